This design comes from an exercise in tuning for small area, a short achievable clock period and few clock cycles on the open sky130 flow, not from production work.
At most, simulation tests tie the RTL to the original design; equivalence was not proved.
Order is by start time. A run may have started before the one above it ended, and the first run may already hold edits.
Not every run is shown, and edits may drop behaviour that the tests do not exercise.
The RTL of runs 3 to 14, 20 to 24, 30, 31, 34, 35, 37 and 39 to 42 was laid out without a check of its function.
Power and IR drop assume default switching activity.

`config.mk`:
```
export PLATFORM = sky130hd
export DESIGN_NAME = mac_frame_deframer_crc32
export DESIGN_NICKNAME = mac_frame_deframer_crc32
export VERILOG_FILES = /design/flow/design.v
export SDC_FILE = /design/flow/constraint.sdc
export NUM_CORES = 4
export LEC_CHECK = 0
export CAP_MARGIN = 20
export CORE_MARGIN = 2
export CORE_UTILIZATION = 45
export GPL_ROUTABILITY_DRIVEN = 1
export PLACE_DENSITY = 0.65
export SLEW_MARGIN = 20
```
`constraint.sdc`:
```
create_clock -name core_clock -period 5.0 [get_ports {clk}]
set_input_delay 1.0000 -clock core_clock [delete_from_list [all_inputs] [get_ports {clk}]]
set_output_delay 1.0000 -clock core_clock [all_outputs]
set_load 0.01 [all_outputs]
```
`design.v`:
```
`timescale 1ns / 1ps
package dfr_pkg;
    localparam int unsigned MIN_FRAME_BYTES = 1 + 4 + 1 + 2 + 4;
    localparam int unsigned HEADER_BYTES    = 8;
    localparam int unsigned MIC_BYTES       = 4;
    localparam logic [31:0] CRC_INIT     = 32'hFFFF_FFFF;
    localparam logic [31:0] CRC_POLY     = 32'hEDB8_8320;
    localparam logic [7:0]  FOPTS_MASK   = 8'h0F;
    localparam logic [7:0]  VERSION_MASK = 8'h03;
    typedef enum logic [1:0] {
        KIND_OPTION  = 2'd0,
        KIND_PAYLOAD = 2'd1,
        KIND_SUMMARY = 2'd2
    } kind_t;
    typedef enum logic [2:0] {
        ST_OK       = 3'd0,
        ST_SHORT    = 3'd1,
        ST_MISMATCH = 3'd2,
        ST_OVERRUN  = 3'd3,
        ST_TOO_LONG = 3'd4
    } status_t;
    typedef struct packed {
        kind_t       kind;
        logic [7:0]  byte_value;
        status_t     status;
        logic [2:0]  message_type;
        logic [1:0]  major_version;
        logic [31:0] device_address;
        logic [7:0]  frame_control;
        logic [15:0] frame_counter;
        logic [7:0]  payload_length;
        logic        last_of_run;
    } result_t;
    localparam int unsigned RESULT_W = 2 + 8 + 3 + 3 + 2 + 32 + 8 + 16 + 8 + 1;
    typedef struct packed {
        logic    byte_valid;
        logic    sum_valid;
        result_t byte_res;
        result_t sum_res;
    } push_t;
endpackage
`timescale 1ns / 1ps
import dfr_pkg::*;
module dfr_parser #(
    parameter int unsigned MAX_FRAME_BYTES = 255
) (
    input  logic           clk,
    input  logic           rst_n,
    input  logic           in_valid,
    output logic           in_ready,
    input  logic [7:0]     in_data,
    input  logic           in_eof,
    input  logic           queue_room,
    output dfr_pkg::push_t push
);
    localparam int unsigned BS_W  = $clog2(MAX_FRAME_BYTES + 2);
    localparam int unsigned CMP_W = BS_W + 1;
    localparam logic [BS_W-1:0] MAX_BS  = BS_W'(MAX_FRAME_BYTES);
    localparam logic [BS_W-1:0] OVER_BS = BS_W'(MAX_FRAME_BYTES + 1);
    logic       stage_valid_reg, stage_valid_next;
    logic [7:0] stage_byte_reg;
    logic       stage_eof_reg;
    logic       take, advance;
    logic [7:0]      held_reg [MIC_BYTES];
    logic [7:0]      held_next [MIC_BYTES];
    logic [BS_W-1:0] seen_reg, seen_next;
    logic [31:0]     crc_reg, crc_next;
    logic [7:0]      header_reg, header_next;
    logic [31:0]     address_reg, address_next;
    logic [7:0]      control_reg, control_next;
    logic [15:0]     counter_reg, counter_next;
    logic [BS_W-1:0]  pos, pos_opt;
    logic [7:0]       rel;
    logic [3:0]       fopts;
    logic [CMP_W-1:0] body, hdr_opts;
    logic [31:0]      mic;
    logic [2:0]       status;
    logic [7:0]       plen;
    function automatic [31:0] crc32_byte(input [31:0] crc_in, input [7:0] data);
        integer k;
        begin
            crc32_byte = crc_in ^ {24'd0, data};
            for (k = 0; k < 8; k = k + 1)
            begin
                if (crc32_byte[0])
                begin
                    crc32_byte = (crc32_byte >> 1) ^ dfr_pkg::CRC_POLY;
                end
                else
                begin
                    crc32_byte = crc32_byte >> 1;
                end
            end
        end
    endfunction
    assign advance           = stage_valid_reg && queue_room;
    assign in_ready = !stage_valid_reg || queue_room;
    assign take              = in_valid && in_ready;
    always_comb
    begin
        stage_valid_next = stage_valid_reg;
        if (take)
        begin
            stage_valid_next = 1'b1;
        end
        else if (advance)
        begin
            stage_valid_next = 1'b0;
        end
    end
    always_comb
    begin
        for (int i = 0; i < MIC_BYTES; i++)
        begin
            held_next[i] = held_reg[i];
        end
        seen_next    = seen_reg;
        crc_next     = crc_reg;
        header_next  = header_reg;
        address_next = address_reg;
        control_next = control_reg;
        counter_next = counter_reg;
        pos          = seen_reg - BS_W'(MIC_BYTES);
        pos_opt      = pos - BS_W'(HEADER_BYTES);
        rel          = held_reg[0];
        push         = '0;
        if (seen_reg < MAX_BS)
        begin
            if (seen_reg >= BS_W'(MIC_BYTES))
            begin
                crc_next = crc32_byte(crc_reg, rel);
                if (pos == BS_W'(0))
                begin
                    header_next = rel;
                end
                else if (pos <= BS_W'(4))
                begin
                    address_next[8 * 2'(pos - BS_W'(1)) +: 8] = rel;
                end
                else if (pos == BS_W'(5))
                begin
                    control_next = rel;
                end
                else if (pos == BS_W'(6))
                begin
                    counter_next[7:0] = rel;
                end
                else if (pos == BS_W'(7))
                begin
                    counter_next[15:8] = rel;
                end
                else
                begin
                    push.byte_valid          = 1'b1;
                    push.byte_res.kind       = (pos_opt < BS_W'(control_reg[3:0])) ?
                                               KIND_OPTION : KIND_PAYLOAD;
                    push.byte_res.byte_value = rel;
                    push.byte_res.last_of_run = !stage_eof_reg;
                end
            end
            for (int i = 0; i < MIC_BYTES - 1; i++)
            begin
                held_next[i] = held_reg[i + 1];
            end
            held_next[MIC_BYTES - 1] = stage_byte_reg;
            seen_next = seen_reg + BS_W'(1);
        end
        else
        begin
            seen_next = OVER_BS;
        end
        fopts    = control_next[3:0];
        body     = CMP_W'(seen_next) - CMP_W'(MIC_BYTES);
        hdr_opts = CMP_W'(HEADER_BYTES) + CMP_W'(fopts);
        mic      = {held_next[3], held_next[2], held_next[1], held_next[0]};
        plen     = 8'd0;
        if (seen_next > MAX_BS)
        begin
            status = ST_TOO_LONG;
        end
        else if (seen_next < BS_W'(MIN_FRAME_BYTES))
        begin
            status = ST_SHORT;
        end
        else if (mic != ~crc_next)
        begin
            status = ST_MISMATCH;
        end
        else if (hdr_opts > body)
        begin
            status = ST_OVERRUN;
        end
        else
        begin
            status = ST_OK;
            plen   = 8'(body - hdr_opts);
        end
        if (stage_eof_reg)
        begin
            push.sum_valid                  = 1'b1;
            push.sum_res.kind               = KIND_SUMMARY;
            push.sum_res.status             = dfr_pkg::status_t'(status);
            push.sum_res.message_type       = header_next[7:5];
            push.sum_res.major_version      = 2'(header_next & VERSION_MASK);
            push.sum_res.device_address     = address_next;
            push.sum_res.frame_control      = control_next;
            push.sum_res.frame_counter      = counter_next;
            push.sum_res.payload_length     = plen;
            push.sum_res.last_of_run        = 1'b1;
            for (int i = 0; i < MIC_BYTES; i++)
            begin
                held_next[i] = 8'd0;
            end
            seen_next    = '0;
            crc_next     = CRC_INIT;
            header_next  = 8'd0;
            address_next = 32'd0;
            control_next = 8'd0;
            counter_next = 16'd0;
        end
        if (!advance)
        begin
            push = '0;
        end
    end
    always_ff @(posedge clk or negedge rst_n)
    begin
        if (!rst_n)
        begin
            stage_valid_reg <= 1'b0;
            for (int i = 0; i < MIC_BYTES; i++)
            begin
                held_reg[i] <= 8'd0;
            end
            seen_reg    <= '0;
            crc_reg     <= CRC_INIT;
            header_reg  <= 8'd0;
            address_reg <= 32'd0;
            control_reg <= 8'd0;
            counter_reg <= 16'd0;
        end
        else
        begin
            stage_valid_reg <= stage_valid_next;
            if (advance)
            begin
                for (int i = 0; i < MIC_BYTES; i++)
                begin
                    held_reg[i] <= held_next[i];
                end
                seen_reg    <= seen_next;
                crc_reg     <= crc_next;
                header_reg  <= header_next;
                address_reg <= address_next;
                control_reg <= control_next;
                counter_reg <= counter_next;
            end
        end
    end
    always_ff @(posedge clk)
    begin
        if (take)
        begin
            stage_byte_reg <= in_data;
            stage_eof_reg  <= in_eof;
        end
    end
endmodule
`timescale 1ns / 1ps
import dfr_pkg::*;
module dfr_result_fifo (
    input  logic           clk,
    input  logic           rst_n,
    input  dfr_pkg::push_t push,
    output logic           queue_room,
    output logic           out_valid,
    input  logic           out_ready,
    output dfr_pkg::result_t out_res
);
    localparam int unsigned DEPTH = 4;
    localparam int unsigned PTR_W = $clog2(DEPTH);
    localparam int unsigned CNT_W = $clog2(DEPTH + 1);
    logic [dfr_pkg::RESULT_W-1:0] mem [DEPTH];
    logic [PTR_W-1:0] wr_ptr_reg, wr_ptr_next;
    logic [PTR_W-1:0] rd_ptr_reg, rd_ptr_next;
    logic [CNT_W-1:0] count_reg, count_next;
    logic             pop;
    logic [PTR_W-1:0] sum_ptr;
    dfr_pkg::result_t          head;
    assign queue_room = count_reg <= CNT_W'(DEPTH - 2);
    assign pop        = out_valid && out_ready;
    assign sum_ptr    = wr_ptr_reg + PTR_W'(push.byte_valid);
    always_comb
    begin
        wr_ptr_next = wr_ptr_reg + PTR_W'(push.byte_valid) + PTR_W'(push.sum_valid);
        rd_ptr_next = rd_ptr_reg + PTR_W'(pop);
        count_next  = count_reg + CNT_W'(push.byte_valid) + CNT_W'(push.sum_valid)
                      - CNT_W'(pop);
    end
    always_ff @(posedge clk or negedge rst_n)
    begin
        if (!rst_n)
        begin
            wr_ptr_reg <= '0;
            rd_ptr_reg <= '0;
            count_reg  <= '0;
        end
        else
        begin
            wr_ptr_reg <= wr_ptr_next;
            rd_ptr_reg <= rd_ptr_next;
            count_reg  <= count_next;
        end
    end
    always_ff @(posedge clk)
    begin
        if (push.byte_valid)
        begin
            mem[wr_ptr_reg] <= push.byte_res;
        end
        if (push.sum_valid)
        begin
            mem[sum_ptr] <= push.sum_res;
        end
    end
    assign head                   = mem[rd_ptr_reg];
    assign out_valid = count_reg != '0;
    assign out_res   = head;
endmodule
`timescale 1ns / 1ps
import dfr_pkg::*;
module mac_frame_deframer_crc32 (
    input  logic        clk,
    input  logic        rst_n,
    input  logic        in_valid,
    output logic        in_ready,
    input  logic [7:0]  in_data,
    input  logic        in_eof,
    output logic        out_valid,
    input  logic        out_ready,
    output logic [1:0]  out_kind,
    output logic [7:0]  out_byte_value,
    output logic [2:0]  out_status,
    output logic [2:0]  out_message_type,
    output logic [1:0]  out_major_version,
    output logic [31:0] out_device_address,
    output logic [7:0]  out_frame_control,
    output logic [15:0] out_frame_counter,
    output logic [7:0]  out_payload_length,
    output logic        out_last_of_run
);
    localparam int unsigned MAX_FRAME_BYTES = 255;
    dfr_pkg::push_t   push;
    logic    queue_room;
    dfr_pkg::result_t head;
    dfr_parser #(
        .MAX_FRAME_BYTES (MAX_FRAME_BYTES)
    ) u_parser (
        .clk        (clk),
        .rst_n      (rst_n),
        .in_valid   (in_valid),
        .in_ready   (in_ready),
        .in_data    (in_data),
        .in_eof     (in_eof),
        .queue_room (queue_room),
        .push       (push)
    );
    dfr_result_fifo u_result_fifo (
        .clk        (clk),
        .rst_n      (rst_n),
        .push       (push),
        .queue_room (queue_room),
        .out_valid  (out_valid),
        .out_ready  (out_ready),
        .out_res    (head)
    );
    assign out_kind           = head.kind;
    assign out_byte_value     = head.byte_value;
    assign out_status         = head.status;
    assign out_message_type   = head.message_type;
    assign out_major_version  = head.major_version;
    assign out_device_address = head.device_address;
    assign out_frame_control  = head.frame_control;
    assign out_frame_counter  = head.frame_counter;
    assign out_payload_length = head.payload_length;
    assign out_last_of_run    = head.last_of_run;
endmodule
```
`run.sh`:
```
#!/bin/bash
# synth_recipe.tcl (not shown) runs the flow's synth.tcl, then flattens the netlist and writes it again
# the make line also repeats each setting of config.mk as NAME=value (left out here)
make -C /OpenROAD-flow-scripts/flow DESIGN_CONFIG=/design/flow/config.mk WORK_HOME=/design/flow/orfs CLKGATE_MAP_FILE= SYNTH_SCRIPT=/design/flow/synth_recipe.tcl finish
```
==> results of run 1 <==
==> metrics by stage <==
step / instance area [sq um] / power [uW] / utilization [%] / cells
after floorplan: 23960 / 11620 / - / 1919
after global placement: 25910 / 14450 / 49.31 / 2633
after detailed placement: 25910 / 14570 / 49.31 / 2633
after CTS: 27540 / 18250 / 52.40 / 2731
after global routing: 27580 / 19060 / 52.48 / 2732
final: 27580 / 18140 / 52.48 / 2732
==> power groups by stage <==
stage	clock network (uW)	registers [uW]	logic (uW)
after global routing	3870	5870	9320
final	3640	5780	8720
after detailed placement	0	5860	8710
after floorplan	0	5520	6100
after global placement	0	5820	8630
after CTS	3700	5790	8760
==> logic make-up after synthesis <==
logic type,count (synthesis),synth area share [%]
xor+xnor,138,6.519
buf+inv,177,3.113
flops,483,56.25
fa+ha+maj,36,1.975
simple gates,579,10.61
mux,189,12.28
compound gates,317,9.251
==> how the worst max path moves through the flow <==
stage / endpoint / slack (ns) / cells after the start
after floorplan: u_result_fifo.mem[1][0]$_DFFE_PP_ / 0.20 / 14
after global placement: u_result_fifo.mem[0][8]$_DFFE_PP_ / 0.27 / 20
after detailed placement: u_result_fifo.mem[0][3]$_DFFE_PP_ / 0.03 / 19
after CTS: u_result_fifo.mem[0][6]$_DFFE_PP_ / 0.08 / 19
after global routing: u_result_fifo.mem[3][6]$_DFFE_PP_ / 0.02 / 19
final: u_result_fifo.mem[0][6]$_DFFE_PP_ / 0.46 / 19
==> layout by cell type, fill, tap and decap left out, drive strengths merged, types with 5 or more instances in the layout <==
| master | netlist | routed |
|---|---|---|
| and3 | 6 | 6 |
| xnor2 | 87 | 87 |
| a211oi | 5 | 5 |
| a22o | 35 | 35 |
| nand4 | 6 | 7 |
| clkinv | 1 | 14 |
| xor2 | 40 | 40 |
| nand3 | 22 | 22 |
| mux2i | 104 | 104 |
| clkdlybuf4s50 | 0 | 96 |
| o22ai | 10 | 10 |
| clkinvlp | 0 | 5 |
| mux4 | 83 | 83 |
| buf | 41 | 65 |
| nand2b | 8 | 8 |
| dfxtp | 36 | 36 |
| a22oi | 64 | 64 |
| dfrtp | 110 | 110 |
| dfstp | 32 | 32 |
| a31oi | 9 | 9 |
| nor2b | 6 | 6 |
| xnor3 | 9 | 9 |
| nor4 | 7 | 7 |
| a21oi | 39 | 39 |
| ha | 33 | 33 |
| clkbuf | 94 | 79 |
| nor3b | 5 | 5 |
| o21ai | 78 | 78 |
| inv | 41 | 42 |
| edfxtp | 305 | 305 |
| o22a | 48 | 48 |
| nand2 | 107 | 107 |
| nor3 | 37 | 37 |
| and2 | 5 | 5 |
| nor2 | 349 | 349 |
==> routing by layer <==
layer,GRT usage (%),vias to the layer above
met5,0,-
met4,5.677,0
met1,29.52,8073
met2,38.40,446
li1,-,7191
met3,3.548,97
==> cell type report <==
cell class	count	area (sq um)
fillers	4453	24970
flip-flops and latches	483	13480
multi-input cells	1260	9856
repair buffers	161	1603
clock buffers	79	1461
well taps	688	860.8
clock inverters	19	160.2
inverters	42	157.7
==> repair_timing <==
item	4_1_cts	5_1_grt
gates resized for setup	1	5
endpoints found under the setup margin	1	35
pin swaps	0	0
cloned	0	1
==> impl_summary.txt, run 1 <==
----------------------------------------------------
[Run status]
  Result of the run ... complete, no violations

[GRT]
  Vias in the first global route ... 16210
  Overflow left after global routing ... 0
  GR Util All Layers ... 22.31%
  Initial antenna violation count ... 0
  First-pass GRT wire length ... 96.55 mm
  Largest net degree at the start of global routing ... 75

[Setup path]
  Slowest library cell on the worst path ... sky130_fd_sc_hd__dfrtp_1
  Largest incremental delay on the critical path ... 0.38 ns
  Cell count of the worst reg-to-reg path ... 19
  CP max FO ... 16
  Critical setup path kind ... register to register
  Crit-path leading delay family ... simple AND/OR/NAND/NOR gates
  Source of the critical timing path ... u_parser.seen_reg[2]$_DFFE_PN0P_
  Worst endpoint data arrival time ... 4.96 ns
  Number of buffers and inverters on the critical path ... 2
  Cell chain of the critical path ... inv_1 > ha_1 > nor4bb_2 > a31oi_1 > o32ai_1 > nand2_1 > nor3_2 > nand2_2 > mux2i_1 > inv_1 > ha_1 > a21oi_1 > nor2b_1 > o21ai_0 > a21oi_1 > and3_1 > nor2_4 > nand4_4 > nor3_1
  R2R Path End ... u_result_fifo.mem[0][6]$_DFFE_PP_
  Flop2flop setup slack ... 0.46 ns
  Category of the worst setup path capture point ... register
  Startpoint class of the critical path ... register
  Origin of the critical flop-to-flop path ... u_parser.seen_reg[2]$_DFFE_PN0P_
  Required time at the endpoint of the critical path ... 5.41 ns

[Power]
  Switching share of power ... 38.54%
  Combinational share of power ... 48.1%
  PD cells ... 657.6 nW/um^2
  Cell-internal power ... 11150 uW
  Relative contribution of the clock network to total power ... 20.0%
  LEAKAGE ... 0.009774 uW
  Peak ir drop on the vdd network ... 0.4884 mV
  Portion of total power attributed to sequential cells ... 31.9%
  P_sw ... 6989 uW

[Route]
  Total wire length after detailed routing ... 61.59 mm
  Detail Route met3 WL ... 3.040 mm
  Total via count in the routed design ... 15810
  Sum of met2 wire segment lengths after detailed routing ... 30.90 mm
  Routed met1 length ... 26.38 mm
  Detailed-routing iteration count for the pre-antenna-repair pass ... 6
  DRC violations left ... 0
  DR iter-0 viols ... 1201
  Number of nets with antenna violations after routing ... 0
  Via count normalized by instance count ... 5.786
  Top routing layer in use ... met4
  Detail-routed net length per standard cell ... 22.54 um

[STA]
  Final clock period utilization by the worst path ... 90.88%
  Top achievable clock speed ... 220.1 MHz
  Final setup skew ... 0.04060 ns
  Smallest hold slack ... 0.4240 ns
  Setup-failing EPs final ... 0
  Total negative slack ... 0 ns
  Number of max-slew violations in the final report ... 0
  Slew at the pin with the worst max-slew slack ... 1.011 ns
  Setup slack of the critical path after layout ... 0.4562 ns
  Shortest period the worst path allows ... 4.544 ns
  Number of endpoints with negative hold slack in the final report ... 0
  Remaining max-slew budget at the tightest pin ... 32.12%
  RSZ-0062 raised after global routing ... false

[Placement]
  Final weighted congestion of routability-driven global placement ... 0.8715
  Detailed Place HPWL ... 39.02 mm
  Worst slack at placement ... 0.03447 ns
  IO buf count ... 97

[Die]
  Rows ... 84
  Top-level port count ... 98
  Area of the die ... 55090 sq um
  Vert. Die Dim ... 234.7 um
  Effective utilization at floorplan ... 45.58%
  Placeable core region ... 52550 sq um
  Horizontal die dimension ... 234.7 um

[Clock network]
  Buffers inserted during post-CTS setup optimization ... 0
  Clock-pin slew on the worst setup and hold paths ... 0.06 ns
  Number of clock sinks seen by CTS ... 483
  Clock Latency Late Sink ... 0.62 ns
  Clk buf depth ... 3
  H-tree lvl count ... 2
  CTS tree ... done
  CTS hold repair buffers ... 0
  Clk Tree Root Cell ... sky130_fd_sc_hd__clkbuf_16
  Total CTS buffers ... 52

[Yosys]
  Largest area contributor in the synthesized netlist ... sky130_fd_sc_hd__edfxtp_1
  Commonest cells in the synthesized netlist ... sky130_fd_sc_hd__nor2_1 (349), sky130_fd_sc_hd__edfxtp_1 (305), sky130_fd_sc_hd__dfrtp_1 (110), sky130_fd_sc_hd__nand2_1 (107), sky130_fd_sc_hd__mux2i_1 (103)
  Number of nets produced by synthesis ... 1968
  Top FF cell, synth ... sky130_fd_sc_hd__edfxtp_1
  Number of enable-type register cells in the synthesized netlist ... 305
  Mapped Cells ... 1919
  Post-synth top area share ... 38.24%
  Area of the mapped netlist ... 23950 sq um
  Async set-reset flop share out of synthesis ... 29.40%
  Seq cells post-synth ... 483
  Largest cells by area after synthesis ... sky130_fd_sc_hd__edfxtp_1 (38%), sky130_fd_sc_hd__dfrtp_1 (11%), sky130_fd_sc_hd__mux4_2 (7.8%)
  Fraction of the yosys area taken by sequential cells ... 56.25%
  Mean area per synthesized cell ... 12.48 sq um
  Warnings, synthesis ... 4
  Library cell with the highest instance count after synthesis ... sky130_fd_sc_hd__nor2_1
  Number of library cell types mapped by synthesis ... 79

[Cells and area]
  Area grow syn2layout ... 15.14%
  Antenna diodes ... 0
  Number of nets in the final layout ... 2049
  Share of cells above drive strength 1 ... 15.56%
  Max FFs per register ... 332
  Biggest register ... u_result_fifo.mem

[Worst hold path]
  Type of the tightest min-delay check ... input port to async pin

[Job]
  Count of max-cap constraint violations ... 0

----------------------------------------------------
Testbench counts, summed over its fixed seeds: cycles 71,912.
==> inputs of run 2 (changes only) <==
==> design.v (replaced) <==
`timescale 1ns / 1ps
package dfr_pkg;
    localparam int unsigned MIN_FRAME_BYTES = 1 + 4 + 1 + 2 + 4;
    localparam int unsigned HEADER_BYTES    = 8;
    localparam int unsigned MIC_BYTES       = 4;
    localparam logic [31:0] CRC_INIT     = 32'hFFFF_FFFF;
    localparam logic [31:0] CRC_POLY     = 32'hEDB8_8320;
    localparam logic [7:0]  FOPTS_MASK   = 8'h0F;
    localparam logic [7:0]  VERSION_MASK = 8'h03;
    typedef enum logic [1:0] {
        KIND_OPTION  = 2'd0,
        KIND_PAYLOAD = 2'd1,
        KIND_SUMMARY = 2'd2
    } kind_t;
    typedef enum logic [2:0] {
        ST_OK       = 3'd0,
        ST_SHORT    = 3'd1,
        ST_MISMATCH = 3'd2,
        ST_OVERRUN  = 3'd3,
        ST_TOO_LONG = 3'd4
    } status_t;
    typedef struct packed {
        kind_t       kind;
        logic [7:0]  byte_value;
        status_t     status;
        logic [2:0]  message_type;
        logic [1:0]  major_version;
        logic [31:0] device_address;
        logic [7:0]  frame_control;
        logic [15:0] frame_counter;
        logic [7:0]  payload_length;
        logic        last_of_run;
    } result_t;
    localparam int unsigned RESULT_W = 2 + 8 + 3 + 3 + 2 + 32 + 8 + 16 + 8 + 1;
    typedef struct packed {
        logic    byte_valid;
        logic    sum_valid;
        result_t byte_res;
        result_t sum_res;
    } push_t;
endpackage
`timescale 1ns / 1ps
`timescale 1ns / 1ps
`timescale 1ns / 1ps
module mac_frame_deframer_crc32 (
    input  logic        clk,
    input  logic        rst_n,
    input  logic        in_valid,
    output logic        in_ready,
    input  logic [7:0]  in_data,
    input  logic        in_eof,
    output logic        out_valid,
    input  logic        out_ready,
    output logic [1:0]  out_kind,
    output logic [7:0]  out_byte_value,
    output logic [2:0]  out_status,
    output logic [2:0]  out_message_type,
    output logic [1:0]  out_major_version,
    output logic [31:0] out_device_address,
    output logic [7:0]  out_frame_control,
    output logic [15:0] out_frame_counter,
    output logic [7:0]  out_payload_length,
    output logic        out_last_of_run
);
    localparam logic [31:0] CRC_POLY    = 32'hEDB8_8320;
    localparam logic [31:0] CRC_RESIDUE = 32'hDEBB_20E3;
    function automatic [31:0] crc32_byte(input [31:0] crc_in, input [7:0] data);
        integer k;
        begin
            crc32_byte = crc_in ^ {24'd0, data};
            for (k = 0; k < 8; k = k + 1)
            begin
                if (crc32_byte[0])
                    crc32_byte = (crc32_byte >> 1) ^ CRC_POLY;
                else
                    crc32_byte = crc32_byte >> 1;
            end
        end
    endfunction
    logic       s_valid;
    logic [7:0] s_byte;
    logic       s_eof;
    logic [7:0]  dl0, dl1, dl2, dl3;    
    logic [7:0]  cnt;                   
    logic        over;                  
    logic [31:0] crc;
    logic [7:0]  hdr0, hdr5;
    logic [31:0] hdr_addr;
    logic [15:0] hdr_cnt;
    logic       r_v, r_pay, r_lor;
    logic [7:0] r_byte;
    logic       k_v, k_pay, k_lor;
    logic [7:0] k_byte;
    logic       sm_pend;               
    logic       sm_v;                  
    logic       sm_pre;                
    logic       sm_ovr;
    logic [2:0] sm_status;
    logic [7:0] sm_plen;
    logic [7:0] sm_hv;                 
    logic adv, proc, used, rel, is_hdr, push, pop_r, pop_s, sm_busy;
    logic [7:0] p;
    logic [4:0] optlim;
    assign sm_busy = sm_pend || sm_v;
    assign used    = (cnt != 8'd255);
    assign rel     = used && (cnt >= 8'd4);
    assign is_hdr  = cnt < 8'd12;
    assign p       = cnt - 8'd4;
    assign optlim  = 5'd12 + {1'b0, hdr5[3:0]};
    assign adv     = !k_v && !(sm_busy && (s_eof || cnt >= 8'd4));
    assign proc    = s_valid && adv;
    assign push    = proc && rel && !is_hdr;
    assign in_ready = !s_valid || adv;
    assign pop_r = out_ready && r_v;
    assign pop_s = out_ready && !r_v && sm_v;
    always_ff @(posedge clk)
    begin
        if (in_ready)
        begin
            s_byte <= in_data;
            s_eof  <= in_eof;
        end
    end
    always_ff @(posedge clk or negedge rst_n)
    begin
        if (!rst_n)
            s_valid <= 1'b0;
        else if (in_ready)
            s_valid <= in_valid;
    end
    always_ff @(posedge clk)
    begin
        if (proc && used)
        begin
            dl0 <= dl1;
            dl1 <= dl2;
            dl2 <= dl3;
            dl3 <= s_byte;
            crc <= crc32_byte((cnt == 8'd0) ? 32'hFFFF_FFFF : crc, s_byte);
        end
        if (proc && rel && is_hdr)
        begin
            case (p[2:0])
                3'd0: hdr0 <= dl0;
                3'd1: hdr_addr[7:0] <= dl0;
                3'd2: hdr_addr[15:8] <= dl0;
                3'd3: hdr_addr[23:16] <= dl0;
                3'd4: hdr_addr[31:24] <= dl0;
                3'd5: hdr5 <= dl0;
                3'd6: hdr_cnt[7:0] <= dl0;
                default: hdr_cnt[15:8] <= dl0;
            endcase
        end
    end
    always_ff @(posedge clk or negedge rst_n)
    begin
        if (!rst_n)
        begin
            cnt  <= 8'd0;
            over <= 1'b0;
        end
        else if (proc)
        begin
            if (s_eof)
            begin
                cnt  <= 8'd0;
                over <= 1'b0;
            end
            else if (used)
                cnt <= cnt + 8'd1;
            else
                over <= 1'b1;
        end
    end
    always_ff @(posedge clk or negedge rst_n)
    begin
        if (!rst_n)
        begin
            r_v <= 1'b0;
            k_v <= 1'b0;
        end
        else
        begin
            if (k_v)
            begin
                if (pop_r)
                    k_v <= 1'b0;
            end
            else if (push)
            begin
                if (r_v && !pop_r)
                    k_v <= 1'b1;
                else
                    r_v <= 1'b1;
            end
            else if (pop_r)
                r_v <= 1'b0;
        end
    end
    always_ff @(posedge clk)
    begin
        if (k_v)
        begin
            if (pop_r)
            begin
                r_pay  <= k_pay;
                r_lor  <= k_lor;
                r_byte <= k_byte;
            end
        end
        else if (push)
        begin
            if (r_v && !pop_r)
            begin
                k_pay  <= (cnt >= optlim);
                k_lor  <= !s_eof;
                k_byte <= dl0;
            end
            else
            begin
                r_pay  <= (cnt >= optlim);
                r_lor  <= !s_eof;
                r_byte <= dl0;
            end
        end
    end
    always_ff @(posedge clk or negedge rst_n)
    begin
        if (!rst_n)
        begin
            sm_pend <= 1'b0;
            sm_v    <= 1'b0;
        end
        else
        begin
            if (proc && s_eof)
                sm_pend <= 1'b1;
            else if (sm_pend)
                sm_pend <= 1'b0;
            if (sm_pend)
                sm_v <= 1'b1;
            else if (pop_s)
                sm_v <= 1'b0;
        end
    end
    always_ff @(posedge clk)
    begin
        if (proc && s_eof)
        begin
            sm_pre <= 1'b1;
            sm_ovr <= 1'b0;
            sm_plen <= 8'd0;
            if (over || !used)
            begin
                sm_status <= 3'd4;
            end
            else if (cnt < 8'd11)
                sm_status <= 3'd1;
            else
            begin
                sm_pre  <= 1'b0;
                sm_ovr  <= ({3'd0, cnt} + 8'd1) < {3'd0, optlim};
                sm_plen <= cnt - 8'd11 - {4'd0, hdr5[3:0]};
                sm_status <= 3'd0;
            end
            for (int i = 0; i < 8; i++)
                sm_hv[i] <= over || (cnt >= 8'(i + 4));
        end
        else if (sm_pend && !sm_pre)
        begin
            if (crc != CRC_RESIDUE)
            begin
                sm_status <= 3'd2;
                sm_plen   <= 8'd0;
            end
            else if (sm_ovr)
            begin
                sm_status <= 3'd3;
                sm_plen   <= 8'd0;
            end
        end
    end
    logic show_s;
    assign show_s             = !r_v;
    assign out_valid          = r_v || sm_v;
    assign out_kind           = {show_s, r_v && r_pay};
    assign out_byte_value     = r_byte & {8{r_v}};
    assign out_last_of_run    = r_lor || show_s;
    assign out_status         = sm_status & {3{show_s}};
    assign out_payload_length = sm_plen & {8{show_s}};
    assign out_message_type   = hdr0[7:5] & {3{show_s && sm_hv[0]}};
    assign out_major_version  = hdr0[1:0] & {2{show_s && sm_hv[0]}};
    assign out_device_address = hdr_addr & {{8{show_s && sm_hv[4]}}, {8{show_s && sm_hv[3]}},
                                            {8{show_s && sm_hv[2]}}, {8{show_s && sm_hv[1]}}};
    assign out_frame_control  = hdr5 & {8{show_s && sm_hv[5]}};
    assign out_frame_counter  = hdr_cnt & {{8{show_s && sm_hv[7]}}, {8{show_s && sm_hv[6]}}};
endmodule
==> run 2 against run 1 <==
Sequential share of layout area increased by 3.9 points. Final area decreased by 61%. Sequential power decreased by 55%. Clock-buffer cell count decreased by 61. Hold slack got worse by 0.0065 ns. Largest cell class unchanged. Largest power group is now sequential cells.
==> impl_summary.txt, run 2 <==
----------------------------------------------------
[Run status]
  Result of the run ... complete, no violations

[Setup path]
  Category of the worst setup path capture point ... output pin
  Cell chain of the critical path ... nor4_4 > a31oi_1 > nand2_1 > clkdlybuf4s50_1
  CP max FO ... 12
  Number of buffers and inverters on the critical path ... 1
  Largest incremental delay on the critical path ... 0.63 ns
  Critical setup path kind ... register to output pin
  Slowest library cell on the worst path ... sky130_fd_sc_hd__clkdlybuf4s50_1
  Required time at the endpoint of the critical path ... 4.00 ns
  Worst endpoint data arrival time ... 2.74 ns
  Crit-path leading delay family ... simple AND/OR/NAND/NOR gates
  Startpoint class of the critical path ... register

[Route]
  Via count normalized by instance count ... 4.925
  Total wire length after detailed routing ... 17.82 mm
  Detailed-routing iteration count for the pre-antenna-repair pass ... 4
  Number of nets with antenna violations after routing ... 0
  Detail-routed net length per standard cell ... 17.32 um
  DR iter-0 viols ... 344
  Total via count in the routed design ... 5068
  DRC violations left ... 0

[Cells and area]
  Antenna diodes ... 0
  Commonest cells after routing, fill and taps aside ... sky130_fd_sc_hd__edfxtp_1 (175), sky130_fd_sc_hd__clkdlybuf4s50_1 (97), sky130_fd_sc_hd__xnor2_1 (73)
  Biggest registers after layout ... crc: 32 flops, hdr_addr: 32 flops, hdr_cnt: 16 flops
  Most frequent standard cell in the layout excluding fill and tap cells ... sky130_fd_sc_hd__edfxtp_1
  Non-filler instance count after layout ... 1029
  Number of nets in the final layout ... 790
  Share of cells above drive strength 1 ... 7.592%
  Number of filler cells placed in the layout ... 1598
  Area grow syn2layout ... 20.28%

[Die]
  Placeable core region ... 19330 sq um
  Top-level port count ... 98
  Effective utilization at floorplan ... 45.70%
  Area of the die ... 20770 sq um
  Rows ... 51
  Vert. Die Dim ... 144.1 um
  Horizontal die dimension ... 144.1 um

[STA]
  Number of endpoints with negative hold slack in the final report ... 0
  Total negative slack ... 0 ns
  Final setup skew ... 0.009665 ns
  Shortest period the worst path allows ... 3.742 ns
  Number of max-slew violations in the final report ... 0
  Final clock period utilization by the worst path ... 74.84%
  Slew at the pin with the worst max-slew slack ... 1.027 ns
  Remaining max-slew budget at the tightest pin ... 31.01%
  RSZ-0062 raised after global routing ... false
  Setup-failing EPs final ... 0
  Top achievable clock speed ... 267.3 MHz

[Yosys]
  Warnings, synthesis ... 1
  Largest cells by area after synthesis ... sky130_fd_sc_hd__edfxtp_1 (59%), sky130_fd_sc_hd__xnor2_1 (7.2%), sky130_fd_sc_hd__and2_1 (5.0%)
  Commonest cells in the synthesized netlist ... sky130_fd_sc_hd__edfxtp_1 (175), sky130_fd_sc_hd__xnor2_1 (73), sky130_fd_sc_hd__and2_1 (71), sky130_fd_sc_hd__nor2_1 (58), sky130_fd_sc_hd__xor2_1 (34)
  Fraction of the yosys area taken by sequential cells ... 63.44%
  Number of library cell types mapped by synthesis ... 49
  Number of enable-type register cells in the synthesized netlist ... 175
  Number of nets produced by synthesis ... 695
  Mean area per synthesized cell ... 13.47 sq um
  Seq cells post-synth ... 189
  Area of the mapped netlist ... 8836 sq um
  Top FF cell, synth ... sky130_fd_sc_hd__edfxtp_1
  Mapped Cells ... 656
  Async set-reset flop share out of synthesis ... 7.407%
  Post-synth top area share ... 59.47%
  Library cell with the highest instance count after synthesis ... sky130_fd_sc_hd__edfxtp_1
  Largest area contributor in the synthesized netlist ... sky130_fd_sc_hd__edfxtp_1

[Clock network]
  Buffers inserted during post-CTS setup optimization ... 0
  Clk Tree Root Cell ... sky130_fd_sc_hd__clkbuf_16
  H-tree lvl count ... 4
  CTS hold repair buffers ... 0
  Total CTS buffers ... 17
  CTS tree ... done
  Post-cts sizing count ... 0
  Clock-pin slew on the worst setup and hold paths ... 0.07 ns
  Clk buf depth ... 2
  Clock Latency Late Sink ... 0.42 ns
  Number of clock sinks seen by CTS ... 189

[GRT]
  Vias in the first global route ... 5061
  Initial antenna violation count ... 0
  First-pass GRT wire length ... 27.72 mm
  GR Util All Layers ... 17.89%
  Overflow left after global routing ... 0
  Largest net degree at the start of global routing ... 65

[Power]
  Peak ir drop on the vdd network ... 0.3993 mV
  LEAKAGE ... 0.003878 uW
  PD cells ... 565.1 nW/um^2

[Worst hold path]
  Type of the tightest min-delay check ... register to register

[Placement]
  Final weighted congestion of routability-driven global placement ... 0.8651
  # placed instances ... 997
  IO buf count ... 97
  Detailed Place HPWL ... 12.86 mm

[Job]
  Count of max-cap constraint violations ... 0

----------------------------------------------------
==> run 2: changes by cell type after synthesis, sizes merged, moves of 36 or more <==
cell / delta
nor2: -290
edfxtp: -130
mux2i: -104
dfrtp: -96
nand2: -88
mux4: -83
clkbuf: -80
and2: +66
o21ai: -65
a22oi: -64
o22a: -48
dfxtp: -36
==> run 2: power breakdown <==
part | internal, uW | total (uW) | switching, uW | leakage, uW
registers | 2280 | 2580 | 301 | 0.00183
clock network | 658 | 1270 | 608 | 0.000277
logic | 1050 | 2160 | 1110 | 0.00177
==> run 2: stage by stage <==
step | area [sq um] | utilization (%) | setup slack, ns | hold WS, ns | total power, uW
floorplan | 8836 | - | 0.9686 | 0.4003 | 4247
global placement | 10050 | 52.00 | 1.810 | 0.4003 | 4739
detailed placement | 10050 | 52.00 | 1.703 | 0.4045 | 4790
CTS | 10610 | 54.90 | 1.261 | 0.4189 | 6062
global route | 10630 | 54.97 | 1.119 | 0.4247 | 6356
finish | 10630 | 54.97 | 1.258 | 0.4175 | 6005
==> run 2: final cells by class <==
type | instances | area (sq um) | share of cell area (%)
inverter | 24 | 90.09 | 0.8477
timing repair buffer | 101 | 1001 | 9.418
tap | 265 | 331.6 | 3.120
clock inverter | 14 | 130.1 | 1.224
clock buffer | 18 | 429.2 | 4.038
multi-input combinational | 418 | 3040 | 28.61
sequential | 189 | 5605 | 52.74
==> run 2: worst paths after layout <==
check                                         from               endpoint  slack (ns)  cells after the start
worst max-delay path            cnt[5]$_DFFE_PN0P_               in_ready        1.26                      4
worst min-delay path              dl2[2]$_DFFE_PP_       dl1[2]$_DFFE_PP_        0.42                      0
worst max register to register  cnt[5]$_DFFE_PN0P_  hdr_addr[2]$_DFFE_PP_        1.69                      6
worst min register to register    dl2[2]$_DFFE_PP_       dl1[2]$_DFFE_PP_        0.42                      0
max in group asynchronous                    rst_n     cnt[4]$_DFFE_PN0P_        3.54                      1
min in group asynchronous                    rst_n     cnt[6]$_DFFE_PN0P_        1.00                      1
==> run 2: kinds of logic after synthesis <==
family | Yosys count | share of synthesized area (%)
XOR/XNOR | 114 | 12.22
flip-flops | 189 | 63.44
buffers and inverters | 49 | 2.379
AND/OR/NAND/NOR | 230 | 14.19
AO/OA/AOI/OAI | 37 | 2.605
adder cells (fa/ha/maj) | 26 | 3.767
multiplexers | 11 | 1.402
==> run 2: layer usage <==
layer	share of wire, %	global-route usage, %	vias up
met2	51	30.30	125
met3	3.7	2.517	22
met1	44	23.61	2467
li1	-	-	2454
met4	1.9	6.553	0
met5	0	0	-
==> run 2: worst register-to-register path: stages, from the launching register on <==
cell and delay, ns:
sky130_fd_sc_hd__dfrtp_1 0.55, sky130_fd_sc_hd__nor4_4 0.48, sky130_fd_sc_hd__a31oi_1 0.22, sky130_fd_sc_hd__or3b_1 0.57, sky130_fd_sc_hd__inv_2 0.17, sky130_fd_sc_hd__nand2_1 0.13
sky130_fd_sc_hd__nor3_1 0.81
Testbench counts for the RTL of run 2, summed over its fixed seeds: cycles 71,948.
==> inputs of run 3 (changes only) <==
==> design.v (replaced) <==
`timescale 1ns / 1ps
package dfr_pkg;
    localparam int unsigned MIN_FRAME_BYTES = 1 + 4 + 1 + 2 + 4;
    localparam int unsigned HEADER_BYTES    = 8;
    localparam int unsigned MIC_BYTES       = 4;
    localparam logic [31:0] CRC_INIT     = 32'hFFFF_FFFF;
    localparam logic [31:0] CRC_POLY     = 32'hEDB8_8320;
    localparam logic [7:0]  FOPTS_MASK   = 8'h0F;
    localparam logic [7:0]  VERSION_MASK = 8'h03;
    typedef enum logic [1:0] {
        KIND_OPTION  = 2'd0,
        KIND_PAYLOAD = 2'd1,
        KIND_SUMMARY = 2'd2
    } kind_t;
    typedef enum logic [2:0] {
        ST_OK       = 3'd0,
        ST_SHORT    = 3'd1,
        ST_MISMATCH = 3'd2,
        ST_OVERRUN  = 3'd3,
        ST_TOO_LONG = 3'd4
    } status_t;
    typedef struct packed {
        kind_t       kind;
        logic [7:0]  byte_value;
        status_t     status;
        logic [2:0]  message_type;
        logic [1:0]  major_version;
        logic [31:0] device_address;
        logic [7:0]  frame_control;
        logic [15:0] frame_counter;
        logic [7:0]  payload_length;
        logic        last_of_run;
    } result_t;
    localparam int unsigned RESULT_W = 2 + 8 + 3 + 3 + 2 + 32 + 8 + 16 + 8 + 1;
    typedef struct packed {
        logic    byte_valid;
        logic    sum_valid;
        result_t byte_res;
        result_t sum_res;
    } push_t;
endpackage
`timescale 1ns / 1ps
`timescale 1ns / 1ps
`timescale 1ns / 1ps
module mac_frame_deframer_crc32 (
    input  logic        clk,
    input  logic        rst_n,
    input  logic        in_valid,
    output logic        in_ready,
    input  logic [7:0]  in_data,
    input  logic        in_eof,
    output logic        out_valid,
    input  logic        out_ready,
    output logic [1:0]  out_kind,
    output logic [7:0]  out_byte_value,
    output logic [2:0]  out_status,
    output logic [2:0]  out_message_type,
    output logic [1:0]  out_major_version,
    output logic [31:0] out_device_address,
    output logic [7:0]  out_frame_control,
    output logic [15:0] out_frame_counter,
    output logic [7:0]  out_payload_length,
    output logic        out_last_of_run
);
    localparam logic [31:0] CRC_POLY    = 32'hEDB8_8320;
    localparam logic [31:0] CRC_RESIDUE = 32'hDEBB_20E3;
    localparam logic [2:0] ST_OK = 3'd0, ST_SHORT = 3'd1, ST_MISMATCH = 3'd2,
                           ST_OVERRUN = 3'd3, ST_TOO_LONG = 3'd4;
    function automatic [31:0] crc32_byte(input [31:0] crc_in, input [7:0] data);
        integer k;
        begin
            crc32_byte = crc_in ^ {24'd0, data};
            for (k = 0; k < 8; k = k + 1)
            begin
                if (crc32_byte[0])
                    crc32_byte = (crc32_byte >> 1) ^ CRC_POLY;
                else
                    crc32_byte = crc32_byte >> 1;
            end
        end
    endfunction
    logic        rdy;                   
    logic        ov;                    
    logic        nr;                    
    logic [7:0]  dl0, dl1, dl2, dl3;    
    logic [7:0]  cnt;                   
    logic [31:0] crc;
    logic [7:0]  hdr0, hdr5;
    logic [31:0] hdr_addr;
    logic [15:0] hdr_cnt;
    logic       r_v, r_pay, r_lor;
    logic [7:0] r_byte;
    logic       k_v, k_pay, k_lor;
    logic [7:0] k_byte;
    logic       sp;                     
    logic       sv;                     
    logic       q2;                     
    logic       s_chk;                  
    logic       s_ovr;
    logic [2:0] s_status;
    logic [7:0] s_plen;
    logic [3:0] s_vc;                   
    logic [7:0] g;                      
    logic       take, push, pop_r, pop_s, eof_t, load_s;
    logic       r_v_n, k_v_n, sp_n, sv_n, q2_n;
    logic [7:0] cnt_n;
    logic [3:0] s_vc_n;
    logic [4:0] optlim;
    logic       pay;
    assign take   = in_valid && rdy;
    assign eof_t  = take && in_eof;
    assign optlim = 5'd12 + {1'b0, hdr5[3:0]};
    assign pay    = {3'd0, optlim} <= cnt;
    assign push   = take && (cnt >= 8'd12) && (cnt != 8'd255);
    assign pop_r  = out_ready && r_v;
    assign pop_s  = out_ready && !r_v && sv;
    assign load_s = eof_t && (!(sp || sv) || (pop_s && !q2));
    always_comb
    begin
        r_v_n = r_v;
        k_v_n = k_v;
        if (k_v)
        begin
            if (pop_r)
                k_v_n = 1'b0;
        end
        else if (push)
        begin
            if (r_v && !pop_r)
                k_v_n = 1'b1;
            else
                r_v_n = 1'b1;
        end
        else if (pop_r)
            r_v_n = 1'b0;
        sp_n = load_s;
        q2_n = q2;
        sv_n = sv;
        if (sp)
            sv_n = 1'b1;
        else if (pop_s)
        begin
            if (q2)
                q2_n = 1'b0;
            else
                sv_n = 1'b0;
        end
        if (eof_t && !load_s)
            q2_n = 1'b1;
        if (load_s)
            sv_n = 1'b0;
        s_vc_n = s_vc;
        if (load_s)
            s_vc_n = (cnt >= 8'd11) ? 4'd8 : (cnt >= 8'd4) ? 4'(cnt - 8'd3) : 4'd0;
        else if (pop_s && q2)
            s_vc_n = 4'd0;
        if (!take)
            cnt_n = cnt;
        else if (in_eof)
            cnt_n = 8'd0;
        else if (cnt != 8'd255)
            cnt_n = cnt + 8'd1;
        else
            cnt_n = cnt;
    end
    always_ff @(posedge clk or negedge rst_n)
    begin
        if (!rst_n)
        begin
            rdy <= 1'b0;
            ov  <= 1'b0;
            r_v <= 1'b0;
            k_v <= 1'b0;
            sp  <= 1'b0;
            sv  <= 1'b0;
            q2  <= 1'b0;
            cnt <= 8'd0;
        end
        else
        begin
            rdy <= !k_v_n && !((sp_n || sv_n || q2_n) && (cnt_n >= 8'd4 || q2_n));
            ov  <= r_v_n || sv_n;
            r_v <= r_v_n;
            k_v <= k_v_n;
            sp  <= sp_n;
            sv  <= sv_n;
            q2  <= q2_n;
            cnt <= cnt_n;
        end
    end
    always_ff @(posedge clk)
    begin
        nr <= !r_v_n;
        for (int i = 0; i < 8; i++)
            g[i] <= !r_v_n && (s_vc_n > 4'(i));
    end
    always_ff @(posedge clk)
    begin
        if (take)
        begin
            dl0 <= dl1;
            dl1 <= dl2;
            dl2 <= dl3;
            dl3 <= in_data;
            crc <= crc32_byte((cnt == 8'd0) ? 32'hFFFF_FFFF : crc, in_data);
            case (cnt)
                8'd4:  hdr0 <= dl0;
                8'd5:  hdr_addr[7:0] <= dl0;
                8'd6:  hdr_addr[15:8] <= dl0;
                8'd7:  hdr_addr[23:16] <= dl0;
                8'd8:  hdr_addr[31:24] <= dl0;
                8'd9:  hdr5 <= dl0;
                8'd10: hdr_cnt[7:0] <= dl0;
                8'd11: hdr_cnt[15:8] <= dl0;
                default: ;
            endcase
        end
    end
    always_ff @(posedge clk)
    begin
        if (!r_v || pop_r)
        begin
            if (k_v)
            begin
                r_pay  <= k_pay;
                r_lor  <= k_lor;
                r_byte <= k_byte;
            end
            else if (push)
            begin
                r_pay  <= pay;
                r_lor  <= !in_eof;
                r_byte <= dl0;
            end
            else
            begin
                r_pay  <= 1'b0;
                r_lor  <= 1'b1;
                r_byte <= 8'd0;
            end
        end
        if (!k_v && push && r_v && !pop_r)
        begin
            k_pay  <= pay;
            k_lor  <= !in_eof;
            k_byte <= dl0;
        end
    end
    always_ff @(posedge clk)
    begin
        s_vc <= s_vc_n;
        if (load_s)
        begin
            s_chk  <= 1'b0;
            s_ovr  <= 1'b0;
            s_plen <= 8'd0;
            if (cnt == 8'd255)
                s_status <= ST_TOO_LONG;
            else if (cnt < 8'd11)
                s_status <= ST_SHORT;
            else
            begin
                s_chk    <= 1'b1;
                s_ovr    <= cnt < ({3'd0, optlim} - 8'd1);
                s_plen   <= cnt - 8'd11 - {4'd0, hdr5[3:0]};
                s_status <= ST_OK;
            end
        end
        else if (pop_s && q2)
        begin
            s_chk    <= 1'b0;
            s_plen   <= 8'd0;
            s_status <= ST_SHORT;
        end
        else if (sp && s_chk)
        begin
            s_chk <= 1'b0;
            if (crc != CRC_RESIDUE)
            begin
                s_status <= ST_MISMATCH;
                s_plen   <= 8'd0;
            end
            else if (s_ovr)
            begin
                s_status <= ST_OVERRUN;
                s_plen   <= 8'd0;
            end
        end
    end
    assign in_ready           = rdy;
    assign out_valid          = ov;
    assign out_kind           = {nr, r_pay};
    assign out_byte_value     = r_byte;
    assign out_last_of_run    = r_lor;
    assign out_status         = s_status & {3{nr}};
    assign out_payload_length = s_plen & {8{nr}};
    assign out_message_type   = hdr0[7:5] & {3{g[0]}};
    assign out_major_version  = hdr0[1:0] & {2{g[0]}};
    assign out_device_address = hdr_addr & {{8{g[4]}}, {8{g[3]}}, {8{g[2]}}, {8{g[1]}}};
    assign out_frame_control  = hdr5 & {8{g[5]}};
    assign out_frame_counter  = hdr_cnt & {{8{g[7]}}, {8{g[6]}}};
endmodule
--- a/config.mk
+++ b/config.mk
@@ -11,3 +11,4 @@
 export GPL_ROUTABILITY_DRIVEN = 1
 export PLACE_DENSITY = 0.65
+export SETUP_SLACK_MARGIN = 3.0
 export SLEW_MARGIN = 20
==> run 3 against run 2 <==
Sequential share of layout area decreased by 11 points. Largest cell class unchanged. Sequential power up 9.3%. Clock power up 11%.
==> impl_summary.txt, run 3 <==
----------------------------------------------------
[Setup path]
  Critical setup path kind ... register to register
  Category of the worst setup path capture point ... register
  R2R Path End ... rdy$_DFF_PN0_
  Cell count of the worst reg-to-reg path ... 7
  Required time at the endpoint of the critical path ... 5.36 ns
  Flop2flop setup slack ... 2.71 ns
  Startpoint class of the critical path ... register
  CP max FO ... 9
  Worst endpoint data arrival time ... 2.65 ns
  Origin of the critical flop-to-flop path ... cnt[1]$_DFF_PN0_

[Yosys]
  Async set-reset flop share out of synthesis ... 8.065%
  Fraction of the yosys area taken by sequential cells ... 61.43%
  Seq cells post-synth ... 186
  Number of enable-type register cells in the synthesized netlist ... 158
  Largest area contributor in the synthesized netlist ... sky130_fd_sc_hd__edfxtp_1
  Mapped Cells ... 686
  Commonest cells in the synthesized netlist ... sky130_fd_sc_hd__edfxtp_1 (158), sky130_fd_sc_hd__xnor2_1 (89), sky130_fd_sc_hd__and2_1 (73), sky130_fd_sc_hd__nor2_1 (67), sky130_fd_sc_hd__nand2_1 (38)
  Top FF cell, synth ... sky130_fd_sc_hd__edfxtp_1
  Post-synth top area share ... 54.17%
  Area of the mapped netlist ... 8758 sq um
  Number of nets produced by synthesis ... 728
  Warnings, synthesis ... 1
  Number of library cell types mapped by synthesis ... 60
  Largest cells by area after synthesis ... sky130_fd_sc_hd__edfxtp_1 (54%), sky130_fd_sc_hd__xnor2_1 (8.9%), sky130_fd_sc_hd__and2_1 (5.2%)
  Mean area per synthesized cell ... 12.77 sq um
  Library cell with the highest instance count after synthesis ... sky130_fd_sc_hd__edfxtp_1

[Placement]
  Cell area reported after detailed placement ... 10300 sq um
  IO buf count ... 97
  Final weighted congestion of routability-driven global placement ... 0.8987
  Detailed Place HPWL ... 13.65 mm
  # placed instances ... 1022

[Route]
  Total via count in the routed design ... 6085
  DR iter-0 viols ... 585
  Total wire length after detailed routing ... 22.72 mm
  Detail-routed net length per standard cell ... 19.45 um
  Via count normalized by instance count ... 5.210
  Number of nets with antenna violations after routing ... 0
  DRC violations left ... 0
  Detailed-routing iteration count for the pre-antenna-repair pass ... 5

[Power]
  Combinational share of power ... 53.6%
  Portion of total power attributed to sequential cells ... 30.9%
  Total power consumption of the routed design ... 9129 uW
  Cell-internal power ... 5749 uW
  Switching share of power ... 37.03%
  LEAKAGE ... 0.004940 uW
  PD cells ... 707.4 nW/um^2
  Peak ir drop on the vdd network ... 0.5742 mV
  P_sw ... 3380 uW
  Relative contribution of the clock network to total power ... 15.5%

[STA]
  Smallest hold slack ... 0.4222 ns
  Final setup skew ... 0.009527 ns
  Number of endpoints with negative hold slack in the final report ... 0
  Number of max-slew violations in the final report ... 0
  Shortest period the worst path allows ... 2.294 ns
  Top achievable clock speed ... 435.8 MHz
  Setup-failing EPs final ... 0
  Remaining max-slew budget at the tightest pin ... 46.47%
  RSZ-0062 raised after global routing ... true
  Total negative slack ... 0 ns
  Final clock period utilization by the worst path ... 45.89%
  Slew at the pin with the worst max-slew slack ... 0.8030 ns

[Cells and area]
  Non-filler instance count after layout ... 1168
  Area grow syn2layout ... 47.36%
  Number of filler cells placed in the layout ... 1357
  Share of cells above drive strength 1 ... 53.27%
  Number of nets in the final layout ... 932
  Area of all placed cells without fillers ... 12910 sq um
  Biggest registers after layout ... crc: 32 flops, hdr_addr: 32 flops, hdr_cnt: 16 flops
  Antenna diodes ... 0
  Commonest cells after routing, fill and taps aside ... sky130_fd_sc_hd__edfxtp_1 (158), sky130_fd_sc_hd__buf_6 (93), sky130_fd_sc_hd__buf_4 (82)
  Most frequent standard cell in the layout excluding fill and tap cells ... sky130_fd_sc_hd__edfxtp_1

[Clock network]
  Clock Latency Late Sink ... 0.44 ns
  H-tree lvl count ... 4
  Number of clock sinks seen by CTS ... 186
  CTS tree ... done
  Clk Tree Root Cell ... sky130_fd_sc_hd__clkbuf_16
  Total CTS buffers ... 17
  Clk buf depth ... 2
  Clock-pin slew on the worst setup and hold paths ... 0.08 ns

[Die]
  Rows ... 51
  Area of the die ... 20600 sq um
  Horizontal die dimension ... 143.5 um
  Placeable core region ... 19270 sq um
  Vert. Die Dim ... 143.5 um
  Effective utilization at floorplan ... 45.45%
  Top-level port count ... 98

[GRT]
  Overflow left after global routing ... 0
  First-pass GRT wire length ... 33.42 mm
  GR Util All Layers ... 21.68%
  Initial antenna violation count ... 0
  Vias in the first global route ... 6114
  Largest net degree at the start of global routing ... 37

[Run status]
  Result of the run ... complete, no violations

[Worst hold path]
  Type of the tightest min-delay check ... register to register
  Cells on Worst Hold Path ... 0
  Source of the worst hold timing path ... dl2[5]$_DFFE_PP_
  Hold EP ... dl1[5]$_DFFE_PP_

[Job]
  Count of max-cap constraint violations ... 0

----------------------------------------------------
==> run 3: changes by cell type in the layout (fill, tap and decap cells not counted), moves of 13 or more <==
cell,change
sky130_fd_sc_hd__xor2_1,-20
sky130_fd_sc_hd__buf_4,+78
sky130_fd_sc_hd__buf_6,+93
sky130_fd_sc_hd__clkdlybuf4s50_1,-96
sky130_fd_sc_hd__and2_1,-66
sky130_fd_sc_hd__nor2b_1,-23
sky130_fd_sc_hd__xnor2_2,+13
sky130_fd_sc_hd__edfxtp_1,-17
sky130_fd_sc_hd__nor2_1,-20
sky130_fd_sc_hd__buf_2,+17
sky130_fd_sc_hd__and2_4,+68
sky130_fd_sc_hd__nor2_4,+20
==> run 3: worst max path at each step <==
stage | from | endpoint | depth (start not counted)
detailed placement | in_valid | r_lor$_DFFE_PN_ | 7
global placement | in_valid | r_lor$_DFFE_PN_ | 7
CTS | cnt[5]$_DFF_PN0_ | crc[19]$_DFFE_PP_ | 7
finish | cnt[1]$_DFF_PN0_ | rdy$_DFF_PN0_ | 7
floorplan | in_valid | rdy$_DFF_PN0_ | 7
global route | cnt[6]$_DFF_PN0_ | crc[18]$_DFFE_PP_ | 8
==> run 3: repair_timing <==
item                                   4_1_cts  5_1_grt
setup endpoints to repair                  259      206
pin swaps                                   75       65
resized for setup                          590      135
endpoints found under the hold margin        0        0
cloned                                       3        1
setup buffers                               77       33
hold buffers                                 0        0
==> run 3: power groups by stage <==
stage	sequential, uW	clock [uW]	combinational [uW]
floorplan	2580	0	2750
global placement	2800	0	3360
detailed placement	2810	0	3420
CTS	2800	1430	4060
global route	2870	1500	5230
finish	2820	1410	4890
==> run 3: logic make-up (layout without fill, tap and decap cells) <==
group / after synthesis / count (layout) / share of synthesized area, %
AND/OR/NAND/NOR: 231 / 232 / 13.87
flip-flops: 186 / 186 / 61.43
XOR/XNOR: 117 / 117 / 12.47
AO/OA/AOI/OAI: 68 / 69 / 5.172
buffers and inverters: 54 / 269 / 2.700
adder cells (fa/ha/maj): 29 / 29 / 4.229
multiplexers: 1 / 1 / 0.1286
==> run 3: final cells by class <==
class | count | area [sq um] | share of cell area, %
repair inverters | 2 | 32.53 | 0.2521
clock inverters | 15 | 214.0 | 1.658
repair buffers | 209 | 1969 | 15.26
well taps | 265 | 331.6 | 2.569
clock buffers | 17 | 425.4 | 3.296
multi-input cells | 448 | 4364 | 33.81
inverters | 26 | 146.4 | 1.134
flip-flops and latches | 186 | 5423 | 42.02
==> run 3: per-layer routing <==
layer  GRT usage, %  wire length, um  vias to the layer above
met5              0                0                        -
li1               -                -                     2790
met2          37.39            11810                      225
met1          27.69             9217                     3032
met3          3.699             1209                       38
met4          7.637              477                        0
==> run 3: worst max-delay path, stage by stage, from the launching register on <==
cell                       delay [ns]
sky130_fd_sc_hd__dfrtp_2         0.45
sky130_fd_sc_hd__ha_2            0.26
sky130_fd_sc_hd__nand2_4         0.12
sky130_fd_sc_hd__o31ai_4         0.24
sky130_fd_sc_hd__nor2_2          0.08
sky130_fd_sc_hd__o32a_1          0.29
sky130_fd_sc_hd__or4b_1          0.55
sky130_fd_sc_hd__a211oi_2        0.22
==> run 3: through the flow <==
stage          util (%)  setup slack (ns)
2_1_floorplan         -             2.488
3_3_place_gp      53.47             1.638
3_5_place_dp      53.47             1.605
4_1_cts           62.63             2.659
5_1_grt           66.97             2.586
6_report          66.97             2.706
==> inputs of run 4 (changes only) <==
--- a/config.mk
+++ b/config.mk
@@ -11,4 +11,3 @@
 export GPL_ROUTABILITY_DRIVEN = 1
 export PLACE_DENSITY = 0.65
-export SETUP_SLACK_MARGIN = 3.0
 export SLEW_MARGIN = 20
==> run 4 against run 3 <==
Still clean. Largest cell class unchanged. Register-to-register slack lost 0.71 ns. Non-clock buffer count is 107 lower. Clock-buffer cell count unchanged.
==> impl_summary.txt, run 4 <==
----------------------------------------------------
[Yosys]
  Top FF cell, synth ... sky130_fd_sc_hd__edfxtp_1
  Commonest cells in the synthesized netlist ... sky130_fd_sc_hd__edfxtp_1 (158), sky130_fd_sc_hd__xnor2_1 (89), sky130_fd_sc_hd__and2_1 (73), sky130_fd_sc_hd__nor2_1 (67), sky130_fd_sc_hd__nand2_1 (38)
  Largest cells by area after synthesis ... sky130_fd_sc_hd__edfxtp_1 (54%), sky130_fd_sc_hd__xnor2_1 (8.9%), sky130_fd_sc_hd__and2_1 (5.2%)
  Async set-reset flop share out of synthesis ... 8.065%
  Largest area contributor in the synthesized netlist ... sky130_fd_sc_hd__edfxtp_1
  Number of library cell types mapped by synthesis ... 60
  Post-synth top area share ... 54.17%
  Number of enable-type register cells in the synthesized netlist ... 158
  Mean area per synthesized cell ... 12.77 sq um
  Fraction of the yosys area taken by sequential cells ... 61.43%
  Mapped Cells ... 686
  Seq cells post-synth ... 186
  Area of the mapped netlist ... 8758 sq um
  Warnings, synthesis ... 1
  Number of nets produced by synthesis ... 728
  Library cell with the highest instance count after synthesis ... sky130_fd_sc_hd__edfxtp_1

[Clock network]
  Number of clock sinks seen by CTS ... 186
  Clock Latency Late Sink ... 0.44 ns
  CTS hold repair buffers ... 0
  Clk Tree Root Cell ... sky130_fd_sc_hd__clkbuf_16
  Clock-pin slew on the worst setup and hold paths ... 0.07 ns
  H-tree lvl count ... 4
  Buffers inserted during post-CTS setup optimization ... 0
  Post-cts sizing count ... 0
  Total CTS buffers ... 17
  Clk buf depth ... 2
  CTS tree ... done

[Cells and area]
  Util after Layout ... 54.88%
  Commonest cells after routing, fill and taps aside ... sky130_fd_sc_hd__edfxtp_1 (158), sky130_fd_sc_hd__clkdlybuf4s50_1 (97), sky130_fd_sc_hd__xnor2_1 (89)
  Area of all placed cells without fillers ... 10580 sq um
  Number of filler cells placed in the layout ... 1639
  Sequential cell area ... 5380 sq um
  Most frequent standard cell in the layout excluding fill and tap cells ... sky130_fd_sc_hd__edfxtp_1
  Share of cells above drive strength 1 ... 6.692%
  Number of nets in the final layout ... 821
  Antenna diodes ... 0
  Area grow syn2layout ... 20.76%
  Biggest registers after layout ... crc: 32 flops, hdr_addr: 32 flops, hdr_cnt: 16 flops
  Multi-input gate area in the final layout ... 3142 sq um

[Power]
  Peak ir drop on the vdd network ... 0.4902 mV
  PD cells ... 692.3 nW/um^2
  LEAKAGE ... 0.003754 uW
  Total power consumption of the routed design ... 7322 uW

[STA]
  Final clock period utilization by the worst path ... 61.22%
  Setup-failing EPs final ... 0
  Slew at the pin with the worst max-slew slack ... 0.8622 ns
  Shortest period the worst path allows ... 3.061 ns
  Top achievable clock speed ... 326.7 MHz
  Number of max-slew violations in the final report ... 0
  Number of endpoints with negative hold slack in the final report ... 0
  Remaining max-slew budget at the tightest pin ... 42.52%
  Total negative slack ... 0 ns
  RSZ-0062 raised after global routing ... false
  Final setup skew ... 0.01638 ns

[Route]
  Sum of met2 wire segment lengths after detailed routing ... 9.241 mm
  Number of nets with antenna violations after routing ... 0
  Detailed-routing iteration count for the pre-antenna-repair pass ... 5
  Detail-routed net length per standard cell ... 17.38 um
  Detail Route met3 WL ... 878 um
  Routed met1 length ... 7.882 mm
  DRC violations left ... 0
  Total wire length after detailed routing ... 18.37 mm
  DR iter-0 viols ... 392
  Via count normalized by instance count ... 5.090
  Total via count in the routed design ... 5380
  Top routing layer in use ... met4

[Worst hold path]
  Type of the tightest min-delay check ... register to register
  Source of the worst hold timing path ... dl3[7]$_DFFE_PP_

[Placement]
  Cell area reported after detailed placement ... 9960 sq um
  IO buf count ... 97
  Detailed Place HPWL ... 13.36 mm
  Final weighted congestion of routability-driven global placement ... 0.9268

[Setup path]
  CP max FO ... 11
  Worst endpoint data arrival time ... 3.19 ns
  Category of the worst setup path capture point ... register
  Startpoint class of the critical path ... input port
  Required time at the endpoint of the critical path ... 5.13 ns
  Source of the critical timing path ... in_eof
  Number of buffers and inverters on the critical path ... 1
  Cell chain of the critical path ... clkdlybuf4s50_1 > and3_1 > nor2_1 > a2bb2oi_1 > nand2_1 > o21a_1
  Origin of the critical flop-to-flop path ... cnt[0]$_DFF_PN0_
  Slowest library cell on the worst path ... sky130_fd_sc_hd__a2bb2oi_1
  Critical setup path kind ... input port to register
  Largest incremental delay on the critical path ... 0.67 ns
  Crit-path leading delay family ... compound AO/OA/AOI/OAI gates

[Die]
  Vert. Die Dim ... 143.5 um
  Placeable core region ... 19270 sq um
  Area of the die ... 20600 sq um
  Top-level port count ... 98
  Horizontal die dimension ... 143.5 um
  Effective utilization at floorplan ... 45.45%
  Rows ... 51

[GRT]
  Vias in the first global route ... 5352
  Initial antenna violation count ... 0
  Overflow left after global routing ... 0
  GR Util All Layers ... 18.72%
  First-pass GRT wire length ... 29.09 mm
  Largest net degree at the start of global routing ... 66

[Run status]
  Result of the run ... complete, no violations

[Job]
  Count of max-cap constraint violations ... 0

----------------------------------------------------
==> run 4: cell counts after synthesis <==
Identical to the previous run, type by type.
==> run 4: cell families after synthesis <==
kind of cell	synth area share, %
xor gates and xnor gates	12.47
muxes	0.1286
adders and majority gates	4.229
buffers and inverters	2.700
and+or+nand+nor	13.87
DFF	61.43
AOI/OAI and AO/OA	5.172
==> run 4: worst paths after layout <==
check | depth (start not counted) | to | slack [ns]
setup / recovery | 6 | s_plen[4]$_SDFFCE_PP0P_ | 1.94
hold / removal | 0 | dl2[7]$_DFFE_PP_ | 0.42
setup reg to reg | 8 | crc[23]$_DFFE_PP_ | 2.00
hold reg to reg | 0 | dl2[7]$_DFFE_PP_ | 0.42
max in group asynchronous | 1 | cnt[2]$_DFF_PN0_ | 3.57
min in group asynchronous | 1 | r_v$_DFF_PN0_ | 0.98
==> run 4: per-layer routing <==
layer / global-route usage [%] / vias up
met5: 0 / -
met4: 6.811 / 0
met3: 3.232 / 29
met2: 31.50 / 189
met1: 24.48 / 2603
li1: - / 2559
==> run 4: per-stage QoR <==
step / hold slack [ns] / worst slack (ns) / cells
floorplan: 0.4003 / 0.8314 / 686
global placement: 0.4023 / 1.693 / 1025
detailed placement: 0.4052 / 1.514 / 1025
CTS: 0.4206 / 1.987 / 1057
global route: 0.4379 / 1.766 / 1057
finish: 0.4199 / 1.939 / 1057
==> run 4: layout make-up <==
class                           count  area share [%]
Sequential cell                   186           50.87
Multi-Input combinational cell    446           29.71
Tap cell                          265           3.135
Timing Repair Buffer              102           9.535
Clock buffer                       17           4.022
Inverter                           26          0.9227
Clock inverter                     15           1.810
==> run 4: power by group <==
part / internal (uW) / switching, uW
sequential: 2370 / 412
clock: 728 / 651
combinational: 1580 / 1580
==> inputs of run 5 (changes only) <==
--- a/design.v
+++ b/design.v
@@ -82,6 +82,7 @@
     logic        rdy;                   
     logic        ov;                    
-    logic        nr;                    
+    logic        gs;                    
     logic [7:0]  dl0, dl1, dl2, dl3;    
+    logic        fresh;                 
     logic [7:0]  cnt;                   
     logic [31:0] crc;
@@ -93,5 +94,5 @@
     logic       k_v, k_pay, k_lor;
     logic [7:0] k_byte;
-    logic       sp;                     
+    logic       sp1, sp2;               
     logic       sv;                     
     logic       q2;                     
@@ -103,5 +104,5 @@
     logic [7:0] g;                      
     logic       take, push, pop_r, pop_s, eof_t, load_s;
-    logic       r_v_n, k_v_n, sp_n, sv_n, q2_n;
+    logic       r_v_n, k_v_n, sp1_n, sv_n, q2_n, busy_n, ge3_n;
     logic [7:0] cnt_n;
     logic [3:0] s_vc_n;
@@ -115,5 +116,5 @@
     assign pop_r  = out_ready && r_v;
     assign pop_s  = out_ready && !r_v && sv;
-    assign load_s = eof_t && (!(sp || sv) || (pop_s && !q2));
+    assign load_s = eof_t && !sp1 && !sp2 && (!sv || (pop_s && !q2));
     always_comb
     begin
@@ -134,8 +135,8 @@
         else if (pop_r)
             r_v_n = 1'b0;
-        sp_n = load_s;
-        q2_n = q2;
-        sv_n = sv;
-        if (sp)
+        sp1_n = load_s;
+        q2_n  = q2;
+        sv_n  = sv;
+        if (sp2)
             sv_n = 1'b1;
         else if (pop_s)
@@ -150,4 +151,5 @@
         if (load_s)
             sv_n = 1'b0;
+        busy_n = sp1_n || sp1 || sv_n || q2_n;
         s_vc_n = s_vc;
         if (load_s)
@@ -163,4 +165,8 @@
         else
             cnt_n = cnt;
+        if (!take)
+            ge3_n = cnt >= 8'd3;
+        else
+            ge3_n = !in_eof && (cnt >= 8'd2);
     end
     always_ff @(posedge clk or negedge rst_n)
@@ -168,28 +174,32 @@
         if (!rst_n)
         begin
-            rdy <= 1'b0;
-            ov  <= 1'b0;
-            r_v <= 1'b0;
-            k_v <= 1'b0;
-            sp  <= 1'b0;
-            sv  <= 1'b0;
-            q2  <= 1'b0;
-            cnt <= 8'd0;
+            rdy   <= 1'b0;
+            ov    <= 1'b0;
+            r_v   <= 1'b0;
+            k_v   <= 1'b0;
+            sp1   <= 1'b0;
+            sp2   <= 1'b0;
+            sv    <= 1'b0;
+            q2    <= 1'b0;
+            cnt   <= 8'd0;
+            fresh <= 1'b0;
         end
         else
         begin
-            rdy <= !k_v_n && !((sp_n || sv_n || q2_n) && (cnt_n >= 8'd4 || q2_n));
-            ov  <= r_v_n || sv_n;
-            r_v <= r_v_n;
-            k_v <= k_v_n;
-            sp  <= sp_n;
-            sv  <= sv_n;
-            q2  <= q2_n;
-            cnt <= cnt_n;
+            rdy   <= !k_v_n && !(busy_n && (ge3_n || q2_n));
+            ov    <= r_v_n || sv_n;
+            r_v   <= r_v_n;
+            k_v   <= k_v_n;
+            sp1   <= sp1_n;
+            sp2   <= sp1;
+            sv    <= sv_n;
+            q2    <= q2_n;
+            cnt   <= cnt_n;
+            fresh <= take;
         end
     end
     always_ff @(posedge clk)
     begin
-        nr <= !r_v_n;
+        gs <= !r_v_n;
         for (int i = 0; i < 8; i++)
             g[i] <= !r_v_n && (s_vc_n > 4'(i));
@@ -203,5 +213,11 @@
             dl2 <= dl3;
             dl3 <= in_data;
-            crc <= crc32_byte((cnt == 8'd0) ? 32'hFFFF_FFFF : crc, in_data);
+        end
+    end
+    always_ff @(posedge clk)
+    begin
+        if (fresh)
+        begin
+            crc <= crc32_byte((cnt == 8'd1) ? 32'hFFFF_FFFF : crc, dl3);
             case (cnt)
                 8'd4:  hdr0 <= dl0;
@@ -273,5 +289,5 @@
             s_status <= ST_SHORT;
         end
-        else if (sp && s_chk)
+        else if (sp2 && s_chk)
         begin
             s_chk <= 1'b0;
@@ -290,9 +306,9 @@
     assign in_ready           = rdy;
     assign out_valid          = ov;
-    assign out_kind           = {nr, r_pay};
+    assign out_kind           = {gs, r_pay};
     assign out_byte_value     = r_byte;
     assign out_last_of_run    = r_lor;
-    assign out_status         = s_status & {3{nr}};
-    assign out_payload_length = s_plen & {8{nr}};
+    assign out_status         = s_status & {3{gs}};
+    assign out_payload_length = s_plen & {8{gs}};
     assign out_message_type   = hdr0[7:5] & {3{g[0]}};
     assign out_major_version  = hdr0[1:0] & {2{g[0]}};
--- a/config.mk
+++ b/config.mk
@@ -11,3 +11,4 @@
 export GPL_ROUTABILITY_DRIVEN = 1
 export PLACE_DENSITY = 0.65
+export SETUP_SLACK_MARGIN = 3.0
 export SLEW_MARGIN = 20
==> run 5 against run 4 <==
First-iteration DRC count rose by 18%. Core utilization grew 15 points. Register-to-register slack gained 0.65 ns. Clock-buffer cell count unchanged. Critical path depth is 5 higher. Final area is 24% higher. Area after synthesis decreased by 0.63%. Via count up 13%. Clock power about the same. Clock skew down 0.0019 ns.
==> impl_summary.txt, run 5 <==
----------------------------------------------------
[Yosys]
  Largest cells by area after synthesis ... sky130_fd_sc_hd__edfxtp_1 (55%), sky130_fd_sc_hd__xnor2_1 (8.7%), sky130_fd_sc_hd__and2_1 (5.8%)
  Number of nets produced by synthesis ... 703
  Async set-reset flop share out of synthesis ... 9.043%
  Fraction of the yosys area taken by sequential cells ... 62.39%
  Warnings, synthesis ... 1
  Post-synth top area share ... 54.51%
  Number of enable-type register cells in the synthesized netlist ... 158
  Commonest cells in the synthesized netlist ... sky130_fd_sc_hd__edfxtp_1 (158), sky130_fd_sc_hd__xnor2_1 (86), sky130_fd_sc_hd__and2_1 (81), sky130_fd_sc_hd__nor2_1 (64), sky130_fd_sc_hd__xor2_1 (28)
  Mapped Cells ... 661
  Seq cells post-synth ... 188
  Library cell with the highest instance count after synthesis ... sky130_fd_sc_hd__edfxtp_1
  Top FF cell, synth ... sky130_fd_sc_hd__edfxtp_1
  Number of library cell types mapped by synthesis ... 52
  Area of the mapped netlist ... 8703 sq um
  Largest area contributor in the synthesized netlist ... sky130_fd_sc_hd__edfxtp_1
  Mean area per synthesized cell ... 13.17 sq um

[STA]
  Setup-failing EPs final ... 0
  Shortest period the worst path allows ... 2.352 ns
  Final setup skew ... 0.01450 ns
  Number of max-slew violations in the final report ... 0
  Smallest hold slack ... 0.4213 ns
  Total negative slack ... 0 ns
  Number of endpoints with negative hold slack in the final report ... 0
  Top achievable clock speed ... 425.2 MHz
  Slew at the pin with the worst max-slew slack ... 0.9174 ns
  Final clock period utilization by the worst path ... 47.04%
  RSZ-0062 raised after global routing ... true
  Remaining max-slew budget at the tightest pin ... 38.65%

[Clock network]
  Clk Tree Root Cell ... sky130_fd_sc_hd__clkbuf_16
  Number of clock sinks seen by CTS ... 188
  Clock Latency Late Sink ... 0.45 ns
  Clk buf depth ... 2
  CTS tree ... done
  Total CTS buffers ... 17
  H-tree lvl count ... 4
  Clock-pin slew on the worst setup and hold paths ... 0.08 ns

[Job]
  Count of max-cap constraint violations ... 0

[Setup path]
  Cell count of the worst reg-to-reg path ... 11
  Origin of the critical flop-to-flop path ... hdr5[1]$_DFFE_PP_
  Source of the critical timing path ... hdr5[1]$_DFFE_PP_
  CP max FO ... 3
  Required time at the endpoint of the critical path ... 5.24 ns
  Startpoint class of the critical path ... register
  Critical setup path kind ... register to register
  Category of the worst setup path capture point ... register
  Endpoint of the most critical setup path ... s_ovr$_SDFFCE_PP0P_
  Worst endpoint data arrival time ... 2.59 ns
  Flop2flop setup slack ... 2.65 ns
  R2R Path End ... s_ovr$_SDFFCE_PP0P_

[Die]
  Horizontal die dimension ... 143.1 um
  Area of the die ... 20470 sq um
  Top-level port count ... 98
  Rows ... 50
  Vert. Die Dim ... 143.1 um
  Effective utilization at floorplan ... 46.22%
  Placeable core region ... 18830 sq um

[Cells and area]
  Number of filler cells placed in the layout ... 1240
  Area grow syn2layout ... 50.46%
  Area of all placed cells without fillers ... 13100 sq um
  Most frequent standard cell in the layout excluding fill and tap cells ... sky130_fd_sc_hd__edfxtp_1
  Share of cells above drive strength 1 ... 55.21%
  Non-filler instance count after layout ... 1153
  Biggest registers after layout ... crc: 32 flops, hdr_addr: 32 flops, hdr_cnt: 16 flops
  Antenna diodes ... 0
  Number of nets in the final layout ... 922
  Commonest cells after routing, fill and taps aside ... sky130_fd_sc_hd__edfxtp_1 (158), sky130_fd_sc_hd__buf_6 (117), sky130_fd_sc_hd__and2_4 (71)

[Placement]
  Detailed Place HPWL ... 13.43 mm
  Final weighted congestion of routability-driven global placement ... 0.8055
  Cell area reported after detailed placement ... 10070 sq um
  IO buf count ... 97
  # placed instances ... 994

[GRT]
  Largest net degree at the start of global routing ... 34
  GR Util All Layers ... 22.78%
  Overflow left after global routing ... 0
  Vias in the first global route ... 6068
  First-pass GRT wire length ... 34.67 mm
  Initial antenna violation count ... 0

[Route]
  Detail-routed net length per standard cell ... 20.73 um
  Detailed-routing iteration count for the pre-antenna-repair pass ... 5
  DRC violations left ... 0
  DR iter-0 viols ... 464
  Total via count in the routed design ... 6069
  Via count normalized by instance count ... 5.264
  Number of nets with antenna violations after routing ... 0
  Total wire length after detailed routing ... 23.90 mm

[Power]
  PD cells ... 811.1 nW/um^2
  LEAKAGE ... 0.005084 uW
  Peak ir drop on the vdd network ... 0.9992 mV

[Worst hold path]
  Source of the worst hold timing path ... dl1[6]$_DFFE_PN_
  Type of the tightest min-delay check ... register to register

[Run status]
  Result of the run ... complete, no violations

----------------------------------------------------
## run 5: cell types whose count changed in the layout (fill, tap and decap cells not counted), sizes merged, moves of 5 or more
| cell | before | now |
|---|---|---|
| nand2 | 39 | 23 |
| xor2 | 23 | 28 |
| and2 | 73 | 81 |
| a21oi | 22 | 15 |
| buf | 5 | 211 |
| a22o | 3 | 9 |
| clkdlybuf4s50 | 97 | 9 |
| inv | 35 | 26 |
## run 5: metal layers
| metal | wire length, um | share of wire [%] | vias up | track usage (%) |
|---|---|---|---|---|
| li1 | - | - | 2721 | - |
| met1 | 9840 | 41 | 3076 | 29.80 |
| met2 | 12340 | 52 | 221 | 38.91 |
| met3 | 1091 | 4.6 | 51 | 3.924 |
| met4 | 624 | 2.6 | 0 | 7.035 |
| met5 | 0 | 0 | - | 0 |
## run 5: stage by stage
stage               utilization [%]  total power [uW]  setup slack, ns
floorplan                         -              5561            2.415
global placement              53.50              6563            1.380
detailed placement            53.50              6661            1.315
CTS                           64.76              9555            2.611
global route                  69.54             11140            2.540
finish                        69.54             10620            2.648
## run 5: layout make-up
type | instances | area, sq um | share of cell area [%]
clock buffer | 17 | 425.4 | 3.249
clock inverter | 15 | 196.4 | 1.500
inverter | 21 | 108.9 | 0.8313
multi-input combinational | 428 | 4302 | 32.85
sequential | 188 | 5475 | 41.81
tap | 260 | 325.3 | 2.484
timing repair buffer | 222 | 2250 | 17.18
timing repair inverter | 2 | 12.51 | 0.09555
## run 5: worst min-delay path by stage
stage,slack [ns],to,cells after the start
floorplan,0.37,sp2$_DFF_PN0_,0
global placement,0.40,dl1[6]$_DFFE_PN_,0
detailed placement,0.40,dl0[6]$_DFFE_PN_,0
CTS,0.42,dl0[6]$_DFFE_PN_,0
global route,0.43,dl1[2]$_DFFE_PN_,0
finish,0.42,dl0[6]$_DFFE_PN_,0
## run 5: kinds of logic (layout without fill, tap and decap cells)
kind of cell,Yosys count,in the layout,share of synthesized area (%)
adder cells (fa/ha/maj),29,29,4.342
AND/OR/NAND/NOR,220,220,13.61
flip-flops,188,188,62.39
AO/OA/AOI/OAI,55,57,4.184
multiplexers,2,2,0.2300
buffers and inverters,47,277,2.386
XOR/XNOR,120,120,12.85
## run 5: worst max-delay path, cell delays in order, from the launching register on
cell                        delay (ns)
sky130_fd_sc_hd__edfxtp_1         0.43
sky130_fd_sc_hd__buf_6            0.15
sky130_fd_sc_hd__inv_4            0.05
sky130_fd_sc_hd__ha_4             0.19
sky130_fd_sc_hd__ha_4             0.20
sky130_fd_sc_hd__nor2b_1          0.12
sky130_fd_sc_hd__o21a_1           0.18
sky130_fd_sc_hd__o21a_1           0.18
sky130_fd_sc_hd__o21a_1           0.19
sky130_fd_sc_hd__o21ai_2          0.15
sky130_fd_sc_hd__a21oi_2          0.09
sky130_fd_sc_hd__a2111oi_4        0.22
## run 5: repair_timing
action | CTS | global route
cloned | 8 | 0
setup buffers | 82 | 37
hold buffers | 0 | 0
hold endpoints to repair | 0 | 0
endpoints found under the setup margin | 295 | 212
pin swaps | 124 | 108
gates resized for setup | 631 | 134
## run 5: report_power, final
part	internal, uW	total, uW	switching (uW)
logic	3430	6280	2850
registers	2480	2940	469
clock network	726	1390	668
==> inputs of run 6 (changes only) <==
--- a/config.mk
+++ b/config.mk
@@ -11,4 +11,4 @@
 export GPL_ROUTABILITY_DRIVEN = 1
 export PLACE_DENSITY = 0.65
-export SETUP_SLACK_MARGIN = 3.0
+export SETUP_SLACK_MARGIN = 2.6
 export SLEW_MARGIN = 20
==> run 6 against run 5 <==
Still clean on timing, DRC and antenna. First-iteration DRC count shrank 14%. Global-route usage shrank 3.5 points. Synthesized cell count is the same. Hold slack lost 0.0017 ns. Wire length shrank 19%. Sequential share of layout area grew 7.5 points. Sequential power shrank 1%. Critical path type is now register to output pin.
==> impl_summary.txt, run 6 <==
----------------------------------------------------
[STA]
  Final setup skew ... 0.01338 ns
  Remaining max-slew budget at the tightest pin ... 40.59%
  Number of endpoints with negative hold slack in the final report ... 0
  Shortest period the worst path allows ... 2.492 ns
  Top achievable clock speed ... 401.3 MHz
  Setup-failing EPs final ... 0
  Total negative slack ... 0 ns
  Slew at the pin with the worst max-slew slack ... 0.8884 ns
  RSZ-0062 raised after global routing ... true
  Final clock period utilization by the worst path ... 49.84%
  Smallest hold slack ... 0.4197 ns
  Number of max-slew violations in the final report ... 0

[Yosys]
  Mapped Cells ... 661
  Fraction of the yosys area taken by sequential cells ... 62.39%
  Top FF cell, synth ... sky130_fd_sc_hd__edfxtp_1
  Async set-reset flop share out of synthesis ... 9.043%
  Post-synth top area share ... 54.51%
  Largest cells by area after synthesis ... sky130_fd_sc_hd__edfxtp_1 (55%), sky130_fd_sc_hd__xnor2_1 (8.7%), sky130_fd_sc_hd__and2_1 (5.8%)
  Number of library cell types mapped by synthesis ... 52
  Warnings, synthesis ... 1
  Mean area per synthesized cell ... 13.17 sq um
  Number of enable-type register cells in the synthesized netlist ... 158
  Area of the mapped netlist ... 8703 sq um
  Seq cells post-synth ... 188
  Largest area contributor in the synthesized netlist ... sky130_fd_sc_hd__edfxtp_1
  Number of nets produced by synthesis ... 703
  Library cell with the highest instance count after synthesis ... sky130_fd_sc_hd__edfxtp_1
  Commonest cells in the synthesized netlist ... sky130_fd_sc_hd__edfxtp_1 (158), sky130_fd_sc_hd__xnor2_1 (86), sky130_fd_sc_hd__and2_1 (81), sky130_fd_sc_hd__nor2_1 (64), sky130_fd_sc_hd__xor2_1 (28)

[Die]
  Rows ... 50
  Top-level port count ... 98
  Horizontal die dimension ... 143.1 um
  Placeable core region ... 18830 sq um
  Effective utilization at floorplan ... 46.22%
  Vert. Die Dim ... 143.1 um
  Area of the die ... 20470 sq um

[Cells and area]
  Area of all placed cells without fillers ... 11070 sq um
  Share of cells above drive strength 1 ... 18.98%
  Antenna diodes ... 0
  Area grow syn2layout ... 27.20%
  Number of filler cells placed in the layout ... 1497
  Biggest registers after layout ... crc: 32 flops, hdr_addr: 32 flops, hdr_cnt: 16 flops
  Sequential cell area ... 5461 sq um
  Multi-input gate area in the final layout ... 3401 sq um
  Most frequent standard cell in the layout excluding fill and tap cells ... sky130_fd_sc_hd__edfxtp_1
  Commonest cells after routing, fill and taps aside ... sky130_fd_sc_hd__edfxtp_1 (158), sky130_fd_sc_hd__xnor2_1 (81), sky130_fd_sc_hd__and2_1 (81)
  Number of nets in the final layout ... 836

[Route]
  Number of nets with antenna violations after routing ... 0
  Detail-routed net length per standard cell ... 18.25 um
  Detailed-routing iteration count for the pre-antenna-repair pass ... 4
  DRC violations left ... 0
  DR iter-0 viols ... 397
  Via count normalized by instance count ... 5.069
  Total wire length after detailed routing ... 19.45 mm
  Total via count in the routed design ... 5404

[Power]
  LEAKAGE ... 0.004221 uW
  Peak ir drop on the vdd network ... 0.5632 mV
  Switching share of power ... 36.61%
  Relative contribution of the clock network to total power ... 15.9%
  Combinational share of power ... 48.8%
  Cell-internal power ... 5192 uW
  PD cells ... 739.8 nW/um^2
  P_sw ... 2998 uW
  Portion of total power attributed to sequential cells ... 35.4%

[Placement]
  IO buf count ... 97
  Detailed Place HPWL ... 13.26 mm
  Cell area reported after detailed placement ... 9993 sq um
  Final weighted congestion of routability-driven global placement ... 0.8802

[Run status]
  Result of the run ... complete, no violations

[Setup path]
  Worst endpoint data arrival time ... 1.49 ns
  Cell chain of the critical path ... and2_1 > clkdlybuf4s50_1
  Critical setup path kind ... register to output pin
  Required time at the endpoint of the critical path ... 4.00 ns
  Crit-path leading delay family ... buffers and inverters
  Startpoint class of the critical path ... register
  CP max FO ... 12
  Number of buffers and inverters on the critical path ... 1
  Slowest library cell on the worst path ... sky130_fd_sc_hd__clkdlybuf4s50_1
  Category of the worst setup path capture point ... output pin
  Largest incremental delay on the critical path ... 0.53 ns

[GRT]
  Largest net degree at the start of global routing ... 33
  Vias in the first global route ... 5367
  First-pass GRT wire length ... 29.64 mm
  GR Util All Layers ... 19.33%
  Overflow left after global routing ... 0
  Initial antenna violation count ... 0

[Clock network]
  Clk buf depth ... 2
  Clock-pin slew on the worst setup and hold paths ... 0.07 ns
  CTS tree ... done
  Clk Tree Root Cell ... sky130_fd_sc_hd__clkbuf_16
  Total CTS buffers ... 17
  Clock Latency Late Sink ... 0.43 ns
  H-tree lvl count ... 4
  Number of clock sinks seen by CTS ... 188
  CTS hold repair buffers ... 0

[Worst hold path]
  Type of the tightest min-delay check ... register to register

[Job]
  Count of max-cap constraint violations ... 0

----------------------------------------------------
-- run 6: what timing repair did --
action                                  4_1_cts  5_1_grt
endpoints found under the setup margin      177       56
gates resized for setup                     108       39
gates cloned                                  4        0
setup buffers                                23       14
endpoints found under the hold margin         0        0
pin swaps                                     8       19
-- run 6: path summary, 6_finish.rpt --
| check | start | end | slack [ns] | depth (start not counted) |
|---|---|---|---|---|
| worst max-delay path | gs$_DFF_P_ | out_status[0] | 2.51 | 2 |
| worst min-delay path | dl1[7]$_DFFE_PN_ | dl0[7]$_DFFE_PN_ | 0.42 | 0 |
| worst max register to register | hdr5[1]$_DFFE_PP_ | s_ovr$_SDFFCE_PP0P_ | 2.59 | 11 |
| worst min register to register | dl1[7]$_DFFE_PN_ | dl0[7]$_DFFE_PN_ | 0.42 | 0 |
| max in group asynchronous | rst_n | cnt[1]$_DFFE_PN0P_ | 3.31 | 1 |
| min in group asynchronous | rst_n | cnt[5]$_DFFE_PN0P_ | 1.07 | 1 |
-- run 6: cells by family after synthesis --
logic type      Yosys count  share of synthesized area, %
compound gates           55                         4.184
xor+xnor                120                         12.85
fa+ha+maj                29                         4.342
buf+inv                  47                         2.386
flops                   188                         62.39
mux                       2                        0.2300
simple gates            220                         13.61
-- run 6: power by group through the flow --
stage	Sequential, uW	Combinational [uW]	Clock [uW]
after floorplan	2700	2790	0
after global placement	2910	3560	0
after detailed placement	2920	3620	0
after CTS	2900	3740	1320
after global routing	2950	4380	1390
final	2900	3990	1300
-- run 6: metrics by stage --
step           cells  utilization (%)  worst slack, ns  total power (uW)
5_1_grt         1066            58.79            2.424              8722
3_5_place_dp     994            53.07            1.344              6548
6_report        1066            58.79            2.508              8190
4_1_cts         1052            57.22            2.458              7958
3_3_place_gp     994            53.07            1.427              6471
2_1_floorplan    661                -            2.414              5483
-- run 6: worst register-to-register path, delay by kind of cell, from the launching register on --
kind            cells  cell delay, ns
flops               1            0.40
simple gates        1            0.12
compound gates      6            1.07
buf+inv             2            0.21
fa+ha+maj           2            0.43
-- run 6: area by class of cell --
type                    instances  share of cell area (%)
clock buffers                  17                   3.843
clock inverters                14                   1.209
inverters                      21                  0.8816
multi-input cells             427                   30.72
flip-flops and latches        188                   49.33
well taps                     260                   2.939
repair buffers                136                   10.90
repair inverters                3                  0.1808
-- run 6: per-layer routing --
metal,up-vias,track usage [%],wire length [um]
met5,-,0,0
met4,0,6.826,352
met3,25,3.152,717
met2,130,32.06,9866
met1,2708,25.82,8516
li1,2541,-,-
==> inputs of run 7 (changes only) <==
--- a/design.v
+++ b/design.v
@@ -85,4 +85,5 @@
     logic [7:0]  dl0, dl1, dl2, dl3;    
     logic        fresh;                 
+    logic        first;                 
     logic [7:0]  cnt;                   
     logic [31:0] crc;
@@ -184,4 +185,5 @@
             cnt   <= 8'd0;
             fresh <= 1'b0;
+            first <= 1'b0;
         end
         else
@@ -197,4 +199,5 @@
             cnt   <= cnt_n;
             fresh <= take;
+            first <= take && !in_eof && (cnt == 8'd0);
         end
     end
@@ -203,5 +206,5 @@
         gs <= !r_v_n;
         for (int i = 0; i < 8; i++)
-            g[i] <= !r_v_n && (s_vc_n > 4'(i));
+            g[i] <= !r_v_n && (s_vc > 4'(i)) && !(pop_s && q2);
     end
     always_ff @(posedge clk)
@@ -219,5 +222,6 @@
         if (fresh)
         begin
-            crc <= crc32_byte((cnt == 8'd1) ? 32'hFFFF_FFFF : crc, dl3);
+            crc <= crc32_byte(32'd0, dl3) ^
+                   (first ? crc32_byte(32'hFFFF_FFFF, 8'd0) : crc32_byte(crc, 8'd0));
             case (cnt)
                 8'd4:  hdr0 <= dl0;
@@ -269,6 +273,5 @@
         begin
             s_chk  <= 1'b0;
-            s_ovr  <= 1'b0;
-            s_plen <= 8'd0;
+            s_plen <= cnt;
             if (cnt == 8'd255)
                 s_status <= ST_TOO_LONG;
@@ -278,6 +281,4 @@
             begin
                 s_chk    <= 1'b1;
-                s_ovr    <= cnt < ({3'd0, optlim} - 8'd1);
-                s_plen   <= cnt - 8'd11 - {4'd0, hdr5[3:0]};
                 s_status <= ST_OK;
             end
@@ -289,4 +290,11 @@
             s_status <= ST_SHORT;
         end
+        else if (sp1)
+        begin
+            if (s_chk)
+                {s_ovr, s_plen} <= {1'b0, s_plen} - 9'd11 - {5'd0, hdr5[3:0]};
+            else
+                s_plen <= 8'd0;
+        end
         else if (sp2 && s_chk)
         begin
@@ -310,5 +318,5 @@
     assign out_last_of_run    = r_lor;
     assign out_status         = s_status & {3{gs}};
-    assign out_payload_length = s_plen & {8{gs}};
+    assign out_payload_length = s_plen & {g[7], g[6], g[5], g[4], g[3], g[2], g[1], g[0]};
     assign out_message_type   = hdr0[7:5] & {3{g[0]}};
     assign out_major_version  = hdr0[1:0] & {2{g[0]}};
==> flow/run.sh (new file) <==
#!/bin/bash
# The standard layout, with the smallest buffer on each port.
set -euo pipefail
export BUFFER_PORTS_ARGS="-buffer_cell sky130_fd_sc_hd__buf_1"
bash standard.sh > standard_flow.log 2>&1
==> standard.sh (new file) <==
#!/bin/bash
# synth_recipe.tcl (not shown) runs the flow's synth.tcl, then flattens the netlist and writes it again
# the make line also repeats each setting of config.mk as NAME=value (left out here)
make -C /OpenROAD-flow-scripts/flow DESIGN_CONFIG=/design/flow/config.mk WORK_HOME=/design/flow/orfs CLKGATE_MAP_FILE= SYNTH_SCRIPT=/design/flow/synth_recipe.tcl "${@:-finish}"
removed: run.sh
==> run 7 against run 6 <==
Clock-buffer cell count did not move. Area after synthesis increased by 4.0%. Final cell count rose by 1.5%. Synthesized cell count is 7.4% higher. Largest power group unchanged. Highest routed layer unchanged.
==> impl_summary.txt, run 7 <==
----------------------------------------------------
[GRT]
  Largest net degree at the start of global routing ... 33
  First-pass GRT wire length ... 31.48 mm
  Initial antenna violation count ... 0
  Vias in the first global route ... 5682
  GR Util All Layers ... 19.27%
  Overflow left after global routing ... 0

[Worst hold path]
  Cells on Worst Hold Path ... 0
  Type of the tightest min-delay check ... register to register

[Setup path]
  Worst endpoint data arrival time ... 1.29 ns
  Critical setup path kind ... register to output pin
  Required time at the endpoint of the critical path ... 4.00 ns
  CP max FO ... 9
  Startpoint class of the critical path ... register
  Cell count of the worst reg-to-reg path ... 4
  Category of the worst setup path capture point ... output pin

[Yosys]
  Largest cells by area after synthesis ... sky130_fd_sc_hd__edfxtp_1 (54%), sky130_fd_sc_hd__xnor2_1 (9.3%), sky130_fd_sc_hd__and2_1 (5.7%)
  Fraction of the yosys area taken by sequential cells ... 60.70%
  Mapped Cells ... 710
  Commonest cells in the synthesized netlist ... sky130_fd_sc_hd__edfxtp_1 (162), sky130_fd_sc_hd__xnor2_1 (96), sky130_fd_sc_hd__and2_1 (83), sky130_fd_sc_hd__nor2_1 (58), sky130_fd_sc_hd__nand2_1 (40)
  Async set-reset flop share out of synthesis ... 9.524%
  Number of nets produced by synthesis ... 746
  Top FF cell, synth ... sky130_fd_sc_hd__edfxtp_1
  Area of the mapped netlist ... 9052 sq um
  Warnings, synthesis ... 1
  Post-synth top area share ... 53.74%
  Number of enable-type register cells in the synthesized netlist ... 162
  Seq cells post-synth ... 189
  Library cell with the highest instance count after synthesis ... sky130_fd_sc_hd__edfxtp_1
  Mean area per synthesized cell ... 12.75 sq um
  Largest area contributor in the synthesized netlist ... sky130_fd_sc_hd__edfxtp_1
  Number of library cell types mapped by synthesis ... 56

[Placement]
  IO buf count ... 97
  Worst slack at placement ... 1.496 ns
  Final weighted congestion of routability-driven global placement ... 0.8654
  Detailed Place HPWL ... 13.89 mm

[Clock network]
  Total CTS buffers ... 17
  CTS tree ... done
  Clock Latency Late Sink ... 0.43 ns
  H-tree lvl count ... 4
  Clock-pin slew on the worst setup and hold paths ... 0.07 ns
  Clk buf depth ... 2
  Clk Tree Root Cell ... sky130_fd_sc_hd__clkbuf_16
  Number of clock sinks seen by CTS ... 189
  CTS hold repair buffers ... 0

[Job]
  Count of max-cap constraint violations ... 0

[STA]
  Setup-failing EPs final ... 0
  Final clock period utilization by the worst path ... 45.89%
  Final setup skew ... 0.008942 ns
  Remaining max-slew budget at the tightest pin ... 60.00%
  Number of endpoints with negative hold slack in the final report ... 0
  RSZ-0062 raised after global routing ... true
  Setup slack of the critical path after layout ... 2.706 ns
  Total negative slack ... 0 ns
  Top achievable clock speed ... 435.8 MHz
  Shortest period the worst path allows ... 2.294 ns
  Slew at the pin with the worst max-slew slack ... 0.5999 ns
  Number of max-slew violations in the final report ... 0

[Die]
  Area of the die ... 21270 sq um
  Rows ... 51
  Effective utilization at floorplan ... 46.21%
  Vert. Die Dim ... 145.8 um
  Top-level port count ... 98
  Horizontal die dimension ... 145.8 um
  Placeable core region ... 19590 sq um

[Route]
  Detail-routed net length per standard cell ... 18.24 um
  Detailed-routing iteration count for the pre-antenna-repair pass ... 5
  DR iter-0 viols ... 442
  Number of nets with antenna violations after routing ... 0
  Total wire length after detailed routing ... 19.74 mm
  Total via count in the routed design ... 5601
  DRC violations left ... 0
  Via count normalized by instance count ... 5.177

[Cells and area]
  Area grow syn2layout ... 14.51%
  Util after Layout ... 52.92%
  Commonest cells after routing, fill and taps aside ... sky130_fd_sc_hd__edfxtp_1 (162), sky130_fd_sc_hd__xnor2_1 (96), sky130_fd_sc_hd__buf_1 (96)
  Biggest registers after layout ... crc: 32 flops, hdr_addr: 32 flops, hdr_cnt: 16 flops
  Number of nets in the final layout ... 840
  Most frequent standard cell in the layout excluding fill and tap cells ... sky130_fd_sc_hd__edfxtp_1
  Share of cells above drive strength 1 ... 9.058%
  Antenna diodes ... 0

[Power]
  PD cells ... 665.8 nW/um^2
  Peak ir drop on the vdd network ... 0.6107 mV
  Total power consumption of the routed design ... 6901 uW
  LEAKAGE ... 0.003657 uW

[Run status]
  Result of the run ... complete, no violations

----------------------------------------------------
-- run 7: cell types whose count changed in the layout (fill, tap and decap cells not counted), sizes merged, moves of 7 or more --
| cell | before | now |
|---|---|---|
| inv | 26 | 41 |
| xor2 | 28 | 37 |
| a22o | 9 | 1 |
| xnor2 | 92 | 100 |
| dlygate4sd2 | 65 | 0 |
| nand2 | 23 | 40 |
| buf | 39 | 103 |
| clkdlybuf4s50 | 30 | 0 |
| nor2 | 66 | 58 |
| o21ai | 11 | 19 |
| a21oi | 15 | 22 |
-- run 7: metal layers --
layer	share of wire, %	GRT usage [%]	wire, um	vias up
met5	0	0	0	-
met4	2.4	7.353	466	0
met3	4.1	4.169	802	38
met2	51	32.41	10090	145
met1	42	24.49	8385	2796
li1	-	-	-	2622
-- run 7: layout make-up --
| cell class | instances | area [sq um] |
|---|---|---|
| clock inverter | 15 | 168.9 |
| fill | 1688 | 9224 |
| tap | 265 | 331.6 |
| multi-input combinational | 459 | 3359 |
| clock buffer | 17 | 425.4 |
| sequential | 189 | 5498 |
| inverter | 32 | 120.1 |
| timing repair buffer | 105 | 462.9 |
-- run 7: cell families after synthesis --
family / after synthesis / synth area share, %
and+or+nand+nor: 225 / 13.10
DFF: 189 / 60.70
xor gates and xnor gates: 137 / 14.71
AOI/OAI and AO/OA: 74 / 5.073
buffers and inverters: 62 / 3.151
adders and majority gates: 23 / 3.262
-- run 7: what timing repair did --
item,in CTS,in global routing
cloned,1,0
gates resized for setup,10,13
setup endpoints to repair,77,50
setup buffers,3,2
pin swaps,2,3
-- run 7: final timing paths --
check                                    from                     end  slack, ns
min in group asynchronous               rst_n            sv$_DFF_PN0_       0.52
setup / recovery                 g[6]$_DFF_P_   out_payload_length[6]       2.71
setup reg to reg           cnt[4]$_DFFE_PN0P_  hdr_addr[29]$_DFFE_PP_       2.75
max in group asynchronous               rst_n      cnt[0]$_DFFE_PN0P_       4.11
hold reg to reg              dl1[4]$_DFFE_PN_        dl0[4]$_DFFE_PN_       0.42
hold / removal               dl1[4]$_DFFE_PN_        dl0[4]$_DFFE_PN_       0.42
-- run 7: per-stage QoR --
stage	cell area, sq um	instances	hold slack, ns
after floorplan	9066	710	0.4003
after CTS	10310	1080	0.4208
after global routing	10370	1082	0.4288
final	10370	1082	0.4208
after detailed placement	9610	1044	0.4045
after global placement	9610	1044	0.4011
-- run 7: where the power goes --
part / switching (uW) / internal (uW)
sequential: 416 / 2290
clock: 644 / 713
combinational: 1450 / 1390
total: 2510 / 4390
-- run 7: worst max-delay path, stage by stage, from the launching register on --
cell	delay, ns
sky130_fd_sc_hd__dfxtp_1	0.50
sky130_fd_sc_hd__and2_1	0.17
sky130_fd_sc_hd__buf_1	0.19
==> inputs of run 8 (changes only) <==
==> run.sh (new file) <==
#!/bin/bash
# synth_recipe.tcl (not shown) runs the flow's synth.tcl, then flattens the netlist and writes it again
# the make line also repeats each setting of config.mk as NAME=value (left out here)
make -C /OpenROAD-flow-scripts/flow DESIGN_CONFIG=/design/flow/config.mk WORK_HOME=/design/flow/orfs CLKGATE_MAP_FILE= SYNTH_SCRIPT=/design/flow/synth_recipe.tcl finish
removed: flow/run.sh
removed: standard.sh
==> run 8 against run 7 <==
Hold slack worse by 0.00089 ns. Via count is 0.59% lower. Area after synthesis stayed put. Clock-buffer cell count stayed put. Register-to-register slack worse by 0.07 ns. First-iteration DRC count is 6.3% higher. Maximum frequency is 3.2% lower. Sequential share of layout area is 2.4 points lower. Worst setup slack worse by 0.075 ns. Die area stayed put. Critical path type unchanged. Clock skew is 0.0029 ns higher. Final cell count is 0.28% higher.
==> impl_summary.txt, run 8 <==
----------------------------------------------------
[Run status]
  Result of the run ... complete, no violations

[Cells and area]
  Area grow syn2layout ... 20.65%
  Share of cells above drive strength 1 ... 10.37%
  Number of nets in the final layout ... 844
  Biggest registers after layout ... crc: 32 flops, hdr_addr: 32 flops, hdr_cnt: 16 flops
  Area of all placed cells without fillers ... 10920 sq um
  Antenna diodes ... 0
  Most frequent standard cell in the layout excluding fill and tap cells ... sky130_fd_sc_hd__edfxtp_1
  Commonest cells after routing, fill and taps aside ... sky130_fd_sc_hd__edfxtp_1 (162), sky130_fd_sc_hd__xnor2_1 (96), sky130_fd_sc_hd__and2_1 (81)

[Yosys]
  Simple-gate portion of the synthesized area ... 13.10%
  Multiplexer fraction of the synthesized cell area ... 0%
  Post-synthesis adder-cell area fraction ... 3.262%
  Compound-Gate Fraction of Synth Area ... 5.073%
  Largest cells by area after synthesis ... sky130_fd_sc_hd__edfxtp_1 (54%), sky130_fd_sc_hd__xnor2_1 (9.3%), sky130_fd_sc_hd__and2_1 (5.7%)
  Mean area per synthesized cell ... 12.75 sq um
  Library cell with the highest instance count after synthesis ... sky130_fd_sc_hd__edfxtp_1
  Async set-reset flop share out of synthesis ... 9.524%
  Warnings, synthesis ... 1
  Combinational family with the most area after synthesis ... XOR/XNOR gates
  Number of library cell types mapped by synthesis ... 56
  Number of enable-type register cells in the synthesized netlist ... 162
  Top FF cell, synth ... sky130_fd_sc_hd__edfxtp_1
  Seq cells post-synth ... 189
  Largest area contributor in the synthesized netlist ... sky130_fd_sc_hd__edfxtp_1
  Mapped Cells ... 710
  Post-synth top area share ... 53.74%
  Commonest cells in the synthesized netlist ... sky130_fd_sc_hd__edfxtp_1 (162), sky130_fd_sc_hd__xnor2_1 (96), sky130_fd_sc_hd__and2_1 (83), sky130_fd_sc_hd__nor2_1 (58), sky130_fd_sc_hd__nand2_1 (40)
  Number of nets produced by synthesis ... 746
  Area of the mapped netlist ... 9052 sq um
  Fraction of the yosys area taken by sequential cells ... 60.70%
  XOR/XNOR Fraction of Synth Area ... 14.71%

[Clock network]
  CTS tree ... done
  Clock Latency Late Sink ... 0.43 ns
  Number of clock sinks seen by CTS ... 189
  Clk Tree Root Cell ... sky130_fd_sc_hd__clkbuf_16
  H-tree lvl count ... 4
  Clock-pin slew on the worst setup and hold paths ... 0.07 ns
  Clk buf depth ... 2
  Total CTS buffers ... 17
  CTS hold repair buffers ... 0

[Placement]
  Detailed Place HPWL ... 14.31 mm
  IO buf count ... 97
  Final weighted congestion of routability-driven global placement ... 0.8374
  Cell area reported after detailed placement ... 10220 sq um

[GRT]
  GR Util All Layers ... 18.84%
  Largest net degree at the start of global routing ... 45
  First-pass GRT wire length ... 30.95 mm
  Vias in the first global route ... 5680
  Overflow left after global routing ... 0
  Initial antenna violation count ... 0

[STA]
  RSZ-0062 raised after global routing ... false
  Slew at the pin with the worst max-slew slack ... 0.9014 ns
  Remaining max-slew budget at the tightest pin ... 39.72%
  Final setup skew ... 0.01186 ns
  Top achievable clock speed ... 422.1 MHz
  Setup-failing EPs final ... 0
  Shortest period the worst path allows ... 2.369 ns
  Total negative slack ... 0 ns
  Number of max-slew violations in the final report ... 0
  Final clock period utilization by the worst path ... 47.39%
  Number of endpoints with negative hold slack in the final report ... 0

[Route]
  Total wire length after detailed routing ... 19.73 mm
  DRC violations left ... 0
  Number of nets with antenna violations after routing ... 0
  Detail-routed net length per standard cell ... 18.18 um
  Total via count in the routed design ... 5568
  DR iter-0 viols ... 470
  Detailed-routing iteration count for the pre-antenna-repair pass ... 5
  Via count normalized by instance count ... 5.132

[Setup path]
  Critical setup path kind ... register to output pin
  Worst endpoint data arrival time ... 1.37 ns
  Required time at the endpoint of the critical path ... 4.00 ns
  Category of the worst setup path capture point ... output pin
  CP max FO ... 7
  Startpoint class of the critical path ... register

[Die]
  Area of the die ... 21270 sq um
  Horizontal die dimension ... 145.8 um
  Effective utilization at floorplan ... 46.21%
  Placeable core region ... 19590 sq um
  Rows ... 51
  Vert. Die Dim ... 145.8 um
  Top-level port count ... 98

[Power]
  Cell-internal power ... 4440 uW
  PD cells ... 630.9 nW/um^2
  P_sw ... 2451 uW
  Relative contribution of the clock network to total power ... 18.8%
  Peak ir drop on the vdd network ... 0.6011 mV
  LEAKAGE ... 0.004096 uW
  Portion of total power attributed to sequential cells ... 39.2%
  Switching share of power ... 35.57%
  Combinational share of power ... 41.9%

[Job]
  Count of max-cap constraint violations ... 0

[Worst hold path]
  Type of the tightest min-delay check ... register to register

----------------------------------------------------
==> run 8: layout make-up <==
class	instances	area (sq um)
fill	1659	8668
sequential	189	5527
multi-input combinational	459	3381
timing repair buffer	109	997.2
clock buffer	17	425.4
tap	265	331.6
clock inverter	14	140.1
inverter	32	120.1
==> run 8: what timing repair did <==
action | 4_1_cts | 5_1_grt
resized for setup | 100 | 20
pin swaps | 2 | 2
setup buffers | 9 | 1
setup endpoints to repair | 134 | 62
==> run 8: worst paths after layout <==
check | startpoint | end | slack, ns | depth (start not counted)
max | g[3]$_DFF_P_ | out_device_address[22] | 2.63 | 3
min | dl2[4]$_DFFE_PN_ | dl1[4]$_DFFE_PN_ | 0.42 | 0
max reg2reg | hdr5[1]$_DFFE_PP_ | s_plen[5]$_DFFE_PP_ | 2.68 | 11
min reg2reg | dl2[4]$_DFFE_PN_ | dl1[4]$_DFFE_PN_ | 0.42 | 0
max in group asynchronous | rst_n | cnt[0]$_DFFE_PN0P_ | 3.32 | 1
min in group asynchronous | rst_n | ov$_DFF_PN0_ | 1.07 | 1
==> run 8: logic make-up (layout without fill, tap and decap cells) <==
group	after synthesis	count (layout)
XOR/XNOR	137	137
AO/OA/AOI/OAI	74	74
adder cells (fa/ha/maj)	23	23
flip-flops	189	189
AND/OR/NAND/NOR	225	225
buffers and inverters	62	172
==> run 8: power groups by stage <==
stage	clock network, uW	logic (uW)	registers [uW]
after floorplan	0	2420	2480
after global placement	0	2830	2730
after detailed placement	0	2880	2730
after CTS	1320	2900	2710
after global routing	1380	3170	2750
final	1300	2890	2700
==> run 8: per-layer routing <==
layer | vias up | share of wire, % | GRT usage [%]
met3 | 32 | 3.8 | 3.636
met4 | 0 | 2.6 | 7.059
met2 | 146 | 51 | 32.31
met5 | - | 0 | 0
met1 | 2766 | 42 | 23.74
li1 | 2624 | - | -
==> run 8: metrics by stage <==
stage | std cells | util, % | setup slack [ns] | hold slack (ns) | power, uW
after CTS | 1084 | 55.33 | 2.598 | 0.4225 | 6927
after floorplan | 710 | - | 2.619 | 0.4003 | 4895
after detailed placement | 1044 | 52.16 | 1.480 | 0.4052 | 5616
final | 1085 | 55.75 | 2.631 | 0.4199 | 6891
after global placement | 1044 | 52.16 | 1.550 | 0.4016 | 5559
after global routing | 1085 | 55.75 | 2.599 | 0.4274 | 7308
==> run 8: worst max-delay path: stages (launching register included) <==
cell and delay [ns]:
sky130_fd_sc_hd__dfxtp_4 0.37, sky130_fd_sc_hd__buf_4 0.16, sky130_fd_sc_hd__and2_1 0.13, sky130_fd_sc_hd__dlygate4sd2_1 0.28
==> inputs of run 9 (changes only) <==
--- a/design.v
+++ b/design.v
@@ -83,7 +83,10 @@
     logic        ov;                    
     logic        gs;                    
+    logic [7:0]  g;                     
     logic [7:0]  dl0, dl1, dl2, dl3;    
     logic        fresh;                 
     logic        first;                 
+    logic        hcap;                  
+    logic        body;                  
     logic [7:0]  cnt;                   
     logic [31:0] crc;
@@ -95,7 +98,5 @@
     logic       k_v, k_pay, k_lor;
     logic [7:0] k_byte;
-    logic       sp1, sp2;               
-    logic       sv;                     
-    logic       q2;                     
+    logic       sp1, sp2, sv, q2;
     logic       s_chk;                  
     logic       s_ovr;
@@ -103,72 +104,24 @@
     logic [7:0] s_plen;
     logic [3:0] s_vc;                   
-    logic [7:0] g;                      
-    logic       take, push, pop_r, pop_s, eof_t, load_s;
-    logic       r_v_n, k_v_n, sp1_n, sv_n, q2_n, busy_n, ge3_n;
-    logic [7:0] cnt_n;
-    logic [3:0] s_vc_n;
+    logic       take, push, pop_r, pop_s, eof_t, busy, load_s, load_q;
+    logic       r_v_n, k_v_n, sp1_n, sv_n, q2_n, ge3_n;
     logic [4:0] optlim;
     logic       pay;
     assign take   = in_valid && rdy;
     assign eof_t  = take && in_eof;
+    assign push   = take && body;
     assign optlim = 5'd12 + {1'b0, hdr5[3:0]};
     assign pay    = {3'd0, optlim} <= cnt;
-    assign push   = take && (cnt >= 8'd12) && (cnt != 8'd255);
     assign pop_r  = out_ready && r_v;
     assign pop_s  = out_ready && !r_v && sv;
-    assign load_s = eof_t && !sp1 && !sp2 && (!sv || (pop_s && !q2));
-    always_comb
-    begin
-        r_v_n = r_v;
-        k_v_n = k_v;
-        if (k_v)
-        begin
-            if (pop_r)
-                k_v_n = 1'b0;
-        end
-        else if (push)
-        begin
-            if (r_v && !pop_r)
-                k_v_n = 1'b1;
-            else
-                r_v_n = 1'b1;
-        end
-        else if (pop_r)
-            r_v_n = 1'b0;
-        sp1_n = load_s;
-        q2_n  = q2;
-        sv_n  = sv;
-        if (sp2)
-            sv_n = 1'b1;
-        else if (pop_s)
-        begin
-            if (q2)
-                q2_n = 1'b0;
-            else
-                sv_n = 1'b0;
-        end
-        if (eof_t && !load_s)
-            q2_n = 1'b1;
-        if (load_s)
-            sv_n = 1'b0;
-        busy_n = sp1_n || sp1 || sv_n || q2_n;
-        s_vc_n = s_vc;
-        if (load_s)
-            s_vc_n = (cnt >= 8'd11) ? 4'd8 : (cnt >= 8'd4) ? 4'(cnt - 8'd3) : 4'd0;
-        else if (pop_s && q2)
-            s_vc_n = 4'd0;
-        if (!take)
-            cnt_n = cnt;
-        else if (in_eof)
-            cnt_n = 8'd0;
-        else if (cnt != 8'd255)
-            cnt_n = cnt + 8'd1;
-        else
-            cnt_n = cnt;
-        if (!take)
-            ge3_n = cnt >= 8'd3;
-        else
-            ge3_n = !in_eof && (cnt >= 8'd2);
-    end
+    assign busy   = sp1 || sp2 || sv || q2;
+    assign load_s = eof_t && !busy;
+    assign load_q = q2 && !sp1 && !sp2 && !sv;
+    assign r_v_n = k_v || push || (r_v && !out_ready);
+    assign k_v_n = r_v && !out_ready && (k_v || push);
+    assign sp1_n = load_s;
+    assign sv_n  = sp2 || load_q || (sv && !pop_s);
+    assign q2_n  = (q2 && !load_q) || (eof_t && busy);
+    assign ge3_n = take ? (!in_eof && (cnt >= 8'd2)) : (cnt >= 8'd3);
     always_ff @(posedge clk or negedge rst_n)
     begin
@@ -186,8 +139,10 @@
             fresh <= 1'b0;
             first <= 1'b0;
+            hcap  <= 1'b0;
+            body  <= 1'b0;
         end
         else
         begin
-            rdy   <= !k_v_n && !(busy_n && (ge3_n || q2_n));
+            rdy   <= !k_v_n && !((sp1_n || sp1 || sv_n || q2_n) && (ge3_n || q2_n));
             ov    <= r_v_n || sv_n;
             r_v   <= r_v_n;
@@ -197,7 +152,17 @@
             sv    <= sv_n;
             q2    <= q2_n;
-            cnt   <= cnt_n;
             fresh <= take;
-            first <= take && !in_eof && (cnt == 8'd0);
+            if (take)
+            begin
+                first <= !in_eof && (cnt == 8'd0);
+                hcap  <= !in_eof && (cnt >= 8'd3) && (cnt <= 8'd10);
+                body  <= !in_eof && (cnt >= 8'd11) && (cnt <= 8'd253);
+                if (in_eof)
+                    cnt <= 8'd0;
+                else if (cnt != 8'd255)
+                    cnt <= cnt + 8'd1;
+            end
+            else
+                hcap <= 1'b0;
         end
     end
@@ -206,5 +171,5 @@
         gs <= !r_v_n;
         for (int i = 0; i < 8; i++)
-            g[i] <= !r_v_n && (s_vc > 4'(i)) && !(pop_s && q2);
+            g[i] <= !r_v_n && !load_q && (s_vc > 4'(i));
     end
     always_ff @(posedge clk)
@@ -224,14 +189,16 @@
             crc <= crc32_byte(32'd0, dl3) ^
                    (first ? crc32_byte(32'hFFFF_FFFF, 8'd0) : crc32_byte(crc, 8'd0));
-            case (cnt)
-                8'd4:  hdr0 <= dl0;
-                8'd5:  hdr_addr[7:0] <= dl0;
-                8'd6:  hdr_addr[15:8] <= dl0;
-                8'd7:  hdr_addr[23:16] <= dl0;
-                8'd8:  hdr_addr[31:24] <= dl0;
-                8'd9:  hdr5 <= dl0;
-                8'd10: hdr_cnt[7:0] <= dl0;
-                8'd11: hdr_cnt[15:8] <= dl0;
-                default: ;
+        end
+        if (hcap)
+        begin
+            case (cnt[2:0])
+                3'd4: hdr0 <= dl0;
+                3'd5: hdr_addr[7:0] <= dl0;
+                3'd6: hdr_addr[15:8] <= dl0;
+                3'd7: hdr_addr[23:16] <= dl0;
+                3'd0: hdr_addr[31:24] <= dl0;
+                3'd1: hdr5 <= dl0;
+                3'd2: hdr_cnt[7:0] <= dl0;
+                default: hdr_cnt[15:8] <= dl0;
             endcase
         end
@@ -269,9 +236,9 @@
     always_ff @(posedge clk)
     begin
-        s_vc <= s_vc_n;
         if (load_s)
         begin
-            s_chk  <= 1'b0;
             s_plen <= cnt;
+            s_vc   <= (cnt >= 8'd11) ? 4'd8 : (cnt >= 8'd4) ? 4'(cnt - 8'd3) : 4'd0;
+            s_chk  <= (cnt != 8'd255) && (cnt >= 8'd11);
             if (cnt == 8'd255)
                 s_status <= ST_TOO_LONG;
@@ -279,13 +246,11 @@
                 s_status <= ST_SHORT;
             else
-            begin
-                s_chk    <= 1'b1;
                 s_status <= ST_OK;
-            end
         end
-        else if (pop_s && q2)
+        else if (load_q)
         begin
-            s_chk    <= 1'b0;
             s_plen   <= 8'd0;
+            s_vc     <= 4'd0;
+            s_chk    <= 1'b0;
             s_status <= ST_SHORT;
         end
@@ -299,5 +264,4 @@
         else if (sp2 && s_chk)
         begin
-            s_chk <= 1'b0;
             if (crc != CRC_RESIDUE)
             begin
@@ -318,5 +282,5 @@
     assign out_last_of_run    = r_lor;
     assign out_status         = s_status & {3{gs}};
-    assign out_payload_length = s_plen & {g[7], g[6], g[5], g[4], g[3], g[2], g[1], g[0]};
+    assign out_payload_length = s_plen & g;
     assign out_message_type   = hdr0[7:5] & {3{g[0]}};
     assign out_major_version  = hdr0[1:0] & {2{g[0]}};
==> flow/run.sh (new file) <==
#!/bin/bash
# The standard layout, with the smallest buffer on each port.
set -euo pipefail
export BUFFER_PORTS_ARGS="-buffer_cell sky130_fd_sc_hd__buf_1"
bash standard.sh > standard_flow.log 2>&1
==> standard.sh (new file) <==
#!/bin/bash
# synth_recipe.tcl (not shown) runs the flow's synth.tcl, then flattens the netlist and writes it again
# the make line also repeats each setting of config.mk as NAME=value (left out here)
make -C /OpenROAD-flow-scripts/flow DESIGN_CONFIG=/design/flow/config.mk WORK_HOME=/design/flow/orfs CLKGATE_MAP_FILE= SYNTH_SCRIPT=/design/flow/synth_recipe.tcl "${@:-finish}"
removed: run.sh
==> run 9 against run 8 <==
Non-clock buffer count shrank 2. Sequential cell count grew 2. Die area shrank 1.2%. Hold slack gained 0.0027 ns. Via count shrank 1.9%. Wire length shrank 3.9%. Critical endpoint is now hdr_cnt[14]$_DFFE_PP_. Largest cell class unchanged. Critical path type is now register to register. Clock skew shrank 0.00079 ns. Clock-buffer cell count grew 1. Final cell count shrank 2.1%. Final area shrank 6.3%. First-iteration DRC count shrank 2.3%. Largest power group unchanged. Sequential power grew 8.9%.
==> impl_summary.txt, run 9 <==
----------------------------------------------------
[Cells and area]
  Share of cells above drive strength 1 ... 7.528%
  Number of nets in the final layout ... 821
  Util after Layout ... 52.56%
  Most frequent standard cell in the layout excluding fill and tap cells ... sky130_fd_sc_hd__edfxtp_1
  Biggest registers after layout ... crc: 32 flops, hdr_addr: 32 flops, hdr_cnt: 16 flops
  Non-filler instance count after layout ... 1062
  Antenna diodes ... 0
  Commonest cells after routing, fill and taps aside ... sky130_fd_sc_hd__edfxtp_1 (162), sky130_fd_sc_hd__buf_1 (97), sky130_fd_sc_hd__xnor2_1 (89)
  Area grow syn2layout ... 14.48%

[Job]
  Count of max-cap constraint violations ... 0

[Die]
  Top-level port count ... 98
  Effective utilization at floorplan ... 45.91%
  Placeable core region ... 19460 sq um
  Area of the die ... 21000 sq um
  Horizontal die dimension ... 144.9 um
  Rows ... 51
  Vert. Die Dim ... 144.9 um

[Power]
  Peak ir drop on the vdd network ... 0.5639 mV
  PD cells ... 741.6 nW/um^2
  LEAKAGE ... 0.003700 uW
  Total power consumption of the routed design ... 7586 uW

[STA]
  Remaining max-slew budget at the tightest pin ... 54.75%
  Total negative slack ... 0 ns
  Shortest period the worst path allows ... 2.363 ns
  Number of max-slew violations in the final report ... 0
  Top achievable clock speed ... 423.2 MHz
  Setup slack of the critical path after layout ... 2.637 ns
  RSZ-0062 raised after global routing ... true
  Setup-failing EPs final ... 0
  Slew at the pin with the worst max-slew slack ... 0.6739 ns
  Number of endpoints with negative hold slack in the final report ... 0
  Final setup skew ... 0.01106 ns
  Final clock period utilization by the worst path ... 47.26%

[Route]
  Total wire length after detailed routing ... 18.95 mm
  Number of nets with antenna violations after routing ... 0
  Via count normalized by instance count ... 5.144
  Detailed-routing iteration count for the pre-antenna-repair pass ... 5
  DR iter-0 viols ... 459
  DRC violations left ... 0
  Detail-routed net length per standard cell ... 17.84 um
  Total via count in the routed design ... 5463

[Worst hold path]
  Type of the tightest min-delay check ... register to register

[GRT]
  Largest net degree at the start of global routing ... 47
  First-pass GRT wire length ... 29.41 mm
  GR Util All Layers ... 18.25%
  Overflow left after global routing ... 0
  Vias in the first global route ... 5276
  Initial antenna violation count ... 0

[Setup path]
  Worst endpoint data arrival time ... 2.44 ns
  Required time at the endpoint of the critical path ... 5.07 ns
  CP max FO ... 8
  Critical setup path kind ... register to register
  Cell chain of the critical path ... inv_1 > ha_1 > or4b_2 > a21oi_2
  Largest incremental delay on the critical path ... 0.69 ns
  Flop2flop setup slack ... 2.64 ns
  Category of the worst setup path capture point ... register
  Startpoint class of the critical path ... register
  Slowest library cell on the worst path ... sky130_fd_sc_hd__or4b_2

[Yosys]
  Number of enable-type register cells in the synthesized netlist ... 162
  Seq cells post-synth ... 191
  Largest area contributor in the synthesized netlist ... sky130_fd_sc_hd__edfxtp_1
  Area of the mapped netlist ... 8936 sq um
  Number of nets produced by synthesis ... 724
  Fraction of the yosys area taken by sequential cells ... 62.06%
  Warnings, synthesis ... 1
  Mapped Cells ... 687
  Async set-reset flop share out of synthesis ... 10.47%
  Largest cells by area after synthesis ... sky130_fd_sc_hd__edfxtp_1 (54%), sky130_fd_sc_hd__xnor2_1 (8.7%), sky130_fd_sc_hd__dfrtp_1 (5.6%)
  Commonest cells in the synthesized netlist ... sky130_fd_sc_hd__edfxtp_1 (162), sky130_fd_sc_hd__xnor2_1 (89), sky130_fd_sc_hd__and2_1 (76), sky130_fd_sc_hd__nor2_1 (54), sky130_fd_sc_hd__xor2_1 (43)
  Number of library cell types mapped by synthesis ... 51
  Post-synth top area share ... 54.44%
  Top FF cell, synth ... sky130_fd_sc_hd__edfxtp_1
  Library cell with the highest instance count after synthesis ... sky130_fd_sc_hd__edfxtp_1
  Mean area per synthesized cell ... 13.01 sq um

[Placement]
  Worst slack at placement ... 1.810 ns
  IO buf count ... 97
  Final weighted congestion of routability-driven global placement ... 0.8225
  # placed instances ... 1023
  Detailed Place HPWL ... 13.65 mm

[Clock network]
  Clock Latency Late Sink ... 0.43 ns
  Clock-pin slew on the worst setup and hold paths ... 0.07 ns
  H-tree lvl count ... 4
  CTS tree ... done
  CTS hold repair buffers ... 0
  Total CTS buffers ... 17
  Number of clock sinks seen by CTS ... 191
  Clk buf depth ... 2
  Clk Tree Root Cell ... sky130_fd_sc_hd__clkbuf_16

[Run status]
  Result of the run ... complete, no violations

----------------------------------------------------
run 9: cell count changes after synthesis, sizes merged, moves of 3 or more:
cell,delta
a31oi,-8
xor2,+9
o21ai,-10
and3,+4
mux2i,+3
xnor2,-8
and2,-7
a22o,+11
o22ai,+3
nand2,-16
nor2,-4
run 9: layout make-up:
cell class,instances,area [sq um]
clock buffer,18,439.2
clock inverter,14,163.9
fill,1708,9233
inverter,31,116.4
multi-input combinational,436,3156
sequential,191,5547
tap,265,331.6
timing repair buffer,107,476.7
run 9: layer usage:
| layer | up-vias | part of all wire [%] | routed length (um) | global-route usage (%) |
|---|---|---|---|---|
| met5 | - | 0 | 0 | 0 |
| met3 | 27 | 6.5 | 1237 | 4.214 |
| met1 | 2649 | 48 | 9069 | 26.20 |
| li1 | 2573 | - | - | - |
| met2 | 214 | 44 | 8257 | 27.26 |
| met4 | 0 | 2.0 | 382 | 6.535 |
run 9: what timing repair did:
action,4_1_cts,5_1_grt
gates resized for setup,5,7
setup endpoints to repair,46,41
gates cloned,0,1
setup buffers,1,5
run 9: path summary, 6_finish.rpt:
check                                        start                     to  cells after the start
worst max-delay path            cnt[1]$_DFFE_PN0P_  hdr_cnt[14]$_DFFE_PP_                      4
worst min-delay path              dl1[3]$_DFFE_PN_       dl0[3]$_DFFE_PN_                      0
worst max register to register  cnt[1]$_DFFE_PN0P_  hdr_cnt[14]$_DFFE_PP_                      4
worst min register to register    dl1[3]$_DFFE_PN_       dl0[3]$_DFFE_PN_                      0
max in group asynchronous                    rst_n      first$_DFFE_PN0N_                      2
min in group asynchronous                    rst_n          sp2$_DFF_PN0_                      1
run 9: per-stage QoR:
| stage | cell area, sq um | hold WS (ns) |
|---|---|---|
| 3_3_place_gp | 9505 | 0.4007 |
| 4_1_cts | 10150 | 0.4225 |
| 6_report | 10230 | 0.4226 |
| 2_1_floorplan | 8937 | 0.4003 |
| 3_5_place_dp | 9520 | 0.4045 |
| 5_1_grt | 10230 | 0.4266 |
run 9: cell families after synthesis:
| group | count (synthesis) | synth area share [%] |
|---|---|---|
| adders and majority gates | 24 | 3.444 |
| xor gates and xnor gates | 139 | 14.28 |
| buffers and inverters | 60 | 2.884 |
| muxes | 3 | 0.3361 |
| DFF | 191 | 62.06 |
| and+or+nand+nor | 203 | 12.06 |
| AOI/OAI and AO/OA | 67 | 4.943 |
run 9: worst max-delay path: cells and delay by family (launching register included):
| family | cells | cell delay, ns |
|---|---|---|
| flip-flops | 1 | 0.50 |
| AND/OR/NAND/NOR | 1 | 0.69 |
| adder cells (fa/ha/maj) | 1 | 0.27 |
| buffers and inverters | 1 | 0.16 |
| AO/OA/AOI/OAI | 1 | 0.39 |
run 9: power breakdown:
group	leakage, uW	total, uW	internal (uW)	switching (uW)
Sequential	0.00186	2940	2420	513
Combinational	0.00154	3270	1540	1730
Clock	0.000292	1380	731	645
Total	0.00370	7590	4700	2890
==> inputs of run 10 (changes only) <==
--- a/config.mk
+++ b/config.mk
@@ -11,4 +11,4 @@
 export GPL_ROUTABILITY_DRIVEN = 1
 export PLACE_DENSITY = 0.65
-export SETUP_SLACK_MARGIN = 2.6
+export SETUP_SLACK_MARGIN = 2.9
 export SLEW_MARGIN = 20
==> run 10 against run 9 <==
Still clean. Worst setup slack improved by 0.095 ns. Power increased by 6.6%. Wire length increased by 7.7%. Critical path depth decreased by 1. Sequential power decreased by 1%. Clock skew increased by 0.0036 ns. Hold slack got worse by 0.0040 ns. Global-route usage increased by 0.49 points. Final area increased by 8.8%. Clock-buffer cell count increased by 1. Die area unchanged.
==> impl_summary.txt, run 10 <==
----------------------------------------------------
[Power]
  PD cells ... 727.1 nW/um^2
  Peak ir drop on the vdd network ... 0.5773 mV
  LEAKAGE ... 0.004306 uW

[Route]
  DR iter-0 viols ... 452
  Detail-routed net length per standard cell ... 18.31 um
  Number of nets with antenna violations after routing ... 0
  DRC violations left ... 0
  Via count normalized by instance count ... 5.152
  Total wire length after detailed routing ... 20.41 mm
  Detailed-routing iteration count for the pre-antenna-repair pass ... 6
  Total via count in the routed design ... 5744

[Setup path]
  Cell count of the worst reg-to-reg path ... 10
  R2R Path End ... s_plen[5]$_DFFE_PP_
  Critical setup path kind ... register to output pin
  Required time at the endpoint of the critical path ... 4.00 ns
  Category of the worst setup path capture point ... output pin
  CP max FO ... 3
  Worst endpoint data arrival time ... 1.27 ns
  Startpoint class of the critical path ... register
  Origin of the critical flop-to-flop path ... hdr5[1]$_DFFE_PP_
  Flop2flop setup slack ... 2.80 ns

[GRT]
  Overflow left after global routing ... 0
  First-pass GRT wire length ... 30.40 mm
  GR Util All Layers ... 18.74%
  Largest net degree at the start of global routing ... 34
  Vias in the first global route ... 5475
  Initial antenna violation count ... 0

[Clock network]
  Clk buf depth ... 2
  Number of clock sinks seen by CTS ... 191
  CTS tree ... done
  Clk Tree Root Cell ... sky130_fd_sc_hd__clkbuf_16
  H-tree lvl count ... 4
  Total CTS buffers ... 17
  CTS hold repair buffers ... 0
  Clock Latency Late Sink ... 0.43 ns
  Clock-pin slew on the worst setup and hold paths ... 0.07 ns

[STA]
  Remaining max-slew budget at the tightest pin ... 55.98%
  Final setup skew ... 0.01465 ns
  Shortest period the worst path allows ... 2.268 ns
  Final clock period utilization by the worst path ... 45.36%
  Number of endpoints with negative hold slack in the final report ... 0
  Number of max-slew violations in the final report ... 0
  RSZ-0062 raised after global routing ... true
  Slew at the pin with the worst max-slew slack ... 0.6603 ns
  Setup-failing EPs final ... 0
  Total negative slack ... 0 ns
  Top achievable clock speed ... 440.9 MHz

[Die]
  Effective utilization at floorplan ... 45.91%
  Rows ... 51
  Horizontal die dimension ... 144.9 um
  Top-level port count ... 98
  Placeable core region ... 19460 sq um
  Vert. Die Dim ... 144.9 um
  Area of the die ... 21000 sq um

[Cells and area]
  Non-filler instance count after layout ... 1115
  Most frequent standard cell in the layout excluding fill and tap cells ... sky130_fd_sc_hd__edfxtp_1
  Biggest registers after layout ... crc: 32 flops, hdr_addr: 32 flops, hdr_cnt: 16 flops
  Number of nets in the final layout ... 874
  Number of filler cells placed in the layout ... 1554
  Antenna diodes ... 0
  Share of cells above drive strength 1 ... 28.00%
  Commonest cells after routing, fill and taps aside ... sky130_fd_sc_hd__edfxtp_1 (162), sky130_fd_sc_hd__xnor2_1 (89), sky130_fd_sc_hd__nor2_1 (52)
  Area grow syn2layout ... 24.50%

[Worst hold path]
  Cells on Worst Hold Path ... 0
  Hold EP ... dl0[7]$_DFFE_PN_
  Type of the tightest min-delay check ... register to register
  Source of the worst hold timing path ... dl1[7]$_DFFE_PN_

[Run status]
  Result of the run ... complete, no violations

[Yosys]
  Mapped Cells ... 687
  Seq cells post-synth ... 191
  Fraction of the yosys area taken by sequential cells ... 62.06%
  Area of the mapped netlist ... 8936 sq um
  Mean area per synthesized cell ... 13.01 sq um
  Commonest cells in the synthesized netlist ... sky130_fd_sc_hd__edfxtp_1 (162), sky130_fd_sc_hd__xnor2_1 (89), sky130_fd_sc_hd__and2_1 (76), sky130_fd_sc_hd__nor2_1 (54), sky130_fd_sc_hd__xor2_1 (43)
  Number of enable-type register cells in the synthesized netlist ... 162
  Largest area contributor in the synthesized netlist ... sky130_fd_sc_hd__edfxtp_1
  Warnings, synthesis ... 1
  Number of nets produced by synthesis ... 724
  Largest cells by area after synthesis ... sky130_fd_sc_hd__edfxtp_1 (54%), sky130_fd_sc_hd__xnor2_1 (8.7%), sky130_fd_sc_hd__dfrtp_1 (5.6%)
  Number of library cell types mapped by synthesis ... 51
  Top FF cell, synth ... sky130_fd_sc_hd__edfxtp_1
  Library cell with the highest instance count after synthesis ... sky130_fd_sc_hd__edfxtp_1
  Post-synth top area share ... 54.44%
  Async set-reset flop share out of synthesis ... 10.47%

[Placement]
  # placed instances ... 1022
  IO buf count ... 97
  Detailed Place HPWL ... 13.54 mm
  Final weighted congestion of routability-driven global placement ... 0.8619

[Job]
  Count of max-cap constraint violations ... 0

----------------------------------------------------
## run 10: worst max-delay path by stage
| stage | to | slack [ns] | from |
|---|---|---|---|
| 2_1_floorplan | s_plen[6]$_DFFE_PP_ | 2.90 | hdr5[2]$_DFFE_PP_ |
| 3_5_place_dp | k_byte[4]$_DFFE_PP_ | 1.68 | in_valid |
| 3_3_place_gp | k_byte[0]$_DFFE_PP_ | 1.74 | in_valid |
| 5_1_grt | s_plen[5]$_DFFE_PP_ | 2.70 | hdr5[1]$_DFFE_PP_ |
| 4_1_cts | s_plen[5]$_DFFE_PP_ | 2.78 | s_plen[1]$_DFFE_PP_ |
| 6_report | out_frame_control[1] | 2.73 | hdr5[1]$_DFFE_PP_ |
## run 10: layout make-up
| class | instances | area, sq um | share of cell area (%) |
|---|---|---|---|
| clock buffers | 19 | 432.9 | 3.891 |
| well taps | 265 | 331.6 | 2.980 |
| flip-flops and latches | 191 | 5583 | 50.18 |
| multi-input cells | 437 | 3351 | 30.12 |
| clock inverters | 13 | 137.6 | 1.237 |
| inverters | 31 | 118.9 | 1.068 |
| repair buffers | 159 | 1171 | 10.53 |
## run 10: timing repair
action	CTS	global route
gates cloned	2	1
setup buffers	18	40
pin swaps	38	23
endpoints found under the setup margin	145	112
endpoints found under the hold margin	0	0
gates resized for setup	109	82
## run 10: per-stage QoR
step           area, sq um  setup slack, ns  util [%]  power, uW  hold slack, ns
2_1_floorplan         8960            2.903         -       5399          0.4003
3_3_place_gp          9520            1.745     48.92       6080          0.4010
3_5_place_dp          9522            1.681     48.92       6147          0.4045
4_1_cts              10500            2.779     53.96       7706          0.4188
5_1_grt              11130            2.698     57.16       8603          0.4266
6_report             11130            2.732     57.16       8089          0.4187
## run 10: power breakdown
group / switching (uW) / internal (uW) / total [uW]
clock network: 654 / 668 / 1320
logic: 1890 / 1970 / 3870
registers: 457 / 2440 / 2900
## run 10: logic make-up (layout without fill, tap and decap cells)
logic type	after synthesis	after routing	share of synthesized area, %
compound gates	67	67	4.943
xor+xnor	139	139	14.28
fa+ha+maj	24	24	3.444
buf+inv	60	222	2.884
flops	191	191	62.06
mux	3	3	0.3361
simple gates	203	204	12.06
## run 10: critical path: stages (launching register included)
cell                       delay, ns
sky130_fd_sc_hd__edfxtp_1       0.43
sky130_fd_sc_hd__buf_4          0.16
sky130_fd_sc_hd__and2_4         0.13
sky130_fd_sc_hd__buf_6          0.11
## run 10: routing by layer
layer	up-vias	track usage (%)	share of wire, %
met5	-	0	0
met4	0	6.832	1.9
met3	33	3.491	5.4
met2	203	30.71	49
met1	2832	25.05	43
li1	2676	-	-
==> inputs of run 11 (changes only) <==
--- a/config.mk
+++ b/config.mk
@@ -6,4 +6,5 @@
 export NUM_CORES = 4
 export LEC_CHECK = 0
+export ABC_CLOCK_PERIOD_IN_PS = 2000
 export CAP_MARGIN = 20
 export CORE_MARGIN = 2
@@ -11,4 +12,4 @@
 export GPL_ROUTABILITY_DRIVEN = 1
 export PLACE_DENSITY = 0.65
-export SETUP_SLACK_MARGIN = 2.9
+export SETUP_SLACK_MARGIN = 2.6
 export SLEW_MARGIN = 20
==> run 11 against run 10 <==
Still clean. Sequential power rose by 1%. Synthesized cell count did not move. Maximum frequency fell by 4.0%. First-iteration DRC count rose by 1.5%. Final cell count fell by 4.8%. Register-to-register slack got worse by 0.16 ns. Global-route usage fell by 0.49 points. Power fell by 6.2%. Via count fell by 4.9%. Clock skew fell by 0.0036 ns. Area after synthesis did not move. Critical endpoint is now hdr_cnt[14]$_DFFE_PP_. Largest cell class unchanged. Largest power group unchanged.
==> impl_summary.txt, run 11 <==
----------------------------------------------------
[STA]
  RSZ-0062 raised after global routing ... true
  Setup-failing EPs final ... 0
  Final clock period utilization by the worst path ... 47.26%
  Final setup skew ... 0.01106 ns
  Total negative slack ... 0 ns
  Top achievable clock speed ... 423.2 MHz
  Shortest period the worst path allows ... 2.363 ns
  Number of endpoints with negative hold slack in the final report ... 0
  Slew at the pin with the worst max-slew slack ... 0.6739 ns
  Smallest hold slack ... 0.4226 ns
  Number of max-slew violations in the final report ... 0
  Remaining max-slew budget at the tightest pin ... 54.75%
  Setup slack of the critical path after layout ... 2.637 ns

[Setup path]
  Slowest library cell on the worst path ... sky130_fd_sc_hd__or4b_2
  Largest incremental delay on the critical path ... 0.69 ns
  Required time at the endpoint of the critical path ... 5.07 ns
  Crit-path leading delay family ... simple AND/OR/NAND/NOR gates
  Critical setup path kind ... register to register
  Startpoint class of the critical path ... register
  CP max FO ... 8
  Number of buffers and inverters on the critical path ... 1
  Cell chain of the critical path ... inv_1 > ha_1 > or4b_2 > a21oi_2
  Category of the worst setup path capture point ... register
  Worst endpoint data arrival time ... 2.44 ns

[Cells and area]
  Number of filler cells placed in the layout ... 1708
  Biggest registers after layout ... crc: 32 flops, hdr_addr: 32 flops, hdr_cnt: 16 flops
  Sequential cell area ... 5547 sq um
  Area grow syn2layout ... 14.48%
  Commonest cells after routing, fill and taps aside ... sky130_fd_sc_hd__edfxtp_1 (162), sky130_fd_sc_hd__buf_1 (97), sky130_fd_sc_hd__xnor2_1 (89)
  Number of nets in the final layout ... 821
  Share of cells above drive strength 1 ... 7.528%
  Antenna diodes ... 0
  Multi-input gate area in the final layout ... 3156 sq um
  Most frequent standard cell in the layout excluding fill and tap cells ... sky130_fd_sc_hd__edfxtp_1

[Clock network]
  Clock Latency Late Sink ... 0.43 ns
  Clk buf depth ... 2
  Clk Tree Root Cell ... sky130_fd_sc_hd__clkbuf_16
  CTS hold repair buffers ... 0
  Number of clock sinks seen by CTS ... 191
  H-tree lvl count ... 4
  CTS tree ... done
  Clock-pin slew on the worst setup and hold paths ... 0.07 ns
  Total CTS buffers ... 17

[Power]
  LEAKAGE ... 0.003700 uW
  Peak ir drop on the vdd network ... 0.5639 mV
  PD cells ... 741.6 nW/um^2

[Yosys]
  Library cell with the highest instance count after synthesis ... sky130_fd_sc_hd__edfxtp_1
  Commonest cells in the synthesized netlist ... sky130_fd_sc_hd__edfxtp_1 (162), sky130_fd_sc_hd__xnor2_1 (89), sky130_fd_sc_hd__and2_1 (76), sky130_fd_sc_hd__nor2_1 (54), sky130_fd_sc_hd__xor2_1 (43)
  Mean area per synthesized cell ... 13.01 sq um
  Fraction of the yosys area taken by sequential cells ... 62.06%
  Largest cells by area after synthesis ... sky130_fd_sc_hd__edfxtp_1 (54%), sky130_fd_sc_hd__xnor2_1 (8.7%), sky130_fd_sc_hd__dfrtp_1 (5.6%)
  Number of library cell types mapped by synthesis ... 51
  Post-synth top area share ... 54.44%
  Seq cells post-synth ... 191
  Mapped Cells ... 687
  Top FF cell, synth ... sky130_fd_sc_hd__edfxtp_1
  Warnings, synthesis ... 1
  Largest area contributor in the synthesized netlist ... sky130_fd_sc_hd__edfxtp_1
  Async set-reset flop share out of synthesis ... 10.47%
  Area of the mapped netlist ... 8936 sq um
  Number of nets produced by synthesis ... 724
  Number of enable-type register cells in the synthesized netlist ... 162

[Run status]
  Result of the run ... complete, no violations

[Die]
  Effective utilization at floorplan ... 45.91%
  Vert. Die Dim ... 144.9 um
  Rows ... 51
  Area of the die ... 21000 sq um
  Horizontal die dimension ... 144.9 um
  Top-level port count ... 98
  Placeable core region ... 19460 sq um

[Route]
  Total wire length after detailed routing ... 18.95 mm
  Total via count in the routed design ... 5463
  Detail-routed net length per standard cell ... 17.84 um
  DRC violations left ... 0
  Number of nets with antenna violations after routing ... 0
  Via count normalized by instance count ... 5.144
  DR iter-0 viols ... 459
  Detailed-routing iteration count for the pre-antenna-repair pass ... 5

[Placement]
  IO buf count ... 97
  Final weighted congestion of routability-driven global placement ... 0.8225
  Detailed Place HPWL ... 13.65 mm
  Worst slack at placement ... 1.810 ns

[GRT]
  GR Util All Layers ... 18.25%
  Largest net degree at the start of global routing ... 47
  Vias in the first global route ... 5276
  First-pass GRT wire length ... 29.41 mm
  Overflow left after global routing ... 0
  Initial antenna violation count ... 0

[Worst hold path]
  Type of the tightest min-delay check ... register to register

[Job]
  Count of max-cap constraint violations ... 0

----------------------------------------------------
## run 11: report_power, final
group	internal (uW)	total, uW	switching, uW	leakage, uW
clock network	731	1380	645	0.000292
logic	1540	3270	1730	0.00154
registers	2420	2940	513	0.00186
## run 11: cell families (layout without fill, tap and decap cells)
kind of cell	Yosys count	in the layout	synth area share [%]
AND/OR/NAND/NOR	203	203	12.06
flip-flops	191	191	62.06
XOR/XNOR	139	139	14.28
AO/OA/AOI/OAI	67	67	4.943
buffers and inverters	60	170	2.884
adder cells (fa/ha/maj)	24	24	3.444
multiplexers	3	3	0.3361
## run 11: layout make-up
cell class,instances,share of cell area [%]
sequential,191,54.22
inverter,31,1.137
clock inverter,14,1.602
multi-input combinational,436,30.85
tap,265,3.241
clock buffer,18,4.293
timing repair buffer,107,4.660
## run 11: final timing paths
kind / from / to / slack [ns] / depth (start not counted)
max in group asynchronous: rst_n / first$_DFFE_PN0N_ / 3.95 / 2
worst min-delay path: dl1[3]$_DFFE_PN_ / dl0[3]$_DFFE_PN_ / 0.42 / 0
worst max-delay path: cnt[1]$_DFFE_PN0P_ / hdr_cnt[14]$_DFFE_PP_ / 2.64 / 4
worst min register to register: dl1[3]$_DFFE_PN_ / dl0[3]$_DFFE_PN_ / 0.42 / 0
worst max register to register: cnt[1]$_DFFE_PN0P_ / hdr_cnt[14]$_DFFE_PP_ / 2.64 / 4
min in group asynchronous: rst_n / sp2$_DFF_PN0_ / 0.53 / 1
## run 11: through the flow
step | total power (uW) | cell area [sq um] | utilization [%] | instances
finish | 7586 | 10230 | 52.56 | 1062
global route | 8075 | 10230 | 52.56 | 1062
CTS | 7578 | 10150 | 52.14 | 1056
detailed placement | 6167 | 9520 | 48.92 | 1023
global placement | 6074 | 9505 | 48.84 | 1022
floorplan | 5387 | 8937 | - | 687
## run 11: routing by layer
layer | GRT usage, % | vias to the layer above | routed length [um]
met3 | 4.214 | 27 | 1237
met4 | 6.535 | 0 | 382
met5 | 0 | - | 0
met1 | 26.20 | 2649 | 9069
met2 | 27.26 | 214 | 8257
li1 | - | 2573 | -
## run 11: worst reg2reg max path, stage by stage (launching register included)
cell and delay (ns):
sky130_fd_sc_hd__dfrtp_1 0.50, sky130_fd_sc_hd__inv_1 0.17, sky130_fd_sc_hd__ha_1 0.27, sky130_fd_sc_hd__or4b_2 0.69
sky130_fd_sc_hd__a21oi_2 0.39
## run 11: timing repair
| action | in CTS | in global routing |
|---|---|---|
| gates resized for setup | 5 | 7 |
| setup buffers | 1 | 5 |
| endpoints found under the setup margin | 46 | 41 |
| gates cloned | 0 | 1 |
==> inputs of run 12 (changes only) <==
--- a/config.mk
+++ b/config.mk
@@ -12,4 +12,3 @@
 export GPL_ROUTABILITY_DRIVEN = 1
 export PLACE_DENSITY = 0.65
-export SETUP_SLACK_MARGIN = 2.6
 export SLEW_MARGIN = 20
==> run 12 against run 11 <==
Combinational power decreased by 3%. Largest cell class unchanged. Via count decreased by 0.90%. Maximum frequency decreased by 16%. Register-to-register slack got worse by 0.27 ns. Power decreased by 1.2%. Sequential share of layout area increased by 0.57 points. Clock-buffer cell count increased by 1. Sequential power about the same. Area after synthesis unchanged. Hold slack got worse by 0.0053 ns. Critical path type is now input port to register. First-iteration DRC count decreased by 42%. Highest routed layer unchanged. Final cell count decreased by 0.66%.
==> impl_summary.txt, run 12 <==
----------------------------------------------------
[Cells and area]
  Most frequent standard cell in the layout excluding fill and tap cells ... sky130_fd_sc_hd__edfxtp_1
  Util after Layout ... 52.02%
  Share of cells above drive strength 1 ... 5.696%
  Number of nets in the final layout ... 814
  Area grow syn2layout ... 13.29%
  Commonest cells after routing, fill and taps aside ... sky130_fd_sc_hd__edfxtp_1 (162), sky130_fd_sc_hd__buf_1 (97), sky130_fd_sc_hd__xnor2_1 (89)
  Sequential cell area ... 5547 sq um
  Biggest registers after layout ... crc: 32 flops, hdr_addr: 32 flops, hdr_cnt: 16 flops
  Multi-input gate area in the final layout ... 3133 sq um
  Antenna diodes ... 0
  Number of filler cells placed in the layout ... 1674
  Non-filler instance count after layout ... 1055

[Worst hold path]
  Source of the worst hold timing path ... dl2[7]$_DFFE_PN_
  Type of the tightest min-delay check ... register to register
  Hold EP ... dl1[7]$_DFFE_PN_
  Cells on Worst Hold Path ... 0

[Yosys]
  Combinational family with the most area after synthesis ... XOR/XNOR gates
  Top FF cell, synth ... sky130_fd_sc_hd__edfxtp_1
  Mean area per synthesized cell ... 13.01 sq um
  Largest cells by area after synthesis ... sky130_fd_sc_hd__edfxtp_1 (54%), sky130_fd_sc_hd__xnor2_1 (8.7%), sky130_fd_sc_hd__dfrtp_1 (5.6%)
  Post-synthesis adder-cell area fraction ... 3.444%
  Number of nets produced by synthesis ... 724
  Seq cells post-synth ... 191
  XOR/XNOR Fraction of Synth Area ... 14.28%
  Compound-Gate Fraction of Synth Area ... 4.943%
  Commonest cells in the synthesized netlist ... sky130_fd_sc_hd__edfxtp_1 (162), sky130_fd_sc_hd__xnor2_1 (89), sky130_fd_sc_hd__and2_1 (76), sky130_fd_sc_hd__nor2_1 (54), sky130_fd_sc_hd__xor2_1 (43)
  Fraction of the yosys area taken by sequential cells ... 62.06%
  Number of library cell types mapped by synthesis ... 51
  Async set-reset flop share out of synthesis ... 10.47%
  Multiplexer fraction of the synthesized cell area ... 0.3360%
  Mapped Cells ... 687
  Simple-gate portion of the synthesized area ... 12.06%
  Largest area contributor in the synthesized netlist ... sky130_fd_sc_hd__edfxtp_1
  Area of the mapped netlist ... 8936 sq um
  Warnings, synthesis ... 1
  Library cell with the highest instance count after synthesis ... sky130_fd_sc_hd__edfxtp_1
  Post-synth top area share ... 54.44%
  Number of enable-type register cells in the synthesized netlist ... 162

[Route]
  Total via count in the routed design ... 5414
  Detail-routed net length per standard cell ... 18.12 um
  Detailed-routing iteration count for the pre-antenna-repair pass ... 5
  DRC violations left ... 0
  DR iter-0 viols ... 268
  Via count normalized by instance count ... 5.132
  Number of nets with antenna violations after routing ... 0
  Total wire length after detailed routing ... 19.12 mm

[Setup path]
  Cell count of the worst reg-to-reg path ... 4
  Startpoint class of the critical path ... input port
  Largest incremental delay on the critical path ... 0.53 ns
  R2R Path End ... hdr_cnt[12]$_DFFE_PP_
  Required time at the endpoint of the critical path ... 5.27 ns
  CP max FO ... 46
  Critical setup path kind ... input port to register
  Worst endpoint data arrival time ... 3.10 ns
  Number of buffers and inverters on the critical path ... 4
  Origin of the critical flop-to-flop path ... cnt[0]$_DFFE_PN0P_
  Cell chain of the critical path ... buf_1 > nand2_1 > inv_1 > buf_4 > nand2_1 > or3_1 > inv_2 > nand2_1 > o21ai_0
  Slowest library cell on the worst path ... sky130_fd_sc_hd__or3_1
  Flop2flop setup slack ... 2.37 ns
  Cell mode on critical path ... sky130_fd_sc_hd__nand2_1
  Crit-path leading delay family ... simple AND/OR/NAND/NOR gates
  Category of the worst setup path capture point ... register

[Die]
  Area of the die ... 21000 sq um
  Horizontal die dimension ... 144.9 um
  Placeable core region ... 19460 sq um
  Effective utilization at floorplan ... 45.91%
  Rows ... 51
  Vert. Die Dim ... 144.9 um
  Top-level port count ... 98

[Placement]
  # placed instances ... 1023
  IO buf count ... 97
  Detailed Place HPWL ... 13.94 mm
  Final weighted congestion of routability-driven global placement ... 0.9034

[GRT]
  Vias in the first global route ... 5463
  First-pass GRT wire length ... 30.59 mm
  Initial antenna violation count ... 0
  GR Util All Layers ... 18.72%
  Overflow left after global routing ... 0
  Largest net degree at the start of global routing ... 47

[Job]
  Count of max-cap constraint violations ... 0

[Power]
  Combinational share of power ... 42.4%
  PD cells ... 740.2 nW/um^2
  Total power consumption of the routed design ... 7493 uW
  LEAKAGE ... 0.003658 uW
  P_sw ... 2868 uW
  Relative contribution of the clock network to total power ... 18.4%
  Switching share of power ... 38.28%
  Peak ir drop on the vdd network ... 0.5047 mV
  Portion of total power attributed to sequential cells ... 39.2%
  Cell-internal power ... 4625 uW

[Clock network]
  CTS tree ... done
  Clk Tree Root Cell ... sky130_fd_sc_hd__clkbuf_16
  CTS hold repair buffers ... 0
  Number of clock sinks seen by CTS ... 191
  Buffers inserted during post-CTS setup optimization ... 0
  Clock Latency Late Sink ... 0.43 ns
  Post-cts sizing count ... 0
  Clk buf depth ... 2
  Total CTS buffers ... 17
  Clock-pin slew on the worst setup and hold paths ... 0.08 ns
  H-tree lvl count ... 4

[STA]
  Number of max-slew violations in the final report ... 0
  Final setup skew ... 0.01005 ns
  Number of endpoints with negative hold slack in the final report ... 0
  Smallest hold slack ... 0.4173 ns
  Remaining max-slew budget at the tightest pin ... 46.09%
  Total negative slack ... 0 ns
  Shortest period the worst path allows ... 2.829 ns
  Slew at the pin with the worst max-slew slack ... 0.8086 ns
  RSZ-0062 raised after global routing ... false
  Top achievable clock speed ... 353.4 MHz
  Setup-failing EPs final ... 0
  Final clock period utilization by the worst path ... 56.59%

[Run status]
  Result of the run ... complete, no violations

----------------------------------------------------
[run 12: cell counts after synthesis]
Identical to the previous run, type by type.
[run 12: through the flow]
step | area [sq um] | setup WS [ns]
final | 10120 | 2.171
after global routing | 10120 | 1.883
after CTS | 10120 | 2.199
after detailed placement | 9513 | 1.755
after global placement | 9513 | 1.859
after floorplan | 8936 | 2.187
[run 12: worst max-delay path by stage]
stage             start                     to  slack [ns]  cells after the start
3_5_place_dp   in_valid  s_status[0]$_DFFE_PP_        1.75                      8
6_report       in_valid    s_plen[5]$_DFFE_PP_        2.17                      9
2_1_floorplan  in_valid      first$_DFFE_PN0N_        2.19                      5
3_3_place_gp   in_valid  s_status[0]$_DFFE_PP_        1.86                      8
4_1_cts        in_valid    s_plen[5]$_DFFE_PP_        2.20                      9
5_1_grt        in_valid  s_vc[0]$_SDFFCE_PP0P_        1.88                      9
[run 12: metal layers]
metal  track usage, %  up-vias  wire length, um
met5                0        -                0
met4            6.337        0              312
met3            3.176       24              741
met2            31.26      149             9509
met1            24.93     2694             8557
li1                 -     2547                -
[run 12: final cells by class]
cell class | instances | area share (%)
multi-input combinational | 436 | 30.95
inverter | 31 | 1.149
timing repair buffer | 100 | 3.819
sequential | 191 | 54.79
tap | 265 | 3.275
clock buffer | 19 | 4.474
clock inverter | 13 | 1.545
[run 12: power by group through the flow]
stage | Combinational, uW | Sequential, uW | Clock [uW]
floorplan | 2710 | 2680 | 0
global placement | 3110 | 2960 | 0
detailed placement | 3170 | 2970 | 0
CTS | 3200 | 2940 | 1400
global route | 3530 | 3000 | 1460
finish | 3180 | 2940 | 1380
[run 12: kinds of logic after synthesis]
family          after synthesis
flops                       191
xor+xnor                    139
buf+inv                      60
fa+ha+maj                    24
compound gates               67
simple gates                203
mux                           3
==> inputs of run 13 (changes only) <==
--- a/design.v
+++ b/design.v
@@ -83,5 +83,5 @@
     logic        ov;                    
     logic        gs;                    
-    logic [7:0]  g;                     
+    logic [7:0]  g_n;                   
     logic [7:0]  dl0, dl1, dl2, dl3;    
     logic        fresh;                 
@@ -91,7 +91,8 @@
     logic [7:0]  cnt;                   
     logic [31:0] crc;
-    logic [7:0]  hdr0, hdr5;
-    logic [31:0] hdr_addr;
-    logic [15:0] hdr_cnt;
+    logic [7:0]  hdr0_n, hdr5_n;
+    logic [31:0] hdr_addr_n;
+    logic [15:0] hdr_cnt_n;
+    logic [3:0]  nopt;
     logic       r_v, r_pay, r_lor;
     logic [7:0] r_byte;
@@ -111,5 +112,6 @@
     assign eof_t  = take && in_eof;
     assign push   = take && body;
-    assign optlim = 5'd12 + {1'b0, hdr5[3:0]};
+    assign nopt   = ~hdr5_n[3:0];
+    assign optlim = 5'd12 + {1'b0, nopt};
     assign pay    = {3'd0, optlim} <= cnt;
     assign pop_r  = out_ready && r_v;
@@ -171,5 +173,5 @@
         gs <= !r_v_n;
         for (int i = 0; i < 8; i++)
-            g[i] <= !r_v_n && !load_q && (s_vc > 4'(i));
+            g_n[i] <= !(!r_v_n && !load_q && (s_vc > 4'(i)));
     end
     always_ff @(posedge clk)
@@ -193,12 +195,12 @@
         begin
             case (cnt[2:0])
-                3'd4: hdr0 <= dl0;
-                3'd5: hdr_addr[7:0] <= dl0;
-                3'd6: hdr_addr[15:8] <= dl0;
-                3'd7: hdr_addr[23:16] <= dl0;
-                3'd0: hdr_addr[31:24] <= dl0;
-                3'd1: hdr5 <= dl0;
-                3'd2: hdr_cnt[7:0] <= dl0;
-                default: hdr_cnt[15:8] <= dl0;
+                3'd4: hdr0_n <= ~dl0;
+                3'd5: hdr_addr_n[7:0] <= ~dl0;
+                3'd6: hdr_addr_n[15:8] <= ~dl0;
+                3'd7: hdr_addr_n[23:16] <= ~dl0;
+                3'd0: hdr_addr_n[31:24] <= ~dl0;
+                3'd1: hdr5_n <= ~dl0;
+                3'd2: hdr_cnt_n[7:0] <= ~dl0;
+                default: hdr_cnt_n[15:8] <= ~dl0;
             endcase
         end
@@ -234,12 +236,23 @@
         end
     end
-    always_ff @(posedge clk)
-    begin
-        if (load_s)
-        begin
-            s_plen <= cnt;
-            s_vc   <= (cnt >= 8'd11) ? 4'd8 : (cnt >= 8'd4) ? 4'(cnt - 8'd3) : 4'd0;
-            s_chk  <= (cnt != 8'd255) && (cnt >= 8'd11);
-            if (cnt == 8'd255)
+    logic mm;
+    assign mm = crc != CRC_RESIDUE;
+    always_ff @(posedge clk)
+    begin
+        if (load_s || load_q)
+        begin
+            s_vc  <= load_q ? 4'd0 :
+                     (cnt >= 8'd11) ? 4'd8 : (cnt >= 8'd4) ? 4'(cnt - 8'd3) : 4'd0;
+            s_chk <= !load_q && (cnt != 8'd255) && (cnt >= 8'd11);
+        end
+        if (sp1)
+            s_ovr <= ({1'b0, s_plen} - 9'd11 - {5'd0, nopt}) >> 8;
+        if (load_s || load_q || (sp2 && s_chk && (mm || s_ovr)))
+        begin
+            if (load_q)
+                s_status <= ST_SHORT;
+            else if (sp2)
+                s_status <= mm ? ST_MISMATCH : ST_OVERRUN;
+            else if (cnt == 8'd255)
                 s_status <= ST_TOO_LONG;
             else if (cnt < 8'd11)
@@ -248,30 +261,12 @@
                 s_status <= ST_OK;
         end
-        else if (load_q)
-        begin
-            s_plen   <= 8'd0;
-            s_vc     <= 4'd0;
-            s_chk    <= 1'b0;
-            s_status <= ST_SHORT;
-        end
-        else if (sp1)
-        begin
-            if (s_chk)
-                {s_ovr, s_plen} <= {1'b0, s_plen} - 9'd11 - {5'd0, hdr5[3:0]};
-            else
+        if (load_s || load_q || sp1 || (sp2 && s_chk && (mm || s_ovr)))
+        begin
+            if (load_q || sp2)
                 s_plen <= 8'd0;
-        end
-        else if (sp2 && s_chk)
-        begin
-            if (crc != CRC_RESIDUE)
-            begin
-                s_status <= ST_MISMATCH;
-                s_plen   <= 8'd0;
-            end
-            else if (s_ovr)
-            begin
-                s_status <= ST_OVERRUN;
-                s_plen   <= 8'd0;
-            end
+            else if (sp1)
+                s_plen <= s_chk ? s_plen - 8'd11 - {4'd0, nopt} : 8'd0;
+            else
+                s_plen <= cnt;
         end
     end
@@ -282,9 +277,9 @@
     assign out_last_of_run    = r_lor;
     assign out_status         = s_status & {3{gs}};
-    assign out_payload_length = s_plen & g;
-    assign out_message_type   = hdr0[7:5] & {3{g[0]}};
-    assign out_major_version  = hdr0[1:0] & {2{g[0]}};
-    assign out_device_address = hdr_addr & {{8{g[4]}}, {8{g[3]}}, {8{g[2]}}, {8{g[1]}}};
-    assign out_frame_control  = hdr5 & {8{g[5]}};
-    assign out_frame_counter  = hdr_cnt & {{8{g[7]}}, {8{g[6]}}};
+    assign out_payload_length = s_plen & ~g_n;
+    assign out_message_type   = ~(hdr0_n[7:5] | {3{g_n[0]}});
+    assign out_major_version  = ~(hdr0_n[1:0] | {2{g_n[0]}});
+    assign out_device_address = ~(hdr_addr_n | {{8{g_n[4]}}, {8{g_n[3]}}, {8{g_n[2]}}, {8{g_n[1]}}});
+    assign out_frame_control  = ~(hdr5_n | {8{g_n[5]}});
+    assign out_frame_counter  = ~(hdr_cnt_n | {{8{g_n[7]}}, {8{g_n[6]}}});
 endmodule
--- a/config.mk
+++ b/config.mk
@@ -6,5 +6,4 @@
 export NUM_CORES = 4
 export LEC_CHECK = 0
-export ABC_CLOCK_PERIOD_IN_PS = 2000
 export CAP_MARGIN = 20
 export CORE_MARGIN = 2
@@ -12,3 +11,4 @@
 export GPL_ROUTABILITY_DRIVEN = 1
 export PLACE_DENSITY = 0.65
+export SETUP_SLACK_MARGIN = 2.6
 export SLEW_MARGIN = 20
==> run 13 against run 12 <==
Still clean. Synthesized cell count rose by 3.1%. Final cell count rose by 2.9%. Worst setup slack improved by 0.52 ns. Sequential power fell by 6%. Critical endpoint is now out_device_address[10].
==> impl_summary.txt, run 13 <==
----------------------------------------------------
[Cells and area]
  Area of all placed cells without fillers ... 10290 sq um
  Most frequent standard cell in the layout excluding fill and tap cells ... sky130_fd_sc_hd__edfxtp_1
  Number of nets in the final layout ... 843
  Commonest cells after routing, fill and taps aside ... sky130_fd_sc_hd__edfxtp_1 (162), sky130_fd_sc_hd__nor2_1 (116), sky130_fd_sc_hd__xnor2_1 (106)
  Biggest registers after layout ... crc: 32 flops, hdr_addr_n: 32 flops, hdr_cnt_n: 16 flops
  Area grow syn2layout ... 14.41%
  Share of cells above drive strength 1 ... 9.512%

[Yosys]
  Area of the mapped netlist ... 8995 sq um
  Mapped Cells ... 708
  Number of nets produced by synthesis ... 744
  Commonest cells in the synthesized netlist ... sky130_fd_sc_hd__edfxtp_1 (162), sky130_fd_sc_hd__nor2_1 (117), sky130_fd_sc_hd__xnor2_1 (106), sky130_fd_sc_hd__inv_1 (37), sky130_fd_sc_hd__xor2_1 (26)
  Number of enable-type register cells in the synthesized netlist ... 162
  Post-synth top area share ... 54.08%
  Fraction of the yosys area taken by sequential cells ... 61.65%
  Mean area per synthesized cell ... 12.70 sq um
  Largest cells by area after synthesis ... sky130_fd_sc_hd__edfxtp_1 (54%), sky130_fd_sc_hd__xnor2_1 (10%), sky130_fd_sc_hd__dfrtp_1 (5.6%)
  Seq cells post-synth ... 191
  Number of library cell types mapped by synthesis ... 53
  Library cell with the highest instance count after synthesis ... sky130_fd_sc_hd__edfxtp_1
  Async set-reset flop share out of synthesis ... 10.47%
  Largest area contributor in the synthesized netlist ... sky130_fd_sc_hd__edfxtp_1
  Warnings, synthesis ... 1
  Top FF cell, synth ... sky130_fd_sc_hd__edfxtp_1

[Clock network]
  Clk Tree Root Cell ... sky130_fd_sc_hd__clkbuf_16
  CTS tree ... done
  H-tree lvl count ... 4
  CTS hold repair buffers ... 0
  Number of clock sinks seen by CTS ... 191
  Clock-pin slew on the worst setup and hold paths ... 0.07 ns
  Total CTS buffers ... 17
  Clk buf depth ... 2
  Clock Latency Late Sink ... 0.43 ns

[STA]
  Final clock period utilization by the worst path ... 46.23%
  Top achievable clock speed ... 432.6 MHz
  RSZ-0062 raised after global routing ... false
  Setup-failing EPs final ... 0
  Remaining max-slew budget at the tightest pin ... 51.64%
  Slew at the pin with the worst max-slew slack ... 0.7215 ns
  Setup slack of the critical path after layout ... 2.688 ns
  Final setup skew ... 0.009722 ns
  Number of endpoints with negative hold slack in the final report ... 0
  Total negative slack ... 0 ns
  Number of max-slew violations in the final report ... 0
  Shortest period the worst path allows ... 2.312 ns

[Setup path]
  Cell chain of the critical path ... nor2_1 > buf_1
  Worst endpoint data arrival time ... 1.31 ns
  CP max FO ... 9
  Slowest library cell on the worst path ... sky130_fd_sc_hd__dfxtp_1
  Required time at the endpoint of the critical path ... 4.00 ns
  Startpoint class of the critical path ... register
  Crit-path leading delay family ... flip-flops
  Number of buffers and inverters on the critical path ... 1
  Largest incremental delay on the critical path ... 0.61 ns
  Category of the worst setup path capture point ... output pin
  Cell count of the worst reg-to-reg path ... 9
  Critical setup path kind ... register to output pin
  Critical Path Stages ... 2

[Route]
  Total via count in the routed design ... 5496
  Detail-routed net length per standard cell ... 17.52 um
  Total wire length after detailed routing ... 19.03 mm
  Number of nets with antenna violations after routing ... 0
  DRC violations left ... 0
  DR iter-0 viols ... 273
  Detailed-routing iteration count for the pre-antenna-repair pass ... 5
  Via count normalized by instance count ... 5.061

[Worst hold path]
  Cells on Worst Hold Path ... 0
  Type of the tightest min-delay check ... register to register

[Die]
  Horizontal die dimension ... 145.4 um
  Rows ... 51
  Effective utilization at floorplan ... 46.07%
  Vert. Die Dim ... 145.4 um
  Area of the die ... 21140 sq um
  Top-level port count ... 98
  Placeable core region ... 19530 sq um

[Placement]
  Final weighted congestion of routability-driven global placement ... 0.8380
  Worst slack at placement ... 2.121 ns
  IO buf count ... 97
  Cell area reported after detailed placement ... 9499 sq um
  Detailed Place HPWL ... 13.74 mm

[GRT]
  Vias in the first global route ... 5344
  First-pass GRT wire length ... 29.32 mm
  GR Util All Layers ... 17.94%
  Initial antenna violation count ... 1
  Largest net degree at the start of global routing ... 37
  Overflow left after global routing ... 0

[Job]
  Count of max-cap constraint violations ... 0

[Power]
  LEAKAGE ... 0.003757 uW
  PD cells ... 714.9 nW/um^2
  Peak ir drop on the vdd network ... 0.6097 mV
  Total power consumption of the routed design ... 7357 uW

[Run status]
  Result of the run ... complete, no violations

----------------------------------------------------
==> run 13: final timing paths <==
| check | start | to | slack (ns) |
|---|---|---|---|
| hold / removal | dl2[1]$_DFFE_PN_ | dl1[1]$_DFFE_PN_ | 0.42 |
| setup / recovery | g_n[2]$_DFF_P_ | out_device_address[10] | 2.69 |
| min in group asynchronous | rst_n | ov$_DFF_PN0_ | 0.51 |
| hold reg to reg | dl2[1]$_DFFE_PN_ | dl1[1]$_DFFE_PN_ | 0.42 |
| setup reg to reg | hdr5_n[2]$_DFFE_PP_ | r_pay$_DFFE_PP_ | 2.70 |
| max in group asynchronous | rst_n | first$_DFFE_PN0N_ | 4.13 |
==> run 13: stage by stage <==
stage          std cells  utilization (%)  hold slack, ns
2_1_floorplan        708                -          0.4003
3_3_place_gp        1034            48.64          0.4028
3_5_place_dp        1034            48.65          0.4045
4_1_cts             1067            51.89          0.4228
5_1_grt             1085            52.69          0.4253
6_report            1086            52.70          0.4208
==> run 13: repair_timing <==
action | in CTS | in global routing
setup buffers | 1 | 17
gates cloned | 0 | 1
gates resized for setup | 1 | 8
pin swaps | 0 | 2
setup endpoints to repair | 8 | 26
==> run 13: power breakdown <==
part	internal [uW]	switching (uW)
Sequential	2320	430
Clock	765	638
Combinational	1560	1640
==> run 13: kinds of logic (layout without fill, tap and decap cells) <==
| kind of cell | count (synthesis) | after routing | share of synthesized area [%] |
|---|---|---|---|
| simple gates | 211 | 211 | 10.96 |
| flops | 191 | 191 | 61.65 |
| xor+xnor | 143 | 143 | 15.11 |
| buf+inv | 75 | 187 | 4.075 |
| compound gates | 63 | 63 | 4.688 |
| fa+ha+maj | 23 | 23 | 3.283 |
| mux | 2 | 2 | 0.2365 |
| other cells | 0 | 1 | 0 |
==> run 13: area by class of cell <==
cell class | instances | area, sq um
antenna | 1 | 2.502
clock buffer | 17 | 425.4
clock inverter | 15 | 197.7
fill | 1675 | 9235
inverter | 38 | 146.4
multi-input combinational | 442 | 3128
sequential | 191 | 5547
tap | 265 | 331.6
timing repair buffer | 116 | 508.0
timing repair inverter | 1 | 5.005
==> run 13: layer usage <==
layer  GRT usage (%)  wire [um]  vias to the layer above
met1           22.74       8178                     2705
li1                -          -                     2624
met4           5.882        238                        0
met3           3.636        817                       15
met5               0          0                        -
met2           31.00       9793                      152
==> run 13: worst reg2reg max path, cell delays in order (launching register included) <==
cell and delay (ns):
sky130_fd_sc_hd__edfxtp_1 0.46, sky130_fd_sc_hd__buf_4 0.17, sky130_fd_sc_hd__ha_1 0.26, sky130_fd_sc_hd__inv_1 0.04, sky130_fd_sc_hd__ha_1 0.27, sky130_fd_sc_hd__nand2_1 0.08
sky130_fd_sc_hd__nor2_1 0.05, sky130_fd_sc_hd__nor4_1 0.20, sky130_fd_sc_hd__o21ai_0 0.26, sky130_fd_sc_hd__a22o_1 0.26
==> inputs of run 14 (changes only) <==
--- a/config.mk
+++ b/config.mk
@@ -9,4 +9,5 @@
 export CORE_MARGIN = 2
 export CORE_UTILIZATION = 45
+export CTS_BUF_LIST = sky130_fd_sc_hd__clkbuf_4 sky130_fd_sc_hd__clkbuf_8
 export GPL_ROUTABILITY_DRIVEN = 1
 export PLACE_DENSITY = 0.65
==> run 14 against run 13 <==
Still clean. Core utilization decreased by 1.0 points. Sequential cell count unchanged. Worst setup slack got worse by 0.018 ns. Clock skew rose by 0.010 ns. Combinational power barely moved. Die area did not move. Sequential power hardly changed. Power is 4.7% lower. Clock power shrank 24%. Clock-buffer cell count is the same. Final area is 1.9% lower.
==> impl_summary.txt, run 14 <==
----------------------------------------------------
[Run status]
  Result of the run ... complete, no violations

[Placement]
  Worst slack at placement ... 2.121 ns
  IO buf count ... 97
  # placed instances ... 1034
  Final weighted congestion of routability-driven global placement ... 0.8380
  Detailed Place HPWL ... 13.74 mm

[Die]
  Horizontal die dimension ... 145.4 um
  Area of the die ... 21140 sq um
  Top-level port count ... 98
  Rows ... 51
  Effective utilization at floorplan ... 46.07%
  Vert. Die Dim ... 145.4 um
  Placeable core region ... 19530 sq um

[GRT]
  GR Util All Layers ... 17.81%
  First-pass GRT wire length ... 29.23 mm
  Largest net degree at the start of global routing ... 37
  Initial antenna violation count ... 0
  Vias in the first global route ... 5375
  Overflow left after global routing ... 0

[Route]
  Detailed-routing iteration count for the pre-antenna-repair pass ... 5
  Detail Route met3 WL ... 712 um
  Total wire length after detailed routing ... 18.88 mm
  Routed met1 length ... 8.300 mm
  DR iter-0 viols ... 362
  Sum of met2 wire segment lengths after detailed routing ... 9.627 mm
  Via count normalized by instance count ... 5.024
  DRC violations left ... 0
  Total via count in the routed design ... 5446
  Top routing layer in use ... met4
  Number of nets with antenna violations after routing ... 0
  Detail-routed net length per standard cell ... 17.41 um

[Clock network]
  CTS tree ... done
  Clk Tree Root Cell ... sky130_fd_sc_hd__clkbuf_8
  Clock-pin slew on the worst setup and hold paths ... 0.11 ns
  Total CTS buffers ... 17
  CTS hold repair buffers ... 0
  H-tree lvl count ... 4
  Clock Latency Late Sink ... 0.47 ns
  Clk buf depth ... 2
  Number of clock sinks seen by CTS ... 191

[STA]
  Final clock period utilization by the worst path ... 46.60%
  Total negative slack ... 0 ns
  Number of max-slew violations in the final report ... 0
  Top achievable clock speed ... 429.2 MHz
  Setup slack of the critical path after layout ... 2.670 ns
  Remaining max-slew budget at the tightest pin ... 51.06%
  Final setup skew ... 0.01976 ns
  Shortest period the worst path allows ... 2.330 ns
  Smallest hold slack ... 0.4280 ns
  Setup-failing EPs final ... 0
  RSZ-0062 raised after global routing ... false
  Number of endpoints with negative hold slack in the final report ... 0
  Slew at the pin with the worst max-slew slack ... 0.7301 ns

[Cells and area]
  Most frequent standard cell in the layout excluding fill and tap cells ... sky130_fd_sc_hd__edfxtp_1
  Biggest registers after layout ... crc: 32 flops, hdr_addr_n: 32 flops, hdr_cnt_n: 16 flops
  Commonest cells after routing, fill and taps aside ... sky130_fd_sc_hd__edfxtp_1 (162), sky130_fd_sc_hd__nor2_1 (116), sky130_fd_sc_hd__xnor2_1 (106)
  Area grow syn2layout ... 12.20%
  Non-filler instance count after layout ... 1084
  Share of cells above drive strength 1 ... 9.646%
  Antenna diodes ... 0
  Number of filler cells placed in the layout ... 1692
  Util after Layout ... 51.69%
  Number of nets in the final layout ... 842

[Yosys]
  Number of enable-type register cells in the synthesized netlist ... 162
  Seq cells post-synth ... 191
  Commonest cells in the synthesized netlist ... sky130_fd_sc_hd__edfxtp_1 (162), sky130_fd_sc_hd__nor2_1 (117), sky130_fd_sc_hd__xnor2_1 (106), sky130_fd_sc_hd__inv_1 (37), sky130_fd_sc_hd__xor2_1 (26)
  Area of the mapped netlist ... 8995 sq um
  Largest area contributor in the synthesized netlist ... sky130_fd_sc_hd__edfxtp_1
  Library cell with the highest instance count after synthesis ... sky130_fd_sc_hd__edfxtp_1
  Top FF cell, synth ... sky130_fd_sc_hd__edfxtp_1
  Largest cells by area after synthesis ... sky130_fd_sc_hd__edfxtp_1 (54%), sky130_fd_sc_hd__xnor2_1 (10%), sky130_fd_sc_hd__dfrtp_1 (5.6%)
  Warnings, synthesis ... 1
  Mapped Cells ... 708
  Number of library cell types mapped by synthesis ... 53
  Number of nets produced by synthesis ... 744
  Mean area per synthesized cell ... 12.70 sq um
  Post-synth top area share ... 54.08%
  Fraction of the yosys area taken by sequential cells ... 61.65%
  Async set-reset flop share out of synthesis ... 10.47%

[Setup path]
  Critical setup path kind ... register to register
  CP max FO ... 4
  Startpoint class of the critical path ... register
  Category of the worst setup path capture point ... register
  Required time at the endpoint of the critical path ... 5.22 ns
  Worst endpoint data arrival time ... 2.55 ns
  Cell count of the worst reg-to-reg path ... 9

[Job]
  Count of max-cap constraint violations ... 0

[Worst hold path]
  Cells on Worst Hold Path ... 0
  Type of the tightest min-delay check ... register to register

[Power]
  LEAKAGE ... 0.003665 uW
  PD cells ... 694.8 nW/um^2
  Peak ir drop on the vdd network ... 0.6056 mV

----------------------------------------------------
==> run 14: cells by family after synthesis <==
kind of cell             count (synthesis)  synth area share, %
XOR/XNOR                               143                15.11
buffers and inverters                   75                4.075
adder cells (fa/ha/maj)                 23                3.283
AO/OA/AOI/OAI                           63                4.688
AND/OR/NAND/NOR                        211                10.96
multiplexers                             2               0.2365
flip-flops                             191                61.65
==> run 14: path summary, 6_finish.rpt <==
check                                    start                end  slack [ns]
setup / recovery           hdr5_n[2]$_DFFE_PP_    r_pay$_DFFE_PP_        2.67
hold / removal                dl1[7]$_DFFE_PN_   dl0[7]$_DFFE_PN_        0.43
min in group asynchronous                rst_n       ov$_DFF_PN0_        0.48
setup reg to reg           hdr5_n[2]$_DFFE_PP_    r_pay$_DFFE_PP_        2.67
max in group asynchronous                rst_n  first$_DFFE_PN0N_        4.17
hold reg to reg               dl1[7]$_DFFE_PN_   dl0[7]$_DFFE_PN_        0.43
==> run 14: layer usage <==
| layer | track usage (%) | vias up |
|---|---|---|
| li1 | - | 2614 |
| met4 | 5.294 | 0 |
| met3 | 3.856 | 22 |
| met1 | 22.81 | 2677 |
| met2 | 30.59 | 133 |
| met5 | 0 | - |
==> run 14: critical path, cell delays in order (launching register included) <==
cell	delay (ns)
sky130_fd_sc_hd__edfxtp_1	0.48
sky130_fd_sc_hd__buf_4	0.17
sky130_fd_sc_hd__ha_1	0.26
sky130_fd_sc_hd__inv_1	0.04
sky130_fd_sc_hd__ha_1	0.27
sky130_fd_sc_hd__nand2_1	0.08
sky130_fd_sc_hd__nor2_1	0.05
sky130_fd_sc_hd__nor4_1	0.20
sky130_fd_sc_hd__o21ai_0	0.26
sky130_fd_sc_hd__a22o_1	0.26
==> run 14: where the power goes <==
group	switching, uW	internal, uW
combinational	1640	1550
sequential	427	2320
clock	601	472
total	2660	4350
==> run 14: layout make-up <==
| class | count | area (sq um) | share of cell area (%) |
|---|---|---|---|
| Sequential cell | 191 | 5549 | 54.98 |
| Multi-Input combinational cell | 442 | 3128 | 30.99 |
| Timing Repair Buffer | 115 | 500.5 | 4.959 |
| Tap cell | 265 | 331.6 | 3.285 |
| Clock buffer | 17 | 234.0 | 2.318 |
| Clock inverter | 15 | 197.7 | 1.959 |
| Inverter | 38 | 146.4 | 1.451 |
| Timing Repair inverter | 1 | 5.005 | 0.04959 |
==> run 14: timing repair <==
action / in CTS / in global routing
resized for setup: 0 / 11
pin swaps: 0 / 2
endpoints found under the setup margin: 8 / 24
setup buffers: 1 / 16
cloned: 0 / 1
==> run 14: per-stage QoR <==
stage	instance area, sq um	power, uW
detailed placement	9499	5862
global placement	9498	5805
finish	10090	7012
CTS	9938	6961
global route	10090	7448
floorplan	9019	5209
==> inputs of run 15 (changes only) <==
--- a/design.v
+++ b/design.v
@@ -189,6 +189,5 @@
         if (fresh)
         begin
-            crc <= crc32_byte(32'd0, dl3) ^
-                   (first ? crc32_byte(32'hFFFF_FFFF, 8'd0) : crc32_byte(crc, 8'd0));
+            crc <= crc32_byte(crc | {32{first}}, dl3);
         end
         if (hcap)
@@ -208,5 +207,5 @@
     always_ff @(posedge clk)
     begin
-        if (!r_v || pop_r)
+        if (!r_v || out_ready)
         begin
             if (k_v)
@@ -216,5 +215,5 @@
                 r_byte <= k_byte;
             end
-            else if (push)
+            else if (body)
             begin
                 r_pay  <= pay;
@@ -229,5 +228,5 @@
             end
         end
-        if (!k_v && push && r_v && !pop_r)
+        if (!k_v)
         begin
             k_pay  <= pay;
@@ -236,6 +235,8 @@
         end
     end
-    logic mm;
-    assign mm = crc != CRC_RESIDUE;
+    logic       mm;
+    logic [8:0] plen_d;                 
+    assign mm     = crc != CRC_RESIDUE;
+    assign plen_d = {1'b0, s_plen} - 9'd11 - {5'd0, nopt};
     always_ff @(posedge clk)
     begin
@@ -247,5 +248,5 @@
         end
         if (sp1)
-            s_ovr <= ({1'b0, s_plen} - 9'd11 - {5'd0, nopt}) >> 8;
+            s_ovr <= plen_d[8];
         if (load_s || load_q || (sp2 && s_chk && (mm || s_ovr)))
         begin
@@ -266,5 +267,5 @@
                 s_plen <= 8'd0;
             else if (sp1)
-                s_plen <= s_chk ? s_plen - 8'd11 - {4'd0, nopt} : 8'd0;
+                s_plen <= s_chk ? plen_d[7:0] : 8'd0;
             else
                 s_plen <= cnt;
--- a/config.mk
+++ b/config.mk
@@ -9,5 +9,7 @@
 export CORE_MARGIN = 2
 export CORE_UTILIZATION = 45
-export CTS_BUF_LIST = sky130_fd_sc_hd__clkbuf_4 sky130_fd_sc_hd__clkbuf_8
+export CTS_BUF_LIST = sky130_fd_sc_hd__clkbuf_8 sky130_fd_sc_hd__clkbuf_16
+export CTS_CLUSTER_DIAMETER = 60
+export CTS_CLUSTER_SIZE = 30
 export GPL_ROUTABILITY_DRIVEN = 1
 export PLACE_DENSITY = 0.65
==> run 15 against run 14 <==
Hold slack got worse by 0.0069 ns. Die area is 5.3% lower. First-iteration DRC count down 6.4%. Clock-buffer cell count unchanged. Highest routed layer unchanged. Sequential power about the same. Final area decreased by 2.9%. Synthesized cell count down 6.9%.
==> impl_summary.txt, run 15 <==
----------------------------------------------------
[Placement]
  Final weighted congestion of routability-driven global placement ... 0.8077
  IO buf count ... 97
  Detailed Place HPWL ... 12.51 mm
  Worst slack at placement ... 1.993 ns

[Route]
  Number of nets with antenna violations after routing ... 0
  Via count normalized by instance count ... 5.083
  Detail-routed net length per standard cell ... 17.23 um
  DRC violations left ... 0
  Total wire length after detailed routing ... 17.42 mm
  Detailed-routing iteration count for the pre-antenna-repair pass ... 5
  Total via count in the routed design ... 5139
  DR iter-0 viols ... 339

[STA]
  Number of max-slew violations in the final report ... 0
  Smallest hold slack ... 0.4211 ns
  Slew at the pin with the worst max-slew slack ... 0.7570 ns
  Setup slack of the critical path after layout ... 2.692 ns
  Total negative slack ... 0 ns
  RSZ-0062 raised after global routing ... true
  Remaining max-slew budget at the tightest pin ... 49.25%
  Top achievable clock speed ... 433.2 MHz
  Final setup skew ... 0.009987 ns
  Setup-failing EPs final ... 0
  Final clock period utilization by the worst path ... 46.17%
  Shortest period the worst path allows ... 2.308 ns
  Number of endpoints with negative hold slack in the final report ... 0

[Cells and area]
  Area grow syn2layout ... 15.17%
  Biggest registers after layout ... crc: 32 flops, hdr_addr_n: 32 flops, hdr_cnt_n: 16 flops
  Most frequent standard cell in the layout excluding fill and tap cells ... sky130_fd_sc_hd__edfxtp_1
  Share of cells above drive strength 1 ... 9.138%
  Antenna diodes ... 0
  Commonest cells after routing, fill and taps aside ... sky130_fd_sc_hd__edfxtp_1 (162), sky130_fd_sc_hd__nor2_1 (124), sky130_fd_sc_hd__buf_1 (96)
  Number of nets in the final layout ... 798
  Util after Layout ... 52.54%

[Worst hold path]
  Type of the tightest min-delay check ... register to register

[Yosys]
  Number of enable-type register cells in the synthesized netlist ... 162
  Post-synth top area share ... 57.19%
  Number of library cell types mapped by synthesis ... 46
  Largest area contributor in the synthesized netlist ... sky130_fd_sc_hd__edfxtp_1
  Mapped Cells ... 659
  Top FF cell, synth ... sky130_fd_sc_hd__edfxtp_1
  Mean area per synthesized cell ... 12.91 sq um
  Seq cells post-synth ... 191
  Commonest cells in the synthesized netlist ... sky130_fd_sc_hd__edfxtp_1 (162), sky130_fd_sc_hd__nor2_1 (125), sky130_fd_sc_hd__xnor2_1 (81), sky130_fd_sc_hd__inv_1 (36), sky130_fd_sc_hd__xor2_1 (22)
  Fraction of the yosys area taken by sequential cells ... 65.20%
  Async set-reset flop share out of synthesis ... 10.47%
  Largest cells by area after synthesis ... sky130_fd_sc_hd__edfxtp_1 (57%), sky130_fd_sc_hd__xnor2_1 (8.3%), sky130_fd_sc_hd__dfrtp_1 (5.9%)
  Warnings, synthesis ... 1
  Area of the mapped netlist ... 8506 sq um
  Number of nets produced by synthesis ... 692
  Library cell with the highest instance count after synthesis ... sky130_fd_sc_hd__edfxtp_1

[Clock network]
  Clock-pin slew on the worst setup and hold paths ... 0.07 ns
  Clk Tree Root Cell ... sky130_fd_sc_hd__clkbuf_16
  Total CTS buffers ... 17
  H-tree lvl count ... 4
  Clk buf depth ... 2
  Number of clock sinks seen by CTS ... 191
  CTS tree ... done
  CTS hold repair buffers ... 0
  Clock Latency Late Sink ... 0.43 ns

[Setup path]
  CP max FO ... 2
  Worst endpoint data arrival time ... 2.47 ns
  Category of the worst setup path capture point ... register
  Startpoint class of the critical path ... register
  Critical setup path kind ... register to register
  Crit-path leading delay family ... adder cells
  Largest incremental delay on the critical path ... 0.42 ns
  Required time at the endpoint of the critical path ... 5.17 ns
  Slowest library cell on the worst path ... sky130_fd_sc_hd__edfxtp_1
  Flop2flop setup slack ... 2.69 ns
  Cell chain of the critical path ... inv_2 > ha_1 > inv_1 > ha_1 > inv_1 > fa_2 > nor2b_1 > o21ai_0 > nand2b_1 > xnor2_1 > a22oi_1 > nor2_1
  Number of buffers and inverters on the critical path ... 3

[Die]
  Top-level port count ... 98
  Vert. Die Dim ... 141.5 um
  Horizontal die dimension ... 141.5 um
  Placeable core region ... 18640 sq um
  Rows ... 50
  Effective utilization at floorplan ... 45.62%
  Area of the die ... 20020 sq um

[Run status]
  Result of the run ... complete, no violations

[Power]
  PD cells ... 718.5 nW/um^2
  LEAKAGE ... 0.003600 uW
  Total power consumption of the routed design ... 7038 uW
  Peak ir drop on the vdd network ... 0.6556 mV

[GRT]
  First-pass GRT wire length ... 27.37 mm
  Vias in the first global route ... 5202
  Largest net degree at the start of global routing ... 33
  Initial antenna violation count ... 0
  GR Util All Layers ... 17.89%
  Overflow left after global routing ... 0

[Job]
  Count of max-cap constraint violations ... 0

----------------------------------------------------
-- run 15: cell type report --
class	count	area (sq um)
Clock buffer	17	425.4
Timing Repair Buffer	116	508.0
Fill cell	1619	8847
Inverter	37	142.6
Multi-Input combinational cell	401	2716
Sequential cell	191	5545
Tap cell	234	292.8
Clock inverter	14	160.2
Timing Repair inverter	1	5.005
-- run 15: report_power, final --
part / switching, uW / internal [uW] / total, uW
Clock: 593 / 745 / 1340
Sequential: 366 / 2380 / 2750
Combinational: 1550 / 1400 / 2950
-- run 15: final timing paths --
path,startpoint,endpoint,depth (start not counted)
max,hdr5_n[1]$_DFFE_PP_,s_plen[5]$_SDFFCE_PP0P_,12
min,dl1[7]$_DFFE_PN_,dl0[7]$_DFFE_PN_,0
max reg2reg,hdr5_n[1]$_DFFE_PP_,s_plen[5]$_SDFFCE_PP0P_,12
min reg2reg,dl1[7]$_DFFE_PN_,dl0[7]$_DFFE_PN_,0
max in group asynchronous,rst_n,q2$_DFF_PN0_,1
min in group asynchronous,rst_n,sp2$_DFF_PN0_,1
-- run 15: logic make-up (layout without fill, tap and decap cells) --
kind of cell / after synthesis / count (layout) / share of synthesized area, %
fa+ha+maj: 20 / 20 / 3.030
mux: 2 / 2 / 0.2501
xor+xnor: 111 / 111 / 12.53
flops: 191 / 191 / 65.20
simple gates: 212 / 212 / 11.25
buf+inv: 67 / 185 / 3.369
compound gates: 56 / 56 / 4.369
-- run 15: worst reg2reg max path, stage by stage, from the launching register on --
cell and delay [ns]:
sky130_fd_sc_hd__edfxtp_1 0.42, sky130_fd_sc_hd__inv_2 0.10, sky130_fd_sc_hd__ha_1 0.23, sky130_fd_sc_hd__inv_1 0.06
sky130_fd_sc_hd__ha_1 0.16, sky130_fd_sc_hd__inv_1 0.06, sky130_fd_sc_hd__fa_2 0.35, sky130_fd_sc_hd__nor2b_1 0.12
sky130_fd_sc_hd__o21ai_0 0.12, sky130_fd_sc_hd__nand2b_1 0.12, sky130_fd_sc_hd__xnor2_1 0.09, sky130_fd_sc_hd__a22oi_1 0.16
sky130_fd_sc_hd__nor2_1 0.06
-- run 15: what timing repair did --
action / CTS / global route
hold endpoints to repair: 0 / 0
gates cloned: 1 / 0
setup buffers: 0 / 17
endpoints found under the setup margin: 19 / 15
resized for setup: 2 / 3
pin swaps: 0 / 2
-- run 15: per-stage QoR --
stage / cells / instance area (sq um)
6_report: 1011 / 9796
5_1_grt: 1011 / 9796
4_1_cts: 994 / 9652
3_5_place_dp: 962 / 9052
3_3_place_gp: 962 / 9052
2_1_floorplan: 659 / 8528
-- run 15: layer usage --
layer | global-route usage [%] | vias to the layer above | share of wire, %
met5 | 0 | - | 0
met4 | 5.263 | 0 | 1.6
met3 | 4.151 | 22 | 4.8
met2 | 30.99 | 153 | 51
met1 | 22.53 | 2498 | 42
li1 | - | 2466 | -
Testbench counts for the RTL of run 15, summed over its fixed seeds: cycles 71,984.
==> inputs of run 16 (changes only) <==
--- a/config.mk
+++ b/config.mk
@@ -9,7 +9,5 @@
 export CORE_MARGIN = 2
 export CORE_UTILIZATION = 45
-export CTS_BUF_LIST = sky130_fd_sc_hd__clkbuf_8 sky130_fd_sc_hd__clkbuf_16
-export CTS_CLUSTER_DIAMETER = 60
-export CTS_CLUSTER_SIZE = 30
+export CTS_BUF_LIST = sky130_fd_sc_hd__clkbuf_4 sky130_fd_sc_hd__clkbuf_8
 export GPL_ROUTABILITY_DRIVEN = 1
 export PLACE_DENSITY = 0.65
==> run 16 against run 15 <==
Still clean on timing, DRC and antenna. Hold slack better by 0.0053 ns. Critical path type is now register to output pin. Highest routed layer unchanged. Power decreased by 4.8%. First-iteration DRC count up 8.0%.
==> impl_summary.txt, run 16 <==
----------------------------------------------------
[Run status]
  Result of the run ... complete, no violations

[Route]
  Detailed-routing iteration count for the pre-antenna-repair pass ... 4
  Total wire length after detailed routing ... 17.33 mm
  Detail-routed net length per standard cell ... 17.17 um
  Number of nets with antenna violations after routing ... 0
  DRC violations left ... 0
  Via count normalized by instance count ... 5.067
  Total via count in the routed design ... 5113
  DR iter-0 viols ... 366

[Cells and area]
  Non-filler instance count after layout ... 1009
  Biggest registers after layout ... crc: 32 flops, hdr_addr_n: 32 flops, hdr_cnt_n: 16 flops
  Most frequent standard cell in the layout excluding fill and tap cells ... sky130_fd_sc_hd__edfxtp_1
  Number of nets in the final layout ... 796
  Antenna diodes ... 0
  Share of cells above drive strength 1 ... 9.032%
  Area grow syn2layout ... 12.75%
  Commonest cells after routing, fill and taps aside ... sky130_fd_sc_hd__edfxtp_1 (162), sky130_fd_sc_hd__nor2_1 (124), sky130_fd_sc_hd__buf_1 (96)
  Util after Layout ... 51.44%

[Die]
  Horizontal die dimension ... 141.5 um
  Rows ... 50
  Vert. Die Dim ... 141.5 um
  Placeable core region ... 18640 sq um
  Top-level port count ... 98
  Area of the die ... 20020 sq um
  Effective utilization at floorplan ... 45.62%

[Setup path]
  Required time at the endpoint of the critical path ... 4.00 ns
  Category of the worst setup path capture point ... output pin
  Startpoint class of the critical path ... register
  CP max FO ... 3
  Critical setup path kind ... register to output pin
  Worst endpoint data arrival time ... 1.34 ns

[STA]
  Remaining max-slew budget at the tightest pin ... 49.08%
  Slew at the pin with the worst max-slew slack ... 0.7596 ns
  Number of max-slew violations in the final report ... 0
  Smallest hold slack ... 0.4264 ns
  Top achievable clock speed ... 427.6 MHz
  Setup slack of the critical path after layout ... 2.662 ns
  Final setup skew ... 0.01422 ns
  Shortest period the worst path allows ... 2.338 ns
  Final clock period utilization by the worst path ... 46.77%
  Number of endpoints with negative hold slack in the final report ... 0
  Setup-failing EPs final ... 0
  Total negative slack ... 0 ns
  RSZ-0062 raised after global routing ... false

[GRT]
  First-pass GRT wire length ... 27.10 mm
  Largest net degree at the start of global routing ... 33
  GR Util All Layers ... 17.78%
  Initial antenna violation count ... 0
  Overflow left after global routing ... 0
  Vias in the first global route ... 5146

[Power]
  Peak ir drop on the vdd network ... 0.6522 mV
  LEAKAGE ... 0.003503 uW
  PD cells ... 698.9 nW/um^2

[Clock network]
  Clock-pin slew on the worst setup and hold paths ... 0.09 ns
  Clk buf depth ... 2
  H-tree lvl count ... 4
  CTS tree ... done
  CTS hold repair buffers ... 0
  Number of clock sinks seen by CTS ... 191
  Clk Tree Root Cell ... sky130_fd_sc_hd__clkbuf_8
  Total CTS buffers ... 17
  Clock Latency Late Sink ... 0.45 ns

[Yosys]
  Seq cells post-synth ... 191
  Largest area contributor in the synthesized netlist ... sky130_fd_sc_hd__edfxtp_1
  Number of nets produced by synthesis ... 692
  Warnings, synthesis ... 1
  Mapped Cells ... 659
  Async set-reset flop share out of synthesis ... 10.47%
  Mean area per synthesized cell ... 12.91 sq um
  Library cell with the highest instance count after synthesis ... sky130_fd_sc_hd__edfxtp_1
  Largest cells by area after synthesis ... sky130_fd_sc_hd__edfxtp_1 (57%), sky130_fd_sc_hd__xnor2_1 (8.3%), sky130_fd_sc_hd__dfrtp_1 (5.9%)
  Number of enable-type register cells in the synthesized netlist ... 162
  Area of the mapped netlist ... 8506 sq um
  Number of library cell types mapped by synthesis ... 46
  Top FF cell, synth ... sky130_fd_sc_hd__edfxtp_1
  Commonest cells in the synthesized netlist ... sky130_fd_sc_hd__edfxtp_1 (162), sky130_fd_sc_hd__nor2_1 (125), sky130_fd_sc_hd__xnor2_1 (81), sky130_fd_sc_hd__inv_1 (36), sky130_fd_sc_hd__xor2_1 (22)
  Fraction of the yosys area taken by sequential cells ... 65.20%
  Post-synth top area share ... 57.19%

[Placement]
  Detailed Place HPWL ... 12.51 mm
  # placed instances ... 962
  Worst slack at placement ... 1.993 ns
  Final weighted congestion of routability-driven global placement ... 0.8077
  IO buf count ... 97

[Job]
  Count of max-cap constraint violations ... 0

[Worst hold path]
  Type of the tightest min-delay check ... register to register

----------------------------------------------------
## run 16: changes by cell type in the layout (fill, tap and decap cells not counted)
cell / delta
sky130_fd_sc_hd__clkbuf_16: -17
sky130_fd_sc_hd__clkbuf_8: +17
sky130_fd_sc_hd__buf_4: -2
sky130_fd_sc_hd__dfxtp_1: -1
sky130_fd_sc_hd__dfxtp_2: +1
sky130_fd_sc_hd__o21ai_0: -1
sky130_fd_sc_hd__o21ai_1: +1
## run 16: cells by family (layout without fill, tap and decap cells)
logic type | after synthesis | after routing | share of synthesized area (%)
AND/OR/NAND/NOR | 212 | 212 | 11.25
flip-flops | 191 | 191 | 65.20
XOR/XNOR | 111 | 111 | 12.53
buffers and inverters | 67 | 183 | 3.369
AO/OA/AOI/OAI | 56 | 56 | 4.369
adder cells (fa/ha/maj) | 20 | 20 | 3.030
multiplexers | 2 | 2 | 0.2501
## run 16: per-layer routing
| metal | global-route usage, % | up-vias | routed length (um) |
|---|---|---|---|
| met5 | 0 | - | 0 |
| met4 | 5.632 | 0 | 239 |
| met3 | 3.982 | 15 | 779 |
| met2 | 30.66 | 154 | 8849 |
| met1 | 22.44 | 2481 | 7461 |
| li1 | - | 2463 | - |
## run 16: path summary, 6_finish.rpt
path / start / to / slack (ns) / cells after the start
max: hdr5_n[3]$_DFFE_PP_ / out_frame_control[3] / 2.66 / 3
min: dl1[7]$_DFFE_PN_ / dl0[7]$_DFFE_PN_ / 0.43 / 0
min reg2reg: dl1[7]$_DFFE_PN_ / dl0[7]$_DFFE_PN_ / 0.43 / 0
max reg2reg: hdr5_n[1]$_DFFE_PP_ / s_plen[5]$_SDFFCE_PP0P_ / 2.73 / 12
min in group asynchronous: rst_n / sp2$_DFF_PN0_ / 0.49 / 1
max in group asynchronous: rst_n / ov$_DFF_PN0_ / 4.16 / 1
## run 16: per-stage QoR
step	area (sq um)	power (uW)
floorplan	8528	5018
global placement	9052	5588
detailed placement	9052	5663
CTS	9460	6676
global route	9590	7126
finish	9590	6703
## run 16: power breakdown
| group | leakage, uW | total [uW] | internal [uW] | switching [uW] |
|---|---|---|---|---|
| Clock | 0.000191 | 1010 | 452 | 553 |
| Combinational | 0.00142 | 2960 | 1400 | 1560 |
| Sequential | 0.00190 | 2740 | 2380 | 362 |
## run 16: final cells by class
type                    count  area, sq um
multi-input cells         401         2716
clock inverters            14        160.2
inverters                  37        142.6
repair inverters            1        5.005
flip-flops and latches    191         5547
fillers                  1639         9052
well taps                 234        292.8
repair buffers            114        493.0
clock buffers              17        234.0
## run 16: timing repair
item                                    4_1_cts  5_1_grt
cloned                                        1        0
pin swaps                                     0        2
setup buffers                                 0       15
hold endpoints to repair                      0        0
endpoints found under the setup margin       17       12
gates resized for setup                       2        5
## run 16: worst max-delay path: stages (launching register included)
cell	delay, ns
sky130_fd_sc_hd__edfxtp_1	0.48
sky130_fd_sc_hd__buf_4	0.17
sky130_fd_sc_hd__nor2_1	0.08
sky130_fd_sc_hd__buf_1	0.16
==> inputs of run 17 (changes only) <==
==> flow/run.sh (replaced) <==
#!/bin/bash
# The standard layout, with the smallest buffer on each port and no dummy
# loads in the clock tree.
set -euo pipefail
export BUFFER_PORTS_ARGS="-buffer_cell sky130_fd_sc_hd__buf_1"
export CTS_ARGS="-sink_clustering_enable -repair_clock_nets -dont_use_dummy_load -buf_list {sky130_fd_sc_hd__clkbuf_4 sky130_fd_sc_hd__clkbuf_8}"
bash standard.sh > standard_flow.log 2>&1
--- a/config.mk
+++ b/config.mk
@@ -8,8 +8,8 @@
 export CAP_MARGIN = 20
 export CORE_MARGIN = 2
-export CORE_UTILIZATION = 45
+export CORE_UTILIZATION = 60
 export CTS_BUF_LIST = sky130_fd_sc_hd__clkbuf_4 sky130_fd_sc_hd__clkbuf_8
 export GPL_ROUTABILITY_DRIVEN = 1
-export PLACE_DENSITY = 0.65
+export PLACE_DENSITY = 0.75
 export SETUP_SLACK_MARGIN = 2.6
 export SLEW_MARGIN = 20
==> run 17 against run 16 <==
Still clean on timing, DRC and antenna. Clock skew is 0.012 ns higher. Register-to-register slack worse by 0.05 ns. Worst setup slack got worse by 0.019 ns. Maximum frequency down 0.82%. Clock power is 26% lower. Hold slack worse by 0.034 ns. Via count is 0.23% higher. Final area is 2.5% lower. Synthesized cell count unchanged. Highest routed layer unchanged.
==> impl_summary.txt, run 17 <==
----------------------------------------------------
[Yosys]
  Async set-reset flop share out of synthesis ... 10.47%
  Mapped Cells ... 659
  Largest cells by area after synthesis ... sky130_fd_sc_hd__edfxtp_1 (57%), sky130_fd_sc_hd__xnor2_1 (8.3%), sky130_fd_sc_hd__dfrtp_1 (5.9%)
  Seq cells post-synth ... 191
  Area of the mapped netlist ... 8506 sq um
  Number of enable-type register cells in the synthesized netlist ... 162
  Mean area per synthesized cell ... 12.91 sq um
  Top FF cell, synth ... sky130_fd_sc_hd__edfxtp_1
  Warnings, synthesis ... 1
  Commonest cells in the synthesized netlist ... sky130_fd_sc_hd__edfxtp_1 (162), sky130_fd_sc_hd__nor2_1 (125), sky130_fd_sc_hd__xnor2_1 (81), sky130_fd_sc_hd__inv_1 (36), sky130_fd_sc_hd__xor2_1 (22)
  Number of nets produced by synthesis ... 692
  Number of library cell types mapped by synthesis ... 46
  Post-synth top area share ... 57.19%
  Largest area contributor in the synthesized netlist ... sky130_fd_sc_hd__edfxtp_1
  Fraction of the yosys area taken by sequential cells ... 65.20%
  Library cell with the highest instance count after synthesis ... sky130_fd_sc_hd__edfxtp_1

[Clock network]
  H-tree lvl count ... 4
  CTS tree ... done
  Clock Latency Late Sink ... 0.46 ns
  Number of clock sinks seen by CTS ... 191
  Total CTS buffers ... 17
  Clk Tree Root Cell ... sky130_fd_sc_hd__clkbuf_8
  Clock-pin slew on the worst setup and hold paths ... 0.09 ns
  Clk buf depth ... 2

[STA]
  Smallest hold slack ... 0.3923 ns
  Top achievable clock speed ... 424.1 MHz
  Remaining max-slew budget at the tightest pin ... 49.01%
  Number of max-slew violations in the final report ... 0
  Slew at the pin with the worst max-slew slack ... 0.7607 ns
  RSZ-0062 raised after global routing ... true
  Total negative slack ... 0 ns
  Setup-failing EPs final ... 0
  Final setup skew ... 0.02624 ns
  Shortest period the worst path allows ... 2.358 ns
  Number of endpoints with negative hold slack in the final report ... 0
  Final clock period utilization by the worst path ... 47.15%

[Setup path]
  Critical setup path kind ... register to output pin
  Startpoint class of the critical path ... register
  Slowest library cell on the worst path ... sky130_fd_sc_hd__edfxtp_1
  Number of buffers and inverters on the critical path ... 3
  Source of the critical timing path ... hdr5_n[1]$_DFFE_PP_
  CP max FO ... 2
  R2R Path End ... s_plen[6]$_SDFFCE_PP0P_
  Endpoint of the most critical setup path ... out_frame_control[1]
  Largest incremental delay on the critical path ... 0.41 ns
  Origin of the critical flop-to-flop path ... hdr5_n[2]$_DFFE_PP_
  Crit-path leading delay family ... buffers and inverters
  Worst endpoint data arrival time ... 1.36 ns
  Cell count of the worst reg-to-reg path ... 10
  Required time at the endpoint of the critical path ... 4.00 ns
  Category of the worst setup path capture point ... output pin
  Flop2flop setup slack ... 2.68 ns
  Critical Path Stages ... 4
  Cell mode on critical path ... sky130_fd_sc_hd__buf_4
  Cell chain of the critical path ... buf_4 > buf_4 > nor2_1 > clkbuf_2

[Power]
  Peak ir drop on the vdd network ... 0.7764 mV
  LEAKAGE ... 0.003425 uW
  Total power consumption of the routed design ... 6437 uW
  PD cells ... 688.6 nW/um^2

[Placement]
  IO buf count ... 97
  Detailed Place HPWL ... 12.13 mm
  Final weighted congestion of routability-driven global placement ... 0.8588

[Route]
  Detail-routed net length per standard cell ... 17.89 um
  Total via count in the routed design ... 5125
  Detailed-routing iteration count for the pre-antenna-repair pass ... 4
  Via count normalized by instance count ... 5.464
  Total wire length after detailed routing ... 16.78 mm
  Number of nets with antenna violations after routing ... 0
  DRC violations left ... 0
  DR iter-0 viols ... 416

[Die]
  Placeable core region ... 13880 sq um
  Vert. Die Dim ... 123.1 um
  Area of the die ... 15150 sq um
  Top-level port count ... 98
  Horizontal die dimension ... 123.1 um
  Rows ... 43
  Effective utilization at floorplan ... 61.28%

[GRT]
  Vias in the first global route ... 4980
  Overflow left after global routing ... 0
  Initial antenna violation count ... 0
  Largest net degree at the start of global routing ... 38
  First-pass GRT wire length ... 25.72 mm
  GR Util All Layers ... 23.12%

[Cells and area]
  Commonest cells after routing, fill and taps aside ... sky130_fd_sc_hd__edfxtp_1 (162), sky130_fd_sc_hd__nor2_1 (124), sky130_fd_sc_hd__buf_1 (95)
  Area grow syn2layout ... 9.915%
  Number of nets in the final layout ... 793
  Most frequent standard cell in the layout excluding fill and tap cells ... sky130_fd_sc_hd__edfxtp_1
  Share of cells above drive strength 1 ... 7.652%
  Antenna diodes ... 0
  Biggest registers after layout ... crc: 32 flops, hdr_addr_n: 32 flops, hdr_cnt_n: 16 flops

[Worst hold path]
  Cells on Worst Hold Path ... 0
  Type of the tightest min-delay check ... register to register

[Run status]
  Result of the run ... complete, no violations

[Job]
  Count of max-cap constraint violations ... 0

----------------------------------------------------
[run 17: final cells by class]
| cell class | count | area [sq um] |
|---|---|---|
| sequential | 191 | 5545 |
| tap | 180 | 225.2 |
| timing repair inverter | 1 | 5.005 |
| fill | 1010 | 4532 |
| inverter | 37 | 142.6 |
| clock buffer | 17 | 234.0 |
| timing repair buffer | 111 | 471.7 |
| multi-input combinational | 401 | 2725 |
[run 17: logic make-up (layout without fill, tap and decap cells)]
logic type	after synthesis	after routing	share of synthesized area, %
compound gates	56	56	4.369
xor+xnor	111	111	12.53
fa+ha+maj	20	20	3.030
buf+inv	67	166	3.369
flops	191	191	65.20
mux	2	2	0.2501
simple gates	212	212	11.25
[run 17: worst reg2reg max path, stage by stage (launching register included)]
cell and delay [ns]:
sky130_fd_sc_hd__edfxtp_1 0.47, sky130_fd_sc_hd__inv_2 0.08, sky130_fd_sc_hd__ha_4 0.28, sky130_fd_sc_hd__inv_1 0.04, sky130_fd_sc_hd__ha_1 0.28, sky130_fd_sc_hd__a21o_1 0.21
sky130_fd_sc_hd__a21oi_2 0.20, sky130_fd_sc_hd__o21ai_0 0.13, sky130_fd_sc_hd__xnor2_1 0.15, sky130_fd_sc_hd__a22oi_1 0.14, sky130_fd_sc_hd__nor2_1 0.06
[run 17: stage by stage]
stage | instance area (sq um) | std cells | setup slack, ns | util (%)
after floorplan | 8528 | 659 | 2.589 | -
after CTS | 9231 | 927 | 2.601 | 66.50
after detailed placement | 8985 | 908 | 2.039 | 64.73
after global placement | 8985 | 908 | 2.125 | 64.73
final | 9349 | 938 | 2.642 | 67.35
after global routing | 9349 | 938 | 2.557 | 67.35
[run 17: worst min-delay path by stage]
stage,from,endpoint,slack (ns)
after floorplan,dl1[0]$_DFFE_PN_,dl0[0]$_DFFE_PN_,0.40
after global placement,dl1[3]$_DFFE_PN_,dl0[3]$_DFFE_PN_,0.40
after detailed placement,dl1[5]$_DFFE_PN_,dl0[5]$_DFFE_PN_,0.40
after CTS,dl2[5]$_DFFE_PN_,dl1[5]$_DFFE_PN_,0.40
after global routing,dl2[5]$_DFFE_PN_,dl1[5]$_DFFE_PN_,0.41
final,dl2[5]$_DFFE_PN_,dl1[5]$_DFFE_PN_,0.39
[run 17: layer usage]
layer | vias up | share of wire [%] | track usage, %
li1 | 2437 | - | -
met1 | 2500 | 42 | 28.63
met2 | 161 | 52 | 40.50
met3 | 27 | 4.6 | 4.059
met4 | 0 | 2.1 | 9.162
met5 | - | 0 | 0
[run 17: repair_timing]
action / CTS / global route
endpoints found under the setup margin: 9 / 11
gates cloned: 1 / 0
pin swaps: 0 / 2
setup buffers: 1 / 11
hold buffers: 0 / 0
resized for setup: 0 / 10
endpoints found under the hold margin: 0 / 0
[run 17: power by group]
group,total (uW),leakage [uW],switching [uW],internal [uW]
registers,2720,0.00190,342,2380
logic,2970,0.00141,1580,1390
clock network,745,0.000122,444,301
total,6440,0.00342,2370,4070
==> inputs of run 18 (changes only) <==
--- a/design.v
+++ b/design.v
@@ -89,4 +89,6 @@
     logic        hcap;                  
     logic        body;                  
+    logic        rb;                    
+    logic        rl;                    
     logic [7:0]  cnt;                   
     logic [31:0] crc;
@@ -106,10 +108,10 @@
     logic [3:0] s_vc;                   
     logic       take, push, pop_r, pop_s, eof_t, busy, load_s, load_q;
-    logic       r_v_n, k_v_n, sp1_n, sv_n, q2_n, ge3_n;
+    logic       r_v_n, k_v_n, sp1_n, sv_n, q2_n, ge3_n, rdy_n, body_n;
     logic [4:0] optlim;
     logic       pay;
     assign take   = in_valid && rdy;
     assign eof_t  = take && in_eof;
-    assign push   = take && body;
+    assign push   = in_valid && rb;
     assign nopt   = ~hdr5_n[3:0];
     assign optlim = 5'd12 + {1'b0, nopt};
@@ -118,5 +120,5 @@
     assign pop_s  = out_ready && !r_v && sv;
     assign busy   = sp1 || sp2 || sv || q2;
-    assign load_s = eof_t && !busy;
+    assign load_s = in_valid && in_eof && rl;
     assign load_q = q2 && !sp1 && !sp2 && !sv;
     assign r_v_n = k_v || push || (r_v && !out_ready);
@@ -125,4 +127,6 @@
     assign sv_n  = sp2 || load_q || (sv && !pop_s);
     assign q2_n  = (q2 && !load_q) || (eof_t && busy);
+    assign rdy_n  = !k_v_n && !((sp1_n || sp1 || sv_n || q2_n) && (ge3_n || q2_n));
+    assign body_n = take ? (!in_eof && (cnt >= 8'd11) && (cnt <= 8'd253)) : body;
     assign ge3_n = take ? (!in_eof && (cnt >= 8'd2)) : (cnt >= 8'd3);
     always_ff @(posedge clk or negedge rst_n)
@@ -131,4 +135,6 @@
         begin
             rdy   <= 1'b0;
+            rb    <= 1'b0;
+            rl    <= 1'b0;
             ov    <= 1'b0;
             r_v   <= 1'b0;
@@ -146,5 +152,7 @@
         else
         begin
-            rdy   <= !k_v_n && !((sp1_n || sp1 || sv_n || q2_n) && (ge3_n || q2_n));
+            rdy   <= rdy_n;
+            rb    <= rdy_n && body_n;
+            rl    <= rdy_n && !(sp1_n || sp1 || sv_n || q2_n);
             ov    <= r_v_n || sv_n;
             r_v   <= r_v_n;
@@ -159,5 +167,5 @@
                 first <= !in_eof && (cnt == 8'd0);
                 hcap  <= !in_eof && (cnt >= 8'd3) && (cnt <= 8'd10);
-                body  <= !in_eof && (cnt >= 8'd11) && (cnt <= 8'd253);
+                body  <= body_n;
                 if (in_eof)
                     cnt <= 8'd0;
@@ -215,5 +223,5 @@
                 r_byte <= k_byte;
             end
-            else if (body)
+            else if (rb)
             begin
                 r_pay  <= pay;
@@ -238,5 +246,5 @@
     logic [8:0] plen_d;                 
     assign mm     = crc != CRC_RESIDUE;
-    assign plen_d = {1'b0, s_plen} - 9'd11 - {5'd0, nopt};
+    assign plen_d = {1'b0, s_plen} - {5'd0, nopt};
     always_ff @(posedge clk)
     begin
@@ -269,5 +277,5 @@
                 s_plen <= s_chk ? plen_d[7:0] : 8'd0;
             else
-                s_plen <= cnt;
+                s_plen <= cnt - 8'd11;
         end
     end
==> run 18 against run 17 <==
Sequential cell count is 2 higher. Largest cell class unchanged. Global-route usage is 0.72 points lower. Critical path type unchanged. Sequential share of layout area hardly changed.
==> impl_summary.txt, run 18 <==
----------------------------------------------------
[Run status]
  Result of the run ... complete, no violations

[Yosys]
  Mapped Cells ... 681
  Library cell with the highest instance count after synthesis ... sky130_fd_sc_hd__edfxtp_1
  Number of nets produced by synthesis ... 710
  Commonest cells in the synthesized netlist ... sky130_fd_sc_hd__edfxtp_1 (162), sky130_fd_sc_hd__nor2_1 (121), sky130_fd_sc_hd__xnor2_1 (78), sky130_fd_sc_hd__inv_1 (31), sky130_fd_sc_hd__nand2_1 (25)
  Post-synth top area share ... 56.03%
  Area of the mapped netlist ... 8682 sq um
  Number of enable-type register cells in the synthesized netlist ... 162
  Mean area per synthesized cell ... 12.75 sq um
  Top FF cell, synth ... sky130_fd_sc_hd__edfxtp_1
  Number of library cell types mapped by synthesis ... 61
  Seq cells post-synth ... 193
  Warnings, synthesis ... 1
  Fraction of the yosys area taken by sequential cells ... 64.45%
  Largest cells by area after synthesis ... sky130_fd_sc_hd__edfxtp_1 (56%), sky130_fd_sc_hd__xnor2_1 (7.9%), sky130_fd_sc_hd__dfrtp_1 (6.3%)
  Async set-reset flop share out of synthesis ... 11.40%
  Largest area contributor in the synthesized netlist ... sky130_fd_sc_hd__edfxtp_1

[Setup path]
  Worst endpoint data arrival time ... 1.30 ns
  CP max FO ... 9
  Largest incremental delay on the critical path ... 0.42 ns
  Slowest library cell on the worst path ... sky130_fd_sc_hd__dfxtp_1
  Cell chain of the critical path ... nor2_1 > buf_1
  Category of the worst setup path capture point ... output pin
  Required time at the endpoint of the critical path ... 4.00 ns
  Startpoint class of the critical path ... register
  Critical setup path kind ... register to output pin

[Die]
  Rows ... 43
  Top-level port count ... 98
  Horizontal die dimension ... 124.3 um
  Vert. Die Dim ... 124.3 um
  Area of the die ... 15450 sq um
  Effective utilization at floorplan ... 62.07%
  Placeable core region ... 13990 sq um

[Cells and area]
  Area grow syn2layout ... 8.589%
  Commonest cells after routing, fill and taps aside ... sky130_fd_sc_hd__edfxtp_1 (162), sky130_fd_sc_hd__nor2_1 (121), sky130_fd_sc_hd__buf_1 (97)
  Biggest registers after layout ... crc: 32 flops, hdr_addr_n: 32 flops, hdr_cnt_n: 16 flops
  Share of cells above drive strength 1 ... 5.997%
  Antenna diodes ... 0
  Util after Layout ... 67.40%
  Most frequent standard cell in the layout excluding fill and tap cells ... sky130_fd_sc_hd__edfxtp_1
  Number of nets in the final layout ... 798
  Number of filler cells placed in the layout ... 1042
  Area of all placed cells without fillers ... 9428 sq um

[STA]
  Setup-failing EPs final ... 0
  Slew at the pin with the worst max-slew slack ... 0.6835 ns
  Remaining max-slew budget at the tightest pin ... 54.34%
  Number of endpoints with negative hold slack in the final report ... 0
  Total negative slack ... 0 ns
  Final setup skew ... 0.03083 ns
  Final clock period utilization by the worst path ... 45.90%
  RSZ-0062 raised after global routing ... false
  Top achievable clock speed ... 435.7 MHz
  Number of max-slew violations in the final report ... 0
  Shortest period the worst path allows ... 2.295 ns
  Setup slack of the critical path after layout ... 2.705 ns

[Route]
  DR iter-0 viols ... 444
  Total wire length after detailed routing ... 16.84 mm
  Number of nets with antenna violations after routing ... 0
  Detailed-routing iteration count for the pre-antenna-repair pass ... 5
  DRC violations left ... 0
  Detail-routed net length per standard cell ... 17.78 um
  Via count normalized by instance count ... 5.598
  Total via count in the routed design ... 5301

[Clock network]
  Clock-pin slew on the worst setup and hold paths ... 0.07 ns
  H-tree lvl count ... 4
  Clk Tree Root Cell ... sky130_fd_sc_hd__clkbuf_8
  Number of clock sinks seen by CTS ... 193
  Clk buf depth ... 2
  Clock Latency Late Sink ... 0.47 ns
  CTS tree ... done
  Total CTS buffers ... 17

[GRT]
  Overflow left after global routing ... 0
  GR Util All Layers ... 22.40%
  Largest net degree at the start of global routing ... 41
  Initial antenna violation count ... 0
  First-pass GRT wire length ... 26.84 mm
  Vias in the first global route ... 5233

[Placement]
  Worst slack at placement ... 2.180 ns
  Cell area reported after detailed placement ... 9125 sq um
  IO buf count ... 97
  Detailed Place HPWL ... 12.42 mm
  Final weighted congestion of routability-driven global placement ... 0.8471

[Power]
  Cell-internal power ... 4098 uW
  P_sw ... 2346 uW
  Switching share of power ... 36.40%
  Peak ir drop on the vdd network ... 0.8224 mV
  Relative contribution of the clock network to total power ... 11.6%
  LEAKAGE ... 0.003432 uW
  Portion of total power attributed to sequential cells ... 43.1%
  PD cells ... 683.5 nW/um^2
  Combinational share of power ... 45.3%

[Worst hold path]
  Type of the tightest min-delay check ... register to register

[Job]
  Count of max-cap constraint violations ... 0

----------------------------------------------------
==> run 18: cell types whose count changed in the layout (fill, tap and decap cells not counted), sizes merged, moves of 4 or more <==
cell | previous run | this run
a22oi | 6 | 1
buf | 109 | 105
ha | 19 | 15
nand2 | 20 | 25
nor2 | 127 | 123
o21ai | 12 | 19
o22a | 0 | 4
==> run 18: power by group through the flow <==
stage / Combinational, uW / Clock (uW) / Sequential (uW)
5_1_grt: 3210 / 827 / 2820
3_3_place_gp: 2750 / 0 / 2840
4_1_cts: 2930 / 764 / 2770
3_5_place_dp: 2830 / 0 / 2860
2_1_floorplan: 2460 / 0 / 2600
6_report: 2920 / 748 / 2780
==> run 18: final timing paths <==
check / start / to / slack, ns / cells past startpoint
setup / recovery: g_n[7]$_DFF_P_ / out_frame_counter[14] / 2.70 / 2
hold / removal: dl1[7]$_DFFE_PN_ / dl0[7]$_DFFE_PN_ / 0.42 / 0
setup reg to reg: crc[6]$_DFFE_PP_ / s_plen[1]$_SDFFCE_PP0P_ / 2.77 / 6
hold reg to reg: dl1[7]$_DFFE_PN_ / dl0[7]$_DFFE_PN_ / 0.42 / 0
max in group asynchronous: rst_n / first$_DFFE_PN0N_ / 4.23 / 2
min in group asynchronous: rst_n / cnt[0]$_DFFE_PN0P_ / 0.51 / 2
==> run 18: logic make-up (layout without fill, tap and decap cells) <==
family / count (synthesis) / count (layout) / share of synthesized area [%]
xor+xnor: 109 / 109 / 12.08
simple gates: 223 / 223 / 12.06
buf+inv: 69 / 155 / 3.430
fa+ha+maj: 16 / 16 / 2.392
compound gates: 71 / 71 / 5.592
flops: 193 / 193 / 64.45
==> run 18: layer usage <==
| metal | wire, um | global-route usage, % |
|---|---|---|
| met3 | 757 | 4.081 |
| met5 | 0 | 0 |
| met2 | 8899 | 38.64 |
| met1 | 6862 | 28.21 |
| met4 | 316 | 8.857 |
==> run 18: area by class of cell <==
type	instances	area, sq um	area share (%)
tap	180	225.2	2.389
sequential	193	5597	59.36
multi-input combinational	419	2810	29.81
timing repair buffer	105	424.2	4.499
clock buffer	17	234.0	2.482
inverter	33	137.6	1.460
==> run 18: worst max-delay path, delay by kind of cell (launching register included) <==
kind	cells	cell delay, ns
buffers and inverters	1	0.19
flip-flops	1	0.42
AND/OR/NAND/NOR	1	0.24
==> run 18: per-stage QoR <==
stage | hold slack, ns | std cells | power [uW]
3_5_place_dp | 0.4052 | 925 | 5690
3_3_place_gp | 0.4028 | 925 | 5588
4_1_cts | 0.4226 | 947 | 6467
6_report | 0.4220 | 947 | 6444
2_1_floorplan | 0.4003 | 681 | 5069
5_1_grt | 0.4377 | 947 | 6864
==> run 18: what timing repair did <==
item,4_1_cts,5_1_grt
hold buffers,0,0
endpoints found under the setup margin,10,9
setup buffers,5,0
gates resized for setup,1,5
Testbench counts for the RTL of run 18, summed over its fixed seeds: cycles 71,984.
==> inputs of run 19 (changes only) <==
==> design.v: back to that of run 15 <==
--- a/config.mk
+++ b/config.mk
@@ -12,4 +12,4 @@
 export GPL_ROUTABILITY_DRIVEN = 1
 export PLACE_DENSITY = 0.75
-export SETUP_SLACK_MARGIN = 2.6
+export SETUP_SLACK_MARGIN = 2.75
 export SLEW_MARGIN = 20
==> run 19 against run 18 <==
Critical path depth rose by 10. Largest cell class unchanged. Highest routed layer unchanged. Largest power group unchanged. Maximum frequency grew 2.0%. Non-clock buffer count increased by 8. Core utilization is 0.87 points higher. Combinational power rose by 3%. Power grew 1.0%. Wire length hardly changed. Critical endpoint is now s_plen[5]$_SDFFCE_PP0P_.
==> impl_summary.txt, run 19 <==
----------------------------------------------------
[Clock network]
  Clk Tree Root Cell ... sky130_fd_sc_hd__clkbuf_8
  Number of clock sinks seen by CTS ... 191
  Clock Latency Late Sink ... 0.47 ns
  Clk buf depth ... 2
  Clock-pin slew on the worst setup and hold paths ... 0.08 ns
  Total CTS buffers ... 17
  CTS tree ... done
  H-tree lvl count ... 4
  CTS hold repair buffers ... 0

[Route]
  Detail-routed net length per standard cell ... 17.91 um
  Detailed-routing iteration count for the pre-antenna-repair pass ... 5
  Total via count in the routed design ... 5177
  Total wire length after detailed routing ... 16.84 mm
  DR iter-0 viols ... 439
  DRC violations left ... 0
  Via count normalized by instance count ... 5.507
  Number of nets with antenna violations after routing ... 0

[STA]
  Setup-failing EPs final ... 0
  Remaining max-slew budget at the tightest pin ... 49.19%
  Slew at the pin with the worst max-slew slack ... 0.7580 ns
  Top achievable clock speed ... 444.2 MHz
  RSZ-0062 raised after global routing ... true
  Total negative slack ... 0 ns
  Final setup skew ... 0.02807 ns
  Shortest period the worst path allows ... 2.251 ns
  Final clock period utilization by the worst path ... 45.02%
  Number of endpoints with negative hold slack in the final report ... 0
  Smallest hold slack ... 0.4126 ns
  Number of max-slew violations in the final report ... 0

[Setup path]
  Critical setup path kind ... register to register
  Cell chain of the critical path ... inv_2 > ha_4 > inv_2 > ha_4 > inv_2 > fa_2 > nor2b_2 > o21ai_2 > nand2b_1 > xnor2_1 > a22oi_1 > nor2_1
  Slowest library cell on the worst path ... sky130_fd_sc_hd__edfxtp_1
  Largest incremental delay on the critical path ... 0.42 ns
  Worst endpoint data arrival time ... 2.44 ns
  Category of the worst setup path capture point ... register
  Cell mode on critical path ... sky130_fd_sc_hd__inv_2
  Required time at the endpoint of the critical path ... 5.18 ns
  CP max FO ... 2
  Startpoint class of the critical path ... register

[Power]
  PD cells ... 686.8 nW/um^2
  Peak ir drop on the vdd network ... 0.6777 mV
  LEAKAGE ... 0.003456 uW

[GRT]
  Vias in the first global route ... 4987
  Initial antenna violation count ... 0
  First-pass GRT wire length ... 25.92 mm
  Largest net degree at the start of global routing ... 33
  GR Util All Layers ... 23.36%
  Overflow left after global routing ... 0

[Cells and area]
  Biggest registers after layout ... crc: 32 flops, hdr_addr_n: 32 flops, hdr_cnt_n: 16 flops
  Commonest cells after routing, fill and taps aside ... sky130_fd_sc_hd__edfxtp_1 (162), sky130_fd_sc_hd__nor2_1 (122), sky130_fd_sc_hd__buf_1 (91)
  Number of nets in the final layout ... 795
  Non-filler instance count after layout ... 940
  Share of cells above drive strength 1 ... 11.18%
  Antenna diodes ... 0
  Most frequent standard cell in the layout excluding fill and tap cells ... sky130_fd_sc_hd__edfxtp_1
  Area grow syn2layout ... 11.42%

[Die]
  Area of the die ... 15150 sq um
  Effective utilization at floorplan ... 61.28%
  Rows ... 43
  Top-level port count ... 98
  Placeable core region ... 13880 sq um
  Vert. Die Dim ... 123.1 um
  Horizontal die dimension ... 123.1 um

[Yosys]
  Largest area contributor in the synthesized netlist ... sky130_fd_sc_hd__edfxtp_1
  Number of nets produced by synthesis ... 692
  Fraction of the yosys area taken by sequential cells ... 65.20%
  Combinational family with the most area after synthesis ... XOR/XNOR gates
  Number of enable-type register cells in the synthesized netlist ... 162
  Post-synth top area share ... 57.19%
  Top FF cell, synth ... sky130_fd_sc_hd__edfxtp_1
  XOR/XNOR Fraction of Synth Area ... 12.53%
  Mapped Cells ... 659
  Simple-gate portion of the synthesized area ... 11.25%
  Seq cells post-synth ... 191
  Multiplexer fraction of the synthesized cell area ... 0.2501%
  Post-synthesis adder-cell area fraction ... 3.030%
  Area of the mapped netlist ... 8506 sq um
  Warnings, synthesis ... 1
  Largest cells by area after synthesis ... sky130_fd_sc_hd__edfxtp_1 (57%), sky130_fd_sc_hd__xnor2_1 (8.3%), sky130_fd_sc_hd__dfrtp_1 (5.9%)
  Commonest cells in the synthesized netlist ... sky130_fd_sc_hd__edfxtp_1 (162), sky130_fd_sc_hd__nor2_1 (125), sky130_fd_sc_hd__xnor2_1 (81), sky130_fd_sc_hd__inv_1 (36), sky130_fd_sc_hd__xor2_1 (22)
  Async set-reset flop share out of synthesis ... 10.47%
  Compound-Gate Fraction of Synth Area ... 4.369%
  Mean area per synthesized cell ... 12.91 sq um
  Library cell with the highest instance count after synthesis ... sky130_fd_sc_hd__edfxtp_1
  Number of library cell types mapped by synthesis ... 46

[Worst hold path]
  Type of the tightest min-delay check ... register to register

[Placement]
  # placed instances ... 908
  IO buf count ... 97
  Final weighted congestion of routability-driven global placement ... 0.8522
  Detailed Place HPWL ... 11.95 mm

[Run status]
  Result of the run ... complete, no violations

[Job]
  Count of max-cap constraint violations ... 0

----------------------------------------------------
## run 19: what timing repair did
item / 4_1_cts / 5_1_grt
gates cloned: 1 / 0
gates resized for setup: 20 / 18
setup buffers: 9 / 5
setup endpoints to repair: 71 / 36
pin swaps: 7 / 15
## run 19: path summary, 6_finish.rpt
kind / from / to / slack (ns) / depth (start not counted)
worst max-delay path: hdr5_n[1]$_DFFE_PP_ / s_plen[5]$_SDFFCE_PP0P_ / 2.75 / 12
worst min-delay path: dl2[7]$_DFFE_PN_ / dl1[7]$_DFFE_PN_ / 0.41 / 0
worst max register to register: hdr5_n[1]$_DFFE_PP_ / s_plen[5]$_SDFFCE_PP0P_ / 2.75 / 12
worst min register to register: dl2[7]$_DFFE_PN_ / dl1[7]$_DFFE_PN_ / 0.41 / 0
max in group asynchronous: rst_n / first$_DFFE_PN0N_ / 4.09 / 1
min in group asynchronous: rst_n / sv$_DFF_PN0_ / 0.51 / 1
## run 19: stage by stage
stage	total power [uW]	setup WS [ns]	area, sq um	util, %
after floorplan	5027	2.595	8556	-
after global placement	5568	2.144	9012	64.93
after detailed placement	5664	2.099	9012	64.93
after CTS	6487	2.708	9371	67.51
after global routing	6944	2.679	9477	68.27
final	6508	2.749	9477	68.27
## run 19: kinds of logic after synthesis
family | Yosys count
and+or+nand+nor | 212
buffers and inverters | 67
xor gates and xnor gates | 111
muxes | 2
AOI/OAI and AO/OA | 56
adders and majority gates | 20
DFF | 191
## run 19: cell type report
cell class              instances  area, sq um
fillers                      1022         4404
inverters                      37        142.6
multi-input cells             401         2820
repair buffers                113        491.7
flip-flops and latches        191         5558
well taps                     180        225.2
clock buffers                  17        234.0
repair inverters                1        5.005
## run 19: critical path: cells and delay by family (launching register included)
family          cells  cell delay [ns]
fa+ha+maj           3             0.69
simple gates        3             0.31
flops               1             0.42
buf+inv             3             0.21
compound gates      2             0.26
xor+xnor            1             0.08
## run 19: power by group
part           switching [uW]  internal, uW
registers                 377          2390
logic                    1570          1420
clock network             446           301
## run 19: per-layer routing
metal / vias to the layer above / track usage (%) / wire, um
li1: 2450 / - / -
met1: 2543 / 29.44 / 6979
met2: 159 / 40.78 / 8804
met3: 25 / 3.828 / 745
met4: 0 / 8.878 / 310
met5: - / 0 / 0
Testbench counts for the RTL of run 19, summed over its fixed seeds: cycles 71,984.
==> inputs of run 20 (changes only) <==
--- a/design.v
+++ b/design.v
@@ -87,6 +87,9 @@
     logic        fresh;                 
     logic        first;                 
+    logic        first_n;               
     logic        hcap;                  
     logic        body;                  
+    logic        rb;                    
+    logic        rl;                    
     logic [7:0]  cnt;                   
     logic [31:0] crc;
@@ -100,5 +103,4 @@
     logic [7:0] k_byte;
     logic       sp1, sp2, sv, q2;
-    logic       s_chk;                  
     logic       s_ovr;
     logic [2:0] s_status;
@@ -106,10 +108,10 @@
     logic [3:0] s_vc;                   
     logic       take, push, pop_r, pop_s, eof_t, busy, load_s, load_q;
-    logic       r_v_n, k_v_n, sp1_n, sv_n, q2_n, ge3_n;
+    logic       r_v_n, k_v_n, sp1_n, sv_n, q2_n, ge3_n, rdy_n, body_n;
     logic [4:0] optlim;
     logic       pay;
     assign take   = in_valid && rdy;
     assign eof_t  = take && in_eof;
-    assign push   = take && body;
+    assign push   = in_valid && rb;
     assign nopt   = ~hdr5_n[3:0];
     assign optlim = 5'd12 + {1'b0, nopt};
@@ -118,5 +120,5 @@
     assign pop_s  = out_ready && !r_v && sv;
     assign busy   = sp1 || sp2 || sv || q2;
-    assign load_s = eof_t && !busy;
+    assign load_s = in_valid && in_eof && rl;
     assign load_q = q2 && !sp1 && !sp2 && !sv;
     assign r_v_n = k_v || push || (r_v && !out_ready);
@@ -125,4 +127,6 @@
     assign sv_n  = sp2 || load_q || (sv && !pop_s);
     assign q2_n  = (q2 && !load_q) || (eof_t && busy);
+    assign rdy_n  = !k_v_n && !((sp1_n || sp1 || sv_n || q2_n) && (ge3_n || q2_n));
+    assign body_n = take ? (!in_eof && (cnt >= 8'd11) && (cnt <= 8'd253)) : body;
     assign ge3_n = take ? (!in_eof && (cnt >= 8'd2)) : (cnt >= 8'd3);
     always_ff @(posedge clk or negedge rst_n)
@@ -131,4 +135,6 @@
         begin
             rdy   <= 1'b0;
+            rb    <= 1'b0;
+            rl    <= 1'b0;
             ov    <= 1'b0;
             r_v   <= 1'b0;
@@ -141,4 +147,5 @@
             fresh <= 1'b0;
             first <= 1'b0;
+            first_n <= 1'b1;
             hcap  <= 1'b0;
             body  <= 1'b0;
@@ -146,5 +153,7 @@
         else
         begin
-            rdy   <= !k_v_n && !((sp1_n || sp1 || sv_n || q2_n) && (ge3_n || q2_n));
+            rdy   <= rdy_n;
+            rb    <= rdy_n && body_n;
+            rl    <= rdy_n && !(sp1_n || sp1 || sv_n || q2_n);
             ov    <= r_v_n || sv_n;
             r_v   <= r_v_n;
@@ -158,6 +167,7 @@
             begin
                 first <= !in_eof && (cnt == 8'd0);
+                first_n <= !(!in_eof && (cnt == 8'd0));
                 hcap  <= !in_eof && (cnt >= 8'd3) && (cnt <= 8'd10);
-                body  <= !in_eof && (cnt >= 8'd11) && (cnt <= 8'd253);
+                body  <= body_n;
                 if (in_eof)
                     cnt <= 8'd0;
@@ -189,5 +199,5 @@
         if (fresh)
         begin
-            crc <= crc32_byte(crc | {32{first}}, dl3);
+            crc <= crc32_byte(crc | {{16{!first_n}}, {16{first}}}, dl3);
         end
         if (hcap)
@@ -215,5 +225,5 @@
                 r_byte <= k_byte;
             end
-            else if (body)
+            else if (rb)
             begin
                 r_pay  <= pay;
@@ -238,5 +248,5 @@
     logic [8:0] plen_d;                 
     assign mm     = crc != CRC_RESIDUE;
-    assign plen_d = {1'b0, s_plen} - 9'd11 - {5'd0, nopt};
+    assign plen_d = {1'b0, s_plen} - {5'd0, nopt};
     always_ff @(posedge clk)
     begin
@@ -245,9 +255,8 @@
             s_vc  <= load_q ? 4'd0 :
                      (cnt >= 8'd11) ? 4'd8 : (cnt >= 8'd4) ? 4'(cnt - 8'd3) : 4'd0;
-            s_chk <= !load_q && (cnt != 8'd255) && (cnt >= 8'd11);
         end
         if (sp1)
             s_ovr <= plen_d[8];
-        if (load_s || load_q || (sp2 && s_chk && (mm || s_ovr)))
+        if (load_s || load_q || (sp2 && (s_status == ST_OK) && (mm || s_ovr)))
         begin
             if (load_q)
@@ -262,12 +271,12 @@
                 s_status <= ST_OK;
         end
-        if (load_s || load_q || sp1 || (sp2 && s_chk && (mm || s_ovr)))
+        if (load_s || load_q || sp1 || (sp2 && (s_status == ST_OK) && (mm || s_ovr)))
         begin
             if (load_q || sp2)
                 s_plen <= 8'd0;
             else if (sp1)
-                s_plen <= s_chk ? plen_d[7:0] : 8'd0;
-            else
-                s_plen <= cnt;
+                s_plen <= (s_status == ST_OK) ? plen_d[7:0] : 8'd0;
+            else
+                s_plen <= cnt - 8'd11;
         end
     end
--- a/config.mk
+++ b/config.mk
@@ -12,4 +12,4 @@
 export GPL_ROUTABILITY_DRIVEN = 1
 export PLACE_DENSITY = 0.75
-export SETUP_SLACK_MARGIN = 2.75
+export SETUP_SLACK_MARGIN = 2.6
 export SLEW_MARGIN = 20
==> run 20 against run 19 <==
Area after synthesis down 0.10%. Clock power about the same. Final area down 1.8%. Sequential share of layout area grew 1.5 points. First-iteration DRC count is 5.0% lower. Core utilization down 1.2 points. Via count decreased by 0.77%. Final cell count is 1.3% lower. Maximum frequency shrank 5.3%. Global-route usage is 0.16 points lower. Highest routed layer unchanged.
==> impl_summary.txt, run 20 <==
----------------------------------------------------
[Yosys]
  Post-synth top area share ... 56.90%
  Fraction of the yosys area taken by sequential cells ... 65.81%
  Area of the mapped netlist ... 8497 sq um
  Seq cells post-synth ... 193
  Library cell with the highest instance count after synthesis ... sky130_fd_sc_hd__edfxtp_1
  Top FF cell, synth ... sky130_fd_sc_hd__edfxtp_1
  Mapped Cells ... 648
  Number of library cell types mapped by synthesis ... 57
  Largest cells by area after synthesis ... sky130_fd_sc_hd__edfxtp_1 (57%), sky130_fd_sc_hd__xnor2_1 (7.2%), sky130_fd_sc_hd__dfrtp_1 (6.5%)
  Warnings, synthesis ... 1
  Largest area contributor in the synthesized netlist ... sky130_fd_sc_hd__edfxtp_1
  Number of nets produced by synthesis ... 677
  Number of enable-type register cells in the synthesized netlist ... 161
  Mean area per synthesized cell ... 13.11 sq um
  Async set-reset flop share out of synthesis ... 11.92%
  Commonest cells in the synthesized netlist ... sky130_fd_sc_hd__edfxtp_1 (161), sky130_fd_sc_hd__nor2_1 (106), sky130_fd_sc_hd__xnor2_1 (70), sky130_fd_sc_hd__inv_1 (29), sky130_fd_sc_hd__nand2_1 (27)

[Clock network]
  Clk buf depth ... 2
  Clock Latency Late Sink ... 0.46 ns
  H-tree lvl count ... 4
  CTS hold repair buffers ... 0
  Number of clock sinks seen by CTS ... 193
  CTS tree ... done
  Clk Tree Root Cell ... sky130_fd_sc_hd__clkbuf_8
  Total CTS buffers ... 17
  Clock-pin slew on the worst setup and hold paths ... 0.09 ns

[STA]
  Total negative slack ... 0 ns
  RSZ-0062 raised after global routing ... true
  Number of endpoints with negative hold slack in the final report ... 0
  Setup-failing EPs final ... 0
  Shortest period the worst path allows ... 2.378 ns
  Setup slack of the critical path after layout ... 2.622 ns
  Final setup skew ... 0.03509 ns
  Slew at the pin with the worst max-slew slack ... 0.7817 ns
  Top achievable clock speed ... 420.5 MHz
  Final clock period utilization by the worst path ... 47.57%
  Number of max-slew violations in the final report ... 0
  Remaining max-slew budget at the tightest pin ... 47.60%

[Setup path]
  Category of the worst setup path capture point ... register
  Largest incremental delay on the critical path ... 0.53 ns
  Required time at the endpoint of the critical path ... 5.20 ns
  Slowest library cell on the worst path ... sky130_fd_sc_hd__or4bb_1
  Startpoint class of the critical path ... register
  Critical setup path kind ... register to register
  Worst endpoint data arrival time ... 2.57 ns
  Cell chain of the critical path ... or4bb_1 > nor4_2 > nand4_1 > o211ai_1 > nand3_2 > or2_4
  CP max FO ... 8

[Cells and area]
  Commonest cells after routing, fill and taps aside ... sky130_fd_sc_hd__edfxtp_1 (161), sky130_fd_sc_hd__nor2_1 (106), sky130_fd_sc_hd__buf_1 (97)
  Number of filler cells placed in the layout ... 1047
  Area grow syn2layout ... 9.513%
  Sequential cell area ... 5593 sq um
  Most frequent standard cell in the layout excluding fill and tap cells ... sky130_fd_sc_hd__edfxtp_1
  Share of cells above drive strength 1 ... 6.150%
  Util after Layout ... 67.04%
  Biggest registers after layout ... crc: 32 flops, hdr_addr_n: 32 flops, hdr_cnt_n: 16 flops
  Number of nets in the final layout ... 779
  Antenna diodes ... 0
  Multi-input gate area in the final layout ... 2719 sq um
  Area of all placed cells without fillers ... 9305 sq um

[Power]
  Switching share of power ... 36.45%
  PD cells ... 686.1 nW/um^2
  LEAKAGE ... 0.003358 uW
  Peak ir drop on the vdd network ... 0.7349 mV
  P_sw ... 2327 uW
  Cell-internal power ... 4057 uW
  Combinational share of power ... 44.9%
  Total power consumption of the routed design ... 6384 uW
  Relative contribution of the clock network to total power ... 11.7%
  Portion of total power attributed to sequential cells ... 43.5%

[Die]
  Top-level port count ... 98
  Vert. Die Dim ... 123 um
  Rows ... 43
  Effective utilization at floorplan ... 61.21%
  Area of the die ... 15130 sq um
  Placeable core region ... 13880 sq um
  Horizontal die dimension ... 123 um

[Route]
  Top routing layer in use ... met4
  Detail-routed net length per standard cell ... 18.15 um
  Total wire length after detailed routing ... 16.85 mm
  Number of nets with antenna violations after routing ... 0
  Via count normalized by instance count ... 5.536
  Sum of met2 wire segment lengths after detailed routing ... 8.678 mm
  Detail Route met3 WL ... 816 um
  Total via count in the routed design ... 5137
  DRC violations left ... 0
  DR iter-0 viols ... 417
  Detailed-routing iteration count for the pre-antenna-repair pass ... 5
  Routed met1 length ... 6.883 mm

[GRT]
  GR Util All Layers ... 23.20%
  Overflow left after global routing ... 0
  Vias in the first global route ... 4972
  Initial antenna violation count ... 0
  Largest net degree at the start of global routing ... 39
  First-pass GRT wire length ... 25.76 mm

[Job]
  Count of max-cap constraint violations ... 0

[Run status]
  Result of the run ... complete, no violations

[Placement]
  Cell area reported after detailed placement ... 9014 sq um
  Detailed Place HPWL ... 12.44 mm
  Worst slack at placement ... 2.160 ns
  Final weighted congestion of routability-driven global placement ... 0.9200
  IO buf count ... 97

[Worst hold path]
  Type of the tightest min-delay check ... register to register

----------------------------------------------------
==> run 20: cell types whose count changed in the layout (fill, tap and decap cells not counted), moves of 6 or more <==
| cell | before | now |
|---|---|---|
| sky130_fd_sc_hd__buf_4 | 16 | 7 |
| sky130_fd_sc_hd__dfxtp_2 | 7 | 0 |
| sky130_fd_sc_hd__dfxtp_1 | 2 | 9 |
| sky130_fd_sc_hd__xnor2_1 | 81 | 70 |
| sky130_fd_sc_hd__nor2b_1 | 8 | 20 |
| sky130_fd_sc_hd__xor2_1 | 22 | 12 |
| sky130_fd_sc_hd__o21ai_0 | 7 | 16 |
| sky130_fd_sc_hd__nor2_1 | 122 | 106 |
| sky130_fd_sc_hd__nand2_1 | 18 | 27 |
| sky130_fd_sc_hd__buf_1 | 91 | 97 |
==> run 20: metrics by stage <==
step | hold slack [ns] | cells
after floorplan | 0.4003 | 648
after global placement | 0.4004 | 905
after detailed placement | 0.4045 | 905
after CTS | 0.4257 | 927
after global routing | 0.4245 | 928
final | 0.4259 | 928
==> run 20: kinds of logic after synthesis <==
group	count (synthesis)	synth area share [%]
fa+ha+maj	16	2.444
simple gates	232	13.25
buf+inv	51	2.356
xor+xnor	94	11.28
compound gates	62	4.860
flops	193	65.81
==> run 20: worst paths after layout <==
path | start | end | slack (ns) | cells after the start
worst max-delay path | crc[14]$_DFFE_PP_ | s_plen[5]$_SDFFCE_PP0P_ | 2.62 | 6
worst min-delay path | dl2[2]$_DFFE_PN_ | dl1[2]$_DFFE_PN_ | 0.43 | 0
worst max register to register | crc[14]$_DFFE_PP_ | s_plen[5]$_SDFFCE_PP0P_ | 2.62 | 6
worst min register to register | dl2[2]$_DFFE_PN_ | dl1[2]$_DFFE_PN_ | 0.43 | 0
max in group asynchronous | rst_n | first_n$_DFFE_PN1N_ | 4.19 | 2
min in group asynchronous | rst_n | fresh$_DFF_PN0_ | 0.52 | 2
==> run 20: layout make-up <==
type / instances / area share, %
flip-flops and latches: 193 / 60.10
multi-input cells: 404 / 29.22
repair buffers: 104 / 4.478
clock buffers: 17 / 2.514
well taps: 180 / 2.420
inverters: 29 / 1.210
repair inverters: 1 / 0.05379
==> run 20: timing repair <==
action,in CTS,in global routing
pin swaps,6,5
gates resized for setup,4,0
cloned,0,1
hold endpoints to repair,0,0
setup buffers,5,0
setup endpoints to repair,11,10
==> run 20: power groups by stage <==
stage	sequential [uW]	combinational, uW	clock [uW]
detailed placement	2820	2820	0
CTS	2770	2890	762
finish	2780	2860	744
floorplan	2640	2310	0
global placement	2810	2730	0
global route	2820	3160	823
==> run 20: worst max-delay path, delay by kind of cell, from the launching register on <==
family           cells  cell delay (ns)
AND/OR/NAND/NOR      5             1.47
flip-flops           1             0.41
AO/OA/AOI/OAI        1             0.25
==> run 20: metal layers <==
metal / GRT usage [%] / up-vias
li1: - / 2437
met1: 29.03 / 2504
met2: 40.02 / 167
met3: 4.566 / 29
met4: 9.091 / 0
met5: 0 / -
==> inputs of run 21 (changes only) <==
--- a/config.mk
+++ b/config.mk
@@ -12,4 +12,4 @@
 export GPL_ROUTABILITY_DRIVEN = 1
 export PLACE_DENSITY = 0.75
-export SETUP_SLACK_MARGIN = 2.6
+export SETUP_SLACK_MARGIN = 2.9
 export SLEW_MARGIN = 20
==> run 21 against run 20 <==
Still clean. Clock skew up 0.0056 ns. Final cell count grew 4.8%. Synthesized cell count stayed put. Critical path depth stayed put. Clock-buffer cell count unchanged. Sequential power hardly changed. Largest cell class unchanged.
==> impl_summary.txt, run 21 <==
----------------------------------------------------
[GRT]
  First-pass GRT wire length ... 26.68 mm
  Vias in the first global route ... 5038
  Largest net degree at the start of global routing ... 33
  Initial antenna violation count ... 0
  Overflow left after global routing ... 0
  GR Util All Layers ... 23.90%

[Yosys]
  Warnings, synthesis ... 1
  Library cell with the highest instance count after synthesis ... sky130_fd_sc_hd__edfxtp_1
  Commonest cells in the synthesized netlist ... sky130_fd_sc_hd__edfxtp_1 (161), sky130_fd_sc_hd__nor2_1 (106), sky130_fd_sc_hd__xnor2_1 (70), sky130_fd_sc_hd__inv_1 (29), sky130_fd_sc_hd__nand2_1 (27)
  Number of enable-type register cells in the synthesized netlist ... 161
  Largest cells by area after synthesis ... sky130_fd_sc_hd__edfxtp_1 (57%), sky130_fd_sc_hd__xnor2_1 (7.2%), sky130_fd_sc_hd__dfrtp_1 (6.5%)
  Top FF cell, synth ... sky130_fd_sc_hd__edfxtp_1
  Number of nets produced by synthesis ... 677
  Async set-reset flop share out of synthesis ... 11.92%
  Area of the mapped netlist ... 8497 sq um
  Seq cells post-synth ... 193
  Mean area per synthesized cell ... 13.11 sq um
  Number of library cell types mapped by synthesis ... 57
  Largest area contributor in the synthesized netlist ... sky130_fd_sc_hd__edfxtp_1
  Post-synth top area share ... 56.90%
  Mapped Cells ... 648
  Fraction of the yosys area taken by sequential cells ... 65.81%

[Cells and area]
  Area grow syn2layout ... 21.20%
  Biggest registers after layout ... crc: 32 flops, hdr_addr_n: 32 flops, hdr_cnt_n: 16 flops
  Number of nets in the final layout ... 824
  Antenna diodes ... 0
  Commonest cells after routing, fill and taps aside ... sky130_fd_sc_hd__edfxtp_1 (161), sky130_fd_sc_hd__nor2_1 (69), sky130_fd_sc_hd__xnor2_1 (64)
  Non-filler instance count after layout ... 973
  Share of cells above drive strength 1 ... 29.38%
  Most frequent standard cell in the layout excluding fill and tap cells ... sky130_fd_sc_hd__edfxtp_1

[STA]
  Final setup skew ... 0.04064 ns
  RSZ-0062 raised after global routing ... true
  Setup-failing EPs final ... 0
  Remaining max-slew budget at the tightest pin ... 47.73%
  Top achievable clock speed ... 410.7 MHz
  Number of max-slew violations in the final report ... 0
  Shortest period the worst path allows ... 2.435 ns
  Total negative slack ... 0 ns
  Number of endpoints with negative hold slack in the final report ... 0
  Slew at the pin with the worst max-slew slack ... 0.7785 ns
  Final clock period utilization by the worst path ... 48.70%

[Placement]
  Final weighted congestion of routability-driven global placement ... 0.8826
  # placed instances ... 905
  Detailed Place HPWL ... 12.32 mm
  IO buf count ... 97

[Die]
  Placeable core region ... 13880 sq um
  Horizontal die dimension ... 123 um
  Effective utilization at floorplan ... 61.21%
  Vert. Die Dim ... 123 um
  Rows ... 43
  Area of the die ... 15130 sq um
  Top-level port count ... 98

[Power]
  Cell-internal power ... 4734 uW
  Switching share of power ... 35.90%
  Peak ir drop on the vdd network ... 0.7184 mV
  LEAKAGE ... 0.003952 uW
  Relative contribution of the clock network to total power ... 10.2%
  P_sw ... 2651 uW
  Portion of total power attributed to sequential cells ... 37.8%
  Combinational share of power ... 52.1%
  PD cells ... 717.0 nW/um^2

[Clock network]
  CTS tree ... done
  Total CTS buffers ... 17
  Clk buf depth ... 2
  Number of clock sinks seen by CTS ... 193
  Clock Latency Late Sink ... 0.47 ns
  Clk Tree Root Cell ... sky130_fd_sc_hd__clkbuf_8
  H-tree lvl count ... 4
  Clock-pin slew on the worst setup and hold paths ... 0.09 ns
  CTS hold repair buffers ... 0

[Run status]
  Result of the run ... complete, no violations

[Setup path]
  Required time at the endpoint of the critical path ... 5.17 ns
  Number of buffers and inverters on the critical path ... 0
  Critical Path Stages ... 6
  Cell count of the worst reg-to-reg path ... 6
  Worst endpoint data arrival time ... 2.61 ns
  Origin of the critical flop-to-flop path ... crc[3]$_DFFE_PP_
  Source of the critical timing path ... crc[3]$_DFFE_PP_
  Startpoint class of the critical path ... register
  Slowest library cell on the worst path ... sky130_fd_sc_hd__or4bb_1
  Crit-path leading delay family ... simple AND/OR/NAND/NOR gates
  Largest incremental delay on the critical path ... 0.55 ns
  Category of the worst setup path capture point ... register
  CP max FO ... 8
  Critical setup path kind ... register to register
  Cell chain of the critical path ... or4bb_1 > nor4_4 > nand4_1 > o211ai_1 > nand3_2 > or2_4

[Route]
  DRC violations left ... 0
  Number of nets with antenna violations after routing ... 0
  Detail-routed net length per standard cell ... 19.24 um
  Via count normalized by instance count ... 5.560
  DR iter-0 viols ... 406
  Total via count in the routed design ... 5410
  Detailed-routing iteration count for the pre-antenna-repair pass ... 5
  Total wire length after detailed routing ... 18.73 mm

[Worst hold path]
  Source of the worst hold timing path ... dl1[6]$_DFFE_PN_
  Type of the tightest min-delay check ... register to register
  Cells on Worst Hold Path ... 0

[Job]
  Count of max-cap constraint violations ... 0

----------------------------------------------------
-- run 21: cell counts after synthesis --
No cell type changed its count.
-- run 21: final timing paths --
check	to	slack, ns
max	s_plen[4]$_SDFFCE_PP0P_	2.57
min	dl0[6]$_DFFE_PN_	0.42
max reg2reg	s_plen[4]$_SDFFCE_PP0P_	2.57
min reg2reg	dl0[6]$_DFFE_PN_	0.42
max in group asynchronous	first_n$_DFFE_PN1N_	4.19
min in group asynchronous	cnt[3]$_DFFE_PN0P_	0.53
-- run 21: timing repair --
item | 4_1_cts | 5_1_grt
pin swaps | 24 | 38
cloned | 1 | 0
resized for setup | 115 | 107
endpoints found under the setup margin | 106 | 120
setup buffers | 20 | 30
-- run 21: logic make-up (layout without fill, tap and decap cells) --
kind of cell               after synthesis  after routing  synth area share [%]
AOI/OAI and AO/OA                       62             62                 4.860
xor gates and xnor gates                94             94                 11.28
DFF                                    193            193                 65.81
and+or+nand+nor                        232            232                 13.25
adders and majority gates               16             16                 2.444
buffers and inverters                   51            196                 2.356
-- run 21: cell type report --
type	count	area, sq um
Clock buffer	17	234.0
Fill cell	846	3582
Inverter	29	112.6
Multi-Input combinational cell	404	3027
Sequential cell	193	5629
Tap cell	180	225.2
Timing Repair Buffer	149	1066
Timing Repair inverter	1	5.005
-- run 21: per-stage QoR --
step	total power, uW	setup WS (ns)	util, %	hold WS, ns	cell area, sq um
after floorplan	4963	2.817	-	0.4003	8519
after global placement	5563	2.369	65.07	0.4004	9032
after detailed placement	5651	2.287	65.07	0.4045	9032
after CTS	6736	2.614	69.61	0.4257	9663
after global routing	7789	2.438	74.19	0.4276	10300
final	7384	2.565	74.19	0.4239	10300
-- run 21: routing by layer --
| metal | global-route usage, % | share of wire (%) | vias to the layer above |
|---|---|---|---|
| li1 | - | - | 2532 |
| met1 | 29.72 | 39 | 2611 |
| met2 | 41.26 | 52 | 223 |
| met3 | 4.290 | 5.6 | 44 |
| met4 | 10.30 | 3.5 | 0 |
| met5 | 0 | 0 | - |
-- run 21: power groups by stage --
stage               sequential, uW  clock, uW  combinational [uW]
global placement              2810          0                2760
CTS                           2780        764                3190
detailed placement            2820          0                2830
global route                  2830        826                4130
finish                        2790        751                3840
floorplan                     2650          0                2320
==> inputs of run 22 (changes only) <==
--- a/design.v
+++ b/design.v
@@ -154,6 +154,6 @@
         begin
             rdy   <= rdy_n;
-            rb    <= rdy_n && body_n;
-            rl    <= rdy_n && !(sp1_n || sp1 || sv_n || q2_n);
+            rb    <= !k_v_n && body_n;
+            rl    <= !k_v_n && !(sp1_n || sp1 || sv_n || q2_n);
             ov    <= r_v_n || sv_n;
             r_v   <= r_v_n;
@@ -258,10 +258,13 @@
         if (sp1)
             s_ovr <= plen_d[8];
-        if (load_s || load_q || (sp2 && (s_status == ST_OK) && (mm || s_ovr)))
+        if (load_s || load_q || sp2)
         begin
             if (load_q)
                 s_status <= ST_SHORT;
             else if (sp2)
-                s_status <= mm ? ST_MISMATCH : ST_OVERRUN;
+            begin
+                if (s_status == ST_OK)
+                    s_status <= mm ? ST_MISMATCH : s_ovr ? ST_OVERRUN : ST_OK;
+            end
             else if (cnt == 8'd255)
                 s_status <= ST_TOO_LONG;
@@ -271,8 +274,10 @@
                 s_status <= ST_OK;
         end
-        if (load_s || load_q || sp1 || (sp2 && (s_status == ST_OK) && (mm || s_ovr)))
-        begin
-            if (load_q || sp2)
+        if (load_s || load_q || sp1 || sp2)
+        begin
+            if (load_q)
                 s_plen <= 8'd0;
+            else if (sp2)
+                s_plen <= s_plen & {8{!(mm || s_ovr)}};
             else if (sp1)
                 s_plen <= (s_status == ST_OK) ? plen_d[7:0] : 8'd0;
--- a/config.mk
+++ b/config.mk
@@ -12,4 +12,4 @@
 export GPL_ROUTABILITY_DRIVEN = 1
 export PLACE_DENSITY = 0.75
-export SETUP_SLACK_MARGIN = 2.9
+export SETUP_SLACK_MARGIN = 2.6
 export SLEW_MARGIN = 20
==> run 22 against run 21 <==
Highest routed layer unchanged. Worst setup slack better by 0.091 ns. Clock skew decreased by 0.017 ns. Register-to-register slack better by 0.09 ns. Power decreased by 11%. Synthesized cell count decreased by 0.46%.
==> impl_summary.txt, run 22 <==
----------------------------------------------------
[Run status]
  Result of the run ... complete, no violations

[Setup path]
  Critical setup path kind ... register to register
  Worst endpoint data arrival time ... 2.53 ns
  Largest incremental delay on the critical path ... 0.52 ns
  Slowest library cell on the worst path ... sky130_fd_sc_hd__a21boi_0
  CP max FO ... 5
  Number of buffers and inverters on the critical path ... 2
  Category of the worst setup path capture point ... register
  Startpoint class of the critical path ... register
  Cell chain of the critical path ... inv_1 > ha_2 > buf_4 > nor2b_1 > o21ai_0 > a21boi_0 > nor3_1 > a221oi_1 > nor2_1
  Crit-path leading delay family ... compound AO/OA/AOI/OAI gates
  Required time at the endpoint of the critical path ... 5.18 ns

[Power]
  LEAKAGE ... 0.003414 uW
  Portion of total power attributed to sequential cells ... 43.0%
  Cell-internal power ... 4182 uW
  Switching share of power ... 36.63%
  Relative contribution of the clock network to total power ... 11.5%
  Combinational share of power ... 45.5%
  P_sw ... 2417 uW
  Peak ir drop on the vdd network ... 0.9368 mV
  Total power consumption of the routed design ... 6599 uW
  PD cells ... 701.6 nW/um^2

[Clock network]
  Clock-pin slew on the worst setup and hold paths ... 0.09 ns
  CTS hold repair buffers ... 0
  Number of clock sinks seen by CTS ... 193
  H-tree lvl count ... 4
  Clk buf depth ... 2
  Clock Latency Late Sink ... 0.47 ns
  Clk Tree Root Cell ... sky130_fd_sc_hd__clkbuf_8
  Total CTS buffers ... 17
  CTS tree ... done

[Yosys]
  Number of library cell types mapped by synthesis ... 67
  Warnings, synthesis ... 1
  Seq cells post-synth ... 193
  Mapped Cells ... 645
  Commonest cells in the synthesized netlist ... sky130_fd_sc_hd__edfxtp_1 (161), sky130_fd_sc_hd__nor2_1 (105), sky130_fd_sc_hd__xnor2_1 (50), sky130_fd_sc_hd__inv_1 (32), sky130_fd_sc_hd__nor2b_1 (26)
  Async set-reset flop share out of synthesis ... 11.92%
  Mean area per synthesized cell ... 13.33 sq um
  Top FF cell, synth ... sky130_fd_sc_hd__edfxtp_1
  Largest cells by area after synthesis ... sky130_fd_sc_hd__edfxtp_1 (56%), sky130_fd_sc_hd__dfrtp_1 (6.4%), sky130_fd_sc_hd__xnor2_1 (5.1%)
  Fraction of the yosys area taken by sequential cells ... 65.04%
  Number of nets produced by synthesis ... 674
  Post-synth top area share ... 56.24%
  Largest area contributor in the synthesized netlist ... sky130_fd_sc_hd__edfxtp_1
  Number of enable-type register cells in the synthesized netlist ... 161
  Area of the mapped netlist ... 8597 sq um
  Library cell with the highest instance count after synthesis ... sky130_fd_sc_hd__edfxtp_1

[GRT]
  Initial antenna violation count ... 0
  GR met3 Demand/Resource ... 4.853%
  Met1 track demand over resource ... 29.04%
  First-pass GRT wire length ... 26.00 mm
  Vias in the first global route ... 4959
  GR Util All Layers ... 23.32%
  Overflow left after global routing ... 0
  Largest net degree at the start of global routing ... 37
  Global Route met2 Usage ... 41.07%
  Layer carrying the most global-route usage ... met2

[Placement]
  IO buf count ... 97
  Cell area reported after detailed placement ... 9106 sq um
  Final weighted congestion of routability-driven global placement ... 0.8602
  Detailed Place HPWL ... 12.26 mm

[Route]
  DR iter-0 viols ... 377
  DRC violations left ... 0
  Total via count in the routed design ... 5093
  Detailed-routing iteration count for the pre-antenna-repair pass ... 4
  Number of nets with antenna violations after routing ... 0
  Detail-routed net length per standard cell ... 18.07 um
  Total wire length after detailed routing ... 16.70 mm
  Via count normalized by instance count ... 5.512

[STA]
  Smallest hold slack ... 0.4163 ns
  Shortest period the worst path allows ... 2.343 ns
  Slew at the pin with the worst max-slew slack ... 0.6493 ns
  Setup-failing EPs final ... 0
  Final setup skew ... 0.02408 ns
  Remaining max-slew budget at the tightest pin ... 56.38%
  Final clock period utilization by the worst path ... 46.87%
  Total negative slack ... 0 ns
  Number of max-slew violations in the final report ... 0
  Top achievable clock speed ... 426.7 MHz
  RSZ-0062 raised after global routing ... true
  Number of endpoints with negative hold slack in the final report ... 0

[Cells and area]
  Util after Layout ... 67.50%
  Area grow syn2layout ... 9.402%
  Area of all placed cells without fillers ... 9405 sq um
  Antenna diodes ... 0
  Most frequent standard cell in the layout excluding fill and tap cells ... sky130_fd_sc_hd__edfxtp_1
  Biggest registers after layout ... crc: 32 flops, hdr_addr_n: 32 flops, hdr_cnt_n: 16 flops
  Number of nets in the final layout ... 775
  Commonest cells after routing, fill and taps aside ... sky130_fd_sc_hd__edfxtp_1 (161), sky130_fd_sc_hd__nor2_1 (105), sky130_fd_sc_hd__buf_1 (97)
  Share of cells above drive strength 1 ... 8.333%

[Die]
  Area of the die ... 15300 sq um
  Placeable core region ... 13930 sq um
  Top-level port count ... 98
  Horizontal die dimension ... 123.7 um
  Rows ... 43
  Effective utilization at floorplan ... 61.70%
  Vert. Die Dim ... 123.7 um

[Job]
  Count of max-cap constraint violations ... 0

[Worst hold path]
  Type of the tightest min-delay check ... register to register

----------------------------------------------------
-- run 22: power by group through the flow --
stage               clock [uW]  combinational, uW  sequential, uW
CTS                        775               3030            2840
floorplan                    0               2540            2670
global placement             0               2930            2850
global route               834               3320            2890
finish                     756               3010            2840
detailed placement           0               3020            2870
-- run 22: area by class of cell --
cell class | instances | area, sq um
well taps | 180 | 225.2
multi-input cells | 397 | 2809
repair buffers | 105 | 424.2
fillers | 1023 | 4529
clock buffers | 17 | 234.0
inverters | 32 | 120.1
flip-flops and latches | 193 | 5593
-- run 22: metal layers --
| layer | vias up | share of wire (%) |
|---|---|---|
| li1 | 2434 | - |
| met1 | 2466 | 42 |
| met2 | 164 | 52 |
| met3 | 29 | 4.5 |
| met4 | 0 | 2.1 |
| met5 | - | 0 |
-- run 22: final timing paths --
kind / startpoint / to / slack (ns) / depth (start not counted)
worst min register to register: dl1[4]$_DFFE_PN_ / dl0[4]$_DFFE_PN_ / 0.42 / 0
worst max register to register: hdr5_n[0]$_DFFE_PP_ / s_plen[3]$_SDFFCE_PP0P_ / 2.66 / 9
worst min-delay path: dl1[4]$_DFFE_PN_ / dl0[4]$_DFFE_PN_ / 0.42 / 0
max in group asynchronous: rst_n / first_n$_DFFE_PN1N_ / 4.21 / 2
min in group asynchronous: rst_n / sv$_DFF_PN0_ / 0.49 / 2
worst max-delay path: hdr5_n[0]$_DFFE_PP_ / s_plen[3]$_SDFFCE_PP0P_ / 2.66 / 9
-- run 22: what timing repair did --
action / CTS / global route
pin swaps: 0 / 3
gates resized for setup: 3 / 6
setup buffers: 2 / 3
setup endpoints to repair: 11 / 9
-- run 22: cell families (layout without fill, tap and decap cells) --
logic type	after synthesis	count (layout)	share of synthesized area (%)
and+or+nand+nor	225	225	12.94
buffers and inverters	55	154	2.590
adders and majority gates	17	17	2.532
DFF	193	193	65.04
xor gates and xnor gates	88	88	11.54
AOI/OAI and AO/OA	66	66	5.225
muxes	1	1	0.1310
-- run 22: worst reg2reg max path: stages, from the launching register on --
cell and delay [ns]:
sky130_fd_sc_hd__edfxtp_1 0.39, sky130_fd_sc_hd__inv_1 0.06, sky130_fd_sc_hd__ha_2 0.19, sky130_fd_sc_hd__buf_4 0.13
sky130_fd_sc_hd__nor2b_1 0.13, sky130_fd_sc_hd__o21ai_0 0.13, sky130_fd_sc_hd__a21boi_0 0.52, sky130_fd_sc_hd__nor3_1 0.16
sky130_fd_sc_hd__a221oi_1 0.27, sky130_fd_sc_hd__nor2_1 0.08
-- run 22: per-stage QoR --
step	std cells	setup WS (ns)
after floorplan	645	2.686
after global placement	902	2.531
after detailed placement	902	2.472
after CTS	921	2.635
after global routing	924	2.550
final	924	2.657
==> inputs of run 23 (changes only) <==
--- a/config.mk
+++ b/config.mk
@@ -12,4 +12,4 @@
 export GPL_ROUTABILITY_DRIVEN = 1
 export PLACE_DENSITY = 0.75
-export SETUP_SLACK_MARGIN = 2.6
+export SETUP_SLACK_MARGIN = 2.75
 export SLEW_MARGIN = 20
==> run 23 against run 22 <==
Final area rose by 1.7%. Combinational power up 3%. Power grew 1.5%. Sequential power barely moved. Sequential cell count stayed put. Clock power shrank 1%. Clock skew rose by 0.00097 ns. Still clean. Global-route usage is essentially flat. Final cell count rose by 0.65%. Largest cell class unchanged. Via count is essentially flat.
==> impl_summary.txt, run 23 <==
----------------------------------------------------
[STA]
  Shortest period the worst path allows ... 2.352 ns
  Number of max-slew violations in the final report ... 0
  Slew at the pin with the worst max-slew slack ... 0.5777 ns
  Top achievable clock speed ... 425.2 MHz
  Setup-failing EPs final ... 0
  Final clock period utilization by the worst path ... 47.04%
  Final setup skew ... 0.02505 ns
  Total negative slack ... 0 ns
  Number of endpoints with negative hold slack in the final report ... 0
  RSZ-0062 raised after global routing ... true
  Remaining max-slew budget at the tightest pin ... 61.49%

[Cells and area]
  Biggest registers after layout ... crc: 32 flops, hdr_addr_n: 32 flops, hdr_cnt_n: 16 flops
  Share of cells above drive strength 1 ... 12.93%
  Antenna diodes ... 0
  Number of nets in the final layout ... 781
  Commonest cells after routing, fill and taps aside ... sky130_fd_sc_hd__edfxtp_1 (161), sky130_fd_sc_hd__nor2_1 (104), sky130_fd_sc_hd__buf_1 (88)
  Most frequent standard cell in the layout excluding fill and tap cells ... sky130_fd_sc_hd__edfxtp_1
  Number of filler cells placed in the layout ... 987
  Area grow syn2layout ... 11.31%

[Clock network]
  Clock-pin slew on the worst setup and hold paths ... 0.09 ns
  Number of clock sinks seen by CTS ... 193
  H-tree lvl count ... 4
  Clock Latency Late Sink ... 0.48 ns
  CTS tree ... done
  Clk Tree Root Cell ... sky130_fd_sc_hd__clkbuf_8
  CTS hold repair buffers ... 0
  Total CTS buffers ... 17
  Clk buf depth ... 2

[Setup path]
  Slowest library cell on the worst path ... sky130_fd_sc_hd__or4b_4
  Cell chain of the critical path ... inv_1 > ha_2 > fa_2 > nor2b_1 > o21ai_1 > or4b_4 > xor2_1 > o22ai_1 > a22o_1
  Critical setup path kind ... register to register
  Category of the worst setup path capture point ... register
  Startpoint class of the critical path ... register
  Crit-path leading delay family ... simple AND/OR/NAND/NOR gates
  Required time at the endpoint of the critical path ... 5.21 ns
  CP max FO ... 2
  Largest incremental delay on the critical path ... 0.49 ns
  Worst endpoint data arrival time ... 2.56 ns
  Number of buffers and inverters on the critical path ... 1

[Route]
  DRC violations left ... 0
  Via count normalized by instance count ... 5.477
  Total wire length after detailed routing ... 16.72 mm
  Detailed-routing iteration count for the pre-antenna-repair pass ... 5
  Total via count in the routed design ... 5094
  Detail-routed net length per standard cell ... 17.98 um
  DR iter-0 viols ... 322
  Number of nets with antenna violations after routing ... 0

[GRT]
  First-pass GRT wire length ... 25.90 mm
  Initial antenna violation count ... 0
  GR Util All Layers ... 23.29%
  Vias in the first global route ... 5031
  Overflow left after global routing ... 0
  Largest net degree at the start of global routing ... 33

[Placement]
  Final weighted congestion of routability-driven global placement ... 0.8878
  IO buf count ... 97
  Detailed Place HPWL ... 12.19 mm

[Yosys]
  Mapped Cells ... 645
  Fraction of the yosys area taken by sequential cells ... 65.04%
  Largest area contributor in the synthesized netlist ... sky130_fd_sc_hd__edfxtp_1
  Number of library cell types mapped by synthesis ... 67
  Warnings, synthesis ... 1
  Largest cells by area after synthesis ... sky130_fd_sc_hd__edfxtp_1 (56%), sky130_fd_sc_hd__dfrtp_1 (6.4%), sky130_fd_sc_hd__xnor2_1 (5.1%)
  Library cell with the highest instance count after synthesis ... sky130_fd_sc_hd__edfxtp_1
  Post-synth top area share ... 56.24%
  Async set-reset flop share out of synthesis ... 11.92%
  Seq cells post-synth ... 193
  Top FF cell, synth ... sky130_fd_sc_hd__edfxtp_1
  Number of enable-type register cells in the synthesized netlist ... 161
  Commonest cells in the synthesized netlist ... sky130_fd_sc_hd__edfxtp_1 (161), sky130_fd_sc_hd__nor2_1 (105), sky130_fd_sc_hd__xnor2_1 (50), sky130_fd_sc_hd__inv_1 (32), sky130_fd_sc_hd__nor2b_1 (26)
  Number of nets produced by synthesis ... 674
  Mean area per synthesized cell ... 13.33 sq um
  Area of the mapped netlist ... 8597 sq um

[Die]
  Horizontal die dimension ... 123.7 um
  Vert. Die Dim ... 123.7 um
  Placeable core region ... 13930 sq um
  Area of the die ... 15300 sq um
  Effective utilization at floorplan ... 61.70%
  Top-level port count ... 98
  Rows ... 43

[Power]
  PD cells ... 699.8 nW/um^2
  Total power consumption of the routed design ... 6697 uW
  Peak ir drop on the vdd network ... 0.6289 mV
  LEAKAGE ... 0.003504 uW

[Worst hold path]
  Type of the tightest min-delay check ... register to register

[Job]
  Count of max-cap constraint violations ... 0

[Run status]
  Result of the run ... complete, no violations

----------------------------------------------------
run 23: cell count changes in the layout (fill, tap and decap cells not counted), moves of 2 or more:
cell and delta:
sky130_fd_sc_hd__buf_1 -9, sky130_fd_sc_hd__buf_2 +3, sky130_fd_sc_hd__buf_4 +5, sky130_fd_sc_hd__clkbuf_2 +6
sky130_fd_sc_hd__clkinvlp_4 +2, sky130_fd_sc_hd__dfrtp_1 -2, sky130_fd_sc_hd__dfxtp_1 -7, sky130_fd_sc_hd__dfxtp_2 +7
sky130_fd_sc_hd__nor4bb_1 -2
run 23: what timing repair did:
item / in CTS / in global routing
pin swaps: 5 / 7
setup buffers: 5 / 6
gates resized for setup: 16 / 31
endpoints found under the setup margin: 65 / 67
cloned: 1 / 0
run 23: routing by layer:
metal / part of all wire, % / global-route usage, % / vias to the layer above
met4: 2.3 / 10.09 / 0
met3: 4.5 / 4.991 / 30
li1: - / - / 2447
met5: 0 / 0 / -
met2: 52 / 40.01 / 145
met1: 41 / 28.55 / 2472
run 23: logic make-up (layout without fill, tap and decap cells):
logic type,after synthesis,count (layout),synth area share (%)
xor gates and xnor gates,88,88,11.54
buffers and inverters,55,160,2.590
adders and majority gates,17,17,2.532
muxes,1,1,0.1310
AOI/OAI and AO/OA,66,66,5.225
and+or+nand+nor,225,225,12.94
DFF,193,193,65.04
run 23: path summary, 6_finish.rpt:
path / start / cells past startpoint / endpoint / slack (ns)
setup / recovery: s_plen[0]$_SDFFCE_PP0P_ / 9 / s_plen[6]$_SDFFCE_PP0P_ / 2.65
hold / removal: dl2[4]$_DFFE_PN_ / 0 / dl1[4]$_DFFE_PN_ / 0.41
setup reg to reg: s_plen[0]$_SDFFCE_PP0P_ / 9 / s_plen[6]$_SDFFCE_PP0P_ / 2.65
hold reg to reg: dl2[4]$_DFFE_PN_ / 0 / dl1[4]$_DFFE_PN_ / 0.41
max in group asynchronous: rst_n / 2 / first_n$_DFFE_PN1N_ / 4.22
min in group asynchronous: rst_n / 2 / fresh$_DFF_PN0_ / 0.49
run 23: area by class of cell:
class | count | area [sq um] | area share (%)
clock buffers | 17 | 234.0 | 2.445
inverters | 32 | 123.9 | 1.294
multi-input cells | 397 | 2899 | 30.30
flip-flops and latches | 193 | 5607 | 58.59
well taps | 180 | 225.2 | 2.354
repair buffers | 110 | 473.0 | 4.942
repair inverters | 1 | 7.507 | 0.07845
run 23: report_power, final:
part / leakage (uW) / total (uW) / internal, uW / switching (uW)
registers: 0.00191 / 2850 / 2470 / 379
logic: 0.00147 / 3100 / 1480 / 1620
clock network: 0.000122 / 748 / 300 / 448
total: 0.00350 / 6700 / 4250 / 2440
run 23: per-stage QoR:
step,hold slack (ns),cell area [sq um],std cells,util [%],worst slack (ns)
2_1_floorplan,0.3807,8601,645,-,2.751
3_3_place_gp,0.4008,9102,901,65.32,2.304
3_5_place_dp,0.4045,9102,901,65.32,2.223
4_1_cts,0.4104,9424,924,67.63,2.637
5_1_grt,0.4106,9569,930,68.67,2.580
6_report,0.4067,9569,930,68.67,2.648
==> inputs of run 24 (changes only) <==
==> flow/run.sh (replaced) <==
#!/bin/bash
# The standard layout, with the smallest buffer on each port, no dummy
# loads in the clock tree and non-critical gates downsized after global route.
set -euo pipefail
export BUFFER_PORTS_ARGS="-buffer_cell sky130_fd_sc_hd__buf_1"
export CTS_ARGS="-sink_clustering_enable -repair_clock_nets -dont_use_dummy_load -buf_list {sky130_fd_sc_hd__clkbuf_4 sky130_fd_sc_hd__clkbuf_8}"
export RECOVER_POWER=100
bash standard.sh > standard_flow.log 2>&1
--- a/config.mk
+++ b/config.mk
@@ -12,4 +12,4 @@
 export GPL_ROUTABILITY_DRIVEN = 1
 export PLACE_DENSITY = 0.75
-export SETUP_SLACK_MARGIN = 2.75
+export SETUP_SLACK_MARGIN = 2.6
 export SLEW_MARGIN = 20
==> run 24 against run 23 <==
The layout now fails its checks (capacitance limit, slew limit). Non-clock buffer count fell by 5. Power decreased by 5.4%. Critical path type is now input port to register. Highest routed layer unchanged. Critical path depth fell by 2. Hold slack improved by 0.011 ns.
==> impl_summary.txt, run 24 <==
----------------------------------------------------
[Run status]
  Result of the run ... complete, but fails checks
  SO Viols ... capacitance limit, slew limit

[GRT]
  Largest net degree at the start of global routing ... 37
  Vias in the first global route ... 4959
  Global Route met2 Usage ... 41.07%
  Initial antenna violation count ... 0
  GR met3 Demand/Resource ... 4.853%
  GR Util All Layers ... 23.32%
  Met1 track demand over resource ... 29.04%
  Layer carrying the most global-route usage ... met2
  First-pass GRT wire length ... 26.00 mm
  Overflow left after global routing ... 0

[Yosys]
  Seq cells post-synth ... 193
  Number of library cell types mapped by synthesis ... 67
  Mean area per synthesized cell ... 13.33 sq um
  Number of nets produced by synthesis ... 674
  Number of enable-type register cells in the synthesized netlist ... 161
  Async set-reset flop share out of synthesis ... 11.92%
  Area of the mapped netlist ... 8597 sq um
  Warnings, synthesis ... 1
  Largest cells by area after synthesis ... sky130_fd_sc_hd__edfxtp_1 (56%), sky130_fd_sc_hd__dfrtp_1 (6.4%), sky130_fd_sc_hd__xnor2_1 (5.1%)
  Mapped Cells ... 645
  Top FF cell, synth ... sky130_fd_sc_hd__edfxtp_1
  Fraction of the yosys area taken by sequential cells ... 65.04%
  Largest area contributor in the synthesized netlist ... sky130_fd_sc_hd__edfxtp_1
  Post-synth top area share ... 56.24%
  Commonest cells in the synthesized netlist ... sky130_fd_sc_hd__edfxtp_1 (161), sky130_fd_sc_hd__nor2_1 (105), sky130_fd_sc_hd__xnor2_1 (50), sky130_fd_sc_hd__inv_1 (32), sky130_fd_sc_hd__nor2b_1 (26)
  Library cell with the highest instance count after synthesis ... sky130_fd_sc_hd__edfxtp_1

[Cells and area]
  Share of cells above drive strength 1 ... 5.108%
  Biggest registers after layout ... crc: 32 flops, hdr_addr_n: 32 flops, hdr_cnt_n: 16 flops
  Number of filler cells placed in the layout ... 1059
  Area of all placed cells without fillers ... 9196 sq um
  Multi-input gate area in the final layout ... 2616 sq um
  Commonest cells after routing, fill and taps aside ... sky130_fd_sc_hd__edfxtp_1 (161), sky130_fd_sc_hd__nor2_1 (106), sky130_fd_sc_hd__buf_1 (95)
  Number of nets in the final layout ... 775
  Most frequent standard cell in the layout excluding fill and tap cells ... sky130_fd_sc_hd__edfxtp_1
  Sequential cell area ... 5592 sq um
  Area grow syn2layout ... 6.971%
  Antenna diodes ... 0

[STA]
  Number of max-slew violations in the final report ... 70
  Final clock period utilization by the worst path ... 60.29%
  Total negative slack ... 0 ns
  Smallest hold slack ... 0.4177 ns
  Remaining max-slew budget at the tightest pin ... -19.78%
  Number of endpoints with negative hold slack in the final report ... 0
  Setup-failing EPs final ... 0
  Setup slack of the critical path after layout ... 1.985 ns
  Final setup skew ... 0.02361 ns
  Top achievable clock speed ... 331.7 MHz
  Shortest period the worst path allows ... 3.015 ns
  Slew at the pin with the worst max-slew slack ... 1.797 ns
  RSZ-0062 raised after global routing ... true

[Setup path]
  Critical setup path kind ... input port to register
  Worst endpoint data arrival time ... 3.35 ns
  Largest incremental delay on the critical path ... 1.26 ns
  Source of the critical timing path ... in_valid
  Origin of the critical flop-to-flop path ... first$_DFFE_PN0N_
  CP max FO ... 36
  Category of the worst setup path capture point ... register
  Number of buffers and inverters on the critical path ... 3
  Cell chain of the critical path ... clkbuf_1 > nand2_1 > inv_1 > clkbuf_1 > o21ai_0 > a21oi_1 > a21oi_1
  Required time at the endpoint of the critical path ... 5.33 ns
  Crit-path leading delay family ... buffers and inverters
  Slowest library cell on the worst path ... sky130_fd_sc_hd__clkbuf_1
  Startpoint class of the critical path ... input port

[Route]
  Number of nets with antenna violations after routing ... 0
  Detailed-routing iteration count for the pre-antenna-repair pass ... 4
  Via count normalized by instance count ... 5.504
  DRC violations left ... 0
  DR iter-0 viols ... 348
  Total via count in the routed design ... 5086
  Total wire length after detailed routing ... 16.79 mm
  Detail-routed net length per standard cell ... 18.17 um

[Power]
  PD cells ... 688.9 nW/um^2
  Peak ir drop on the vdd network ... 0.8826 mV
  LEAKAGE ... 0.003325 uW

[Clock network]
  H-tree lvl count ... 4
  Clock-pin slew on the worst setup and hold paths ... 0.09 ns
  Clk buf depth ... 2
  Clk Tree Root Cell ... sky130_fd_sc_hd__clkbuf_8
  Clock Latency Late Sink ... 0.47 ns
  Total CTS buffers ... 17
  CTS tree ... done
  Number of clock sinks seen by CTS ... 193

[Worst hold path]
  Source of the worst hold timing path ... dl1[4]$_DFFE_PN_
  Type of the tightest min-delay check ... register to register

[Die]
  Vert. Die Dim ... 123.7 um
  Top-level port count ... 98
  Effective utilization at floorplan ... 61.70%
  Rows ... 43
  Horizontal die dimension ... 123.7 um
  Placeable core region ... 13930 sq um
  Area of the die ... 15300 sq um

[Job]
  Count of max-cap constraint violations ... 2

[Placement]
  Detailed Place HPWL ... 12.26 mm
  IO buf count ... 97
  Worst slack at placement ... 2.472 ns
  Final weighted congestion of routability-driven global placement ... 0.8602
  Cell area reported after detailed placement ... 9106 sq um

----------------------------------------------------
run 24: layout make-up:
type | count | share of cell area (%)
inverter | 32 | 1.306
tap | 180 | 2.449
clock buffer | 17 | 2.544
multi-input combinational | 397 | 28.45
sequential | 193 | 60.80
timing repair buffer | 105 | 4.449
run 24: what timing repair did:
action / in CTS / in global routing
gates resized for setup: 3 / 6
pin swaps: 0 / 3
hold endpoints to repair: 0 / 0
hold buffers: 0 / 0
setup buffers: 2 / 3
endpoints found under the setup margin: 11 / 9
run 24: metal layers:
metal / part of all wire (%) / up-vias
met4: 1.9 / 0
met1: 42 / 2472
met3: 4.6 / 27
met5: 0 / -
li1: - / 2433
met2: 52 / 154
run 24: stage by stage:
step / instances / total power [uW] / utilization [%]
floorplan: 645 / 5208 / -
finish: 924 / 6335 / 66.00
detailed placement: 902 / 5888 / 65.35
global placement: 902 / 5781 / 65.35
CTS: 921 / 6644 / 67.22
global route: 924 / 6769 / 66.00
run 24: final timing paths:
| check | to | slack, ns | cells after the start |
|---|---|---|---|
| max in group asynchronous | cnt[6]$_DFFE_PN0P_ | 3.39 | 2 |
| min in group asynchronous | ov$_DFF_PN0_ | 0.85 | 2 |
| setup reg to reg | crc[24]$_DFFE_PP_ | 2.07 | 6 |
| hold reg to reg | dl0[4]$_DFFE_PN_ | 0.42 | 0 |
| setup / recovery | rdy$_DFF_PN0_ | 1.99 | 7 |
| hold / removal | dl0[4]$_DFFE_PN_ | 0.42 | 0 |
run 24: cell families (layout without fill, tap and decap cells):
| family | Yosys count | after routing | synth area share (%) |
|---|---|---|---|
| muxes | 1 | 1 | 0.1310 |
| adders and majority gates | 17 | 17 | 2.532 |
| DFF | 193 | 193 | 65.04 |
| AOI/OAI and AO/OA | 66 | 66 | 5.225 |
| and+or+nand+nor | 225 | 225 | 12.94 |
| xor gates and xnor gates | 88 | 88 | 11.54 |
| buffers and inverters | 55 | 154 | 2.590 |
run 24: report_power, final:
part	switching [uW]	internal (uW)	leakage (uW)	total [uW]
registers	368	2460	0.00191	2830
clock network	458	301	0.000122	759
logic	1490	1250	0.00129	2750
total	2320	4020	0.00332	6340
==> inputs of run 25 (changes only) <==
==> design.v: back to that of run 18 <==
==> flow/run.sh (replaced) <==
#!/bin/bash
# The standard layout, with the smallest buffer on each port and no dummy
# loads in the clock tree.
set -euo pipefail
export BUFFER_PORTS_ARGS="-buffer_cell sky130_fd_sc_hd__buf_1"
export CTS_ARGS="-sink_clustering_enable -repair_clock_nets -dont_use_dummy_load -buf_list {sky130_fd_sc_hd__clkbuf_4 sky130_fd_sc_hd__clkbuf_8}"
bash standard.sh > standard_flow.log 2>&1
--- a/config.mk
+++ b/config.mk
@@ -11,5 +11,6 @@
 export CTS_BUF_LIST = sky130_fd_sc_hd__clkbuf_4 sky130_fd_sc_hd__clkbuf_8
 export GPL_ROUTABILITY_DRIVEN = 1
+export GPL_TIMING_DRIVEN = 1
 export PLACE_DENSITY = 0.75
-export SETUP_SLACK_MARGIN = 2.6
+export SETUP_SLACK_MARGIN = 2.75
 export SLEW_MARGIN = 20
==> run 25 against run 24 <==
The run now finishes clean. Final cell count is 3.4% higher. Non-clock buffer count up 8. Synthesized cell count up 5.6%. Core utilization up 2.0 points. Clock power is 2% lower. Sequential cell count stayed put. Register-to-register slack better by 0.76 ns. Die area increased by 0.96%. Final area up 3.5%. Clock skew is 0.0050 ns higher.
==> impl_summary.txt, run 25 <==
----------------------------------------------------
[Setup path]
  Category of the worst setup path capture point ... output pin
  Flop2flop setup slack ... 2.83 ns
  Startpoint class of the critical path ... register
  Required time at the endpoint of the critical path ... 4.00 ns
  Worst endpoint data arrival time ... 1.22 ns
  Critical setup path kind ... register to output pin
  Cell count of the worst reg-to-reg path ... 6
  CP max FO ... 9

[Clock network]
  Number of clock sinks seen by CTS ... 193
  H-tree lvl count ... 4
  Clk Tree Root Cell ... sky130_fd_sc_hd__clkbuf_8
  Clock Latency Late Sink ... 0.46 ns
  CTS tree ... done
  CTS hold repair buffers ... 0
  Clock-pin slew on the worst setup and hold paths ... 0.07 ns
  Total CTS buffers ... 17
  Clk buf depth ... 2

[STA]
  RSZ-0062 raised after global routing ... true
  Number of endpoints with negative hold slack in the final report ... 0
  Total negative slack ... 0 ns
  Final setup skew ... 0.02860 ns
  Number of max-slew violations in the final report ... 0
  Shortest period the worst path allows ... 2.215 ns
  Setup-failing EPs final ... 0
  Top achievable clock speed ... 451.4 MHz
  Slew at the pin with the worst max-slew slack ... 0.6419 ns
  Remaining max-slew budget at the tightest pin ... 57.12%
  Final clock period utilization by the worst path ... 44.31%

[Die]
  Top-level port count ... 98
  Area of the die ... 15450 sq um
  Vert. Die Dim ... 124.3 um
  Placeable core region ... 13990 sq um
  Rows ... 43
  Effective utilization at floorplan ... 62.07%
  Horizontal die dimension ... 124.3 um

[Yosys]
  Seq cells post-synth ... 193
  Largest cells by area after synthesis ... sky130_fd_sc_hd__edfxtp_1 (56%), sky130_fd_sc_hd__xnor2_1 (7.9%), sky130_fd_sc_hd__dfrtp_1 (6.3%)
  Post-synth top area share ... 56.03%
  Number of library cell types mapped by synthesis ... 61
  Mean area per synthesized cell ... 12.75 sq um
  Area of the mapped netlist ... 8682 sq um
  Top FF cell, synth ... sky130_fd_sc_hd__edfxtp_1
  Number of enable-type register cells in the synthesized netlist ... 162
  Mapped Cells ... 681
  Async set-reset flop share out of synthesis ... 11.40%
  Library cell with the highest instance count after synthesis ... sky130_fd_sc_hd__edfxtp_1
  Largest area contributor in the synthesized netlist ... sky130_fd_sc_hd__edfxtp_1
  Commonest cells in the synthesized netlist ... sky130_fd_sc_hd__edfxtp_1 (162), sky130_fd_sc_hd__nor2_1 (121), sky130_fd_sc_hd__xnor2_1 (78), sky130_fd_sc_hd__inv_1 (31), sky130_fd_sc_hd__nand2_1 (25)
  Number of nets produced by synthesis ... 710
  Fraction of the yosys area taken by sequential cells ... 64.45%
  Warnings, synthesis ... 1

[Run status]
  Result of the run ... complete, no violations

[Power]
  PD cells ... 682.5 nW/um^2
  LEAKAGE ... 0.003481 uW
  Peak ir drop on the vdd network ... 0.8220 mV

[Route]
  Total via count in the routed design ... 5367
  Number of nets with antenna violations after routing ... 0
  DRC violations left ... 0
  Detail-routed net length per standard cell ... 17.71 um
  Detailed-routing iteration count for the pre-antenna-repair pass ... 5
  Total wire length after detailed routing ... 16.91 mm
  Via count normalized by instance count ... 5.620
  DR iter-0 viols ... 465

[GRT]
  Largest net degree at the start of global routing ... 41
  GR Util All Layers ... 22.48%
  Initial antenna violation count ... 0
  Vias in the first global route ... 5268
  Overflow left after global routing ... 0
  First-pass GRT wire length ... 26.93 mm

[Job]
  Count of max-cap constraint violations ... 0

[Placement]
  IO buf count ... 97
  Detailed Place HPWL ... 12.42 mm
  Final weighted congestion of routability-driven global placement ... 0.8471
  # placed instances ... 925

[Worst hold path]
  Cells on Worst Hold Path ... 0
  Type of the tightest min-delay check ... register to register

[Cells and area]
  Non-filler instance count after layout ... 955
  Number of filler cells placed in the layout ... 1028
  Most frequent standard cell in the layout excluding fill and tap cells ... sky130_fd_sc_hd__edfxtp_1
  Share of cells above drive strength 1 ... 8.645%
  Area grow syn2layout ... 9.598%
  Multi-input gate area in the final layout ... 2825 sq um
  Biggest registers after layout ... crc: 32 flops, hdr_addr_n: 32 flops, hdr_cnt_n: 16 flops
  Number of nets in the final layout ... 806
  Commonest cells after routing, fill and taps aside ... sky130_fd_sc_hd__edfxtp_1 (162), sky130_fd_sc_hd__nor2_1 (121), sky130_fd_sc_hd__buf_1 (94)
  Antenna diodes ... 0
  Sequential cell area ... 5607 sq um

----------------------------------------------------
==> run 25: layout make-up <==
type                    count  share of cell area, %
repair buffers            113                  5.128
inverters                  33                  1.433
clock buffers              17                  2.459
well taps                 180                  2.367
multi-input cells         419                  29.69
flip-flops and latches    193                  58.92
==> run 25: worst paths after layout <==
kind	to	start
worst max-delay path	out_frame_counter[14]	g_n[7]$_DFF_P_
worst min-delay path	dl0[6]$_DFFE_PN_	dl1[6]$_DFFE_PN_
worst max register to register	s_plen[1]$_SDFFCE_PP0P_	crc[12]$_DFFE_PP_
worst min register to register	dl0[6]$_DFFE_PN_	dl1[6]$_DFFE_PN_
max in group asynchronous	first$_DFFE_PN0N_	rst_n
min in group asynchronous	hcap$_DFF_PN0_	rst_n
==> run 25: per-layer routing <==
layer  global-route usage (%)  routed length (um)
met2                    38.80                8977
met5                        0                   0
met4                    8.923                 279
met3                    4.081                 819
met1                    28.29                6837
==> run 25: metrics by stage <==
step | total power (uW) | utilization [%] | hold slack (ns) | setup WS (ns) | cell area [sq um]
floorplan | 5069 | - | 0.4003 | 2.780 | 8687
global placement | 5588 | 65.23 | 0.4028 | 2.277 | 9125
detailed placement | 5690 | 65.23 | 0.4052 | 2.180 | 9125
CTS | 6507 | 67.62 | 0.4226 | 2.752 | 9459
global route | 6911 | 68.02 | 0.4377 | 2.714 | 9515
finish | 6494 | 68.02 | 0.4233 | 2.785 | 9515
==> run 25: timing repair <==
action / 4_1_cts / 5_1_grt
setup buffers: 8 / 5
endpoints found under the setup margin: 57 / 25
pin swaps: 1 / 5
gates resized for setup: 12 / 10
==> run 25: worst max-delay path: stages (launching register included) <==
cell	delay, ns
sky130_fd_sc_hd__dfxtp_2	0.38
sky130_fd_sc_hd__nor2_1	0.21
sky130_fd_sc_hd__buf_1	0.18
==> run 25: cells by family after synthesis <==
logic type / after synthesis / share of synthesized area [%]
flops: 193 / 64.45
buf+inv: 69 / 3.430
xor+xnor: 109 / 12.08
simple gates: 223 / 12.06
fa+ha+maj: 16 / 2.392
compound gates: 71 / 5.592
==> run 25: report_power, final <==
group | total, uW | internal, uW | switching, uW
Combinational | 2970 | 1410 | 1560
Sequential | 2780 | 2420 | 357
Clock | 747 | 301 | 446
Testbench counts for the RTL of run 25, summed over its fixed seeds: cycles 71,984.
==> inputs of run 26 (changes only) <==
--- a/config.mk
+++ b/config.mk
@@ -11,6 +11,5 @@
 export CTS_BUF_LIST = sky130_fd_sc_hd__clkbuf_4 sky130_fd_sc_hd__clkbuf_8
 export GPL_ROUTABILITY_DRIVEN = 1
-export GPL_TIMING_DRIVEN = 1
 export PLACE_DENSITY = 0.75
-export SETUP_SLACK_MARGIN = 2.75
+export SETUP_SLACK_MARGIN = 2.85
 export SLEW_MARGIN = 20
==> run 26 against run 25 <==
Area after synthesis stayed put. Die area unchanged. Sequential share of layout area is 2.2 points lower. Critical path depth increased by 1. Final cell count grew 1.8%. Highest routed layer unchanged.
==> impl_summary.txt, run 26 <==
----------------------------------------------------
[Run status]
  Result of the run ... complete, no violations

[Die]
  Area of the die ... 15450 sq um
  Placeable core region ... 13990 sq um
  Horizontal die dimension ... 124.3 um
  Rows ... 43
  Vert. Die Dim ... 124.3 um
  Top-level port count ... 98
  Effective utilization at floorplan ... 62.07%

[Setup path]
  Cell chain of the critical path ... buf_2 > nor2_1 > clkbuf_2
  Crit-path leading delay family ... flip-flops
  Slowest library cell on the worst path ... sky130_fd_sc_hd__dfxtp_4
  CP max FO ... 6
  Critical Path Stages ... 3
  Largest incremental delay on the critical path ... 0.37 ns
  Worst endpoint data arrival time ... 1.31 ns
  Cell count of the worst reg-to-reg path ... 6
  Category of the worst setup path capture point ... output pin
  Critical setup path kind ... register to output pin
  Required time at the endpoint of the critical path ... 4.00 ns
  Number of buffers and inverters on the critical path ... 2
  Startpoint class of the critical path ... register

[Power]
  Relative contribution of the clock network to total power ... 11.1%
  Portion of total power attributed to sequential cells ... 41.0%
  Cell-internal power ... 4348 uW
  Peak ir drop on the vdd network ... 0.8287 mV
  P_sw ... 2447 uW
  Total power consumption of the routed design ... 6796 uW
  Combinational share of power ... 47.9%
  PD cells ... 685.5 nW/um^2
  LEAKAGE ... 0.003806 uW
  Switching share of power ... 36.01%

[STA]
  Smallest hold slack ... 0.4247 ns
  RSZ-0062 raised after global routing ... true
  Final setup skew ... 0.03198 ns
  Remaining max-slew budget at the tightest pin ... 55.92%
  Slew at the pin with the worst max-slew slack ... 0.6598 ns
  Setup-failing EPs final ... 0
  Total negative slack ... 0 ns
  Top achievable clock speed ... 433.5 MHz
  Number of max-slew violations in the final report ... 0
  Number of endpoints with negative hold slack in the final report ... 0
  Final clock period utilization by the worst path ... 46.13%
  Shortest period the worst path allows ... 2.307 ns

[Yosys]
  Number of nets produced by synthesis ... 710
  Largest area contributor in the synthesized netlist ... sky130_fd_sc_hd__edfxtp_1
  Area of the mapped netlist ... 8682 sq um
  Largest cells by area after synthesis ... sky130_fd_sc_hd__edfxtp_1 (56%), sky130_fd_sc_hd__xnor2_1 (7.9%), sky130_fd_sc_hd__dfrtp_1 (6.3%)
  Async set-reset flop share out of synthesis ... 11.40%
  Warnings, synthesis ... 1
  Fraction of the yosys area taken by sequential cells ... 64.45%
  Mapped Cells ... 681
  Commonest cells in the synthesized netlist ... sky130_fd_sc_hd__edfxtp_1 (162), sky130_fd_sc_hd__nor2_1 (121), sky130_fd_sc_hd__xnor2_1 (78), sky130_fd_sc_hd__inv_1 (31), sky130_fd_sc_hd__nand2_1 (25)
  Number of library cell types mapped by synthesis ... 61
  Number of enable-type register cells in the synthesized netlist ... 162
  Top FF cell, synth ... sky130_fd_sc_hd__edfxtp_1
  Library cell with the highest instance count after synthesis ... sky130_fd_sc_hd__edfxtp_1
  Mean area per synthesized cell ... 12.75 sq um
  Seq cells post-synth ... 193
  Post-synth top area share ... 56.03%

[Placement]
  Final weighted congestion of routability-driven global placement ... 0.9411
  IO buf count ... 97
  Detailed Place HPWL ... 12.29 mm

[GRT]
  Largest net degree at the start of global routing ... 41
  Initial antenna violation count ... 0
  First-pass GRT wire length ... 26.95 mm
  Vias in the first global route ... 5207
  GR Util All Layers ... 22.44%
  Overflow left after global routing ... 0

[Route]
  Detailed-routing iteration count for the pre-antenna-repair pass ... 4
  Via count normalized by instance count ... 5.572
  Number of nets with antenna violations after routing ... 0
  Total via count in the routed design ... 5416
  Detail-routed net length per standard cell ... 18.28 um
  DRC violations left ... 0
  DR iter-0 viols ... 426
  Total wire length after detailed routing ... 17.77 mm

[Clock network]
  Number of clock sinks seen by CTS ... 193
  CTS tree ... done
  Clock-pin slew on the worst setup and hold paths ... 0.08 ns
  Clk buf depth ... 2
  Clk Tree Root Cell ... sky130_fd_sc_hd__clkbuf_8
  Total CTS buffers ... 17
  Clock Latency Late Sink ... 0.46 ns
  H-tree lvl count ... 4

[Cells and area]
  Antenna diodes ... 0
  Share of cells above drive strength 1 ... 22.47%
  Commonest cells after routing, fill and taps aside ... sky130_fd_sc_hd__edfxtp_1 (162), sky130_fd_sc_hd__nor2_1 (98), sky130_fd_sc_hd__xnor2_1 (76)
  Area grow syn2layout ... 14.18%
  Number of nets in the final layout ... 823
  Most frequent standard cell in the layout excluding fill and tap cells ... sky130_fd_sc_hd__edfxtp_1
  Biggest registers after layout ... crc: 32 flops, hdr_addr_n: 32 flops, hdr_cnt_n: 16 flops

[Worst hold path]
  Cells on Worst Hold Path ... 0
  Type of the tightest min-delay check ... register to register

[Job]
  Count of max-cap constraint violations ... 0

----------------------------------------------------
-- run 26: worst reg2reg max path: stages, from the launching register on --
cell,delay [ns]
sky130_fd_sc_hd__edfxtp_1,0.43
sky130_fd_sc_hd__nor4b_2,0.34
sky130_fd_sc_hd__nand4_1,0.16
sky130_fd_sc_hd__or4_4,0.47
sky130_fd_sc_hd__o211ai_2,0.17
sky130_fd_sc_hd__nand3_2,0.09
sky130_fd_sc_hd__or2_4,0.29
-- run 26: logic make-up (layout without fill, tap and decap cells) --
kind of cell / Yosys count / after routing / synth area share [%]
AOI/OAI and AO/OA: 71 / 71 / 5.592
adders and majority gates: 16 / 16 / 2.392
buffers and inverters: 69 / 180 / 3.430
and+or+nand+nor: 223 / 223 / 12.06
DFF: 193 / 193 / 64.45
xor gates and xnor gates: 109 / 109 / 12.08
-- run 26: area by class of cell --
cell class,count,area [sq um]
clock buffers,17,234.0
well taps,180,225.2
flip-flops and latches,193,5627
multi-input cells,419,2944
repair buffers,130,747.0
fillers,995,4075
inverters,33,136.4
-- run 26: metal layers --
layer	wire length, um	vias up	GRT usage [%]
met1	7156	2620	29.20
met5	0	-	0
met3	889	29	4.038
li1	-	2556	-
met4	402	0	8.460
met2	9318	211	37.93
-- run 26: timing repair --
item,CTS,global route
setup endpoints to repair,94,92
setup buffers,15,15
gates resized for setup,50,100
hold buffers,0,0
gates cloned,0,0
pin swaps,4,8
-- run 26: path summary, 6_finish.rpt --
check,start,to,slack (ns)
min in group asynchronous,rst_n,cnt[3]$_DFFE_PN0P_,0.51
min reg2reg,dl2[5]$_DFFE_PN_,dl1[5]$_DFFE_PN_,0.42
max reg2reg,crc[8]$_DFFE_PP_,s_plen[7]$_SDFFCE_PP0P_,2.78
max in group asynchronous,rst_n,first$_DFFE_PN0N_,4.23
min,dl2[5]$_DFFE_PN_,dl1[5]$_DFFE_PN_,0.42
max,g_n[1]$_DFF_P_,out_device_address[7],2.69
-- run 26: power by group through the flow --
stage                     logic [uW]  clock network (uW)  registers [uW]
after CTS                       3000                 763            2790
after global placement          2750                   0            2850
final                           3260                 752            2790
after floorplan                 2470                   0            2600
after global routing            3570                 823            2830
after detailed placement        2830                   0            2860
-- run 26: through the flow --
step	utilization (%)	setup WS (ns)	instances	instance area, sq um
floorplan	-	2.811	681	8693
global placement	65.28	2.308	925	9131
detailed placement	65.28	2.229	925	9131
CTS	68.46	2.786	957	9577
global route	70.87	2.671	972	9913
finish	70.87	2.693	972	9913
==> inputs of run 27 (changes only) <==
--- a/config.mk
+++ b/config.mk
@@ -12,4 +12,4 @@
 export GPL_ROUTABILITY_DRIVEN = 1
 export PLACE_DENSITY = 0.75
-export SETUP_SLACK_MARGIN = 2.85
+export SETUP_SLACK_MARGIN = 2.75
 export SLEW_MARGIN = 20
==> run 27 against run 26 <==
Worst setup slack improved by 0.091 ns. Largest cell class unchanged. Area after synthesis stayed put. Final area shrank 4.0%. Sequential power about the same. Sequential cell count unchanged. Die area stayed put. Highest routed layer unchanged. Maximum frequency rose by 4.1%. First-iteration DRC count increased by 9.2%. Critical path depth decreased by 1. Wire length down 4.8%. Register-to-register slack improved by 0.05 ns. Sequential share of layout area rose by 2.2 points. Critical endpoint is now out_frame_counter[14].
==> impl_summary.txt, run 27 <==
----------------------------------------------------
[Yosys]
  Seq cells post-synth ... 193
  Async set-reset flop share out of synthesis ... 11.40%
  Number of enable-type register cells in the synthesized netlist ... 162
  Fraction of the yosys area taken by sequential cells ... 64.45%
  Library cell with the highest instance count after synthesis ... sky130_fd_sc_hd__edfxtp_1
  Post-synth top area share ... 56.03%
  Top FF cell, synth ... sky130_fd_sc_hd__edfxtp_1
  Commonest cells in the synthesized netlist ... sky130_fd_sc_hd__edfxtp_1 (162), sky130_fd_sc_hd__nor2_1 (121), sky130_fd_sc_hd__xnor2_1 (78), sky130_fd_sc_hd__inv_1 (31), sky130_fd_sc_hd__nand2_1 (25)
  Area of the mapped netlist ... 8682 sq um
  Number of library cell types mapped by synthesis ... 61
  Number of nets produced by synthesis ... 710
  Largest cells by area after synthesis ... sky130_fd_sc_hd__edfxtp_1 (56%), sky130_fd_sc_hd__xnor2_1 (7.9%), sky130_fd_sc_hd__dfrtp_1 (6.3%)
  Mean area per synthesized cell ... 12.75 sq um
  Mapped Cells ... 681
  Warnings, synthesis ... 1
  Largest area contributor in the synthesized netlist ... sky130_fd_sc_hd__edfxtp_1

[Setup path]
  CP max FO ... 9
  Worst endpoint data arrival time ... 1.22 ns
  Startpoint class of the critical path ... register
  Required time at the endpoint of the critical path ... 4.00 ns
  Cell count of the worst reg-to-reg path ... 6
  Flop2flop setup slack ... 2.83 ns
  R2R Path End ... s_plen[1]$_SDFFCE_PP0P_
  Critical setup path kind ... register to output pin
  Category of the worst setup path capture point ... output pin
  Origin of the critical flop-to-flop path ... crc[12]$_DFFE_PP_

[Die]
  Effective utilization at floorplan ... 62.07%
  Top-level port count ... 98
  Area of the die ... 15450 sq um
  Horizontal die dimension ... 124.3 um
  Rows ... 43
  Vert. Die Dim ... 124.3 um
  Placeable core region ... 13990 sq um

[STA]
  Setup-failing EPs final ... 0
  Remaining max-slew budget at the tightest pin ... 57.12%
  Slew at the pin with the worst max-slew slack ... 0.6419 ns
  RSZ-0062 raised after global routing ... true
  Final setup skew ... 0.02860 ns
  Final clock period utilization by the worst path ... 44.31%
  Smallest hold slack ... 0.4233 ns
  Top achievable clock speed ... 451.4 MHz
  Number of endpoints with negative hold slack in the final report ... 0
  Number of max-slew violations in the final report ... 0
  Setup slack of the critical path after layout ... 2.785 ns
  Shortest period the worst path allows ... 2.215 ns
  Total negative slack ... 0 ns

[Route]
  DRC violations left ... 0
  Detail-routed net length per standard cell ... 17.71 um
  Via count normalized by instance count ... 5.620
  Total via count in the routed design ... 5367
  DR iter-0 viols ... 465
  Total wire length after detailed routing ... 16.91 mm
  Number of nets with antenna violations after routing ... 0
  Detailed-routing iteration count for the pre-antenna-repair pass ... 5

[Worst hold path]
  Cells on Worst Hold Path ... 0
  Hold EP ... dl0[6]$_DFFE_PN_
  Type of the tightest min-delay check ... register to register
  Source of the worst hold timing path ... dl1[6]$_DFFE_PN_

[GRT]
  GR Util All Layers ... 22.48%
  Vias in the first global route ... 5268
  Largest net degree at the start of global routing ... 41
  Overflow left after global routing ... 0
  Initial antenna violation count ... 0
  First-pass GRT wire length ... 26.93 mm

[Clock network]
  Clk buf depth ... 2
  Clk Tree Root Cell ... sky130_fd_sc_hd__clkbuf_8
  CTS tree ... done
  H-tree lvl count ... 4
  Clock Latency Late Sink ... 0.46 ns
  Clock-pin slew on the worst setup and hold paths ... 0.07 ns
  CTS hold repair buffers ... 0
  Total CTS buffers ... 17
  Number of clock sinks seen by CTS ... 193

[Power]
  Relative contribution of the clock network to total power ... 11.5%
  PD cells ... 682.5 nW/um^2
  Portion of total power attributed to sequential cells ... 42.8%
  LEAKAGE ... 0.003481 uW
  Combinational share of power ... 45.7%
  Cell-internal power ... 4131 uW
  P_sw ... 2364 uW
  Peak ir drop on the vdd network ... 0.8220 mV
  Switching share of power ... 36.40%

[Placement]
  # placed instances ... 925
  Detailed Place HPWL ... 12.42 mm
  Worst slack at placement ... 2.180 ns
  IO buf count ... 97
  Final weighted congestion of routability-driven global placement ... 0.8471

[Cells and area]
  Util after Layout ... 68.02%
  Number of filler cells placed in the layout ... 1028
  Antenna diodes ... 0
  Most frequent standard cell in the layout excluding fill and tap cells ... sky130_fd_sc_hd__edfxtp_1
  Commonest cells after routing, fill and taps aside ... sky130_fd_sc_hd__edfxtp_1 (162), sky130_fd_sc_hd__nor2_1 (121), sky130_fd_sc_hd__buf_1 (94)
  Non-filler instance count after layout ... 955
  Share of cells above drive strength 1 ... 8.645%
  Number of nets in the final layout ... 806
  Area grow syn2layout ... 9.598%
  Biggest registers after layout ... crc: 32 flops, hdr_addr_n: 32 flops, hdr_cnt_n: 16 flops

[Run status]
  Result of the run ... complete, no violations

[Job]
  Count of max-cap constraint violations ... 0

----------------------------------------------------
-- run 27: changes by cell type in the layout (fill, tap and decap cells not counted), sizes merged --
cell | previous run | this run
clkbuf | 49 | 20
buf | 98 | 110
-- run 27: critical path, stage by stage, from the launching register on --
cell and delay [ns]:
sky130_fd_sc_hd__dfxtp_2 0.38, sky130_fd_sc_hd__nor2_1 0.21, sky130_fd_sc_hd__buf_1 0.18
-- run 27: power by group through the flow --
| stage | combinational [uW] | sequential (uW) | clock [uW] |
|---|---|---|---|
| 5_1_grt | 3260 | 2830 | 827 |
| 4_1_cts | 2970 | 2780 | 764 |
| 2_1_floorplan | 2460 | 2600 | 0 |
| 6_report | 2970 | 2780 | 747 |
| 3_5_place_dp | 2830 | 2860 | 0 |
| 3_3_place_gp | 2750 | 2840 | 0 |
-- run 27: per-stage QoR --
stage	power, uW	area, sq um
final	6494	9515
after global routing	6911	9515
after CTS	6507	9459
after detailed placement	5690	9125
after global placement	5588	9125
after floorplan	5069	8687
-- run 27: cell families after synthesis --
logic type	Yosys count	share of synthesized area [%]
and+or+nand+nor	223	12.06
DFF	193	64.45
xor gates and xnor gates	109	12.08
AOI/OAI and AO/OA	71	5.592
buffers and inverters	69	3.430
adders and majority gates	16	2.392
-- run 27: worst max-delay path by stage --
| stage | start | end | slack [ns] | cells past startpoint |
|---|---|---|---|---|
| after floorplan | in_valid | rb$_DFF_PN0_ | 2.78 | 7 |
| after global placement | in_valid | rb$_DFF_PN0_ | 2.28 | 8 |
| after detailed placement | in_valid | rb$_DFF_PN0_ | 2.18 | 8 |
| after CTS | crc[9]$_DFFE_PP_ | s_plen[3]$_SDFFCE_PP0P_ | 2.75 | 6 |
| after global routing | crc[8]$_DFFE_PP_ | s_plen[2]$_SDFFCE_PP0P_ | 2.71 | 6 |
| final | g_n[7]$_DFF_P_ | out_frame_counter[14] | 2.78 | 2 |
-- run 27: area by class of cell --
class	instances	area, sq um	area share (%)
Multi-Input combinational cell	419	2825	29.69
Sequential cell	193	5607	58.92
Inverter	33	136.4	1.433
Tap cell	180	225.2	2.367
Clock buffer	17	234.0	2.459
Timing Repair Buffer	113	488.0	5.128
-- run 27: routing by layer --
metal / share of wire (%) / global-route usage (%) / up-vias / routed length, um
met5: 0 / 0 / - / 0
met4: 1.6 / 8.923 / 0 / 279
met3: 4.8 / 4.081 / 22 / 819
met2: 53 / 38.80 / 181 / 8977
met1: 40 / 28.29 / 2642 / 6837
li1: - / - / 2522 / -
-- run 27: repair_timing --
item                       in CTS  in global routing
setup endpoints to repair      57                 25
setup buffers                   8                  5
pin swaps                       1                  5
resized for setup              12                 10
==> inputs of run 28 (changes only) <==
--- a/design.v
+++ b/design.v
@@ -84,4 +84,5 @@
     logic        gs;                    
     logic [7:0]  g_n;                   
+    logic        gp;                    
     logic [7:0]  dl0, dl1, dl2, dl3;    
     logic        fresh;                 
@@ -182,4 +183,5 @@
         for (int i = 0; i < 8; i++)
             g_n[i] <= !(!r_v_n && !load_q && (s_vc > 4'(i)));
+        gp <= !r_v_n && !load_q && s_vc[3];
     end
     always_ff @(posedge clk)
@@ -286,5 +288,5 @@
     assign out_last_of_run    = r_lor;
     assign out_status         = s_status & {3{gs}};
-    assign out_payload_length = s_plen & ~g_n;
+    assign out_payload_length = s_plen & {8{gp}};
     assign out_message_type   = ~(hdr0_n[7:5] | {3{g_n[0]}});
     assign out_major_version  = ~(hdr0_n[1:0] | {2{g_n[0]}});
==> run 28 against run 27 <==
Via count decreased by 1.1%. Clock skew is 0.0043 ns higher. Core utilization grew 0.64 points.
==> impl_summary.txt, run 28 <==
----------------------------------------------------
[Run status]
  Result of the run ... complete, no violations

[Yosys]
  Commonest cells in the synthesized netlist ... sky130_fd_sc_hd__edfxtp_1 (162), sky130_fd_sc_hd__nor2_1 (121), sky130_fd_sc_hd__xnor2_1 (72), sky130_fd_sc_hd__inv_1 (30), sky130_fd_sc_hd__xor2_1 (28)
  Largest cells by area after synthesis ... sky130_fd_sc_hd__edfxtp_1 (56%), sky130_fd_sc_hd__xnor2_1 (7.3%), sky130_fd_sc_hd__dfrtp_1 (6.3%)
  Top FF cell, synth ... sky130_fd_sc_hd__edfxtp_1
  Async set-reset flop share out of synthesis ... 11.34%
  Largest area contributor in the synthesized netlist ... sky130_fd_sc_hd__edfxtp_1
  Number of library cell types mapped by synthesis ... 60
  Library cell with the highest instance count after synthesis ... sky130_fd_sc_hd__edfxtp_1
  Mapped Cells ... 678
  Area of the mapped netlist ... 8687 sq um
  Fraction of the yosys area taken by sequential cells ... 64.64%
  Number of nets produced by synthesis ... 707
  Mean area per synthesized cell ... 12.81 sq um
  Warnings, synthesis ... 1
  Post-synth top area share ... 56.00%
  Seq cells post-synth ... 194
  Number of enable-type register cells in the synthesized netlist ... 162

[Setup path]
  Crit-path leading delay family ... flip-flops
  R2R Path End ... s_plen[1]$_SDFFCE_PP0P_
  Largest incremental delay on the critical path ... 0.39 ns
  CP max FO ... 1
  Source of the critical timing path ... hdr_addr_n[14]$_DFFE_PP_
  Flop2flop setup slack ... 2.83 ns
  Category of the worst setup path capture point ... output pin
  Required time at the endpoint of the critical path ... 4.00 ns
  Origin of the critical flop-to-flop path ... crc[12]$_DFFE_PP_
  Cell chain of the critical path ... nor2_1 > buf_1
  Worst endpoint data arrival time ... 1.19 ns
  Number of buffers and inverters on the critical path ... 1
  Critical setup path kind ... register to output pin
  Slowest library cell on the worst path ... sky130_fd_sc_hd__edfxtp_1
  Startpoint class of the critical path ... register
  Cell count of the worst reg-to-reg path ... 6

[Power]
  LEAKAGE ... 0.003548 uW
  Peak ir drop on the vdd network ... 0.7916 mV
  PD cells ... 693.3 nW/um^2

[STA]
  Number of max-slew violations in the final report ... 0
  Setup-failing EPs final ... 0
  RSZ-0062 raised after global routing ... true
  Final setup skew ... 0.03286 ns
  Remaining max-slew budget at the tightest pin ... 59.17%
  Number of endpoints with negative hold slack in the final report ... 0
  Final clock period utilization by the worst path ... 43.74%
  Top achievable clock speed ... 457.2 MHz
  Slew at the pin with the worst max-slew slack ... 0.6124 ns
  Smallest hold slack ... 0.4211 ns
  Shortest period the worst path allows ... 2.187 ns
  Setup slack of the critical path after layout ... 2.813 ns
  Total negative slack ... 0 ns

[Route]
  Total via count in the routed design ... 5307
  DR iter-0 viols ... 380
  Via count normalized by instance count ... 5.517
  Number of nets with antenna violations after routing ... 0
  Detailed-routing iteration count for the pre-antenna-repair pass ... 4
  Detail-routed net length per standard cell ... 17.25 um
  Total wire length after detailed routing ... 16.60 mm
  DRC violations left ... 0

[Cells and area]
  Number of filler cells placed in the layout ... 1005
  Share of cells above drive strength 1 ... 9.207%
  Number of nets in the final layout ... 813
  Biggest registers after layout ... crc: 32 flops, hdr_addr_n: 32 flops, hdr_cnt_n: 16 flops
  Util after Layout ... 68.66%
  Multi-input gate area in the final layout ... 2818 sq um
  Area grow syn2layout ... 10.56%
  Non-filler instance count after layout ... 962
  Antenna diodes ... 0
  Commonest cells after routing, fill and taps aside ... sky130_fd_sc_hd__edfxtp_1 (162), sky130_fd_sc_hd__nor2_1 (121), sky130_fd_sc_hd__buf_1 (95)
  Sequential cell area ... 5622 sq um
  Most frequent standard cell in the layout excluding fill and tap cells ... sky130_fd_sc_hd__edfxtp_1

[Clock network]
  CTS hold repair buffers ... 0
  Clk Tree Root Cell ... sky130_fd_sc_hd__clkbuf_8
  Number of clock sinks seen by CTS ... 194
  CTS tree ... done
  H-tree lvl count ... 4
  Clk buf depth ... 2
  Clock-pin slew on the worst setup and hold paths ... 0.08 ns
  Total CTS buffers ... 17
  Clock Latency Late Sink ... 0.46 ns

[Die]
  Vert. Die Dim ... 124.3 um
  Placeable core region ... 13990 sq um
  Horizontal die dimension ... 124.3 um
  Top-level port count ... 98
  Area of the die ... 15460 sq um
  Rows ... 43
  Effective utilization at floorplan ... 62.10%

[GRT]
  Largest net degree at the start of global routing ... 43
  Vias in the first global route ... 5108
  GR Util All Layers ... 21.67%
  Initial antenna violation count ... 0
  Overflow left after global routing ... 0
  First-pass GRT wire length ... 26.05 mm

[Worst hold path]
  Hold EP ... dl0[3]$_DFFE_PN_
  Source of the worst hold timing path ... dl1[3]$_DFFE_PN_
  Type of the tightest min-delay check ... register to register
  Cells on Worst Hold Path ... 0

[Placement]
  Detailed Place HPWL ... 12.04 mm
  Worst slack at placement ... 2.447 ns
  IO buf count ... 97
  Final weighted congestion of routability-driven global placement ... 0.8384
  # placed instances ... 924

[Job]
  Count of max-cap constraint violations ... 0

----------------------------------------------------
-- run 28: changes by cell type after synthesis, sizes merged, moves of 3 or more --
| cell | delta |
|---|---|
| xnor2 | -6 |
| nor2b | -6 |
| nand2 | -4 |
| nand3 | -3 |
| xor2 | +5 |
| a21oi | +3 |
| and2 | +9 |
| o22ai | +3 |
-- run 28: report_power, final --
group / switching (uW) / leakage [uW] / total [uW] / internal [uW]
Clock: 445 / 0.000122 / 746 / 301
Sequential: 321 / 0.00192 / 2770 / 2450
Combinational: 1620 / 0.00150 / 3140 / 1530
Total: 2380 / 0.00355 / 6660 / 4280
-- run 28: final cells by class --
cell class / count / area share, %
clock buffer: 17 / 2.436
inverter: 32 / 1.524
multi-input combinational: 418 / 29.34
sequential: 194 / 58.53
tap: 180 / 2.345
timing repair buffer: 121 / 5.823
-- run 28: worst max path at each step --
stage,endpoint,slack [ns],depth (start not counted)
6_report,out_device_address[14],2.81,2
3_5_place_dp,cnt[7]$_DFFE_PN0P_,2.45,7
5_1_grt,s_plen[4]$_SDFFCE_PP0P_,2.68,9
3_3_place_gp,cnt[7]$_DFFE_PN0P_,2.46,7
4_1_cts,out_payload_length[7],2.75,2
2_1_floorplan,cnt[7]$_DFFE_PN0P_,2.75,6
-- run 28: per-stage QoR --
stage	power, uW	instance area (sq um)
6_report	6658	9604
5_1_grt	7105	9604
4_1_cts	6539	9445
3_5_place_dp	5744	9161
3_3_place_gp	5668	9161
2_1_floorplan	5150	8716
-- run 28: logic make-up (layout without fill, tap and decap cells) --
kind of cell | Yosys count | in the layout | share of synthesized area (%)
and+or+nand+nor | 223 | 223 | 12.26
DFF | 194 | 194 | 64.64
xor gates and xnor gates | 108 | 108 | 11.97
AOI/OAI and AO/OA | 71 | 71 | 5.445
buffers and inverters | 66 | 170 | 3.298
adders and majority gates | 16 | 16 | 2.391
-- run 28: repair_timing --
| item | 4_1_cts | 5_1_grt |
|---|---|---|
| setup buffers | 5 | 16 |
| gates resized for setup | 3 | 11 |
| pin swaps | 0 | 7 |
| endpoints found under the setup margin | 16 | 55 |
-- run 28: routing by layer --
metal	wire length, um	global-route usage, %
met4	463	9.319
met3	667	4.381
met1	6917	27.39
met5	0	0
met2	8547	36.58
Testbench counts for the RTL of run 28, summed over its fixed seeds: cycles 71,984.
==> inputs of run 29 (changes only) <==
--- a/config.mk
+++ b/config.mk
@@ -8,8 +8,8 @@
 export CAP_MARGIN = 20
 export CORE_MARGIN = 2
-export CORE_UTILIZATION = 60
+export CORE_UTILIZATION = 70
 export CTS_BUF_LIST = sky130_fd_sc_hd__clkbuf_4 sky130_fd_sc_hd__clkbuf_8
 export GPL_ROUTABILITY_DRIVEN = 1
-export PLACE_DENSITY = 0.75
+export PLACE_DENSITY = 0.85
 export SETUP_SLACK_MARGIN = 2.75
 export SLEW_MARGIN = 20
==> run 29 against run 28 <==
Clock power is essentially flat. Final cell count shrank 1.9%. Clock-buffer cell count is the same. Hold slack got worse by 0.0096 ns. Combinational power fell by 1%. Worst setup slack got worse by 0.047 ns. Wire length up 3.2%. Register-to-register slack worse by 0.06 ns. Largest cell class unchanged. Largest power group unchanged.
==> impl_summary.txt, run 29 <==
----------------------------------------------------
[Yosys]
  Fraction of the yosys area taken by sequential cells ... 64.64%
  Mean area per synthesized cell ... 12.81 sq um
  Seq cells post-synth ... 194
  Number of enable-type register cells in the synthesized netlist ... 162
  Async set-reset flop share out of synthesis ... 11.34%
  Mapped Cells ... 678
  Library cell with the highest instance count after synthesis ... sky130_fd_sc_hd__edfxtp_1
  Number of library cell types mapped by synthesis ... 60
  Number of nets produced by synthesis ... 707
  Commonest cells in the synthesized netlist ... sky130_fd_sc_hd__edfxtp_1 (162), sky130_fd_sc_hd__nor2_1 (121), sky130_fd_sc_hd__xnor2_1 (72), sky130_fd_sc_hd__inv_1 (30), sky130_fd_sc_hd__xor2_1 (28)
  Post-synth top area share ... 56.00%
  Warnings, synthesis ... 1
  Top FF cell, synth ... sky130_fd_sc_hd__edfxtp_1
  Area of the mapped netlist ... 8687 sq um
  Largest cells by area after synthesis ... sky130_fd_sc_hd__edfxtp_1 (56%), sky130_fd_sc_hd__xnor2_1 (7.3%), sky130_fd_sc_hd__dfrtp_1 (6.3%)
  Largest area contributor in the synthesized netlist ... sky130_fd_sc_hd__edfxtp_1

[Cells and area]
  Commonest cells after routing, fill and taps aside ... sky130_fd_sc_hd__edfxtp_1 (162), sky130_fd_sc_hd__nor2_1 (119), sky130_fd_sc_hd__buf_1 (95)
  Biggest registers after layout ... crc: 32 flops, hdr_addr_n: 32 flops, hdr_cnt_n: 16 flops
  Number of filler cells placed in the layout ... 693
  Most frequent standard cell in the layout excluding fill and tap cells ... sky130_fd_sc_hd__edfxtp_1
  Area of all placed cells without fillers ... 9547 sq um
  Sequential cell area ... 5625 sq um
  Area grow syn2layout ... 9.895%
  Number of nets in the final layout ... 807
  Share of cells above drive strength 1 ... 9.278%
  Multi-input gate area in the final layout ... 2839 sq um
  Antenna diodes ... 0

[Die]
  Effective utilization at floorplan ... 72.02%
  Placeable core region ... 12060 sq um
  Horizontal die dimension ... 115.4 um
  Rows ... 40
  Top-level port count ... 98
  Vert. Die Dim ... 115.4 um
  Area of the die ... 13320 sq um

[STA]
  Total negative slack ... 0 ns
  Final setup skew ... 0.02499 ns
  Top achievable clock speed ... 447.6 MHz
  RSZ-0062 raised after global routing ... true
  Setup-failing EPs final ... 0
  Smallest hold slack ... 0.4115 ns
  Remaining max-slew budget at the tightest pin ... 59.13%
  Final clock period utilization by the worst path ... 44.68%
  Shortest period the worst path allows ... 2.234 ns
  Number of max-slew violations in the final report ... 0
  Slew at the pin with the worst max-slew slack ... 0.6118 ns
  Number of endpoints with negative hold slack in the final report ... 0

[Route]
  Number of nets with antenna violations after routing ... 0
  Detailed-routing iteration count for the pre-antenna-repair pass ... 5
  Total via count in the routed design ... 5396
  Via count normalized by instance count ... 5.716
  DRC violations left ... 0
  Detail-routed net length per standard cell ... 18.13 um
  Total wire length after detailed routing ... 17.12 mm
  DR iter-0 viols ... 405

[Power]
  Peak ir drop on the vdd network ... 0.7613 mV
  Combinational share of power ... 46.6%
  PD cells ... 696.2 nW/um^2
  Portion of total power attributed to sequential cells ... 42.1%
  Cell-internal power ... 4199 uW
  P_sw ... 2447 uW
  Switching share of power ... 36.82%
  LEAKAGE ... 0.003512 uW
  Relative contribution of the clock network to total power ... 11.3%

[Placement]
  Detailed Place HPWL ... 12.07 mm
  IO buf count ... 97
  Final weighted congestion of routability-driven global placement ... 0.9145
  Cell area reported after detailed placement ... 9146 sq um

[Setup path]
  Cell count of the worst reg-to-reg path ... 6
  Startpoint class of the critical path ... register
  Critical setup path kind ... register to output pin
  CP max FO ... 3
  Category of the worst setup path capture point ... output pin
  Worst endpoint data arrival time ... 1.23 ns
  Required time at the endpoint of the critical path ... 4.00 ns

[Clock network]
  Clk Tree Root Cell ... sky130_fd_sc_hd__clkbuf_8
  H-tree lvl count ... 4
  Clock-pin slew on the worst setup and hold paths ... 0.08 ns
  Clk buf depth ... 2
  Total CTS buffers ... 17
  Number of clock sinks seen by CTS ... 194
  CTS tree ... done
  CTS hold repair buffers ... 0
  Clock Latency Late Sink ... 0.46 ns

[Job]
  Count of max-cap constraint violations ... 0

[Run status]
  Result of the run ... complete, no violations

[GRT]
  Vias in the first global route ... 5098
  Largest net degree at the start of global routing ... 43
  Initial antenna violation count ... 0
  First-pass GRT wire length ... 26.59 mm
  GR Util All Layers ... 27.14%
  Overflow left after global routing ... 0

[Worst hold path]
  Cells on Worst Hold Path ... 0
  Type of the tightest min-delay check ... register to register

----------------------------------------------------
run 29: cell counts after synthesis:
Identical to the previous run, type by type.
run 29: area by class of cell:
type	instances	share of cell area, %
repair buffers	115	5.256
well taps	168	2.202
multi-input cells	418	29.74
inverters	32	1.429
flip-flops and latches	194	58.93
clock buffers	17	2.451
run 29: timing repair:
item	CTS	global route
hold endpoints to repair	0	0
setup buffers	9	6
gates resized for setup	7	15
pin swaps	0	3
setup endpoints to repair	40	42
run 29: worst paths after layout:
path	from	end	slack (ns)
worst max-delay path	hdr5_n[2]$_DFFE_PP_	out_frame_control[2]	2.77
max in group asynchronous	rst_n	first$_DFFE_PN0N_	4.25
worst max register to register	crc[11]$_DFFE_PP_	s_plen[0]$_SDFFCE_PP0P_	2.77
worst min-delay path	dl2[1]$_DFFE_PN_	dl1[1]$_DFFE_PN_	0.41
min in group asynchronous	rst_n	ov$_DFF_PN0_	0.50
worst min register to register	dl2[1]$_DFFE_PN_	dl1[1]$_DFFE_PN_	0.41
run 29: kinds of logic after synthesis:
logic type	Yosys count	share of synthesized area, %
AO/OA/AOI/OAI	71	5.445
XOR/XNOR	108	11.97
adder cells (fa/ha/maj)	16	2.391
buffers and inverters	66	3.298
flip-flops	194	64.64
AND/OR/NAND/NOR	223	12.26
run 29: power by group through the flow:
stage | registers (uW) | clock network [uW] | logic, uW
4_1_cts | 2790 | 756 | 3040
3_3_place_gp | 2840 | 0 | 2800
5_1_grt | 2850 | 803 | 3410
6_report | 2800 | 749 | 3100
2_1_floorplan | 2640 | 0 | 2510
3_5_place_dp | 2870 | 0 | 2900
run 29: worst max-delay path, stage by stage, from the launching register on:
cell and delay (ns):
sky130_fd_sc_hd__edfxtp_1 0.50, sky130_fd_sc_hd__nor2_1 0.13, sky130_fd_sc_hd__clkbuf_2 0.14
run 29: stage by stage:
stage | std cells | utilization (%) | worst slack, ns | power [uW]
global placement | 912 | 75.83 | 2.464 | 5643
finish | 944 | 79.15 | 2.766 | 6646
detailed placement | 912 | 75.83 | 2.418 | 5768
floorplan | 678 | - | 2.754 | 5150
CTS | 938 | 78.53 | 2.741 | 6585
global route | 944 | 79.15 | 2.708 | 7063
run 29: layer usage:
layer / GRT usage (%) / wire (um)
met5: 0 / 0
met4: 11.16 / 425
met3: 5.113 / 998
met2: 45.61 / 8948
met1: 35.16 / 6747
==> inputs of run 30 (changes only) <==
--- a/design.v
+++ b/design.v
@@ -84,4 +84,5 @@
     logic        gs;                    
     logic [7:0]  g_n;                   
+    logic [7:0]  gh;                    
     logic        gp;                    
     logic [7:0]  dl0, dl1, dl2, dl3;    
@@ -182,5 +183,8 @@
         gs <= !r_v_n;
         for (int i = 0; i < 8; i++)
+        begin
             g_n[i] <= !(!r_v_n && !load_q && (s_vc > 4'(i)));
+            gh[i]  <= !r_v_n && !load_q && (s_vc > 4'(i));
+        end
         gp <= !r_v_n && !load_q && s_vc[3];
     end
@@ -289,8 +293,17 @@
     assign out_status         = s_status & {3{gs}};
     assign out_payload_length = s_plen & {8{gp}};
-    assign out_message_type   = ~(hdr0_n[7:5] | {3{g_n[0]}});
-    assign out_major_version  = ~(hdr0_n[1:0] | {2{g_n[0]}});
-    assign out_device_address = ~(hdr_addr_n | {{8{g_n[4]}}, {8{g_n[3]}}, {8{g_n[2]}}, {8{g_n[1]}}});
-    assign out_frame_control  = ~(hdr5_n | {8{g_n[5]}});
-    assign out_frame_counter  = ~(hdr_cnt_n | {{8{g_n[7]}}, {8{g_n[6]}}});
+    logic [7:0] hm0, hm1, hm2, hm3, hm4, hm5, hm6, hm7;
+    assign hm0 = ~(hdr0_n | {4'd0, {4{g_n[0]}}}) & {{4{gh[0]}}, 4'hF};
+    assign hm1 = ~(hdr_addr_n[7:0]   | {4'd0, {4{g_n[1]}}}) & {{4{gh[1]}}, 4'hF};
+    assign hm2 = ~(hdr_addr_n[15:8]  | {4'd0, {4{g_n[2]}}}) & {{4{gh[2]}}, 4'hF};
+    assign hm3 = ~(hdr_addr_n[23:16] | {4'd0, {4{g_n[3]}}}) & {{4{gh[3]}}, 4'hF};
+    assign hm4 = ~(hdr_addr_n[31:24] | {4'd0, {4{g_n[4]}}}) & {{4{gh[4]}}, 4'hF};
+    assign hm5 = ~(hdr5_n            | {4'd0, {4{g_n[5]}}}) & {{4{gh[5]}}, 4'hF};
+    assign hm6 = ~(hdr_cnt_n[7:0]    | {4'd0, {4{g_n[6]}}}) & {{4{gh[6]}}, 4'hF};
+    assign hm7 = ~(hdr_cnt_n[15:8]   | {4'd0, {4{g_n[7]}}}) & {{4{gh[7]}}, 4'hF};
+    assign out_message_type   = hm0[7:5];
+    assign out_major_version  = hm0[1:0];
+    assign out_device_address = {hm4, hm3, hm2, hm1};
+    assign out_frame_control  = hm5;
+    assign out_frame_counter  = {hm7, hm6};
 endmodule
--- a/config.mk
+++ b/config.mk
@@ -8,8 +8,8 @@
 export CAP_MARGIN = 20
 export CORE_MARGIN = 2
-export CORE_UTILIZATION = 70
+export CORE_UTILIZATION = 60
 export CTS_BUF_LIST = sky130_fd_sc_hd__clkbuf_4 sky130_fd_sc_hd__clkbuf_8
 export GPL_ROUTABILITY_DRIVEN = 1
-export PLACE_DENSITY = 0.85
+export PLACE_DENSITY = 0.75
 export SETUP_SLACK_MARGIN = 2.75
 export SLEW_MARGIN = 20
==> run 30 against run 29 <==
Worst setup slack worse by 0.016 ns. Combinational power shrank 1%. Register-to-register slack about the same. Area after synthesis is 2.6% higher. Die area grew 19%. Critical endpoint is now out_device_address[6]. Largest cell class unchanged. Power rose by 4.8%.
==> impl_summary.txt, run 30 <==
----------------------------------------------------
[Placement]
  Detailed Place HPWL ... 12.83 mm
  Worst slack at placement ... 2.433 ns
  IO buf count ... 97
  Final weighted congestion of routability-driven global placement ... 0.8590

[Route]
  Total wire length after detailed routing ... 17.93 mm
  Detail-routed net length per standard cell ... 18.03 um
  Number of nets with antenna violations after routing ... 0
  Total via count in the routed design ... 5456
  DR iter-0 viols ... 338
  DRC violations left ... 0
  Via count normalized by instance count ... 5.489
  Detailed-routing iteration count for the pre-antenna-repair pass ... 4

[Cells and area]
  Antenna diodes ... 0
  Biggest registers after layout ... crc: 32 flops, hdr_addr_n: 32 flops, hdr_cnt_n: 16 flops
  Number of nets in the final layout ... 841
  Most frequent standard cell in the layout excluding fill and tap cells ... sky130_fd_sc_hd__edfxtp_1
  Commonest cells after routing, fill and taps aside ... sky130_fd_sc_hd__edfxtp_1 (162), sky130_fd_sc_hd__nor2_1 (80), sky130_fd_sc_hd__xnor2_1 (77)
  Area grow syn2layout ... 14.19%
  Share of cells above drive strength 1 ... 19.51%
  Number of filler cells placed in the layout ... 1026

[Yosys]
  Area of the mapped netlist ... 8916 sq um
  Library cell with the highest instance count after synthesis ... sky130_fd_sc_hd__edfxtp_1
  Largest cells by area after synthesis ... sky130_fd_sc_hd__edfxtp_1 (55%), sky130_fd_sc_hd__xnor2_1 (7.7%), sky130_fd_sc_hd__dfrtp_1 (6.2%)
  Mapped Cells ... 688
  Mean area per synthesized cell ... 12.96 sq um
  Seq cells post-synth ... 202
  Number of library cell types mapped by synthesis ... 60
  Async set-reset flop share out of synthesis ... 10.89%
  Number of nets produced by synthesis ... 717
  Warnings, synthesis ... 1
  Commonest cells in the synthesized netlist ... sky130_fd_sc_hd__edfxtp_1 (162), sky130_fd_sc_hd__nor2_1 (84), sky130_fd_sc_hd__xnor2_1 (78), sky130_fd_sc_hd__inv_1 (41), sky130_fd_sc_hd__nor2b_1 (39)
  Top FF cell, synth ... sky130_fd_sc_hd__edfxtp_1
  Largest area contributor in the synthesized netlist ... sky130_fd_sc_hd__edfxtp_1
  Fraction of the yosys area taken by sequential cells ... 64.78%
  Number of enable-type register cells in the synthesized netlist ... 162
  Post-synth top area share ... 54.56%

[STA]
  Final clock period utilization by the worst path ... 45.00%
  Top achievable clock speed ... 444.5 MHz
  Number of max-slew violations in the final report ... 0
  Setup-failing EPs final ... 0
  Setup slack of the critical path after layout ... 2.750 ns
  Number of endpoints with negative hold slack in the final report ... 0
  RSZ-0062 raised after global routing ... true
  Shortest period the worst path allows ... 2.250 ns
  Total negative slack ... 0 ns
  Slew at the pin with the worst max-slew slack ... 0.6661 ns
  Final setup skew ... 0.07550 ns
  Remaining max-slew budget at the tightest pin ... 55.50%

[Clock network]
  CTS tree ... done
  Clk buf depth ... 3
  Clock Latency Late Sink ... 0.57 ns
  Number of clock sinks seen by CTS ... 202
  Clk Tree Root Cell ... sky130_fd_sc_hd__clkbuf_8
  CTS hold repair buffers ... 0
  Total CTS buffers ... 30
  H-tree lvl count ... 1
  Clock-pin slew on the worst setup and hold paths ... 0.06 ns

[Setup path]
  Startpoint class of the critical path ... register
  Origin of the critical flop-to-flop path ... crc[9]$_DFFE_PP_
  Cell chain of the critical path ... nor2b_1 > buf_2
  Largest incremental delay on the critical path ... 0.38 ns
  R2R Path End ... s_plen[6]$_SDFFCE_PP0P_
  Cell count of the worst reg-to-reg path ... 6
  Worst endpoint data arrival time ... 1.25 ns
  Category of the worst setup path capture point ... output pin
  Required time at the endpoint of the critical path ... 4.00 ns
  Flop2flop setup slack ... 2.76 ns
  Slowest library cell on the worst path ... sky130_fd_sc_hd__edfxtp_1
  Critical setup path kind ... register to output pin
  CP max FO ... 1

[Power]
  Peak ir drop on the vdd network ... 0.6099 mV
  LEAKAGE ... 0.003959 uW
  PD cells ... 684.4 nW/um^2

[Die]
  Placeable core region ... 14530 sq um
  Area of the die ... 15850 sq um
  Effective utilization at floorplan ... 61.35%
  Vert. Die Dim ... 125.9 um
  Horizontal die dimension ... 125.9 um
  Top-level port count ... 98
  Rows ... 44

[GRT]
  Overflow left after global routing ... 0
  First-pass GRT wire length ... 28.12 mm
  Largest net degree at the start of global routing ... 41
  Vias in the first global route ... 5444
  GR Util All Layers ... 22.43%
  Initial antenna violation count ... 0

[Run status]
  Result of the run ... complete, no violations

[Job]
  Count of max-cap constraint violations ... 0

[Worst hold path]
  Type of the tightest min-delay check ... input port to async pin

----------------------------------------------------
==> run 30: changes by cell type in the layout (fill, tap and decap cells not counted), sizes merged, moves of 4 or more <==
cell,previous run,this run
and2,19,24
and3,9,5
buf,113,103
clkbuf,19,44
dfxtp,10,18
inv,32,41
nand2,21,27
nor2,123,85
nor2b,6,39
xnor2,78,84
xor2,30,26
==> run 30: cells by family (layout without fill, tap and decap cells) <==
logic type	after synthesis	count (layout)	synth area share [%]
compound gates	68	68	5.052
xor+xnor	110	110	11.65
flops	202	202	64.78
simple gates	225	225	12.94
fa+ha+maj	16	16	2.330
buf+inv	67	189	3.256
==> run 30: stage by stage <==
step                area [sq um]  hold WS, ns  total power, uW  util (%)  std cells
finish                     10180       0.4085             6968     70.05        994
global route               10180       0.4260             7398     70.05        994
CTS                         9960       0.3899             6837     68.53        986
detailed placement          9408       0.4045             5693     64.73        947
global placement            9408       0.4010             5601     64.73        947
floorplan                   8924       0.4003             5057         -        688
==> run 30: worst max path at each step <==
stage | start | slack (ns) | to
finish | hdr_addr_n[6]$_DFFE_PP_ | 2.75 | out_device_address[6]
global route | crc[9]$_DFFE_PP_ | 2.65 | s_plen[1]$_SDFFCE_PP0P_
CTS | hdr_addr_n[6]$_DFFE_PP_ | 2.74 | out_device_address[6]
detailed placement | in_valid | 2.43 | rb$_DFF_PN0_
global placement | in_valid | 2.56 | rb$_DFF_PN0_
floorplan | crc[2]$_DFFE_PP_ | 2.81 | s_plen[0]$_SDFFCE_PP0P_
==> run 30: layer usage <==
| metal | up-vias | wire length, um | GRT usage, % |
|---|---|---|---|
| met1 | 2658 | 7370 | 29.08 |
| met4 | 0 | 545 | 8.403 |
| li1 | 2601 | - | - |
| met3 | 41 | 948 | 3.568 |
| met2 | 156 | 9061 | 38.49 |
| met5 | - | 0 | 0 |
==> run 30: critical path, delay by kind of cell, from the launching register on <==
family	cells	cell delay, ns
buffers and inverters	1	0.15
flip-flops	1	0.38
AND/OR/NAND/NOR	1	0.15
==> run 30: repair_timing <==
action | 4_1_cts | 5_1_grt
setup buffers | 9 | 8
resized for setup | 45 | 76
setup endpoints to repair | 59 | 81
pin swaps | 2 | 10
==> run 30: where the power goes <==
part	leakage, uW	internal, uW	switching, uW
Sequential	0.00199	2520	337
Clock	0.000216	526	531
Combinational	0.00176	1520	1540
Total	0.00396	4560	2410
==> run 30: cell type report <==
class	count	area (sq um)	share of cell area, %
flip-flops and latches	202	5797	56.94
multi-input cells	419	2932	28.79
repair buffers	117	646.9	6.354
clock buffers	30	412.9	4.056
well taps	184	230.2	2.261
inverters	42	162.7	1.598
==> inputs of run 31 (changes only) <==
--- a/config.mk
+++ b/config.mk
@@ -12,4 +12,4 @@
 export GPL_ROUTABILITY_DRIVEN = 1
 export PLACE_DENSITY = 0.75
-export SETUP_SLACK_MARGIN = 2.75
+export SETUP_SLACK_MARGIN = 2.9
 export SLEW_MARGIN = 20
==> run 31 against run 30 <==
Still clean. Register-to-register slack better by 0.08 ns. Sequential power about the same. Synthesized cell count unchanged. Final area is 4.1% higher. Sequential cell count is the same. Largest power group unchanged.
==> impl_summary.txt, run 31 <==
----------------------------------------------------
[Cells and area]
  Number of nets in the final layout ... 858
  Biggest registers after layout ... crc: 32 flops, hdr_addr_n: 32 flops, hdr_cnt_n: 16 flops
  Share of cells above drive strength 1 ... 28.05%
  Util after Layout ... 72.95%
  Most frequent standard cell in the layout excluding fill and tap cells ... sky130_fd_sc_hd__edfxtp_1
  Non-filler instance count after layout ... 1011
  Commonest cells after routing, fill and taps aside ... sky130_fd_sc_hd__edfxtp_1 (162), sky130_fd_sc_hd__xnor2_1 (75), sky130_fd_sc_hd__nor2_1 (69)
  Antenna diodes ... 0
  Area grow syn2layout ... 18.92%

[Route]
  Via count normalized by instance count ... 5.530
  Detail-routed net length per standard cell ... 18.05 um
  DRC violations left ... 0
  Total via count in the routed design ... 5591
  Number of nets with antenna violations after routing ... 0
  DR iter-0 viols ... 351
  Total wire length after detailed routing ... 18.25 mm
  Detailed-routing iteration count for the pre-antenna-repair pass ... 5

[Setup path]
  Worst endpoint data arrival time ... 1.24 ns
  Endpoint of the most critical setup path ... out_device_address[30]
  Source of the critical timing path ... hdr_addr_n[30]$_DFFE_PP_
  Number of buffers and inverters on the critical path ... 1
  Startpoint class of the critical path ... register
  Cell count of the worst reg-to-reg path ... 6
  Largest incremental delay on the critical path ... 0.39 ns
  Critical Path Stages ... 2
  Required time at the endpoint of the critical path ... 4.00 ns
  CP max FO ... 1
  R2R Path End ... s_plen[1]$_SDFFCE_PP0P_
  Critical setup path kind ... register to output pin
  Origin of the critical flop-to-flop path ... crc[9]$_DFFE_PP_
  Crit-path leading delay family ... flip-flops
  Cell chain of the critical path ... nor2b_1 > buf_2
  Slowest library cell on the worst path ... sky130_fd_sc_hd__edfxtp_1
  Flop2flop setup slack ... 2.84 ns
  Category of the worst setup path capture point ... output pin

[Yosys]
  Post-synth top area share ... 54.56%
  Mapped Cells ... 688
  Warnings, synthesis ... 1
  Async set-reset flop share out of synthesis ... 10.89%
  Commonest cells in the synthesized netlist ... sky130_fd_sc_hd__edfxtp_1 (162), sky130_fd_sc_hd__nor2_1 (84), sky130_fd_sc_hd__xnor2_1 (78), sky130_fd_sc_hd__inv_1 (41), sky130_fd_sc_hd__nor2b_1 (39)
  Number of nets produced by synthesis ... 717
  Seq cells post-synth ... 202
  Number of library cell types mapped by synthesis ... 60
  Largest cells by area after synthesis ... sky130_fd_sc_hd__edfxtp_1 (55%), sky130_fd_sc_hd__xnor2_1 (7.7%), sky130_fd_sc_hd__dfrtp_1 (6.2%)
  Library cell with the highest instance count after synthesis ... sky130_fd_sc_hd__edfxtp_1
  Top FF cell, synth ... sky130_fd_sc_hd__edfxtp_1
  Mean area per synthesized cell ... 12.96 sq um
  Area of the mapped netlist ... 8916 sq um
  Largest area contributor in the synthesized netlist ... sky130_fd_sc_hd__edfxtp_1
  Number of enable-type register cells in the synthesized netlist ... 162
  Fraction of the yosys area taken by sequential cells ... 64.78%

[Power]
  Combinational share of power ... 45.3%
  Portion of total power attributed to sequential cells ... 39.9%
  P_sw ... 2474 uW
  Relative contribution of the clock network to total power ... 14.8%
  Cell-internal power ... 4716 uW
  Peak ir drop on the vdd network ... 0.7009 mV
  PD cells ... 678.1 nW/um^2
  Switching share of power ... 34.41%
  LEAKAGE ... 0.004189 uW

[GRT]
  Largest net degree at the start of global routing ... 41
  GR Util All Layers ... 22.48%
  First-pass GRT wire length ... 28.19 mm
  Initial antenna violation count ... 0
  Met1 track demand over resource ... 28.70%
  Layer carrying the most global-route usage ... met2
  Global Route met2 Usage ... 39.37%
  Overflow left after global routing ... 0
  Vias in the first global route ... 5488
  GR met3 Demand/Resource ... 3.568%

[Die]
  Horizontal die dimension ... 125.9 um
  Placeable core region ... 14530 sq um
  Top-level port count ... 98
  Effective utilization at floorplan ... 61.35%
  Area of the die ... 15850 sq um
  Vert. Die Dim ... 125.9 um
  Rows ... 44

[Clock network]
  Clock Latency Late Sink ... 0.55 ns
  Number of clock sinks seen by CTS ... 202
  Clk Tree Root Cell ... sky130_fd_sc_hd__clkbuf_8
  Clock-pin slew on the worst setup and hold paths ... 0.06 ns
  H-tree lvl count ... 1
  Clk buf depth ... 3
  Total CTS buffers ... 31
  CTS tree ... done
  CTS hold repair buffers ... 0

[STA]
  Shortest period the worst path allows ... 2.243 ns
  Final clock period utilization by the worst path ... 44.87%
  Setup-failing EPs final ... 0
  Setup slack of the critical path after layout ... 2.757 ns
  Top achievable clock speed ... 445.8 MHz
  Number of max-slew violations in the final report ... 0
  Remaining max-slew budget at the tightest pin ... 54.38%
  Final setup skew ... 0.04144 ns
  Total negative slack ... 0 ns
  RSZ-0062 raised after global routing ... true
  Number of endpoints with negative hold slack in the final report ... 0
  Slew at the pin with the worst max-slew slack ... 0.6828 ns

[Placement]
  Worst slack at placement ... 2.465 ns
  Final weighted congestion of routability-driven global placement ... 0.8572
  IO buf count ... 97
  # placed instances ... 947
  Detailed Place HPWL ... 12.85 mm

[Worst hold path]
  Type of the tightest min-delay check ... register to register

[Run status]
  Result of the run ... complete, no violations

[Job]
  Count of max-cap constraint violations ... 0

----------------------------------------------------
-- run 31: cell counts after synthesis --
Identical to the previous run, type by type.
-- run 31: kinds of logic after synthesis --
| kind of cell | Yosys count | synth area share, % |
|---|---|---|
| flops | 202 | 64.78 |
| xor+xnor | 110 | 11.65 |
| compound gates | 68 | 5.052 |
| buf+inv | 67 | 3.256 |
| fa+ha+maj | 16 | 2.330 |
| simple gates | 225 | 12.94 |
-- run 31: layout make-up --
class,count,area [sq um]
well taps,184,230.2
flip-flops and latches,202,5816
repair buffers,133,847.1
fillers,971,3931
clock buffers,31,426.7
multi-input cells,419,3110
inverters,42,172.7
-- run 31: timing repair --
item,CTS,global route
pin swaps,19,20
endpoints found under the setup margin,115,121
gates resized for setup,115,77
setup buffers,20,13
-- run 31: through the flow --
step                      area, sq um  hold WS (ns)  total power, uW
after floorplan                  8939        0.4003             5066
after global routing            10600        0.4250             7612
after CTS                       10210        0.4164             7044
after detailed placement         9418        0.4045             5710
after global placement           9418        0.4012             5603
final                           10600        0.4153             7190
-- run 31: power by group through the flow --
| stage | Sequential, uW | Combinational [uW] | Clock [uW] |
|---|---|---|---|
| 5_1_grt | 2910 | 3540 | 1160 |
| 3_5_place_dp | 2910 | 2800 | 0 |
| 3_3_place_gp | 2900 | 2700 | 0 |
| 4_1_cts | 2850 | 3100 | 1100 |
| 2_1_floorplan | 2720 | 2350 | 0 |
| 6_report | 2870 | 3260 | 1070 |
-- run 31: how the worst min path moves through the flow --
stage / from / endpoint / slack [ns] / cells past startpoint
final: dl1[1]$_DFFE_PN_ / dl0[1]$_DFFE_PN_ / 0.42 / 0
after global routing: dl2[3]$_DFFE_PN_ / dl1[3]$_DFFE_PN_ / 0.43 / 0
after CTS: dl2[1]$_DFFE_PN_ / dl1[1]$_DFFE_PN_ / 0.42 / 0
after detailed placement: dl2[1]$_DFFE_PN_ / dl1[1]$_DFFE_PN_ / 0.40 / 0
after global placement: dl2[1]$_DFFE_PN_ / dl1[1]$_DFFE_PN_ / 0.40 / 0
after floorplan: dl1[0]$_DFFE_PN_ / dl0[0]$_DFFE_PN_ / 0.40 / 0
-- run 31: routing by layer --
layer,up-vias,routed length (um)
met4,0,513
met2,184,9493
li1,2636,-
met3,43,854
met1,2728,7384
met5,-,0
==> inputs of run 32 (changes only) <==
--- a/design.v
+++ b/design.v
@@ -84,5 +84,4 @@
     logic        gs;                    
     logic [7:0]  g_n;                   
-    logic [7:0]  gh;                    
     logic        gp;                    
     logic [7:0]  dl0, dl1, dl2, dl3;    
@@ -183,8 +182,5 @@
         gs <= !r_v_n;
         for (int i = 0; i < 8; i++)
-        begin
             g_n[i] <= !(!r_v_n && !load_q && (s_vc > 4'(i)));
-            gh[i]  <= !r_v_n && !load_q && (s_vc > 4'(i));
-        end
         gp <= !r_v_n && !load_q && s_vc[3];
     end
@@ -293,17 +289,8 @@
     assign out_status         = s_status & {3{gs}};
     assign out_payload_length = s_plen & {8{gp}};
-    logic [7:0] hm0, hm1, hm2, hm3, hm4, hm5, hm6, hm7;
-    assign hm0 = ~(hdr0_n | {4'd0, {4{g_n[0]}}}) & {{4{gh[0]}}, 4'hF};
-    assign hm1 = ~(hdr_addr_n[7:0]   | {4'd0, {4{g_n[1]}}}) & {{4{gh[1]}}, 4'hF};
-    assign hm2 = ~(hdr_addr_n[15:8]  | {4'd0, {4{g_n[2]}}}) & {{4{gh[2]}}, 4'hF};
-    assign hm3 = ~(hdr_addr_n[23:16] | {4'd0, {4{g_n[3]}}}) & {{4{gh[3]}}, 4'hF};
-    assign hm4 = ~(hdr_addr_n[31:24] | {4'd0, {4{g_n[4]}}}) & {{4{gh[4]}}, 4'hF};
-    assign hm5 = ~(hdr5_n            | {4'd0, {4{g_n[5]}}}) & {{4{gh[5]}}, 4'hF};
-    assign hm6 = ~(hdr_cnt_n[7:0]    | {4'd0, {4{g_n[6]}}}) & {{4{gh[6]}}, 4'hF};
-    assign hm7 = ~(hdr_cnt_n[15:8]   | {4'd0, {4{g_n[7]}}}) & {{4{gh[7]}}, 4'hF};
-    assign out_message_type   = hm0[7:5];
-    assign out_major_version  = hm0[1:0];
-    assign out_device_address = {hm4, hm3, hm2, hm1};
-    assign out_frame_control  = hm5;
-    assign out_frame_counter  = {hm7, hm6};
+    assign out_message_type   = ~(hdr0_n[7:5] | {3{g_n[0]}});
+    assign out_major_version  = ~(hdr0_n[1:0] | {2{g_n[0]}});
+    assign out_device_address = ~(hdr_addr_n | {{8{g_n[4]}}, {8{g_n[3]}}, {8{g_n[2]}}, {8{g_n[1]}}});
+    assign out_frame_control  = ~(hdr5_n | {8{g_n[5]}});
+    assign out_frame_counter  = ~(hdr_cnt_n | {{8{g_n[7]}}, {8{g_n[6]}}});
 endmodule
--- a/config.mk
+++ b/config.mk
@@ -12,4 +12,4 @@
 export GPL_ROUTABILITY_DRIVEN = 1
 export PLACE_DENSITY = 0.75
-export SETUP_SLACK_MARGIN = 2.9
+export SETUP_SLACK_MARGIN = 2.85
 export SLEW_MARGIN = 20
==> run 32 against run 31 <==
Clock power decreased by about 30%. Clock skew increased by 0.0024 ns. Highest routed layer unchanged. Synthesized cell count decreased by 1.5%. Hold slack improved by 0.010 ns. Critical endpoint is now s_plen[1]$_SDFFCE_PP0P_. Still clean on timing, DRC and antenna. Sequential power decreased by 2%.
==> impl_summary.txt, run 32 <==
----------------------------------------------------
[Route]
  Sum of met2 wire segment lengths after detailed routing ... 8.959 mm
  Top routing layer in use ... met4
  DR iter-0 viols ... 435
  Detailed-routing iteration count for the pre-antenna-repair pass ... 5
  Detail Route met3 WL ... 833 um
  DRC violations left ... 0
  Total via count in the routed design ... 5364
  Number of nets with antenna violations after routing ... 0
  Routed met1 length ... 7.162 mm
  Detail-routed net length per standard cell ... 17.87 um
  Via count normalized by instance count ... 5.519
  Total wire length after detailed routing ... 17.37 mm

[Clock network]
  Clk Tree Root Cell ... sky130_fd_sc_hd__clkbuf_8
  Total CTS buffers ... 17
  Number of clock sinks seen by CTS ... 194
  Clock Latency Late Sink ... 0.46 ns
  Clock-pin slew on the worst setup and hold paths ... 0.08 ns
  H-tree lvl count ... 4
  Clk buf depth ... 2
  CTS tree ... done
  CTS hold repair buffers ... 0

[Yosys]
  Number of nets produced by synthesis ... 707
  Number of library cell types mapped by synthesis ... 60
  Number of enable-type register cells in the synthesized netlist ... 162
  Top FF cell, synth ... sky130_fd_sc_hd__edfxtp_1
  Area of the mapped netlist ... 8687 sq um
  Library cell with the highest instance count after synthesis ... sky130_fd_sc_hd__edfxtp_1
  Largest area contributor in the synthesized netlist ... sky130_fd_sc_hd__edfxtp_1
  Fraction of the yosys area taken by sequential cells ... 64.64%
  Commonest cells in the synthesized netlist ... sky130_fd_sc_hd__edfxtp_1 (162), sky130_fd_sc_hd__nor2_1 (121), sky130_fd_sc_hd__xnor2_1 (72), sky130_fd_sc_hd__inv_1 (30), sky130_fd_sc_hd__xor2_1 (28)
  Async set-reset flop share out of synthesis ... 11.34%
  Post-synth top area share ... 56.00%
  Warnings, synthesis ... 1
  Mean area per synthesized cell ... 12.81 sq um
  Seq cells post-synth ... 194
  Mapped Cells ... 678
  Largest cells by area after synthesis ... sky130_fd_sc_hd__edfxtp_1 (56%), sky130_fd_sc_hd__xnor2_1 (7.3%), sky130_fd_sc_hd__dfrtp_1 (6.3%)

[Setup path]
  Cell count of the worst reg-to-reg path ... 6
  Startpoint class of the critical path ... register
  CP max FO ... 8
  Critical setup path kind ... register to register
  Required time at the endpoint of the critical path ... 5.16 ns
  Category of the worst setup path capture point ... register
  Worst endpoint data arrival time ... 2.36 ns

[Cells and area]
  Non-filler instance count after layout ... 972
  Number of filler cells placed in the layout ... 993
  Multi-input gate area in the final layout ... 2917 sq um
  Share of cells above drive strength 1 ... 22.85%
  Number of nets in the final layout ... 823
  Most frequent standard cell in the layout excluding fill and tap cells ... sky130_fd_sc_hd__edfxtp_1
  Commonest cells after routing, fill and taps aside ... sky130_fd_sc_hd__edfxtp_1 (162), sky130_fd_sc_hd__nor2_1 (104), sky130_fd_sc_hd__xnor2_1 (71)
  Area grow syn2layout ... 14.39%
  Biggest registers after layout ... crc: 32 flops, hdr_addr_n: 32 flops, hdr_cnt_n: 16 flops
  Sequential cell area ... 5649 sq um
  Antenna diodes ... 0

[GRT]
  Overflow left after global routing ... 0
  Vias in the first global route ... 5125
  Largest net degree at the start of global routing ... 43
  First-pass GRT wire length ... 26.81 mm
  Initial antenna violation count ... 0
  GR Util All Layers ... 22.21%

[Worst hold path]
  Cells on Worst Hold Path ... 0
  Type of the tightest min-delay check ... register to register

[Die]
  Top-level port count ... 98
  Horizontal die dimension ... 124.3 um
  Area of the die ... 15460 sq um
  Effective utilization at floorplan ... 62.10%
  Rows ... 43
  Vert. Die Dim ... 124.3 um
  Placeable core region ... 13990 sq um

[STA]
  Top achievable clock speed ... 454.6 MHz
  Shortest period the worst path allows ... 2.200 ns
  Slew at the pin with the worst max-slew slack ... 0.5280 ns
  RSZ-0062 raised after global routing ... true
  Final clock period utilization by the worst path ... 43.99%
  Setup-failing EPs final ... 0
  Number of max-slew violations in the final report ... 0
  Total negative slack ... 0 ns
  Number of endpoints with negative hold slack in the final report ... 0
  Remaining max-slew budget at the tightest pin ... 64.55%
  Final setup skew ... 0.04388 ns

[Placement]
  # placed instances ... 924
  Detailed Place HPWL ... 12.20 mm
  IO buf count ... 97
  Final weighted congestion of routability-driven global placement ... 0.8463

[Power]
  LEAKAGE ... 0.003817 uW
  Peak ir drop on the vdd network ... 0.8768 mV
  PD cells ... 690.4 nW/um^2

[Job]
  Count of max-cap constraint violations ... 0

[Run status]
  Result of the run ... complete, no violations

----------------------------------------------------
run 32: area by class of cell:
cell class	instances	share of cell area, %
sequential	194	56.85
multi-input combinational	418	29.35
timing repair buffer	131	7.807
clock buffer	17	2.355
tap	180	2.266
inverter	32	1.372
run 32: power breakdown:
group / total (uW) / internal [uW] / switching, uW / leakage (uW)
Combinational: 3310 / 1640 / 1670 / 0.00178
Clock: 745 / 301 / 444 / 0.000122
Sequential: 2800 / 2460 / 336 / 0.00192
Total: 6860 / 4410 / 2460 / 0.00382
run 32: routing by layer:
| metal | vias to the layer above | global-route usage (%) |
|---|---|---|
| met4 | 0 | 8.262 |
| met2 | 173 | 37.32 |
| met3 | 31 | 4.811 |
| li1 | 2556 | - |
| met1 | 2604 | 28.62 |
| met5 | - | 0 |
run 32: worst paths after layout:
| kind | start | endpoint | slack (ns) |
|---|---|---|---|
| worst max-delay path | crc[14]$_DFFE_PP_ | s_plen[1]$_SDFFCE_PP0P_ | 2.80 |
| worst min-delay path | dl1[0]$_DFFE_PN_ | dl0[0]$_DFFE_PN_ | 0.43 |
| worst max register to register | crc[14]$_DFFE_PP_ | s_plen[1]$_SDFFCE_PP0P_ | 2.80 |
| worst min register to register | dl1[0]$_DFFE_PN_ | dl0[0]$_DFFE_PN_ | 0.43 |
| max in group asynchronous | rst_n | cnt[2]$_DFFE_PN0P_ | 4.23 |
| min in group asynchronous | rst_n | sp1$_DFF_PN0_ | 0.51 |
run 32: critical path, stage by stage, from the launching register on:
cell and delay (ns):
sky130_fd_sc_hd__edfxtp_1 0.42, sky130_fd_sc_hd__nor4bb_2 0.35, sky130_fd_sc_hd__nand4_1 0.14, sky130_fd_sc_hd__or4_4 0.47, sky130_fd_sc_hd__o211ai_2 0.17, sky130_fd_sc_hd__nand3_2 0.09
sky130_fd_sc_hd__or2_4 0.29
run 32: per-stage QoR:
stage	utilization, %	instance area, sq um	setup WS [ns]	hold WS (ns)	total power (uW)
finish	71.04	9937	2.800	0.4252	6860
global route	71.04	9937	2.739	0.4317	7278
CTS	68.69	9609	2.805	0.4264	6699
detailed placement	65.47	9159	2.507	0.4052	5769
global placement	65.47	9159	2.578	0.4006	5675
floorplan	-	8713	2.869	0.4003	5149
run 32: cell families (layout without fill, tap and decap cells):
| group | after synthesis | after routing | share of synthesized area (%) |
|---|---|---|---|
| AO/OA/AOI/OAI | 71 | 71 | 5.445 |
| XOR/XNOR | 108 | 108 | 11.97 |
| flip-flops | 194 | 194 | 64.64 |
| adder cells (fa/ha/maj) | 16 | 16 | 2.391 |
| buffers and inverters | 66 | 180 | 3.298 |
| AND/OR/NAND/NOR | 223 | 223 | 12.26 |
run 32: timing repair:
action,in CTS,in global routing
endpoints found under the hold margin,0,0
endpoints found under the setup margin,80,90
resized for setup,28,136
setup buffers,19,12
pin swaps,6,19
Testbench counts for the RTL of run 32, summed over its fixed seeds: cycles 71,984.
==> inputs of run 33 (changes only) <==
--- a/config.mk
+++ b/config.mk
@@ -12,4 +12,4 @@
 export GPL_ROUTABILITY_DRIVEN = 1
 export PLACE_DENSITY = 0.75
-export SETUP_SLACK_MARGIN = 2.85
+export SETUP_SLACK_MARGIN = 2.8
 export SLEW_MARGIN = 20
==> run 33 against run 32 <==
Synthesized cell count stayed put. Register-to-register slack better by 0.07 ns. Final cell count is 0.41% lower. Via count is 0.39% higher. Power is 1.5% lower. Core utilization is 1.7 points lower. Clock skew is 0.013 ns lower. Area after synthesis stayed put. Critical path type is now register to output pin. Largest power group unchanged.
==> impl_summary.txt, run 33 <==
----------------------------------------------------
[STA]
  Top achievable clock speed ... 460.0 MHz
  Final setup skew ... 0.03053 ns
  Shortest period the worst path allows ... 2.174 ns
  Final clock period utilization by the worst path ... 43.47%
  Slew at the pin with the worst max-slew slack ... 0.6198 ns
  Number of endpoints with negative hold slack in the final report ... 0
  Total negative slack ... 0 ns
  Setup slack of the critical path after layout ... 2.826 ns
  Remaining max-slew budget at the tightest pin ... 58.68%
  Smallest hold slack ... 0.4154 ns
  Number of max-slew violations in the final report ... 0
  Setup-failing EPs final ... 0
  RSZ-0062 raised after global routing ... true

[Route]
  Via count normalized by instance count ... 5.563
  Total via count in the routed design ... 5385
  Detail-routed net length per standard cell ... 17.93 um
  Total wire length after detailed routing ... 17.36 mm
  Detailed-routing iteration count for the pre-antenna-repair pass ... 4
  DRC violations left ... 0
  Number of nets with antenna violations after routing ... 0
  DR iter-0 viols ... 344

[Clock network]
  Number of clock sinks seen by CTS ... 194
  H-tree lvl count ... 4
  Clock Latency Late Sink ... 0.47 ns
  Clk buf depth ... 2
  Clk Tree Root Cell ... sky130_fd_sc_hd__clkbuf_8
  Clock-pin slew on the worst setup and hold paths ... 0.09 ns
  Total CTS buffers ... 17
  CTS tree ... done
  CTS hold repair buffers ... 0

[Cells and area]
  Area grow syn2layout ... 11.70%
  Number of filler cells placed in the layout ... 978
  Share of cells above drive strength 1 ... 14.09%
  Biggest registers after layout ... crc: 32 flops, hdr_addr_n: 32 flops, hdr_cnt_n: 16 flops
  Number of nets in the final layout ... 819
  Util after Layout ... 69.36%
  Commonest cells after routing, fill and taps aside ... sky130_fd_sc_hd__edfxtp_1 (162), sky130_fd_sc_hd__nor2_1 (117), sky130_fd_sc_hd__buf_1 (74)
  Non-filler instance count after layout ... 968
  Antenna diodes ... 0
  Most frequent standard cell in the layout excluding fill and tap cells ... sky130_fd_sc_hd__edfxtp_1

[Worst hold path]
  Type of the tightest min-delay check ... register to register
  Cells on Worst Hold Path ... 0
  Hold EP ... dl1[3]$_DFFE_PN_
  Source of the worst hold timing path ... dl2[3]$_DFFE_PN_

[Placement]
  Final weighted congestion of routability-driven global placement ... 0.8625
  Worst slack at placement ... 2.471 ns
  IO buf count ... 97
  # placed instances ... 924
  Detailed Place HPWL ... 12.49 mm

[Setup path]
  Flop2flop setup slack ... 2.87 ns
  Crit-path leading delay family ... flip-flops
  Category of the worst setup path capture point ... output pin
  Required time at the endpoint of the critical path ... 4.00 ns
  Cell count of the worst reg-to-reg path ... 6
  Startpoint class of the critical path ... register
  Critical setup path kind ... register to output pin
  CP max FO ... 8
  R2R Path End ... s_plen[1]$_SDFFCE_PP0P_
  Slowest library cell on the worst path ... sky130_fd_sc_hd__dfxtp_2
  Origin of the critical flop-to-flop path ... crc[12]$_DFFE_PP_
  Cell chain of the critical path ... nor2_1 > clkbuf_2
  Number of buffers and inverters on the critical path ... 1
  Largest incremental delay on the critical path ... 0.38 ns
  Worst endpoint data arrival time ... 1.17 ns

[Yosys]
  Largest area contributor in the synthesized netlist ... sky130_fd_sc_hd__edfxtp_1
  Async set-reset flop share out of synthesis ... 11.34%
  Multiplexer fraction of the synthesized cell area ... 0%
  Combinational family with the most area after synthesis ... simple AND/OR/NAND/NOR gates
  Area of the mapped netlist ... 8687 sq um
  Simple-gate portion of the synthesized area ... 12.26%
  Warnings, synthesis ... 1
  Number of enable-type register cells in the synthesized netlist ... 162
  Post-synth top area share ... 56.00%
  Number of nets produced by synthesis ... 707
  Seq cells post-synth ... 194
  Mean area per synthesized cell ... 12.81 sq um
  Top FF cell, synth ... sky130_fd_sc_hd__edfxtp_1
  Library cell with the highest instance count after synthesis ... sky130_fd_sc_hd__edfxtp_1
  Largest cells by area after synthesis ... sky130_fd_sc_hd__edfxtp_1 (56%), sky130_fd_sc_hd__xnor2_1 (7.3%), sky130_fd_sc_hd__dfrtp_1 (6.3%)
  XOR/XNOR Fraction of Synth Area ... 11.97%
  Compound-Gate Fraction of Synth Area ... 5.444%
  Fraction of the yosys area taken by sequential cells ... 64.64%
  Post-synthesis adder-cell area fraction ... 2.391%
  Commonest cells in the synthesized netlist ... sky130_fd_sc_hd__edfxtp_1 (162), sky130_fd_sc_hd__nor2_1 (121), sky130_fd_sc_hd__xnor2_1 (72), sky130_fd_sc_hd__inv_1 (30), sky130_fd_sc_hd__xor2_1 (28)
  Mapped Cells ... 678
  Number of library cell types mapped by synthesis ... 60

[Power]
  PD cells ... 696.5 nW/um^2
  LEAKAGE ... 0.003640 uW
  Portion of total power attributed to sequential cells ... 41.1%
  Relative contribution of the clock network to total power ... 11.2%
  P_sw ... 2445 uW
  Switching share of power ... 36.19%
  Combinational share of power ... 47.7%
  Peak ir drop on the vdd network ... 0.9408 mV
  Cell-internal power ... 4313 uW

[Die]
  Rows ... 43
  Effective utilization at floorplan ... 62.10%
  Horizontal die dimension ... 124.3 um
  Area of the die ... 15460 sq um
  Top-level port count ... 98
  Vert. Die Dim ... 124.3 um
  Placeable core region ... 13990 sq um

[GRT]
  Overflow left after global routing ... 0
  Largest net degree at the start of global routing ... 43
  GR Util All Layers ... 22.91%
  First-pass GRT wire length ... 27.64 mm
  Vias in the first global route ... 5282
  Initial antenna violation count ... 0

[Run status]
  Result of the run ... complete, no violations

[Job]
  Count of max-cap constraint violations ... 0

----------------------------------------------------
[run 33: final cells by class]
| class | instances | area, sq um | area share, % |
|---|---|---|---|
| flip-flops and latches | 194 | 5629 | 58.01 |
| multi-input cells | 418 | 2848 | 29.35 |
| repair buffers | 127 | 630.6 | 6.499 |
| clock buffers | 17 | 234.0 | 2.411 |
| well taps | 180 | 225.2 | 2.321 |
| inverters | 32 | 136.4 | 1.406 |
[run 33: worst reg2reg max path: cells and delay by family, from the launching register on]
| family | cells | cell delay, ns |
|---|---|---|
| compound gates | 1 | 0.17 |
| flops | 1 | 0.41 |
| simple gates | 5 | 1.30 |
[run 33: worst max-delay path by stage]
stage | start | to | slack, ns | cells after the start
floorplan | crc[2]$_DFFE_PP_ | s_plen[0]$_SDFFCE_PP0P_ | 2.80 | 7
global placement | in_valid | cnt[7]$_DFFE_PN0P_ | 2.57 | 7
detailed placement | out_ready | g_n[4]$_DFF_P_ | 2.47 | 5
CTS | g_n[6]$_DFF_P_ | out_frame_counter[4] | 2.80 | 2
global route | crc[11]$_DFFE_PP_ | s_plen[1]$_SDFFCE_PP0P_ | 2.75 | 6
finish | g_n[2]$_DFF_P_ | out_device_address[12] | 2.83 | 2
[run 33: routing by layer]
metal  vias up  GRT usage (%)  wire [um]
met1      2601          28.69       6946
li1       2548              -          -
met2       196          38.51       9024
met5         -              0          0
met3        40          4.811        943
met4         0          10.51        446
[run 33: cells by family (layout without fill, tap and decap cells)]
group | count (synthesis) | after routing
and+or+nand+nor | 223 | 223
DFF | 194 | 194
xor gates and xnor gates | 108 | 108
AOI/OAI and AO/OA | 71 | 71
buffers and inverters | 66 | 176
adders and majority gates | 16 | 16
[run 33: timing repair]
action,4_1_cts,5_1_grt
resized for setup,14,36
endpoints found under the setup margin,47,51
pin swaps,0,10
setup buffers,12,15
[run 33: power groups by stage]
| stage | Clock (uW) | Combinational (uW) | Sequential [uW] |
|---|---|---|---|
| 2_1_floorplan | 0 | 2500 | 2640 |
| 3_3_place_gp | 0 | 2850 | 2830 |
| 3_5_place_dp | 0 | 2940 | 2850 |
| 4_1_cts | 768 | 3060 | 2770 |
| 5_1_grt | 835 | 3560 | 2820 |
| 6_report | 756 | 3220 | 2780 |
[run 33: through the flow]
stage | total power, uW | cell area, sq um
after global placement | 5680 | 9156
after floorplan | 5146 | 8711
after CTS | 6600 | 9509
after global routing | 7218 | 9703
final | 6758 | 9703
after detailed placement | 5782 | 9156
==> inputs of run 34 (changes only) <==
--- a/design.v
+++ b/design.v
@@ -259,10 +259,10 @@
         if (sp1)
             s_ovr <= plen_d[8];
-        if (load_s || load_q || (sp2 && s_chk && (mm || s_ovr)))
+        if (load_s || load_q || (sp2 && s_chk))
         begin
             if (load_q)
                 s_status <= ST_SHORT;
             else if (sp2)
-                s_status <= mm ? ST_MISMATCH : ST_OVERRUN;
+                s_status <= mm ? ST_MISMATCH : s_ovr ? ST_OVERRUN : ST_OK;
             else if (cnt == 8'd255)
                 s_status <= ST_TOO_LONG;
@@ -272,8 +272,10 @@
                 s_status <= ST_OK;
         end
-        if (load_s || load_q || sp1 || (sp2 && s_chk && (mm || s_ovr)))
-        begin
-            if (load_q || sp2)
+        if (load_s || load_q || sp1 || (sp2 && s_chk))
+        begin
+            if (load_q)
                 s_plen <= 8'd0;
+            else if (sp2)
+                s_plen <= s_plen & {8{!(mm || s_ovr)}};
             else if (sp1)
                 s_plen <= s_chk ? plen_d[7:0] : 8'd0;
==> run 34 against run 33 <==
Worst setup slack lost 0.048 ns. Via count shrank 0.37%. Clock skew shrank 0.00081 ns. Highest routed layer unchanged. Die area shrank 1.1%. Final area grew 1.1%. Largest cell class unchanged. Wire length grew 1.1%.
==> impl_summary.txt, run 34 <==
----------------------------------------------------
[STA]
  Total negative slack ... 0 ns
  Slew at the pin with the worst max-slew slack ... 0.7461 ns
  Top achievable clock speed ... 450.2 MHz
  Remaining max-slew budget at the tightest pin ... 49.99%
  Shortest period the worst path allows ... 2.221 ns
  Final setup skew ... 0.02973 ns
  Number of endpoints with negative hold slack in the final report ... 0
  Number of max-slew violations in the final report ... 0
  Final clock period utilization by the worst path ... 44.43%
  RSZ-0062 raised after global routing ... true
  Setup slack of the critical path after layout ... 2.779 ns
  Setup-failing EPs final ... 0

[Route]
  Total wire length after detailed routing ... 17.54 mm
  Total via count in the routed design ... 5365
  Number of nets with antenna violations after routing ... 0
  Via count normalized by instance count ... 5.600
  DRC violations left ... 0
  Detailed-routing iteration count for the pre-antenna-repair pass ... 4
  Detail-routed net length per standard cell ... 18.31 um
  DR iter-0 viols ... 335

[Clock network]
  Clk Tree Root Cell ... sky130_fd_sc_hd__clkbuf_8
  Number of clock sinks seen by CTS ... 194
  Clock-pin slew on the worst setup and hold paths ... 0.09 ns
  Clock Latency Late Sink ... 0.46 ns
  Clk buf depth ... 2
  Total CTS buffers ... 17
  H-tree lvl count ... 4
  CTS tree ... done

[Die]
  Vert. Die Dim ... 123.6 um
  Area of the die ... 15280 sq um
  Top-level port count ... 98
  Effective utilization at floorplan ... 61.62%
  Placeable core region ... 13930 sq um
  Rows ... 43
  Horizontal die dimension ... 123.6 um

[Setup path]
  Number of buffers and inverters on the critical path ... 2
  Crit-path leading delay family ... flip-flops
  Cell mode on critical path ... sky130_fd_sc_hd__buf_6
  Largest incremental delay on the critical path ... 0.45 ns
  Cell chain of the critical path ... buf_6 > nor2_4 > buf_6
  Startpoint class of the critical path ... register
  Critical setup path kind ... register to output pin
  Category of the worst setup path capture point ... output pin
  Required time at the endpoint of the critical path ... 4.00 ns
  Slowest library cell on the worst path ... sky130_fd_sc_hd__edfxtp_1
  CP max FO ... 3
  Worst endpoint data arrival time ... 1.22 ns

[Yosys]
  Fraction of the yosys area taken by sequential cells ... 65.39%
  Number of nets produced by synthesis ... 685
  Number of library cell types mapped by synthesis ... 59
  Commonest cells in the synthesized netlist ... sky130_fd_sc_hd__edfxtp_1 (162), sky130_fd_sc_hd__nor2_1 (120), sky130_fd_sc_hd__xnor2_1 (69), sky130_fd_sc_hd__inv_1 (30), sky130_fd_sc_hd__dfrtp_1 (22)
  Area of the mapped netlist ... 8587 sq um
  Post-synth top area share ... 56.65%
  Largest cells by area after synthesis ... sky130_fd_sc_hd__edfxtp_1 (57%), sky130_fd_sc_hd__xnor2_1 (7.0%), sky130_fd_sc_hd__dfrtp_1 (6.4%)
  Largest area contributor in the synthesized netlist ... sky130_fd_sc_hd__edfxtp_1
  Library cell with the highest instance count after synthesis ... sky130_fd_sc_hd__edfxtp_1
  Mean area per synthesized cell ... 13.09 sq um
  Seq cells post-synth ... 194
  Warnings, synthesis ... 1
  Async set-reset flop share out of synthesis ... 11.34%
  Top FF cell, synth ... sky130_fd_sc_hd__edfxtp_1
  Number of enable-type register cells in the synthesized netlist ... 162
  Mapped Cells ... 656

[GRT]
  Overflow left after global routing ... 0
  Largest net degree at the start of global routing ... 34
  First-pass GRT wire length ... 26.60 mm
  Initial antenna violation count ... 0
  Vias in the first global route ... 5240
  GR Util All Layers ... 23.62%

[Cells and area]
  Biggest registers after layout ... crc: 32 flops, hdr_addr_n: 32 flops, hdr_cnt_n: 16 flops
  Util after Layout ... 70.38%
  Area of all placed cells without fillers ... 9807 sq um
  Antenna diodes ... 0
  Most frequent standard cell in the layout excluding fill and tap cells ... sky130_fd_sc_hd__edfxtp_1
  Area grow syn2layout ... 14.21%
  Number of filler cells placed in the layout ... 976
  Share of cells above drive strength 1 ... 17.99%
  Number of nets in the final layout ... 809
  Commonest cells after routing, fill and taps aside ... sky130_fd_sc_hd__edfxtp_1 (162), sky130_fd_sc_hd__nor2_1 (107), sky130_fd_sc_hd__buf_1 (69)

[Worst hold path]
  Type of the tightest min-delay check ... register to register

[Power]
  LEAKAGE ... 0.003690 uW
  PD cells ... 705.8 nW/um^2
  Peak ir drop on the vdd network ... 0.7448 mV

[Placement]
  Final weighted congestion of routability-driven global placement ... 0.8890
  Detailed Place HPWL ... 12.34 mm
  Cell area reported after detailed placement ... 9115 sq um
  Worst slack at placement ... 2.259 ns
  IO buf count ... 97

[Run status]
  Result of the run ... complete, no violations

[Job]
  Count of max-cap constraint violations ... 0

----------------------------------------------------
==> run 34: logic make-up (layout without fill, tap and decap cells) <==
kind of cell	count (synthesis)	in the layout	synth area share (%)
AOI/OAI and AO/OA	74	74	5.843
and+or+nand+nor	215	215	11.83
xor gates and xnor gates	101	101	11.88
adders and majority gates	16	16	2.419
DFF	194	194	65.39
buffers and inverters	56	178	2.637
==> run 34: area by class of cell <==
cell class / count / area, sq um / area share (%)
Tap cell: 180 / 225.2 / 2.297
Clock buffer: 17 / 234.0 / 2.386
Multi-Input combinational cell: 406 / 2925 / 29.83
Timing Repair Buffer: 129 / 660.6 / 6.736
Inverter: 31 / 120.1 / 1.225
Timing Repair inverter: 1 / 5.005 / 0.05103
Sequential cell: 194 / 5637 / 57.48
==> run 34: layer usage <==
metal / up-vias / part of all wire [%] / track usage [%]
li1: 2528 / - / -
met1: 2605 / 40 / 28.53
met2: 189 / 52 / 40.32
met3: 43 / 5.1 / 5.495
met4: 0 / 3.4 / 11.08
met5: - / 0 / 0
==> run 34: stage by stage <==
step	hold WS [ns]	std cells	total power (uW)
after floorplan	0.4003	656	5207
after global placement	0.4011	910	5789
after detailed placement	0.4045	910	5890
after CTS	0.4252	940	6732
after global routing	0.4312	958	7350
final	0.4223	958	6922
==> run 34: worst paths after layout <==
check / start / end / slack (ns) / cells past startpoint
hold reg to reg: dl2[5]$_DFFE_PN_ / dl1[5]$_DFFE_PN_ / 0.42 / 0
hold / removal: dl2[5]$_DFFE_PN_ / dl1[5]$_DFFE_PN_ / 0.42 / 0
setup / recovery: hdr5_n[0]$_DFFE_PP_ / out_frame_control[0] / 2.78 / 3
max in group asynchronous: rst_n / first$_DFFE_PN0N_ / 4.22 / 2
setup reg to reg: hdr5_n[1]$_DFFE_PP_ / s_plen[5]$_SDFFCE_PP0P_ / 2.85 / 7
min in group asynchronous: rst_n / cnt[3]$_DFFE_PN0P_ / 0.51 / 2
==> run 34: timing repair <==
| item | in CTS | in global routing |
|---|---|---|
| pin swaps | 3 | 10 |
| cloned | 1 | 0 |
| setup buffers | 12 | 18 |
| hold buffers | 0 | 0 |
| setup endpoints to repair | 74 | 64 |
| resized for setup | 21 | 65 |
==> run 34: report_power, final <==
| part | total [uW] | switching (uW) | leakage (uW) | internal [uW] |
|---|---|---|---|---|
| logic | 3300 | 1690 | 0.00165 | 1610 |
| registers | 2870 | 392 | 0.00192 | 2480 |
| clock network | 750 | 449 | 0.000122 | 301 |
| total | 6920 | 2530 | 0.00369 | 4390 |
==> inputs of run 35 (changes only) <==
--- a/design.v
+++ b/design.v
@@ -154,6 +154,6 @@
         begin
             rdy   <= rdy_n;
-            rb    <= rdy_n && body_n;
-            rl    <= rdy_n && !(sp1_n || sp1 || sv_n || q2_n);
+            rb    <= !k_v_n && body_n;
+            rl    <= !k_v_n && !(sp1_n || sp1 || sv_n || q2_n);
             ov    <= r_v_n || sv_n;
             r_v   <= r_v_n;
==> run 35 against run 34 <==
Synthesized cell count grew 4.6%. Hold slack lost 0.0019 ns. Final cell count grew 2.8%. Register-to-register slack gained 0.03 ns. First-iteration DRC count grew 26%. Clock power grew 1%. Die area grew 0.85%. Maximum frequency grew 2.5%. Global-route usage shrank 0.11 points. Wire length shrank 1.1%. Sequential power shrank 2%. Largest power group unchanged.
==> impl_summary.txt, run 35 <==
----------------------------------------------------
[Cells and area]
  Most frequent standard cell in the layout excluding fill and tap cells ... sky130_fd_sc_hd__edfxtp_1
  Biggest registers after layout ... crc: 32 flops, hdr_addr_n: 32 flops, hdr_cnt_n: 16 flops
  Share of cells above drive strength 1 ... 15.28%
  Antenna diodes ... 0
  Area grow syn2layout ... 12.86%
  Commonest cells after routing, fill and taps aside ... sky130_fd_sc_hd__edfxtp_1 (162), sky130_fd_sc_hd__nor2_1 (125), sky130_fd_sc_hd__xnor2_1 (77)
  Number of nets in the final layout ... 836

[Placement]
  Detailed Place HPWL ... 12.18 mm
  Final weighted congestion of routability-driven global placement ... 0.8971
  IO buf count ... 97

[Yosys]
  Number of enable-type register cells in the synthesized netlist ... 162
  Largest area contributor in the synthesized netlist ... sky130_fd_sc_hd__edfxtp_1
  Number of nets produced by synthesis ... 715
  Number of library cell types mapped by synthesis ... 56
  Fraction of the yosys area taken by sequential cells ... 64.83%
  Post-synth top area share ... 56.16%
  Top FF cell, synth ... sky130_fd_sc_hd__edfxtp_1
  Mean area per synthesized cell ... 12.63 sq um
  Library cell with the highest instance count after synthesis ... sky130_fd_sc_hd__edfxtp_1
  Commonest cells in the synthesized netlist ... sky130_fd_sc_hd__edfxtp_1 (162), sky130_fd_sc_hd__nor2_1 (129), sky130_fd_sc_hd__xnor2_1 (79), sky130_fd_sc_hd__inv_1 (34), sky130_fd_sc_hd__nand2_1 (32)
  Mapped Cells ... 686
  Warnings, synthesis ... 1
  Area of the mapped netlist ... 8662 sq um
  Seq cells post-synth ... 194
  Largest cells by area after synthesis ... sky130_fd_sc_hd__edfxtp_1 (56%), sky130_fd_sc_hd__xnor2_1 (8.0%), sky130_fd_sc_hd__dfrtp_1 (6.4%)
  Async set-reset flop share out of synthesis ... 11.34%

[Die]
  Rows ... 43
  Effective utilization at floorplan ... 61.92%
  Horizontal die dimension ... 124.2 um
  Placeable core region ... 13990 sq um
  Area of the die ... 15410 sq um
  Vert. Die Dim ... 124.2 um
  Top-level port count ... 98

[Clock network]
  CTS tree ... done
  Clk buf depth ... 2
  H-tree lvl count ... 4
  Number of clock sinks seen by CTS ... 194
  CTS hold repair buffers ... 0
  Clk Tree Root Cell ... sky130_fd_sc_hd__clkbuf_8
  Clock Latency Late Sink ... 0.46 ns
  Total CTS buffers ... 17
  Clock-pin slew on the worst setup and hold paths ... 0.07 ns

[Worst hold path]
  Type of the tightest min-delay check ... register to register

[STA]
  Top achievable clock speed ... 461.2 MHz
  Number of endpoints with negative hold slack in the final report ... 0
  Remaining max-slew budget at the tightest pin ... 60.44%
  RSZ-0062 raised after global routing ... true
  Slew at the pin with the worst max-slew slack ... 0.5934 ns
  Final setup skew ... 0.02584 ns
  Total negative slack ... 0 ns
  Shortest period the worst path allows ... 2.168 ns
  Number of max-slew violations in the final report ... 0
  Setup-failing EPs final ... 0
  Final clock period utilization by the worst path ... 43.36%

[Power]
  Total power consumption of the routed design ... 6559 uW
  PD cells ... 670.9 nW/um^2
  Peak ir drop on the vdd network ... 0.8642 mV
  LEAKAGE ... 0.003706 uW

[GRT]
  Initial antenna violation count ... 0
  Overflow left after global routing ... 0
  Vias in the first global route ... 5222
  First-pass GRT wire length ... 26.72 mm
  GR Util All Layers ... 23.51%
  Largest net degree at the start of global routing ... 35

[Setup path]
  CP max FO ... 4
  Category of the worst setup path capture point ... output pin
  R2R Path End ... s_plen[1]$_SDFFCE_PP0P_
  Required time at the endpoint of the critical path ... 4.00 ns
  Origin of the critical flop-to-flop path ... crc[5]$_DFFE_PP_
  Startpoint class of the critical path ... register
  Source of the critical timing path ... s_plen[1]$_SDFFCE_PP0P_
  Cell count of the worst reg-to-reg path ... 7
  Flop2flop setup slack ... 2.88 ns
  Critical setup path kind ... register to output pin
  Endpoint of the most critical setup path ... out_payload_length[1]
  Worst endpoint data arrival time ... 1.17 ns

[Route]
  DR iter-0 viols ... 423
  Detail-routed net length per standard cell ... 17.62 um
  Detailed-routing iteration count for the pre-antenna-repair pass ... 5
  Via count normalized by instance count ... 5.530
  Total wire length after detailed routing ... 17.35 mm
  Number of nets with antenna violations after routing ... 0
  DRC violations left ... 0
  Total via count in the routed design ... 5447

[Run status]
  Result of the run ... complete, no violations

[Job]
  Count of max-cap constraint violations ... 0

----------------------------------------------------
## run 35: cell count changes in the layout (fill, tap and decap cells not counted), moves of 6 or more
cell                      previous run  this run
sky130_fd_sc_hd__a22o_1             11         0
sky130_fd_sc_hd__o21ai_0             8        20
sky130_fd_sc_hd__xnor2_1            67        77
sky130_fd_sc_hd__buf_1              69        75
sky130_fd_sc_hd__nor2_2             11         5
sky130_fd_sc_hd__nand2_1            17        32
sky130_fd_sc_hd__nor2_1            107       125
## run 35: layout make-up
class                   count  area, sq um
multi-input cells         428         2890
fillers                  1006         4213
repair inverters            1        7.507
inverters                  34        131.4
clock buffers              17        234.0
repair buffers            131        650.6
well taps                 180        225.2
flip-flops and latches    194         5637
## run 35: worst min-delay path by stage
stage / startpoint / to / cells after the start
CTS: dl2[0]$_DFFE_PN_ / dl1[0]$_DFFE_PN_ / 0
finish: dl2[0]$_DFFE_PN_ / dl1[0]$_DFFE_PN_ / 0
global route: dl2[0]$_DFFE_PN_ / dl1[0]$_DFFE_PN_ / 0
detailed placement: dl2[0]$_DFFE_PN_ / dl1[0]$_DFFE_PN_ / 0
floorplan: dl1[0]$_DFFE_PN_ / dl0[0]$_DFFE_PN_ / 0
global placement: dl1[1]$_DFFE_PN_ / dl0[1]$_DFFE_PN_ / 0
## run 35: power breakdown
group	leakage, uW	internal, uW	total, uW	switching [uW]
clock network	0.000122	301	759	458
logic	0.00167	1450	2980	1530
registers	0.00192	2440	2820	381
## run 35: critical path: stages (launching register included)
cell,delay [ns]
sky130_fd_sc_hd__edfxtp_1,0.45
sky130_fd_sc_hd__and2_1,0.17
sky130_fd_sc_hd__buf_1,0.12
## run 35: per-layer routing
metal | GRT usage [%] | vias up | wire length (um)
met5 | 0 | - | 0
met1 | 30.02 | 2675 | 7155
met4 | 7.865 | 0 | 349
met3 | 3.984 | 31 | 801
li1 | - | 2577 | -
met2 | 40.98 | 164 | 9047
## run 35: logic make-up after synthesis
logic type | count (synthesis) | synth area share, %
compound gates | 69 | 5.128
simple gates | 232 | 12.65
flops | 194 | 64.83
buf+inv | 64 | 3.077
fa+ha+maj | 16 | 2.398
xor+xnor | 111 | 11.92
## run 35: metrics by stage
step | instances | hold WS [ns] | utilization, % | setup slack (ns) | area (sq um)
3_3_place_gp | 936 | 0.4013 | 65.37 | 2.378 | 9144
5_1_grt | 985 | 0.4327 | 69.88 | 2.753 | 9776
2_1_floorplan | 686 | 0.4003 | - | 2.804 | 8671
6_report | 985 | 0.4204 | 69.88 | 2.832 | 9776
4_1_cts | 957 | 0.4224 | 67.52 | 2.784 | 9445
3_5_place_dp | 936 | 0.4045 | 65.37 | 2.359 | 9144
## run 35: timing repair
action / in CTS / in global routing
setup endpoints to repair: 46 / 62
pin swaps: 2 / 10
gates cloned: 0 / 1
setup buffers: 4 / 27
resized for setup: 13 / 53
==> inputs of run 36 (changes only) <==
--- a/design.v
+++ b/design.v
@@ -154,6 +154,6 @@
         begin
             rdy   <= rdy_n;
-            rb    <= !k_v_n && body_n;
-            rl    <= !k_v_n && !(sp1_n || sp1 || sv_n || q2_n);
+            rb    <= rdy_n && body_n;
+            rl    <= rdy_n && !(sp1_n || sp1 || sv_n || q2_n);
             ov    <= r_v_n || sv_n;
             r_v   <= r_v_n;
@@ -259,10 +259,10 @@
         if (sp1)
             s_ovr <= plen_d[8];
-        if (load_s || load_q || (sp2 && s_chk))
+        if (load_s || load_q || (sp2 && s_chk && (mm || s_ovr)))
         begin
             if (load_q)
                 s_status <= ST_SHORT;
             else if (sp2)
-                s_status <= mm ? ST_MISMATCH : s_ovr ? ST_OVERRUN : ST_OK;
+                s_status <= mm ? ST_MISMATCH : ST_OVERRUN;
             else if (cnt == 8'd255)
                 s_status <= ST_TOO_LONG;
@@ -272,10 +272,8 @@
                 s_status <= ST_OK;
         end
-        if (load_s || load_q || sp1 || (sp2 && s_chk))
-        begin
-            if (load_q)
+        if (load_s || load_q || sp1 || (sp2 && s_chk && (mm || s_ovr)))
+        begin
+            if (load_q || sp2)
                 s_plen <= 8'd0;
-            else if (sp2)
-                s_plen <= s_plen & {8{!(mm || s_ovr)}};
             else if (sp1)
                 s_plen <= s_chk ? plen_d[7:0] : 8'd0;
==> flow/run.sh (replaced) <==
#!/bin/bash
# The standard layout, with the smallest buffer on each port and no dummy
# loads in the clock tree.
set -euo pipefail
export BUFFER_PORTS_ARGS="-buffer_cell sky130_fd_sc_hd__buf_1"
export CTS_ARGS="-sink_clustering_enable -repair_clock_nets -dont_use_dummy_load -sink_clustering_size 24 -sink_clustering_max_diameter 100 -buf_list {sky130_fd_sc_hd__clkbuf_4 sky130_fd_sc_hd__clkbuf_8}"
bash standard.sh > standard_flow.log 2>&1
--- a/config.mk
+++ b/config.mk
@@ -10,4 +10,6 @@
 export CORE_UTILIZATION = 60
 export CTS_BUF_LIST = sky130_fd_sc_hd__clkbuf_4 sky130_fd_sc_hd__clkbuf_8
+export CTS_CLUSTER_DIAMETER = 100
+export CTS_CLUSTER_SIZE = 24
 export GPL_ROUTABILITY_DRIVEN = 1
 export PLACE_DENSITY = 0.75
==> run 36 against run 35 <==
Via count decreased by 1.1%. Clock skew increased by 0.0047 ns. Still clean. Critical endpoint is now out_device_address[12]. Area after synthesis increased by 0.29%. Critical path type unchanged. Synthesized cell count decreased by 1.2%. Non-clock buffer count decreased by 4. Sequential share of layout area increased by 0.35 points.
==> impl_summary.txt, run 36 <==
----------------------------------------------------
[Setup path]
  Crit-path leading delay family ... flip-flops
  Required time at the endpoint of the critical path ... 4.00 ns
  Startpoint class of the critical path ... register
  Number of buffers and inverters on the critical path ... 1
  Worst endpoint data arrival time ... 1.17 ns
  CP max FO ... 8
  Largest incremental delay on the critical path ... 0.38 ns
  Slowest library cell on the worst path ... sky130_fd_sc_hd__dfxtp_2
  Cell chain of the critical path ... nor2_1 > clkbuf_2
  Category of the worst setup path capture point ... output pin
  Critical setup path kind ... register to output pin

[Die]
  Rows ... 43
  Area of the die ... 15460 sq um
  Vert. Die Dim ... 124.3 um
  Placeable core region ... 13990 sq um
  Top-level port count ... 98
  Horizontal die dimension ... 124.3 um
  Effective utilization at floorplan ... 62.10%

[Clock network]
  Clock-pin slew on the worst setup and hold paths ... 0.09 ns
  CTS tree ... done
  Total CTS buffers ... 17
  Clk buf depth ... 2
  Clk Tree Root Cell ... sky130_fd_sc_hd__clkbuf_8
  H-tree lvl count ... 4
  Clock Latency Late Sink ... 0.47 ns
  Number of clock sinks seen by CTS ... 194

[Placement]
  Detailed Place HPWL ... 12.49 mm
  IO buf count ... 97
  Cell area reported after detailed placement ... 9156 sq um
  Final weighted congestion of routability-driven global placement ... 0.8625

[STA]
  Number of endpoints with negative hold slack in the final report ... 0
  RSZ-0062 raised after global routing ... true
  Total negative slack ... 0 ns
  Setup-failing EPs final ... 0
  Top achievable clock speed ... 460.0 MHz
  Shortest period the worst path allows ... 2.174 ns
  Slew at the pin with the worst max-slew slack ... 0.6198 ns
  Number of max-slew violations in the final report ... 0
  Final clock period utilization by the worst path ... 43.47%
  Remaining max-slew budget at the tightest pin ... 58.68%
  Final setup skew ... 0.03053 ns

[Power]
  LEAKAGE ... 0.003640 uW
  PD cells ... 696.5 nW/um^2
  Peak ir drop on the vdd network ... 0.9408 mV
  Total power consumption of the routed design ... 6758 uW

[Yosys]
  Area of the mapped netlist ... 8687 sq um
  Fraction of the yosys area taken by sequential cells ... 64.64%
  Seq cells post-synth ... 194
  Top FF cell, synth ... sky130_fd_sc_hd__edfxtp_1
  Warnings, synthesis ... 1
  Mapped Cells ... 678
  Post-synth top area share ... 56.00%
  Async set-reset flop share out of synthesis ... 11.34%
  Number of enable-type register cells in the synthesized netlist ... 162
  Largest cells by area after synthesis ... sky130_fd_sc_hd__edfxtp_1 (56%), sky130_fd_sc_hd__xnor2_1 (7.3%), sky130_fd_sc_hd__dfrtp_1 (6.3%)
  Largest area contributor in the synthesized netlist ... sky130_fd_sc_hd__edfxtp_1
  Library cell with the highest instance count after synthesis ... sky130_fd_sc_hd__edfxtp_1
  Commonest cells in the synthesized netlist ... sky130_fd_sc_hd__edfxtp_1 (162), sky130_fd_sc_hd__nor2_1 (121), sky130_fd_sc_hd__xnor2_1 (72), sky130_fd_sc_hd__inv_1 (30), sky130_fd_sc_hd__xor2_1 (28)
  Number of library cell types mapped by synthesis ... 60
  Number of nets produced by synthesis ... 707
  Mean area per synthesized cell ... 12.81 sq um

[Route]
  Total wire length after detailed routing ... 17.36 mm
  DRC violations left ... 0
  Detail-routed net length per standard cell ... 17.93 um
  DR iter-0 viols ... 344
  Number of nets with antenna violations after routing ... 0
  Detailed-routing iteration count for the pre-antenna-repair pass ... 4
  Total via count in the routed design ... 5385
  Via count normalized by instance count ... 5.563

[Cells and area]
  Number of nets in the final layout ... 819
  Most frequent standard cell in the layout excluding fill and tap cells ... sky130_fd_sc_hd__edfxtp_1
  Util after Layout ... 69.36%
  Antenna diodes ... 0
  Area of all placed cells without fillers ... 9703 sq um
  Number of filler cells placed in the layout ... 978
  Biggest registers after layout ... crc: 32 flops, hdr_addr_n: 32 flops, hdr_cnt_n: 16 flops
  Area grow syn2layout ... 11.70%
  Commonest cells after routing, fill and taps aside ... sky130_fd_sc_hd__edfxtp_1 (162), sky130_fd_sc_hd__nor2_1 (117), sky130_fd_sc_hd__buf_1 (74)
  Share of cells above drive strength 1 ... 14.09%

[GRT]
  Vias in the first global route ... 5282
  Initial antenna violation count ... 0
  Met1 track demand over resource ... 28.69%
  GR Util All Layers ... 22.91%
  Largest net degree at the start of global routing ... 43
  Overflow left after global routing ... 0
  First-pass GRT wire length ... 27.64 mm
  GR met3 Demand/Resource ... 4.811%
  Global Route met2 Usage ... 38.51%
  Layer carrying the most global-route usage ... met2

[Run status]
  Result of the run ... complete, no violations

[Job]
  Count of max-cap constraint violations ... 0

[Worst hold path]
  Type of the tightest min-delay check ... register to register

----------------------------------------------------
==> run 36: changes by cell type after synthesis, sizes merged, moves of 3 or more <==
cell / change
xor2: +5
and2: +3
nor3: +5
clkbuf: +9
a22o: +6
a21oi: +7
buf: -5
xnor2: -8
nand2: -11
a31oi: -3
o21ai: -8
nor2: -7
==> run 36: kinds of logic (layout without fill, tap and decap cells) <==
group | Yosys count | after routing | share of synthesized area, %
AO/OA/AOI/OAI | 71 | 71 | 5.445
AND/OR/NAND/NOR | 223 | 223 | 12.26
flip-flops | 194 | 194 | 64.64
XOR/XNOR | 108 | 108 | 11.97
buffers and inverters | 66 | 176 | 3.298
adder cells (fa/ha/maj) | 16 | 16 | 2.391
==> run 36: final cells by class <==
type                    instances  area [sq um]  share of cell area [%]
flip-flops and latches        194          5629                   58.01
multi-input cells             418          2848                   29.35
repair buffers                127         630.6                   6.499
clock buffers                  17         234.0                   2.411
well taps                     180         225.2                   2.321
inverters                      32         136.4                   1.406
==> run 36: repair_timing <==
item	CTS	global route
pin swaps	0	10
endpoints found under the setup margin	47	51
hold buffers	0	0
setup buffers	12	15
gates resized for setup	14	36
==> run 36: metrics by stage <==
step                      setup slack (ns)  cells  hold WS [ns]
after floorplan                      2.804    678        0.4003
after global placement               2.566    924        0.4005
after detailed placement             2.471    924        0.4045
after CTS                            2.802    953        0.4249
after global routing                 2.751    968        0.4281
final                                2.826    968        0.4154
==> run 36: report_power, final <==
group | internal [uW] | leakage, uW | switching, uW | total [uW]
Combinational | 1560 | 0.00160 | 1660 | 3220
Clock | 301 | 0.000122 | 455 | 756
Sequential | 2450 | 0.00192 | 327 | 2780
Total | 4310 | 0.00364 | 2450 | 6760
==> run 36: worst paths after layout <==
| check | slack, ns | endpoint | start | cells past startpoint |
|---|---|---|---|---|
| max reg2reg | 2.87 | s_plen[1]$_SDFFCE_PP0P_ | crc[12]$_DFFE_PP_ | 6 |
| max | 2.83 | out_device_address[12] | g_n[2]$_DFF_P_ | 2 |
| min | 0.42 | dl1[3]$_DFFE_PN_ | dl2[3]$_DFFE_PN_ | 0 |
| min in group asynchronous | 0.50 | first$_DFFE_PN0N_ | rst_n | 2 |
| max in group asynchronous | 4.25 | hcap$_DFF_PN0_ | rst_n | 2 |
| min reg2reg | 0.42 | dl1[3]$_DFFE_PN_ | dl2[3]$_DFFE_PN_ | 0 |
==> run 36: routing by layer <==
layer	wire length (um)	part of all wire, %	vias to the layer above
met5	0	0	-
met4	446	2.6	0
met3	943	5.4	40
met2	9024	52	196
met1	6946	40	2601
li1	-	-	2548
Testbench counts for the RTL of run 36, summed over its fixed seeds: cycles 71,984.
==> inputs of run 37 (changes only) <==
--- a/design.v
+++ b/design.v
@@ -154,6 +154,6 @@
         begin
             rdy   <= rdy_n;
-            rb    <= rdy_n && body_n;
-            rl    <= rdy_n && !(sp1_n || sp1 || sv_n || q2_n);
+            rb    <= !k_v_n && body_n;
+            rl    <= !k_v_n && !(sp1_n || sp1 || sv_n || q2_n);
             ov    <= r_v_n || sv_n;
             r_v   <= r_v_n;
@@ -259,10 +259,10 @@
         if (sp1)
             s_ovr <= plen_d[8];
-        if (load_s || load_q || (sp2 && s_chk && (mm || s_ovr)))
+        if (load_s || load_q || (sp2 && s_chk))
         begin
             if (load_q)
                 s_status <= ST_SHORT;
             else if (sp2)
-                s_status <= mm ? ST_MISMATCH : ST_OVERRUN;
+                s_status <= mm ? ST_MISMATCH : s_ovr ? ST_OVERRUN : ST_OK;
             else if (cnt == 8'd255)
                 s_status <= ST_TOO_LONG;
@@ -272,8 +272,10 @@
                 s_status <= ST_OK;
         end
-        if (load_s || load_q || sp1 || (sp2 && s_chk && (mm || s_ovr)))
-        begin
-            if (load_q || sp2)
+        if (load_s || load_q || sp1 || (sp2 && s_chk))
+        begin
+            if (load_q)
                 s_plen <= 8'd0;
+            else if (sp2)
+                s_plen <= s_plen & {8{!(mm || s_ovr)}};
             else if (sp1)
                 s_plen <= s_chk ? plen_d[7:0] : 8'd0;
==> flow/run.sh (replaced) <==
#!/bin/bash
# The standard layout, with the smallest buffer on each port and no dummy
# loads in the clock tree.
set -euo pipefail
export BUFFER_PORTS_ARGS="-buffer_cell sky130_fd_sc_hd__buf_1"
export CTS_ARGS="-sink_clustering_enable -repair_clock_nets -dont_use_dummy_load -buf_list {sky130_fd_sc_hd__clkbuf_4 sky130_fd_sc_hd__clkbuf_8}"
bash standard.sh > standard_flow.log 2>&1
--- a/config.mk
+++ b/config.mk
@@ -8,10 +8,8 @@
 export CAP_MARGIN = 20
 export CORE_MARGIN = 2
-export CORE_UTILIZATION = 60
+export CORE_UTILIZATION = 55
 export CTS_BUF_LIST = sky130_fd_sc_hd__clkbuf_4 sky130_fd_sc_hd__clkbuf_8
-export CTS_CLUSTER_DIAMETER = 100
-export CTS_CLUSTER_SIZE = 24
 export GPL_ROUTABILITY_DRIVEN = 1
-export PLACE_DENSITY = 0.75
+export PLACE_DENSITY = 0.7
 export SETUP_SLACK_MARGIN = 2.8
 export SLEW_MARGIN = 20
==> run 37 against run 36 <==
Still clean on timing, DRC and antenna. Maximum frequency is 1.1% lower. Final area up 0.67%. Clock skew shrank 0.0045 ns. Sequential power about the same. Non-clock buffer count fell by 1. Final cell count up 4.4%. First-iteration DRC count rose by 20%. Clock power grew 0.5%. Clock-buffer cell count unchanged. Area after synthesis is 0.29% lower. Power fell by 3.0%. Critical path type unchanged. Highest routed layer unchanged.
==> impl_summary.txt, run 37 <==
----------------------------------------------------
[Run status]
  Result of the run ... complete, no violations

[GRT]
  Overflow left after global routing ... 0
  Largest net degree at the start of global routing ... 38
  First-pass GRT wire length ... 26.72 mm
  Initial antenna violation count ... 0
  GR Util All Layers ... 21.42%
  Vias in the first global route ... 5162

[Job]
  Count of max-cap constraint violations ... 0

[Yosys]
  Top FF cell, synth ... sky130_fd_sc_hd__edfxtp_1
  Number of library cell types mapped by synthesis ... 56
  Seq cells post-synth ... 194
  Mean area per synthesized cell ... 12.63 sq um
  Mapped Cells ... 686
  Compound-Gate Fraction of Synth Area ... 5.128%
  Async set-reset flop share out of synthesis ... 11.34%
  Combinational family with the most area after synthesis ... simple AND/OR/NAND/NOR gates
  Number of enable-type register cells in the synthesized netlist ... 162
  Library cell with the highest instance count after synthesis ... sky130_fd_sc_hd__edfxtp_1
  XOR/XNOR Fraction of Synth Area ... 11.92%
  Commonest cells in the synthesized netlist ... sky130_fd_sc_hd__edfxtp_1 (162), sky130_fd_sc_hd__nor2_1 (129), sky130_fd_sc_hd__xnor2_1 (79), sky130_fd_sc_hd__inv_1 (34), sky130_fd_sc_hd__nand2_1 (32)
  Post-synth top area share ... 56.16%
  Warnings, synthesis ... 1
  Area of the mapped netlist ... 8662 sq um
  Post-synthesis adder-cell area fraction ... 2.398%
  Simple-gate portion of the synthesized area ... 12.65%
  Largest cells by area after synthesis ... sky130_fd_sc_hd__edfxtp_1 (56%), sky130_fd_sc_hd__xnor2_1 (8.0%), sky130_fd_sc_hd__dfrtp_1 (6.4%)
  Multiplexer fraction of the synthesized cell area ... 0%
  Number of nets produced by synthesis ... 715
  Largest area contributor in the synthesized netlist ... sky130_fd_sc_hd__edfxtp_1
  Fraction of the yosys area taken by sequential cells ... 64.83%

[Setup path]
  Cell chain of the critical path ... nor2_1 > buf_2
  Worst endpoint data arrival time ... 1.20 ns
  Category of the worst setup path capture point ... output pin
  Required time at the endpoint of the critical path ... 4.00 ns
  Startpoint class of the critical path ... register
  Flop2flop setup slack ... 2.89 ns
  Critical setup path kind ... register to output pin
  R2R Path End ... crc[19]$_DFFE_PP_
  Largest incremental delay on the critical path ... 0.49 ns
  Origin of the critical flop-to-flop path ... crc[3]$_DFFE_PP_
  Slowest library cell on the worst path ... sky130_fd_sc_hd__edfxtp_1
  CP max FO ... 4
  Cell count of the worst reg-to-reg path ... 6

[STA]
  Slew at the pin with the worst max-slew slack ... 0.5908 ns
  Top achievable clock speed ... 455.2 MHz
  Total negative slack ... 0 ns
  Number of endpoints with negative hold slack in the final report ... 0
  Final setup skew ... 0.02608 ns
  Shortest period the worst path allows ... 2.197 ns
  RSZ-0062 raised after global routing ... true
  Setup-failing EPs final ... 0
  Final clock period utilization by the worst path ... 43.94%
  Smallest hold slack ... 0.4249 ns
  Remaining max-slew budget at the tightest pin ... 60.61%
  Number of max-slew violations in the final report ... 0

[Power]
  Portion of total power attributed to sequential cells ... 42.6%
  Combinational share of power ... 45.8%
  Cell-internal power ... 4171 uW
  PD cells ... 671.4 nW/um^2
  Relative contribution of the clock network to total power ... 11.6%
  P_sw ... 2388 uW
  LEAKAGE ... 0.003670 uW
  Switching share of power ... 36.41%
  Peak ir drop on the vdd network ... 0.7318 mV

[Placement]
  Cell area reported after detailed placement ... 9183 sq um
  Detailed Place HPWL ... 12.47 mm
  IO buf count ... 97
  Final weighted congestion of routability-driven global placement ... 0.8639

[Route]
  Detailed-routing iteration count for the pre-antenna-repair pass ... 5
  Number of nets with antenna violations after routing ... 0
  Via count normalized by instance count ... 5.343
  Total wire length after detailed routing ... 17.67 mm
  Detail-routed net length per standard cell ... 17.48 um
  Total via count in the routed design ... 5402
  DRC violations left ... 0
  DR iter-0 viols ... 413

[Clock network]
  Clk Tree Root Cell ... sky130_fd_sc_hd__clkbuf_8
  H-tree lvl count ... 4
  Clock Latency Late Sink ... 0.46 ns
  Number of clock sinks seen by CTS ... 194
  Clk buf depth ... 2
  Total CTS buffers ... 17
  CTS hold repair buffers ... 0
  Clock-pin slew on the worst setup and hold paths ... 0.09 ns
  CTS tree ... done

[Cells and area]
  Number of nets in the final layout ... 831
  Area of all placed cells without fillers ... 9768 sq um
  Antenna diodes ... 0
  Most frequent standard cell in the layout excluding fill and tap cells ... sky130_fd_sc_hd__edfxtp_1
  Commonest cells after routing, fill and taps aside ... sky130_fd_sc_hd__edfxtp_1 (162), sky130_fd_sc_hd__nor2_1 (125), sky130_fd_sc_hd__buf_1 (79)
  Number of filler cells placed in the layout ... 1196
  Share of cells above drive strength 1 ... 14.00%
  Biggest registers after layout ... crc: 32 flops, hdr_addr_n: 32 flops, hdr_cnt_n: 16 flops
  Area grow syn2layout ... 12.77%

[Die]
  Placeable core region ... 15310 sq um
  Area of the die ... 16770 sq um
  Top-level port count ... 98
  Horizontal die dimension ... 129.5 um
  Rows ... 45
  Vert. Die Dim ... 129.5 um
  Effective utilization at floorplan ... 56.56%

[Worst hold path]
  Type of the tightest min-delay check ... register to register
  Source of the worst hold timing path ... dl2[3]$_DFFE_PN_
  Cells on Worst Hold Path ... 0
  Hold EP ... dl1[3]$_DFFE_PN_

----------------------------------------------------
-- run 37: changes by cell type in the layout (fill, tap and decap cells not counted), sizes merged, moves of 5 or more --
cell	delta
nor2	+7
nand2	+11
a22o	-6
xnor2	+8
o21ai	+8
a21oi	-7
nor3	-5
xor2	-5
-- run 37: cell families after synthesis --
kind of cell,Yosys count
and+or+nand+nor,232
DFF,194
xor gates and xnor gates,111
AOI/OAI and AO/OA,69
buffers and inverters,64
adders and majority gates,16
-- run 37: final cells by class --
cell class | instances | area (sq um) | share of cell area [%]
clock buffers | 17 | 234.0 | 2.395
flip-flops and latches | 194 | 5632 | 57.65
well taps | 211 | 264.0 | 2.703
inverters | 34 | 131.4 | 1.345
repair inverters | 1 | 7.507 | 0.07685
repair buffers | 126 | 608.1 | 6.225
multi-input cells | 428 | 2892 | 29.60
-- run 37: repair_timing --
action | in CTS | in global routing
pin swaps | 2 | 7
setup endpoints to repair | 42 | 69
setup buffers | 5 | 21
gates resized for setup | 14 | 41
gates cloned | 0 | 1
-- run 37: per-layer routing --
metal | track usage [%] | share of wire [%] | up-vias
met5 | 0 | 0 | -
met4 | 8.349 | 1.9 | 0
met3 | 4.459 | 4.2 | 30
met2 | 37.40 | 53 | 151
met1 | 26.31 | 41 | 2655
li1 | - | - | 2566
-- run 37: through the flow --
step	instances	power, uW	worst slack (ns)	utilization, %
detailed placement	967	5598	2.350	59.96
floorplan	686	4954	2.804	-
global placement	967	5482	2.359	59.96
CTS	989	6410	2.777	62.08
global route	1011	6980	2.746	63.78
finish	1011	6559	2.803	63.78
-- run 37: power by group through the flow --
stage	clock network (uW)	logic, uW	registers (uW)
6_report	760	3000	2800
5_1_grt	841	3300	2840
4_1_cts	782	2840	2790
3_5_place_dp	0	2780	2820
3_3_place_gp	0	2680	2800
2_1_floorplan	0	2330	2620
-- run 37: worst max path at each step --
| stage | slack [ns] | from | cells past startpoint | to |
|---|---|---|---|---|
| after floorplan | 2.80 | in_valid | 5 | rdy$_DFF_PN0_ |
| after global placement | 2.36 | in_valid | 6 | rdy$_DFF_PN0_ |
| after detailed placement | 2.35 | in_valid | 6 | rdy$_DFF_PN0_ |
| after CTS | 2.78 | hdr5_n[2]$_DFFE_PP_ | 2 | out_frame_control[2] |
| after global routing | 2.75 | hdr5_n[2]$_DFFE_PP_ | 2 | out_frame_control[2] |
| final | 2.80 | hdr5_n[2]$_DFFE_PP_ | 2 | out_frame_control[2] |
-- run 37: worst max-delay path: cells and delay by family (launching register included) --
| kind | cells | cell delay [ns] |
|---|---|---|
| flip-flops | 1 | 0.49 |
| buffers and inverters | 1 | 0.14 |
| AND/OR/NAND/NOR | 1 | 0.12 |
==> inputs of run 38 (changes only) <==
--- a/design.v
+++ b/design.v
@@ -154,6 +154,6 @@
         begin
             rdy   <= rdy_n;
-            rb    <= !k_v_n && body_n;
-            rl    <= !k_v_n && !(sp1_n || sp1 || sv_n || q2_n);
+            rb    <= rdy_n && body_n;
+            rl    <= rdy_n && !(sp1_n || sp1 || sv_n || q2_n);
             ov    <= r_v_n || sv_n;
             r_v   <= r_v_n;
@@ -259,10 +259,10 @@
         if (sp1)
             s_ovr <= plen_d[8];
-        if (load_s || load_q || (sp2 && s_chk))
+        if (load_s || load_q || (sp2 && s_chk && (mm || s_ovr)))
         begin
             if (load_q)
                 s_status <= ST_SHORT;
             else if (sp2)
-                s_status <= mm ? ST_MISMATCH : s_ovr ? ST_OVERRUN : ST_OK;
+                s_status <= mm ? ST_MISMATCH : ST_OVERRUN;
             else if (cnt == 8'd255)
                 s_status <= ST_TOO_LONG;
@@ -272,10 +272,8 @@
                 s_status <= ST_OK;
         end
-        if (load_s || load_q || sp1 || (sp2 && s_chk))
-        begin
-            if (load_q)
+        if (load_s || load_q || sp1 || (sp2 && s_chk && (mm || s_ovr)))
+        begin
+            if (load_q || sp2)
                 s_plen <= 8'd0;
-            else if (sp2)
-                s_plen <= s_plen & {8{!(mm || s_ovr)}};
             else if (sp1)
                 s_plen <= s_chk ? plen_d[7:0] : 8'd0;
==> run 38 against run 37 <==
Largest cell class unchanged. Largest power group unchanged. Highest routed layer unchanged. Critical endpoint is now s_plen[2]$_SDFFCE_PP0P_. Non-clock buffer count decreased by 3. Sequential cell count unchanged. Register-to-register slack got worse by 0.05 ns. Still clean. Wire length is 2.2% lower. Core utilization shrank 0.47 points.
==> impl_summary.txt, run 38 <==
----------------------------------------------------
[Yosys]
  Seq cells post-synth ... 194
  Number of enable-type register cells in the synthesized netlist ... 162
  Mean area per synthesized cell ... 12.81 sq um
  Fraction of the yosys area taken by sequential cells ... 64.64%
  Area of the mapped netlist ... 8687 sq um
  Warnings, synthesis ... 1
  Number of library cell types mapped by synthesis ... 60
  Library cell with the highest instance count after synthesis ... sky130_fd_sc_hd__edfxtp_1
  Largest cells by area after synthesis ... sky130_fd_sc_hd__edfxtp_1 (56%), sky130_fd_sc_hd__xnor2_1 (7.3%), sky130_fd_sc_hd__dfrtp_1 (6.3%)
  Commonest cells in the synthesized netlist ... sky130_fd_sc_hd__edfxtp_1 (162), sky130_fd_sc_hd__nor2_1 (121), sky130_fd_sc_hd__xnor2_1 (72), sky130_fd_sc_hd__inv_1 (30), sky130_fd_sc_hd__xor2_1 (28)
  Async set-reset flop share out of synthesis ... 11.34%
  Top FF cell, synth ... sky130_fd_sc_hd__edfxtp_1
  Post-synth top area share ... 56.00%
  Largest area contributor in the synthesized netlist ... sky130_fd_sc_hd__edfxtp_1
  Mapped Cells ... 678
  Number of nets produced by synthesis ... 707

[GRT]
  Initial antenna violation count ... 0
  First-pass GRT wire length ... 26.69 mm
  Overflow left after global routing ... 0
  Vias in the first global route ... 5114
  Largest net degree at the start of global routing ... 43
  GR Util All Layers ... 21.31%

[Cells and area]
  Area grow syn2layout ... 11.62%
  Most frequent standard cell in the layout excluding fill and tap cells ... sky130_fd_sc_hd__edfxtp_1
  Biggest registers after layout ... crc: 32 flops, hdr_addr_n: 32 flops, hdr_cnt_n: 16 flops
  Sequential cell area ... 5629 sq um
  Antenna diodes ... 0
  Commonest cells after routing, fill and taps aside ... sky130_fd_sc_hd__edfxtp_1 (162), sky130_fd_sc_hd__nor2_1 (119), sky130_fd_sc_hd__buf_1 (81)
  Multi-input gate area in the final layout ... 2838 sq um
  Number of nets in the final layout ... 815
  Share of cells above drive strength 1 ... 12.24%
  Number of filler cells placed in the layout ... 1221

[Setup path]
  Source of the critical timing path ... crc[12]$_DFFE_PP_
  Worst endpoint data arrival time ... 2.35 ns
  Cell chain of the critical path ... and4bb_1 > nand4_1 > or4_4 > o211ai_2 > nand3_2 > or2_4
  Category of the worst setup path capture point ... register
  Flop2flop setup slack ... 2.84 ns
  Critical Path Stages ... 6
  Slowest library cell on the worst path ... sky130_fd_sc_hd__or4_4
  Cell count of the worst reg-to-reg path ... 6
  Critical setup path kind ... register to register
  Startpoint class of the critical path ... register
  CP max FO ... 8
  Largest incremental delay on the critical path ... 0.52 ns
  Origin of the critical flop-to-flop path ... crc[12]$_DFFE_PP_
  Required time at the endpoint of the critical path ... 5.19 ns
  Crit-path leading delay family ... simple AND/OR/NAND/NOR gates
  Number of buffers and inverters on the critical path ... 0

[STA]
  Final clock period utilization by the worst path ... 43.19%
  Shortest period the worst path allows ... 2.160 ns
  Total negative slack ... 0 ns
  Number of endpoints with negative hold slack in the final report ... 0
  Setup-failing EPs final ... 0
  Slew at the pin with the worst max-slew slack ... 0.5944 ns
  RSZ-0062 raised after global routing ... true
  Final setup skew ... 0.02773 ns
  Smallest hold slack ... 0.4193 ns
  Number of max-slew violations in the final report ... 0
  Top achievable clock speed ... 463.1 MHz
  Remaining max-slew budget at the tightest pin ... 60.37%

[Clock network]
  CTS tree ... done
  CTS hold repair buffers ... 0
  Clock-pin slew on the worst setup and hold paths ... 0.10 ns
  Clk Tree Root Cell ... sky130_fd_sc_hd__clkbuf_8
  Clk buf depth ... 2
  Number of clock sinks seen by CTS ... 194
  H-tree lvl count ... 4
  Total CTS buffers ... 17
  Clock Latency Late Sink ... 0.46 ns

[Die]
  Rows ... 45
  Vert. Die Dim ... 129.7 um
  Effective utilization at floorplan ... 56.72%
  Horizontal die dimension ... 129.7 um
  Area of the die ... 16820 sq um
  Top-level port count ... 98
  Placeable core region ... 15310 sq um

[Power]
  PD cells ... 695.1 nW/um^2
  LEAKAGE ... 0.003604 uW
  Peak ir drop on the vdd network ... 0.6209 mV

[Route]
  Via count normalized by instance count ... 5.326
  DR iter-0 viols ... 376
  Number of nets with antenna violations after routing ... 0
  Total via count in the routed design ... 5299
  Total wire length after detailed routing ... 17.27 mm
  DRC violations left ... 0
  Detailed-routing iteration count for the pre-antenna-repair pass ... 5
  Detail-routed net length per standard cell ... 17.36 um

[Worst hold path]
  Type of the tightest min-delay check ... register to register
  Source of the worst hold timing path ... dl1[2]$_DFFE_PN_
  Cells on Worst Hold Path ... 0

[Placement]
  Final weighted congestion of routability-driven global placement ... 0.8596
  IO buf count ... 97
  Detailed Place HPWL ... 12.51 mm

[Job]
  Count of max-cap constraint violations ... 0

[Run status]
  Result of the run ... complete, no violations

----------------------------------------------------
-- run 38: worst paths after layout --
path	to
min in group asynchronous	first$_DFFE_PN0N_
setup / recovery	s_plen[2]$_SDFFCE_PP0P_
hold / removal	dl0[2]$_DFFE_PN_
hold reg to reg	dl0[2]$_DFFE_PN_
max in group asynchronous	cnt[0]$_DFFE_PN0P_
setup reg to reg	s_plen[2]$_SDFFCE_PP0P_
-- run 38: final cells by class --
type	count	share of cell area, %
Sequential cell	194	58.05
Multi-Input combinational cell	418	29.26
Timing Repair Buffer	123	6.142
Tap cell	211	2.723
Clock buffer	17	2.413
Inverter	32	1.406
-- run 38: power by group --
group          switching (uW)  internal (uW)  total [uW]
logic                    1670           1530        3200
clock network             455            301         756
registers                 329           2450        2780
total                    2460           4280        6740
-- run 38: per-stage QoR --
step	utilization (%)	power [uW]	instance area (sq um)	instances	setup WS, ns
finish	63.32	6740	9697	995	2.840
global route	63.32	7189	9697	995	2.699
CTS	62.62	6714	9590	987	2.800
detailed placement	60.04	5790	9195	955	2.496
global placement	60.04	5708	9195	955	2.554
floorplan	-	5146	8711	678	2.804
-- run 38: repair_timing --
action                     4_1_cts  5_1_grt
resized for setup               12       28
setup endpoints to repair       52       55
setup buffers                   15        8
pin swaps                        4        3
cloned                           0        0
-- run 38: kinds of logic after synthesis --
logic type	Yosys count	share of synthesized area, %
fa+ha+maj	16	2.391
xor+xnor	108	11.97
flops	194	64.64
compound gates	71	5.445
buf+inv	66	3.298
simple gates	223	12.26
-- run 38: per-layer routing --
| layer | global-route usage [%] | vias up | wire, um |
|---|---|---|---|
| met5 | 0 | - | 0 |
| met2 | 36.37 | 151 | 8856 |
| met4 | 8.476 | 0 | 409 |
| met3 | 3.675 | 29 | 693 |
| li1 | - | 2546 | - |
| met1 | 27.31 | 2573 | 7314 |
Testbench counts for the RTL of run 38, summed over its fixed seeds: cycles 71,984.
==> inputs of run 39 (changes only) <==
--- a/design.v
+++ b/design.v
@@ -107,5 +107,5 @@
     logic [2:0] s_status;
     logic [7:0] s_plen;
-    logic [3:0] s_vc;                   
+    logic [7:0] hv;                     
     logic       take, push, pop_r, pop_s, eof_t, busy, load_s, load_q;
     logic       r_v_n, k_v_n, sp1_n, sv_n, q2_n, ge3_n, rdy_n, body_n;
@@ -182,6 +182,6 @@
         gs <= !r_v_n;
         for (int i = 0; i < 8; i++)
-            g_n[i] <= !(!r_v_n && !load_q && (s_vc > 4'(i)));
-        gp <= !r_v_n && !load_q && s_vc[3];
+            g_n[i] <= !(!r_v_n && !load_q && hv[i]);
+        gp <= !r_v_n && !load_q && (s_status != ST_SHORT);
     end
     always_ff @(posedge clk)
@@ -249,10 +249,11 @@
     assign mm     = crc != CRC_RESIDUE;
     assign plen_d = {1'b0, s_plen} - {5'd0, nopt};
+    always_comb
+        for (int i = 0; i < 8; i++)
+            hv[i] = (s_status != ST_SHORT) || (s_plen[2:0] > 3'(i));
     always_ff @(posedge clk)
     begin
         if (load_s || load_q)
         begin
-            s_vc  <= load_q ? 4'd0 :
-                     (cnt >= 8'd11) ? 4'd8 : (cnt >= 8'd4) ? 4'(cnt - 8'd3) : 4'd0;
             s_chk <= !load_q && (cnt != 8'd255) && (cnt >= 8'd11);
         end
@@ -277,5 +278,7 @@
                 s_plen <= 8'd0;
             else if (sp1)
-                s_plen <= s_chk ? plen_d[7:0] : 8'd0;
+                s_plen <= s_chk ? plen_d[7:0] : (s_status == ST_SHORT) ? s_plen : 8'd0;
+            else if (cnt < 8'd11)
+                s_plen <= (cnt >= 8'd4) ? cnt - 8'd3 : 8'd0;
             else
                 s_plen <= cnt - 8'd11;
--- a/config.mk
+++ b/config.mk
@@ -8,8 +8,8 @@
 export CAP_MARGIN = 20
 export CORE_MARGIN = 2
-export CORE_UTILIZATION = 55
+export CORE_UTILIZATION = 60
 export CTS_BUF_LIST = sky130_fd_sc_hd__clkbuf_4 sky130_fd_sc_hd__clkbuf_8
 export GPL_ROUTABILITY_DRIVEN = 1
-export PLACE_DENSITY = 0.7
+export PLACE_DENSITY = 0.75
 export SETUP_SLACK_MARGIN = 2.8
 export SLEW_MARGIN = 20
==> run 39 against run 38 <==
Maximum frequency fell by 2.8%. Final area fell by 1.1%. Critical endpoint is now s_plen[6]$_SDFFCE_PP0P_. Largest power group unchanged. Highest routed layer unchanged. First-iteration DRC count rose by 11%. Clock skew rose by 0.0098 ns.
==> impl_summary.txt, run 39 <==
----------------------------------------------------
[Run status]
  Result of the run ... complete, no violations

[Yosys]
  Warnings, synthesis ... 1
  Area of the mapped netlist ... 8464 sq um
  Number of enable-type register cells in the synthesized netlist ... 158
  Top FF cell, synth ... sky130_fd_sc_hd__edfxtp_1
  Mapped Cells ... 654
  Number of nets produced by synthesis ... 683
  Post-synth top area share ... 56.05%
  Largest area contributor in the synthesized netlist ... sky130_fd_sc_hd__edfxtp_1
  Commonest cells in the synthesized netlist ... sky130_fd_sc_hd__edfxtp_1 (158), sky130_fd_sc_hd__nor2_1 (119), sky130_fd_sc_hd__xnor2_1 (67), sky130_fd_sc_hd__inv_1 (30), sky130_fd_sc_hd__nand2_1 (24)
  Fraction of the yosys area taken by sequential cells ... 64.92%
  Library cell with the highest instance count after synthesis ... sky130_fd_sc_hd__edfxtp_1
  Seq cells post-synth ... 190
  Number of library cell types mapped by synthesis ... 56
  Mean area per synthesized cell ... 12.94 sq um
  Async set-reset flop share out of synthesis ... 11.58%
  Largest cells by area after synthesis ... sky130_fd_sc_hd__edfxtp_1 (56%), sky130_fd_sc_hd__xnor2_1 (6.9%), sky130_fd_sc_hd__dfrtp_1 (6.5%)

[Power]
  Peak ir drop on the vdd network ... 0.9428 mV
  PD cells ... 663.7 nW/um^2
  LEAKAGE ... 0.003603 uW
  Total power consumption of the routed design ... 6367 uW

[Cells and area]
  Share of cells above drive strength 1 ... 17.16%
  Most frequent standard cell in the layout excluding fill and tap cells ... sky130_fd_sc_hd__edfxtp_1
  Biggest registers after layout ... crc: 32 flops, hdr_addr_n: 32 flops, hdr_cnt_n: 16 flops
  Area grow syn2layout ... 13.35%
  Antenna diodes ... 0
  Number of nets in the final layout ... 806
  Commonest cells after routing, fill and taps aside ... sky130_fd_sc_hd__edfxtp_1 (158), sky130_fd_sc_hd__nor2_1 (109), sky130_fd_sc_hd__buf_1 (74)

[Setup path]
  Critical setup path kind ... register to register
  R2R Path End ... s_plen[6]$_SDFFCE_PP0P_
  Flop2flop setup slack ... 2.78 ns
  CP max FO ... 8
  Cell count of the worst reg-to-reg path ... 6
  Worst endpoint data arrival time ... 2.41 ns
  Category of the worst setup path capture point ... register
  Origin of the critical flop-to-flop path ... crc[8]$_DFFE_PP_
  Startpoint class of the critical path ... register
  Required time at the endpoint of the critical path ... 5.19 ns

[STA]
  Remaining max-slew budget at the tightest pin ... 52.16%
  RSZ-0062 raised after global routing ... true
  Total negative slack ... 0 ns
  Top achievable clock speed ... 450.2 MHz
  Final clock period utilization by the worst path ... 44.42%
  Final setup skew ... 0.03757 ns
  Shortest period the worst path allows ... 2.221 ns
  Setup-failing EPs final ... 0
  Slew at the pin with the worst max-slew slack ... 0.7137 ns
  Number of endpoints with negative hold slack in the final report ... 0
  Number of max-slew violations in the final report ... 0
  Smallest hold slack ... 0.4260 ns

[Clock network]
  Clock Latency Late Sink ... 0.47 ns
  H-tree lvl count ... 4
  Total CTS buffers ... 17
  Clk buf depth ... 2
  Number of clock sinks seen by CTS ... 190
  CTS tree ... done
  Clk Tree Root Cell ... sky130_fd_sc_hd__clkbuf_8
  Clock-pin slew on the worst setup and hold paths ... 0.10 ns

[Job]
  Count of max-cap constraint violations ... 0

[Route]
  Total via count in the routed design ... 5225
  Detail-routed net length per standard cell ... 17.62 um
  Via count normalized by instance count ... 5.471
  Number of nets with antenna violations after routing ... 0
  Detailed-routing iteration count for the pre-antenna-repair pass ... 5
  Total wire length after detailed routing ... 16.83 mm
  DRC violations left ... 0
  DR iter-0 viols ... 418

[Die]
  Effective utilization at floorplan ... 61.22%
  Placeable core region ... 13830 sq um
  Rows ... 43
  Vert. Die Dim ... 122.8 um
  Top-level port count ... 98
  Horizontal die dimension ... 122.8 um
  Area of the die ... 15070 sq um

[GRT]
  Largest net degree at the start of global routing ... 36
  First-pass GRT wire length ... 25.59 mm
  Overflow left after global routing ... 0
  Vias in the first global route ... 4878
  Initial antenna violation count ... 0
  GR Util All Layers ... 23.07%

[Worst hold path]
  Hold EP ... dl1[7]$_DFFE_PN_
  Source of the worst hold timing path ... dl2[7]$_DFFE_PN_
  Type of the tightest min-delay check ... register to register
  Cells on Worst Hold Path ... 0

[Placement]
  IO buf count ... 97
  Final weighted congestion of routability-driven global placement ... 0.8655
  Detailed Place HPWL ... 11.77 mm

----------------------------------------------------
==> run 39: cell types whose count changed in the layout (fill, tap and decap cells not counted), sizes merged, moves of 3 or more <==
cell and delta:
o21ai -6, xor2 -11, edfxtp -4, nand2 +3, buf +11, nor3 +8, nand4 -3, o21a +5
o22ai -4, a21oi -5
==> run 39: timing repair <==
item / in CTS / in global routing
pin swaps: 4 / 14
resized for setup: 23 / 49
setup buffers: 11 / 20
gates cloned: 0 / 1
hold buffers: 0 / 0
setup endpoints to repair: 64 / 75
==> run 39: critical path: stages, from the launching register on <==
cell	delay, ns
sky130_fd_sc_hd__edfxtp_1	0.44
sky130_fd_sc_hd__nand4bb_1	0.22
sky130_fd_sc_hd__nor4_2	0.30
sky130_fd_sc_hd__nand4_1	0.25
sky130_fd_sc_hd__o211ai_1	0.29
sky130_fd_sc_hd__nand3_2	0.17
sky130_fd_sc_hd__o21a_4	0.27
==> run 39: layer usage <==
metal  GRT usage [%]  wire [um]
met1           29.51       6871
met2           38.05       8708
met3           4.600        930
met4           10.78        318
met5               0          0
==> run 39: where the power goes <==
part / switching (uW) / total, uW / internal (uW)
clock: 436 / 737 / 301
combinational: 1510 / 2940 / 1430
sequential: 320 / 2690 / 2370
total: 2270 / 6370 / 4100
==> run 39: layout make-up <==
class	count	area, sq um
Clock buffer	17	234.0
Fill cell	981	4233
Inverter	31	120.1
Multi-Input combinational cell	404	2839
Sequential cell	190	5512
Tap cell	180	225.2
Timing Repair Buffer	132	659.4
Timing Repair inverter	1	5.005
==> run 39: cells by family (layout without fill, tap and decap cells) <==
| group | Yosys count | after routing | share of synthesized area, % |
|---|---|---|---|
| AO/OA/AOI/OAI | 60 | 60 | 5.056 |
| AND/OR/NAND/NOR | 230 | 230 | 12.86 |
| flip-flops | 190 | 190 | 64.92 |
| multiplexers | 2 | 2 | 0.2365 |
| buffers and inverters | 60 | 181 | 3.252 |
| XOR/XNOR | 96 | 96 | 11.22 |
| adder cells (fa/ha/maj) | 16 | 16 | 2.454 |
==> run 39: through the flow <==
step           util (%)  area (sq um)  instances  setup WS (ns)
6_report          69.39          9594        955          2.779
5_1_grt           69.39          9594        955          2.655
2_1_floorplan         -          8469        654          2.743
3_5_place_dp      64.57          8929        906          2.260
3_3_place_gp      64.57          8929        906          2.348
4_1_cts           67.26          9300        934          2.733
==> run 39: worst max-delay path by stage <==
| stage | from | end | cells past startpoint |
|---|---|---|---|
| after CTS | in_valid | rb$_DFF_PN0_ | 6 |
| final | crc[8]$_DFFE_PP_ | s_plen[6]$_SDFFCE_PP0P_ | 6 |
| after floorplan | in_valid | rb$_DFF_PN0_ | 5 |
| after global routing | crc[8]$_DFFE_PP_ | s_plen[7]$_SDFFCE_PP0P_ | 6 |
| after detailed placement | in_valid | rb$_DFF_PN0_ | 6 |
| after global placement | in_valid | rb$_DFF_PN0_ | 6 |
==> inputs of run 40 (changes only) <==
--- a/config.mk
+++ b/config.mk
@@ -12,4 +12,4 @@
 export GPL_ROUTABILITY_DRIVEN = 1
 export PLACE_DENSITY = 0.75
-export SETUP_SLACK_MARGIN = 2.8
+export SETUP_SLACK_MARGIN = 2.75
 export SLEW_MARGIN = 20
==> run 40 against run 39 <==
Synthesized cell count did not move. Sequential share of layout area rose by 0.73 points. Final area fell by 1.4%. Largest cell class unchanged. Largest power group unchanged.
==> impl_summary.txt, run 40 <==
----------------------------------------------------
[Job]
  Count of max-cap constraint violations ... 0

[Setup path]
  Required time at the endpoint of the critical path ... 4.00 ns
  Category of the worst setup path capture point ... output pin
  Startpoint class of the critical path ... register
  Worst endpoint data arrival time ... 1.28 ns
  CP max FO ... 4
  Critical setup path kind ... register to output pin

[Die]
  Horizontal die dimension ... 122.8 um
  Area of the die ... 15070 sq um
  Rows ... 43
  Placeable core region ... 13830 sq um
  Top-level port count ... 98
  Effective utilization at floorplan ... 61.22%
  Vert. Die Dim ... 122.8 um

[Yosys]
  Largest cells by area after synthesis ... sky130_fd_sc_hd__edfxtp_1 (56%), sky130_fd_sc_hd__xnor2_1 (6.9%), sky130_fd_sc_hd__dfrtp_1 (6.5%)
  Async set-reset flop share out of synthesis ... 11.58%
  Number of enable-type register cells in the synthesized netlist ... 158
  Number of library cell types mapped by synthesis ... 56
  Library cell with the highest instance count after synthesis ... sky130_fd_sc_hd__edfxtp_1
  Number of nets produced by synthesis ... 683
  Largest area contributor in the synthesized netlist ... sky130_fd_sc_hd__edfxtp_1
  Post-synth top area share ... 56.05%
  Fraction of the yosys area taken by sequential cells ... 64.92%
  Seq cells post-synth ... 190
  Mapped Cells ... 654
  Commonest cells in the synthesized netlist ... sky130_fd_sc_hd__edfxtp_1 (158), sky130_fd_sc_hd__nor2_1 (119), sky130_fd_sc_hd__xnor2_1 (67), sky130_fd_sc_hd__inv_1 (30), sky130_fd_sc_hd__nand2_1 (24)
  Area of the mapped netlist ... 8464 sq um
  Top FF cell, synth ... sky130_fd_sc_hd__edfxtp_1
  Mean area per synthesized cell ... 12.94 sq um
  Warnings, synthesis ... 1

[STA]
  Final clock period utilization by the worst path ... 45.62%
  Top achievable clock speed ... 438.4 MHz
  Final setup skew ... 0.03853 ns
  Setup-failing EPs final ... 0
  Setup slack of the critical path after layout ... 2.719 ns
  Slew at the pin with the worst max-slew slack ... 0.7140 ns
  Remaining max-slew budget at the tightest pin ... 52.14%
  RSZ-0062 raised after global routing ... true
  Number of max-slew violations in the final report ... 0
  Shortest period the worst path allows ... 2.281 ns
  Total negative slack ... 0 ns
  Number of endpoints with negative hold slack in the final report ... 0

[Route]
  Total via count in the routed design ... 5149
  DRC violations left ... 0
  Total wire length after detailed routing ... 16.67 mm
  Detailed-routing iteration count for the pre-antenna-repair pass ... 4
  DR iter-0 viols ... 405
  Number of nets with antenna violations after routing ... 0
  Detail-routed net length per standard cell ... 17.56 um
  Via count normalized by instance count ... 5.426

[GRT]
  Met1 track demand over resource ... 29.31%
  Initial antenna violation count ... 0
  First-pass GRT wire length ... 25.48 mm
  Global Route met2 Usage ... 37.98%
  Layer carrying the most global-route usage ... met2
  GR Util All Layers ... 22.95%
  Overflow left after global routing ... 0
  Vias in the first global route ... 4861
  Largest net degree at the start of global routing ... 36
  GR met3 Demand/Resource ... 4.600%

[Clock network]
  Clock Latency Late Sink ... 0.47 ns
  Number of clock sinks seen by CTS ... 190
  Total CTS buffers ... 17
  Clock-pin slew on the worst setup and hold paths ... 0.07 ns
  CTS hold repair buffers ... 0
  Clk buf depth ... 2
  H-tree lvl count ... 4
  Clk Tree Root Cell ... sky130_fd_sc_hd__clkbuf_8
  CTS tree ... done

[Cells and area]
  Share of cells above drive strength 1 ... 11.96%
  Commonest cells after routing, fill and taps aside ... sky130_fd_sc_hd__edfxtp_1 (158), sky130_fd_sc_hd__nor2_1 (117), sky130_fd_sc_hd__buf_1 (92)
  Area grow syn2layout ... 11.78%
  Antenna diodes ... 0
  Sequential cell area ... 5504 sq um
  Number of filler cells placed in the layout ... 1006
  Biggest registers after layout ... crc: 32 flops, hdr_addr_n: 32 flops, hdr_cnt_n: 16 flops
  Multi-input gate area in the final layout ... 2771 sq um
  Most frequent standard cell in the layout excluding fill and tap cells ... sky130_fd_sc_hd__edfxtp_1
  Number of nets in the final layout ... 800

[Placement]
  Worst slack at placement ... 2.260 ns
  IO buf count ... 97
  Detailed Place HPWL ... 11.77 mm
  Final weighted congestion of routability-driven global placement ... 0.8655

[Worst hold path]
  Type of the tightest min-delay check ... register to register

[Power]
  PD cells ... 658.1 nW/um^2
  Relative contribution of the clock network to total power ... 11.8%
  Portion of total power attributed to sequential cells ... 43.1%
  Cell-internal power ... 4000 uW
  LEAKAGE ... 0.003500 uW
  Switching share of power ... 35.76%
  Peak ir drop on the vdd network ... 0.9581 mV
  Combinational share of power ... 45.1%
  P_sw ... 2227 uW

[Run status]
  Result of the run ... complete, no violations

----------------------------------------------------
## run 40: cell counts after synthesis
No cell type changed its count.
## run 40: path summary, 6_finish.rpt
kind,depth (start not counted),end,start,slack (ns)
setup / recovery,3,out_payload_length[0],s_plen[0]$_SDFFCE_PP0P_,2.72
hold / removal,0,dl1[7]$_DFFE_PN_,dl2[7]$_DFFE_PN_,0.43
setup reg to reg,6,s_plen[7]$_SDFFCE_PP0P_,crc[8]$_DFFE_PP_,2.80
hold reg to reg,0,dl1[7]$_DFFE_PN_,dl2[7]$_DFFE_PN_,0.43
max in group asynchronous,2,cnt[0]$_DFFE_PN0P_,rst_n,4.24
min in group asynchronous,2,fresh$_DFF_PN0_,rst_n,0.52
## run 40: cells by family (layout without fill, tap and decap cells)
kind of cell    count (synthesis)  after routing  synth area share [%]
simple gates                  230            230                 12.86
mux                             2              2                0.2365
fa+ha+maj                      16             16                 2.454
flops                         190            190                 64.92
compound gates                 60             60                 5.056
xor+xnor                       96             96                 11.22
buf+inv                        60            175                 3.252
## run 40: power by group through the flow
stage / logic (uW) / clock network [uW] / registers, uW
2_1_floorplan: 2210 / 0 / 2560
3_3_place_gp: 2560 / 0 / 2700
3_5_place_dp: 2620 / 0 / 2720
4_1_cts: 2690 / 751 / 2680
5_1_grt: 3100 / 815 / 2730
6_report: 2810 / 737 / 2680
## run 40: final cells by class
type	instances	area share, %
inverter	31	1.270
multi-input combinational	404	29.29
timing repair inverter	1	0.05290
tap	180	2.380
sequential	190	58.17
clock buffer	17	2.473
timing repair buffer	126	6.361
## run 40: stage by stage
step                      utilization, %  std cells  total power, uW  instance area [sq um]  hold slack, ns
after floorplan                        -        654             4768                   8469          0.4003
after global placement             64.57        906             5257                   8929          0.4010
after detailed placement           64.57        906             5343                   8929          0.4045
after CTS                          66.87        931             6122                   9246          0.4234
after global routing               68.43        949             6640                   9462          0.4401
final                              68.43        949             6227                   9462          0.4260
## run 40: timing repair
item | 4_1_cts | 5_1_grt
endpoints found under the setup margin | 18 | 55
pin swaps | 2 | 10
cloned | 0 | 1
gates resized for setup | 6 | 29
setup buffers | 8 | 17
## run 40: worst max-delay path: stages (launching register included)
cell,delay (ns)
sky130_fd_sc_hd__edfxtp_1,0.45
sky130_fd_sc_hd__buf_6,0.15
sky130_fd_sc_hd__and2_4,0.13
sky130_fd_sc_hd__buf_6,0.11
## run 40: metal layers
layer | wire, um | vias to the layer above | part of all wire [%]
li1 | - | 2474 | -
met1 | 6923 | 2465 | 42
met2 | 8552 | 182 | 51
met3 | 857 | 28 | 5.1
met4 | 332 | 0 | 2.0
met5 | 0 | - | 0
==> inputs of run 41 (changes only) <==
--- a/design.v
+++ b/design.v
@@ -260,10 +260,10 @@
         if (sp1)
             s_ovr <= plen_d[8];
-        if (load_s || load_q || (sp2 && s_chk && (mm || s_ovr)))
+        if (load_s || load_q || (sp2 && s_chk))
         begin
             if (load_q)
                 s_status <= ST_SHORT;
             else if (sp2)
-                s_status <= mm ? ST_MISMATCH : ST_OVERRUN;
+                s_status <= mm ? ST_MISMATCH : s_ovr ? ST_OVERRUN : ST_OK;
             else if (cnt == 8'd255)
                 s_status <= ST_TOO_LONG;
@@ -273,8 +273,10 @@
                 s_status <= ST_OK;
         end
-        if (load_s || load_q || sp1 || (sp2 && s_chk && (mm || s_ovr)))
+        if (load_s || load_q || sp1 || (sp2 && s_chk))
         begin
-            if (load_q || sp2)
+            if (load_q)
                 s_plen <= 8'd0;
+            else if (sp2)
+                s_plen <= s_plen & {8{!(mm || s_ovr)}};
             else if (sp1)
                 s_plen <= s_chk ? plen_d[7:0] : (s_status == ST_SHORT) ? s_plen : 8'd0;
--- a/config.mk
+++ b/config.mk
@@ -12,4 +12,4 @@
 export GPL_ROUTABILITY_DRIVEN = 1
 export PLACE_DENSITY = 0.75
-export SETUP_SLACK_MARGIN = 2.75
+export SETUP_SLACK_MARGIN = 2.85
 export SLEW_MARGIN = 20
==> run 41 against run 40 <==
Power is 6.1% higher. Final cell count grew 4.4%. Sequential share of layout area down 3.1 points. Clock-buffer cell count is the same. Core utilization increased by 4.2 points. Wire length up 10%. First-iteration DRC count up 16%. Critical endpoint is now s_plen[7]$_SDFFCE_PP0P_.
==> impl_summary.txt, run 41 <==
----------------------------------------------------
[Worst hold path]
  Source of the worst hold timing path ... dl2[7]$_DFFE_PN_
  Type of the tightest min-delay check ... register to register
  Hold EP ... dl1[7]$_DFFE_PN_
  Cells on Worst Hold Path ... 0

[STA]
  Shortest period the worst path allows ... 2.257 ns
  Slew at the pin with the worst max-slew slack ... 0.6956 ns
  Final clock period utilization by the worst path ... 45.15%
  Setup-failing EPs final ... 0
  Smallest hold slack ... 0.4249 ns
  Remaining max-slew budget at the tightest pin ... 53.52%
  Number of max-slew violations in the final report ... 0
  Setup slack of the critical path after layout ... 2.743 ns
  Top achievable clock speed ... 443.0 MHz
  RSZ-0062 raised after global routing ... true
  Final setup skew ... 0.03631 ns
  Number of endpoints with negative hold slack in the final report ... 0
  Total negative slack ... 0 ns

[Placement]
  Detailed Place HPWL ... 12.38 mm
  Worst slack at placement ... 2.248 ns
  Final weighted congestion of routability-driven global placement ... 0.9003
  IO buf count ... 97

[Yosys]
  Warnings, synthesis ... 1
  Number of library cell types mapped by synthesis ... 57
  Largest cells by area after synthesis ... sky130_fd_sc_hd__edfxtp_1 (56%), sky130_fd_sc_hd__xnor2_1 (7.2%), sky130_fd_sc_hd__dfrtp_1 (6.5%)
  Number of nets produced by synthesis ... 705
  Library cell with the highest instance count after synthesis ... sky130_fd_sc_hd__edfxtp_1
  Post-synth top area share ... 55.99%
  Largest area contributor in the synthesized netlist ... sky130_fd_sc_hd__edfxtp_1
  Mapped Cells ... 676
  Mean area per synthesized cell ... 12.54 sq um
  Top FF cell, synth ... sky130_fd_sc_hd__edfxtp_1
  Area of the mapped netlist ... 8474 sq um
  Async set-reset flop share out of synthesis ... 11.58%
  Fraction of the yosys area taken by sequential cells ... 64.85%
  Seq cells post-synth ... 190
  Commonest cells in the synthesized netlist ... sky130_fd_sc_hd__edfxtp_1 (158), sky130_fd_sc_hd__nor2_1 (114), sky130_fd_sc_hd__xnor2_1 (70), sky130_fd_sc_hd__nand2_1 (35), sky130_fd_sc_hd__inv_1 (32)
  Number of enable-type register cells in the synthesized netlist ... 158

[Setup path]
  Flop2flop setup slack ... 2.74 ns
  CP max FO ... 3
  Worst endpoint data arrival time ... 2.55 ns
  Startpoint class of the critical path ... register
  Cell count of the worst reg-to-reg path ... 8
  R2R Path End ... s_plen[7]$_SDFFCE_PP0P_
  Critical setup path kind ... register to register
  Category of the worst setup path capture point ... register
  Origin of the critical flop-to-flop path ... hdr5_n[1]$_DFFE_PP_
  Required time at the endpoint of the critical path ... 5.29 ns

[GRT]
  Vias in the first global route ... 5281
  Initial antenna violation count ... 0
  First-pass GRT wire length ... 27.23 mm
  GR Util All Layers ... 24.65%
  Overflow left after global routing ... 0
  Largest net degree at the start of global routing ... 35

[Route]
  Detailed-routing iteration count for the pre-antenna-repair pass ... 7
  Total via count in the routed design ... 5501
  DRC violations left ... 0
  Detail-routed net length per standard cell ... 18.53 um
  Number of nets with antenna violations after routing ... 0
  DR iter-0 viols ... 469
  Via count normalized by instance count ... 5.551
  Total wire length after detailed routing ... 18.36 mm

[Cells and area]
  Share of cells above drive strength 1 ... 27.37%
  Antenna diodes ... 0
  Area grow syn2layout ... 18.51%
  Biggest registers after layout ... crc: 32 flops, hdr_addr_n: 32 flops, hdr_cnt_n: 16 flops
  Number of filler cells placed in the layout ... 934
  Sequential cell area ... 5532 sq um
  Most frequent standard cell in the layout excluding fill and tap cells ... sky130_fd_sc_hd__edfxtp_1
  Commonest cells after routing, fill and taps aside ... sky130_fd_sc_hd__edfxtp_1 (158), sky130_fd_sc_hd__nor2_1 (84), sky130_fd_sc_hd__xnor2_1 (62)
  Number of nets in the final layout ... 842
  Multi-input gate area in the final layout ... 3057 sq um

[Clock network]
  Clock-pin slew on the worst setup and hold paths ... 0.10 ns
  CTS tree ... done
  Clk buf depth ... 2
  Number of clock sinks seen by CTS ... 190
  Clk Tree Root Cell ... sky130_fd_sc_hd__clkbuf_8
  CTS hold repair buffers ... 0
  H-tree lvl count ... 4
  Clock Latency Late Sink ... 0.48 ns
  Total CTS buffers ... 17

[Power]
  Switching share of power ... 36.49%
  P_sw ... 2411 uW
  Portion of total power attributed to sequential cells ... 41.2%
  PD cells ... 658.0 nW/um^2
  Combinational share of power ... 47.4%
  Relative contribution of the clock network to total power ... 11.4%
  LEAKAGE ... 0.003878 uW
  Cell-internal power ... 4197 uW
  Peak ir drop on the vdd network ... 0.7417 mV

[Run status]
  Result of the run ... complete, no violations

[Die]
  Horizontal die dimension ... 122.8 um
  Area of the die ... 15090 sq um
  Rows ... 43
  Top-level port count ... 98
  Placeable core region ... 13830 sq um
  Effective utilization at floorplan ... 61.29%
  Vert. Die Dim ... 122.8 um

[Job]
  Count of max-cap constraint violations ... 0

----------------------------------------------------
## run 41: cell count changes after synthesis, sizes merged, moves of 7 or more
| cell | before | now |
|---|---|---|
| nor3 | 18 | 11 |
| nor2 | 122 | 115 |
| nand2 | 24 | 35 |
| xor2 | 19 | 27 |
| o21ai | 11 | 23 |
## run 41: cells by family after synthesis
family	share of synthesized area (%)
multiplexers	0.2362
AO/OA/AOI/OAI	5.360
buffers and inverters	3.130
adder cells (fa/ha/maj)	2.451
flip-flops	64.85
AND/OR/NAND/NOR	13.18
XOR/XNOR	10.79
## run 41: through the flow
stage	instance area (sq um)	power (uW)	utilization, %	cells
after floorplan	8489	4656	-	676
after global placement	8956	5183	64.77	926
after detailed placement	8956	5275	64.77	926
after CTS	9529	6237	68.92	971
after global routing	10040	7012	72.64	991
final	10040	6608	72.64	991
## run 41: how the worst max path moves through the flow
stage	to	start	cells after the start	slack [ns]
2_1_floorplan	cnt[5]$_DFFE_PN0P_	in_valid	6	2.90
3_3_place_gp	g_n[6]$_DFF_P_	out_ready	5	2.37
3_5_place_dp	g_n[1]$_DFF_P_	out_ready	5	2.25
4_1_cts	out_frame_control[2]	hdr5_n[2]$_DFFE_PP_	2	2.81
5_1_grt	s_plen[7]$_SDFFCE_PP0P_	hdr5_n[1]$_DFFE_PP_	8	2.72
6_report	s_plen[7]$_SDFFCE_PP0P_	hdr5_n[1]$_DFFE_PP_	8	2.74
## run 41: power by group through the flow
stage | sequential (uW) | combinational [uW] | clock, uW
6_report | 2720 | 3130 | 753
5_1_grt | 2770 | 3410 | 825
4_1_cts | 2700 | 2780 | 760
3_5_place_dp | 2750 | 2530 | 0
3_3_place_gp | 2730 | 2450 | 0
2_1_floorplan | 2540 | 2110 | 0
## run 41: routing by layer
metal / GRT usage, % / wire length [um]
met1: 30.76 / 7249
met4: 10.70 / 454
met5: 0 / 0
met2: 42.20 / 9647
met3: 4.507 / 1009
## run 41: what timing repair did
action | 4_1_cts | 5_1_grt
pin swaps | 5 | 54
cloned | 0 | 1
endpoints found under the hold margin | 0 | 0
resized for setup | 54 | 150
setup buffers | 28 | 19
setup endpoints to repair | 108 | 106
## run 41: critical path, cell delays in order (launching register included)
cell and delay (ns):
sky130_fd_sc_hd__edfxtp_1 0.46, sky130_fd_sc_hd__buf_4 0.19, sky130_fd_sc_hd__ha_4 0.23, sky130_fd_sc_hd__nor2b_2 0.15, sky130_fd_sc_hd__o21a_1 0.20, sky130_fd_sc_hd__o21ai_2 0.21, sky130_fd_sc_hd__nand3_1 0.11, sky130_fd_sc_hd__o32a_1 0.40
sky130_fd_sc_hd__o21ai_1 0.15
## run 41: layout make-up
type	count	share of cell area, %
Clock buffer	17	2.330
Timing Repair inverter	1	0.04983
Multi-Input combinational cell	424	30.43
Sequential cell	190	55.08
Inverter	32	1.233
Timing Repair Buffer	147	8.633
Tap cell	180	2.242
==> inputs of run 42 (changes only) <==
--- a/config.mk
+++ b/config.mk
@@ -12,4 +12,4 @@
 export GPL_ROUTABILITY_DRIVEN = 1
 export PLACE_DENSITY = 0.75
-export SETUP_SLACK_MARGIN = 2.85
+export SETUP_SLACK_MARGIN = 2.8
 export SLEW_MARGIN = 20
==> run 42 against run 41 <==
Synthesized cell count is the same. Clock-buffer cell count unchanged. Largest power group unchanged. Global-route usage down 1.3 points. Core utilization fell by 3.5 points. Wire length down 7.0%. Highest routed layer unchanged. Die area did not move. Sequential share of layout area rose by 2.6 points. Sequential cell count unchanged.
==> impl_summary.txt, run 42 <==
----------------------------------------------------
[Setup path]
  Cell chain of the critical path ... buf_1 > nand2_1 > a41oi_1 > o2111ai_1 > nor3_1 > xnor2_1 > nor2_1
  Slowest library cell on the worst path ... sky130_fd_sc_hd__a41oi_1
  Critical setup path kind ... input port to register
  Worst endpoint data arrival time ... 2.52 ns
  Largest incremental delay on the critical path ... 0.41 ns
  Category of the worst setup path capture point ... register
  Startpoint class of the critical path ... input port
  CP max FO ... 8
  Required time at the endpoint of the critical path ... 5.33 ns

[Clock network]
  CTS tree ... done
  Clk Tree Root Cell ... sky130_fd_sc_hd__clkbuf_8
  Number of clock sinks seen by CTS ... 190
  Clock Latency Late Sink ... 0.47 ns
  Clock-pin slew on the worst setup and hold paths ... 0.08 ns
  Clk buf depth ... 2
  Total CTS buffers ... 17
  H-tree lvl count ... 4
  CTS hold repair buffers ... 0

[Worst hold path]
  Type of the tightest min-delay check ... register to register

[Yosys]
  Fraction of the yosys area taken by sequential cells ... 64.85%
  Largest area contributor in the synthesized netlist ... sky130_fd_sc_hd__edfxtp_1
  Number of nets produced by synthesis ... 705
  Top FF cell, synth ... sky130_fd_sc_hd__edfxtp_1
  Mapped Cells ... 676
  Number of enable-type register cells in the synthesized netlist ... 158
  Seq cells post-synth ... 190
  Commonest cells in the synthesized netlist ... sky130_fd_sc_hd__edfxtp_1 (158), sky130_fd_sc_hd__nor2_1 (114), sky130_fd_sc_hd__xnor2_1 (70), sky130_fd_sc_hd__nand2_1 (35), sky130_fd_sc_hd__inv_1 (32)
  Post-synth top area share ... 55.99%
  Number of library cell types mapped by synthesis ... 57
  Largest cells by area after synthesis ... sky130_fd_sc_hd__edfxtp_1 (56%), sky130_fd_sc_hd__xnor2_1 (7.2%), sky130_fd_sc_hd__dfrtp_1 (6.5%)
  Warnings, synthesis ... 1
  Area of the mapped netlist ... 8474 sq um
  Mean area per synthesized cell ... 12.54 sq um
  Async set-reset flop share out of synthesis ... 11.58%
  Library cell with the highest instance count after synthesis ... sky130_fd_sc_hd__edfxtp_1

[STA]
  Final clock period utilization by the worst path ... 43.91%
  Remaining max-slew budget at the tightest pin ... 56.15%
  Top achievable clock speed ... 455.5 MHz
  Slew at the pin with the worst max-slew slack ... 0.6531 ns
  Final setup skew ... 0.03323 ns
  Number of endpoints with negative hold slack in the final report ... 0
  Total negative slack ... 0 ns
  Setup slack of the critical path after layout ... 2.805 ns
  Smallest hold slack ... 0.4121 ns
  Number of max-slew violations in the final report ... 0
  Shortest period the worst path allows ... 2.195 ns
  Setup-failing EPs final ... 0
  RSZ-0062 raised after global routing ... true

[GRT]
  Vias in the first global route ... 5041
  Initial antenna violation count ... 0
  GR met3 Demand/Resource ... 3.903%
  Overflow left after global routing ... 0
  Global Route met2 Usage ... 38.88%
  Largest net degree at the start of global routing ... 35
  Layer carrying the most global-route usage ... met2
  GR Util All Layers ... 23.36%
  First-pass GRT wire length ... 26.10 mm
  Met1 track demand over resource ... 31.08%

[Cells and area]
  Area grow syn2layout ... 12.83%
  Area of all placed cells without fillers ... 9562 sq um
  Share of cells above drive strength 1 ... 13.11%
  Commonest cells after routing, fill and taps aside ... sky130_fd_sc_hd__edfxtp_1 (158), sky130_fd_sc_hd__nor2_1 (113), sky130_fd_sc_hd__buf_1 (83)
  Util after Layout ... 69.15%
  Most frequent standard cell in the layout excluding fill and tap cells ... sky130_fd_sc_hd__edfxtp_1
  Antenna diodes ... 0
  Biggest registers after layout ... crc: 32 flops, hdr_addr_n: 32 flops, hdr_cnt_n: 16 flops
  Number of nets in the final layout ... 824

[Route]
  Detailed-routing iteration count for the pre-antenna-repair pass ... 5
  Total wire length after detailed routing ... 17.07 mm
  Number of nets with antenna violations after routing ... 0
  Detail-routed net length per standard cell ... 17.54 um
  Via count normalized by instance count ... 5.519
  DR iter-0 viols ... 380
  Total via count in the routed design ... 5370
  DRC violations left ... 0

[Power]
  PD cells ... 648.5 nW/um^2
  LEAKAGE ... 0.003590 uW
  Peak ir drop on the vdd network ... 0.7337 mV

[Die]
  Effective utilization at floorplan ... 61.29%
  Top-level port count ... 98
  Horizontal die dimension ... 122.8 um
  Area of the die ... 15090 sq um
  Placeable core region ... 13830 sq um
  Rows ... 43
  Vert. Die Dim ... 122.8 um

[Placement]
  Detailed Place HPWL ... 11.95 mm
  Cell area reported after detailed placement ... 8955 sq um
  Worst slack at placement ... 2.269 ns
  Final weighted congestion of routability-driven global placement ... 0.8978
  IO buf count ... 97

[Run status]
  Result of the run ... complete, no violations

[Job]
  Count of max-cap constraint violations ... 0

----------------------------------------------------
[run 42: per-stage QoR]
step / power, uW / std cells
2_1_floorplan: 4653 / 676
3_3_place_gp: 5177 / 927
3_5_place_dp: 5235 / 927
4_1_cts: 6046 / 953
5_1_grt: 6593 / 973
6_report: 6200 / 973
[run 42: final timing paths]
kind                                          from                       to  slack [ns]  cells after the start
worst min register to register    dl2[0]$_DFFE_PN_         dl1[0]$_DFFE_PN_        0.41                      0
min in group asynchronous                    rst_n             sv$_DFF_PN0_        0.53                      2
worst max register to register  cnt[5]$_DFFE_PN0P_  s_plen[3]$_SDFFCE_PP0P_        2.83                      6
max in group asynchronous                    rst_n        first$_DFFE_PN0N_        4.21                      2
worst max-delay path                      in_valid       cnt[5]$_DFFE_PN0P_        2.80                      7
worst min-delay path              dl2[0]$_DFFE_PN_         dl1[0]$_DFFE_PN_        0.41                      0
[run 42: worst max-delay path, delay by kind of cell]
family	cells	cell delay (ns)
AO/OA/AOI/OAI	2	0.65
AND/OR/NAND/NOR	3	0.53
buffers and inverters	1	0.19
XOR/XNOR	1	0.14
[run 42: area by class of cell]
class                   instances  area [sq um]
well taps                     180         225.2
clock buffers                  17         234.0
repair buffers                130         629.4
inverters                      32         123.9
flip-flops and latches        190          5517
multi-input cells             424          2833
fillers                      1009          4265
[run 42: power by group]
part | internal (uW) | total, uW | switching (uW)
Sequential | 2370 | 2690 | 320
Clock | 301 | 744 | 443
Combinational | 1300 | 2760 | 1470
Total | 3970 | 6200 | 2230
[run 42: metal layers]
metal | wire length (um) | vias up
li1 | - | 2564
met3 | 799 | 29
met4 | 358 | 0
met1 | 7180 | 2597
met2 | 8731 | 180
met5 | 0 | -
[run 42: what timing repair did]
action	CTS	global route
endpoints found under the setup margin	76	77
cloned	0	0
gates resized for setup	20	32
setup buffers	9	20
pin swaps	0	5
[run 42: logic make-up (layout without fill, tap and decap cells)]
family / Yosys count / count (layout) / share of synthesized area [%]
AO/OA/AOI/OAI: 69 / 69 / 5.360
XOR/XNOR: 101 / 101 / 10.79
adder cells (fa/ha/maj): 16 / 16 / 2.451
buffers and inverters: 62 / 179 / 3.130
flip-flops: 190 / 190 / 64.85
multiplexers: 2 / 2 / 0.2362
AND/OR/NAND/NOR: 236 / 236 / 13.18
==> inputs of run 43 (changes only) <==
--- a/design.v
+++ b/design.v
@@ -107,5 +107,5 @@
     logic [2:0] s_status;
     logic [7:0] s_plen;
-    logic [7:0] hv;                     
+    logic [3:0] s_vc;                   
     logic       take, push, pop_r, pop_s, eof_t, busy, load_s, load_q;
     logic       r_v_n, k_v_n, sp1_n, sv_n, q2_n, ge3_n, rdy_n, body_n;
@@ -182,6 +182,6 @@
         gs <= !r_v_n;
         for (int i = 0; i < 8; i++)
-            g_n[i] <= !(!r_v_n && !load_q && hv[i]);
-        gp <= !r_v_n && !load_q && (s_status != ST_SHORT);
+            g_n[i] <= !(!r_v_n && !load_q && (s_vc > 4'(i)));
+        gp <= !r_v_n && !load_q && s_vc[3];
     end
     always_ff @(posedge clk)
@@ -249,21 +249,20 @@
     assign mm     = crc != CRC_RESIDUE;
     assign plen_d = {1'b0, s_plen} - {5'd0, nopt};
-    always_comb
-        for (int i = 0; i < 8; i++)
-            hv[i] = (s_status != ST_SHORT) || (s_plen[2:0] > 3'(i));
     always_ff @(posedge clk)
     begin
         if (load_s || load_q)
         begin
+            s_vc  <= load_q ? 4'd0 :
+                     (cnt >= 8'd11) ? 4'd8 : (cnt >= 8'd4) ? 4'(cnt - 8'd3) : 4'd0;
             s_chk <= !load_q && (cnt != 8'd255) && (cnt >= 8'd11);
         end
         if (sp1)
             s_ovr <= plen_d[8];
-        if (load_s || load_q || (sp2 && s_chk))
+        if (load_s || load_q || (sp2 && s_chk && (mm || s_ovr)))
         begin
             if (load_q)
                 s_status <= ST_SHORT;
             else if (sp2)
-                s_status <= mm ? ST_MISMATCH : s_ovr ? ST_OVERRUN : ST_OK;
+                s_status <= mm ? ST_MISMATCH : ST_OVERRUN;
             else if (cnt == 8'd255)
                 s_status <= ST_TOO_LONG;
@@ -273,14 +272,10 @@
                 s_status <= ST_OK;
         end
-        if (load_s || load_q || sp1 || (sp2 && s_chk))
-        begin
-            if (load_q)
+        if (load_s || load_q || sp1 || (sp2 && s_chk && (mm || s_ovr)))
+        begin
+            if (load_q || sp2)
                 s_plen <= 8'd0;
-            else if (sp2)
-                s_plen <= s_plen & {8{!(mm || s_ovr)}};
             else if (sp1)
-                s_plen <= s_chk ? plen_d[7:0] : (s_status == ST_SHORT) ? s_plen : 8'd0;
-            else if (cnt < 8'd11)
-                s_plen <= (cnt >= 8'd4) ? cnt - 8'd3 : 8'd0;
+                s_plen <= s_chk ? plen_d[7:0] : 8'd0;
             else
                 s_plen <= cnt - 8'd11;
--- a/config.mk
+++ b/config.mk
@@ -12,4 +12,4 @@
 export GPL_ROUTABILITY_DRIVEN = 1
 export PLACE_DENSITY = 0.75
-export SETUP_SLACK_MARGIN = 2.8
+export SETUP_SLACK_MARGIN = 2.78
 export SLEW_MARGIN = 20
==> run 43 against run 42 <==
Die area up 2.4%. Sequential power up 4%. Critical path depth unchanged. Clock power up 2%. Combinational power up 14%. Highest routed layer unchanged.
==> impl_summary.txt, run 43 <==
----------------------------------------------------
[Run status]
  Result of the run ... complete, no violations

[Placement]
  # placed instances ... 924
  Cell area reported after detailed placement ... 9151 sq um
  IO buf count ... 97
  Final weighted congestion of routability-driven global placement ... 0.8660
  Detailed Place HPWL ... 12.35 mm

[Yosys]
  Largest cells by area after synthesis ... sky130_fd_sc_hd__edfxtp_1 (56%), sky130_fd_sc_hd__xnor2_1 (7.3%), sky130_fd_sc_hd__dfrtp_1 (6.3%)
  Commonest cells in the synthesized netlist ... sky130_fd_sc_hd__edfxtp_1 (162), sky130_fd_sc_hd__nor2_1 (121), sky130_fd_sc_hd__xnor2_1 (72), sky130_fd_sc_hd__inv_1 (30), sky130_fd_sc_hd__xor2_1 (28)
  Area of the mapped netlist ... 8687 sq um
  Warnings, synthesis ... 1
  Number of enable-type register cells in the synthesized netlist ... 162
  Top FF cell, synth ... sky130_fd_sc_hd__edfxtp_1
  Fraction of the yosys area taken by sequential cells ... 64.64%
  Mean area per synthesized cell ... 12.81 sq um
  Post-synth top area share ... 56.00%
  Mapped Cells ... 678
  Async set-reset flop share out of synthesis ... 11.34%
  Number of library cell types mapped by synthesis ... 60
  Number of nets produced by synthesis ... 707
  Library cell with the highest instance count after synthesis ... sky130_fd_sc_hd__edfxtp_1
  Seq cells post-synth ... 194
  Largest area contributor in the synthesized netlist ... sky130_fd_sc_hd__edfxtp_1

[Setup path]
  Startpoint class of the critical path ... register
  Cell mode on critical path ... sky130_fd_sc_hd__xnor2_1
  R2R Path End ... crc[22]$_DFFE_PP_
  Origin of the critical flop-to-flop path ... crc[0]$_DFFE_PP_
  Category of the worst setup path capture point ... register
  CP max FO ... 6
  Slowest library cell on the worst path ... sky130_fd_sc_hd__edfxtp_1
  Worst endpoint data arrival time ... 2.38 ns
  Required time at the endpoint of the critical path ... 5.19 ns
  Flop2flop setup slack ... 2.82 ns
  Cell chain of the critical path ... buf_4 > xnor2_1 > nor2_2 > xnor2_4 > xnor2_2 > xor2_1 > xnor2_1
  Critical setup path kind ... register to register
  Largest incremental delay on the critical path ... 0.46 ns
  Cell count of the worst reg-to-reg path ... 7

[Clock network]
  Clock-pin slew on the worst setup and hold paths ... 0.09 ns
  CTS hold repair buffers ... 0
  CTS tree ... done
  Clk Tree Root Cell ... sky130_fd_sc_hd__clkbuf_8
  H-tree lvl count ... 4
  Number of clock sinks seen by CTS ... 194
  Clk buf depth ... 2
  Clock Latency Late Sink ... 0.47 ns
  Total CTS buffers ... 17

[Power]
  Peak ir drop on the vdd network ... 1.009 mV
  PD cells ... 694.4 nW/um^2
  LEAKAGE ... 0.003547 uW
  P_sw ... 2462 uW
  Combinational share of power ... 46.9%
  Relative contribution of the clock network to total power ... 11.3%
  Switching share of power ... 36.77%
  Portion of total power attributed to sequential cells ... 41.8%
  Cell-internal power ... 4233 uW

[GRT]
  Vias in the first global route ... 5264
  First-pass GRT wire length ... 27.01 mm
  Initial antenna violation count ... 0
  Largest net degree at the start of global routing ... 43
  GR Util All Layers ... 22.40%
  Overflow left after global routing ... 0

[Die]
  Effective utilization at floorplan ... 62.10%
  Horizontal die dimension ... 124.3 um
  Placeable core region ... 13990 sq um
  Vert. Die Dim ... 124.3 um
  Area of the die ... 15460 sq um
  Rows ... 43
  Top-level port count ... 98

[STA]
  Slew at the pin with the worst max-slew slack ... 0.6093 ns
  Top achievable clock speed ... 457.8 MHz
  Number of endpoints with negative hold slack in the final report ... 0
  Setup-failing EPs final ... 0
  Remaining max-slew budget at the tightest pin ... 59.38%
  Smallest hold slack ... 0.4226 ns
  Total negative slack ... 0 ns
  Shortest period the worst path allows ... 2.184 ns
  Final setup skew ... 0.04194 ns
  Number of max-slew violations in the final report ... 0
  Final clock period utilization by the worst path ... 43.69%
  RSZ-0062 raised after global routing ... true

[Cells and area]
  Number of filler cells placed in the layout ... 1014
  Most frequent standard cell in the layout excluding fill and tap cells ... sky130_fd_sc_hd__edfxtp_1
  Number of nets in the final layout ... 813
  Share of cells above drive strength 1 ... 11.13%
  Antenna diodes ... 0
  Util after Layout ... 68.92%
  Multi-input gate area in the final layout ... 2855 sq um
  Sequential cell area ... 5632 sq um
  Non-filler instance count after layout ... 962
  Area of all placed cells without fillers ... 9641 sq um
  Area grow syn2layout ... 10.98%
  Commonest cells after routing, fill and taps aside ... sky130_fd_sc_hd__edfxtp_1 (162), sky130_fd_sc_hd__nor2_1 (118), sky130_fd_sc_hd__buf_1 (94)
  Biggest registers after layout ... crc: 32 flops, hdr_addr_n: 32 flops, hdr_cnt_n: 16 flops

[Worst hold path]
  Hold EP ... dl0[5]$_DFFE_PN_
  Source of the worst hold timing path ... dl1[5]$_DFFE_PN_
  Cells on Worst Hold Path ... 0
  Type of the tightest min-delay check ... register to register

[Route]
  Detailed-routing iteration count for the pre-antenna-repair pass ... 5
  Total wire length after detailed routing ... 17.20 mm
  Via count normalized by instance count ... 5.575
  Number of nets with antenna violations after routing ... 0
  Total via count in the routed design ... 5363
  Detail-routed net length per standard cell ... 17.88 um
  DRC violations left ... 0
  DR iter-0 viols ... 432

[Job]
  Count of max-cap constraint violations ... 0

----------------------------------------------------
-- run 43: changes by cell type in the layout (fill, tap and decap cells not counted), moves of 6 or more --
cell and delta:
sky130_fd_sc_hd__nand2_1 -14, sky130_fd_sc_hd__a21oi_1 +7, sky130_fd_sc_hd__clkbuf_2 -9, sky130_fd_sc_hd__o21ai_0 -6
sky130_fd_sc_hd__buf_4 -9, sky130_fd_sc_hd__buf_1 +11
-- run 43: critical path: cells and delay by family, from the launching register on --
| kind | cells | cell delay, ns |
|---|---|---|
| xor gates and xnor gates | 5 | 1.20 |
| buffers and inverters | 1 | 0.17 |
| DFF | 1 | 0.46 |
| and+or+nand+nor | 1 | 0.10 |
-- run 43: area by class of cell --
type	instances	area share [%]
flip-flops and latches	194	58.42
inverters	32	1.518
well taps	180	2.336
repair buffers	121	5.685
multi-input cells	418	29.62
clock buffers	17	2.427
-- run 43: power groups by stage --
| stage | sequential, uW | combinational (uW) | clock (uW) |
|---|---|---|---|
| floorplan | 2640 | 2500 | 0 |
| global placement | 2850 | 2820 | 0 |
| detailed placement | 2860 | 2920 | 0 |
| CTS | 2790 | 3040 | 769 |
| global route | 2840 | 3440 | 828 |
| finish | 2800 | 3140 | 757 |
-- run 43: logic make-up after synthesis --
family	after synthesis	share of synthesized area, %
AO/OA/AOI/OAI	71	5.445
XOR/XNOR	108	11.97
adder cells (fa/ha/maj)	16	2.391
buffers and inverters	66	3.298
flip-flops	194	64.64
AND/OR/NAND/NOR	223	12.26
-- run 43: what timing repair did --
action                     in CTS  in global routing
pin swaps                       4                  7
gates cloned                    0                  0
setup buffers                  11                 10
setup endpoints to repair      37                 52
gates resized for setup         9                 26
-- run 43: worst max path at each step --
stage | depth (start not counted) | endpoint | startpoint
3_5_place_dp | 7 | cnt[7]$_DFFE_PN0P_ | in_valid
5_1_grt | 7 | crc[22]$_DFFE_PP_ | crc[0]$_DFFE_PP_
4_1_cts | 5 | crc[20]$_DFFE_PP_ | dl3[0]$_DFFE_PN_
3_3_place_gp | 7 | cnt[7]$_DFFE_PN0P_ | in_valid
2_1_floorplan | 6 | cnt[7]$_DFFE_PN0P_ | in_valid
6_report | 7 | crc[22]$_DFFE_PP_ | crc[0]$_DFFE_PP_
-- run 43: metal layers --
metal	routed length, um	up-vias	track usage, %
met5	0	-	0
met4	405	0	8.658
met3	763	34	4.381
met2	9049	175	38.48
met1	6982	2610	28.25
li1	-	2544	-
-- run 43: stage by stage --
step	total power (uW)	setup WS (ns)
after detailed placement	5784	2.390
after global placement	5665	2.505
after global routing	7108	2.726
final	6695	2.816
after floorplan	5144	2.796
after CTS	6605	2.782
Testbench counts for the RTL of run 43, summed over its fixed seeds: cycles 71,984.
==> inputs of run 44 (changes only) <==
--- a/config.mk
+++ b/config.mk
@@ -12,4 +12,4 @@
 export GPL_ROUTABILITY_DRIVEN = 1
 export PLACE_DENSITY = 0.75
-export SETUP_SLACK_MARGIN = 2.78
+export SETUP_SLACK_MARGIN = 2.82
 export SLEW_MARGIN = 20
==> run 44 against run 43 <==
Die area stayed put. Worst setup slack got worse by 0.012 ns. Critical path depth decreased by 1. Register-to-register slack barely moved. Still clean. Synthesized cell count unchanged. Combinational power grew 2%. Highest routed layer unchanged. Hold slack gained 0.0026 ns. Critical path type unchanged. Power increased by 0.46%. Sequential cell count unchanged.
==> impl_summary.txt, run 44 <==
----------------------------------------------------
[Run status]
  Result of the run ... complete, no violations

[STA]
  Slew at the pin with the worst max-slew slack ... 0.5284 ns
  Final clock period utilization by the worst path ... 43.93%
  Number of max-slew violations in the final report ... 0
  RSZ-0062 raised after global routing ... true
  Top achievable clock speed ... 455.3 MHz
  Total negative slack ... 0 ns
  Shortest period the worst path allows ... 2.196 ns
  Setup-failing EPs final ... 0
  Remaining max-slew budget at the tightest pin ... 64.52%
  Final setup skew ... 0.03718 ns
  Setup slack of the critical path after layout ... 2.804 ns
  Number of endpoints with negative hold slack in the final report ... 0

[Die]
  Effective utilization at floorplan ... 62.10%
  Horizontal die dimension ... 124.3 um
  Placeable core region ... 13990 sq um
  Top-level port count ... 98
  Vert. Die Dim ... 124.3 um
  Rows ... 43
  Area of the die ... 15460 sq um

[Clock network]
  Number of clock sinks seen by CTS ... 194
  Clk Tree Root Cell ... sky130_fd_sc_hd__clkbuf_8
  H-tree lvl count ... 4
  Clock Latency Late Sink ... 0.45 ns
  CTS tree ... done
  Clk buf depth ... 2
  Clock-pin slew on the worst setup and hold paths ... 0.08 ns
  Total CTS buffers ... 17

[Setup path]
  Required time at the endpoint of the critical path ... 5.17 ns
  Cell count of the worst reg-to-reg path ... 6
  Endpoint of the most critical setup path ... s_plen[1]$_SDFFCE_PP0P_
  Worst endpoint data arrival time ... 2.37 ns
  Startpoint class of the critical path ... register
  Source of the critical timing path ... crc[14]$_DFFE_PP_
  Origin of the critical flop-to-flop path ... crc[14]$_DFFE_PP_
  Slowest library cell on the worst path ... sky130_fd_sc_hd__or4_4
  Flop2flop setup slack ... 2.80 ns
  Category of the worst setup path capture point ... register
  Critical Path Stages ... 6
  CP max FO ... 8
  Cell chain of the critical path ... nor4bb_2 > nand4_1 > or4_4 > o211ai_2 > nand3_2 > or2_4
  Crit-path leading delay family ... simple AND/OR/NAND/NOR gates
  Critical setup path kind ... register to register
  Number of buffers and inverters on the critical path ... 0
  Largest incremental delay on the critical path ... 0.47 ns
  R2R Path End ... s_plen[1]$_SDFFCE_PP0P_

[Placement]
  Worst slack at placement ... 2.507 ns
  IO buf count ... 97
  Cell area reported after detailed placement ... 9159 sq um
  Detailed Place HPWL ... 12.20 mm
  Final weighted congestion of routability-driven global placement ... 0.8463

[Yosys]
  Number of enable-type register cells in the synthesized netlist ... 162
  Warnings, synthesis ... 1
  Library cell with the highest instance count after synthesis ... sky130_fd_sc_hd__edfxtp_1
  Largest area contributor in the synthesized netlist ... sky130_fd_sc_hd__edfxtp_1
  Top FF cell, synth ... sky130_fd_sc_hd__edfxtp_1
  Mean area per synthesized cell ... 12.81 sq um
  Area of the mapped netlist ... 8687 sq um
  Number of library cell types mapped by synthesis ... 60
  Seq cells post-synth ... 194
  Commonest cells in the synthesized netlist ... sky130_fd_sc_hd__edfxtp_1 (162), sky130_fd_sc_hd__nor2_1 (121), sky130_fd_sc_hd__xnor2_1 (72), sky130_fd_sc_hd__inv_1 (30), sky130_fd_sc_hd__xor2_1 (28)
  Post-synth top area share ... 56.00%
  Mapped Cells ... 678
  Largest cells by area after synthesis ... sky130_fd_sc_hd__edfxtp_1 (56%), sky130_fd_sc_hd__xnor2_1 (7.3%), sky130_fd_sc_hd__dfrtp_1 (6.3%)
  Number of nets produced by synthesis ... 707
  Fraction of the yosys area taken by sequential cells ... 64.64%
  Async set-reset flop share out of synthesis ... 11.34%

[GRT]
  Vias in the first global route ... 5110
  Largest net degree at the start of global routing ... 43
  First-pass GRT wire length ... 26.74 mm
  Initial antenna violation count ... 0
  GR Util All Layers ... 22.17%
  Overflow left after global routing ... 0

[Cells and area]
  Share of cells above drive strength 1 ... 15.50%
  Util after Layout ... 69.49%
  Commonest cells after routing, fill and taps aside ... sky130_fd_sc_hd__edfxtp_1 (162), sky130_fd_sc_hd__nor2_1 (115), sky130_fd_sc_hd__xnor2_1 (71)
  Number of filler cells placed in the layout ... 1015
  Area grow syn2layout ... 11.90%
  Number of nets in the final layout ... 818
  Biggest registers after layout ... crc: 32 flops, hdr_addr_n: 32 flops, hdr_cnt_n: 16 flops
  Antenna diodes ... 0
  Most frequent standard cell in the layout excluding fill and tap cells ... sky130_fd_sc_hd__edfxtp_1
  Area of all placed cells without fillers ... 9721 sq um

[Route]
  Number of nets with antenna violations after routing ... 0
  Detail-routed net length per standard cell ... 17.70 um
  Total via count in the routed design ... 5336
  DRC violations left ... 0
  DR iter-0 viols ... 425
  Detailed-routing iteration count for the pre-antenna-repair pass ... 5
  Via count normalized by instance count ... 5.518
  Total wire length after detailed routing ... 17.12 mm

[Power]
  LEAKAGE ... 0.003665 uW
  P_sw ... 2421 uW
  Switching share of power ... 35.99%
  Total power consumption of the routed design ... 6726 uW
  Peak ir drop on the vdd network ... 0.8758 mV
  Cell-internal power ... 4305 uW
  PD cells ... 691.9 nW/um^2
  Relative contribution of the clock network to total power ... 11.1%
  Combinational share of power ... 47.6%
  Portion of total power attributed to sequential cells ... 41.3%

[Worst hold path]
  Source of the worst hold timing path ... dl1[0]$_DFFE_PN_
  Type of the tightest min-delay check ... register to register

[Job]
  Count of max-cap constraint violations ... 0

----------------------------------------------------
==> run 44: cell types whose count changed in the layout (fill, tap and decap cells not counted), moves of 2 or more <==
cell,previous run,this run
sky130_fd_sc_hd__buf_2,1,5
sky130_fd_sc_hd__buf_4,24,28
sky130_fd_sc_hd__nor2_1,118,115
sky130_fd_sc_hd__xnor2_1,69,71
sky130_fd_sc_hd__clkbuf_2,2,26
sky130_fd_sc_hd__xnor2_2,6,4
sky130_fd_sc_hd__dfxtp_2,7,5
sky130_fd_sc_hd__dfrtp_2,3,1
sky130_fd_sc_hd__buf_1,94,65
sky130_fd_sc_hd__dfrtp_1,19,21
sky130_fd_sc_hd__nor2_2,5,8
sky130_fd_sc_hd__dfxtp_4,1,3
==> run 44: metal layers <==
layer,track usage [%],vias to the layer above,wire length (um)
met5,0,-,0
met4,8.130,0,405
met2,37.29,169,8827
met1,28.56,2585,7041
li1,-,2550,-
met3,4.811,32,842
==> run 44: stage by stage <==
stage	cells	hold slack, ns
global route	967	0.4317
detailed placement	924	0.4052
CTS	959	0.4264
global placement	924	0.4006
floorplan	678	0.4003
finish	967	0.4253
==> run 44: power groups by stage <==
stage                     clock (uW)  combinational (uW)  sequential (uW)
final                            745                3200             2780
after global routing             826                3490             2830
after CTS                        762                3150             2770
after detailed placement           0                2920             2850
after global placement             0                2850             2830
after floorplan                    0                2510             2640
==> run 44: cells by family (layout without fill, tap and decap cells) <==
group | count (synthesis) | count (layout) | synth area share, %
AOI/OAI and AO/OA | 71 | 71 | 5.445
xor gates and xnor gates | 108 | 108 | 11.97
adders and majority gates | 16 | 16 | 2.391
buffers and inverters | 66 | 175 | 3.298
DFF | 194 | 194 | 64.64
and+or+nand+nor | 223 | 223 | 12.26
==> run 44: layout make-up <==
class,instances,area (sq um),share of cell area (%)
multi-input combinational,418,2850,29.32
clock buffer,17,234.0,2.407
timing repair buffer,126,640.6,6.590
tap,180,225.2,2.317
sequential,194,5634,57.96
inverter,32,136.4,1.403
==> run 44: what timing repair did <==
item / in CTS / in global routing
setup buffers: 18 / 8
endpoints found under the setup margin: 56 / 55
gates resized for setup: 17 / 52
pin swaps: 5 / 9
hold endpoints to repair: 0 / 0
hold buffers: 0 / 0
==> run 44: worst reg2reg max path: stages (launching register included) <==
cell and delay [ns]:
sky130_fd_sc_hd__edfxtp_1 0.42, sky130_fd_sc_hd__nor4bb_2 0.35, sky130_fd_sc_hd__nand4_1 0.14, sky130_fd_sc_hd__or4_4 0.47
sky130_fd_sc_hd__o211ai_2 0.17, sky130_fd_sc_hd__nand3_2 0.09, sky130_fd_sc_hd__or2_4 0.29
==> run 44: worst min path at each step <==
stage	endpoint	depth (start not counted)
global placement	dl0[2]$_DFFE_PN_	0
finish	dl0[0]$_DFFE_PN_	0
global route	dl1[5]$_DFFE_PN_	0
detailed placement	dl1[0]$_DFFE_PN_	0
CTS	dl1[0]$_DFFE_PN_	0
floorplan	dl0[0]$_DFFE_PN_	0

==> afterwards: timing with drivers on the ports <==
The results above use ideal ports. As a check the final layouts listed here were re-extracted and re-timed, cells and wires unchanged. Step 1 (the two cells are an assumption about what drives the block):
set clk [get_ports {clk}]
set_driving_cell -lib_cell sky130_fd_sc_hd__clkbuf_16 $clk
set_driving_cell -lib_cell sky130_fd_sc_hd__buf_2 [delete_from_list [all_inputs] $clk]
Step 2 times the ports against the registers' clock, not the clock port: input delays grow and output delays shrink by t, the midpoint of the rising clock arrivals with the driver on. Slacks: ideal / step 1 / step 2; pairs: ideal / step 1.
run | shift t [ns] | setup slack, ns | worst setup path at the end
run 1 | 0.655 | 0.456 / 0.456 / 0.456 | register to register
run 2 | 0.462 | 1.258 / 1.214 / 1.676 | register to output
run 3 | 0.480 | 2.706 / 2.706 / 2.363 | input to register
run 4 | 0.472 | 1.939 / 1.960 / 1.488 | input to register
run 5 | 0.483 | 2.648 / 2.648 / 2.217 | input to register
run 6 | 0.465 | 2.508 / 2.466 / 2.164 | input to register
run 7 | 0.471 | 2.706 / 2.665 / 2.276 | input to register
run 8 | 0.472 | 2.631 / 2.586 / 2.245 | input to register
run 9 | 0.472 | 2.637 / 2.637 / 2.322 | input to register
run 10 | 0.468 | 2.732 / 2.690 / 2.502 | input to register
run 11 | 0.472 | 2.637 / 2.637 / 2.322 | input to register
run 12 | 0.472 | 2.171 / 2.186 / 1.714 | input to register
run 13 | 0.475 | 2.688 / 2.641 / 2.324 | input to register
run 14 | 0.499 | 2.670 / 2.651 / 2.152 | input to register
run 15 | 0.464 | 2.692 / 2.656 / 2.228 | input to register
run 16 | 0.485 | 2.662 / 2.624 / 2.221 | input to register
run 17 | 0.480 | 2.642 / 2.607 / 2.275 | input to register
run 18 | 0.484 | 2.705 / 2.668 / 2.316 | input to register
run 19 | 0.486 | 2.749 / 2.733 / 2.373 | input to register
run 20 | 0.474 | 2.622 / 2.622 / 2.260 | input to register
run 21 | 0.479 | 2.565 / 2.565 / 2.565 | register to register
run 22 | 0.489 | 2.657 / 2.646 / 2.490 | input to register
run 23 | 0.497 | 2.648 / 2.648 / 2.353 | input to register
run 24 | 0.490 | 1.985 / 1.991 / 1.501 | input to register
run 25 | 0.483 | 2.785 / 2.746 / 2.439 | input to register
run 26 | 0.479 | 2.693 / 2.661 / 2.536 | input to register
run 27 | 0.483 | 2.785 / 2.746 / 2.439 | input to register
run 28 | 0.479 | 2.813 / 2.775 / 2.422 | input to register
run 29 | 0.490 | 2.766 / 2.732 / 2.439 | input to register
run 30 | 0.569 | 2.750 / 2.711 / 2.384 | input to register
run 31 | 0.566 | 2.757 / 2.719 / 2.514 | input to register
run 32 | 0.472 | 2.800 / 2.800 / 2.481 | input to register
run 33 | 0.488 | 2.826 / 2.791 / 2.471 | input to register
run 34 | 0.485 | 2.779 / 2.743 / 2.492 | input to register
run 35 | 0.482 | 2.832 / 2.798 / 2.520 | input to register
run 36 | 0.488 | 2.826 / 2.791 / 2.471 | input to register
run 37 | 0.489 | 2.803 / 2.765 / 2.417 | input to register
run 38 | 0.483 | 2.840 / 2.824 / 2.469 | input to register
run 39 | 0.482 | 2.779 / 2.779 / 2.428 | input to register
run 40 | 0.484 | 2.719 / 2.687 / 2.371 | input to register
run 41 | 0.491 | 2.743 / 2.743 / 2.480 | input to register
run 42 | 0.486 | 2.805 / 2.806 / 2.331 | input to register
run 43 | 0.480 | 2.816 / 2.793 / 2.451 | input to register
run 44 | 0.474 | 2.804 / 2.804 / 2.487 | input to register
The setup slack of run 14, which loses most, moves by -0.019 ns with the drivers and by -0.518 ns with both steps.
